From an optimization exercise on the open Yosys and OpenROAD flow, aimed at small area and a short achievable clock period; shortcuts taken in it are not production practice.
At most, simulation tests tie the RTL to the original design; equivalence was not proved.
Runs are listed by start time; runs that overlapped did not see each other's results, and the first one shown may already differ from the original design.
Some runs may be left out. An edit can pass the tests and still lose a function that they never use.
The RTL of runs 2, 3, 5, 10 to 12, 16 to 18, 21, 22, 24, 27, 28, 30, 33, 35 and 37 was laid out without a check of its function.

==> constraint.sdc <==
create_clock -name core_clock -period 12.0 [get_ports {clk}]
set_input_delay 2.4000 -clock core_clock [delete_from_list [all_inputs] [get_ports {clk}]]
set_output_delay 2.4000 -clock core_clock [all_outputs]
set_load 0.01 [all_outputs]
==> config.mk <==
export PLATFORM = sky130hd
export DESIGN_NAME = fft8_top
export DESIGN_NICKNAME = fft8_top
export VERILOG_FILES = /design/flow/design.v
export SDC_FILE = /design/flow/constraint.sdc
export NUM_CORES = 4
export LEC_CHECK = 0
export CAP_MARGIN = 20
export CORE_MARGIN = 2
export CORE_UTILIZATION = 40
export SLEW_MARGIN = 20
==> design.v <==
package fft_pkg;
    localparam int FFT_N = 8;
    localparam int FFT_LOG2N = 3;
    localparam int DEF_DATA_W = 18;
    localparam int DEF_INT_W = 4;
    localparam logic signed [31:0] COS45_Q30 = 32'sd759250125;
endpackage
module fft_cmul
#(
    parameter int DATA_W = fft_pkg::DEF_DATA_W,
    parameter int FRAC_W = fft_pkg::DEF_DATA_W - fft_pkg::DEF_INT_W,
    parameter int TW_IDX = 0
) (
    input  logic signed [DATA_W-1:0] a_re,
    input  logic signed [DATA_W-1:0] a_im,
    output logic signed [DATA_W-1:0] p_re,
    output logic signed [DATA_W-1:0] p_im
);
    localparam int TW_W = FRAC_W + 2;
    localparam int PROD_W = DATA_W + TW_W + 1;
    localparam logic signed [TW_W-1:0] TW_ONE = TW_W'(2 ** FRAC_W);
    localparam logic signed [TW_W-1:0] TW_C = TW_W'(fft_pkg::COS45_Q30 >>> (30 - FRAC_W));
    localparam logic signed [TW_W-1:0] W_RE =
        (TW_IDX == 0) ? TW_ONE :
        (TW_IDX == 1) ? TW_C :
        (TW_IDX == 2) ? TW_W'(0) :
        -TW_C;
    localparam logic signed [TW_W-1:0] W_IM =
        (TW_IDX == 0) ? TW_W'(0) :
        (TW_IDX == 1) ? -TW_C :
        (TW_IDX == 2) ? -TW_ONE :
        -TW_C;
    logic signed [PROD_W-1:0] prod_re;
    logic signed [PROD_W-1:0] prod_im;
    logic signed [PROD_W-1:0] scaled_re;
    logic signed [PROD_W-1:0] scaled_im;
    assign prod_re = a_re * W_RE - a_im * W_IM;
    assign prod_im = a_re * W_IM + a_im * W_RE;
    assign scaled_re = prod_re >>> FRAC_W;
    assign scaled_im = prod_im >>> FRAC_W;
    assign p_re = scaled_re[DATA_W-1:0];
    assign p_im = scaled_im[DATA_W-1:0];
endmodule
module fft_dif_stage
#(
    parameter int DATA_W    = fft_pkg::DEF_DATA_W,
    parameter int FRAC_W    = fft_pkg::DEF_DATA_W - fft_pkg::DEF_INT_W,
    parameter int SPAN      = 4,
    parameter int TW_STRIDE = 1
) (
    input  logic                     clk,
    input  logic                     reset_n,
    input  logic                     in_valid,
    input  logic [fft_pkg::FFT_N-1:0][DATA_W-1:0] in_re,
    input  logic [fft_pkg::FFT_N-1:0][DATA_W-1:0] in_im,
    output logic                     out_valid,
    output logic [fft_pkg::FFT_N-1:0][DATA_W-1:0] out_re,
    output logic [fft_pkg::FFT_N-1:0][DATA_W-1:0] out_im
);
    localparam int N_PAIRS = fft_pkg::FFT_N / 2;
    logic [N_PAIRS-1:0][DATA_W-1:0] sum_re;
    logic [N_PAIRS-1:0][DATA_W-1:0] sum_im;
    logic [N_PAIRS-1:0][DATA_W-1:0] diff_re;
    logic [N_PAIRS-1:0][DATA_W-1:0] diff_im;
    wire [fft_pkg::FFT_N-1:0][DATA_W-1:0] nxt_re;
    wire [fft_pkg::FFT_N-1:0][DATA_W-1:0] nxt_im;
    for (genvar p = 0; p < N_PAIRS; p++) begin : g_pair
        localparam int GRP = p / SPAN;
        localparam int POS = p % SPAN;
        localparam int LO  = GRP * 2 * SPAN + POS;
        localparam int HI  = LO + SPAN;
        localparam int TW  = POS * TW_STRIDE;
        assign sum_re[p]  = in_re[LO] + in_re[HI];
        assign sum_im[p]  = in_im[LO] + in_im[HI];
        assign diff_re[p] = in_re[LO] - in_re[HI];
        assign diff_im[p] = in_im[LO] - in_im[HI];
        assign nxt_re[LO] = sum_re[p];
        assign nxt_im[LO] = sum_im[p];
        fft_cmul #(
            .DATA_W (DATA_W),
            .FRAC_W (FRAC_W),
            .TW_IDX (TW)
        ) u_cmul (
            .a_re (diff_re[p]),
            .a_im (diff_im[p]),
            .p_re (nxt_re[HI]),
            .p_im (nxt_im[HI])
        );
    end
    always_ff @(posedge clk) begin
        if (!reset_n) begin
            out_valid <= 1'b0;
            for (int i = 0; i < fft_pkg::FFT_N; i++) begin
                out_re[i] <= '0;
                out_im[i] <= '0;
            end
        end else begin
            out_valid <= in_valid;
            for (int i = 0; i < fft_pkg::FFT_N; i++) begin
                out_re[i] <= nxt_re[i];
                out_im[i] <= nxt_im[i];
            end
        end
    end
endmodule
module fft_8pt
#(
    parameter int DATA_W = fft_pkg::DEF_DATA_W,
    parameter int FRAC_W = fft_pkg::DEF_DATA_W - fft_pkg::DEF_INT_W
) (
    input  logic                     clk,
    input  logic                     reset_n,
    input  logic                     valid_in,
    input  logic [fft_pkg::FFT_N-1:0][DATA_W-1:0] x_re,
    input  logic [fft_pkg::FFT_N-1:0][DATA_W-1:0] x_im,
    output logic                     valid_out,
    output logic [fft_pkg::FFT_N-1:0][DATA_W-1:0] y_re,
    output logic [fft_pkg::FFT_N-1:0][DATA_W-1:0] y_im
);
    function automatic int bit_rev(input int idx);
        int rev;
        rev = 0;
        for (int b = 0; b < fft_pkg::FFT_LOG2N; b++) begin
            rev = (rev << 1) | ((idx >> b) & 1);
        end
        bit_rev = rev;
    endfunction
    logic                     s0_valid;
    logic [fft_pkg::FFT_N-1:0][DATA_W-1:0] s0_re;
    logic [fft_pkg::FFT_N-1:0][DATA_W-1:0] s0_im;
    logic                     s1_valid;
    logic [fft_pkg::FFT_N-1:0][DATA_W-1:0] s1_re;
    logic [fft_pkg::FFT_N-1:0][DATA_W-1:0] s1_im;
    logic                     s2_valid;
    logic [fft_pkg::FFT_N-1:0][DATA_W-1:0] s2_re;
    logic [fft_pkg::FFT_N-1:0][DATA_W-1:0] s2_im;
    fft_dif_stage #(
        .DATA_W    (DATA_W),
        .FRAC_W    (FRAC_W),
        .SPAN      (4),
        .TW_STRIDE (1)
    ) u_stage0 (
        .clk       (clk),
        .reset_n   (reset_n),
        .in_valid  (valid_in),
        .in_re     (x_re),
        .in_im     (x_im),
        .out_valid (s0_valid),
        .out_re    (s0_re),
        .out_im    (s0_im)
    );
    fft_dif_stage #(
        .DATA_W    (DATA_W),
        .FRAC_W    (FRAC_W),
        .SPAN      (2),
        .TW_STRIDE (2)
    ) u_stage1 (
        .clk       (clk),
        .reset_n   (reset_n),
        .in_valid  (s0_valid),
        .in_re     (s0_re),
        .in_im     (s0_im),
        .out_valid (s1_valid),
        .out_re    (s1_re),
        .out_im    (s1_im)
    );
    fft_dif_stage #(
        .DATA_W    (DATA_W),
        .FRAC_W    (FRAC_W),
        .SPAN      (1),
        .TW_STRIDE (4)
    ) u_stage2 (
        .clk       (clk),
        .reset_n   (reset_n),
        .in_valid  (s1_valid),
        .in_re     (s1_re),
        .in_im     (s1_im),
        .out_valid (s2_valid),
        .out_re    (s2_re),
        .out_im    (s2_im)
    );
    assign valid_out = s2_valid;
    for (genvar j = 0; j < fft_pkg::FFT_N; j++) begin : g_reorder
        localparam int BIN = bit_rev(j);
        assign y_re[BIN] = s2_re[j];
        assign y_im[BIN] = s2_im[j];
    end
endmodule
module fft8_top (
    input  logic           clk,
    input  logic           reset_n,
    input  logic           valid_in,
    input  logic [143:0]   x_re,
    input  logic [143:0]   x_im,
    output logic           valid_out,
    output logic [143:0]   y_re,
    output logic [143:0]   y_im
);
    fft_8pt u_fft (
        .clk       (clk),
        .reset_n   (reset_n),
        .valid_in  (valid_in),
        .x_re      (x_re),
        .x_im      (x_im),
        .valid_out (valid_out),
        .y_re      (y_re),
        .y_im      (y_im)
    );
endmodule
==> run.sh <==
#!/bin/bash
# synth_recipe.tcl (not shown) runs the flow's synth.tcl, then flattens the netlist and writes it again
# the make line also repeats each setting of config.mk as NAME=value (left out here)
make -C /OpenROAD-flow-scripts/flow DESIGN_CONFIG=/design/flow/config.mk WORK_HOME=/design/flow/orfs CLKGATE_MAP_FILE= SYNTH_SCRIPT=/design/flow/synth_recipe.tcl finish
==> results of run 1 <==
[logic make-up after synthesis]
family,after synthesis,share of synthesized area (%)
other,1,0.004146
adder cells (fa/ha/maj),2300,37.78
buffers and inverters,2296,9.592
multiplexers,46,0.5132
flip-flops,847,18.75
XOR/XNOR,762,7.454
AND/OR/NAND/NOR,2430,12.69
AO/OA/AOI/OAI,1952,13.22
[through the flow]
stage	utilization, %	cell area [sq um]	TNS, ns
2_1_floorplan	-	90460	0
3_3_place_gp	45.79	103000	-1.309
3_5_place_dp	45.79	103000	-1.512
4_1_cts	47.37	106500	0
5_1_grt	47.40	106600	-0.006311
6_report	47.42	106600	0
[worst paths after layout]
check                          endpoint  slack (ns)
min            u_fft.u_stage2.out_valid        0.43
min reg2reg    u_fft.u_stage2.out_valid        0.43
max          u_fft.u_stage0.out_re[107]        0.54
max reg2reg  u_fft.u_stage1.out_re[124]        7.48
[state kept, by name, indices dropped and copies added (netlist names)]
signal                    count
u_fft.u_stage1.out_im       142
u_fft.u_stage2.out_re       140
u_fft.u_stage0.out_im       141
u_fft.u_stage0.out_re       143
u_fft.u_stage2.out_valid      1
u_fft.u_stage2.out_im       140
u_fft.u_stage1.out_re       138
u_fft.u_stage0.out_valid      1
u_fft.u_stage1.out_valid      1
[metal layers]
layer  wire (um)  part of all wire, %  track usage [%]
met5          29               0.0095                0
met4       10460                  3.4            8.387
met3       14810                  4.9            2.617
met2      137500                   45            42.23
met1      141400                   46            35.89
[cell usage after synthesis (10+ instances only)]
| master | count |
|---|---|
| fa_1 | 721 |
| a211oi_1 | 73 |
| o32ai_1 | 16 |
| buf_1 | 26 |
| ha_1 | 1572 |
| or3_1 | 143 |
| nor3b_1 | 36 |
| xnor2_1 | 582 |
| nor3_1 | 275 |
| o211ai_1 | 18 |
| inv_1 | 2028 |
| o2111ai_1 | 17 |
| nor2_1 | 1040 |
| o21a_1 | 73 |
| mux2i_1 | 45 |
| o31ai_1 | 13 |
| a21o_1 | 113 |
| xor2_1 | 175 |
| o21ai_0 | 518 |
| o31a_1 | 10 |
| and2_1 | 50 |
| and3_1 | 75 |
| o21bai_1 | 140 |
| a21oi_1 | 666 |
| nor4_1 | 37 |
| or2_2 | 64 |
| nor2b_1 | 116 |
| nand3_1 | 100 |
| nand2_1 | 311 |
| a31oi_1 | 62 |
| a2111oi_0 | 44 |
| nand2b_1 | 102 |
| dfxtp_1 | 847 |
| a21boi_0 | 42 |
| nand4_1 | 52 |
| o41ai_1 | 66 |
| clkbuf_1 | 221 |
[layout make-up]
type	instances	area [sq um]
Clock buffer	115	2596
Clock inverter	68	937.1
Fill cell	21750	118300
Inverter	2034	7655
Sequential cell	847	16960
Multi-Input combinational cell	7492	64980
Timing Repair Buffer	1091	9738
Antenna cell	14	35.03
Tap cell	2992	3744
==> out/qor.yml, run 1 <==
rr_startpoint: "u_fft.u_stage0.out_re[72]"
grt_pass1_vias: 73710
worst_slew_pin_slew_ns: 1.162
synth_cell_type_count: 96
clock_path_buffers: 3
synthDominantCellAreaShare_pct: 21.74
cpPeakStageDelay_ns: 0.53
path_depth: 45
period_needed_ns: 11.46
port_buffers: 579
postCtsSetupRepairBufs: 0
htreeDepth: 3
drt_wl_total_mm: 304.2
syn_inst: 10630
mostFrequentLayoutCell: "inv_1"
ys_seq_area_share_pct: 18.75
drive_above_1_share_pct: 6.929
crit_buf_inv: 12
ys_ff_latch: 847
outcome: "complete, no violations"
critical_path.max_fanout: 3
postLayoutSetupSlackWorst_ns: 0.5379
finalClockSkew_ns: 0.04658
drt-pass1-iter-count: 6
synth_edf_count: 0
globalRouteTotalUtil_pct: 25.91
cts_tree: "done"
yosysTopAreaCell: "ha_1"
maxCapViolCount: 0
holdWs_ns: 0.4346
die_x_um: 479.5
relSlewSlack_pct: 22.55
avgSynthCellArea_sq_um: 8.506
rows: 174
ys.flop_type: "dfxtp_1"
yosys_warnings: 3
area_growth_pct: 17.89
report.final.slew_viol_count: 0
min_from: "u_fft.u_stage1.out_valid"
async_flop_share_pct: 0
reg2regPathDepth: 15
arrival_ns: 12.05
wl_per_cell_um: 20.76
stdcell_count: 14650
grt.overflow.total: 0
fp.dieH_um: 479.5
place_worst_setup_slack_ns: -0.4162
cts_resized: 0
grt_pass1_wl_mm: 453.6
grt_start_max_net_pins: 190
die_area_sq_um: 230000
crit_required_ns: 12.59
finalSetupViolCount: 0
cts_buffers: 98
clk_latency_ns: 0.77
cts_hold_buf: 0
synth_area_sq_um: 90450
cts_sinks: 847
synth_area_leaders: "ha_1, dfxtp_1, fa_1"
fin_crit_sh_pct: 95.52
clkSlewWorstSetupHoldPaths_ns: 0.07
start_kind: "input pin"
dr.first_iter.drc_count: 4507
critPathKind: "in2reg"
root_buffer: "clkbuf_16"
dp_hpwl_mm: 263.3
finalHoldViolCount: 0
slowest_stage: "fa_1"
gp_congestion: 0.9560
core_area_sq_um: 224900
drc: 0
grt_antenna_before_repair: 24
placedCellCount: 14460
path_common_cell: "a21o_1"
fin_nets: 14150
critical_path.startpoint: "x_re[18]"
worst_hold_path_type: "reg2reg"
vias_per_cell: 5.067
crit_path_end_kind: "flop"
cp_top_family: "adder cells"
fmax_ghz: 0.08724
start_util_pct: 40.22
final_antenna_net_count: 0
ios: 580
worstHoldPathCells: 1
vias: 74240
final_cell_mix: "inv_1, ha_1, nor2_1"
Power of run 1 is left out: the tool's default activity adds up to more than one toggle a clock period on the data nets, which glitch-free logic cannot reach.
--- run 2: outline of the changes from run 1 ---
design.v: 209 -> 5890 lines; modules unchanged: 0
  fft8_top: edited, 21 -> 5890 lines, shown in part
  removed: fft_cmul, fft_dif_stage, fft_8pt
  code outside the modules changed too, not shown
==> module fft8_top, changes in run 2, first 46 of 5909 lines <==
@@ -1,21 +1,5890 @@
 module fft8_top (
-    input  logic           clk,
-    input  logic           reset_n,
-    input  logic           valid_in,
-    input  logic [143:0]   x_re,
-    input  logic [143:0]   x_im,
-    output logic           valid_out,
-    output logic [143:0]   y_re,
-    output logic [143:0]   y_im
+    input  logic         clk,
+    input  logic         reset_n,
+    input  logic         valid_in,
+    input  logic [143:0] x_re,
+    input  logic [143:0] x_im,
+    output logic         valid_out,
+    output logic [143:0] y_re,
+    output logic [143:0] y_im
 );
-    fft_8pt u_fft (
-        .clk       (clk),
-        .reset_n   (reset_n),
-        .valid_in  (valid_in),
-        .x_re      (x_re),
-        .x_im      (x_im),
-        .valid_out (valid_out),
-        .y_re      (y_re),
-        .y_im      (y_im)
-    );
+    wire n288 = x_re[0] ^ x_re[72];
+    wire n289 = x_re[0] & x_re[72];
+    wire n290 = x_re[1] ^ x_re[73] ^ n289;
+    wire n291 = (x_re[1] & x_re[73]) | (n289 & (x_re[1] ^ x_re[73]));
+    wire n292 = x_re[2] ^ x_re[74] ^ n291;
+    wire n293 = (x_re[2] & x_re[74]) | (n291 & (x_re[2] ^ x_re[74]));
+    wire n294 = x_re[3] ^ x_re[75] ^ n293;
+    wire n295 = (x_re[3] & x_re[75]) | (n293 & (x_re[3] ^ x_re[75]));
+    wire n296 = x_re[4] ^ x_re[76] ^ n295;
+    wire n297 = (x_re[4] & x_re[76]) | (n295 & (x_re[4] ^ x_re[76]));
+    wire n298 = x_re[5] ^ x_re[77] ^ n297;
+    wire n299 = (x_re[5] & x_re[77]) | (n297 & (x_re[5] ^ x_re[77]));
+    wire n300 = x_re[6] ^ x_re[78] ^ n299;
+    wire n301 = (x_re[6] & x_re[78]) | (n299 & (x_re[6] ^ x_re[78]));
+    wire n302 = x_re[7] ^ x_re[79] ^ n301;
+    wire n303 = (x_re[7] & x_re[79]) | (n301 & (x_re[7] ^ x_re[79]));
+    wire n304 = x_re[8] ^ x_re[80] ^ n303;
==> out/qor.yml, run 2 <==
outcome: "complete, no violations"  # unchanged
critPathKind: "reg2reg"  # was in2reg
synth_mux_area_share_pct: 0  # was 0.5132%
synthDominantCellAreaShare_pct: 39.04  # was 21.74%
ys_seq_area_share_pct: 38.58  # was 18.75%
die_area_sq_um: 145700  # was 230000 sq um
crit_path_end_kind: "flop"  # unchanged
core_area_sq_um: 141600  # was 224900 sq um
synth_cell_type_count: 25  # was 96
fin_area_sq_um: 67420  # was 106600 sq um
start_util_pct: 40.31  # was 40.22%
rows: 138  # was 174
dp_hpwl_mm: 127.3  # was 263.3 mm
rsz0062_at_grt: "no"
postLayoutSetupSlackWorst_ns: 5.206  # was 0.5379 ns
synth_area_sq_um: 57070  # was 90450 sq um
die_x_um: 381.7  # was 479.5 um
drt_wl_total_mm: 144.3  # was 304.2 mm
async_flop_share_pct: 0  # unchanged
yosys.area_share.simple_pct: 0.2411  # was 12.69%
critical_path.max_fanout: 5  # was 3
drt-pass1-iter-count: 7  # was 6
rr_startpoint: "r99_1"  # was u_fft.u_stage0.out_re[72]
root_buffer: "clkbuf_16"  # unchanged
arrival_ns: 7.38  # was 12.05 ns
grt_antenna_before_repair: 17  # was 24
htreeDepth: 3  # unchanged
grt_start_max_net_pins: 16  # was 190
yosysMostFrequentCell: "inv_1"  # unchanged
grt_pass1_vias: 32770  # was 73.71k
dr.first_iter.drc_count: 1093  # was 4507
ios: 580  # unchanged
yosys_warnings: 1  # was 3
grt.overflow.total: 0  # unchanged
clkSlewWorstSetupHoldPaths_ns: 0.06  # was 0.07 ns
avgSynthCellArea_sq_um: 12.53  # was 8.506 sq um
gp_congestion: 0.8670  # was 0.9560
maxCapViolCount: 0  # unchanged
cts_hold_buf: 0  # unchanged
synthTopCellsByCount: "inv_1, fa_1, dfxtp_1"  # was inv_1, ha_1, nor2_1
yosysTopAreaCell: "fa_1"  # was ha_1
synth_edf_count: 0  # unchanged
fmax_ghz: 0.1472  # was 0.08724 GHz
critical_path.startpoint: "r99_1"  # was x_re[18]
cts_resized: 0  # unchanged
fp.dieH_um: 381.7  # was 479.5 um
area_growth_pct: 18.13  # was 17.89%
place_worst_setup_slack_ns: 4.890  # was -0.4162 ns
finalClockSkew_ns: 0.02892  # was 0.04658 ns
port_buffers: 579  # unchanged
synth_area_leaders: "fa_1, dfxtp_1, inv_1"  # was ha_1, dfxtp_1, fa_1
fin_nets: 6625  # was 14.15k
finalSetupViolCount: 0  # unchanged
synth_adder_area_share_pct: 44.41  # was 37.78%
worst_hold_path_type: "reg2reg"  # unchanged
finalHoldViolCount: 0  # unchanged
min_from: "r3208_2"  # was u_fft.u_stage1.out_valid
final_antenna_net_count: 0  # unchanged
grt_pass1_wl_mm: 214.8  # was 453.6 mm
holdWs_ns: 0.3102  # was 0.4346 ns
cts_buffers: 120  # was 98
postCtsSetupRepairBufs: 0  # unchanged
cts_sinks: 1100  # was 847
fin_crit_sh_pct: 56.62  # was 95.52%
ys_ff_latch: 1100  # was 847
start_kind: "flop"  # was input pin
final_cell_mix: "inv_1, fa_1, dfxtp_1"  # was inv_1, ha_1, nor2_1
drc: 0  # unchanged
report.final.slew_viol_count: 0  # unchanged
drive_above_1_share_pct: 4.351  # was 6.929%
relSlewSlack_pct: 52.23  # was 22.55%
regMostFlops: "vld"  # was u_fft.u_stage0.out_re
globalRouteTotalUtil_pct: 20.69  # was 25.91%
period_needed_ns: 6.794  # was 11.46 ns
place_area_sq_um: 63130  # was 103000 sq um
fin_setup_tns_ns: 0  # unchanged
cts_tree: "done"  # unchanged
vias_per_cell: 4.048  # was 5.067
synth_xor_xnor_area_share_pct: 1.905  # was 7.454%
mostFrequentLayoutCell: "inv_1"  # unchanged
syn_inst: 4555  # was 10.63k
clk_latency_ns: 0.73  # was 0.77 ns
wl_per_cell_um: 20.67  # was 20.76 um
vias: 28250  # was 74.24k
clock_path_buffers: 3  # unchanged
fillCellCount: 12820  # was 21.75k
synth_compound_area_share_pct: 0.3595  # was 13.22%
synth_comb_area_leader: "adder cells"  # unchanged
largest_reg_flops: 3  # was 143
crit_required_ns: 12.59  # about the same
worst_slew_pin_slew_ns: 0.7157  # was 1.162 ns
ys.flop_type: "dfxtp_1"  # unchanged
[run 2: routing by layer]
metal | track usage [%] | vias up | wire length [um] | part of all wire (%)
li1 | - | 12990 | - | -
met1 | 25.98 | 14430 | 59730 | 41
met5 | 0 | - | 122 | 0.085
met3 | 4.332 | 181 | 7797 | 5.4
met4 | 4.899 | 22 | 3643 | 2.5
met2 | 36.40 | 628 | 72980 | 51
[run 2: worst max-delay path: stages, from the launching register on]
cell	delay [ns]
dfxtp_1	0.35
inv_1	0.07
fa_1	0.40
inv_1	0.08
fa_1	0.47
ha_1	0.31
inv_1	0.06
ha_1	0.14
nor2_1	0.06
fa_1	0.39
fa_1	0.39
fa_1	0.69
inv_1	0.20
fa_1	0.52
inv_1	0.05
fa_1	0.47
inv_1	0.04
ha_1	0.25
nand2_1	0.05
o21bai_1	0.17
fa_1	0.19
inv_1	0.05
fa_1	0.66
inv_1	0.12
fa_1	0.49
[run 2: final timing paths]
| kind | to | slack (ns) | depth (start not counted) |
|---|---|---|---|
| max reg2reg | r2870_2 | 5.21 | 24 |
| min reg2reg | r3208_3 | 0.31 | 0 |
| max | r2870_2 | 5.21 | 24 |
| min | r3208_3 | 0.31 | 0 |
[run 2: area by class of cell]
cell class	instances	area, sq um	area share, %
Multi-Input combinational cell	1530	26780	39.72
Inverter	1645	6175	9.158
Clock inverter	62	724.4	1.075
Tap cell	1890	2365	3.507
Clock buffer	163	3541	5.252
Antenna cell	9	22.52	0.03340
Sequential cell	1100	22020	32.66
Timing Repair Buffer	579	5796	8.596
[run 2: cells by family after synthesis]
family / after synthesis
simple gates: 26
fa+ha+maj: 1358
xor+xnor: 116
compound gates: 30
buf+inv: 1925
flops: 1100
[run 2: metrics by stage]
stage               std cells  utilization (%)
floorplan                4555                -
global placement         6744            44.59
detailed placement       6744            44.59
CTS                      6969            47.60
global route             6970            47.60
finish                   6978            47.62
Power of run 2 is left out for the same reason.
==> run 3: too many edits to list; what changed since run 2 <==
design.v: 5890 -> 7378 lines; modules unchanged: 0
  fft8_top: edited, 5890 -> 7378 lines, shown in part
==> module fft8_top, changes in run 3, first 35 of 9547 lines <==
@@ -18,32 +18,32 @@
     wire n295 = (x_re[3] & x_re[75]) | (n293 & (x_re[3] ^ x_re[75]));
     wire n296 = x_re[4] ^ x_re[76] ^ n295;
     wire n297 = (x_re[4] & x_re[76]) | (n295 & (x_re[4] ^ x_re[76]));
-    wire n298 = x_re[5] ^ x_re[77] ^ n297;
-    wire n299 = (x_re[5] & x_re[77]) | (n297 & (x_re[5] ^ x_re[77]));
-    wire n300 = x_re[6] ^ x_re[78] ^ n299;
-    wire n301 = (x_re[6] & x_re[78]) | (n299 & (x_re[6] ^ x_re[78]));
-    wire n302 = x_re[7] ^ x_re[79] ^ n301;
-    wire n303 = (x_re[7] & x_re[79]) | (n301 & (x_re[7] ^ x_re[79]));
-    wire n304 = x_re[8] ^ x_re[80] ^ n303;
-    wire n305 = (x_re[8] & x_re[80]) | (n303 & (x_re[8] ^ x_re[80]));
-    wire n306 = r9_1 ^ r81_1 ^ r305_1;
-    wire n307 = (r9_1 & r81_1) | (r305_1 & (r9_1 ^ r81_1));
+    wire n298 = r5_1 ^ r77_1 ^ r297_1;
+    wire n299 = (r5_1 & r77_1) | (r297_1 & (r5_1 ^ r77_1));
+    wire n300 = r6_1 ^ r78_1 ^ n299;
+    wire n301 = (r6_1 & r78_1) | (n299 & (r6_1 ^ r78_1));
+    wire n302 = r7_1 ^ r79_1 ^ n301;
+    wire n303 = (r7_1 & r79_1) | (n301 & (r7_1 ^ r79_1));
+    wire n304 = r8_1 ^ r80_1 ^ n303;
+    wire n305 = (r8_1 & r80_1) | (n303 & (r8_1 ^ r80_1));
+    wire n306 = r9_1 ^ r81_1 ^ n305;
+    wire n307 = (r9_1 & r81_1) | (n305 & (r9_1 ^ r81_1));
     wire n308 = r10_1 ^ r82_1 ^ n307;
     wire n309 = (r10_1 & r82_1) | (n307 & (r10_1 ^ r82_1));
     wire n310 = r11_1 ^ r83_1 ^ n309;
     wire n311 = (r11_1 & r83_1) | (n309 & (r11_1 ^ r83_1));
     wire n312 = r12_1 ^ r84_1 ^ n311;
     wire n313 = (r12_1 & r84_1) | (n311 & (r12_1 ^ r84_1));
-    wire n314 = r13_1 ^ r85_1 ^ n313;
+    wire n314 = r13_2 ^ r85_2 ^ r313_2;
     wire n315 = (r13_1 & r85_1) | (n313 & (r13_1 ^ r85_1));
-    wire n316 = r14_1 ^ r86_1 ^ n315;
-    wire n317 = (r14_1 & r86_1) | (n315 & (r14_1 ^ r86_1));
==> out/qor.yml, run 3 <==
outcome: "complete, no violations"  # unchanged
period_needed_ns: 5.109  # was 6.794 ns
holdWs_ns: 0.2743  # was 0.3102 ns
synth_cell_type_count: 22  # was 25
clkSlewWorstSetupHoldPaths_ns: 0.06  # about the same
critical_path.max_fanout: 5  # unchanged
slowest_stage: "fa_1"  # unchanged
final_antenna_net_count: 0  # unchanged
grt_pass1_wl_mm: 243.1  # was 214.8 mm
fillCellCount: 16200  # was 12.82k
fin_nets: 7665  # was 6625
clk_latency_ns: 0.85  # was 0.73 ns
start_kind: "flop"  # unchanged
dr.first_iter.drc_count: 1170  # was 1093
clock_path_buffers: 3  # unchanged
path_common_cell: "inv_1"  # was fa_1
die_area_sq_um: 186200  # was 145700 sq um
crit_path_end_kind: "flop"  # unchanged
root_buffer: "clkbuf_16"  # unchanged
cpPeakStageDelay_ns: 0.77  # was 0.69 ns
final_cell_mix: "dfxtp_1, inv_1, fa_1"  # was inv_1, fa_1, dfxtp_1
port_buffers: 579  # unchanged
vias: 34030  # was 28.25k
crit_required_ns: 12.71  # was 12.59 ns
worst_hold_path_type: "reg2reg"  # unchanged
largest_reg_flops: 5  # was 3
vias_per_cell: 3.979  # was 4.048
yosys_warnings: 1  # unchanged
synth_area_sq_um: 73100  # was 57070 sq um
grt_pass1_vias: 39270  # was 32.77k
yosysMostFrequentCell: "dfxtp_1"  # was inv_1
cts_sinks: 1846  # was 1100
rsz0062_at_grt: "no"  # unchanged
ios: 580  # unchanged
cts_resized: 0  # unchanged
area_growth_pct: 18.27  # was 18.13%
rows: 156  # was 138
finalSetupViolCount: 0  # unchanged
seq_area_sq_um: 36960  # was 22020 sq um
cts_tree: "done"  # unchanged
grt_start_max_net_pins: 17  # was 16
synthTopCellsByCount: "dfxtp_1, inv_1, fa_1"  # was inv_1, fa_1, dfxtp_1
core_area_sq_um: 181100  # was 141600 sq um
wl_per_cell_um: 18.90  # was 20.67 um
ys.flop_type: "dfxtp_1"  # unchanged
final_core_util_pct: 47.73  # was 47.62%
fin_setup_tns_ns: 0  # unchanged
syn_inst: 5534  # was 4555
start_util_pct: 40.36  # was 40.31%
drc: 0  # unchanged
multi_input_area_sq_um: 27420  # was 26780 sq um
drt-pass1-iter-count: 5  # was 7
synth_area_leaders: "dfxtp_1, fa_1, inv_1"  # was fa_1, dfxtp_1, inv_1
dp_hpwl_mm: 137.8  # was 127.3 mm
synth_edf_count: 0  # unchanged
gp_congestion: 0.8671  # was 0.8670
regMostFlops: "vld"  # unchanged
relSlewSlack_pct: 37.20  # was 52.23%
ys_seq_area_share_pct: 50.55  # was 38.58%
avgSynthCellArea_sq_um: 13.21  # was 12.53 sq um
fin_area_sq_um: 86460  # was 67420 sq um
htreeDepth: 4  # was 3
grt_antenna_before_repair: 8  # was 17
finalClockSkew_ns: 0.06973  # was 0.02892 ns
cts_hold_buf: 0  # unchanged
drt_wl_total_mm: 161.7  # was 144.3 mm
report.final.slew_viol_count: 0  # unchanged
finalHoldViolCount: 0  # unchanged
fin_crit_sh_pct: 42.57  # was 56.62%
drive_above_1_share_pct: 5.096  # was 4.351%
place_area_sq_um: 79770  # was 63130 sq um
die_x_um: 431.5  # was 381.7 um
path_cells: "xor2_1 > xnor2_1 > inv_1 > fa_1 > inv_1 > fa_1 > inv_1 > fa_1 > inv_1 > ha_1 > nor3b_1 > nor2_1 > fa_1 > inv_1 > ha_1 > ha_1 > inv_1"  # was inv_1 > fa_1 > inv_1 > fa_1 > ha_1 > inv_1 > ha_1 > nor2_1 > fa_1 > fa_1 > fa_1 > inv_1 > fa_1 > inv_1 > fa_1 > inv_1 > ha_1 > nand2_1 > o21bai_1 > fa_1 > inv_1 > fa_1 > inv_1 > fa_1
cts_buffers: 188  # was 120
fmax_ghz: 0.1957  # was 0.1472 GHz
yosysTopAreaCell: "dfxtp_1"  # was fa_1
arrival_ns: 5.81  # was 7.38 ns
async_flop_share_pct: 0  # unchanged
postCtsSetupRepairBufs: 0  # unchanged
ys_ff_latch: 1846  # was 1100
maxCapViolCount: 0  # unchanged
worst_slew_pin_slew_ns: 0.9352  # was 0.7157 ns
grt.overflow.total: 0  # unchanged
critPathKind: "reg2reg"  # unchanged
globalRouteTotalUtil_pct: 18.15  # was 20.69%
synthDominantCellAreaShare_pct: 50.55  # was 39.04%
fp.dieH_um: 431.5  # was 381.7 um
mostFrequentLayoutCell: "dfxtp_1"  # was inv_1
[run 3: cell count changes after synthesis, moves of 3 or more]
cell      before   now
a31oi_1        3     7
ha_1         245   278
o21bai_1       6    14
xor2_1        23    45
a21oi_1        6     1
a21o_1        13    53
fa_1        1113  1072
inv_1       1645  1766
nor2_1         6     3
xnor2_1       87   142
dfxtp_1     1100  1846
[run 3: path summary, 6_finish.rpt]
kind,slack [ns],cells past startpoint,to,startpoint
max,6.89,17,r3737_3,r175_2
min,0.27,0,r2704_4,r2704_3
max reg2reg,6.89,17,r3737_3,r175_2
min reg2reg,0.27,0,r2704_4,r2704_3
[run 3: stage by stage]
| stage | setup WS, ns | cells |
|---|---|---|
| floorplan | 7.379 | 5534 |
| CTS | 6.861 | 8551 |
| global placement | 6.640 | 8204 |
| finish | 6.891 | 8553 |
| global route | 6.550 | 8552 |
| detailed placement | 6.656 | 8204 |
[run 3: per-layer routing]
layer | vias to the layer above | track usage (%) | wire length (um) | part of all wire (%)
li1 | 16080 | - | - | -
met1 | 17160 | 21.38 | 64980 | 40
met2 | 572 | 33.62 | 86390 | 53
met3 | 207 | 3.148 | 6001 | 3.7
met4 | 8 | 5.176 | 4224 | 2.6
met5 | - | 0 | 55 | 0.034
[run 3: area by class of cell]
class                           count  area share [%]
Antenna cell                        2        0.005789
Clock buffer                      261           6.175
Clock inverter                     86           1.553
Inverter                         1766           7.667
Multi-Input combinational cell   1642           31.71
Sequential cell                  1846           42.75
Tap cell                         2370           3.430
Timing Repair Buffer              580           6.712
[run 3: kinds of logic (layout without fill, tap and decap cells)]
logic type                 count (synthesis)  after routing  share of synthesized area [%]
DFF                                     1846           1846                          50.55
xor gates and xnor gates                 195            195                          2.463
other                                      0              2                              0
AOI/OAI and AO/OA                         75             75                         0.7548
and+or+nand+nor                           22             22                         0.1711
adders and majority gates               1350           1350                          34.11
buffers and inverters                   2046           2693                          11.94
[run 3: worst max-delay path: cells and delay by family (launching register included)]
kind | cells | cell delay, ns
fa+ha+maj | 7 | 3.39
simple gates | 2 | 0.29
xor+xnor | 2 | 0.45
buf+inv | 6 | 0.52
flops | 1 | 0.33
Power of run 3 is left out for the same reason.
## Run 4: large edit since run 3, in outline
design.v: 7378 -> 6620 lines; modules unchanged: 0
  fft8_top: edited, 7378 -> 6620 lines, shown in part
==> module fft8_top, changes in run 4, first 36 of 9487 lines <==
@@ -18,12 +18,12 @@
     wire n295 = (x_re[3] & x_re[75]) | (n293 & (x_re[3] ^ x_re[75]));
     wire n296 = x_re[4] ^ x_re[76] ^ n295;
     wire n297 = (x_re[4] & x_re[76]) | (n295 & (x_re[4] ^ x_re[76]));
-    wire n298 = r5_1 ^ r77_1 ^ r297_1;
-    wire n299 = (r5_1 & r77_1) | (r297_1 & (r5_1 ^ r77_1));
-    wire n300 = r6_1 ^ r78_1 ^ n299;
-    wire n301 = (r6_1 & r78_1) | (n299 & (r6_1 ^ r78_1));
-    wire n302 = r7_1 ^ r79_1 ^ n301;
-    wire n303 = (r7_1 & r79_1) | (n301 & (r7_1 ^ r79_1));
+    wire n298 = x_re[5] ^ x_re[77] ^ n297;
+    wire n299 = (x_re[5] & x_re[77]) | (n297 & (x_re[5] ^ x_re[77]));
+    wire n300 = r6_1 ^ r78_1 ^ r299_1;
+    wire n301 = (x_re[6] & x_re[78]) | (n299 & (x_re[6] ^ x_re[78]));
+    wire n302 = r7_1 ^ r79_1 ^ r301_1;
+    wire n303 = (r7_1 & r79_1) | (r301_1 & (r7_1 ^ r79_1));
     wire n304 = r8_1 ^ r80_1 ^ n303;
     wire n305 = (r8_1 & r80_1) | (n303 & (r8_1 ^ r80_1));
     wire n306 = r9_1 ^ r81_1 ^ n305;
@@ -34,16 +34,16 @@
     wire n311 = (r11_1 & r83_1) | (n309 & (r11_1 ^ r83_1));
     wire n312 = r12_1 ^ r84_1 ^ n311;
     wire n313 = (r12_1 & r84_1) | (n311 & (r12_1 ^ r84_1));
-    wire n314 = r13_2 ^ r85_2 ^ r313_2;
+    wire n314 = r13_1 ^ r85_1 ^ n313;
     wire n315 = (r13_1 & r85_1) | (n313 & (r13_1 ^ r85_1));
-    wire n316 = r14_2 ^ r86_2 ^ r315_2;
-    wire n317 = (r14_2 & r86_2) | (r315_2 & (r14_2 ^ r86_2));
-    wire n318 = r15_2 ^ r87_2 ^ n317;
-    wire n319 = (r15_2 & r87_2) | (n317 & (r15_2 ^ r87_2));
-    wire n320 = r16_2 ^ r88_2 ^ n319;
-    wire n321 = (r16_2 & r88_2) | (n319 & (r16_2 ^ r88_2));
+    wire n316 = r14_1 ^ r86_1 ^ n315;
+    wire n317 = (r14_1 & r86_1) | (n315 & (r14_1 ^ r86_1));
+    wire n318 = r15_1 ^ r87_1 ^ n317;
+    wire n319 = (r15_1 & r87_1) | (n317 & (r15_1 ^ r87_1));
==> out/qor.yml, run 4 <==
outcome: "complete, no violations"  # unchanged
worst_hold_path_type: "reg2reg"  # unchanged
cts_hold_buf: 0  # unchanged
start_kind: "flop"  # unchanged
synthTopCellsByCount: "inv_1, dfxtp_1, fa_1"  # was dfxtp_1, inv_1, fa_1
dr.first_iter.drc_count: 1330  # was 1170
finalSetupViolCount: 0  # unchanged
globalRouteTotalUtil_pct: 19.47  # was 18.15%
vias: 31740  # was 34.03k
worst_slew_pin_slew_ns: 0.7878  # was 0.9352 ns
drive_above_1_share_pct: 4.572  # was 5.096%
crit_buf_inv: 2  # was 6
die_area_sq_um: 166900  # was 186200 sq um
synth_area_sq_um: 65470  # was 73100 sq um
drt-pass1-iter-count: 5  # unchanged
grt_pass1_wl_mm: 231.7  # was 243.1 mm
wl_met3_mm: 10.17  # was 6.001 mm
final_core_util_pct: 47.66  # was 47.73%
die_x_um: 408.6  # was 431.5 um
start_util_pct: 40.27  # was 40.36%
arrival_ns: 3.34  # was 5.81 ns
report.final.slew_viol_count: 0  # unchanged
fin_crit_sh_pct: 47.83  # was 42.57%
yosys_warnings: 1  # unchanged
drt_wl_total_mm: 155.9  # was 161.7 mm
grt_start_max_net_pins: 17  # unchanged
htreeDepth: 4  # unchanged
grt.overflow.total: 0  # unchanged
avgSynthCellArea_sq_um: 12.69  # was 13.21 sq um
wl_per_cell_um: 19.63  # was 18.90 um
synth_cell_type_count: 21  # was 22
regMostFlops: "vld"  # unchanged
path_common_cell: "fa_1"  # was inv_1
grt_pass1_vias: 36130  # was 39.27k
postCtsSetupRepairBufs: 0  # unchanged
critical_path.max_fanout: 2  # was 5
final_antenna_net_count: 0  # unchanged
clk_latency_ns: 0.79  # was 0.85 ns
cts_resized: 0  # unchanged
largest_reg_flops: 4  # was 5
ys_seq_area_share_pct: 44.82  # was 50.55%
period_needed_ns: 5.739  # was 5.109 ns
ios: 580  # unchanged
highest_layer: "met5"  # unchanged
finalHoldViolCount: 0  # unchanged
fin_setup_tns_ns: 0  # unchanged
critPathKind: "reg2out"  # was reg2reg
yosysTopAreaCell: "dfxtp_1"  # unchanged
root_buffer: "clkbuf_16"  # unchanged
syn_inst: 5161  # was 5534
drc: 0  # unchanged
synthDominantCellAreaShare_pct: 44.82  # was 50.55%
synth_area_leaders: "dfxtp_1, fa_1, inv_1"  # unchanged
async_flop_share_pct: 0  # unchanged
cts_tree: "done"  # unchanged
cp_top_family: "adder cells"  # unchanged
rows: 148  # was 156
wl_met1_mm: 63.55  # was 64.98 mm
ys_ff_latch: 1466  # was 1846
cts_buffers: 159  # was 188
fp.dieH_um: 408.6  # was 431.5 um
dp_hpwl_mm: 134.8  # was 137.8 mm
ys.flop_type: "dfxtp_1"  # unchanged
area_growth_pct: 18.35  # was 18.27%
relSlewSlack_pct: 47.10  # was 37.20%
wl_met2_mm: 76.74  # was 86.39 mm
rsz0062_at_grt: "no"  # unchanged
grt_antenna_before_repair: 31  # was 8
finalClockSkew_ns: 0.03400  # was 0.06973 ns
yosysMostFrequentCell: "inv_1"  # was dfxtp_1
slowest_stage: "clkdlybuf4s50_1"  # was fa_1
final_cell_mix: "inv_1, dfxtp_1, fa_1"  # was dfxtp_1, inv_1, fa_1
cts_sinks: 1466  # was 1846
mostFrequentLayoutCell: "inv_1"  # was dfxtp_1
port_buffers: 579  # unchanged
crit_path_end_kind: "output pin"  # was flop
synth_edf_count: 0  # unchanged
vias_per_cell: 3.996  # was 3.979
maxCapViolCount: 0  # unchanged
path_cells: "inv_1 > fa_1 > fa_1 > fa_1 > xnor2_1 > clkdlybuf4s50_1"  # was xor2_1 > xnor2_1 > inv_1 > fa_1 > inv_1 > fa_1 > inv_1 > fa_1 > inv_1 > ha_1 > nor3b_1 > nor2_1 > fa_1 > inv_1 > ha_1 > ha_1 > inv_1
gp_congestion: 0.8902  # was 0.8671
fmax_ghz: 0.1742  # was 0.1957 GHz
fin_nets: 7283  # was 7665
clock_path_buffers: 3  # unchanged
cpPeakStageDelay_ns: 0.60  # was 0.77 ns
clkSlewWorstSetupHoldPaths_ns: 0.06  # about the same
core_area_sq_um: 162600  # was 181100 sq um
crit_required_ns: 9.60  # was 12.71 ns
run 4: changes by cell type in the layout (fill, tap and decap cells not counted), moves of 4 or more:
| cell | change |
|---|---|
| a21o_1 | -27 |
| bufinv_16 | -6 |
| clkbuf_1 | -6 |
| clkbuf_16 | -29 |
| clkbuf_8 | -12 |
| clkinv_2 | +5 |
| clkinvlp_4 | -5 |
| dfxtp_1 | -380 |
| diode_2 | +13 |
| fa_1 | +24 |
| inv_1 | +65 |
| xnor2_1 | -34 |
| xnor3_1 | -4 |
run 4: layer usage:
metal	global-route usage [%]	vias to the layer above
met5	0	-
met4	6.477	28
met3	4.868	262
met2	33.15	813
met1	24.12	15870
li1	-	14760
run 4: final timing paths:
kind              startpoint        to  slack (ns)  depth (start not counted)
setup / recovery     r2752_4  y_im[35]        6.26                          6
hold / removal       r3408_3   r3408_4        0.31                          0
setup reg to reg      r646_2   r3638_3        6.35                         16
hold reg to reg      r3408_3   r3408_4        0.31                          0
run 4: cells by family after synthesis:
group	share of synthesized area (%)
adders and majority gates	38.77
AOI/OAI and AO/OA	0.5790
and+or+nand+nor	0.1166
DFF	44.82
xor gates and xnor gates	2.007
buffers and inverters	13.71
run 4: area by class of cell:
type,instances,area [sq um]
repair buffers,579,5796
fillers,14740,85100
well taps,2175,2721
multi-input cells,1584,27150
clock inverters,78,1139
diodes,15,37.54
inverters,1831,6873
flip-flops and latches,1466,29350
clock buffers,214,4425
run 4: worst register-to-register path, stage by stage (launching register included):
cell and delay (ns):
dfxtp_1 0.33, xor2_1 0.17, xnor2_1 0.47, inv_1 0.27
fa_1 0.42, inv_1 0.09, fa_1 0.44, fa_1 0.51
inv_1 0.05, fa_1 0.66, inv_1 0.15, fa_1 0.58
inv_1 0.09, fa_1 0.41, fa_1 0.40, fa_1 0.50
inv_1 0.04
run 4: stage by stage:
stage	hold WS (ns)	area (sq um)	instances	setup slack (ns)
after floorplan	0.3096	65470	5161	6.827
after detailed placement	0.3121	71890	7635	5.954
after CTS	0.3111	77450	7927	6.213
final	0.3149	77490	7942	6.261
after global routing	0.3155	77460	7929	6.066
after global placement	0.3096	71890	7635	5.999
Power of run 4 is left out for the same reason.
==> run 5: changes to the inputs <==
==> design.v: back to that of run 2 <==
==> flow/run.sh (new file) <==
#!/bin/bash
# Standard layout, but the port buffers use the smallest buffer cell.
cp standard.sh standard_sh.log
export BUFFER_PORTS_ARGS="-buffer_cell sky130_fd_sc_hd__buf_1"
bash standard.sh > standard_run.log 2>&1
==> standard.sh (new file) <==
#!/bin/bash
# synth_recipe.tcl (not shown) runs the flow's synth.tcl, then flattens the netlist and writes it again
# the make line also repeats each setting of config.mk as NAME=value (left out here)
make -C /OpenROAD-flow-scripts/flow DESIGN_CONFIG=/design/flow/config.mk WORK_HOME=/design/flow/orfs CLKGATE_MAP_FILE= SYNTH_SCRIPT=/design/flow/synth_recipe.tcl "${@:-finish}"
removed: run.sh
==> out/qor.yml, run 5 <==
htreeDepth: 3  # was 4
ys.flop_type: "dfxtp_1"  # unchanged
cts_tree: "done"  # unchanged
report.final.slew_viol_count: 0  # unchanged
ys_seq_area_share_pct: 38.58  # was 44.82%
async_flop_share_pct: 0  # unchanged
fin_setup_tns_ns: 0  # unchanged
largest_reg_flops: 3  # was 4
synth_cell_type_count: 25  # was 21
final_antenna_net_count: 0  # unchanged
critical_path.max_fanout: 4  # was 2
clock_path_buffers: 3  # unchanged
grt.overflow.total: 0  # unchanged
slowest_stage: "fa_1"  # was clkdlybuf4s50_1
maxCapViolCount: 0  # unchanged
fp.dieH_um: 381.7  # was 408.6 um
core_area_sq_um: 141600  # was 162600 sq um
finalSetupViolCount: 0  # unchanged
grt_pass1_vias: 32600  # was 36.13k
area_growth_pct: 11.49  # was 18.35%
drt-pass1-iter-count: 4  # was 5
grt_antenna_before_repair: 21  # was 31
path_common_cell: "fa_1"  # unchanged
globalRouteTotalUtil_pct: 20.44  # was 19.47%
rsz0062_at_grt: "no"  # unchanged
cp_top_family: "adder cells"  # unchanged
die_x_um: 381.7  # was 408.6 um
worst_hold_path_type: "reg2reg"  # unchanged
worst_slew_pin_slew_ns: 0.6545  # was 0.7878 ns
dp_hpwl_mm: 126.9  # was 134.8 mm
outcome: "complete, no violations"  # unchanged
cts_buffers: 115  # was 159
yosysMostFrequentCell: "inv_1"  # unchanged
cpPeakStageDelay_ns: 0.67  # was 0.60 ns
wl_per_cell_um: 20.49  # was 19.63 um
final_core_util_pct: 44.94  # was 47.66%
crit_required_ns: 12.60  # was 9.60 ns
arrival_ns: 7.22  # was 3.34 ns
root_buffer: "clkbuf_16"  # unchanged
yosysTopAreaCell: "fa_1"  # was dfxtp_1
worstHoldPathCells: 0  # unchanged
synth_area_sq_um: 57070  # was 65470 sq um
rows: 138  # was 148
port_buffers: 579  # unchanged
syn_inst: 4555  # was 5161
grt_pass1_wl_mm: 211.3  # was 231.7 mm
start_kind: "flop"  # unchanged
yosys_warnings: 1  # unchanged
clk_latency_ns: 0.74  # was 0.79 ns
start_util_pct: 40.31  # was 40.27%
synth_edf_count: 0  # unchanged
period_needed_ns: 6.622  # was 5.739 ns
crit_path_end_kind: "flop"  # was output pin
avgSynthCellArea_sq_um: 12.53  # was 12.69 sq um
place_worst_setup_slack_ns: 5.240  # was 5.954 ns
critPathKind: "reg2reg"  # was reg2out
postLayoutSetupSlackWorst_ns: 5.378  # was 6.261 ns
path_depth: 18  # was 6
drive_above_1_share_pct: 3.994  # was 4.572%
fin_crit_sh_pct: 55.18  # was 47.83%
crit_buf_inv: 6  # was 2
drc: 0  # unchanged
regMostFlops: "vld"  # unchanged
clkSlewWorstSetupHoldPaths_ns: 0.06  # about the same
ys_ff_latch: 1100  # was 1466
holdWs_ns: 0.3056  # was 0.3149 ns
fin_nets: 6620  # was 7283
postCtsSetupRepairBufs: 0  # unchanged
vias_per_cell: 4.052  # was 3.996
grt_start_max_net_pins: 16  # was 17
die_area_sq_um: 145700  # was 166900 sq um
fmax_ghz: 0.1510  # was 0.1742 GHz
final_cell_mix: "inv_1, fa_1, dfxtp_1"  # was inv_1, dfxtp_1, fa_1
drt_wl_total_mm: 142.6  # was 155.9 mm
cts_resized: 0  # unchanged
synth_area_leaders: "fa_1, dfxtp_1, inv_1"  # was dfxtp_1, fa_1, inv_1
dr.first_iter.drc_count: 1131  # was 1330
mostFrequentLayoutCell: "inv_1"  # unchanged
vias: 28200  # was 31.74k
cts_sinks: 1100  # was 1466
path_cells: "inv_1 > fa_1 > fa_1 > fa_1 > fa_1 > fa_1 > inv_1 > fa_1 > inv_1 > fa_1 > inv_1 > fa_1 > fa_1 > fa_1 > inv_1 > fa_1 > inv_1 > fa_1"  # was inv_1 > fa_1 > fa_1 > fa_1 > xnor2_1 > clkdlybuf4s50_1
reg2regPathDepth: 18  # was 16
synthTopCellsByCount: "inv_1, fa_1, dfxtp_1"  # was inv_1, dfxtp_1, fa_1
finalHoldViolCount: 0  # unchanged
relSlewSlack_pct: 56.24  # was 47.10%
finalClockSkew_ns: 0.04179  # was 0.03400 ns
ios: 580  # unchanged
cts_hold_buf: 0  # unchanged
synthDominantCellAreaShare_pct: 39.04  # was 44.82%
gp_congestion: 0.8910  # was 0.8902
-- run 5: cell types whose count changed after synthesis, sizes merged, moves of 13 or more --
cell	delta
dfxtp	-366
inv	-186
ha	-30
xnor2	-19
xor2	-19
fa	+17
a21o	-13
-- run 5: kinds of logic (layout without fill, tap and decap cells) --
| logic type | Yosys count | after routing | share of synthesized area [%] |
|---|---|---|---|
| AOI/OAI and AO/OA | 30 | 30 | 0.3595 |
| xor gates and xnor gates | 116 | 116 | 1.905 |
| adders and majority gates | 1358 | 1358 | 44.41 |
| buffers and inverters | 1925 | 2427 | 14.50 |
| DFF | 1100 | 1100 | 38.58 |
| other | 0 | 12 | 0 |
| and+or+nand+nor | 26 | 26 | 0.2411 |
-- run 5: path summary, 6_finish.rpt --
| path | from | slack (ns) | to |
|---|---|---|---|
| setup / recovery | r135_1 | 5.38 | r2870_2 |
| hold / removal | r2806_2 | 0.31 | r2806_3 |
| setup reg to reg | r135_1 | 5.38 | r2870_2 |
| hold reg to reg | r2806_2 | 0.31 | r2806_3 |
-- run 5: routing by layer --
metal  global-route usage (%)  up-vias  part of all wire (%)
li1                         -    12960                     -
met1                    25.86    14270                    41
met2                    34.42      718                    49
met3                    4.615      229                   6.0
met4                    7.152       22                   3.8
met5                        0        -                  0.10
-- run 5: area by class of cell --
| class | instances | area, sq um |
|---|---|---|
| diodes | 12 | 30.03 |
| multi-input cells | 1530 | 26780 |
| clock buffers | 142 | 3192 |
| repair buffers | 579 | 2173 |
| fillers | 13230 | 77950 |
| inverters | 1645 | 6175 |
| flip-flops and latches | 1100 | 22020 |
| clock inverters | 61 | 899.6 |
| well taps | 1890 | 2365 |
-- run 5: worst register-to-register path, stage by stage (launching register included) --
cell	delay (ns)
dfxtp_1	0.35
inv_1	0.06
fa_1	0.44
fa_1	0.40
fa_1	0.41
fa_1	0.40
fa_1	0.67
inv_1	0.10
fa_1	0.38
inv_1	0.07
fa_1	0.52
inv_1	0.29
fa_1	0.49
fa_1	0.47
fa_1	0.40
inv_1	0.08
fa_1	0.40
inv_1	0.12
fa_1	0.43
-- run 5: metrics by stage --
stage	instance area [sq um]	instances
floorplan	57070	4555
global placement	59510	6744
detailed placement	59510	6744
CTS	63600	6947
global route	63600	6947
finish	63630	6959
Power of run 5 is left out for the same reason.
==> run 6: changes to the inputs <==
==> design.v: back to that of run 4 <==
==> out/qor.yml, run 6 <==
seq_area_sq_um: 29350  # was 22020 sq um
synth_cell_type_count: 21  # was 25
crit_required_ns: 12.69  # was 12.60 ns
gp_congestion: 0.8705  # was 0.8910
cts_hold_buf: 0  # unchanged
mostFrequentLayoutCell: "inv_1"  # unchanged
root_buffer: "clkbuf_16"  # unchanged
regMostFlops: "vld"  # unchanged
grt_pass1_wl_mm: 230.1  # was 211.3 mm
grt_pass1_vias: 36380  # was 32.60k
async_flop_share_pct: 0  # unchanged
fillCellCount: 15020  # was 13.23k
die_x_um: 408.6  # was 381.7 um
drt_wl_total_mm: 155.0  # was 142.6 mm
met3_usage_pct: 3.910  # was 4.615%
gr-usage-met1_pct: 24.64  # was 25.86%
maxCapViolCount: 0  # unchanged
die_area_sq_um: 166900  # was 145700 sq um
busiest_layer: "met2"  # unchanged
port_buffers: 579  # unchanged
reg2regPathDepth: 16  # was 18
path_cells: "xor2_1 > xnor2_1 > inv_1 > fa_1 > inv_1 > fa_1 > fa_1 > inv_1 > fa_1 > inv_1 > fa_1 > inv_1 > fa_1 > fa_1 > fa_1 > inv_1"  # was inv_1 > fa_1 > fa_1 > fa_1 > fa_1 > fa_1 > inv_1 > fa_1 > inv_1 > fa_1 > inv_1 > fa_1 > fa_1 > fa_1 > inv_1 > fa_1 > inv_1 > fa_1
rows: 148  # was 138
postCtsSetupRepairBufs: 0  # unchanged
drive_above_1_share_pct: 4.919  # was 3.994%
grt_antenna_before_repair: 14  # was 21
htreeDepth: 4  # was 3
yosysTopAreaCell: "dfxtp_1"  # was fa_1
cpPeakStageDelay_ns: 0.56  # was 0.67 ns
wl_per_cell_um: 19.53  # was 20.49 um
fmax_ghz: 0.1786  # was 0.1510 GHz
synthTopCellsByCount: "inv_1, dfxtp_1, fa_1"  # was inv_1, fa_1, dfxtp_1
clock_path_buffers: 3  # unchanged
critical_path.max_fanout: 4  # unchanged
largest_reg_flops: 4  # was 3
worstHoldPathCells: 0  # unchanged
cts_tree: "done"  # unchanged
drc: 0  # unchanged
synth_edf_count: 0  # unchanged
drt-pass1-iter-count: 5  # was 4
final_cell_mix: "inv_1, dfxtp_1, fa_1"  # was inv_1, fa_1, dfxtp_1
clk_latency_ns: 0.81  # was 0.74 ns
yosysMostFrequentCell: "inv_1"  # unchanged
grt_start_max_net_pins: 17  # was 16
finalClockSkew_ns: 0.03764  # was 0.04179 ns
vias_per_cell: 4.006  # was 4.052
synthDominantCellAreaShare_pct: 44.82  # was 39.04%
cts_buffers: 158  # was 115
vias: 31790  # was 28.20k
arrival_ns: 6.28  # was 7.22 ns
finalHoldViolCount: 0  # unchanged
crit_path_end_kind: "flop"  # unchanged
critPathKind: "reg2reg"  # unchanged
multi_input_area_sq_um: 27150  # was 26780 sq um
relSlewSlack_pct: 48.36  # was 56.24%
outcome: "complete, no violations"  # unchanged
dp_hpwl_mm: 134.7  # was 126.9 mm
fin_nets: 7282  # was 6620
fin_crit_sh_pct: 46.65  # was 55.18%
globalRouteTotalUtil_pct: 19.32  # was 20.44%
area_growth_pct: 12.95  # was 11.49%
path_common_cell: "fa_1"  # unchanged
rsz0062_at_grt: "no"  # unchanged
finalSetupViolCount: 0  # unchanged
core_area_sq_um: 162600  # was 141600 sq um
fin_area_sq_um: 73950  # was 63630 sq um
ys_ff_latch: 1466  # was 1100
worst_hold_path_type: "reg2reg"  # unchanged
worst_slew_pin_slew_ns: 0.7720  # was 0.6545 ns
slowest_stage: "fa_1"  # unchanged
period_needed_ns: 5.599  # was 6.622 ns
avgSynthCellArea_sq_um: 12.69  # was 12.53 sq um
fp.dieH_um: 408.6  # was 381.7 um
syn_inst: 5161  # was 4555
ys_seq_area_share_pct: 44.82  # was 38.58%
final_antenna_net_count: 0  # unchanged
met2_usage_pct: 33.10  # was 34.42%
start_kind: "flop"  # unchanged
synth_area_sq_um: 65470  # was 57070 sq um
cts_resized: 0  # unchanged
start_util_pct: 40.27  # was 40.31%
place_area_sq_um: 68270  # was 59510 sq um
ios: 580  # unchanged
cts_sinks: 1466  # was 1100
yosys_warnings: 1  # unchanged
fin_setup_tns_ns: 0  # unchanged
dr.first_iter.drc_count: 1184  # was 1131
report.final.slew_viol_count: 0  # unchanged
synth_area_leaders: "dfxtp_1, fa_1, inv_1"  # was fa_1, dfxtp_1, inv_1
clkSlewWorstSetupHoldPaths_ns: 0.06  # about the same
grt.overflow.total: 0  # unchanged
ys.flop_type: "dfxtp_1"  # unchanged
-- run 6: cell count changes in the layout (fill, tap and decap cells not counted), moves of 13 or more --
cell / before / now
clkinv_2: 15 / 28
xor2_1: 23 / 42
xnor2_1: 87 / 108
clkbuf_16: 117 / 162
a21o_1: 13 / 26
inv_1: 1645 / 1831
dfxtp_1: 1100 / 1466
fa_1: 1113 / 1096
ha_1: 245 / 275
-- run 6: final timing paths --
kind	from	end	slack, ns
setup / recovery	r646_2	r3638_3	6.40
hold / removal	r3167_3	r3167_4	0.30
setup reg to reg	r646_2	r3638_3	6.40
hold reg to reg	r3167_3	r3167_4	0.30
-- run 6: metrics by stage --
stage | hold WS, ns | setup WS (ns) | utilization [%] | cells
2_1_floorplan | 0.3096 | 6.827 | - | 5161
3_3_place_gp | 0.3097 | 6.393 | 41.99 | 7635
5_1_grt | 0.3089 | 6.066 | 45.48 | 7930
4_1_cts | 0.2985 | 6.312 | 45.47 | 7928
3_5_place_dp | 0.3121 | 6.318 | 41.99 | 7635
6_report | 0.2988 | 6.401 | 45.48 | 7935
-- run 6: metal layers --
layer | up-vias | wire length (um)
met5 | - | 42
met4 | 8 | 4160
met3 | 194 | 7976
met2 | 761 | 76790
met1 | 16050 | 66000
li1 | 14770 | -
-- run 6: critical path: cells and delay by family (launching register included) --
kind	cells	cell delay (ns)
xor+xnor	2	0.66
flops	1	0.32
buf+inv	6	0.69
fa+ha+maj	8	3.79
-- run 6: cell type report --
| class | instances | share of cell area [%] |
|---|---|---|
| Sequential cell | 1466 | 39.69 |
| Multi-Input combinational cell | 1584 | 36.71 |
| Inverter | 1831 | 9.294 |
| Clock buffer | 191 | 5.859 |
| Tap cell | 2175 | 3.680 |
| Timing Repair Buffer | 579 | 2.939 |
| Clock inverter | 102 | 1.804 |
| Antenna cell | 7 | 0.02369 |
-- run 6: cells by family after synthesis --
kind of cell / after synthesis / share of synthesized area [%]
DFF: 1466 / 44.82
adders and majority gates: 1371 / 38.77
AOI/OAI and AO/OA: 51 / 0.5790
and+or+nand+nor: 12 / 0.1166
xor gates and xnor gates: 150 / 2.007
buffers and inverters: 2111 / 13.71
Power of run 6 is left out for the same reason.
==> run 7: changes to the inputs <==
==> flow/run.sh (replaced) <==
#!/bin/bash
# Layout flow: the standard flow (standard.sh), with two changes:
#  1. after the standard synthesis, flow/polopt.py re-chooses the polarity of
#     each full-adder cell (a full adder is self-dual) to remove inverters;
#     the logic function and every register are unchanged;
#  2. the port buffers use sky130_fd_sc_hd__buf_1.
set -euo pipefail
R=$PWD/orfs/results/sky130hd/fft8_top/base
export BUFFER_PORTS_ARGS="-buffer_cell sky130_fd_sc_hd__buf_1"
bash standard.sh $R/1_2_yosys.v > synth_make.log 2>&1
cp $R/1_2_yosys.v standard_synth_netlist.v
python3 flow/polopt.py standard_synth_netlist.v $R/1_2_yosys.v > polopt.log 2>&1
bash standard.sh > layout_make.log 2>&1
==> flow/polopt.py (new file) <==
#!/usr/bin/env python3
"""Remove inverters around full-adder cells of a Yosys gate netlist.

A full adder is self-dual: FA(~a, ~b, ~c) = ~FA(a, b, c) for both SUM and
COUT.  Each fa cell may therefore be "flipped" (its inputs and outputs taken in
the other polarity) without changing what the circuit computes.  This script
chooses flips that minimise the number of inverters, then rewrites the
netlist: every inverter is removed and at most one inverter per signal is put
back where some load needs the other polarity.

usage: polopt.py IN.v OUT.v
"""
import re
import sys
import random

IN, OUT = sys.argv[1], sys.argv[2]
src = open(IN).read()

cell_re = re.compile(r'^\s*(sky130_fd_sc_hd__\w+)\s+(\S+)\s*\((.*?)\);', re.S | re.M)
pin_re = re.compile(r'\.(\w+)\(([^()]*)\)')

m0 = cell_re.search(src)
head = src[:m0.start()]
cells = []
last_end = None
for m in cell_re.finditer(src):
    typ, name, body = m.group(1), m.group(2), m.group(3)
    pins = [(p, n.strip()) for p, n in pin_re.findall(body)]
    cells.append([typ, name, pins])
    last_end = m.end()
tail = src[last_end:]
if re.search(r'\bassign\b', tail) or re.search(r'\bassign\b', head):
    sys.exit('assign statements not supported')

OUTPINS = {'X', 'Y', 'Q', 'Q_N', 'SUM', 'COUT', 'HI', 'LO'}


def is_inv(t):
    return re.match(r'sky130_fd_sc_hd__(inv|clkinv)_\d+$', t) is not None


def is_fa(t):
    return re.match(r'sky130_fd_sc_hd__fa_\d+$', t) is not None


# driver of each net
driver = {}
for ci, (t, n, pins) in enumerate(cells):
    for p, net in pins:
        if p in OUTPINS:
            driver[net] = (ci, p)

# root and parity of each net through inverter chains
inv_in = {}
for ci, (t, n, pins) in enumerate(cells):
    if is_inv(t):
        d = dict(pins)
        inv_in[d['Y']] = d['A']


def root(net):
    par = 0
    while net in inv_in:
        net = inv_in[net]
        par ^= 1
    return net, par


# output port nets
port_out = set()
for m in re.finditer(r'^\s*output\s+(\[(\d+):(\d+)\]\s*)?(\S+);', head, re.M):
    name = m.group(4)
    if m.group(1):
        hi, lo = int(m.group(2)), int(m.group(3))
        for i in range(lo, hi + 1):
            port_out.add(f'{name}[{i}]')
    else:
        port_out.add(name)

fa_idx = [ci for ci, c in enumerate(cells) if is_fa(c[0])]
# a flippable fa must not drive an output port directly
flippable = set()
for ci in fa_idx:
    outs = [net for p, net in cells[ci][2] if p in OUTPINS]
    if not any(o in port_out for o in outs):
        flippable.add(ci)

# consumers: list of (root, parity, consumer cell or None for port, pin)
cons = {}  # root -> list of [cell index or -1, parity]
uses = []  # (ci, pin, root, parity)
for ci, (t, n, pins) in enumerate(cells):
    if is_inv(t):
        continue
    for p, net in pins:
        if p in OUTPINS:
            continue
        r, par = root(net)
        uses.append((ci, p, r, par))
        cons.setdefault(r, []).append((ci, par))
port_uses = []
for pn in sorted(port_out):
    if pn in inv_in:
        r, par = root(pn)
        port_uses.append((pn, r, par))
        cons.setdefault(r, []).append((-1, par))

# driver cell of each root (fa only matter)
root_drv = {}
for r in cons:
    if r in driver:
        root_drv[r] = driver[r][0]

flip = {ci: 0 for ci in flippable}


def fl(ci):
    return flip.get(ci, 0)


def need_inv(r):
    d = fl(root_drv[r]) if r in root_drv else 0
    for ci, par in cons[r]:
        if par ^ d ^ (fl(ci) if ci >= 0 else 0):
            return 1
    return 0


def total():
    return sum(need_inv(r) for r in cons)


# roots touched by each fa
touch = {}
for ci in flippable:
    rs = set()
    for p, net in cells[ci][2]:
        if p in OUTPINS:
            if net in cons:
                rs.add(net)
        else:
            rs.add(root(net)[0])
    touch[ci] = list(rs)

before = total()
n_inv_before = sum(1 for c in cells if is_inv(c[0]))
order = sorted(flippable)
random.seed(1)
best = dict(flip)
best_cost = before
cur = before
for rnd in range(60):
    improved = False
    random.shuffle(order)
    for ci in order:
        rs = touch[ci]
        old = sum(need_inv(r) for r in rs)
        flip[ci] ^= 1
        new = sum(need_inv(r) for r in rs)
        if new < old or (new == old and rnd > 5 and random.random() < 0.3):
            cur += new - old
            if new < old:
                improved = True
        else:
            flip[ci] ^= 1
        if cur < best_cost:
            best_cost = cur
            best = dict(flip)
    if not improved and rnd > 20:
        break
flip = best
after = total()
print(f'inverter cells before {n_inv_before}, needed before {before}, after {after}, '
      f'flipped {sum(flip.values())} of {len(flippable)} fa cells', file=sys.stderr)

# rewrite
inv_net = {}
new_cells = []
cnt = [0]


def inv_of(r):
    if r not in inv_net:
        cnt[0] += 1
        nn = f'_polinv_{cnt[0]}_'
        inv_net[r] = nn
        new_cells.append(['sky130_fd_sc_hd__inv_1', f'_polinv_cell_{cnt[0]}_', [('A', r), ('Y', nn)]])
    return inv_net[r]


use_map = {}
for ci, p, r, par in uses:
    d = fl(root_drv[r]) if r in root_drv else 0
    need = par ^ d ^ fl(ci)
    use_map[(ci, p)] = inv_of(r) if need else r

out_cells = []
for ci, (t, n, pins) in enumerate(cells):
    if is_inv(t):
        continue
    np_ = []
    for p, net in pins:
        if p in OUTPINS:
            np_.append((p, net))
        else:
            np_.append((p, use_map[(ci, p)]))
    out_cells.append([t, n, np_])
for pn, r, par in port_uses:
    d = fl(root_drv[r]) if r in root_drv else 0
    if par ^ d:
        cnt[0] += 1
        out_cells.append(['sky130_fd_sc_hd__inv_1', f'_polinv_cell_{cnt[0]}_', [('A', r), ('Y', pn)]])
    else:
        cnt[0] += 1
        out_cells.append(['sky130_fd_sc_hd__buf_1', f'_polbuf_cell_{cnt[0]}_', [('A', r), ('X', pn)]])
out_cells += new_cells

# declare new wires
decl = ''.join(f'  wire {w};\n' for w in inv_net.values())
hm = head.rstrip('\n') + '\n' + decl
body = []
for t, n, pins in out_cells:
    ps = ',\n'.join(f'    .{p}({net}{" " if net.startswith(chr(92)) else ""})' for p, net in pins)
    body.append(f'  {t} {n} (\n{ps}\n  );\n')
open(OUT, 'w').write(hm + ''.join(body) + tail)
print(f'inverter cells written {sum(1 for c in out_cells if is_inv(c[0]))}', file=sys.stderr)
==> out/qor.yml, run 7 <==
finalHoldViolCount: 0  # unchanged
die_area_sq_um: 156100  # was 166900 sq um
reg2regPathDepth: 12  # was 16
gp_congestion: 0.8738  # was 0.8705
synth_area_sq_um: 61180  # was 65470 sq um
slowest_stage: "xnor2_1"  # was fa_1
cts_sinks: 1466  # unchanged
drc: 0  # unchanged
start_kind: "flop"  # unchanged
largest_reg_flops: 4  # unchanged
clk_latency_ns: 0.78  # was 0.81 ns
finalSetupViolCount: 0  # unchanged
report.final.slew_viol_count: 0  # unchanged
critPathKind: "reg2out"  # was reg2reg
root_buffer: "clkbuf_16"  # unchanged
cts_tree: "done"  # unchanged
drive_above_1_share_pct: 5.565  # was 4.919%
cts_buffers: 157  # was 158
crit_required_ns: 9.60  # was 12.69 ns
drt-pass1-iter-count: 5  # unchanged
globalRouteTotalUtil_pct: 19.89  # was 19.32%
area_growth_pct: 13.16  # was 12.95%
start_util_pct: 40.27  # about the same
fmax_ghz: 0.1840  # was 0.1786 GHz
dp_hpwl_mm: 130.0  # was 134.7 mm
final_antenna_net_count: 0  # unchanged
die_x_um: 395.1  # was 408.6 um
cts_hold_buf: 0  # unchanged
grt_start_max_net_pins: 17  # unchanged
vias_per_cell: 4.163  # was 4.006
maxCapViolCount: 0  # unchanged
fin_setup_tns_ns: 0  # unchanged
clock_path_buffers: 3  # unchanged
grt_antenna_before_repair: 14  # unchanged
core_area_sq_um: 151900  # was 162600 sq um
dr.first_iter.drc_count: 1167  # was 1184
min_from: "r3212_3"  # was r3167_3
port_buffers: 579  # unchanged
crit_path_end_kind: "output pin"  # was flop
period_needed_ns: 5.435  # was 5.599 ns
setup.reg_to_reg.worst_slack_ns: 6.66  # was 6.40 ns
cpPeakStageDelay_ns: 0.47  # was 0.56 ns
worstHoldEndpoint: "r3212_4"  # was r3167_4
cp_top_family: "adder cells"  # unchanged
grt_pass1_vias: 32040  # was 36.38k
vias: 27630  # was 31.79k
yosys_warnings: 1  # unchanged
drt_wl_total_mm: 149.3  # was 155.0 mm
rsz0062_at_grt: "no"  # unchanged
worstHoldPathCells: 0  # unchanged
rows: 143  # was 148
fillCellCount: 13570  # was 15.02k
final_core_util_pct: 45.57  # was 45.48%
postCtsSetupRepairBufs: 0  # unchanged
outcome: "complete, no violations"  # unchanged
fin_crit_sh_pct: 45.29  # was 46.65%
grt_pass1_wl_mm: 217.0  # was 230.1 mm
arrival_ns: 3.03  # was 6.28 ns
cts_resized: 0  # unchanged
critical_path.max_fanout: 2  # was 4
avgSynthCellArea_sq_um: 15.23  # was 12.69 sq um
syn_inst: 4016  # was 5161
grt.overflow.total: 0  # unchanged
crit_buf_inv: 3  # was 6
fp.dieH_um: 395.1  # was 408.6 um
mostFrequentLayoutCell: "dfxtp_1"  # was inv_1
htreeDepth: 4  # unchanged
clkSlewWorstSetupHoldPaths_ns: 0.06  # about the same
finalClockSkew_ns: 0.04136  # was 0.03764 ns
worst_slew_pin_slew_ns: 0.8411  # was 0.7720 ns
worst_hold_path_type: "reg2reg"  # unchanged
ios: 580  # unchanged
rr_startpoint: "r1409_1"  # was r646_2
final_cell_mix: "dfxtp_1, fa_1, inv_1"  # was inv_1, dfxtp_1, fa_1
wl_per_cell_um: 22.50  # was 19.53 um
fin_nets: 6137  # was 7282
reg2reg_to: "r2809_2"  # was r3638_3
path_cells: "xor2_1 > xnor2_1 > inv_1 > fa_1 > fa_1 > inv_1 > xnor2_1 > buf_1"  # was xor2_1 > xnor2_1 > inv_1 > fa_1 > inv_1 > fa_1 > fa_1 > inv_1 > fa_1 > inv_1 > fa_1 > inv_1 > fa_1 > fa_1 > fa_1 > inv_1
regMostFlops: "vld"  # unchanged
relSlewSlack_pct: 43.53  # was 48.36%
run 7: worst max path at each step:
stage | startpoint | endpoint | slack, ns | depth (start not counted)
finish | r1247_4 | y_im[35] | 6.57 | 8
global route | r2318_4 | y_re[71] | 6.41 | 8
CTS | r1537_1 | r3348_2 | 6.51 | 13
detailed placement | x_re[54] | r2269_1 | 6.27 | 10
global placement | x_re[54] | r2269_1 | 6.32 | 10
floorplan | x_re[54] | r2269_1 | 6.81 | 9
run 7: per-stage QoR:
step	std cells	hold slack (ns)	area, sq um	setup WS [ns]
detailed placement	6346	0.3121	63790	6.269
floorplan	4016	0.3096	61180	6.814
global route	6630	0.3177	69210	6.405
CTS	6630	0.3152	69210	6.513
global placement	6346	0.3099	63790	6.316
finish	6636	0.3096	69230	6.565
run 7: per-layer routing:
layer | share of wire [%] | up-vias | global-route usage [%]
met1 | 41 | 14280 | 25.01
met5 | 0.025 | - | 0
met2 | 51 | 679 | 34.81
li1 | - | 12470 | -
met3 | 4.9 | 190 | 3.884
met4 | 2.6 | 8 | 5.507
run 7: layout make-up:
cell class,count,area [sq um],area share [%]
flip-flops and latches,1466,29350,42.39
multi-input cells,1584,27150,39.22
clock buffers,214,4425,6.393
inverters,686,2575,3.720
well taps,2030,2540,3.669
repair buffers,580,2181,3.150
clock inverters,70,992.2,1.433
diodes,6,15.01,0.02169
Power of run 7 is left out for the same reason.
==> run 8: changes to the inputs <==
--- a/config.mk
+++ b/config.mk
@@ -8,4 +8,5 @@
 export CAP_MARGIN = 20
 export CORE_MARGIN = 2
 export CORE_UTILIZATION = 40
+export CTS_BUF_LIST = sky130_fd_sc_hd__clkbuf_4 sky130_fd_sc_hd__clkbuf_8
 export SLEW_MARGIN = 20
==> out/qor.yml, run 8 <==
outcome: "complete, no violations"  # unchanged
port_buffers: 579  # unchanged
yosys_warnings: 1  # unchanged
period_needed_ns: 5.521  # was 5.435 ns
setup.reg_to_reg.worst_slack_ns: 6.63  # was 6.66 ns
fp.dieH_um: 395.1  # unchanged
report.final.slew_viol_count: 0  # unchanged
die_x_um: 395.1  # unchanged
grt_antenna_before_repair: 21  # was 14
fin_nets: 6221  # was 6137
crit_path_end_kind: "output pin"  # unchanged
largest_reg_flops: 4  # unchanged
drive_above_1_share_pct: 9.638  # was 5.565%
root_buffer: "clkbuf_8"  # was clkbuf_16
fmax_ghz: 0.1811  # was 0.1840 GHz
regMostFlops: "vld"  # unchanged
rsz0062_at_grt: "no"  # unchanged
postCtsSetupRepairBufs: 0  # unchanged
syn_inst: 4016  # unchanged
start_kind: "flop"  # unchanged
finalClockSkew_ns: 0.04100  # was 0.04136 ns
grt_start_max_net_pins: 19  # was 17
clk_latency_ns: 0.93  # was 0.78 ns
avgSynthCellArea_sq_um: 15.23  # unchanged
cts_hold_buf: 0  # unchanged
min_from: "r3214_3"  # was r3212_3
final_cell_mix: "dfxtp_1, fa_1, inv_1"  # unchanged
finalSetupViolCount: 0  # unchanged
grt_pass1_vias: 32940  # was 32.04k
critPathKind: "reg2out"  # unchanged
clock_path_buffers: 3  # unchanged
cts_sinks: 1466  # unchanged
fin_crit_sh_pct: 46.01  # was 45.29%
dr.first_iter.drc_count: 963  # was 1167
postLayoutSetupSlackWorst_ns: 6.479  # was 6.565 ns
wl_per_cell_um: 22.12  # was 22.50 um
synth_area_sq_um: 61180  # unchanged
critical_path.startpoint: "r2318_4"  # was r1247_4
cts_buffers: 241  # was 157
relSlewSlack_pct: 42.99  # was 43.53%
drc: 0  # unchanged
critical_path.max_fanout: 2  # unchanged
clkSlewWorstSetupHoldPaths_ns: 0.06  # about the same
maxCapViolCount: 0  # unchanged
mostFrequentLayoutCell: "dfxtp_1"  # unchanged
arrival_ns: 3.12  # was 3.03 ns
final_core_util_pct: 45.78  # was 45.57%
rr_startpoint: "r1409_1"  # unchanged
dp_hpwl_mm: 130.0  # unchanged
ios: 580  # unchanged
fin_area_sq_um: 69540  # was 69230 sq um
final_antenna_net_count: 0  # unchanged
drt_wl_total_mm: 150.6  # was 149.3 mm
die_area_sq_um: 156100  # unchanged
cts_resized: 0  # unchanged
drt-pass1-iter-count: 5  # unchanged
core_area_sq_um: 151900  # unchanged
vias_per_cell: 4.130  # was 4.163
globalRouteTotalUtil_pct: 20.03  # was 19.89%
fin_setup_tns_ns: 0  # unchanged
worst_hold_path_type: "reg2reg"  # unchanged
htreeDepth: 4  # unchanged
place_worst_setup_slack_ns: 6.269  # unchanged
finalHoldViolCount: 0  # unchanged
vias: 28120  # was 27.63k
place_area_sq_um: 63790  # unchanged
cts_tree: "done"  # unchanged
grt.overflow.total: 0  # unchanged
area_growth_pct: 13.67  # was 13.16%
start_util_pct: 40.27  # unchanged
grt_pass1_wl_mm: 220.1  # was 217.0 mm
rows: 143  # unchanged
worst_slew_pin_slew_ns: 0.8491  # was 0.8411 ns
gp_congestion: 0.8738  # unchanged
crit_required_ns: 9.60  # about the same
==> run 8: cell count changes in the layout (fill, tap and decap cells not counted), sizes merged <==
cell / before / now
clkinv: 31 / 67
inv: 698 / 696
clkinvlp: 9 / 13
clkbuf: 214 / 345
bufinv: 18 / 22
==> run 8: cell type report <==
type / count / area (sq um)
antenna: 6 / 15.01
clock buffer: 345 / 4461
clock inverter: 112 / 1270
fill: 13630 / 82360
inverter: 686 / 2575
multi-input combinational: 1584 / 27150
sequential: 1466 / 29350
tap: 2030 / 2540
timing repair buffer: 580 / 2181
==> run 8: worst paths after layout <==
path | endpoint | cells after the start
worst max register to register | r2809_2 | 12
worst min register to register | r3214_4 | 0
worst max-delay path | y_re[71] | 8
worst min-delay path | r3214_4 | 0
==> run 8: through the flow <==
| stage | std cells | hold WS (ns) |
|---|---|---|
| finish | 6809 | 0.2994 |
| detailed placement | 6346 | 0.3121 |
| global route | 6804 | 0.3047 |
| global placement | 6346 | 0.3099 |
| floorplan | 4016 | 0.3096 |
| CTS | 6803 | 0.2874 |
==> run 8: layer usage <==
metal | global-route usage (%) | wire length [um] | vias to the layer above
met1 | 24.97 | 61820 | 14440
met2 | 34.90 | 76820 | 753
li1 | - | - | 12690
met4 | 5.705 | 4094 | 10
met5 | 0 | 62 | -
met3 | 4.366 | 7785 | 227
==> run 8: critical path, cell delays in order, from the launching register on <==
cell	delay (ns)
dfxtp_1	0.32
xor2_1	0.25
xor2_1	0.32
inv_1	0.10
fa_1	0.41
fa_1	0.37
inv_1	0.08
xnor2_1	0.15
buf_1	0.19
Power of run 8 is left out for the same reason.
==> run 9: too many edits to list; what changed since run 8 <==
design.v: 6620 -> 6470 lines; modules unchanged: 0
  fft8_top: edited, 6620 -> 6470 lines, shown in part
==> module fft8_top, changes in run 9, first 40 of 3056 lines <==
@@ -20,7 +20,7 @@
     wire n297 = (x_re[4] & x_re[76]) | (n295 & (x_re[4] ^ x_re[76]));
     wire n298 = x_re[5] ^ x_re[77] ^ n297;
     wire n299 = (x_re[5] & x_re[77]) | (n297 & (x_re[5] ^ x_re[77]));
-    wire n300 = r6_1 ^ r78_1 ^ r299_1;
+    wire n300 = x_re[6] ^ x_re[78] ^ n299;
     wire n301 = (x_re[6] & x_re[78]) | (n299 & (x_re[6] ^ x_re[78]));
     wire n302 = r7_1 ^ r79_1 ^ r301_1;
     wire n303 = (r7_1 & r79_1) | (r301_1 & (r7_1 ^ r79_1));
@@ -43,7 +43,7 @@
     wire n320 = r16_1 ^ r88_1 ^ n319;
     wire n321 = (r16_1 & r88_1) | (n319 & (r16_1 ^ r88_1));
     wire n322 = x_re[17] ^ x_re[89];
-    wire n323 = r322_2 ^ r321_2;
+    wire n323 = r322_1 ^ n321;
     wire n324 = x_im[0] ^ x_im[72];
     wire n325 = x_im[0] & x_im[72];
     wire n326 = x_im[1] ^ x_im[73] ^ n325;
@@ -56,7 +56,7 @@
     wire n333 = (x_im[4] & x_im[76]) | (n331 & (x_im[4] ^ x_im[76]));
     wire n334 = x_im[5] ^ x_im[77] ^ n333;
     wire n335 = (x_im[5] & x_im[77]) | (n333 & (x_im[5] ^ x_im[77]));
-    wire n336 = r150_1 ^ r222_1 ^ r335_1;
+    wire n336 = x_im[6] ^ x_im[78] ^ n335;
     wire n337 = (x_im[6] & x_im[78]) | (n335 & (x_im[6] ^ x_im[78]));
     wire n338 = r151_1 ^ r223_1 ^ r337_1;
     wire n339 = (r151_1 & r223_1) | (r337_1 & (r151_1 ^ r223_1));
@@ -79,7 +79,7 @@
     wire n356 = r160_1 ^ r232_1 ^ n355;
     wire n357 = (r160_1 & r232_1) | (n355 & (r160_1 ^ r232_1));
     wire n358 = x_im[17] ^ x_im[89];
-    wire n359 = r358_2 ^ r357_2;
+    wire n359 = r358_1 ^ n357;
     wire n360 = ~x_re[72];
     wire n361 = ~x_re[73];
     wire n362 = ~x_re[74];
@@ -202,7 +202,7 @@
     wire n479 = (x_re[22] & x_re[94]) | (n477 & (x_re[22] ^ x_re[94]));
     wire n480 = x_re[23] ^ x_re[95] ^ n479;
     wire n481 = (x_re[23] & x_re[95]) | (n479 & (x_re[23] ^ x_re[95]));
--- a/config.mk
+++ b/config.mk
@@ -8,5 +8,4 @@
 export CAP_MARGIN = 20
 export CORE_MARGIN = 2
 export CORE_UTILIZATION = 40
-export CTS_BUF_LIST = sky130_fd_sc_hd__clkbuf_4 sky130_fd_sc_hd__clkbuf_8
 export SLEW_MARGIN = 20
==> out/qor.yml, run 9 <==
start_kind: "flop"  # unchanged
ios: 580  # unchanged
multi_input_area_sq_um: 26560  # was 27150 sq um
fp.dieH_um: 388.1  # was 395.1 um
htreeDepth: 4  # unchanged
core_area_sq_um: 146100  # was 151900 sq um
syn_inst: 3841  # was 4016
largest_reg_flops: 4  # unchanged
postCtsSetupRepairBufs: 0  # unchanged
drt-pass1-iter-count: 4  # was 5
vias_per_cell: 4.196  # was 4.130
clkSlewWorstSetupHoldPaths_ns: 0.06  # about the same
finalClockSkew_ns: 0.03836  # was 0.04100 ns
die_area_sq_um: 150700  # was 156100 sq um
finalSetupViolCount: 0  # unchanged
crit_path_end_kind: "flop"  # was output pin
final_cell_mix: "dfxtp_1, fa_1, inv_1"  # unchanged
root_buffer: "clkbuf_16"  # was clkbuf_8
regMostFlops: "vld"  # unchanged
fmax_ghz: 0.1881  # was 0.1811 GHz
cts_resized: 0  # unchanged
final_antenna_net_count: 0  # unchanged
grt_pass1_vias: 31380  # was 32.94k
port_buffers: 579  # unchanged
start_util_pct: 40.40  # was 40.27%
clock_path_buffers: 3  # unchanged
cts_buffers: 151  # was 241
avgSynthCellArea_sq_um: 15.37  # was 15.23 sq um
cts_hold_buf: 0  # unchanged
maxCapViolCount: 0  # unchanged
min_from: "r3218_3"  # was r3214_3
setup.reg_to_reg.worst_slack_ns: 6.68  # was 6.63 ns
rows: 140  # was 143
report.final.slew_viol_count: 0  # unchanged
die_x_um: 388.1  # was 395.1 um
critPathKind: "reg2reg"  # was reg2out
drive_above_1_share_pct: 5.866  # was 9.638%
drt_wl_total_mm: 144.1  # was 150.6 mm
globalRouteTotalUtil_pct: 19.90  # was 20.03%
grt_antenna_before_repair: 7  # was 21
dp_hpwl_mm: 125.2  # was 130.0 mm
mostFrequentLayoutCell: "dfxtp_1"  # unchanged
fin_nets: 5937  # was 6221
wl_per_cell_um: 22.74  # was 22.12 um
grt_start_max_net_pins: 17  # was 19
relSlewSlack_pct: 48.73  # was 42.99%
vias: 26590  # was 28.12k
finalHoldViolCount: 0  # unchanged
grt_pass1_wl_mm: 211.3  # was 220.1 mm
fillCellCount: 13050  # was 13.63k
arrival_ns: 5.95  # was 3.12 ns
fin_crit_sh_pct: 44.31  # was 46.01%
grt.overflow.total: 0  # unchanged
worst_hold_path_type: "reg2reg"  # unchanged
crit_required_ns: 12.63  # was 9.60 ns
synth_area_sq_um: 59030  # was 61180 sq um
area_growth_pct: 13.28  # was 13.67%
rsz0062_at_grt: "no"  # unchanged
period_needed_ns: 5.317  # was 5.521 ns
critical_path.startpoint: "r680_2"  # was r2318_4
cts_tree: "done"  # unchanged
outcome: "complete, no violations"  # unchanged
fin_setup_tns_ns: 0  # unchanged
rr_startpoint: "r680_2"  # was r1409_1
yosys_warnings: 1  # unchanged
drc: 0  # unchanged
critical_path.max_fanout: 6  # was 2
dr.first_iter.drc_count: 963  # unchanged
clk_latency_ns: 0.78  # was 0.93 ns
worst_slew_pin_slew_ns: 0.7679  # was 0.8491 ns
seq_area_sq_um: 27850  # was 29350 sq um
cts_sinks: 1391  # was 1466
gp_congestion: 0.8859  # was 0.8738
[run 9: metrics by stage]
step           area [sq um]  cells  utilization [%]  hold WS (ns)  setup slack (ns)
2_1_floorplan         59030   3841                -        0.3096             6.687
3_3_place_gp          61500   6057            42.09        0.3103             6.349
3_5_place_dp          61500   6057            42.09        0.3121             6.305
4_1_cts               66850   6332            45.76        0.3054             6.691
5_1_grt               66860   6334            45.76        0.3131             6.541
6_report              66860   6336            45.77        0.3092             6.683
[run 9: layer usage]
metal	vias up	track usage, %	wire length, um
met4	4	5.051	3368
met5	-	0	21
li1	11890	-	-
met3	176	3.842	6435
met2	614	34.61	73000
met1	13900	25.48	61260
[run 9: area by class of cell]
class | instances | area share (%)
inverters | 670 | 3.761
well taps | 1917 | 3.587
flip-flops and latches | 1391 | 41.65
repair buffers | 579 | 3.250
clock buffers | 196 | 6.248
diodes | 4 | 0.01497
multi-input cells | 1500 | 39.73
clock inverters | 79 | 1.765
[run 9: critical path: stages, from the launching register on]
cell and delay (ns):
dfxtp_1 0.58, fa_1 0.52, fa_1 0.47, fa_1 0.41
fa_1 0.63, fa_1 0.76, inv_1 0.10, fa_1 0.44
fa_1 0.42, fa_1 0.40, fa_1 0.44
[run 9: worst paths after layout]
kind / to / depth (start not counted)
max reg2reg: r3638_3 / 10
max: r3638_3 / 10
min reg2reg: r3218_4 / 0
min: r3218_4 / 0
Power of run 9 is left out for the same reason.
## Run 10: large edit since run 9, in outline
design.v: 6470 -> 6424 lines; modules unchanged: 0
  fft8_top: edited, 6470 -> 6424 lines, shown in part
==> module fft8_top, changes in run 10, first 35 of 3261 lines <==
@@ -20,10 +20,10 @@
     wire n297 = (x_re[4] & x_re[76]) | (n295 & (x_re[4] ^ x_re[76]));
     wire n298 = x_re[5] ^ x_re[77] ^ n297;
     wire n299 = (x_re[5] & x_re[77]) | (n297 & (x_re[5] ^ x_re[77]));
-    wire n300 = x_re[6] ^ x_re[78] ^ n299;
-    wire n301 = (x_re[6] & x_re[78]) | (n299 & (x_re[6] ^ x_re[78]));
-    wire n302 = r7_1 ^ r79_1 ^ r301_1;
-    wire n303 = (r7_1 & r79_1) | (r301_1 & (r7_1 ^ r79_1));
+    wire n300 = r6_1 ^ r78_1 ^ r299_1;
+    wire n301 = (r6_1 & r78_1) | (r299_1 & (r6_1 ^ r78_1));
+    wire n302 = r7_1 ^ r79_1 ^ n301;
+    wire n303 = (r7_1 & r79_1) | (n301 & (r7_1 ^ r79_1));
     wire n304 = r8_1 ^ r80_1 ^ n303;
     wire n305 = (r8_1 & r80_1) | (n303 & (r8_1 ^ r80_1));
     wire n306 = r9_1 ^ r81_1 ^ n305;
@@ -111,10 +111,10 @@
     wire n388 = (x_re[4] & n364) | (n386 & (x_re[4] ^ n364));
     wire n389 = x_re[5] ^ n365 ^ n388;
     wire n390 = (x_re[5] & n365) | (n388 & (x_re[5] ^ n365));
-    wire n391 = x_re[6] ^ n366 ^ n390;
-    wire n392 = (x_re[6] & n366) | (n390 & (x_re[6] ^ n366));
-    wire n393 = r7_1 ^ ~r79_1 ^ r392_1;
-    wire n394 = (r7_1 & ~r79_1) | (r392_1 & (r7_1 ^ ~r79_1));
+    wire n391 = r6_1 ^ ~r78_1 ^ r390_1;
+    wire n392 = (r6_1 & ~r78_1) | (r390_1 & (r6_1 ^ ~r78_1));
+    wire n393 = r7_1 ^ ~r79_1 ^ n392;
+    wire n394 = (r7_1 & ~r79_1) | (n392 & (r7_1 ^ ~r79_1));
     wire n395 = r8_1 ^ ~r80_1 ^ n394;
     wire n396 = (r8_1 & ~r80_1) | (n394 & (r8_1 ^ ~r80_1));
     wire n397 = r9_1 ^ ~r81_1 ^ n396;
@@ -202,10 +202,10 @@
     wire n479 = (x_re[22] & x_re[94]) | (n477 & (x_re[22] ^ x_re[94]));
     wire n480 = x_re[23] ^ x_re[95] ^ n479;
     wire n481 = (x_re[23] & x_re[95]) | (n479 & (x_re[23] ^ x_re[95]));
-    wire n482 = x_re[24] ^ x_re[96] ^ n481;
==> out/qor.yml, run 10 <==
outcome: "complete, no violations"  # unchanged
final_core_util_pct: 45.42  # was 45.77%
area_growth_pct: 13.04  # was 13.28%
start_kind: "flop"  # unchanged
fin_setup_tns_ns: 0  # unchanged
rows: 140  # unchanged
grt_antenna_before_repair: 24  # was 7
core_area_sq_um: 145400  # was 146100 sq um
period_needed_ns: 5.826  # was 5.317 ns
place_worst_setup_slack_ns: 6.102  # was 6.305 ns
largest_reg_flops: 4  # unchanged
cts_hold_buf: 0  # unchanged
die_area_sq_um: 149100  # was 150700 sq um
start_util_pct: 40.18  # was 40.40%
worstHoldEndpoint: "r3332_3"  # was r3218_4
final_cell_mix: "dfxtp_1, fa_1, inv_1"  # unchanged
cts_tree: "done"  # unchanged
reg2regPathDepth: 13  # was 10
postCtsSetupRepairBufs: 0  # unchanged
finalHoldViolCount: 0  # unchanged
grt.overflow.total: 0  # unchanged
crit_required_ns: 12.65  # was 12.63 ns
clk_latency_ns: 0.79  # was 0.78 ns
dp_hpwl_mm: 128.6  # was 125.2 mm
clock_path_buffers: 3  # unchanged
critical_path.max_fanout: 3  # was 6
vias: 26390  # was 26.59k
htreeDepth: 4  # unchanged
fillCellCount: 13080  # was 13.05k
cts_resized: 0  # unchanged
grt_start_max_net_pins: 17  # unchanged
drt_wl_total_mm: 146.7  # was 144.1 mm
arrival_ns: 6.48  # was 5.95 ns
fmax_ghz: 0.1717  # was 0.1881 GHz
placedCellCount: 6017  # was 6057
cts_sinks: 1368  # was 1391
reg2reg_to: "r1097_2"  # was r3638_3
cts_buffers: 149  # was 151
report.final.slew_viol_count: 0  # unchanged
rsz0062_at_grt: "no"  # unchanged
finalSetupViolCount: 0  # unchanged
finalClockSkew_ns: 0.03316  # was 0.03836 ns
rr_startpoint: "r96_1"  # was r680_2
fin_crit_sh_pct: 48.55  # was 44.31%
grt_pass1_vias: 30790  # was 31.38k
drc: 0  # unchanged
relSlewSlack_pct: 61.51  # was 48.73%
regMostFlops: "vld"  # unchanged
port_buffers: 579  # unchanged
worstHoldPathCells: 0  # unchanged
worst_hold_path_type: "reg2reg"  # unchanged
fp.dieH_um: 386.2  # was 388.1 um
mostFrequentLayoutCell: "dfxtp_1"  # unchanged
globalRouteTotalUtil_pct: 20.51  # was 19.90%
drt-pass1-iter-count: 4  # unchanged
critPathKind: "reg2reg"  # unchanged
min_from: "r3332_2"  # was r3218_3
postLayoutSetupSlackWorst_ns: 6.174  # was 6.683 ns
wl_per_cell_um: 23.30  # was 22.74 um
fin_nets: 5890  # was 5937
ios: 580  # unchanged
final_antenna_net_count: 0  # unchanged
drive_above_1_share_pct: 5.767  # was 5.866%
gp_congestion: 0.8851  # was 0.8859
syn_inst: 3801  # was 3841
setup.reg_to_reg.worst_slack_ns: 6.17  # was 6.68 ns
crit_path_end_kind: "flop"  # unchanged
die_x_um: 386.2  # was 388.1 um
synth_area_sq_um: 58420  # was 59030 sq um
vias_per_cell: 4.193  # was 4.196
grt_pass1_wl_mm: 211.0  # was 211.3 mm
avgSynthCellArea_sq_um: 15.37  # about the same
dr.first_iter.drc_count: 981  # was 963
maxCapViolCount: 0  # unchanged
stdcell_count: 6295  # was 6336
root_buffer: "clkbuf_16"  # unchanged
clkSlewWorstSetupHoldPaths_ns: 0.06  # about the same
yosys_warnings: 1  # unchanged
worst_slew_pin_slew_ns: 0.5732  # was 0.7679 ns
run 10: worst max-delay path by stage:
| stage | cells past startpoint | start | to | slack, ns |
|---|---|---|---|---|
| after global routing | 13 | r96_1 | r1097_2 | 6.01 |
| after floorplan | 13 | r1755_2 | r2000_3 | 6.65 |
| after CTS | 13 | r96_1 | r1097_2 | 6.11 |
| final | 13 | r96_1 | r1097_2 | 6.17 |
| after detailed placement | 13 | r96_1 | r1097_2 | 6.10 |
| after global placement | 13 | r96_1 | r1097_2 | 6.18 |
run 10: final cells by class:
class | instances | area, sq um | share of cell area (%)
Inverter | 677 | 2541 | 3.848
Antenna cell | 8 | 20.02 | 0.03032
Tap cell | 1917 | 2399 | 3.632
Sequential cell | 1368 | 27390 | 41.47
Clock buffer | 194 | 4140 | 6.270
Multi-Input combinational cell | 1476 | 26390 | 39.96
Timing Repair Buffer | 579 | 2173 | 3.291
Clock inverter | 76 | 984.7 | 1.491
run 10: critical path, cell delays in order, from the launching register on:
cell and delay [ns]:
dfxtp_1 0.41, inv_1 0.08, fa_1 0.40, fa_1 0.41
fa_1 0.47, fa_1 0.42, fa_1 0.40, fa_1 0.39
fa_1 0.42, fa_1 0.61, inv_1 0.09, fa_1 0.65
fa_1 0.49, fa_1 0.44
run 10: per-layer routing:
metal / part of all wire (%) / wire, um / vias up / GRT usage [%]
li1: - / - / 11760 / -
met1: 42 / 61440 / 13760 / 26.02
met3: 4.8 / 7010 / 195 / 4.118
met4: 2.4 / 3450 / 14 / 5.283
met2: 51 / 74690 / 666 / 35.81
met5: 0.059 / 87 / - / 0
run 10: metrics by stage:
step                instance area, sq um  hold slack, ns
finish                             66030          0.3155
global route                       66020          0.3223
CTS                                66010          0.3157
detailed placement                 60890          0.3121
global placement                   60890          0.3098
floorplan                          58420          0.3096
Power of run 10 is left out for the same reason.
## Run 11: large edit since run 10, in outline
design.v: 6424 -> 6496 lines; modules unchanged: 0
  fft8_top: edited, 6424 -> 6496 lines, shown in part
==> module fft8_top, changes in run 11, first 35 of 3298 lines <==
@@ -20,10 +20,10 @@
     wire n297 = (x_re[4] & x_re[76]) | (n295 & (x_re[4] ^ x_re[76]));
     wire n298 = x_re[5] ^ x_re[77] ^ n297;
     wire n299 = (x_re[5] & x_re[77]) | (n297 & (x_re[5] ^ x_re[77]));
-    wire n300 = r6_1 ^ r78_1 ^ r299_1;
-    wire n301 = (r6_1 & r78_1) | (r299_1 & (r6_1 ^ r78_1));
-    wire n302 = r7_1 ^ r79_1 ^ n301;
-    wire n303 = (r7_1 & r79_1) | (n301 & (r7_1 ^ r79_1));
+    wire n300 = x_re[6] ^ x_re[78] ^ n299;
+    wire n301 = (x_re[6] & x_re[78]) | (n299 & (x_re[6] ^ x_re[78]));
+    wire n302 = r7_1 ^ r79_1 ^ r301_1;
+    wire n303 = (r7_1 & r79_1) | (r301_1 & (r7_1 ^ r79_1));
     wire n304 = r8_1 ^ r80_1 ^ n303;
     wire n305 = (r8_1 & r80_1) | (n303 & (r8_1 ^ r80_1));
     wire n306 = r9_1 ^ r81_1 ^ n305;
@@ -111,10 +111,10 @@
     wire n388 = (x_re[4] & n364) | (n386 & (x_re[4] ^ n364));
     wire n389 = x_re[5] ^ n365 ^ n388;
     wire n390 = (x_re[5] & n365) | (n388 & (x_re[5] ^ n365));
-    wire n391 = r6_1 ^ ~r78_1 ^ r390_1;
-    wire n392 = (r6_1 & ~r78_1) | (r390_1 & (r6_1 ^ ~r78_1));
-    wire n393 = r7_1 ^ ~r79_1 ^ n392;
-    wire n394 = (r7_1 & ~r79_1) | (n392 & (r7_1 ^ ~r79_1));
+    wire n391 = x_re[6] ^ n366 ^ n390;
+    wire n392 = (x_re[6] & n366) | (n390 & (x_re[6] ^ n366));
+    wire n393 = r7_1 ^ ~r79_1 ^ r392_1;
+    wire n394 = (r7_1 & ~r79_1) | (r392_1 & (r7_1 ^ ~r79_1));
     wire n395 = r8_1 ^ ~r80_1 ^ n394;
     wire n396 = (r8_1 & ~r80_1) | (n394 & (r8_1 ^ ~r80_1));
     wire n397 = r9_1 ^ ~r81_1 ^ n396;
@@ -202,10 +202,10 @@
     wire n479 = (x_re[22] & x_re[94]) | (n477 & (x_re[22] ^ x_re[94]));
     wire n480 = x_re[23] ^ x_re[95] ^ n479;
     wire n481 = (x_re[23] & x_re[95]) | (n479 & (x_re[23] ^ x_re[95]));
-    wire n482 = r24_1 ^ r96_1 ^ r481_1;
==> out/qor.yml, run 11 <==
drive_above_1_share_pct: 5.816  # was 5.767%
globalRouteTotalUtil_pct: 20.31  # was 20.51%
maxCapViolCount: 0  # unchanged
grt_pass1_wl_mm: 213.6  # was 211.0 mm
relSlewSlack_pct: 49.57  # was 61.51%
grt_antenna_before_repair: 28  # was 24
outcome: "complete, no violations"  # unchanged
cts_tree: "done"  # unchanged
period_needed_ns: 5.452  # was 5.826 ns
port_buffers: 579  # unchanged
critPathKind: "reg2reg"  # unchanged
clock_path_buffers: 3  # unchanged
finalHoldViolCount: 0  # unchanged
core_area_sq_um: 147300  # was 145400 sq um
cts_hold_buf: 0  # unchanged
vias: 26520  # was 26.39k
final_cell_mix: "dfxtp_1, fa_1, inv_1"  # unchanged
htreeDepth: 4  # unchanged
regMostFlops: "vld"  # unchanged
worst_hold_path_type: "reg2reg"  # unchanged
report.final.slew_viol_count: 0  # unchanged
fin_crit_sh_pct: 45.43  # was 48.55%
area_growth_pct: 13.49  # was 13.04%
crit_path_end_kind: "flop"  # unchanged
wl_per_cell_um: 23.13  # was 23.30 um
drt_wl_total_mm: 147.1  # was 146.7 mm
fillCellCount: 13140  # was 13.08k
cts_buffers: 152  # was 149
ios: 580  # unchanged
drc: 0  # unchanged
start_kind: "flop"  # unchanged
finalClockSkew_ns: 0.03112  # was 0.03316 ns
die_area_sq_um: 151100  # was 149100 sq um
rsz0062_at_grt: "no"  # unchanged
start_util_pct: 40.20  # was 40.18%
drt-pass1-iter-count: 5  # was 4
avgSynthCellArea_sq_um: 15.41  # was 15.37 sq um
fp.dieH_um: 388.7  # was 386.2 um
rows: 141  # was 140
gp_congestion: 0.8848  # was 0.8851
crit_required_ns: 12.66  # was 12.65 ns
die_x_um: 388.7  # was 386.2 um
cts_resized: 0  # unchanged
syn_inst: 3843  # was 3801
grt_pass1_vias: 31150  # was 30.79k
finalSetupViolCount: 0  # unchanged
vias_per_cell: 4.168  # was 4.193
clkSlewWorstSetupHoldPaths_ns: 0.06  # about the same
postCtsSetupRepairBufs: 0  # unchanged
largest_reg_flops: 4  # unchanged
dr.first_iter.drc_count: 941  # was 981
final_antenna_net_count: 0  # unchanged
fin_nets: 5937  # was 5890
clk_latency_ns: 0.79  # about the same
synth_area_sq_um: 59210  # was 58420 sq um
worst_slew_pin_slew_ns: 0.7556  # was 0.5732 ns
cts_sinks: 1404  # was 1368
grt_start_max_net_pins: 17  # unchanged
grt.overflow.total: 0  # unchanged
fmax_ghz: 0.1834  # was 0.1717 GHz
arrival_ns: 6.11  # was 6.48 ns
dp_hpwl_mm: 128.6  # about the same
critical_path.max_fanout: 6  # was 3
root_buffer: "clkbuf_16"  # unchanged
fin_setup_tns_ns: 0  # unchanged
mostFrequentLayoutCell: "dfxtp_1"  # unchanged
yosys_warnings: 1  # unchanged
## run 11: worst max-delay path: stages, from the launching register on
cell and delay (ns):
dfxtp_1 0.31, inv_1 0.05, fa_1 0.93, fa_1 0.56, fa_1 0.47, fa_1 0.58, inv_1 0.07, fa_1 0.61
inv_1 0.08, fa_1 0.42, fa_1 0.40, fa_1 0.40, fa_1 0.43
## run 11: area by class of cell
| cell class | instances | area (sq um) | share of cell area (%) |
|---|---|---|---|
| Sequential cell | 1404 | 28110 | 41.82 |
| Multi-Input combinational cell | 1486 | 26480 | 39.40 |
| Clock buffer | 208 | 4315 | 6.422 |
| Inverter | 673 | 2526 | 3.759 |
| Tap cell | 1930 | 2415 | 3.593 |
| Timing Repair Buffer | 579 | 2173 | 3.234 |
| Clock inverter | 69 | 1156 | 1.720 |
| Antenna cell | 13 | 32.53 | 0.04841 |
## run 11: final timing paths
check | start | endpoint | slack, ns | depth (start not counted)
max reg2reg | r1611_2 | r3638_3 | 6.55 | 12
max | r1611_2 | r3638_3 | 6.55 | 12
min reg2reg | r2794_2 | r2794_3 | 0.31 | 0
min | r2794_2 | r2794_3 | 0.31 | 0
## run 11: metrics by stage
stage,cells,area (sq um),setup WS (ns),util (%),hold WS (ns)
after floorplan,3843,59210,6.866,-,0.3096
after CTS,6349,67170,6.546,45.60,0.3055
after detailed placement,6072,61700,6.485,41.88,0.3121
final,6362,67200,6.549,45.62,0.3062
after global routing,6350,67170,6.348,45.60,0.3142
after global placement,6072,61700,6.511,41.88,0.3101
## run 11: per-layer routing
layer	vias up	wire length (um)	GRT usage, %
li1	11900	-	-
met1	13750	61300	25.69
met2	648	74260	35.02
met3	190	8738	5.052
met4	22	2706	4.698
met5	-	118	0
Power of run 11 is left out for the same reason.
--- run 12: outline of the changes from run 11 ---
design.v: 6496 -> 6456 lines; modules unchanged: 0
  fft8_top: edited, 6496 -> 6456 lines, shown in part
==> module fft8_top, changes in run 12, first 35 of 3359 lines <==
@@ -204,10 +204,10 @@
     wire n481 = (x_re[23] & x_re[95]) | (n479 & (x_re[23] ^ x_re[95]));
     wire n482 = x_re[24] ^ x_re[96] ^ n481;
     wire n483 = (x_re[24] & x_re[96]) | (n481 & (x_re[24] ^ x_re[96]));
-    wire n484 = r25_1 ^ r97_1 ^ r483_1;
-    wire n485 = (r25_1 & r97_1) | (r483_1 & (r25_1 ^ r97_1));
-    wire n486 = r26_1 ^ r98_1 ^ n485;
-    wire n487 = (r26_1 & r98_1) | (n485 & (r26_1 ^ r98_1));
+    wire n484 = x_re[25] ^ x_re[97] ^ n483;
+    wire n485 = (x_re[25] & x_re[97]) | (n483 & (x_re[25] ^ x_re[97]));
+    wire n486 = r26_1 ^ r98_1 ^ r485_1;
+    wire n487 = (r26_1 & r98_1) | (r485_1 & (r26_1 ^ r98_1));
     wire n488 = r27_1 ^ r99_1 ^ n487;
     wire n489 = (r27_1 & r99_1) | (n487 & (r27_1 ^ r99_1));
     wire n490 = r28_1 ^ r100_1 ^ n489;
@@ -295,10 +295,10 @@
     wire n572 = (x_re[23] & n547) | (n570 & (x_re[23] ^ n547));
     wire n573 = x_re[24] ^ n548 ^ n572;
     wire n574 = (x_re[24] & n548) | (n572 & (x_re[24] ^ n548));
-    wire n575 = r25_1 ^ ~r97_1 ^ r574_1;
-    wire n576 = (r25_1 & ~r97_1) | (r574_1 & (r25_1 ^ ~r97_1));
-    wire n577 = r26_1 ^ ~r98_1 ^ n576;
-    wire n578 = (r26_1 & ~r98_1) | (n576 & (r26_1 ^ ~r98_1));
+    wire n575 = x_re[25] ^ n549 ^ n574;
+    wire n576 = (x_re[25] & n549) | (n574 & (x_re[25] ^ n549));
+    wire n577 = r26_1 ^ ~r98_1 ^ r576_1;
+    wire n578 = (r26_1 & ~r98_1) | (r576_1 & (r26_1 ^ ~r98_1));
     wire n579 = r27_1 ^ ~r99_1 ^ n578;
     wire n580 = (r27_1 & ~r99_1) | (n578 & (r27_1 ^ ~r99_1));
     wire n581 = r28_1 ^ ~r100_1 ^ n580;
@@ -382,12 +382,12 @@
     wire n659 = (n567 & n622) | (n657 & (n567 ^ n622));
     wire n660 = n569 ^ n624 ^ n659;
     wire n661 = (n569 & n624) | (n659 & (n569 ^ n624));
-    wire n662 = r571_1 ^ r626_1 ^ r661_1;
==> out/qor.yml, run 12 <==
final_cell_mix: "dfxtp_1, fa_1, inv_1"  # unchanged
fin_nets: 5911  # was 5937
worstHoldPathCells: 0  # unchanged
start_util_pct: 40.31  # was 40.20%
cts_resized: 0  # unchanged
relSlewSlack_pct: 53.85  # was 49.57%
drive_above_1_share_pct: 5.645  # was 5.816%
finalHoldViolCount: 0  # unchanged
core_area_sq_um: 145700  # was 147300 sq um
cts_tree: "done"  # unchanged
reg2reg_to: "r3049_4"  # was r3638_3
maxCapViolCount: 0  # unchanged
final_antenna_net_count: 0  # unchanged
ios: 580  # unchanged
period_needed_ns: 5.440  # was 5.452 ns
syn_inst: 3820  # was 3843
min_from: "r2700_2"  # was r2794_2
fp.dieH_um: 387.2  # was 388.7 um
fin_crit_sh_pct: 45.34  # was 45.43%
drc: 0  # unchanged
cts_hold_buf: 0  # unchanged
root_buffer: "clkbuf_16"  # unchanged
fin_setup_tns_ns: 0  # unchanged
regMostFlops: "vld"  # unchanged
arrival_ns: 6.11  # about the same
drt-pass1-iter-count: 5  # unchanged
die_area_sq_um: 149900  # was 151100 sq um
worstHoldEndpoint: "r2700_3"  # was r2794_3
critical_path.max_fanout: 2  # was 6
globalRouteTotalUtil_pct: 20.59  # was 20.31%
crit_required_ns: 12.67  # was 12.66 ns
postCtsSetupRepairBufs: 0  # unchanged
wl_per_cell_um: 23.42  # was 23.13 um
setup.reg_to_reg.worst_slack_ns: 6.56  # was 6.55 ns
synth_area_sq_um: 58740  # was 59210 sq um
clk_latency_ns: 0.80  # was 0.79 ns
rr_startpoint: "r976_3"  # was r1611_2
grt.overflow.total: 0  # unchanged
yosys_warnings: 1  # unchanged
die_x_um: 387.2  # was 388.7 um
gp_congestion: 0.9449  # was 0.8848
reg2regPathDepth: 14  # was 12
rows: 140  # was 141
cts_sinks: 1384  # was 1404
grt_antenna_before_repair: 23  # was 28
critPathKind: "reg2reg"  # unchanged
start_kind: "flop"  # unchanged
dr.first_iter.drc_count: 963  # was 941
vias: 26520  # about the same
fmax_ghz: 0.1838  # was 0.1834 GHz
avgSynthCellArea_sq_um: 15.38  # was 15.41 sq um
htreeDepth: 4  # unchanged
worst_slew_pin_slew_ns: 0.6914  # was 0.7556 ns
grt_pass1_wl_mm: 215.5  # was 213.6 mm
rsz0062_at_grt: "no"  # unchanged
cts_buffers: 151  # was 152
worst_hold_path_type: "reg2reg"  # unchanged
grt_start_max_net_pins: 17  # unchanged
grt_pass1_vias: 31090  # was 31.15k
mostFrequentLayoutCell: "dfxtp_1"  # unchanged
outcome: "complete, no violations"  # unchanged
drt_wl_total_mm: 148.0  # was 147.1 mm
clock_path_buffers: 3  # unchanged
finalSetupViolCount: 0  # unchanged
largest_reg_flops: 4  # unchanged
crit_path_end_kind: "flop"  # unchanged
report.final.slew_viol_count: 0  # unchanged
dp_hpwl_mm: 129.2  # was 128.6 mm
vias_per_cell: 4.196  # was 4.168
port_buffers: 579  # unchanged
finalClockSkew_ns: 0.03690  # was 0.03112 ns
area_growth_pct: 13.29  # was 13.49%
clkSlewWorstSetupHoldPaths_ns: 0.06  # about the same
==> run 12: layer usage <==
layer	vias up	global-route usage [%]	wire length, um
met2	682	35.91	75450
met4	26	5.852	3725
li1	11810	-	-
met1	13800	25.34	60420
met5	-	0	164
met3	198	4.976	8212
==> run 12: layout make-up <==
cell class / instances / area, sq um
Antenna cell: 9 / 22.52
Clock buffer: 208 / 4273
Clock inverter: 66 / 1044
Fill cell: 13100 / 79190
Inverter: 684 / 2567
Multi-Input combinational cell: 1472 / 26370
Sequential cell: 1384 / 27710
Tap cell: 1917 / 2399
Timing Repair Buffer: 579 / 2173
==> run 12: worst max-delay path by stage <==
stage / to / depth (start not counted) / slack [ns] / from
after global routing: r3049_4 / 14 / 6.29 / r976_3
after detailed placement: r3149_1 / 9 / 6.24 / x_re[18]
final: r3049_4 / 14 / 6.56 / r976_3
after global placement: r3149_1 / 9 / 6.27 / x_re[18]
after CTS: r3049_4 / 14 / 6.52 / r976_3
after floorplan: r3149_1 / 8 / 6.55 / x_re[18]
==> run 12: stage by stage <==
stage	cells	area [sq um]	worst slack, ns	utilization (%)	hold WS [ns]
2_1_floorplan	3820	58740	6.553	-	0.3096
3_3_place_gp	6036	61210	6.272	42.00	0.3102
3_5_place_dp	6036	61210	6.240	42.00	0.3121
4_1_cts	6310	66530	6.517	45.65	0.3108
5_1_grt	6311	66530	6.290	45.65	0.3226
6_report	6319	66550	6.560	45.67	0.3148
==> run 12: critical path: stages, from the launching register on <==
cell and delay (ns):
dfxtp_1 0.36, inv_1 0.07, fa_1 0.43, fa_1 0.40, fa_1 0.42, fa_1 0.48
fa_1 0.46, fa_1 0.46, fa_1 0.46, fa_1 0.46, fa_1 0.44, fa_1 0.39
fa_1 0.36, inv_1 0.08, xnor2_1 0.07
Power of run 12 is left out for the same reason.
==> run 13: changes to the inputs <==
==> design.v: back to that of run 9 <==
--- a/flow/polopt.py
+++ b/flow/polopt.py
@@ -215,6 +215,75 @@
         out_cells.append(['sky130_fd_sc_hd__buf_1', f'_polbuf_cell_{cnt[0]}_', [('A', r), ('X', pn)]])
 out_cells += new_cells
 
+# pin assignment: a full adder is symmetric in its inputs; put the latest
+# arriving input on CIN (fastest arc), the next on B, the earliest on A.
+FA_PIN_D = {'A': 0.45, 'B': 0.42, 'CIN': 0.38}
+drv2 = {}
+for k, (t, n, pins) in enumerate(out_cells):
+    for p, net in pins:
+        if p in OUTPINS:
+            drv2[net] = k
+arr = {}
+
+
+def is_ff(t):
+    return re.match(r'sky130_fd_sc_hd__(df|sdf|edf)', t) is not None
+
+
+def cell_delay(t, p):
+    if is_fa(t):
+        return FA_PIN_D.get(p, 0.45)
+    if 'ha_' in t:
+        return 0.3
+    if is_inv(t):
+        return 0.07
+    return 0.2
+
+
+def arrival(net):
+    if net in arr:
+        return arr[net]
+    stack = [net]
+    while stack:
+        x = stack[-1]
+        if x in arr:
+            stack.pop()
+            continue
+        k = drv2.get(x)
+        if k is None or is_ff(out_cells[k][0]):
+            arr[x] = 0.0
+            stack.pop()
+            continue
+        t, n, pins = out_cells[k]
+        ins = [(p, net2) for p, net2 in pins if p not in OUTPINS]
+        miss = [net2 for p, net2 in ins if net2 not in arr]
+        if miss:
+            stack.extend(miss)
+            continue
+        a = 0.0
+        for p, net2 in ins:
+            a = max(a, arr[net2] + cell_delay(t, p))
+        for p, net2 in pins:
+            if p in OUTPINS:
+                arr[net2] = a
+        stack.pop()
+    return arr[net]
+
+
+swapped = 0
+for k in range(len(out_cells)):
+    t, n, pins = out_cells[k]
+    if not is_fa(t):
+        continue
+    d = dict(pins)
+    ins = sorted([d['A'], d['B'], d['CIN']], key=arrival)
+    if [d['A'], d['B'], d['CIN']] != ins:
+        swapped += 1
+    d['A'], d['B'], d['CIN'] = ins
+    out_cells[k] = [t, n, [(p, d[p]) for p, _ in pins]]
+    # arrival of outputs is recomputed lazily only for later cells; keep simple
+print(f'fa input pins reordered on {swapped} cells', file=sys.stderr)
+
 # declare new wires
 decl = ''.join(f'  wire {w};\n' for w in inv_net.values())
 hm = head.rstrip('\n') + '\n' + decl
==> out/qor.yml, run 13 <==
dp_hpwl_mm: 125.3  # was 129.2 mm
relSlewSlack_pct: 61.59  # was 53.85%
worst_hold_path_type: "reg2reg"  # unchanged
critical_path.max_fanout: 6  # was 2
mostFrequentLayoutCell: "dfxtp_1"  # unchanged
die_area_sq_um: 150700  # was 149900 sq um
globalRouteTotalUtil_pct: 19.94  # was 20.59%
cts_resized: 0  # unchanged
setup.reg_to_reg.worst_slack_ns: 6.71  # was 6.56 ns
cts_tree: "done"  # unchanged
crit_required_ns: 12.63  # was 12.67 ns
start_util_pct: 40.40  # was 40.31%
report.final.slew_viol_count: 0  # unchanged
final_antenna_net_count: 0  # unchanged
grt_start_max_net_pins: 17  # unchanged
area_growth_pct: 13.34  # was 13.29%
arrival_ns: 5.91  # was 6.11 ns
finalSetupViolCount: 0  # unchanged
vias_per_cell: 4.213  # was 4.196
rows: 140  # unchanged
critPathKind: "reg2reg"  # unchanged
worstHoldEndpoint: "r3104_4"  # was r2700_3
avgSynthCellArea_sq_um: 15.37  # was 15.38 sq um
grt_pass1_vias: 31180  # was 31.09k
yosys_warnings: 1  # unchanged
finalHoldViolCount: 0  # unchanged
clk_latency_ns: 0.78  # was 0.80 ns
rsz0062_at_grt: "no"  # unchanged
fin_crit_sh_pct: 44.07  # was 45.34%
cts_sinks: 1391  # was 1384
cts_hold_buf: 0  # unchanged
holdWs_ns: 0.3053  # was 0.3148 ns
cpPeakStageDelay_ns: 0.64  # was 0.48 ns
vias: 26670  # was 26.52k
path_cells: "fa_1 > fa_1 > fa_1 > fa_1 > fa_1 > fa_1 > fa_1 > inv_1 > fa_1 > fa_1"  # was inv_1 > fa_1 > fa_1 > fa_1 > fa_1 > fa_1 > fa_1 > fa_1 > fa_1 > fa_1 > fa_1 > fa_1 > inv_1 > xnor2_1
synth_area_sq_um: 59030  # was 58740 sq um
fmax_ghz: 0.1891  # was 0.1838 GHz
drive_above_1_share_pct: 5.825  # was 5.645%
ios: 580  # unchanged
cts_buffers: 149  # was 151
postCtsSetupRepairBufs: 0  # unchanged
grt_antenna_before_repair: 9  # was 23
core_area_sq_um: 146100  # was 145700 sq um
dr.first_iter.drc_count: 1026  # was 963
finalClockSkew_ns: 0.04098  # was 0.03690 ns
clkSlewWorstSetupHoldPaths_ns: 0.06  # about the same
gp_congestion: 0.8897  # was 0.9449
path_common_cell: "fa_1"  # unchanged
seq_area_sq_um: 27850  # was 27710 sq um
final_cell_mix: "dfxtp_1, fa_1, inv_1"  # unchanged
grt_pass1_wl_mm: 210.9  # was 215.5 mm
fp.dieH_um: 388.1  # was 387.2 um
wl_per_cell_um: 22.78  # was 23.42 um
drt_wl_total_mm: 144.2  # was 148.0 mm
drc: 0  # unchanged
drt-pass1-iter-count: 5  # unchanged
largest_reg_flops: 4  # unchanged
worst_slew_pin_slew_ns: 0.5754  # was 0.6914 ns
reg2regPathDepth: 10  # was 14
min_from: "r3104_3"  # was r2700_2
root_buffer: "clkbuf_16"  # unchanged
start_kind: "flop"  # unchanged
clock_path_buffers: 3  # unchanged
multi_input_area_sq_um: 26560  # was 26370 sq um
outcome: "complete, no violations"  # unchanged
htreeDepth: 4  # unchanged
period_needed_ns: 5.288  # was 5.440 ns
grt.overflow.total: 0  # unchanged
maxCapViolCount: 0  # unchanged
rr_startpoint: "r680_2"  # was r976_3
syn_inst: 3841  # was 3820
fin_nets: 5935  # was 5911
reg2reg_to: "r3638_3"  # was r3049_4
slowest_stage: "fa_1"  # unchanged
regMostFlops: "vld"  # unchanged
die_x_um: 388.1  # was 387.2 um
fillCellCount: 13120  # was 13.10k
crit_path_end_kind: "flop"  # unchanged
port_buffers: 579  # unchanged
fin_setup_tns_ns: 0  # unchanged
worstHoldPathCells: 0  # unchanged
==> run 13: final cells by class <==
cell class              count  share of cell area, %
repair buffers            579                  3.249
inverters                 670                  3.759
diodes                      1               0.003741
well taps                1917                  3.585
clock inverters            74                  1.790
multi-input cells        1500                  39.70
clock buffers             198                  6.284
flip-flops and latches   1391                  41.62
==> run 13: critical path, delay by kind of cell (launching register included) <==
family | cells | cell delay, ns
adders and majority gates | 9 | 4.42
DFF | 1 | 0.62
buffers and inverters | 1 | 0.10
==> run 13: worst max-delay path by stage <==
stage	to	slack, ns	from	cells past startpoint
after detailed placement	r2269_1	6.27	x_re[54]	10
final	r3638_3	6.71	r680_2	10
after global placement	r2269_1	6.38	x_re[54]	10
after floorplan	r662_1	6.69	x_re[18]	9
after CTS	r2500_2	6.66	r1299_1	12
after global routing	r2500_2	6.57	r1299_1	12
==> run 13: metrics by stage <==
| stage | instances | setup WS [ns] | util [%] | area (sq um) |
|---|---|---|---|---|
| 6_report | 6330 | 6.712 | 45.79 | 66900 |
| 5_1_grt | 6329 | 6.569 | 45.79 | 66900 |
| 4_1_cts | 6329 | 6.661 | 45.79 | 66900 |
| 3_5_place_dp | 6057 | 6.271 | 42.09 | 61500 |
| 3_3_place_gp | 6057 | 6.379 | 42.09 | 61500 |
| 2_1_floorplan | 3841 | 6.687 | - | 59030 |
==> run 13: per-layer routing <==
metal,wire (um),track usage [%]
met5,24,0
met4,3457,5.207
met3,7027,4.068
met2,72890,34.60
met1,60810,25.40
Power of run 13 is left out for the same reason.
==> run 14: changes to the inputs <==
--- a/config.mk
+++ b/config.mk
@@ -8,4 +8,6 @@
 export CAP_MARGIN = 20
 export CORE_MARGIN = 2
 export CORE_UTILIZATION = 40
+export CTS_CLUSTER_DIAMETER = 100
+export CTS_CLUSTER_SIZE = 28
 export SLEW_MARGIN = 20
==> out/qor.yml, run 14 <==
fin_setup_tns_ns: 0  # unchanged
dp_hpwl_mm: 125.3  # unchanged
clkSlewWorstSetupHoldPaths_ns: 0.11  # was 0.06 ns
cts_tree: "done"  # unchanged
relSlewSlack_pct: 61.72  # was 61.59%
rr_startpoint: "r680_2"  # unchanged
reg2regPathDepth: 10  # unchanged
outcome: "complete, no violations"  # unchanged
met3_usage_pct: 2.912  # was 4.068%
cts_resized: 0  # unchanged
final_antenna_net_count: 0  # unchanged
grt_pass1_wl_mm: 207.2  # was 210.9 mm
busiest_layer: "met2"  # unchanged
start_kind: "flop"  # unchanged
met2_usage_pct: 34.28  # was 34.60%
largest_reg_flops: 4  # unchanged
area_growth_pct: 7.146  # was 13.34%
globalRouteTotalUtil_pct: 19.46  # was 19.94%
finalHoldViolCount: 0  # unchanged
arrival_ns: 5.87  # was 5.91 ns
clk_latency_ns: 0.74  # was 0.78 ns
place_worst_setup_slack_ns: 6.271  # unchanged
worst_hold_path_type: "reg2reg"  # unchanged
htreeDepth: 2  # was 4
fmax_ghz: 0.1894  # was 0.1891 GHz
drt-pass1-iter-count: 4  # was 5
avgSynthCellArea_sq_um: 15.37  # unchanged
period_needed_ns: 5.281  # was 5.288 ns
clock_path_buffers: 3  # unchanged
start_util_pct: 40.40  # unchanged
drive_above_1_share_pct: 1.945  # was 5.825%
dr.first_iter.drc_count: 950  # was 1026
fin_nets: 5845  # was 5935
root_buffer: "clkbuf_16"  # unchanged
crit_buf_inv: 1  # unchanged
seq_area_sq_um: 27850  # unchanged
postCtsSetupRepairBufs: 0  # unchanged
mostFrequentLayoutCell: "dfxtp_1"  # unchanged
syn_inst: 3841  # unchanged
yosys_warnings: 1  # unchanged
path_depth: 10  # unchanged
cpPeakStageDelay_ns: 0.65  # was 0.64 ns
grt_start_max_net_pins: 29  # was 17
worstHoldEndpoint: "r2752_3"  # was r3104_4
fillCellCount: 13410  # was 13.12k
regMostFlops: "vld"  # unchanged
vias_per_cell: 4.222  # was 4.213
die_area_sq_um: 150700  # unchanged
crit_path_end_kind: "flop"  # unchanged
path_cells: "fa_1 > fa_1 > fa_1 > fa_1 > fa_1 > fa_1 > fa_1 > inv_1 > fa_1 > fa_1"  # unchanged
cts_hold_buf: 0  # unchanged
reg2reg_to: "r3638_3"  # unchanged
path_common_cell: "fa_1"  # unchanged
gp_congestion: 0.8897  # unchanged
finalClockSkew_ns: 0.05003  # was 0.04098 ns
report.final.slew_viol_count: 0  # unchanged
drc: 0  # unchanged
cts_buffers: 59  # was 149
cp_top_family: "adder cells"  # unchanged
port_buffers: 579  # unchanged
setup.reg_to_reg.worst_slack_ns: 6.72  # was 6.71 ns
worst_slew_pin_slew_ns: 0.5736  # was 0.5754 ns
multi_input_area_sq_um: 26560  # unchanged
die_x_um: 388.1  # unchanged
core_area_sq_um: 146100  # unchanged
crit_required_ns: 12.59  # was 12.63 ns
grt_antenna_before_repair: 13  # was 9
vias: 25900  # was 26.67k
grt.overflow.total: 0  # unchanged
slowest_stage: "fa_1"  # unchanged
worstHoldPathCells: 0  # unchanged
wl_per_cell_um: 23.07  # was 22.78 um
gr-usage-met1_pct: 25.36  # was 25.40%
synth_area_sq_um: 59030  # unchanged
drt_wl_total_mm: 141.5  # was 144.2 mm
final_cell_mix: "dfxtp_1, fa_1, inv_1"  # unchanged
grt_pass1_vias: 30260  # was 31.18k
fp.dieH_um: 388.1  # unchanged
min_from: "r2752_2"  # was r3104_3
postLayoutSetupSlackWorst_ns: 6.719  # was 6.712 ns
finalSetupViolCount: 0  # unchanged
ios: 580  # unchanged
critPathKind: "reg2reg"  # unchanged
maxCapViolCount: 0  # unchanged
num_antenna_cells: 0  # was 1
rsz0062_at_grt: "no"  # unchanged
rows: 140  # unchanged
cts_sinks: 1391  # unchanged
fin_crit_sh_pct: 44.01  # was 44.07%
critical_path.max_fanout: 6  # unchanged
run 14: changes by cell type in the layout (fill, tap and decap cells not counted), moves of 4 or more:
cell        before  now
clkinv_4         5    1
inv_16           5    1
clkinv_2        20    1
clkinvlp_4      12    0
clkbuf_8        27    1
clkbuf_1        21    1
bufinv_16       21    1
clkinv_16        5    1
clkbuf_16      150   60
run 14: worst register-to-register path, delay by kind of cell (launching register included):
family,cells,cell delay [ns]
fa+ha+maj,9,4.43
flops,1,0.62
buf+inv,1,0.10
run 14: per-stage QoR:
| step | instance area [sq um] | hold WS [ns] | util (%) | instances |
|---|---|---|---|---|
| final | 63240 | 0.3252 | 43.29 | 6134 |
| after global routing | 63240 | 0.3306 | 43.29 | 6134 |
| after CTS | 63240 | 0.3268 | 43.29 | 6134 |
| after detailed placement | 61500 | 0.3121 | 42.09 | 6057 |
| after global placement | 61500 | 0.3106 | 42.09 | 6057 |
| after floorplan | 59030 | 0.3096 | - | 3841 |
run 14: routing by layer:
metal	vias to the layer above	part of all wire [%]
li1	11570	-
met1	13630	43
met2	562	51
met3	132	4.1
met4	8	2.4
met5	-	0.029
run 14: area by class of cell:
type                            count  share of cell area [%]
Multi-Input combinational cell   1500                   42.00
Tap cell                         1917                   3.793
Inverter                          670                   3.977
Timing Repair Buffer              579                   3.436
Clock inverter                     15                  0.3620
Clock buffer                       62                   2.402
Sequential cell                  1391                   44.03
run 14: worst max-delay path by stage:
stage              from        end  slack [ns]
2_1_floorplan  x_re[18]     r662_1        6.69
3_3_place_gp   x_re[54]    r2269_1        6.38
3_5_place_dp   x_re[54]    r2269_1        6.27
4_1_cts         r1299_1    r2500_2        6.70
5_1_grt         r2932_4  y_im[107]        6.59
6_report         r680_2    r3638_3        6.72
Power of run 14 is left out for the same reason.
==> run 15: changes to the inputs <==
--- a/flow/run.sh
+++ b/flow/run.sh
@@ -2,7 +2,8 @@
 # Layout flow: the standard flow (standard.sh), with two changes:
 #  1. after the standard synthesis, flow/polopt.py re-chooses the polarity of
 #     each full-adder cell (a full adder is self-dual) to remove inverters;
-#     the logic function and every register are unchanged;
+#     it also puts the latest-arriving input of each full adder on its fastest
+#     pin (CIN); the logic function and every register are unchanged;
 #  2. the port buffers use sky130_fd_sc_hd__buf_1.
 set -euo pipefail
 R=$PWD/orfs/results/sky130hd/fft8_top/base
==> out/qor.yml, run 15 <==
outcome: "complete, no violations"  # unchanged
reg2regPathDepth: 10  # unchanged
worstHoldPathCells: 0  # unchanged
die_area_sq_um: 150700  # unchanged
finalSetupViolCount: 0  # unchanged
cts_resized: 0  # unchanged
maxCapViolCount: 0  # unchanged
critPathKind: "reg2reg"  # unchanged
grt_antenna_before_repair: 13  # unchanged
start_kind: "flop"  # unchanged
htreeDepth: 2  # unchanged
drive_above_1_share_pct: 1.945  # unchanged
report.final.slew_viol_count: 0  # unchanged
wl_per_cell_um: 23.07  # unchanged
cts_buffers: 59  # unchanged
finalHoldViolCount: 0  # unchanged
grt_pass1_vias: 30260  # unchanged
final_antenna_net_count: 0  # unchanged
dp_hpwl_mm: 125.3  # unchanged
port_buffers: 579  # unchanged
arrival_ns: 5.87  # about the same
grt.overflow.total: 0  # unchanged
regMostFlops: "vld"  # unchanged
relSlewSlack_pct: 61.72  # unchanged
path_depth: 10  # unchanged
syn_inst: 3841  # unchanged
cts_sinks: 1391  # unchanged
crit_path_end_kind: "flop"  # unchanged
drc: 0  # unchanged
rsz0062_at_grt: "no"  # unchanged
globalRouteTotalUtil_pct: 19.46  # unchanged
finalClockSkew_ns: 0.05003  # unchanged
critical_path.startpoint: "r680_2"  # unchanged
vias_per_cell: 4.222  # unchanged
drt-pass1-iter-count: 4  # unchanged
postCtsSetupRepairBufs: 0  # unchanged
fin_crit_sh_pct: 44.01  # unchanged
path_cells: "fa_1 > fa_1 > fa_1 > fa_1 > fa_1 > fa_1 > fa_1 > inv_1 > fa_1 > fa_1"  # unchanged
cts_hold_buf: 0  # unchanged
critPathCapture: "r3638_3"  # unchanged
clkSlewWorstSetupHoldPaths_ns: 0.11  # about the same
path_common_cell: "fa_1"  # unchanged
clk_latency_ns: 0.74  # about the same
fp.dieH_um: 388.1  # unchanged
min_from: "r2752_2"  # unchanged
worst_slew_pin_slew_ns: 0.5736  # unchanged
critical_path.max_fanout: 6  # unchanged
fin_setup_tns_ns: 0  # unchanged
drt_wl_total_mm: 141.5  # unchanged
area_growth_pct: 7.146  # unchanged
worst_hold_path_type: "reg2reg"  # unchanged
crit_required_ns: 12.59  # about the same
mostFrequentLayoutCell: "dfxtp_1"  # unchanged
yosys_warnings: 1  # unchanged
dr.first_iter.drc_count: 950  # unchanged
root_buffer: "clkbuf_16"  # unchanged
start_util_pct: 40.40  # unchanged
grt_start_max_net_pins: 29  # unchanged
setup.reg_to_reg.worst_slack_ns: 6.72  # about the same
final_cell_mix: "dfxtp_1, fa_1, inv_1"  # unchanged
rows: 140  # unchanged
vias: 25900  # unchanged
gp_congestion: 0.8897  # unchanged
slowest_stage: "fa_1"  # unchanged
fmax_ghz: 0.1894  # unchanged
cp_top_family: "adder cells"  # unchanged
clock_path_buffers: 3  # unchanged
num_antenna_cells: 0  # unchanged
synth_area_sq_um: 59030  # unchanged
ios: 580  # unchanged
grt_pass1_wl_mm: 207.2  # unchanged
fin_nets: 5845  # unchanged
rr_startpoint: "r680_2"  # unchanged
core_area_sq_um: 146100  # unchanged
crit_buf_inv: 1  # unchanged
die_x_um: 388.1  # unchanged
avgSynthCellArea_sq_um: 15.37  # unchanged
reg2reg_to: "r3638_3"  # unchanged
period_needed_ns: 5.281  # unchanged
largest_reg_flops: 4  # unchanged
cts_tree: "done"  # unchanged
cpPeakStageDelay_ns: 0.65  # about the same
-- run 15: per-stage QoR --
stage | hold WS [ns] | util, % | cell area (sq um) | setup WS, ns | instances
after global routing | 0.3306 | 43.29 | 63240 | 6.592 | 6134
after CTS | 0.3268 | 43.29 | 63240 | 6.705 | 6134
after global placement | 0.3106 | 42.09 | 61500 | 6.379 | 6057
after floorplan | 0.3096 | - | 59030 | 6.687 | 3841
after detailed placement | 0.3121 | 42.09 | 61500 | 6.271 | 6057
final | 0.3252 | 43.29 | 63240 | 6.719 | 6134
-- run 15: worst min-delay path by stage --
| stage | to | slack (ns) |
|---|---|---|
| after detailed placement | r2688_2 | 0.31 |
| after global placement | r3094_3 | 0.31 |
| after global routing | r3151_4 | 0.33 |
| after floorplan | r1021_2 | 0.31 |
| after CTS | r3151_4 | 0.33 |
| final | r2752_3 | 0.33 |
-- run 15: worst reg2reg max path, stage by stage (launching register included) --
cell	delay, ns
dfxtp_1	0.62
fa_1	0.52
fa_1	0.47
fa_1	0.42
fa_1	0.40
fa_1	0.62
fa_1	0.49
fa_1	0.65
inv_1	0.10
fa_1	0.43
fa_1	0.43
-- run 15: area by class of cell --
type                       count  area (sq um)
clock buffer                  62          1519
clock inverter                15         229.0
fill                       13410         82850
inverter                     670          2515
multi-input combinational   1500         26560
sequential                  1391         27850
tap                         1917          2399
timing repair buffer         579          2173
-- run 15: per-layer routing --
metal  wire length (um)  global-route usage [%]  vias to the layer above
met2              71800                   34.28                      562
met1              60550                   25.36                    13630
met3               5795                   2.912                      132
met4               3328                   4.287                        8
met5                 41                       0                        -
li1                   -                       -                    11570
Power of run 15 is left out for the same reason.
## Run 16: large edit since run 15, in outline
design.v: 6470 -> 7170 lines; modules unchanged: 0
  fft8_top: edited, 6470 -> 7170 lines, shown in part
==> module fft8_top, changes in run 16, first 36 of 9230 lines <==
@@ -18,12 +18,12 @@
     wire n295 = (x_re[3] & x_re[75]) | (n293 & (x_re[3] ^ x_re[75]));
     wire n296 = x_re[4] ^ x_re[76] ^ n295;
     wire n297 = (x_re[4] & x_re[76]) | (n295 & (x_re[4] ^ x_re[76]));
-    wire n298 = x_re[5] ^ x_re[77] ^ n297;
-    wire n299 = (x_re[5] & x_re[77]) | (n297 & (x_re[5] ^ x_re[77]));
-    wire n300 = x_re[6] ^ x_re[78] ^ n299;
-    wire n301 = (x_re[6] & x_re[78]) | (n299 & (x_re[6] ^ x_re[78]));
-    wire n302 = r7_1 ^ r79_1 ^ r301_1;
-    wire n303 = (r7_1 & r79_1) | (r301_1 & (r7_1 ^ r79_1));
+    wire n298 = r5_1 ^ r77_1 ^ r297_1;
+    wire n299 = (r5_1 & r77_1) | (r297_1 & (r5_1 ^ r77_1));
+    wire n300 = r6_1 ^ r78_1 ^ n299;
+    wire n301 = (r6_1 & r78_1) | (n299 & (r6_1 ^ r78_1));
+    wire n302 = r7_1 ^ r79_1 ^ n301;
+    wire n303 = (r7_1 & r79_1) | (n301 & (r7_1 ^ r79_1));
     wire n304 = r8_1 ^ r80_1 ^ n303;
     wire n305 = (r8_1 & r80_1) | (n303 & (r8_1 ^ r80_1));
     wire n306 = r9_1 ^ r81_1 ^ n305;
@@ -34,16 +34,16 @@
     wire n311 = (r11_1 & r83_1) | (n309 & (r11_1 ^ r83_1));
     wire n312 = r12_1 ^ r84_1 ^ n311;
     wire n313 = (r12_1 & r84_1) | (n311 & (r12_1 ^ r84_1));
-    wire n314 = r13_1 ^ r85_1 ^ n313;
-    wire n315 = (r13_1 & r85_1) | (n313 & (r13_1 ^ r85_1));
-    wire n316 = r14_1 ^ r86_1 ^ n315;
-    wire n317 = (r14_1 & r86_1) | (n315 & (r14_1 ^ r86_1));
-    wire n318 = r15_1 ^ r87_1 ^ n317;
-    wire n319 = (r15_1 & r87_1) | (n317 & (r15_1 ^ r87_1));
-    wire n320 = r16_1 ^ r88_1 ^ n319;
-    wire n321 = (r16_1 & r88_1) | (n319 & (r16_1 ^ r88_1));
+    wire n314 = r13_2 ^ r85_2 ^ r313_2;
+    wire n315 = (r13_2 & r85_2) | (r313_2 & (r13_2 ^ r85_2));
+    wire n316 = r14_2 ^ r86_2 ^ n315;
+    wire n317 = (r14_2 & r86_2) | (n315 & (r14_2 ^ r86_2));
+    wire n318 = r15_2 ^ r87_2 ^ n317;
--- a/flow/run.sh
+++ b/flow/run.sh
@@ -2,8 +2,7 @@
 # Layout flow: the standard flow (standard.sh), with two changes:
 #  1. after the standard synthesis, flow/polopt.py re-chooses the polarity of
 #     each full-adder cell (a full adder is self-dual) to remove inverters;
-#     it also puts the latest-arriving input of each full adder on its fastest
-#     pin (CIN); the logic function and every register are unchanged;
+#     the logic function and every register are unchanged;
 #  2. the port buffers use sky130_fd_sc_hd__buf_1.
 set -euo pipefail
 R=$PWD/orfs/results/sky130hd/fft8_top/base
--- a/config.mk
+++ b/config.mk
@@ -8,6 +8,4 @@
 export CAP_MARGIN = 20
 export CORE_MARGIN = 2
 export CORE_UTILIZATION = 40
-export CTS_CLUSTER_DIAMETER = 100
-export CTS_CLUSTER_SIZE = 28
 export SLEW_MARGIN = 20
==> out/qor.yml, run 16 <==
drive_above_1_share_pct: 6.408  # was 1.945%
die_x_um: 409.8  # was 388.1 um
period_needed_ns: 4.845  # was 5.281 ns
largest_reg_flops: 5  # was 4
cts_tree: "done"  # unchanged
reg2reg_to: "r3683_3"  # was r3638_3
regMostFlops: "vld"  # unchanged
crit_buf_inv: 5  # was 1
finalClockSkew_ns: 0.04865  # was 0.05003 ns
area_growth_pct: 13.56  # was 7.146%
dp_hpwl_mm: 133.7  # was 125.3 mm
setup.reg_to_reg.worst_slack_ns: 7.15  # was 6.72 ns
critPathKind: "reg2reg"  # unchanged
cts_resized: 0  # unchanged
vias: 28610  # was 25.90k
globalRouteTotalUtil_pct: 19.32  # was 19.46%
grt_antenna_before_repair: 13  # unchanged
die_area_sq_um: 168000  # was 150700 sq um
worst_hold_path_type: "reg2reg"  # unchanged
grt.overflow.total: 0  # unchanged
grt_pass1_wl_mm: 226.8  # was 207.2 mm
fp.dieH_um: 409.8  # was 388.1 um
report.final.slew_viol_count: 0  # unchanged
outcome: "complete, no violations"  # unchanged
grt_start_max_net_pins: 17  # was 29
worst_slew_pin_slew_ns: 0.6562  # was 0.5736 ns
start_util_pct: 40.38  # was 40.40%
yosys_warnings: 1  # unchanged
ios: 580  # unchanged
clk_latency_ns: 0.82  # was 0.74 ns
grt_pass1_vias: 33400  # was 30.26k
vias_per_cell: 4.105  # was 4.222
path_cells: "inv_1 > fa_1 > fa_1 > fa_1 > fa_1 > ha_1 > nor3b_1 > nor2_1 > inv_1 > fa_1 > inv_1 > ha_1 > inv_1 > ha_1 > inv_1"  # was fa_1 > fa_1 > fa_1 > fa_1 > fa_1 > fa_1 > fa_1 > inv_1 > fa_1 > fa_1
clkSlewWorstSetupHoldPaths_ns: 0.06  # was 0.11 ns
reg2regPathDepth: 15  # was 10
mostFrequentLayoutCell: "dfxtp_1"  # unchanged
cts_hold_buf: 0  # unchanged
port_buffers: 579  # unchanged
cpPeakStageDelay_ns: 0.90  # was 0.65 ns
dr.first_iter.drc_count: 1247  # was 950
fin_nets: 6273  # was 5845
postCtsSetupRepairBufs: 0  # unchanged
gp_congestion: 0.8510  # was 0.8897
rr_startpoint: "r585_2"  # was r680_2
crit_required_ns: 12.70  # was 12.59 ns
drt-pass1-iter-count: 5  # was 4
cts_buffers: 179  # was 59
fin_setup_tns_ns: 0  # unchanged
finalHoldViolCount: 0  # unchanged
drc: 0  # unchanged
final_cell_mix: "dfxtp_1, fa_1, inv_1"  # unchanged
critical_path.max_fanout: 6  # unchanged
relSlewSlack_pct: 55.94  # was 61.72%
cp_top_family: "adder cells"  # unchanged
synth_area_sq_um: 65880  # was 59030 sq um
htreeDepth: 4  # was 2
root_buffer: "clkbuf_16"  # unchanged
clock_path_buffers: 3  # unchanged
finalSetupViolCount: 0  # unchanged
arrival_ns: 5.55  # was 5.87 ns
start_kind: "flop"  # unchanged
maxCapViolCount: 0  # unchanged
worstHoldEndpoint: "r3226_5"  # was r2752_3
wl_per_cell_um: 22.41  # was 23.07 um
worstHoldPathCells: 0  # unchanged
fin_crit_sh_pct: 40.38  # was 44.01%
final_antenna_net_count: 0  # unchanged
fmax_ghz: 0.2064  # was 0.1894 GHz
cts_sinks: 1743  # was 1391
crit_path_end_kind: "flop"  # unchanged
min_from: "r3226_4"  # was r2752_2
avgSynthCellArea_sq_um: 15.83  # was 15.37 sq um
rsz0062_at_grt: "no"  # unchanged
core_area_sq_um: 163100  # was 146100 sq um
drt_wl_total_mm: 156.1  # was 141.5 mm
fillCellCount: 14390  # was 13.41k
rows: 148  # was 140
syn_inst: 4162  # was 3841
slowest_stage: "fa_1"  # unchanged
## run 16: cell count changes in the layout (fill, tap and decap cells not counted), sizes merged, moves of 4 or more
cell	change
a21o	-10
bufinv	+13
clkbuf	+176
clkinv	+41
clkinvlp	+19
dfxtp	+352
fa	+10
ha	-24
o21ai	-4
o21bai	+5
xnor2	-13
xnor3	+4
## run 16: layout make-up
cell class,count,area (sq um),share of cell area [%]
Inverter,669,2511,3.357
Sequential cell,1743,34890,46.64
Tap cell,2175,2721,3.638
Clock inverter,91,1087,1.453
Clock buffer,238,5042,6.740
Multi-Input combinational cell,1470,26370,35.25
Antenna cell,2,5.005,0.006690
Timing Repair Buffer,580,2181,2.915
## run 16: worst max path at each step
stage                     slack [ns]  endpoint  cells after the start     start
after floorplan                 7.49   r1735_1                      8  x_re[54]
after global placement          7.13    r715_1                      9  x_re[18]
after detailed placement        7.13   r3683_3                     15    r585_2
after CTS                       7.10   r3683_3                     15    r585_2
after global routing            6.96   r3683_3                     15    r585_2
final                           7.15   r3683_3                     15    r585_2
## run 16: metal layers
metal  wire length [um]  global-route usage (%)  share of wire [%]  vias to the layer above
li1                   -                       -                  -                    12920
met1              66520                   25.00                 43                    14810
met2              79830                   33.69                 51                      676
met3               6814                   3.540                4.4                      192
met4               2929                   4.310                1.9                        8
met5                 53                       0              0.034                        -
## run 16: through the flow
stage / setup slack (ns) / util, % / hold WS [ns] / cells / area, sq um
after floorplan: 7.493 / - / 0.3096 / 4162 / 65880
after global placement: 7.131 / 42.10 / 0.3101 / 6637 / 68680
after detailed placement: 7.134 / 42.10 / 0.3121 / 6637 / 68680
after CTS: 7.100 / 45.85 / 0.2947 / 6966 / 74810
after global routing: 6.956 / 45.85 / 0.3139 / 6966 / 74810
final: 7.155 / 45.86 / 0.3052 / 6968 / 74810
## run 16: worst register-to-register path: cells and delay by family, from the launching register on
kind	cells	cell delay (ns)
simple gates	2	0.22
buf+inv	5	0.34
flops	1	0.36
fa+ha+maj	8	3.80
Power of run 16 is left out for the same reason.
--- run 17: outline of the changes from run 16 ---
design.v: 7170 -> 6480 lines; modules unchanged: 0
  fft8_top: edited, 7170 -> 6480 lines, shown in part
==> module fft8_top, changes in run 17, first 36 of 9286 lines <==
@@ -18,12 +18,12 @@
     wire n295 = (x_re[3] & x_re[75]) | (n293 & (x_re[3] ^ x_re[75]));
     wire n296 = x_re[4] ^ x_re[76] ^ n295;
     wire n297 = (x_re[4] & x_re[76]) | (n295 & (x_re[4] ^ x_re[76]));
-    wire n298 = r5_1 ^ r77_1 ^ r297_1;
-    wire n299 = (r5_1 & r77_1) | (r297_1 & (r5_1 ^ r77_1));
-    wire n300 = r6_1 ^ r78_1 ^ n299;
-    wire n301 = (r6_1 & r78_1) | (n299 & (r6_1 ^ r78_1));
-    wire n302 = r7_1 ^ r79_1 ^ n301;
-    wire n303 = (r7_1 & r79_1) | (n301 & (r7_1 ^ r79_1));
+    wire n298 = x_re[5] ^ x_re[77] ^ n297;
+    wire n299 = (x_re[5] & x_re[77]) | (n297 & (x_re[5] ^ x_re[77]));
+    wire n300 = x_re[6] ^ x_re[78] ^ n299;
+    wire n301 = (x_re[6] & x_re[78]) | (n299 & (x_re[6] ^ x_re[78]));
+    wire n302 = r7_1 ^ r79_1 ^ r301_1;
+    wire n303 = (r7_1 & r79_1) | (r301_1 & (r7_1 ^ r79_1));
     wire n304 = r8_1 ^ r80_1 ^ n303;
     wire n305 = (r8_1 & r80_1) | (n303 & (r8_1 ^ r80_1));
     wire n306 = r9_1 ^ r81_1 ^ n305;
@@ -34,16 +34,16 @@
     wire n311 = (r11_1 & r83_1) | (n309 & (r11_1 ^ r83_1));
     wire n312 = r12_1 ^ r84_1 ^ n311;
     wire n313 = (r12_1 & r84_1) | (n311 & (r12_1 ^ r84_1));
-    wire n314 = r13_2 ^ r85_2 ^ r313_2;
-    wire n315 = (r13_2 & r85_2) | (r313_2 & (r13_2 ^ r85_2));
-    wire n316 = r14_2 ^ r86_2 ^ n315;
-    wire n317 = (r14_2 & r86_2) | (n315 & (r14_2 ^ r86_2));
-    wire n318 = r15_2 ^ r87_2 ^ n317;
-    wire n319 = (r15_2 & r87_2) | (n317 & (r15_2 ^ r87_2));
-    wire n320 = r16_2 ^ r88_2 ^ n319;
-    wire n321 = (r16_2 & r88_2) | (n319 & (r16_2 ^ r88_2));
+    wire n314 = r13_1 ^ r85_1 ^ n313;
+    wire n315 = (r13_1 & r85_1) | (n313 & (r13_1 ^ r85_1));
+    wire n316 = r14_1 ^ r86_1 ^ n315;
+    wire n317 = (r14_1 & r86_1) | (n315 & (r14_1 ^ r86_1));
+    wire n318 = r15_1 ^ r87_1 ^ n317;
--- a/flow/run.sh
+++ b/flow/run.sh
@@ -2,7 +2,8 @@
 # Layout flow: the standard flow (standard.sh), with two changes:
 #  1. after the standard synthesis, flow/polopt.py re-chooses the polarity of
 #     each full-adder cell (a full adder is self-dual) to remove inverters;
-#     the logic function and every register are unchanged;
+#     it also puts the latest-arriving input of each full adder on its fastest
+#     pin (CIN); the logic function and every register are unchanged;
 #  2. the port buffers use sky130_fd_sc_hd__buf_1.
 set -euo pipefail
 R=$PWD/orfs/results/sky130hd/fft8_top/base
--- a/config.mk
+++ b/config.mk
@@ -8,4 +8,6 @@
 export CAP_MARGIN = 20
 export CORE_MARGIN = 2
 export CORE_UTILIZATION = 40
+export CTS_CLUSTER_DIAMETER = 100
+export CTS_CLUSTER_SIZE = 28
 export SLEW_MARGIN = 20
==> out/qor.yml, run 17 <==
outcome: "complete, no violations"  # unchanged
critPathCapture: "y_im[107]"  # was r3683_3
rr_startpoint: "r241_1"  # was r585_2
cts_sinks: 1396  # was 1743
dr.first_iter.drc_count: 919  # was 1247
largest_reg_flops: 4  # was 5
drc: 0  # unchanged
final_antenna_net_count: 0  # unchanged
worst_hold_path_type: "reg2reg"  # unchanged
finalSetupViolCount: 0  # unchanged
path_cells: "fa_1 > inv_1 > fa_1 > fa_1 > xnor2_1 > buf_1"  # was inv_1 > fa_1 > fa_1 > fa_1 > fa_1 > ha_1 > nor3b_1 > nor2_1 > inv_1 > fa_1 > inv_1 > ha_1 > inv_1 > ha_1 > inv_1
fin_crit_sh_pct: 45.71  # was 40.38%
cp_top_family: "adder cells"  # unchanged
grt_antenna_before_repair: 16  # was 13
reg2regPathDepth: 11  # was 15
worst_slew_pin_slew_ns: 0.7179  # was 0.6562 ns
crit_path_end_kind: "output pin"  # was flop
globalRouteTotalUtil_pct: 19.35  # was 19.32%
cts_buffers: 58  # was 179
crit_buf_inv: 2  # was 5
dp_hpwl_mm: 125.1  # was 133.7 mm
reg2reg_to: "r844_2"  # was r3683_3
regMostFlops: "vld"  # unchanged
critical_path.max_fanout: 2  # was 6
grt.overflow.total: 0  # unchanged
cpPeakStageDelay_ns: 0.74  # was 0.90 ns
fin_setup_tns_ns: 0  # unchanged
fillCellCount: 13370  # was 14.39k
min_from: "r3232_2"  # was r3226_4
cts_tree: "done"  # unchanged
fmax_ghz: 0.1823  # was 0.2064 GHz
drt-pass1-iter-count: 5  # unchanged
relSlewSlack_pct: 52.08  # was 55.94%
avgSynthCellArea_sq_um: 15.42  # was 15.83 sq um
multi_input_area_sq_um: 26380  # was 26370 sq um
port_buffers: 579  # unchanged
finalClockSkew_ns: 0.03301  # was 0.04865 ns
start_util_pct: 40.40  # was 40.38%
yosys_warnings: 1  # unchanged
clkSlewWorstSetupHoldPaths_ns: 0.11  # was 0.06 ns
drive_above_1_share_pct: 1.787  # was 6.408%
vias_per_cell: 4.176  # was 4.105
mostFrequentLayoutCell: "dfxtp_1"  # unchanged
fp.dieH_um: 387.9  # was 409.8 um
clock_path_buffers: 3  # unchanged
maxCapViolCount: 0  # unchanged
path_common_cell: "fa_1"
grt_pass1_vias: 29730  # was 33.40k
start_kind: "flop"  # unchanged
cts_hold_buf: 0  # unchanged
arrival_ns: 3.08  # was 5.55 ns
cts_resized: 0  # unchanged
final_cell_mix: "dfxtp_1, fa_1, inv_1"  # unchanged
rows: 140  # was 148
seq_area_sq_um: 27950  # was 34890 sq um
rsz0062_at_grt: "no"  # unchanged
postCtsSetupRepairBufs: 0  # unchanged
report.final.slew_viol_count: 0  # unchanged
die_area_sq_um: 150500  # was 168000 sq um
setup.reg_to_reg.worst_slack_ns: 6.65  # was 7.15 ns
slowest_stage: "fa_1"  # unchanged
area_growth_pct: 7.008  # was 13.56%
syn_inst: 3823  # was 4162
root_buffer: "clkbuf_16"  # unchanged
path_depth: 6  # was 15
drt_wl_total_mm: 140.5  # was 156.1 mm
critPathKind: "reg2out"  # was reg2reg
grt_pass1_wl_mm: 203.8  # was 226.8 mm
wl_per_cell_um: 22.96  # was 22.41 um
clk_latency_ns: 0.72  # was 0.82 ns
synth_area_sq_um: 58950  # was 65880 sq um
fin_nets: 5821  # was 6273
finalHoldViolCount: 0  # unchanged
ios: 580  # unchanged
period_needed_ns: 5.485  # was 4.845 ns
critical_path.startpoint: "r1247_4"  # was r585_2
vias: 25550  # was 28.61k
core_area_sq_um: 145900  # was 163100 sq um
crit_required_ns: 9.60  # was 12.70 ns
die_x_um: 387.9  # was 409.8 um
gp_congestion: 0.8963  # was 0.8510
grt_start_max_net_pins: 29  # was 17
htreeDepth: 2  # was 4
==> run 17: cell type report <==
| type | count | area share [%] |
|---|---|---|
| Inverter | 672 | 3.998 |
| Clock inverter | 14 | 0.2995 |
| Sequential cell | 1396 | 44.30 |
| Timing Repair Buffer | 579 | 3.445 |
| Tap cell | 1917 | 3.802 |
| Clock buffer | 61 | 2.319 |
| Antenna cell | 4 | 0.01587 |
| Multi-Input combinational cell | 1475 | 41.82 |
==> run 17: per-layer routing <==
metal | track usage, % | part of all wire (%)
met1 | 24.84 | 42
met2 | 33.62 | 50
met3 | 3.466 | 4.8
met4 | 5.192 | 2.9
met5 | 0 | 0.081
==> run 17: worst min-delay path by stage <==
stage	to	depth (start not counted)
finish	r3232_3	0
global route	r3321_3	0
CTS	r3060_4	0
detailed placement	r2724_2	0
global placement	r3198_3	0
floorplan	r2688_2	0
==> run 17: stage by stage <==
stage               util, %  hold WS [ns]  cell area, sq um  instances  setup slack, ns
global route          43.23        0.3302             63080       6114            6.346
global placement      42.10        0.3102             61420       6039            6.423
detailed placement    42.10        0.3121             61420       6039            6.353
CTS                   43.23        0.3243             63080       6114            6.472
floorplan                 -        0.3096             58950       3823            6.687
finish                43.23        0.3195             63090       6118            6.515
==> run 17: worst reg2reg max path: cells and delay by family (launching register included) <==
kind                     cells  cell delay (ns)
flip-flops                   1             0.43
buffers and inverters        1             0.08
adder cells (fa/ha/maj)     10             4.73
Power of run 17 is left out for the same reason.
==> run 18: too many edits to list; what changed since run 17 <==
design.v: 6480 -> 7188 lines; modules unchanged: 0
  fft8_top: edited, 6480 -> 7188 lines, shown in part
==> module fft8_top, changes in run 18, first 38 of 8837 lines <==
@@ -20,10 +20,10 @@
     wire n297 = (x_re[4] & x_re[76]) | (n295 & (x_re[4] ^ x_re[76]));
     wire n298 = x_re[5] ^ x_re[77] ^ n297;
     wire n299 = (x_re[5] & x_re[77]) | (n297 & (x_re[5] ^ x_re[77]));
-    wire n300 = x_re[6] ^ x_re[78] ^ n299;
-    wire n301 = (x_re[6] & x_re[78]) | (n299 & (x_re[6] ^ x_re[78]));
-    wire n302 = r7_1 ^ r79_1 ^ r301_1;
-    wire n303 = (r7_1 & r79_1) | (r301_1 & (r7_1 ^ r79_1));
+    wire n300 = r6_1 ^ r78_1 ^ r299_1;
+    wire n301 = (r6_1 & r78_1) | (r299_1 & (r6_1 ^ r78_1));
+    wire n302 = r7_1 ^ r79_1 ^ n301;
+    wire n303 = (r7_1 & r79_1) | (n301 & (r7_1 ^ r79_1));
     wire n304 = r8_1 ^ r80_1 ^ n303;
     wire n305 = (r8_1 & r80_1) | (n303 & (r8_1 ^ r80_1));
     wire n306 = r9_1 ^ r81_1 ^ n305;
@@ -36,14 +36,14 @@
     wire n313 = (r12_1 & r84_1) | (n311 & (r12_1 ^ r84_1));
     wire n314 = r13_1 ^ r85_1 ^ n313;
     wire n315 = (r13_1 & r85_1) | (n313 & (r13_1 ^ r85_1));
-    wire n316 = r14_1 ^ r86_1 ^ n315;
-    wire n317 = (r14_1 & r86_1) | (n315 & (r14_1 ^ r86_1));
-    wire n318 = r15_1 ^ r87_1 ^ n317;
-    wire n319 = (r15_1 & r87_1) | (n317 & (r15_1 ^ r87_1));
-    wire n320 = r16_1 ^ r88_1 ^ n319;
-    wire n321 = (r16_1 & r88_1) | (n319 & (r16_1 ^ r88_1));
+    wire n316 = r14_2 ^ r86_2 ^ r315_2;
+    wire n317 = (r14_2 & r86_2) | (r315_2 & (r14_2 ^ r86_2));
+    wire n318 = r15_2 ^ r87_2 ^ n317;
+    wire n319 = (r15_2 & r87_2) | (n317 & (r15_2 ^ r87_2));
+    wire n320 = r16_2 ^ r88_2 ^ n319;
+    wire n321 = (r16_2 & r88_2) | (n319 & (r16_2 ^ r88_2));
     wire n322 = x_re[17] ^ x_re[89];
-    wire n323 = r322_1 ^ n321;
+    wire n323 = r322_2 ^ n321;
     wire n324 = x_im[0] ^ x_im[72];
     wire n325 = x_im[0] & x_im[72];
     wire n326 = x_im[1] ^ x_im[73] ^ n325;
@@ -56,10 +56,10 @@
==> out/qor.yml, run 18 <==
fmax_ghz: 0.2031  # was 0.1823 GHz
clkSlewWorstSetupHoldPaths_ns: 0.11  # about the same
maxCapViolCount: 0  # unchanged
critPathKind: "reg2reg"  # was reg2out
cts_buffers: 76  # was 58
drive_above_1_share_pct: 2.205  # was 1.787%
syn_inst: 4184  # was 3823
rr_startpoint: "r150_1"  # was r241_1
ios: 580  # unchanged
rows: 149  # was 140
yosys_warnings: 1  # unchanged
cts_hold_buf: 0  # unchanged
vias_per_cell: 4.117  # was 4.176
path_cells: "fa_1 > fa_1 > fa_1 > fa_1 > fa_1 > fa_1 > ha_1 > inv_1 > ha_1 > or2_2 > fa_1"  # was fa_1 > inv_1 > fa_1 > fa_1 > xnor2_1 > buf_1
port_buffers: 579  # unchanged
start_util_pct: 40.19  # was 40.40%
start_kind: "flop"  # unchanged
fin_setup_tns_ns: 0  # unchanged
worstHoldEndpoint: "r3557_4"  # was r3232_3
cp_top_family: "adder cells"  # unchanged
cpPeakStageDelay_ns: 0.67  # was 0.74 ns
reg2reg_to: "r3108_2"  # was r844_2
path_common_cell: "fa_1"  # unchanged
mostFrequentLayoutCell: "dfxtp_1"  # unchanged
grt_pass1_wl_mm: 221.6  # was 203.8 mm
rsz0062_at_grt: "no"  # unchanged
holdWs_ns: 0.3168  # was 0.3195 ns
cts_resized: 0  # unchanged
area_growth_pct: 7.609  # was 7.008%
grt_antenna_before_repair: 23  # was 16
fillCellCount: 14880  # was 13.37k
root_buffer: "clkbuf_16"  # unchanged
slowest_stage: "fa_1"  # unchanged
drc: 0  # unchanged
cts_tree: "done"  # unchanged
report.final.slew_viol_count: 0  # unchanged
fp.dieH_um: 410.5  # was 387.9 um
min_from: "r3557_3"  # was r3232_2
dr.first_iter.drc_count: 1317  # was 919
placedCellCount: 6672  # was 6039
htreeDepth: 3  # was 2
cts_sinks: 1751  # was 1396
drt_wl_total_mm: 153.0  # was 140.5 mm
globalRouteTotalUtil_pct: 18.89  # was 19.35%
fin_nets: 6194  # was 5821
stdcell_count: 6776  # was 6118
outcome: "complete, no violations"  # unchanged
reg2regPathDepth: 11  # unchanged
worstHoldPathCells: 0  # unchanged
die_x_um: 410.5  # was 387.9 um
core_area_sq_um: 164400  # was 145900 sq um
vias: 27900  # was 25.55k
critical_path.startpoint: "r150_1"  # was r1247_4
critical_path.max_fanout: 2  # unchanged
finalHoldViolCount: 0  # unchanged
postCtsSetupRepairBufs: 0  # unchanged
avgSynthCellArea_sq_um: 15.79  # was 15.42 sq um
grt.overflow.total: 0  # unchanged
die_area_sq_um: 168500  # was 150500 sq um
crit_required_ns: 12.61  # was 9.60 ns
largest_reg_flops: 5  # was 4
arrival_ns: 5.54  # was 3.08 ns
fin_crit_sh_pct: 41.04  # was 45.71%
crit_buf_inv: 1  # was 2
final_cell_mix: "dfxtp_1, fa_1, inv_1"  # unchanged
period_needed_ns: 4.925  # was 5.485 ns
relSlewSlack_pct: 53.43  # was 52.08%
synth_area_sq_um: 66090  # was 58950 sq um
finalClockSkew_ns: 0.04179  # was 0.03301 ns
dp_hpwl_mm: 133.0  # was 125.1 mm
setup.reg_to_reg.worst_slack_ns: 7.08  # was 6.65 ns
worst_slew_pin_slew_ns: 0.6936  # was 0.7179 ns
grt_start_max_net_pins: 29  # unchanged
finalSetupViolCount: 0  # unchanged
crit_path_end_kind: "flop"  # was output pin
wl_per_cell_um: 22.59  # was 22.96 um
drt-pass1-iter-count: 5  # unchanged
worst_hold_path_type: "reg2reg"  # unchanged
clk_latency_ns: 0.73  # was 0.72 ns
final_antenna_net_count: 0  # unchanged
gp_congestion: 0.8606  # was 0.8963
clock_path_buffers: 3  # unchanged
grt_pass1_vias: 32230  # was 29.73k
regMostFlops: "vld"  # unchanged
run 18: worst max path at each step:
stage | end | slack (ns) | cells after the start
final | r3108_2 | 7.08 | 11
after global routing | r3108_2 | 6.92 | 11
after CTS | r3108_2 | 7.05 | 11
after detailed placement | r717_1 | 6.77 | 8
after global placement | r660_1 | 6.86 | 9
after floorplan | r660_1 | 7.07 | 8
run 18: final cells by class:
class                           count  area [sq um]  share of cell area [%]
Sequential cell                  1751         35050                   49.29
Clock buffer                       80          1948                   2.739
Inverter                          683          2564                   3.605
Tap cell                         2189          2739                   3.851
Timing Repair Buffer              579          2173                   3.056
Clock inverter                     17         252.7                  0.3554
Multi-Input combinational cell   1470         26370                   37.08
Antenna cell                        7         17.52                 0.02463
run 18: per-layer routing:
metal  global-route usage, %  vias to the layer above  wire, um  part of all wire, %
li1                        -                    12630         -                    -
met1                   24.33                    14470     64830                   42
met2                   32.50                      616     76770                   50
met3                   3.429                      166      7187                  4.7
met4                   5.420                       20      4134                  2.7
met5                       0                        -       127                0.083
run 18: stage by stage:
step	setup slack (ns)	cell area, sq um	utilization, %
2_1_floorplan	7.067	66090	-
3_3_place_gp	6.858	68900	41.90
3_5_place_dp	6.770	68900	41.90
4_1_cts	7.046	71100	43.24
5_1_grt	6.920	71100	43.24
6_report	7.075	71110	43.25
Power of run 18 is left out for the same reason.
==> run 19: changes to the inputs <==
==> design.v: back to that of run 9 <==
--- a/config.mk
+++ b/config.mk
@@ -7,7 +7,7 @@
 export LEC_CHECK = 0
 export CAP_MARGIN = 20
 export CORE_MARGIN = 2
-export CORE_UTILIZATION = 40
+export CORE_UTILIZATION = 55
 export CTS_CLUSTER_DIAMETER = 100
 export CTS_CLUSTER_SIZE = 28
 export SLEW_MARGIN = 20
==> out/qor.yml, run 19 <==
fillCellCount: 8684  # was 14.88k
finalClockSkew_ns: 0.03025  # was 0.04179 ns
postCtsSetupRepairBufs: 0  # unchanged
worstHoldPathCells: 0  # unchanged
die_area_sq_um: 110000  # was 168500 sq um
fin_setup_tns_ns: 0  # unchanged
port_buffers: 579  # unchanged
die_x_um: 331.6  # was 410.5 um
root_buffer: "clkbuf_16"  # unchanged
period_needed_ns: 5.276  # was 4.925 ns
gp_congestion: 0.8754  # was 0.8606
worst_slew_pin_slew_ns: 0.6599  # was 0.6936 ns
grt_pass1_wl_mm: 191.1  # was 221.6 mm
fin_crit_sh_pct: 43.97  # was 41.04%
multi_input_area_sq_um: 26560  # was 26370 sq um
crit_path_end_kind: "flop"  # unchanged
vias: 25620  # was 27.90k
drive_above_1_share_pct: 1.829  # was 2.205%
finalHoldViolCount: 0  # unchanged
placedCellCount: 5543  # was 6672
cts_resized: 0  # unchanged
reg2regPathDepth: 12  # was 11
seq_area_sq_um: 27850  # was 35050 sq um
synth_area_sq_um: 59030  # was 66090 sq um
cts_buffers: 57  # was 76
cts_tree: "done"  # unchanged
stdcell_count: 5624  # was 6776
yosys_warnings: 1  # unchanged
grt_pass1_vias: 29600  # was 32.23k
critPathKind: "reg2reg"  # unchanged
avgSynthCellArea_sq_um: 15.37  # was 15.79 sq um
fin_nets: 5843  # was 6194
crit_required_ns: 12.58  # was 12.61 ns
globalRouteTotalUtil_pct: 24.64  # was 18.89%
relSlewSlack_pct: 55.69  # was 53.43%
arrival_ns: 5.85  # was 5.54 ns
clk_latency_ns: 0.72  # was 0.73 ns
drt_wl_total_mm: 128.7  # was 153.0 mm
rsz0062_at_grt: "no"  # unchanged
grt_start_max_net_pins: 29  # unchanged
area_growth_pct: 5.848  # was 7.609%
clock_path_buffers: 3  # unchanged
htreeDepth: 2  # was 3
ios: 580  # unchanged
grt_antenna_before_repair: 14  # was 23
dr.first_iter.drc_count: 1015  # was 1317
final_antenna_net_count: 0  # unchanged
cts_hold_buf: 0  # unchanged
vias_per_cell: 4.555  # was 4.117
grt.overflow.total: 0  # unchanged
maxCapViolCount: 0  # unchanged
finalSetupViolCount: 0  # unchanged
core_area_sq_um: 106800  # was 164400 sq um
final_cell_mix: "dfxtp_1, fa_1, inv_1"  # unchanged
drc: 0  # unchanged
place_worst_setup_slack_ns: 6.326  # was 6.770 ns
drt-pass1-iter-count: 5  # unchanged
postLayoutSetupSlackWorst_ns: 6.724  # was 7.075 ns
largest_reg_flops: 4  # was 5
start_util_pct: 55.29  # was 40.19%
fin_area_sq_um: 62480  # was 71110 sq um
worst_hold_path_type: "reg2reg"  # unchanged
dp_hpwl_mm: 113.8  # was 133.0 mm
place_area_sq_um: 60850  # was 68900 sq um
mostFrequentLayoutCell: "dfxtp_1"  # unchanged
regMostFlops: "vld"  # unchanged
rows: 120  # was 149
critical_path.max_fanout: 2  # unchanged
syn_inst: 3841  # was 4184
clkSlewWorstSetupHoldPaths_ns: 0.10  # was 0.11 ns
fmax_ghz: 0.1895  # was 0.2031 GHz
wl_per_cell_um: 22.89  # was 22.59 um
fp.dieH_um: 331.6  # was 410.5 um
start_kind: "flop"  # unchanged
report.final.slew_viol_count: 0  # unchanged
outcome: "complete, no violations"  # unchanged
cts_sinks: 1391  # was 1751
[run 19: through the flow]
stage / util [%] / hold WS [ns]
2_1_floorplan: - / 0.3096
3_3_place_gp: 57.00 / 0.3098
3_5_place_dp: 57.00 / 0.3121
4_1_cts: 58.50 / 0.3237
5_1_grt: 58.51 / 0.3333
6_report: 58.53 / 0.3217
[run 19: cell type report]
type | instances | share of cell area (%)
antenna | 10 | 0.04005
tap | 1403 | 2.810
timing repair buffer | 579 | 3.479
clock inverter | 9 | 0.1322
inverter | 670 | 4.025
clock buffer | 62 | 2.429
multi-input combinational | 1500 | 42.51
sequential | 1391 | 44.57
[run 19: final timing paths]
kind	from	end	slack (ns)
max reg2reg	r1591_1	r2188_2	6.72
min reg2reg	r3214_3	r3214_4	0.32
max	r1591_1	r2188_2	6.72
min	r3214_3	r3214_4	0.32
[run 19: critical path, cell delays in order (launching register included)]
cell,delay [ns]
dfxtp_1,0.34
fa_1,0.44
fa_1,0.40
fa_1,0.44
fa_1,0.41
fa_1,0.39
fa_1,0.41
fa_1,0.40
fa_1,0.38
fa_1,0.64
inv_1,0.14
ha_1,0.34
fa_1,0.43
[run 19: routing by layer]
| metal | global-route usage (%) | share of wire (%) | vias up |
|---|---|---|---|
| li1 | - | - | 11580 |
| met1 | 30.28 | 39 | 13300 |
| met2 | 43.83 | 52 | 582 |
| met3 | 4.315 | 4.7 | 156 |
| met4 | 8.627 | 3.8 | 6 |
| met5 | 0 | 0.030 | - |
Power of run 19 is left out for the same reason.
==> run 20: changes to the inputs <==
--- a/flow/run.sh
+++ b/flow/run.sh
@@ -4,9 +4,12 @@
 #     each full-adder cell (a full adder is self-dual) to remove inverters;
 #     it also puts the latest-arriving input of each full adder on its fastest
 #     pin (CIN); the logic function and every register are unchanged;
-#  2. the port buffers use sky130_fd_sc_hd__buf_1.
+#  2. the port buffers use sky130_fd_sc_hd__buf_1;
+#  3. the timing repair after CTS and global routing works on every path
+#     whose slack is under SETUP_SLACK_MARGIN (the constraints are unchanged).
 set -euo pipefail
 R=$PWD/orfs/results/sky130hd/fft8_top/base
+export SETUP_SLACK_MARGIN=7.8
 export BUFFER_PORTS_ARGS="-buffer_cell sky130_fd_sc_hd__buf_1"
 bash standard.sh $R/1_2_yosys.v > synth_make.log 2>&1
 cp $R/1_2_yosys.v standard_synth_netlist.v
--- a/config.mk
+++ b/config.mk
@@ -7,7 +7,7 @@
 export LEC_CHECK = 0
 export CAP_MARGIN = 20
 export CORE_MARGIN = 2
-export CORE_UTILIZATION = 55
+export CORE_UTILIZATION = 40
 export CTS_CLUSTER_DIAMETER = 100
 export CTS_CLUSTER_SIZE = 28
 export SLEW_MARGIN = 20
==> out/qor.yml, run 20 <==
outcome: "complete, no violations"  # unchanged
placedCellCount: 6057  # was 5543
drt_wl_total_mm: 142.5  # was 128.7 mm
critPathKind: "reg2out"  # was reg2reg
crit_path_end_kind: "output pin"  # was flop
period_needed_ns: 4.913  # was 5.276 ns
cts_sinks: 1391  # unchanged
cts_buffers: 59  # was 57
globalRouteTotalUtil_pct: 19.68  # was 24.64%
maxCapViolCount: 0  # unchanged
cts_tree: "done"  # unchanged
largest_reg_flops: 4  # unchanged
dr.first_iter.drc_count: 802  # was 1015
rows: 140  # was 120
grt_start_max_net_pins: 30  # was 29
finalClockSkew_ns: 0.02635  # was 0.03025 ns
grt_antenna_before_repair: 9  # was 14
drive_above_1_share_pct: 31.99  # was 1.829%
fillCellCount: 13040  # was 8684
start_kind: "flop"  # unchanged
stdcell_count: 6251  # was 5624
clk_latency_ns: 0.71  # was 0.72 ns
core_area_sq_um: 146100  # was 106800 sq um
fin_crit_sh_pct: 40.94  # was 43.97%
vias_per_cell: 4.205  # was 4.555
drt-pass1-iter-count: 4  # was 5
worst_hold_path_type: "reg2reg"  # unchanged
clock_path_buffers: 3  # unchanged
wl_per_cell_um: 22.79  # was 22.89 um
arrival_ns: 2.51  # was 5.85 ns
start_util_pct: 40.40  # was 55.29%
die_x_um: 388.1  # was 331.6 um
worst_slew_pin_slew_ns: 0.5682  # was 0.6599 ns
cts_hold_buf: 0  # unchanged
synth_area_sq_um: 59030  # unchanged
die_area_sq_um: 150700  # was 110000 sq um
report.final.slew_viol_count: 0  # unchanged
critical_path.max_fanout: 2  # unchanged
clkSlewWorstSetupHoldPaths_ns: 0.11  # was 0.10 ns
yosys_warnings: 1  # unchanged
finalSetupViolCount: 0  # unchanged
htreeDepth: 2  # unchanged
grt_pass1_vias: 31080  # was 29.60k
finalHoldViolCount: 0  # unchanged
fp.dieH_um: 388.1  # was 331.6 um
vias: 26290  # was 25.62k
fin_nets: 5954  # was 5843
grt.overflow.total: 0  # unchanged
mostFrequentLayoutCell: "dfxtp_1"  # unchanged
place_area_sq_um: 63610  # was 60850 sq um
drc: 0  # unchanged
holdWs_ns: 0.3148  # was 0.3217 ns
fin_setup_tns_ns: 0  # unchanged
final_antenna_net_count: 0  # unchanged
fmax_ghz: 0.2035  # was 0.1895 GHz
final_cell_mix: "dfxtp_1, fa_2, buf_1"  # was dfxtp_1, fa_1, inv_1
regMostFlops: "vld"  # unchanged
rsz0062_at_grt: "yes"  # was no
crit_required_ns: 9.60  # was 12.58 ns
relSlewSlack_pct: 61.85  # was 55.69%
dp_hpwl_mm: 124.5  # was 113.8 mm
area_growth_pct: 14.36  # was 5.848%
fin_area_sq_um: 67500  # was 62480 sq um
avgSynthCellArea_sq_um: 15.37  # unchanged
ios: 580  # unchanged
grt_pass1_wl_mm: 209.5  # was 191.1 mm
syn_inst: 3841  # unchanged
root_buffer: "clkbuf_16"  # unchanged
gp_congestion: 0.8874  # was 0.8754
port_buffers: 579  # unchanged
==> run 20: repair_timing <==
action / in CTS / in global routing
setup endpoints to repair: 356 / 314
setup buffers: 82 / 27
pin swaps: 213 / 109
resized for setup: 442 / 95
==> run 20: final cells by class <==
class                      count  area (sq um)  area share, %
clock inverter                13         185.2         0.2743
inverter                     670          2640          3.911
antenna                        5         12.51        0.01854
multi-input combinational   1500         29180          43.24
tap                         1917          2399          3.553
sequential                  1391         27980          41.45
clock buffer                  67          1589          2.354
timing repair buffer         688          3512          5.203
==> run 20: layer usage <==
metal  part of all wire, %  track usage (%)
met4                   2.7            4.867
met2                    52            34.97
met5                 0.025                0
met3                   4.3            3.027
met1                    41            25.10
==> run 20: worst paths after layout <==
kind                 from        end  slack (ns)  depth (start not counted)
setup / recovery  r2932_4  y_im[107]        7.09                          6
hold / removal    r2806_3    r2806_4        0.31                          0
setup reg to reg  r1591_1    r2188_2        7.22                         12
hold reg to reg   r2806_3    r2806_4        0.31                          0
==> run 20: through the flow <==
stage / setup slack (ns) / util [%]
3_5_place_dp: 6.321 / 43.54
5_1_grt: 6.971 / 46.20
2_1_floorplan: 6.769 / -
3_3_place_gp: 6.337 / 43.54
4_1_cts: 7.005 / 45.90
6_report: 7.087 / 46.21
==> run 20: worst max-delay path, cell delays in order (launching register included) <==
cell	delay [ns]
dfxtp_4	0.38
inv_2	0.04
fa_2	0.33
fa_2	0.35
fa_2	0.36
xnor2_2	0.18
buf_2	0.17
Power of run 20 is left out for the same reason.
## Run 21: large edit since run 20, in outline
design.v: 6470 -> 6466 lines; modules unchanged: 0
  fft8_top: edited, 6470 -> 6466 lines, shown in part
==> module fft8_top, changes in run 21, first 37 of 2722 lines <==
@@ -382,10 +382,10 @@
     wire n659 = (n567 & n622) | (n657 & (n567 ^ n622));
     wire n660 = n569 ^ n624 ^ n659;
     wire n661 = (n569 & n624) | (n659 & (n569 ^ n624));
-    wire n662 = n571 ^ n626 ^ n661;
-    wire n663 = (n571 & n626) | (n661 & (n571 ^ n626));
-    wire n664 = r573_1 ^ r628_1 ^ r663_1;
-    wire n665 = (r573_1 & r628_1) | (r663_1 & (r573_1 ^ r628_1));
+    wire n662 = r571_1 ^ r626_1 ^ r661_1;
+    wire n663 = (r571_1 & r626_1) | (r661_1 & (r571_1 ^ r626_1));
+    wire n664 = r573_1 ^ r628_1 ^ n663;
+    wire n665 = (r573_1 & r628_1) | (n663 & (r573_1 ^ r628_1));
     wire n666 = n575 ^ n630 ^ n665;
     wire n667 = (n575 & n630) | (n665 & (n575 ^ n630));
     wire n668 = n577 ^ n632 ^ n667;
@@ -439,10 +439,10 @@
     wire n716 = (n622 & n692) | (n714 & (n622 ^ n692));
     wire n717 = n624 ^ n693 ^ n716;
     wire n718 = (n624 & n693) | (n716 & (n624 ^ n693));
-    wire n719 = n626 ^ n694 ^ n718;
-    wire n720 = (n626 & n694) | (n718 & (n626 ^ n694));
-    wire n721 = r628_1 ^ ~r573_1 ^ r720_1;
-    wire n722 = (r628_1 & ~r573_1) | (r720_1 & (r628_1 ^ ~r573_1));
+    wire n719 = r626_1 ^ ~r571_1 ^ r718_1;
+    wire n720 = (r626_1 & ~r571_1) | (r718_1 & (r626_1 ^ ~r571_1));
+    wire n721 = r628_1 ^ ~r573_1 ^ n720;
+    wire n722 = (r628_1 & ~r573_1) | (n720 & (r628_1 ^ ~r573_1));
     wire n723 = n630 ^ n696 ^ n722;
     wire n724 = (n630 & n696) | (n722 & (n630 ^ n696));
     wire n725 = n632 ^ n697 ^ n724;
@@ -479,37 +479,37 @@
     wire n756 = (r654_1 & r658_1) | (n670 & (r654_1 ^ r658_1));
     wire n757 = r652_1 ^ r656_1 ^ r660_1;
     wire n758 = (r652_1 & r656_1) | (r660_1 & (r652_1 ^ r656_1));
-    wire n759 = r652_1 ^ r654_1 ^ r658_1;
+    wire n759 = n652 ^ n654 ^ n658;
     wire n760 = (n652 & n654) | (n658 & (n652 ^ n654));
--- a/flow/run.sh
+++ b/flow/run.sh
@@ -9,7 +9,7 @@
 #     whose slack is under SETUP_SLACK_MARGIN (the constraints are unchanged).
 set -euo pipefail
 R=$PWD/orfs/results/sky130hd/fft8_top/base
-export SETUP_SLACK_MARGIN=7.8
+export SETUP_SLACK_MARGIN=7.35
 export BUFFER_PORTS_ARGS="-buffer_cell sky130_fd_sc_hd__buf_1"
 bash standard.sh $R/1_2_yosys.v > synth_make.log 2>&1
 cp $R/1_2_yosys.v standard_synth_netlist.v
==> out/qor.yml, run 21 <==
cts_hold_buf: 0  # unchanged
relSlewSlack_pct: 60.24  # was 61.85%
vias: 26110  # was 26.29k
port_buffers: 579  # unchanged
fin_crit_sh_pct: 42.06  # was 40.94%
core_area_sq_um: 145900  # was 146100 sq um
rsz0062_at_grt: "yes"  # unchanged
clkSlewWorstSetupHoldPaths_ns: 0.10  # was 0.11 ns
fillCellCount: 13080  # was 13.04k
die_area_sq_um: 150500  # was 150700 sq um
largest_reg_flops: 4  # unchanged
drt_wl_total_mm: 144.3  # was 142.5 mm
crit_path_end_kind: "flop"  # was output pin
cts_sinks: 1389  # was 1391
drt-pass1-iter-count: 5  # was 4
worst_hold_path_type: "reg2reg"  # unchanged
worst_slew_pin_slew_ns: 0.5964  # was 0.5682 ns
fin_nets: 5904  # was 5954
final_antenna_net_count: 0  # unchanged
yosys_warnings: 1  # unchanged
critical_path.startpoint: "r1668_2"  # was r2932_4
grt_antenna_before_repair: 25  # was 9
clk_latency_ns: 0.73  # was 0.71 ns
grt_start_max_net_pins: 29  # was 30
outcome: "complete, no violations"  # unchanged
grt_pass1_vias: 30700  # was 31.08k
critical_path.max_fanout: 2  # unchanged
regMostFlops: "vld"  # unchanged
syn_inst: 3841  # unchanged
critPathKind: "reg2reg"  # was reg2out
crit_required_ns: 12.59  # was 9.60 ns
clock_path_buffers: 3  # unchanged
cts_tree: "done"  # unchanged
avgSynthCellArea_sq_um: 15.35  # was 15.37 sq um
finalClockSkew_ns: 0.02968  # was 0.02635 ns
report.final.slew_viol_count: 0  # unchanged
globalRouteTotalUtil_pct: 19.92  # was 19.68%
grt.overflow.total: 0  # unchanged
rows: 140  # unchanged
fin_setup_tns_ns: 0  # unchanged
vias_per_cell: 4.207  # was 4.205
cts_buffers: 60  # was 59
root_buffer: "clkbuf_16"  # unchanged
dp_hpwl_mm: 126.8  # was 124.5 mm
finalHoldViolCount: 0  # unchanged
final_cell_mix: "dfxtp_1, fa_2, inv_1"  # was dfxtp_1, fa_2, buf_1
mostFrequentLayoutCell: "dfxtp_1"  # unchanged
die_x_um: 387.9  # was 388.1 um
rr_startpoint: "r1668_2"  # was r1591_1
grt_pass1_wl_mm: 211.1  # was 209.5 mm
arrival_ns: 5.64  # was 2.51 ns
finalSetupViolCount: 0  # unchanged
fmax_ghz: 0.1981  # was 0.2035 GHz
maxCapViolCount: 0  # unchanged
period_needed_ns: 5.047  # was 4.913 ns
area_growth_pct: 12.38  # was 14.36%
start_util_pct: 40.40  # about the same
fp.dieH_um: 387.9  # was 388.1 um
drc: 0  # unchanged
start_kind: "flop"  # unchanged
ios: 580  # unchanged
htreeDepth: 2  # unchanged
min_from: "r3098_2"  # was r2806_3
synth_area_sq_um: 58950  # was 59030 sq um
wl_per_cell_um: 23.25  # was 22.79 um
drive_above_1_share_pct: 24.77  # was 31.99%
dr.first_iter.drc_count: 967  # was 802
gp_congestion: 0.8799  # was 0.8874
## run 21: cell types whose count changed in the layout (fill, tap and decap cells not counted), sizes merged, moves of 5 or more
cell | previous run | this run
ha | 230 | 222
buf | 685 | 636
a21o | 12 | 7
xnor2 | 81 | 76
inv | 672 | 699
fa | 1123 | 1128
## run 21: repair_timing
action,CTS,global route
cloned,0,0
setup buffers,40,21
endpoints found under the setup margin,230,154
resized for setup,519,138
pin swaps,164,151
## run 21: path summary, 6_finish.rpt
| path | slack (ns) | to | depth (start not counted) |
|---|---|---|---|
| min reg2reg | 0.32 | r3098_3 | 0 |
| max | 6.95 | r3566_3 | 12 |
| max reg2reg | 6.95 | r3566_3 | 12 |
| min | 0.32 | r3098_3 | 0 |
## run 21: routing by layer
metal  vias to the layer above  share of wire, %  global-route usage, %
met1                     13680                41                  25.28
met4                        28               2.2                  4.432
met3                       149               5.1                  3.957
met2                       558                52                  35.08
met5                         -              0.12                      0
li1                      11690                 -                      -
## run 21: stage by stage
stage          instance area, sq um  hold WS (ns)  setup WS (ns)  instances  utilization, %
5_1_grt                       66240        0.3372          6.851       6201           45.39
3_5_place_dp                  62340        0.3121          6.309       6057           42.73
2_1_floorplan                 59870        0.3096          6.777       3841               -
4_1_cts                       65740        0.3295          6.921       6180           45.05
6_report                      66250        0.3249          6.953       6206           45.40
3_3_place_gp                  62340        0.3098          6.363       6057           42.73
## run 21: cell type report
| class | count | area, sq um | area share (%) |
|---|---|---|---|
| sequential | 1389 | 27910 | 42.13 |
| timing repair buffer | 640 | 2804 | 4.232 |
| clock inverter | 18 | 240.2 | 0.3626 |
| multi-input combinational | 1484 | 28610 | 43.19 |
| inverter | 688 | 2690 | 4.061 |
| antenna | 5 | 12.51 | 0.01889 |
| tap | 1917 | 2399 | 3.621 |
| clock buffer | 65 | 1582 | 2.387 |
## run 21: critical path: stages (launching register included)
cell and delay [ns]:
dfxtp_4 0.38, fa_2 0.62, clkinvlp_4 0.20, fa_2 0.57, fa_1 0.45, ha_4 0.24, fa_2 0.35, fa_2 0.37
fa_2 0.46, buf_4 0.15, fa_2 0.63, inv_2 0.05, fa_1 0.44
Power of run 21 is left out for the same reason.
## Run 22: large edit since run 21, in outline
design.v: 6466 -> 5814 lines; modules unchanged: 0
  fft8_top: edited, 6466 -> 5814 lines, shown in part
==> module fft8_top, changes in run 22, first 34 of 7599 lines <==
@@ -22,12 +22,12 @@
     wire n299 = (x_re[5] & x_re[77]) | (n297 & (x_re[5] ^ x_re[77]));
     wire n300 = x_re[6] ^ x_re[78] ^ n299;
     wire n301 = (x_re[6] & x_re[78]) | (n299 & (x_re[6] ^ x_re[78]));
-    wire n302 = r7_1 ^ r79_1 ^ r301_1;
-    wire n303 = (r7_1 & r79_1) | (r301_1 & (r7_1 ^ r79_1));
-    wire n304 = r8_1 ^ r80_1 ^ n303;
-    wire n305 = (r8_1 & r80_1) | (n303 & (r8_1 ^ r80_1));
-    wire n306 = r9_1 ^ r81_1 ^ n305;
-    wire n307 = (r9_1 & r81_1) | (n305 & (r9_1 ^ r81_1));
+    wire n302 = x_re[7] ^ x_re[79] ^ n301;
+    wire n303 = (x_re[7] & x_re[79]) | (n301 & (x_re[7] ^ x_re[79]));
+    wire n304 = x_re[8] ^ x_re[80] ^ n303;
+    wire n305 = (x_re[8] & x_re[80]) | (n303 & (x_re[8] ^ x_re[80]));
+    wire n306 = r9_1 ^ r81_1 ^ r305_1;
+    wire n307 = (r9_1 & r81_1) | (r305_1 & (r9_1 ^ r81_1));
     wire n308 = r10_1 ^ r82_1 ^ n307;
     wire n309 = (r10_1 & r82_1) | (n307 & (r10_1 ^ r82_1));
     wire n310 = r11_1 ^ r83_1 ^ n309;
@@ -58,12 +58,12 @@
     wire n335 = (x_im[5] & x_im[77]) | (n333 & (x_im[5] ^ x_im[77]));
     wire n336 = x_im[6] ^ x_im[78] ^ n335;
     wire n337 = (x_im[6] & x_im[78]) | (n335 & (x_im[6] ^ x_im[78]));
-    wire n338 = r151_1 ^ r223_1 ^ r337_1;
-    wire n339 = (r151_1 & r223_1) | (r337_1 & (r151_1 ^ r223_1));
-    wire n340 = r152_1 ^ r224_1 ^ n339;
-    wire n341 = (r152_1 & r224_1) | (n339 & (r152_1 ^ r224_1));
-    wire n342 = r153_1 ^ r225_1 ^ n341;
-    wire n343 = (r153_1 & r225_1) | (n341 & (r153_1 ^ r225_1));
+    wire n338 = x_im[7] ^ x_im[79] ^ n337;
+    wire n339 = (x_im[7] & x_im[79]) | (n337 & (x_im[7] ^ x_im[79]));
+    wire n340 = x_im[8] ^ x_im[80] ^ n339;
+    wire n341 = (x_im[8] & x_im[80]) | (n339 & (x_im[8] ^ x_im[80]));
+    wire n342 = r153_1 ^ r225_1 ^ r341_1;
--- a/flow/run.sh
+++ b/flow/run.sh
@@ -9,7 +9,7 @@
 #     whose slack is under SETUP_SLACK_MARGIN (the constraints are unchanged).
 set -euo pipefail
 R=$PWD/orfs/results/sky130hd/fft8_top/base
-export SETUP_SLACK_MARGIN=7.35
+export SETUP_SLACK_MARGIN=6.4
 export BUFFER_PORTS_ARGS="-buffer_cell sky130_fd_sc_hd__buf_1"
 bash standard.sh $R/1_2_yosys.v > synth_make.log 2>&1
 cp $R/1_2_yosys.v standard_synth_netlist.v
==> out/qor.yml, run 22 <==
largest_reg_flops: 3  # was 4
report.final.slew_viol_count: 0  # unchanged
dr.first_iter.drc_count: 1085  # was 967
rr_startpoint: "r27_1"  # was r1668_2
port_buffers: 579  # unchanged
finalClockSkew_ns: 0.03391  # was 0.02968 ns
maxCapViolCount: 0  # unchanged
grt_pass1_vias: 28630  # was 30.70k
grt_pass1_wl_mm: 196.7  # was 211.1 mm
area_growth_pct: 13.37  # was 12.38%
clk_latency_ns: 0.69  # was 0.73 ns
crit_required_ns: 12.63  # was 12.59 ns
final_antenna_net_count: 0  # unchanged
clkSlewWorstSetupHoldPaths_ns: 0.11  # was 0.10 ns
slowest_stage: "fa_2"  # unchanged
ios: 580  # unchanged
cp_top_family: "adder cells"  # unchanged
cts_tree: "done"  # unchanged
start_util_pct: 40.39  # was 40.40%
start_kind: "flop"  # unchanged
finalSetupViolCount: 0  # unchanged
crit_path_end_kind: "flop"  # unchanged
fin_crit_sh_pct: 50.20  # was 42.06%
period_needed_ns: 6.024  # was 5.047 ns
gp_congestion: 0.8675  # was 0.8799
die_area_sq_um: 134000  # was 150500 sq um
final_cell_mix: "dfxtp_1, fa_1, inv_1"  # was dfxtp_1, fa_2, inv_1
drc: 0  # unchanged
fin_setup_tns_ns: 0  # unchanged
htreeDepth: 2  # unchanged
finalHoldViolCount: 0  # unchanged
regMostFlops: "vld"  # unchanged
syn_inst: 3507  # was 3841
globalRouteTotalUtil_pct: 20.78  # was 19.92%
dp_hpwl_mm: 118.2  # was 126.8 mm
clock_path_buffers: 3  # unchanged
fp.dieH_um: 366.1  # was 387.9 um
cts_sinks: 1062  # was 1389
crit_buf_inv: 2  # was 3
vias_per_cell: 4.230  # was 4.207
yosys_warnings: 1  # unchanged
relSlewSlack_pct: 55.22  # was 60.24%
root_buffer: "clkbuf_16"  # unchanged
worst_slew_pin_slew_ns: 0.6709  # was 0.5964 ns
grt_antenna_before_repair: 14  # was 25
drive_above_1_share_pct: 22.04  # was 24.77%
cts_hold_buf: 0  # unchanged
fin_nets: 5590  # was 5904
worst_hold_path_type: "reg2reg"  # unchanged
outcome: "complete, no violations"  # unchanged
wl_per_cell_um: 23.42  # was 23.25 um
grt.overflow.total: 0  # unchanged
synth_area_sq_um: 52430  # was 58950 sq um
min_from: "r3352_2"  # was r3098_2
die_x_um: 366.1  # was 387.9 um
vias: 24170  # was 26.11k
critPathKind: "reg2reg"  # unchanged
critical_path.startpoint: "r27_1"  # was r1668_2
rsz0062_at_grt: "yes"  # unchanged
avgSynthCellArea_sq_um: 14.95  # was 15.35 sq um
path_common_cell: "fa_2"  # unchanged
core_area_sq_um: 129800  # was 145900 sq um
fmax_ghz: 0.1660  # was 0.1981 GHz
cpPeakStageDelay_ns: 0.65  # was 0.63 ns
drt_wl_total_mm: 133.8  # was 144.3 mm
arrival_ns: 6.66  # was 5.64 ns
mostFrequentLayoutCell: "dfxtp_1"  # unchanged
drt-pass1-iter-count: 5  # unchanged
critical_path.max_fanout: 2  # unchanged
grt_start_max_net_pins: 29  # unchanged
rows: 132  # was 140
cts_buffers: 50  # was 60
path_cells: "fa_2 > fa_2 > fa_2 > fa_2 > fa_2 > fa_2 > inv_2 > ha_4 > inv_2 > ha_4 > or2_4 > fa_2 > fa_2 > fa_1 > fa_2 > fa_2"  # was fa_2 > clkinvlp_4 > fa_2 > fa_1 > ha_4 > fa_2 > fa_2 > fa_2 > buf_4 > fa_2 > inv_2 > fa_1
[run 22: area by class of cell]
type | instances | area, sq um
sequential | 1062 | 21310
antenna | 6 | 15.01
clock buffer | 54 | 1276
multi-input combinational | 1487 | 28660
timing repair buffer | 664 | 3074
clock inverter | 21 | 295.3
inverter | 678 | 2635
fill | 11600 | 70370
tap | 1742 | 2180
[run 22: worst reg2reg max path: cells and delay by family (launching register included)]
kind / cells / cell delay, ns
and+or+nand+nor: 1 / 0.24
adders and majority gates: 13 / 5.28
buffers and inverters: 2 / 0.10
DFF: 1 / 0.35
[run 22: path summary, 6_finish.rpt]
kind         cells after the start       to  slack, ns
min reg2reg                      0  r3352_3       0.31
max                             16   r968_2       5.98
min                              0  r3352_3       0.31
max reg2reg                     16   r968_2       5.98
[run 22: metal layers]
layer  vias up  GRT usage [%]  part of all wire, %
li1      10720              -                    -
met1     12750          26.39                   41
met2       546          36.84                   52
met3       132          3.726                  5.0
met4        18          4.812                  2.2
met5         -              0                0.086
[run 22: timing repair]
action / CTS / global route
pin swaps: 136 / 102
gates resized for setup: 293 / 125
setup buffers: 63 / 22
setup endpoints to repair: 180 / 166
[run 22: per-stage QoR]
stage	util (%)	worst slack, ns	hold WS, ns	cell area (sq um)	instances
after floorplan	-	5.851	0.3096	53600	3507
after global placement	43.03	5.340	0.3104	55850	5548
after detailed placement	43.03	5.325	0.3121	55850	5548
after CTS	45.33	5.942	0.3133	58850	5686
after global routing	45.78	5.816	0.3139	59430	5709
final	45.79	5.976	0.3123	59440	5714
Power of run 22 is left out for the same reason.
==> run 23: changes to the inputs <==
==> design.v: back to that of run 9 <==
--- a/flow/run.sh
+++ b/flow/run.sh
@@ -9,7 +9,7 @@
 #     whose slack is under SETUP_SLACK_MARGIN (the constraints are unchanged).
 set -euo pipefail
 R=$PWD/orfs/results/sky130hd/fft8_top/base
-export SETUP_SLACK_MARGIN=6.4
+export SETUP_SLACK_MARGIN=7.2
 export BUFFER_PORTS_ARGS="-buffer_cell sky130_fd_sc_hd__buf_1"
 bash standard.sh $R/1_2_yosys.v > synth_make.log 2>&1
 cp $R/1_2_yosys.v standard_synth_netlist.v
==> out/qor.yml, run 23 <==
outcome: "complete, no violations"  # unchanged
worst_slew_pin_slew_ns: 0.6042  # was 0.6709 ns
period_needed_ns: 4.892  # was 6.024 ns
final_antenna_net_count: 0  # unchanged
final_cell_mix: "dfxtp_1, inv_1, fa_1"  # was dfxtp_1, fa_1, inv_1
worst_hold_path_type: "reg2reg"  # unchanged
die_x_um: 388.1  # was 366.1 um
regMostFlops: "vld"  # unchanged
final_core_util_pct: 44.71  # was 45.79%
cts_sinks: 1391  # was 1062
crit_path_end_kind: "output pin"  # was flop
grt_start_max_net_pins: 29  # unchanged
vias: 25900  # was 24.17k
syn_inst: 3841  # was 3507
globalRouteTotalUtil_pct: 19.36  # was 20.78%
synth_area_sq_um: 59030  # was 52430 sq um
start_kind: "flop"  # unchanged
drive_above_1_share_pct: 17.72  # was 22.04%
cts_buffers: 60  # was 50
drt_wl_total_mm: 141.0  # was 133.8 mm
cp_top_family: "adder cells"  # unchanged
path_cells: "fa_2 > fa_2 > fa_2 > xnor2_2 > buf_2"  # was fa_2 > fa_2 > fa_2 > fa_2 > fa_2 > fa_2 > inv_2 > ha_4 > inv_2 > ha_4 > or2_4 > fa_2 > fa_2 > fa_1 > fa_2 > fa_2
htreeDepth: 2  # unchanged
rsz0062_at_grt: "yes"  # unchanged
fillCellCount: 13200  # was 11.60k
largest_reg_flops: 4  # was 3
root_buffer: "clkbuf_16"  # unchanged
crit_buf_inv: 1  # was 2
path_common_cell: "fa_2"  # unchanged
fin_nets: 5887  # was 5590
drc: 0  # unchanged
slowest_stage: "fa_2"  # unchanged
yosys_warnings: 1  # unchanged
finalSetupViolCount: 0  # unchanged
wl_per_cell_um: 22.78  # was 23.42 um
ios: 580  # unchanged
vias_per_cell: 4.186  # was 4.230
critical_path.max_fanout: 2  # unchanged
report.final.slew_viol_count: 0  # unchanged
clkSlewWorstSetupHoldPaths_ns: 0.11  # about the same
finalHoldViolCount: 0  # unchanged
core_area_sq_um: 146100  # was 129800 sq um
stdcell_count: 6187  # was 5714
arrival_ns: 2.49  # was 6.66 ns
fin_setup_tns_ns: 0  # unchanged
critPathKind: "reg2out"  # was reg2reg
drt-pass1-iter-count: 5  # unchanged
fmax_ghz: 0.2044  # was 0.1660 GHz
start_util_pct: 40.40  # was 40.39%
relSlewSlack_pct: 59.67  # was 55.22%
area_growth_pct: 10.65  # was 13.37%
maxCapViolCount: 0  # unchanged
clock_path_buffers: 3  # unchanged
gp_congestion: 0.8494  # was 0.8675
mostFrequentLayoutCell: "dfxtp_1"  # unchanged
dp_hpwl_mm: 123.3  # was 118.2 mm
grt_pass1_wl_mm: 205.4  # was 196.7 mm
finalClockSkew_ns: 0.03851  # was 0.03391 ns
grt.overflow.total: 0  # unchanged
clk_latency_ns: 0.73  # was 0.69 ns
cts_tree: "done"  # unchanged
grt_pass1_vias: 30430  # was 28.63k
avgSynthCellArea_sq_um: 15.37  # was 14.95 sq um
crit_required_ns: 9.60  # was 12.63 ns
placedCellCount: 6057  # was 5548
grt_antenna_before_repair: 11  # was 14
port_buffers: 579  # unchanged
rows: 140  # was 132
die_area_sq_um: 150700  # was 134000 sq um
cts_hold_buf: 0  # unchanged
cpPeakStageDelay_ns: 0.39  # was 0.65 ns
fp.dieH_um: 388.1  # was 366.1 um
fin_crit_sh_pct: 40.76  # was 50.20%
dr.first_iter.drc_count: 1059  # was 1085
[run 23: metal layers]
metal	share of wire, %	routed length [um]	global-route usage [%]
met3	4.9	6894	3.650
met2	51	72380	34.22
met1	41	58470	24.51
met4	2.3	3193	4.563
met5	0.018	26	0
[run 23: worst register-to-register path: cells and delay by family (launching register included)]
| family | cells | cell delay (ns) |
|---|---|---|
| adders and majority gates | 9 | 4.19 |
| buffers and inverters | 2 | 0.18 |
| DFF | 1 | 0.34 |
[run 23: metrics by stage]
step                instance area [sq um]  worst slack (ns)  hold slack, ns
finish                              65310             7.108          0.3140
global route                        65300             7.015          0.3115
CTS                                 64880             7.014          0.3085
detailed placement                  62000             6.296          0.3121
global placement                    62000             6.340          0.3100
floorplan                           59530             6.769          0.3096
[run 23: path summary, 6_finish.rpt]
check / from / end / slack [ns] / cells after the start
setup / recovery: r2752_4 / y_im[107] / 7.11 / 5
hold / removal: r2806_3 / r2806_4 / 0.31 / 0
hold reg to reg: r2806_3 / r2806_4 / 0.31 / 0
setup reg to reg: r1703_2 / r2969_3 / 7.19 / 11
[run 23: repair_timing]
item                                    CTS  global route
resized for setup                       385           115
setup buffers                            24            17
pin swaps                                99            91
endpoints found under the setup margin  156            99
[run 23: cell type report]
type / count / area (sq um) / share of cell area, %
multi-input cells: 1500 / 28090 / 43.01
flip-flops and latches: 1391 / 27930 / 42.76
inverters: 670 / 2572 / 3.939
repair buffers: 620 / 2547 / 3.901
well taps: 1917 / 2399 / 3.673
clock buffers: 64 / 1548 / 2.370
clock inverters: 16 / 203.9 / 0.3123
diodes: 9 / 22.52 / 0.03448
Power of run 23 is left out for the same reason.
==> run 24: changes to the inputs <==
==> design.v: back to that of run 16 <==
--- a/flow/run.sh
+++ b/flow/run.sh
@@ -9,7 +9,7 @@
 #     whose slack is under SETUP_SLACK_MARGIN (the constraints are unchanged).
 set -euo pipefail
 R=$PWD/orfs/results/sky130hd/fft8_top/base
-export SETUP_SLACK_MARGIN=7.2
+export SETUP_SLACK_MARGIN=7.7
 export BUFFER_PORTS_ARGS="-buffer_cell sky130_fd_sc_hd__buf_1"
 bash standard.sh $R/1_2_yosys.v > synth_make.log 2>&1
 cp $R/1_2_yosys.v standard_synth_netlist.v
==> out/qor.yml, run 24 <==
worstHoldPathCells: 0  # unchanged
synth_area_sq_um: 65880  # was 59030 sq um
start_util_pct: 40.38  # was 40.40%
grt_start_max_net_pins: 29  # unchanged
critical_path.max_fanout: 3  # was 2
drt-pass1-iter-count: 4  # was 5
reg2reg_to: "r3683_3"  # was r2969_3
final_antenna_net_count: 0  # unchanged
cts_tree: "done"  # unchanged
drt_wl_total_mm: 155.9  # was 141.0 mm
regMostFlops: "vld"  # unchanged
die_area_sq_um: 168000  # was 150700 sq um
mostFrequentLayoutCell: "dfxtp_1"  # unchanged
wl_met3_mm: 7.412  # was 6.894 mm
rr_startpoint: "r640_2"  # was r1703_2
port_buffers: 579  # unchanged
fillCellCount: 14620  # was 13.20k
arrival_ns: 4.94  # was 2.49 ns
fin_nets: 6222  # was 5887
start_kind: "flop"  # unchanged
root_buffer: "clkbuf_16"  # unchanged
avgSynthCellArea_sq_um: 15.83  # was 15.37 sq um
period_needed_ns: 4.336  # was 4.892 ns
rsz0062_at_grt: "yes"  # unchanged
crit_required_ns: 12.60  # was 9.60 ns
cts_buffers: 76  # was 60
critical_path.startpoint: "r640_2"  # was r2752_4
reg2regPathDepth: 14  # was 11
clkSlewWorstSetupHoldPaths_ns: 0.12  # was 0.11 ns
area_growth_pct: 9.899  # was 10.65%
wl_met1_mm: 65.70  # was 58.47 mm
cts_sinks: 1743  # was 1391
vias: 28090  # was 25.90k
htreeDepth: 3  # was 2
crit_path_end_kind: "flop"  # was output pin
yosys_warnings: 1  # unchanged
rows: 148  # was 140
dp_hpwl_mm: 134.4  # was 123.3 mm
ios: 580  # unchanged
fin_crit_sh_pct: 36.14  # was 40.76%
outcome: "complete, no violations"  # unchanged
fp.dieH_um: 409.8  # was 388.1 um
maxCapViolCount: 0  # unchanged
largest_reg_flops: 5  # was 4
min_from: "r230_1"  # was r2806_3
finalSetupViolCount: 0  # unchanged
grt_pass1_wl_mm: 225.0  # was 205.4 mm
wl_per_cell_um: 22.95  # was 22.78 um
drive_above_1_share_pct: 10.89  # was 17.72%
syn_inst: 4162  # was 3841
multi_input_area_sq_um: 27310  # was 28090 sq um
critPathKind: "reg2reg"  # was reg2out
drc: 0  # unchanged
worstHoldEndpoint: "r230_2"  # was r2806_4
worst_hold_path_type: "reg2reg"  # unchanged
globalRouteTotalUtil_pct: 19.24  # was 19.36%
clk_latency_ns: 0.72  # was 0.73 ns
seq_area_sq_um: 34940  # was 27930 sq um
fin_setup_tns_ns: 0  # unchanged
die_x_um: 409.8  # was 388.1 um
fmax_ghz: 0.2306  # was 0.2044 GHz
grt.overflow.total: 0  # unchanged
vias_per_cell: 4.135  # was 4.186
clock_path_buffers: 3  # unchanged
dr.first_iter.drc_count: 1350  # was 1059
core_area_sq_um: 163100  # was 146100 sq um
finalClockSkew_ns: 0.03934  # was 0.03851 ns
grt_antenna_before_repair: 18  # was 11
highest_layer: "met5"  # unchanged
finalHoldViolCount: 0  # unchanged
report.final.slew_viol_count: 0  # unchanged
wl_met2_mm: 78.02  # was 72.38 mm
grt_pass1_vias: 32790  # was 30.43k
final_cell_mix: "dfxtp_1, fa_1, inv_1"  # was dfxtp_1, inv_1, fa_1
gp_congestion: 0.8463  # was 0.8494
worst_slew_pin_slew_ns: 0.6593  # was 0.6042 ns
relSlewSlack_pct: 55.73  # was 59.67%
setup.reg_to_reg.worst_slack_ns: 7.66  # was 7.19 ns
## run 24: worst max path at each step
stage,endpoint,slack [ns],cells past startpoint
5_1_grt,r3683_3,7.52,14
3_3_place_gp,r3683_3,7.11,15
6_report,r3683_3,7.66,14
3_5_place_dp,r3683_3,7.08,15
2_1_floorplan,r1735_1,7.58,8
4_1_cts,r3683_3,7.63,15
## run 24: layer usage
layer  up-vias  global-route usage [%]
li1      12680                       -
met1     14590                   24.84
met2       649                   33.13
met3       158                   3.456
met4         6                   5.439
met5         -                       0
## run 24: metrics by stage
stage	hold WS, ns	utilization [%]	area [sq um]	worst slack (ns)	instances
CTS	0.3119	44.04	71850	7.625	6759
floorplan	0.3096	-	66070	7.576	4162
detailed placement	0.3121	42.22	68870	7.077	6637
global placement	0.3104	42.22	68870	7.115	6637
finish	0.3185	44.38	72400	7.664	6793
global route	0.3248	44.37	72380	7.520	6786
## run 24: critical path: stages, from the launching register on
cell	delay (ns)
dfxtp_4	0.37
fa_2	0.39
fa_2	0.65
fa_1	0.46
fa_1	0.45
ha_1	0.28
nor3b_1	0.14
nor2_1	0.10
inv_1	0.07
fa_2	0.62
inv_2	0.07
ha_4	0.29
inv_4	0.05
ha_4	0.26
inv_1	0.03
## run 24: final cells by class
cell class / instances / share of cell area, %
tap: 2175 / 3.759
antenna: 9 / 0.03111
inverter: 669 / 3.484
timing repair buffer: 632 / 3.621
clock inverter: 15 / 0.3716
clock buffer: 80 / 2.750
multi-input combinational: 1470 / 37.72
sequential: 1743 / 48.26
## run 24: timing repair
item | in CTS | in global routing
gates cloned | 0 | 0
hold buffers | 0 | 0
setup endpoints to repair | 124 | 84
setup buffers | 27 | 25
resized for setup | 189 | 115
pin swaps | 51 | 87
Power of run 24 is left out for the same reason.
==> run 25: changes to the inputs <==
==> design.v: back to that of run 9 <==
--- a/flow/run.sh
+++ b/flow/run.sh
@@ -9,7 +9,7 @@
 #     whose slack is under SETUP_SLACK_MARGIN (the constraints are unchanged).
 set -euo pipefail
 R=$PWD/orfs/results/sky130hd/fft8_top/base
-export SETUP_SLACK_MARGIN=7.7
+export SETUP_SLACK_MARGIN=7.4
 export BUFFER_PORTS_ARGS="-buffer_cell sky130_fd_sc_hd__buf_1"
 bash standard.sh $R/1_2_yosys.v > synth_make.log 2>&1
 cp $R/1_2_yosys.v standard_synth_netlist.v
--- a/config.mk
+++ b/config.mk
@@ -7,7 +7,8 @@
 export LEC_CHECK = 0
 export CAP_MARGIN = 20
 export CORE_MARGIN = 2
-export CORE_UTILIZATION = 40
+export CORE_UTILIZATION = 60
 export CTS_CLUSTER_DIAMETER = 100
 export CTS_CLUSTER_SIZE = 28
+export PLACE_DENSITY = 0.8
 export SLEW_MARGIN = 20
==> out/qor.yml, run 25 <==
grt_antenna_before_repair: 20  # was 18
grt.overflow.total: 0  # unchanged
gp_congestion: 0.9066  # was 0.8463
wl_met1_mm: 49.01  # was 65.70 mm
port_buffers: 579  # unchanged
start_kind: "flop"  # unchanged
htreeDepth: 2  # was 3
rows: 115  # was 148
cts_sinks: 1391  # was 1743
syn_inst: 3841  # was 4162
report.final.slew_viol_count: 0  # unchanged
grt_pass1_vias: 31610  # was 32.79k
period_needed_ns: 4.859  # was 4.336 ns
cts_buffers: 55  # was 76
grt_start_max_net_pins: 30  # was 29
fin_setup_tns_ns: 0  # unchanged
path_common_cell: "fa_2"  # unchanged
crit_required_ns: 9.60  # was 12.60 ns
relSlewSlack_pct: 57.89  # was 55.73%
mostFrequentLayoutCell: "dfxtp_1"  # unchanged
clk_latency_ns: 0.70  # was 0.72 ns
dp_hpwl_mm: 111.6  # was 134.4 mm
finalHoldViolCount: 0  # unchanged
maxCapViolCount: 0  # unchanged
die_area_sq_um: 100900  # was 168000 sq um
yosys_warnings: 1  # unchanged
outcome: "complete, no violations"  # unchanged
drt_wl_total_mm: 130.2  # was 155.9 mm
clkSlewWorstSetupHoldPaths_ns: 0.11  # was 0.12 ns
start_util_pct: 60.24  # was 40.38%
vias_per_cell: 4.805  # was 4.135
clock_path_buffers: 3  # unchanged
fp.dieH_um: 317.7  # was 409.8 um
wl_met3_mm: 5.867  # was 7.412 mm
highest_layer: "met5"  # unchanged
ios: 580  # unchanged
critPathKind: "reg2out"  # was reg2reg
slowest_stage: "fa_2"  # unchanged
path_cells: "fa_2 > fa_2 > fa_2 > buf_6"  # was fa_2 > fa_2 > fa_1 > fa_1 > ha_1 > nor3b_1 > nor2_1 > inv_1 > fa_2 > inv_2 > ha_4 > inv_4 > ha_4 > inv_1
finalSetupViolCount: 0  # unchanged
avgSynthCellArea_sq_um: 15.37  # was 15.83 sq um
cpPeakStageDelay_ns: 0.54  # was 0.65 ns
worst_slew_pin_slew_ns: 0.6308  # was 0.6593 ns
fmax_ghz: 0.2058  # was 0.2306 GHz
worst_hold_path_type: "reg2reg"  # unchanged
largest_reg_flops: 4  # was 5
finalClockSkew_ns: 0.04000  # was 0.03934 ns
grt_pass1_wl_mm: 196.7  # was 225.0 mm
globalRouteTotalUtil_pct: 27.16  # was 19.24%
drc: 0  # unchanged
wl_per_cell_um: 23.38  # was 22.95 um
crit_path_end_kind: "output pin"  # was flop
die_x_um: 317.7  # was 409.8 um
root_buffer: "clkbuf_16"  # unchanged
area_growth_pct: 10.52  # was 9.899%
final_cell_mix: "dfxtp_1, fa_2, inv_1"  # was dfxtp_1, fa_1, inv_1
fin_nets: 5912  # was 6222
cts_tree: "done"  # unchanged
synth_area_sq_um: 59030  # was 65880 sq um
core_area_sq_um: 97990  # was 163100 sq um
fin_crit_sh_pct: 40.49  # was 36.14%
regMostFlops: "vld"  # unchanged
drive_above_1_share_pct: 24.45  # was 10.89%
critical_path.max_fanout: 2  # was 3
vias: 26760  # was 28.09k
fillCellCount: 6723  # was 14.62k
wl_met2_mm: 69.23  # was 78.02 mm
final_antenna_net_count: 0  # unchanged
dr.first_iter.drc_count: 1350  # unchanged
rsz0062_at_grt: "yes"  # unchanged
drt-pass1-iter-count: 7  # was 4
arrival_ns: 2.46  # was 4.94 ns
-- run 25: changes by cell type in the layout (fill, tap and decap cells not counted), moves of 14 or more --
| cell | delta |
|---|---|
| xnor2_1 | +14 |
| buf_1 | -27 |
| ha_1 | +18 |
| inv_1 | -50 |
| dfxtp_2 | +36 |
| fa_1 | -446 |
| clkbuf_16 | -24 |
| dfxtp_1 | -390 |
| inv_2 | +41 |
| buf_4 | +17 |
| fa_2 | +436 |
-- run 25: what timing repair did --
item / 4_1_cts / 5_1_grt
resized for setup: 514 / 166
endpoints found under the setup margin: 229 / 147
hold buffers: 0 / 0
cloned: 0 / 0
setup buffers: 30 / 41
pin swaps: 168 / 152
-- run 25: cell type report --
| class | count | area, sq um | area share [%] |
|---|---|---|---|
| Clock inverter | 3 | 62.56 | 0.09590 |
| Antenna cell | 8 | 20.02 | 0.03069 |
| Tap cell | 1287 | 1610 | 2.468 |
| Timing Repair Buffer | 650 | 2874 | 4.406 |
| Inverter | 670 | 2631 | 4.033 |
| Multi-Input combinational cell | 1500 | 28690 | 43.97 |
| Clock buffer | 60 | 1405 | 2.154 |
| Sequential cell | 1391 | 27950 | 42.84 |
-- run 25: worst paths after layout --
check	startpoint	endpoint	slack (ns)	cells after the start
worst max-delay path	r2806_4	y_re[142]	7.14	4
worst min-delay path	r2723_3	r2723_4	0.33	0
worst max register to register	r1757_2	r3511_3	7.21	11
worst min register to register	r2723_3	r2723_4	0.33	0
-- run 25: layer usage --
layer  up-vias  track usage, %
met4        22           10.69
li1      11710               -
met1     14100           32.84
met3       223           4.146
met2       706           48.98
met5         -               0
-- run 25: through the flow --
stage	hold slack [ns]	util, %	instance area (sq um)	setup slack, ns	instances
after floorplan	0.3096	-	59910	6.769	3841
after global placement	0.3097	62.86	61590	6.363	5427
after detailed placement	0.3121	62.86	61590	6.325	5427
after CTS	0.3324	65.87	64540	7.068	5520
after global routing	0.3340	66.57	65230	7.024	5566
final	0.3287	66.58	65240	7.141	5569
-- run 25: critical path, delay by kind of cell (launching register included) --
kind       cells  cell delay, ns
buf+inv        1            0.10
fa+ha+maj      3            1.28
flops          1            0.38
Power of run 25 is left out for the same reason.
==> run 26: changes to the inputs <==
--- a/config.mk
+++ b/config.mk
@@ -7,8 +7,8 @@
 export LEC_CHECK = 0
 export CAP_MARGIN = 20
 export CORE_MARGIN = 2
-export CORE_UTILIZATION = 60
+export CORE_UTILIZATION = 55
 export CTS_CLUSTER_DIAMETER = 100
 export CTS_CLUSTER_SIZE = 28
-export PLACE_DENSITY = 0.8
+export PLACE_DENSITY = 0.7
 export SLEW_MARGIN = 20
==> out/qor.yml, run 26 <==
dr.first_iter.drc_count: 1090  # was 1350
fin_setup_tns_ns: 0  # unchanged
worstHoldEndpoint: "r3250_3"  # was r2723_4
cpPeakStageDelay_ns: 0.55  # was 0.54 ns
gp_congestion: 0.8856  # was 0.9066
setup.reg_to_reg.worst_slack_ns: 7.18  # was 7.21 ns
clk_latency_ns: 0.71  # was 0.70 ns
relSlewSlack_pct: 57.79  # was 57.89%
critPathKind: "reg2out"  # unchanged
clkSlewWorstSetupHoldPaths_ns: 0.10  # was 0.11 ns
grt_antenna_before_repair: 19  # was 20
rr_startpoint: "r1591_1"  # was r1757_2
synth_area_sq_um: 59030  # unchanged
die_area_sq_um: 110000  # was 100900 sq um
crit_buf_inv: 1  # unchanged
postLayoutSetupSlackWorst_ns: 7.155  # was 7.141 ns
crit_path_end_kind: "output pin"  # unchanged
finalClockSkew_ns: 0.03688  # was 0.04000 ns
grt_start_max_net_pins: 30  # unchanged
min_from: "r3250_2"  # was r2723_3
start_kind: "flop"  # unchanged
ios: 580  # unchanged
mostFrequentLayoutCell: "dfxtp_1"  # unchanged
fp.dieH_um: 331.6  # was 317.7 um
final_antenna_net_count: 0  # unchanged
rsz0062_at_grt: "yes"  # unchanged
arrival_ns: 2.44  # was 2.46 ns
area_growth_pct: 10.58  # was 10.52%
grt_pass1_wl_mm: 191.7  # was 196.7 mm
seq_area_sq_um: 27950  # about the same
drt-pass1-iter-count: 7  # unchanged
holdWs_ns: 0.3202  # was 0.3287 ns
path_common_cell: "fa_2"  # unchanged
reg2reg_to: "r2188_2"  # was r3511_3
slowest_stage: "fa_2"  # unchanged
maxCapViolCount: 0  # unchanged
die_x_um: 331.6  # was 317.7 um
final_cell_mix: "dfxtp_1, fa_2, inv_1"  # unchanged
place_worst_setup_slack_ns: 6.330  # was 6.325 ns
core_area_sq_um: 106800  # was 97990 sq um
dp_hpwl_mm: 111.6  # about the same
worst_hold_path_type: "reg2reg"  # unchanged
fin_nets: 5900  # was 5912
period_needed_ns: 4.845  # was 4.859 ns
syn_inst: 3841  # unchanged
root_buffer: "clkbuf_16"  # unchanged
start_util_pct: 55.29  # was 60.24%
drt_wl_total_mm: 128.5  # was 130.2 mm
globalRouteTotalUtil_pct: 24.57  # was 27.16%
finalSetupViolCount: 0  # unchanged
grt.overflow.total: 0  # unchanged
finalHoldViolCount: 0  # unchanged
drc: 0  # unchanged
fmax_ghz: 0.2064  # was 0.2058 GHz
reg2regPathDepth: 12  # was 11
yosys_warnings: 1  # unchanged
cts_hold_buf: 0  # unchanged
report.final.slew_viol_count: 0  # unchanged
avgSynthCellArea_sq_um: 15.37  # unchanged
drive_above_1_share_pct: 23.64  # was 24.45%
fin_crit_sh_pct: 40.37  # was 40.49%
largest_reg_flops: 4  # unchanged
regMostFlops: "vld"  # unchanged
wl_per_cell_um: 22.62  # was 23.38 um
crit_required_ns: 9.60  # about the same
multi_input_area_sq_um: 28650  # was 28690 sq um
clock_path_buffers: 3  # unchanged
fillCellCount: 8128  # was 6723
path_cells: "fa_2 > fa_2 > fa_2 > buf_6"  # unchanged
vias: 26240  # was 26.76k
rows: 120  # was 115
outcome: "complete, no violations"  # unchanged
grt_pass1_vias: 30610  # was 31.61k
critical_path.max_fanout: 2  # unchanged
htreeDepth: 2  # unchanged
port_buffers: 579  # unchanged
cp_top_family: "adder cells"  # unchanged
cts_tree: "done"  # unchanged
worstHoldPathCells: 0  # unchanged
vias_per_cell: 4.620  # was 4.805
cts_sinks: 1391  # unchanged
worst_slew_pin_slew_ns: 0.6323  # was 0.6308 ns
cts_buffers: 56  # was 55
==> run 26: area by class of cell <==
class | instances | share of cell area, %
Multi-Input combinational cell | 1500 | 43.90
Sequential cell | 1391 | 42.82
Timing Repair Buffer | 637 | 4.229
Inverter | 670 | 4.020
Tap cell | 1403 | 2.690
Clock buffer | 60 | 2.185
Clock inverter | 6 | 0.1074
Antenna cell | 13 | 0.04984
==> run 26: routing by layer <==
| metal | routed length, um | global-route usage [%] | part of all wire, % |
|---|---|---|---|
| met4 | 5717 | 9.657 | 4.4 |
| met5 | 66 | 0 | 0.051 |
| met1 | 49810 | 30.30 | 39 |
| met3 | 6470 | 4.250 | 5.0 |
| met2 | 66430 | 43.16 | 52 |
==> run 26: timing repair <==
item | 4_1_cts | 5_1_grt
pin swaps | 139 | 102
setup endpoints to repair | 232 | 132
resized for setup | 539 | 111
setup buffers | 38 | 20
==> run 26: worst max-delay path by stage <==
stage | startpoint | endpoint | slack (ns) | cells after the start
after floorplan | x_re[18] | r662_1 | 6.77 | 9
after global placement | x_re[18] | r662_1 | 6.35 | 10
final | r2752_4 | y_im[106] | 7.16 | 4
after detailed placement | x_re[18] | r662_1 | 6.33 | 10
after CTS | r3475_4 | y_im[35] | 7.06 | 6
after global routing | r2752_4 | y_im[107] | 7.04 | 5
==> run 26: per-stage QoR <==
step,utilization [%],area (sq um),std cells
detailed placement,57.83,61740,5543
floorplan,-,59910,3841
global route,61.11,65240,5669
CTS,60.70,64800,5647
finish,61.14,65270,5680
global placement,57.83,61740,5543
Power of run 26 is left out for the same reason.
==> run 27: changes to the inputs <==
==> design.v: back to that of run 16 <==
--- a/flow/run.sh
+++ b/flow/run.sh
@@ -9,7 +9,7 @@
 #     whose slack is under SETUP_SLACK_MARGIN (the constraints are unchanged).
 set -euo pipefail
 R=$PWD/orfs/results/sky130hd/fft8_top/base
-export SETUP_SLACK_MARGIN=7.4
+export SETUP_SLACK_MARGIN=7.9
 export BUFFER_PORTS_ARGS="-buffer_cell sky130_fd_sc_hd__buf_1"
 bash standard.sh $R/1_2_yosys.v > synth_make.log 2>&1
 cp $R/1_2_yosys.v standard_synth_netlist.v
--- a/config.mk
+++ b/config.mk
@@ -7,8 +7,7 @@
 export LEC_CHECK = 0
 export CAP_MARGIN = 20
 export CORE_MARGIN = 2
-export CORE_UTILIZATION = 55
+export CORE_UTILIZATION = 40
 export CTS_CLUSTER_DIAMETER = 100
 export CTS_CLUSTER_SIZE = 28
-export PLACE_DENSITY = 0.7
 export SLEW_MARGIN = 20
==> out/qor.yml, run 27 <==
finalHoldViolCount: 0  # unchanged
fillCellCount: 14450  # was 8128
dr.first_iter.drc_count: 1142  # was 1090
vias: 28150  # was 26.24k
rows: 148  # was 120
min_from: "r2813_4"  # was r3250_2
gp_congestion: 0.8395  # was 0.8856
clkSlewWorstSetupHoldPaths_ns: 0.11  # was 0.10 ns
fin_crit_sh_pct: 35.91  # was 40.37%
cts_hold_buf: 0  # unchanged
area_growth_pct: 11.81  # was 10.58%
relSlewSlack_pct: 56.25  # was 57.79%
fmax_ghz: 0.2321  # was 0.2064 GHz
crit_required_ns: 12.64  # was 9.60 ns
fin_setup_tns_ns: 0  # unchanged
mostFrequentLayoutCell: "dfxtp_1"  # unchanged
rsz0062_at_grt: "yes"  # unchanged
syn_inst: 4162  # was 3841
clock_path_buffers: 3  # unchanged
fin_nets: 6248  # was 5900
worstHoldPathCells: 0  # unchanged
reg2regPathDepth: 9  # was 12
critical_path.startpoint: "r1661_2"  # was r2752_4
stdcell_count: 6820  # was 5680
placedCellCount: 6636  # was 5543
maxCapViolCount: 0  # unchanged
die_area_sq_um: 168000  # was 110000 sq um
dp_hpwl_mm: 134.2  # was 111.6 mm
ios: 580  # unchanged
cts_tree: "done"  # unchanged
worst_slew_pin_slew_ns: 0.6516  # was 0.6323 ns
grt.overflow.total: 0  # unchanged
outcome: "complete, no violations"  # unchanged
final_antenna_net_count: 0  # unchanged
globalRouteTotalUtil_pct: 19.35  # was 24.57%
regMostFlops: "vld"  # unchanged
finalClockSkew_ns: 0.03679  # was 0.03688 ns
critPathKind: "reg2reg"  # was reg2out
multi_input_area_sq_um: 28180  # was 28650 sq um
drc: 0  # unchanged
drive_above_1_share_pct: 17.87  # was 23.64%
busiest_layer: "met2"  # unchanged
gr-usage-met1_pct: 25.43  # was 30.30%
grt_pass1_wl_mm: 227.7  # was 191.7 mm
cts_buffers: 76  # was 56
drt_wl_total_mm: 156.2  # was 128.5 mm
period_needed_ns: 4.309  # was 4.845 ns
seq_area_sq_um: 34990  # was 27950 sq um
arrival_ns: 4.95  # was 2.44 ns
htreeDepth: 3  # was 2
wl_per_cell_um: 22.91  # was 22.62 um
start_kind: "flop"  # unchanged
root_buffer: "clkbuf_16"  # unchanged
start_util_pct: 40.38  # was 55.29%
cts_sinks: 1743  # was 1391
met2_usage_pct: 33.59  # was 43.16%
rr_startpoint: "r1661_2"  # was r1591_1
final_cell_mix: "dfxtp_1, fa_1, inv_1"  # was dfxtp_1, fa_2, inv_1
synth_area_sq_um: 65880  # was 59030 sq um
avgSynthCellArea_sq_um: 15.83  # was 15.37 sq um
grt_pass1_vias: 32870  # was 30.61k
die_x_um: 409.8  # was 331.6 um
crit_path_end_kind: "flop"  # was output pin
report.final.slew_viol_count: 0  # unchanged
critical_path.max_fanout: 3  # was 2
grt_start_max_net_pins: 29  # was 30
worst_hold_path_type: "reg2reg"  # unchanged
yosys_warnings: 1  # unchanged
grt_antenna_before_repair: 29  # was 19
met3_usage_pct: 3.491  # was 4.250%
fp.dieH_um: 409.8  # was 331.6 um
clk_latency_ns: 0.71  # about the same
final_core_util_pct: 45.15  # was 61.14%
vias_per_cell: 4.128  # was 4.620
finalSetupViolCount: 0  # unchanged
core_area_sq_um: 163100  # was 106800 sq um
largest_reg_flops: 5  # was 4
port_buffers: 579  # unchanged
drt-pass1-iter-count: 5  # was 7
[run 27: changes by cell type in the layout (fill, tap and decap cells not counted), moves of 6 or more]
cell | previous run | this run
dfxtp_2 | 44 | 36
xor2_1 | 22 | 15
ha_4 | 23 | 42
fa_2 | 697 | 469
buf_1 | 545 | 566
inv_6 | 1 | 7
fa_1 | 426 | 664
dfxtp_1 | 1335 | 1693
diode_2 | 13 | 7
buf_2 | 16 | 4
ha_1 | 207 | 159
clkbuf_16 | 56 | 78
xnor2_1 | 74 | 60
a21o_1 | 12 | 2
[run 27: worst paths after layout]
check	end	slack [ns]
hold / removal	r2813_5	0.30
hold reg to reg	r2813_5	0.30
setup reg to reg	r2290_3	7.69
setup / recovery	r2290_3	7.69
[run 27: final cells by class]
class                      instances  share of cell area, %
clock inverter                    19                 0.3618
tap                             2175                  3.695
timing repair buffer             658                  3.983
sequential                      1743                  47.51
multi-input combinational       1470                  38.26
antenna                            7                0.02378
inverter                         669                  3.513
clock buffer                      79                  2.655
[run 27: metrics by stage]
step                      setup WS, ns  hold slack, ns  area (sq um)
after floorplan                  7.581          0.3095         66550
after global placement           7.156          0.3104         69340
after detailed placement         7.123          0.3121         69340
after CTS                        7.654          0.3043         73020
after global routing             7.586          0.3006         73640
final                            7.691          0.3007         73660
[run 27: repair_timing]
item                                    CTS  global route
pin swaps                               155           120
cloned                                    0             0
endpoints found under the setup margin  191           156
hold endpoints to repair                  0             0
resized for setup                       364           137
setup buffers                            55            24
[run 27: metal layers]
| layer | routed length [um] | vias up | part of all wire [%] |
|---|---|---|---|
| li1 | - | 12730 | - |
| met1 | 66420 | 14690 | 43 |
| met2 | 79270 | 585 | 51 |
| met3 | 7803 | 135 | 5.0 |
| met4 | 2613 | 20 | 1.7 |
| met5 | 128 | - | 0.082 |
[run 27: worst max-delay path: stages (launching register included)]
cell	delay, ns
dfxtp_2	0.34
fa_2	0.40
fa_2	0.37
inv_2	0.07
fa_2	0.49
fa_2	0.74
fa_2	0.54
fa_1	0.57
ha_4	0.21
fa_2	0.51
Power of run 27 is left out for the same reason.
## Run 28: large edit since run 27, in outline
design.v: 7170 -> 6060 lines; modules unchanged: 0
  fft8_top: edited, 7170 -> 6060 lines, shown in part
==> module fft8_top, changes in run 28, first 36 of 12106 lines <==
@@ -18,12 +18,12 @@
     wire n295 = (x_re[3] & x_re[75]) | (n293 & (x_re[3] ^ x_re[75]));
     wire n296 = x_re[4] ^ x_re[76] ^ n295;
     wire n297 = (x_re[4] & x_re[76]) | (n295 & (x_re[4] ^ x_re[76]));
-    wire n298 = r5_1 ^ r77_1 ^ r297_1;
-    wire n299 = (r5_1 & r77_1) | (r297_1 & (r5_1 ^ r77_1));
-    wire n300 = r6_1 ^ r78_1 ^ n299;
-    wire n301 = (r6_1 & r78_1) | (n299 & (r6_1 ^ r78_1));
-    wire n302 = r7_1 ^ r79_1 ^ n301;
-    wire n303 = (r7_1 & r79_1) | (n301 & (r7_1 ^ r79_1));
+    wire n298 = x_re[5] ^ x_re[77] ^ n297;
+    wire n299 = (x_re[5] & x_re[77]) | (n297 & (x_re[5] ^ x_re[77]));
+    wire n300 = x_re[6] ^ x_re[78] ^ n299;
+    wire n301 = (x_re[6] & x_re[78]) | (n299 & (x_re[6] ^ x_re[78]));
+    wire n302 = r7_1 ^ r79_1 ^ r301_1;
+    wire n303 = (r7_1 & r79_1) | (r301_1 & (r7_1 ^ r79_1));
     wire n304 = r8_1 ^ r80_1 ^ n303;
     wire n305 = (r8_1 & r80_1) | (n303 & (r8_1 ^ r80_1));
     wire n306 = r9_1 ^ r81_1 ^ n305;
@@ -34,16 +34,16 @@
     wire n311 = (r11_1 & r83_1) | (n309 & (r11_1 ^ r83_1));
     wire n312 = r12_1 ^ r84_1 ^ n311;
     wire n313 = (r12_1 & r84_1) | (n311 & (r12_1 ^ r84_1));
-    wire n314 = r13_2 ^ r85_2 ^ r313_2;
-    wire n315 = (r13_2 & r85_2) | (r313_2 & (r13_2 ^ r85_2));
-    wire n316 = r14_2 ^ r86_2 ^ n315;
-    wire n317 = (r14_2 & r86_2) | (n315 & (r14_2 ^ r86_2));
-    wire n318 = r15_2 ^ r87_2 ^ n317;
-    wire n319 = (r15_2 & r87_2) | (n317 & (r15_2 ^ r87_2));
-    wire n320 = r16_2 ^ r88_2 ^ n319;
-    wire n321 = (r16_2 & r88_2) | (n319 & (r16_2 ^ r88_2));
+    wire n314 = r13_1 ^ r85_1 ^ n313;
+    wire n315 = (r13_1 & r85_1) | (n313 & (r13_1 ^ r85_1));
+    wire n316 = r14_1 ^ r86_1 ^ n315;
+    wire n317 = (r14_1 & r86_1) | (n315 & (r14_1 ^ r86_1));
+    wire n318 = r15_1 ^ r87_1 ^ n317;
--- a/flow/run.sh
+++ b/flow/run.sh
@@ -9,7 +9,7 @@
 #     whose slack is under SETUP_SLACK_MARGIN (the constraints are unchanged).
 set -euo pipefail
 R=$PWD/orfs/results/sky130hd/fft8_top/base
-export SETUP_SLACK_MARGIN=7.9
+export SETUP_SLACK_MARGIN=7.2
 export BUFFER_PORTS_ARGS="-buffer_cell sky130_fd_sc_hd__buf_1"
 bash standard.sh $R/1_2_yosys.v > synth_make.log 2>&1
 cp $R/1_2_yosys.v standard_synth_netlist.v
==> out/qor.yml, run 28 <==
outcome: "complete, no violations"  # unchanged
cts_sinks: 1328  # was 1743
clkSlewWorstSetupHoldPaths_ns: 0.10  # was 0.11 ns
cts_tree: "done"  # unchanged
worst_slew_pin_slew_ns: 0.7858  # was 0.6516 ns
regMostFlops: "vld"  # unchanged
synth_area_sq_um: 55440  # was 65880 sq um
rows: 136  # was 148
htreeDepth: 2  # was 3
start_util_pct: 40.32  # was 40.38%
core_area_sq_um: 137500  # was 163100 sq um
stdcell_count: 5773  # was 6820
die_x_um: 376.3  # was 409.8 um
worst_hold_path_type: "reg2reg"  # unchanged
finalHoldViolCount: 0  # unchanged
gp_congestion: 0.8477  # was 0.8395
rsz0062_at_grt: "yes"  # unchanged
multi_input_area_sq_um: 26150  # was 28180 sq um
yosys_warnings: 1  # unchanged
die_area_sq_um: 141600  # was 168000 sq um
fmax_ghz: 0.2003  # was 0.2321 GHz
fin_crit_sh_pct: 41.61  # was 35.91%
avgSynthCellArea_sq_um: 15.75  # was 15.83 sq um
min_from: "r2787_2"  # was r2813_4
grt_pass1_wl_mm: 186.9  # was 227.7 mm
fin_nets: 5463  # was 6248
placedCellCount: 5615  # was 6636
seq_area_sq_um: 26660  # was 34990 sq um
drc: 0  # unchanged
clk_latency_ns: 0.71  # about the same
place_area_sq_um: 58260  # was 69340 sq um
drt_wl_total_mm: 130.0  # was 156.2 mm
maxCapViolCount: 0  # unchanged
dr.first_iter.drc_count: 971  # was 1142
start_kind: "flop"  # unchanged
drive_above_1_share_pct: 20.37  # was 17.87%
critical_path.startpoint: "r1536_2"  # was r1661_2
root_buffer: "clkbuf_16"  # unchanged
final_cell_mix: "dfxtp_1, fa_1, buf_1"  # was dfxtp_1, fa_1, inv_1
fin_area_sq_um: 61910  # was 73660 sq um
vias_per_cell: 4.160  # was 4.128
rr_startpoint: "r1536_2"  # was r1661_2
grt.overflow.total: 0  # unchanged
clock_path_buffers: 3  # unchanged
syn_inst: 3521  # was 4162
globalRouteTotalUtil_pct: 18.93  # was 19.35%
arrival_ns: 5.64  # was 4.95 ns
largest_reg_flops: 4  # was 5
setup.reg_to_reg.worst_slack_ns: 7.01  # was 7.69 ns
crit_path_end_kind: "flop"  # unchanged
port_buffers: 579  # unchanged
ios: 580  # unchanged
critical_path.max_fanout: 4  # was 3
grt_antenna_before_repair: 23  # was 29
crit_required_ns: 12.64  # about the same
dp_hpwl_mm: 114.5  # was 134.2 mm
final_antenna_net_count: 0  # unchanged
relSlewSlack_pct: 47.24  # was 56.25%
cts_buffers: 59  # was 76
drt-pass1-iter-count: 5  # unchanged
critPathKind: "reg2reg"  # unchanged
cts_hold_buf: 0  # unchanged
mostFrequentLayoutCell: "dfxtp_1"  # unchanged
grt_pass1_vias: 27680  # was 32.87k
report.final.slew_viol_count: 0  # unchanged
vias: 24020  # was 28.15k
period_needed_ns: 4.993  # was 4.309 ns
fp.dieH_um: 376.3  # was 409.8 um
area_growth_pct: 11.66  # was 11.81%
finalSetupViolCount: 0  # unchanged
finalClockSkew_ns: 0.02861  # was 0.03679 ns
grt_start_max_net_pins: 29  # unchanged
fin_setup_tns_ns: 0  # unchanged
fillCellCount: 12350  # was 14.45k
wl_per_cell_um: 22.51  # was 22.91 um
## run 28: routing by layer
layer	vias up	wire length, um	track usage [%]
li1	10750	-	-
met1	12590	52480	23.53
met2	512	67870	34.02
met3	136	6574	3.555
met4	26	2884	4.400
met5	-	165	0
## run 28: worst paths after layout
| path | cells past startpoint | end |
|---|---|---|
| max | 16 | r3403_3 |
| min | 0 | r2787_3 |
| max reg2reg | 16 | r3403_3 |
| min reg2reg | 0 | r2787_3 |
## run 28: worst max-delay path, stage by stage, from the launching register on
cell and delay, ns:
dfxtp_2 0.35, inv_4 0.07, fa_1 0.52, inv_1 0.05
ha_1 0.27, inv_1 0.04, ha_1 0.26, a21o_1 0.17
fa_2 0.34, fa_2 0.37, fa_2 0.38, fa_2 0.37
fa_2 0.57, inv_2 0.04, fa_2 0.59, inv_2 0.05
fa_2 0.51
## run 28: timing repair
item	in CTS	in global routing
resized for setup	374	154
setup buffers	44	24
pin swaps	130	105
endpoints found under the setup margin	134	89
## run 28: per-stage QoR
| step | setup WS, ns | hold WS, ns | utilization (%) |
|---|---|---|---|
| 4_1_cts | 6.979 | 0.3317 | 44.62 |
| 6_report | 7.007 | 0.3295 | 45.02 |
| 2_1_floorplan | 6.792 | 0.3096 | - |
| 5_1_grt | 6.896 | 0.3367 | 45.02 |
| 3_5_place_dp | 6.302 | 0.3121 | 42.38 |
| 3_3_place_gp | 6.361 | 0.3100 | 42.38 |
## run 28: layout make-up
| type | count | area share (%) |
|---|---|---|
| tap | 1794 | 3.626 |
| timing repair buffer | 648 | 4.548 |
| inverter | 575 | 3.567 |
| sequential | 1328 | 43.06 |
| multi-input combinational | 1338 | 42.24 |
| clock inverter | 22 | 0.5033 |
| clock buffer | 61 | 2.429 |
| antenna | 7 | 0.02830 |
Power of run 28 is left out for the same reason.
--- run 29: outline of the changes from run 28 ---
design.v: 6060 -> 6702 lines; modules unchanged: 0
  fft8_top: edited, 6060 -> 6702 lines, shown in part
==> module fft8_top, changes in run 29, first 36 of 8600 lines <==
@@ -18,12 +18,12 @@
     wire n295 = (x_re[3] & x_re[75]) | (n293 & (x_re[3] ^ x_re[75]));
     wire n296 = x_re[4] ^ x_re[76] ^ n295;
     wire n297 = (x_re[4] & x_re[76]) | (n295 & (x_re[4] ^ x_re[76]));
-    wire n298 = x_re[5] ^ x_re[77] ^ n297;
-    wire n299 = (x_re[5] & x_re[77]) | (n297 & (x_re[5] ^ x_re[77]));
-    wire n300 = x_re[6] ^ x_re[78] ^ n299;
-    wire n301 = (x_re[6] & x_re[78]) | (n299 & (x_re[6] ^ x_re[78]));
-    wire n302 = r7_1 ^ r79_1 ^ r301_1;
-    wire n303 = (r7_1 & r79_1) | (r301_1 & (r7_1 ^ r79_1));
+    wire n298 = r5_1 ^ r77_1 ^ r297_1;
+    wire n299 = (r5_1 & r77_1) | (r297_1 & (r5_1 ^ r77_1));
+    wire n300 = r6_1 ^ r78_1 ^ n299;
+    wire n301 = (r6_1 & r78_1) | (n299 & (r6_1 ^ r78_1));
+    wire n302 = r7_1 ^ r79_1 ^ n301;
+    wire n303 = (r7_1 & r79_1) | (n301 & (r7_1 ^ r79_1));
     wire n304 = r8_1 ^ r80_1 ^ n303;
     wire n305 = (r8_1 & r80_1) | (n303 & (r8_1 ^ r80_1));
     wire n306 = r9_1 ^ r81_1 ^ n305;
@@ -34,16 +34,16 @@
     wire n311 = (r11_1 & r83_1) | (n309 & (r11_1 ^ r83_1));
     wire n312 = r12_1 ^ r84_1 ^ n311;
     wire n313 = (r12_1 & r84_1) | (n311 & (r12_1 ^ r84_1));
-    wire n314 = r13_1 ^ r85_1 ^ n313;
-    wire n315 = (r13_1 & r85_1) | (n313 & (r13_1 ^ r85_1));
-    wire n316 = r14_1 ^ r86_1 ^ n315;
-    wire n317 = (r14_1 & r86_1) | (n315 & (r14_1 ^ r86_1));
-    wire n318 = r15_1 ^ r87_1 ^ n317;
-    wire n319 = (r15_1 & r87_1) | (n317 & (r15_1 ^ r87_1));
-    wire n320 = r16_1 ^ r88_1 ^ n319;
-    wire n321 = (r16_1 & r88_1) | (n319 & (r16_1 ^ r88_1));
+    wire n314 = r13_2 ^ r85_2 ^ r313_2;
+    wire n315 = (r13_2 & r85_2) | (r313_2 & (r13_2 ^ r85_2));
+    wire n316 = r14_2 ^ r86_2 ^ n315;
+    wire n317 = (r14_2 & r86_2) | (n315 & (r14_2 ^ r86_2));
+    wire n318 = r15_2 ^ r87_2 ^ n317;
--- a/flow/run.sh
+++ b/flow/run.sh
@@ -9,7 +9,7 @@
 #     whose slack is under SETUP_SLACK_MARGIN (the constraints are unchanged).
 set -euo pipefail
 R=$PWD/orfs/results/sky130hd/fft8_top/base
-export SETUP_SLACK_MARGIN=7.2
+export SETUP_SLACK_MARGIN=7.9
 export BUFFER_PORTS_ARGS="-buffer_cell sky130_fd_sc_hd__buf_1"
 bash standard.sh $R/1_2_yosys.v > synth_make.log 2>&1
 cp $R/1_2_yosys.v standard_synth_netlist.v
==> out/qor.yml, run 29 <==
report.final.slew_viol_count: 0  # unchanged
critical_path.max_fanout: 2  # was 4
grt_start_max_net_pins: 30  # was 29
outcome: "complete, no violations"  # unchanged
vias_per_cell: 4.071  # was 4.160
worst_slew_pin_slew_ns: 0.8724  # was 0.7858 ns
die_area_sq_um: 158000  # was 141600 sq um
root_buffer: "clkbuf_16"  # unchanged
avgSynthCellArea_sq_um: 16.08  # was 15.75 sq um
cts_hold_buf: 0  # unchanged
wl_met1_mm: 56.90  # was 52.48 mm
htreeDepth: 3  # was 2
dp_hpwl_mm: 121.1  # was 114.5 mm
fp.dieH_um: 397.5  # was 376.3 um
yosys_warnings: 1  # unchanged
fin_setup_tns_ns: 0  # unchanged
final_cell_mix: "dfxtp_1, fa_1, buf_1"  # unchanged
vias: 26000  # was 24.02k
grt.overflow.total: 0  # unchanged
clkSlewWorstSetupHoldPaths_ns: 0.11  # was 0.10 ns
grt_pass1_wl_mm: 202.8  # was 186.9 mm
crit_required_ns: 12.65  # was 12.64 ns
rsz0062_at_grt: "yes"  # unchanged
port_buffers: 579  # unchanged
finalHoldViolCount: 0  # unchanged
drc: 0  # unchanged
cts_buffers: 75  # was 59
grt_antenna_before_repair: 22  # was 23
period_needed_ns: 4.263  # was 4.993 ns
highest_layer: "met5"  # unchanged
finalSetupViolCount: 0  # unchanged
start_kind: "flop"  # unchanged
drt-pass1-iter-count: 4  # was 5
globalRouteTotalUtil_pct: 18.36  # was 18.93%
start_util_pct: 40.24  # was 40.32%
wl_met2_mm: 74.17  # was 67.87 mm
drt_wl_total_mm: 140.0  # was 130.0 mm
grt_pass1_vias: 30290  # was 27.68k
cts_tree: "done"  # unchanged
critPathKind: "reg2reg"  # unchanged
area_growth_pct: 11.75  # was 11.66%
rows: 144  # was 136
core_area_sq_um: 153900  # was 137500 sq um
finalClockSkew_ns: 0.03154  # was 0.02861 ns
fillCellCount: 13750  # was 12.35k
clk_latency_ns: 0.71  # about the same
relSlewSlack_pct: 41.02  # was 47.24%
seq_area_sq_um: 33090  # was 26660 sq um
gp_congestion: 0.8425  # was 0.8477
arrival_ns: 4.91  # was 5.64 ns
syn_inst: 3851  # was 3521
crit_path_end_kind: "flop"  # unchanged
worst_hold_path_type: "reg2reg"  # unchanged
final_antenna_net_count: 0  # unchanged
largest_reg_flops: 5  # was 4
fmax_ghz: 0.2346  # was 0.2003 GHz
dr.first_iter.drc_count: 957  # was 971
drive_above_1_share_pct: 17.19  # was 20.37%
wl_met3_mm: 6.060  # was 6.574 mm
mostFrequentLayoutCell: "dfxtp_1"  # unchanged
clock_path_buffers: 3  # unchanged
regMostFlops: "vld"  # unchanged
ios: 580  # unchanged
wl_per_cell_um: 21.92  # was 22.51 um
synth_area_sq_um: 61920  # was 55440 sq um
maxCapViolCount: 0  # unchanged
cts_sinks: 1649  # was 1328
multi_input_area_sq_um: 26010  # was 26150 sq um
fin_nets: 5815  # was 5463
fin_crit_sh_pct: 35.52  # was 41.61%
die_x_um: 397.5  # was 376.3 um
[run 29: worst paths after layout]
kind | cells past startpoint | end | start | slack, ns
worst max-delay path | 12 | r2003_3 | r1441_2 | 7.74
worst min-delay path | 0 | r195_2 | r195_1 | 0.32
worst max register to register | 12 | r2003_3 | r1441_2 | 7.74
worst min register to register | 0 | r195_2 | r195_1 | 0.32
[run 29: timing repair]
| item | CTS | global route |
|---|---|---|
| gates resized for setup | 263 | 140 |
| pin swaps | 94 | 91 |
| setup endpoints to repair | 138 | 99 |
| setup buffers | 45 | 35 |
[run 29: routing by layer]
layer	global-route usage [%]	vias up
met5	0	-
met4	3.605	16
met3	3.162	163
met2	33.52	517
met1	22.76	13500
li1	-	11800
[run 29: area by class of cell]
cell class,instances,share of cell area (%)
Inverter,588,3.285
Clock buffer,81,2.804
Clock inverter,23,0.5877
Tap cell,2044,3.696
Multi-Input combinational cell,1334,37.59
Antenna cell,9,0.03255
Sequential cell,1649,47.82
Timing Repair Buffer,659,4.186
[run 29: metrics by stage]
step	cell area, sq um	cells	util, %	worst slack, ns	hold slack (ns)
4_1_cts	68490	6343	44.51	7.667	0.3201
3_3_place_gp	65150	6194	42.34	7.060	0.3108
3_5_place_dp	65150	6194	42.34	7.017	0.3121
6_report	69200	6387	44.97	7.737	0.3187
2_1_floorplan	62520	3851	-	7.489	0.3096
5_1_grt	69180	6381	44.96	7.621	0.3169
[run 29: worst max-delay path, cell delays in order, from the launching register on]
cell and delay (ns):
dfxtp_2 0.35, fa_2 0.38, fa_2 0.36, fa_2 0.62, fa_1 0.46, ha_1 0.31, inv_2 0.07, ha_4 0.20
a21oi_2 0.13, o21ai_2 0.08, fa_2 0.35, fa_2 0.35, fa_2 0.52
Power of run 29 is left out for the same reason.
==> run 30: too many edits to list; what changed since run 29 <==
design.v: 6702 -> 7368 lines; modules unchanged: 0
  fft8_top: edited, 6702 -> 7368 lines, shown in part
==> module fft8_top, changes in run 30, first 36 of 9377 lines <==
@@ -14,12 +14,12 @@
     wire n291 = (x_re[1] & x_re[73]) | (n289 & (x_re[1] ^ x_re[73]));
     wire n292 = x_re[2] ^ x_re[74] ^ n291;
     wire n293 = (x_re[2] & x_re[74]) | (n291 & (x_re[2] ^ x_re[74]));
-    wire n294 = x_re[3] ^ x_re[75] ^ n293;
-    wire n295 = (x_re[3] & x_re[75]) | (n293 & (x_re[3] ^ x_re[75]));
-    wire n296 = x_re[4] ^ x_re[76] ^ n295;
-    wire n297 = (x_re[4] & x_re[76]) | (n295 & (x_re[4] ^ x_re[76]));
-    wire n298 = r5_1 ^ r77_1 ^ r297_1;
-    wire n299 = (r5_1 & r77_1) | (r297_1 & (r5_1 ^ r77_1));
+    wire n294 = r3_1 ^ r75_1 ^ r293_1;
+    wire n295 = (r3_1 & r75_1) | (r293_1 & (r3_1 ^ r75_1));
+    wire n296 = r4_1 ^ r76_1 ^ n295;
+    wire n297 = (r4_1 & r76_1) | (n295 & (r4_1 ^ r76_1));
+    wire n298 = r5_1 ^ r77_1 ^ n297;
+    wire n299 = (r5_1 & r77_1) | (n297 & (r5_1 ^ r77_1));
     wire n300 = r6_1 ^ r78_1 ^ n299;
     wire n301 = (r6_1 & r78_1) | (n299 & (r6_1 ^ r78_1));
     wire n302 = r7_1 ^ r79_1 ^ n301;
@@ -30,12 +30,12 @@
     wire n307 = (r9_1 & r81_1) | (n305 & (r9_1 ^ r81_1));
     wire n308 = r10_1 ^ r82_1 ^ n307;
     wire n309 = (r10_1 & r82_1) | (n307 & (r10_1 ^ r82_1));
-    wire n310 = r11_1 ^ r83_1 ^ n309;
-    wire n311 = (r11_1 & r83_1) | (n309 & (r11_1 ^ r83_1));
-    wire n312 = r12_1 ^ r84_1 ^ n311;
-    wire n313 = (r12_1 & r84_1) | (n311 & (r12_1 ^ r84_1));
-    wire n314 = r13_2 ^ r85_2 ^ r313_2;
-    wire n315 = (r13_2 & r85_2) | (r313_2 & (r13_2 ^ r85_2));
+    wire n310 = r11_2 ^ r83_2 ^ r309_2;
+    wire n311 = (r11_2 & r83_2) | (r309_2 & (r11_2 ^ r83_2));
+    wire n312 = r12_2 ^ r84_2 ^ n311;
+    wire n313 = (r12_2 & r84_2) | (n311 & (r12_2 ^ r84_2));
+    wire n314 = r13_2 ^ r85_2 ^ n313;
+    wire n315 = (r13_2 & r85_2) | (n313 & (r13_2 ^ r85_2));
     wire n316 = r14_2 ^ r86_2 ^ n315;
--- a/flow/run.sh
+++ b/flow/run.sh
@@ -9,7 +9,7 @@
 #     whose slack is under SETUP_SLACK_MARGIN (the constraints are unchanged).
 set -euo pipefail
 R=$PWD/orfs/results/sky130hd/fft8_top/base
-export SETUP_SLACK_MARGIN=7.9
+export SETUP_SLACK_MARGIN=8.3
 export BUFFER_PORTS_ARGS="-buffer_cell sky130_fd_sc_hd__buf_1"
 bash standard.sh $R/1_2_yosys.v > synth_make.log 2>&1
 cp $R/1_2_yosys.v standard_synth_netlist.v
==> out/qor.yml, run 30 <==
outcome: "complete, no violations"  # unchanged
regMostFlops: "vld"  # unchanged
mostFrequentLayoutCell: "dfxtp_1"  # unchanged
drive_above_1_share_pct: 22.39  # was 17.19%
vias_per_cell: 4.089  # was 4.071
largest_reg_flops: 6  # was 5
ios: 580  # unchanged
finalHoldViolCount: 0  # unchanged
die_area_sq_um: 175300  # was 158000 sq um
rows: 152  # was 144
fillCellCount: 15130  # was 13.75k
syn_inst: 4227  # was 3851
dp_hpwl_mm: 130.6  # was 121.1 mm
arrival_ns: 4.78  # was 4.91 ns
grt_pass1_wl_mm: 219.8  # was 202.8 mm
finalSetupViolCount: 0  # unchanged
critical_path.max_fanout: 2  # unchanged
crit_required_ns: 12.71  # was 12.65 ns
finalClockSkew_ns: 0.03521  # was 0.03154 ns
stdcell_count: 6993  # was 6387
globalRouteTotalUtil_pct: 18.05  # was 18.36%
dr.first_iter.drc_count: 1084  # was 957
port_buffers: 579  # unchanged
cts_buffers: 85  # was 75
drt_wl_total_mm: 153.3  # was 140.0 mm
fp.dieH_um: 418.7  # was 397.5 um
synth_area_sq_um: 68800  # was 61920 sq um
core_area_sq_um: 171200  # was 153900 sq um
final_antenna_net_count: 0  # unchanged
wl_per_cell_um: 21.92  # about the same
report.final.slew_viol_count: 0  # unchanged
critPathKind: "reg2reg"  # unchanged
fin_crit_sh_pct: 33.91  # was 35.52%
yosys_warnings: 1  # unchanged
grt_pass1_vias: 32780  # was 30.29k
cts_sinks: 1984  # was 1649
avgSynthCellArea_sq_um: 16.28  # was 16.08 sq um
gp_congestion: 0.8361  # was 0.8425
drc: 0  # unchanged
die_x_um: 418.7  # was 397.5 um
fin_setup_tns_ns: 0  # unchanged
relSlewSlack_pct: 62.32  # was 41.02%
grt.overflow.total: 0  # unchanged
start_kind: "flop"  # unchanged
maxCapViolCount: 0  # unchanged
htreeDepth: 3  # unchanged
placedCellCount: 6759  # was 6194
grt_start_max_net_pins: 29  # was 30
cts_hold_buf: 0  # unchanged
fmax_ghz: 0.2458  # was 0.2346 GHz
area_growth_pct: 12.25  # was 11.75%
worst_hold_path_type: "reg2reg"  # unchanged
vias: 28590  # was 26.00k
drt-pass1-iter-count: 4  # unchanged
fin_nets: 6250  # was 5815
cts_tree: "done"  # unchanged
worst_slew_pin_slew_ns: 0.5636  # was 0.8724 ns
period_needed_ns: 4.069  # was 4.263 ns
crit_path_end_kind: "flop"  # unchanged
setup.reg_to_reg.worst_slack_ns: 7.93  # was 7.74 ns
clock_path_buffers: 3  # unchanged
start_util_pct: 40.20  # was 40.24%
grt_antenna_before_repair: 29  # was 22
final_cell_mix: "dfxtp_1, fa_1, inv_1"  # was dfxtp_1, fa_1, buf_1
root_buffer: "clkbuf_16"  # unchanged
clkSlewWorstSetupHoldPaths_ns: 0.11  # about the same
rsz0062_at_grt: "yes"  # unchanged
clk_latency_ns: 0.76  # was 0.71 ns
[run 30: stage by stage]
| stage | setup WS (ns) | area [sq um] | util, % | hold slack [ns] |
|---|---|---|---|---|
| after floorplan | 8.055 | 69080 | - | 0.3095 |
| after global placement | 7.769 | 71940 | 42.03 | 0.3102 |
| after detailed placement | 7.742 | 71940 | 42.03 | 0.3121 |
| after CTS | 7.830 | 76310 | 44.58 | 0.3108 |
| after global routing | 7.858 | 77230 | 45.12 | 0.3099 |
| final | 7.931 | 77240 | 45.12 | 0.3094 |
[run 30: area by class of cell]
cell class              count  area [sq um]  area share (%)
well taps                2233          2794           3.617
clock inverters            18         324.1          0.4196
multi-input cells        1363         26220           33.95
inverters                 600          2268           2.937
clock buffers              88          2180           2.822
diodes                     12         30.03         0.03888
repair buffers            695          3540           4.583
flip-flops and latches   1984         39880           51.63
[run 30: final timing paths]
kind | from | to | cells past startpoint
min | r3319_5 | r3319_6 | 0
min reg2reg | r3319_5 | r3319_6 | 0
max | r183_1 | r2507_2 | 12
max reg2reg | r183_1 | r2507_2 | 12
[run 30: worst max-delay path: stages, from the launching register on]
cell     delay [ns]
dfxtp_4        0.37
fa_2           0.38
fa_2           0.35
fa_2           0.35
fa_2           0.38
fa_2           0.38
fa_2           0.44
buf_4          0.16
ha_4           0.27
inv_2          0.04
ha_4           0.16
or2_4          0.23
fa_2           0.52
[run 30: repair_timing]
action,in CTS,in global routing
pin swaps,169,169
setup endpoints to repair,339,152
setup buffers,60,56
resized for setup,653,188
[run 30: routing by layer]
| metal | routed length [um] | GRT usage (%) | share of wire (%) | vias to the layer above |
|---|---|---|---|---|
| li1 | - | - | - | 13020 |
| met1 | 60170 | 21.38 | 39 | 14770 |
| met2 | 81590 | 32.83 | 53 | 594 |
| met3 | 5707 | 2.616 | 3.7 | 210 |
| met4 | 5789 | 7.171 | 3.8 | 0 |
| met5 | 0 | 0 | 0 | - |
Power of run 30 is left out for the same reason.
==> run 31: changes to the inputs <==
==> design.v: back to that of run 29 <==
--- a/flow/run.sh
+++ b/flow/run.sh
@@ -9,7 +9,7 @@
 #     whose slack is under SETUP_SLACK_MARGIN (the constraints are unchanged).
 set -euo pipefail
 R=$PWD/orfs/results/sky130hd/fft8_top/base
-export SETUP_SLACK_MARGIN=8.3
+export SETUP_SLACK_MARGIN=7.5
 export BUFFER_PORTS_ARGS="-buffer_cell sky130_fd_sc_hd__buf_1"
 bash standard.sh $R/1_2_yosys.v > synth_make.log 2>&1
 cp $R/1_2_yosys.v standard_synth_netlist.v
==> out/qor.yml, run 31 <==
outcome: "complete, no violations"  # unchanged
vias_per_cell: 4.129  # was 4.089
yosys_warnings: 1  # unchanged
arrival_ns: 5.05  # was 4.78 ns
worst_slew_pin_slew_ns: 0.8966  # was 0.5636 ns
globalRouteTotalUtil_pct: 18.36  # was 18.05%
clock_path_buffers: 3  # unchanged
crit_required_ns: 12.58  # was 12.71 ns
drive_above_1_share_pct: 4.345  # was 22.39%
avgSynthCellArea_sq_um: 16.08  # was 16.28 sq um
slowest_stage: "fa_1"  # was fa_2
clkSlewWorstSetupHoldPaths_ns: 0.12  # was 0.11 ns
area_growth_pct: 8.145  # was 12.25%
period_needed_ns: 4.471  # was 4.069 ns
wl_met3_mm: 5.021  # was 5.707 mm
worst_hold_path_type: "reg2reg"  # unchanged
path_common_cell: "fa_1"  # was fa_2
fmax_ghz: 0.2236  # was 0.2458 GHz
dr.first_iter.drc_count: 877  # was 1084
grt_antenna_before_repair: 22  # was 29
drt_wl_total_mm: 140.1  # was 153.3 mm
core_area_sq_um: 153900  # was 171200 sq um
syn_inst: 3851  # was 4227
place_area_sq_um: 64600  # was 71940 sq um
worstHoldPathCells: 0  # unchanged
mostFrequentLayoutCell: "dfxtp_1"  # unchanged
root_buffer: "clkbuf_16"  # unchanged
path_depth: 9  # was 12
final_core_util_pct: 43.52  # was 45.12%
min_from: "r1271_1"  # was r3319_5
relSlewSlack_pct: 40.03  # was 62.32%
crit_buf_inv: 1  # was 2
grt_pass1_vias: 30090  # was 32.78k
cp_top_family: "adder cells"  # unchanged
path_cells: "fa_1 > fa_1 > fa_2 > buf_4 > fa_1 > fa_1 > fa_1 > fa_1 > fa_1"  # was fa_2 > fa_2 > fa_2 > fa_2 > fa_2 > fa_2 > buf_4 > ha_4 > inv_2 > ha_4 > or2_4 > fa_2
fin_setup_tns_ns: 0  # unchanged
cts_buffers: 73  # was 85
wl_met1_mm: 58.04  # was 60.17 mm
reg2reg_to: "r3357_4"  # was r2507_2
wl_met2_mm: 74.30  # was 81.59 mm
start_kind: "flop"  # unchanged
grt_start_max_net_pins: 29  # unchanged
rr_startpoint: "r1604_3"  # was r183_1
final_cell_mix: "dfxtp_1, fa_1, inv_1"  # unchanged
port_buffers: 579  # unchanged
clk_latency_ns: 0.71  # was 0.76 ns
critical_path.max_fanout: 2  # unchanged
gp_congestion: 0.8517  # was 0.8361
synth_area_sq_um: 61920  # was 68800 sq um
rsz0062_at_grt: "yes"  # unchanged
final_antenna_net_count: 0  # unchanged
fin_area_sq_um: 66970  # was 77240 sq um
cpPeakStageDelay_ns: 0.60  # was 0.52 ns
setup.reg_to_reg.worst_slack_ns: 7.53  # was 7.93 ns
vias: 26020  # was 28.59k
report.final.slew_viol_count: 0  # unchanged
fin_crit_sh_pct: 37.26  # was 33.91%
dp_hpwl_mm: 122.7  # was 130.6 mm
rows: 144  # was 152
fin_nets: 5746  # was 6250
fillCellCount: 14040  # was 15.13k
finalSetupViolCount: 0  # unchanged
grt_pass1_wl_mm: 203.3  # was 219.8 mm
cts_sinks: 1649  # was 1984
worstHoldEndpoint: "r1271_2"  # was r3319_6
maxCapViolCount: 0  # unchanged
wl_per_cell_um: 22.23  # was 21.92 um
drt-pass1-iter-count: 4  # unchanged
fp.dieH_um: 397.5  # was 418.7 um
regMostFlops: "vld"  # unchanged
largest_reg_flops: 5  # was 6
crit_path_end_kind: "flop"  # unchanged
finalHoldViolCount: 0  # unchanged
cts_tree: "done"  # unchanged
ios: 580  # unchanged
start_util_pct: 40.24  # was 40.20%
grt.overflow.total: 0  # unchanged
reg2regPathDepth: 9  # was 12
htreeDepth: 3  # unchanged
finalClockSkew_ns: 0.03241  # was 0.03521 ns
die_area_sq_um: 158000  # was 175300 sq um
die_x_um: 397.5  # was 418.7 um
drc: 0  # unchanged
critPathKind: "reg2reg"  # unchanged
highest_layer: "met5"  # was met4
==> run 31: cell count changes in the layout (fill, tap and decap cells not counted), moves of 49 or more <==
cell / delta
buf_6: -49
buf_2: -127
dfxtp_2: -77
buf_1: +170
fa_1: +436
buf_4: -93
dfxtp_1: -245
fa_2: -433
==> run 31: through the flow <==
stage / hold WS (ns) / worst slack (ns) / cells
after CTS: 0.3046 / 7.411 / 6292
after global placement: 0.3106 / 7.112 / 6195
after global routing: 0.2983 / 7.458 / 6303
after detailed placement: 0.3121 / 7.060 / 6195
final: 0.3042 / 7.529 / 6303
after floorplan: 0.3096 / 7.447 / 3851
==> run 31: worst max-delay path by stage <==
stage / startpoint / slack [ns] / end
floorplan: x_re[54] / 7.45 / r1516_1
global placement: r1604_3 / 7.11 / r3465_4
detailed placement: r1604_3 / 7.06 / r3465_4
CTS: r1604_3 / 7.41 / r3465_4
global route: r1604_3 / 7.46 / r3357_4
finish: r1604_3 / 7.53 / r3357_4
==> run 31: worst reg2reg max path, delay by kind of cell (launching register included) <==
family | cells | cell delay [ns]
adders and majority gates | 8 | 3.80
buffers and inverters | 1 | 0.17
DFF | 1 | 0.38
==> run 31: metal layers <==
| metal | vias to the layer above | global-route usage (%) |
|---|---|---|
| met4 | 12 | 3.402 |
| li1 | 11650 | - |
| met5 | - | 0 |
| met3 | 136 | 2.502 |
| met1 | 13730 | 23.17 |
| met2 | 497 | 33.68 |
==> run 31: final cells by class <==
| class | instances | area (sq um) | share of cell area [%] |
|---|---|---|---|
| multi-input combinational | 1334 | 24760 | 36.97 |
| antenna | 1 | 2.502 | 0.003737 |
| tap | 2044 | 2557 | 3.819 |
| clock inverter | 18 | 252.7 | 0.3774 |
| inverter | 588 | 2218 | 3.313 |
| sequential | 1649 | 33030 | 49.32 |
| timing repair buffer | 592 | 2287 | 3.415 |
| clock buffer | 77 | 1862 | 2.780 |
==> run 31: timing repair <==
item	in CTS	in global routing
setup buffers	2	10
endpoints found under the hold margin	0	0
pin swaps	0	15
hold buffers	0	0
setup endpoints to repair	26	27
resized for setup	22	42
Power of run 31 is left out for the same reason.
==> run 32: changes to the inputs <==
--- a/flow/run.sh
+++ b/flow/run.sh
@@ -9,7 +9,7 @@
 #     whose slack is under SETUP_SLACK_MARGIN (the constraints are unchanged).
 set -euo pipefail
 R=$PWD/orfs/results/sky130hd/fft8_top/base
-export SETUP_SLACK_MARGIN=7.5
+export SETUP_SLACK_MARGIN=7.7
 export BUFFER_PORTS_ARGS="-buffer_cell sky130_fd_sc_hd__buf_1"
 bash standard.sh $R/1_2_yosys.v > synth_make.log 2>&1
 cp $R/1_2_yosys.v standard_synth_netlist.v
==> out/qor.yml, run 32 <==
busiest_layer: "met2"  # unchanged
cp_top_family: "adder cells"  # unchanged
report.final.slew_viol_count: 0  # unchanged
final_core_util_pct: 44.01  # was 43.52%
grt_pass1_wl_mm: 205.4  # was 203.3 mm
die_area_sq_um: 158000  # unchanged
yosys_warnings: 1  # unchanged
arrival_ns: 4.85  # was 5.05 ns
crit_path_end_kind: "flop"  # unchanged
clkSlewWorstSetupHoldPaths_ns: 0.11  # was 0.12 ns
grt_pass1_vias: 30490  # was 30.09k
grt.overflow.total: 0  # unchanged
worst_hold_path_type: "reg2reg"  # unchanged
cts_hold_buf: 0  # unchanged
cts_sinks: 1649  # unchanged
gp_congestion: 0.8659  # was 0.8517
gr-usage-met1_pct: 22.98  # was 23.17%
relSlewSlack_pct: 39.43  # was 40.03%
grt_antenna_before_repair: 10  # was 22
start_kind: "flop"  # unchanged
regMostFlops: "vld"  # unchanged
avgSynthCellArea_sq_um: 16.08  # unchanged
path_cells: "fa_2 > fa_2 > fa_2 > fa_1 > ha_1 > inv_2 > ha_4 > a21oi_2 > o21ai_2 > fa_2 > fa_2 > fa_1"  # was fa_1 > fa_1 > fa_2 > buf_4 > fa_1 > fa_1 > fa_1 > fa_1 > fa_1
globalRouteTotalUtil_pct: 18.66  # was 18.36%
rsz0062_at_grt: "yes"  # unchanged
dr.first_iter.drc_count: 971  # was 877
ios: 580  # unchanged
fin_nets: 5774  # was 5746
fin_area_sq_um: 67720  # was 66970 sq um
min_from: "r2505_3"  # was r1271_1
maxCapViolCount: 0  # unchanged
crit_required_ns: 12.58  # about the same
start_util_pct: 40.24  # unchanged
fp.dieH_um: 397.5  # unchanged
met3_usage_pct: 3.494  # was 2.502%
largest_reg_flops: 5  # unchanged
fin_crit_sh_pct: 35.56  # was 37.26%
crit_buf_inv: 1  # unchanged
vias: 26080  # was 26.02k
cpPeakStageDelay_ns: 0.60  # about the same
rows: 144  # unchanged
cts_buffers: 74  # was 73
drive_above_1_share_pct: 8.885  # was 4.345%
area_growth_pct: 9.361  # was 8.145%
syn_inst: 3851  # unchanged
slowest_stage: "fa_2"  # was fa_1
synth_area_sq_um: 61920  # unchanged
critPathKind: "reg2reg"  # unchanged
drt-pass1-iter-count: 5  # was 4
place_area_sq_um: 64740  # was 64600 sq um
dp_hpwl_mm: 122.8  # was 122.7 mm
grt_start_max_net_pins: 29  # unchanged
mostFrequentLayoutCell: "dfxtp_1"  # unchanged
final_antenna_net_count: 0  # unchanged
wl_per_cell_um: 22.40  # was 22.23 um
critical_path.max_fanout: 2  # unchanged
reg2regPathDepth: 12  # was 9
path_common_cell: "fa_2"  # was fa_1
fin_setup_tns_ns: 0  # unchanged
htreeDepth: 3  # unchanged
holdWs_ns: 0.3017  # was 0.3042 ns
vias_per_cell: 4.118  # was 4.129
worst_slew_pin_slew_ns: 0.9054  # was 0.8966 ns
core_area_sq_um: 153900  # unchanged
finalHoldViolCount: 0  # unchanged
outcome: "complete, no violations"  # unchanged
clk_latency_ns: 0.72  # was 0.71 ns
period_needed_ns: 4.267  # was 4.471 ns
die_x_um: 397.5  # unchanged
worstHoldPathCells: 0  # unchanged
drc: 0  # unchanged
finalSetupViolCount: 0  # unchanged
port_buffers: 579  # unchanged
rr_startpoint: "r1441_2"  # was r1604_3
critical_path.startpoint: "r1441_2"  # was r1604_3
met2_usage_pct: 33.21  # was 33.68%
root_buffer: "clkbuf_16"  # unchanged
drt_wl_total_mm: 141.9  # was 140.1 mm
clock_path_buffers: 3  # unchanged
fmax_ghz: 0.2343  # was 0.2236 GHz
finalClockSkew_ns: 0.03817  # was 0.03241 ns
final_cell_mix: "dfxtp_1, fa_1, buf_1"  # was dfxtp_1, fa_1, inv_1
cts_tree: "done"  # unchanged
path_depth: 12  # was 9
==> run 32: cell count changes in the layout (fill, tap and decap cells not counted), moves of 7 or more <==
cell	before	now
fa_1	1054	945
fa_2	58	167
buf_4	11	39
dfxtp_1	1641	1621
inv_1	586	568
inv_2	0	15
dfxtp_2	6	19
dfxtp_4	2	9
ha_1	104	97
ha_4	1	8
==> run 32: path summary, 6_finish.rpt <==
check	slack (ns)	endpoint
worst max-delay path	7.73	r2003_3
worst min-delay path	0.30	r2505_4
worst max register to register	7.73	r2003_3
worst min register to register	0.30	r2505_4
==> run 32: per-stage QoR <==
| step | std cells | worst slack (ns) |
|---|---|---|
| after floorplan | 3851 | 7.489 |
| after global placement | 6195 | 7.159 |
| after detailed placement | 6195 | 7.120 |
| after CTS | 6307 | 7.597 |
| after global routing | 6332 | 7.624 |
| final | 6334 | 7.733 |
==> run 32: layout make-up <==
class | instances | area (sq um)
fillers | 13960 | 86150
flip-flops and latches | 1649 | 33070
multi-input cells | 1334 | 25160
well taps | 2044 | 2557
repair buffers | 619 | 2492
inverters | 588 | 2246
clock buffers | 79 | 1912
clock inverters | 19 | 276.5
diodes | 2 | 5.005
==> run 32: metal layers <==
layer,part of all wire (%),vias up
li1,-,11710
met1,41,13630
met2,52,573
met3,4.4,165
met4,3.2,2
met5,0.014,-
==> run 32: what timing repair did <==
action	in CTS	in global routing
pin swaps	21	52
setup endpoints to repair	79	54
resized for setup	103	94
setup buffers	14	25
Power of run 32 is left out for the same reason.
==> run 33: too many edits to list; what changed since run 32 <==
design.v: 6702 -> 6692 lines; modules unchanged: 0
  fft8_top: edited, 6702 -> 6692 lines, shown in part
==> module fft8_top, changes in run 33, first 35 of 2298 lines <==
@@ -198,10 +198,10 @@
     wire n475 = (x_re[20] & x_re[92]) | (n473 & (x_re[20] ^ x_re[92]));
     wire n476 = x_re[21] ^ x_re[93] ^ n475;
     wire n477 = (x_re[21] & x_re[93]) | (n475 & (x_re[21] ^ x_re[93]));
-    wire n478 = x_re[22] ^ x_re[94] ^ n477;
-    wire n479 = (x_re[22] & x_re[94]) | (n477 & (x_re[22] ^ x_re[94]));
-    wire n480 = r23_1 ^ r95_1 ^ r479_1;
-    wire n481 = (r23_1 & r95_1) | (r479_1 & (r23_1 ^ r95_1));
+    wire n478 = r22_1 ^ r94_1 ^ r477_1;
+    wire n479 = (r22_1 & r94_1) | (r477_1 & (r22_1 ^ r94_1));
+    wire n480 = r23_1 ^ r95_1 ^ n479;
+    wire n481 = (r23_1 & r95_1) | (n479 & (r23_1 ^ r95_1));
     wire n482 = r24_1 ^ r96_1 ^ n481;
     wire n483 = (r24_1 & r96_1) | (n481 & (r24_1 ^ r96_1));
     wire n484 = r25_1 ^ r97_1 ^ n483;
@@ -289,10 +289,10 @@
     wire n566 = (x_re[20] & n544) | (n564 & (x_re[20] ^ n544));
     wire n567 = x_re[21] ^ n545 ^ n566;
     wire n568 = (x_re[21] & n545) | (n566 & (x_re[21] ^ n545));
-    wire n569 = x_re[22] ^ n546 ^ n568;
-    wire n570 = (x_re[22] & n546) | (n568 & (x_re[22] ^ n546));
-    wire n571 = r23_1 ^ ~r95_1 ^ r570_1;
-    wire n572 = (r23_1 & ~r95_1) | (r570_1 & (r23_1 ^ ~r95_1));
+    wire n569 = r22_1 ^ ~r94_1 ^ r568_1;
+    wire n570 = (r22_1 & ~r94_1) | (r568_1 & (r22_1 ^ ~r94_1));
+    wire n571 = r23_1 ^ ~r95_1 ^ n570;
+    wire n572 = (r23_1 & ~r95_1) | (n570 & (r23_1 ^ ~r95_1));
     wire n573 = r24_1 ^ ~r96_1 ^ n572;
     wire n574 = (r24_1 & ~r96_1) | (n572 & (r24_1 ^ ~r96_1));
     wire n575 = r25_1 ^ ~r97_1 ^ n574;
@@ -380,8 +380,8 @@
     wire n657 = (n565 & n620) | (n655 & (n565 ^ n620));
     wire n658 = n567 ^ n622 ^ n657;
     wire n659 = (n567 & n622) | (n657 & (n567 ^ n622));
-    wire n660 = r569_1 ^ r624_1 ^ r659_1;
==> out/qor.yml, run 33 <==
grt_pass1_vias: 30310  # was 30.49k
dr.first_iter.drc_count: 888  # was 971
drive_above_1_share_pct: 15.03  # was 8.885%
placedCellCount: 6195  # unchanged
root_buffer: "clkbuf_16"  # unchanged
fin_area_sq_um: 68500  # was 67720 sq um
regMostFlops: "vld"  # unchanged
wl_met3_mm: 6.820  # was 6.284 mm
die_x_um: 397.3  # was 397.5 um
stdcell_count: 6352  # was 6334
mostFrequentLayoutCell: "dfxtp_1"  # unchanged
period_needed_ns: 4.549  # was 4.267 ns
critical_path.max_fanout: 3  # was 2
globalRouteTotalUtil_pct: 18.68  # was 18.66%
synth_area_sq_um: 61870  # was 61920 sq um
cts_buffers: 73  # was 74
avgSynthCellArea_sq_um: 16.06  # was 16.08 sq um
outcome: "complete, no violations"  # unchanged
arrival_ns: 5.16  # was 4.85 ns
fmax_ghz: 0.2199  # was 0.2343 GHz
critPathKind: "reg2reg"  # unchanged
slowest_stage: "fa_2"  # unchanged
yosys_warnings: 1  # unchanged
worst_slew_pin_slew_ns: 0.5635  # was 0.9054 ns
vias: 26120  # was 26.08k
wl_met2_mm: 72.33  # was 73.42 mm
cts_hold_buf: 0  # unchanged
relSlewSlack_pct: 62.40  # was 39.43%
maxCapViolCount: 0  # unchanged
core_area_sq_um: 153900  # unchanged
crit_required_ns: 12.61  # was 12.58 ns
fp.dieH_um: 397.3  # was 397.5 um
crit_buf_inv: 1  # unchanged
cts_tree: "done"  # unchanged
worst_hold_path_type: "reg2reg"  # unchanged
port_buffers: 579  # unchanged
clock_path_buffers: 3  # unchanged
largest_reg_flops: 5  # unchanged
report.final.slew_viol_count: 0  # unchanged
drt-pass1-iter-count: 4  # was 5
rows: 144  # unchanged
place_area_sq_um: 65000  # was 64740 sq um
cpPeakStageDelay_ns: 0.62  # was 0.60 ns
final_antenna_net_count: 0  # unchanged
fin_nets: 5800  # was 5774
cts_sinks: 1644  # was 1649
finalHoldViolCount: 0  # unchanged
wl_per_cell_um: 22.38  # was 22.40 um
wl_met1_mm: 58.43  # was 57.57 mm
start_kind: "flop"  # unchanged
final_core_util_pct: 44.52  # was 44.01%
path_common_cell: "fa_2"  # unchanged
fin_crit_sh_pct: 37.90  # was 35.56%
vias_per_cell: 4.111  # was 4.118
grt.overflow.total: 0  # unchanged
final_cell_mix: "dfxtp_1, fa_1, buf_1"  # unchanged
finalSetupViolCount: 0  # unchanged
fin_setup_tns_ns: 0  # unchanged
cp_top_family: "adder cells"  # unchanged
htreeDepth: 3  # unchanged
crit_path_end_kind: "flop"  # unchanged
clkSlewWorstSetupHoldPaths_ns: 0.11  # about the same
drc: 0  # unchanged
grt_antenna_before_repair: 21  # was 10
area_growth_pct: 10.72  # was 9.361%
grt_start_max_net_pins: 29  # unchanged
path_cells: "fa_2 > fa_2 > fa_2 > buf_4 > fa_2 > fa_2 > ha_4 > a31o_2 > fa_2 > fa_1 > ha_1 > a31o_2"  # was fa_2 > fa_2 > fa_2 > fa_1 > ha_1 > inv_2 > ha_4 > a21oi_2 > o21ai_2 > fa_2 > fa_2 > fa_1
highest_layer: "met5"  # unchanged
finalClockSkew_ns: 0.03617  # was 0.03817 ns
ios: 580  # unchanged
dp_hpwl_mm: 123.7  # was 122.8 mm
drt_wl_total_mm: 142.2  # was 141.9 mm
syn_inst: 3852  # was 3851
grt_pass1_wl_mm: 204.6  # was 205.4 mm
gp_congestion: 0.8691  # was 0.8659
clk_latency_ns: 0.71  # was 0.72 ns
die_area_sq_um: 157800  # was 158000 sq um
rsz0062_at_grt: "yes"  # unchanged
start_util_pct: 40.21  # was 40.24%
[run 33: area by class of cell]
class	instances	area, sq um
clock buffers	76	1869
multi-input cells	1334	25860
diodes	2	5.005
flip-flops and latches	1644	32970
inverters	594	2283
clock inverters	16	294.0
repair buffers	642	2658
well taps	2044	2557
fillers	13830	85370
[run 33: repair_timing]
item                                    CTS  global route
hold endpoints to repair                  0             0
setup buffers                            44            19
endpoints found under the setup margin  127            61
pin swaps                               109            82
gates resized for setup                 247            95
[run 33: worst paths after layout]
path / to / start / slack, ns / depth (start not counted)
worst max-delay path: r874_2 / r22_1 / 7.45 / 12
worst max register to register: r874_2 / r22_1 / 7.45 / 12
worst min-delay path: r196_2 / r196_1 / 0.30 / 0
worst min register to register: r196_2 / r196_1 / 0.30 / 0
[run 33: per-stage QoR]
| step | setup WS, ns | hold slack (ns) |
|---|---|---|
| global route | 7.353 | 0.2969 |
| CTS | 7.406 | 0.2997 |
| detailed placement | 7.078 | 0.3121 |
| global placement | 7.118 | 0.3096 |
| floorplan | 7.483 | 0.3096 |
| finish | 7.451 | 0.3004 |
[run 33: metal layers]
metal / GRT usage [%] / up-vias
met5: 0 / -
met4: 5.432 / 14
met3: 3.752 / 167
met2: 32.82 / 557
met1: 23.26 / 13630
li1: - / 11750
[run 33: worst reg2reg max path, delay by kind of cell (launching register included)]
kind	cells	cell delay, ns
flops	1	0.36
buf+inv	1	0.16
fa+ha+maj	9	3.45
compound gates	2	0.48
Power of run 33 is left out for the same reason.
--- run 34: outline of the changes from run 33 ---
design.v: 6692 -> 6607 lines; modules unchanged: 0
  fft8_top: edited, 6692 -> 6607 lines, shown in part
==> module fft8_top, changes in run 34, first 35 of 11383 lines <==
@@ -16,10 +16,10 @@
     wire n293 = (x_re[2] & x_re[74]) | (n291 & (x_re[2] ^ x_re[74]));
     wire n294 = x_re[3] ^ x_re[75] ^ n293;
     wire n295 = (x_re[3] & x_re[75]) | (n293 & (x_re[3] ^ x_re[75]));
-    wire n296 = x_re[4] ^ x_re[76] ^ n295;
-    wire n297 = (x_re[4] & x_re[76]) | (n295 & (x_re[4] ^ x_re[76]));
-    wire n298 = r5_1 ^ r77_1 ^ r297_1;
-    wire n299 = (r5_1 & r77_1) | (r297_1 & (r5_1 ^ r77_1));
+    wire n296 = r4_1 ^ r76_1 ^ r295_1;
+    wire n297 = (r4_1 & r76_1) | (r295_1 & (r4_1 ^ r76_1));
+    wire n298 = r5_1 ^ r77_1 ^ n297;
+    wire n299 = (r5_1 & r77_1) | (n297 & (r5_1 ^ r77_1));
     wire n300 = r6_1 ^ r78_1 ^ n299;
     wire n301 = (r6_1 & r78_1) | (n299 & (r6_1 ^ r78_1));
     wire n302 = r7_1 ^ r79_1 ^ n301;
@@ -32,10 +32,10 @@
     wire n309 = (r10_1 & r82_1) | (n307 & (r10_1 ^ r82_1));
     wire n310 = r11_1 ^ r83_1 ^ n309;
     wire n311 = (r11_1 & r83_1) | (n309 & (r11_1 ^ r83_1));
-    wire n312 = r12_1 ^ r84_1 ^ n311;
-    wire n313 = (r12_1 & r84_1) | (n311 & (r12_1 ^ r84_1));
-    wire n314 = r13_2 ^ r85_2 ^ r313_2;
-    wire n315 = (r13_2 & r85_2) | (r313_2 & (r13_2 ^ r85_2));
+    wire n312 = r12_2 ^ r84_2 ^ r311_2;
+    wire n313 = (r12_2 & r84_2) | (r311_2 & (r12_2 ^ r84_2));
+    wire n314 = r13_2 ^ r85_2 ^ n313;
+    wire n315 = (r13_2 & r85_2) | (n313 & (r13_2 ^ r85_2));
     wire n316 = r14_2 ^ r86_2 ^ n315;
     wire n317 = (r14_2 & r86_2) | (n315 & (r14_2 ^ r86_2));
     wire n318 = r15_2 ^ r87_2 ^ n317;
@@ -52,10 +52,10 @@
     wire n329 = (x_im[2] & x_im[74]) | (n327 & (x_im[2] ^ x_im[74]));
     wire n330 = x_im[3] ^ x_im[75] ^ n329;
     wire n331 = (x_im[3] & x_im[75]) | (n329 & (x_im[3] ^ x_im[75]));
-    wire n332 = x_im[4] ^ x_im[76] ^ n331;
--- a/flow/run.sh
+++ b/flow/run.sh
@@ -9,7 +9,7 @@
 #     whose slack is under SETUP_SLACK_MARGIN (the constraints are unchanged).
 set -euo pipefail
 R=$PWD/orfs/results/sky130hd/fft8_top/base
-export SETUP_SLACK_MARGIN=7.7
+export SETUP_SLACK_MARGIN=7.9
 export BUFFER_PORTS_ARGS="-buffer_cell sky130_fd_sc_hd__buf_1"
 bash standard.sh $R/1_2_yosys.v > synth_make.log 2>&1
 cp $R/1_2_yosys.v standard_synth_netlist.v
==> out/qor.yml, run 34 <==
fin_crit_sh_pct: 35.48  # was 37.90%
vias: 25780  # was 26.12k
core_area_sq_um: 152300  # was 153900 sq um
yosys_warnings: 1  # unchanged
clkSlewWorstSetupHoldPaths_ns: 0.10  # was 0.11 ns
syn_inst: 3792  # was 3852
arrival_ns: 1.86  # was 5.16 ns
cpPeakStageDelay_ns: 0.40  # was 0.62 ns
outcome: "complete, no violations"  # unchanged
largest_reg_flops: 5  # unchanged
cts_buffers: 70  # was 73
critPathCapture: "y_re[143]"  # was r874_2
area_growth_pct: 10.15  # was 10.72%
path_cells: "fa_2 > inv_4 > xnor2_4 > buf_6"  # was fa_2 > fa_2 > fa_2 > buf_4 > fa_2 > fa_2 > ha_4 > a31o_2 > fa_2 > fa_1 > ha_1 > a31o_2
drc: 0  # unchanged
fmax_ghz: 0.2349  # was 0.2199 GHz
reg2reg_to: "r3378_3"  # was r874_2
start_kind: "flop"  # unchanged
grt_pass1_wl_mm: 204.4  # was 204.6 mm
crit_path_end_kind: "output pin"  # was flop
critical_path.max_fanout: 2  # was 3
reg2regPathDepth: 10  # was 12
ios: 580  # unchanged
rsz0062_at_grt: "yes"  # unchanged
globalRouteTotalUtil_pct: 18.67  # was 18.68%
grt_antenna_before_repair: 34  # was 21
finalHoldViolCount: 0  # unchanged
clock_path_buffers: 3  # unchanged
finalClockSkew_ns: 0.03366  # was 0.03617 ns
htreeDepth: 3  # unchanged
cts_tree: "done"  # unchanged
crit_required_ns: 9.60  # was 12.61 ns
synth_area_sq_um: 61470  # was 61870 sq um
setup.reg_to_reg.worst_slack_ns: 7.91  # was 7.45 ns
cts_sinks: 1616  # was 1644
fp.dieH_um: 396  # was 397.3 um
drt-pass1-iter-count: 4  # unchanged
die_x_um: 396  # was 397.3 um
grt_pass1_vias: 29960  # was 30.31k
drt_wl_total_mm: 141.1  # was 142.2 mm
vias_per_cell: 4.113  # was 4.111
finalSetupViolCount: 0  # unchanged
worst_slew_pin_slew_ns: 0.6334  # was 0.5635 ns
clk_latency_ns: 0.71  # about the same
start_util_pct: 40.37  # was 40.21%
report.final.slew_viol_count: 0  # unchanged
dp_hpwl_mm: 123.2  # was 123.7 mm
final_cell_mix: "dfxtp_1, fa_1, buf_1"  # unchanged
period_needed_ns: 4.258  # was 4.549 ns
grt_start_max_net_pins: 29  # unchanged
regMostFlops: "vld"  # unchanged
cts_hold_buf: 0  # unchanged
mostFrequentLayoutCell: "dfxtp_1"  # unchanged
relSlewSlack_pct: 57.47  # was 62.40%
die_area_sq_um: 156800  # was 157800 sq um
fin_setup_tns_ns: 0  # unchanged
worst_hold_path_type: "reg2reg"  # unchanged
drive_above_1_share_pct: 12.75  # was 15.03%
dr.first_iter.drc_count: 1118  # was 888
fin_nets: 5722  # was 5800
grt.overflow.total: 0  # unchanged
port_buffers: 579  # unchanged
slowest_stage: "fa_2"  # unchanged
critPathKind: "reg2out"  # was reg2reg
root_buffer: "clkbuf_16"  # unchanged
wl_per_cell_um: 22.51  # was 22.38 um
rr_startpoint: "r30_2"  # was r22_1
final_antenna_net_count: 0  # unchanged
gp_congestion: 0.8588  # was 0.8691
rows: 143  # was 144
maxCapViolCount: 0  # unchanged
avgSynthCellArea_sq_um: 16.21  # was 16.06 sq um
critical_path.startpoint: "r2505_5"  # was r22_1
-- run 34: cell type report --
| cell class | instances | area, sq um |
|---|---|---|
| clock inverters | 15 | 200.2 |
| clock buffers | 75 | 1834 |
| repair buffers | 625 | 2570 |
| diodes | 12 | 30.03 |
| well taps | 2030 | 2540 |
| inverters | 551 | 2083 |
| multi-input cells | 1345 | 26000 |
| flip-flops and latches | 1616 | 32450 |
| fillers | 13610 | 84560 |
-- run 34: stage by stage --
| stage | setup WS, ns | std cells | hold WS, ns | area [sq um] | util (%) |
|---|---|---|---|---|---|
| after global routing | 7.657 | 6262 | 0.3262 | 67690 | 44.45 |
| after global placement | 7.295 | 6122 | 0.3099 | 64280 | 42.22 |
| after CTS | 7.659 | 6233 | 0.3135 | 67130 | 44.09 |
| final | 7.742 | 6269 | 0.3203 | 67700 | 44.47 |
| after detailed placement | 7.274 | 6122 | 0.3121 | 64280 | 42.22 |
| after floorplan | 7.757 | 3792 | 0.3096 | 61660 | - |
-- run 34: worst min-delay path by stage --
stage	startpoint	depth (start not counted)	endpoint	slack, ns
2_1_floorplan	r102_1	0	r102_2	0.31
3_3_place_gp	r1390_1	0	r1390_2	0.31
3_5_place_dp	r2815_3	0	r2815_4	0.31
4_1_cts	r2429_2	0	r2429_3	0.31
5_1_grt	r2990_4	0	r2990_5	0.33
6_report	r2429_2	0	r2429_3	0.32
-- run 34: what timing repair did --
item                       CTS  global route
setup endpoints to repair  140           100
setup buffers               21            24
resized for setup          258           134
cloned                       0             0
pin swaps                   75            84
-- run 34: layer usage --
metal	routed length [um]	vias to the layer above	GRT usage, %
li1	-	11530	-
met1	55890	13550	22.70
met2	74230	518	33.64
met3	7315	155	3.871
met4	3441	34	4.719
met5	217	-	0
-- run 34: critical path, delay by kind of cell, from the launching register on --
| kind | cells | cell delay (ns) |
|---|---|---|
| adders and majority gates | 1 | 0.40 |
| DFF | 1 | 0.37 |
| xor gates and xnor gates | 1 | 0.15 |
| buffers and inverters | 2 | 0.23 |
Power of run 34 is left out for the same reason.
==> run 35: too many edits to list; what changed since run 34 <==
design.v: 6607 -> 6009 lines; modules unchanged: 0
  fft8_top: edited, 6607 -> 6009 lines, shown in part
==> module fft8_top, changes in run 35, first 36 of 8406 lines <==
@@ -16,12 +16,12 @@
     wire n293 = (x_re[2] & x_re[74]) | (n291 & (x_re[2] ^ x_re[74]));
     wire n294 = x_re[3] ^ x_re[75] ^ n293;
     wire n295 = (x_re[3] & x_re[75]) | (n293 & (x_re[3] ^ x_re[75]));
-    wire n296 = r4_1 ^ r76_1 ^ r295_1;
-    wire n297 = (r4_1 & r76_1) | (r295_1 & (r4_1 ^ r76_1));
-    wire n298 = r5_1 ^ r77_1 ^ n297;
-    wire n299 = (r5_1 & r77_1) | (n297 & (r5_1 ^ r77_1));
-    wire n300 = r6_1 ^ r78_1 ^ n299;
-    wire n301 = (r6_1 & r78_1) | (n299 & (r6_1 ^ r78_1));
+    wire n296 = x_re[4] ^ x_re[76] ^ n295;
+    wire n297 = (x_re[4] & x_re[76]) | (n295 & (x_re[4] ^ x_re[76]));
+    wire n298 = x_re[5] ^ x_re[77] ^ n297;
+    wire n299 = (x_re[5] & x_re[77]) | (n297 & (x_re[5] ^ x_re[77]));
+    wire n300 = r6_1 ^ r78_1 ^ r299_1;
+    wire n301 = (r6_1 & r78_1) | (r299_1 & (r6_1 ^ r78_1));
     wire n302 = r7_1 ^ r79_1 ^ n301;
     wire n303 = (r7_1 & r79_1) | (n301 & (r7_1 ^ r79_1));
     wire n304 = r8_1 ^ r80_1 ^ n303;
@@ -32,16 +32,16 @@
     wire n309 = (r10_1 & r82_1) | (n307 & (r10_1 ^ r82_1));
     wire n310 = r11_1 ^ r83_1 ^ n309;
     wire n311 = (r11_1 & r83_1) | (n309 & (r11_1 ^ r83_1));
-    wire n312 = r12_2 ^ r84_2 ^ r311_2;
-    wire n313 = (r12_2 & r84_2) | (r311_2 & (r12_2 ^ r84_2));
-    wire n314 = r13_2 ^ r85_2 ^ n313;
-    wire n315 = (r13_2 & r85_2) | (n313 & (r13_2 ^ r85_2));
-    wire n316 = r14_2 ^ r86_2 ^ n315;
-    wire n317 = (r14_2 & r86_2) | (n315 & (r14_2 ^ r86_2));
-    wire n318 = r15_2 ^ r87_2 ^ n317;
-    wire n319 = (r15_2 & r87_2) | (n317 & (r15_2 ^ r87_2));
-    wire n320 = r16_2 ^ r88_2 ^ n319;
-    wire n321 = (r16_2 & r88_2) | (n319 & (r16_2 ^ r88_2));
+    wire n312 = r12_1 ^ r84_1 ^ n311;
+    wire n313 = (r12_1 & r84_1) | (n311 & (r12_1 ^ r84_1));
+    wire n314 = r13_1 ^ r85_1 ^ n313;
--- a/flow/run.sh
+++ b/flow/run.sh
@@ -9,7 +9,7 @@
 #     whose slack is under SETUP_SLACK_MARGIN (the constraints are unchanged).
 set -euo pipefail
 R=$PWD/orfs/results/sky130hd/fft8_top/base
-export SETUP_SLACK_MARGIN=7.9
+export SETUP_SLACK_MARGIN=7.8
 export BUFFER_PORTS_ARGS="-buffer_cell sky130_fd_sc_hd__buf_1"
 bash standard.sh $R/1_2_yosys.v > synth_make.log 2>&1
 cp $R/1_2_yosys.v standard_synth_netlist.v
==> out/qor.yml, run 35 <==
area_growth_pct: 15.56  # was 10.15%
clk_latency_ns: 0.71  # about the same
finalHoldViolCount: 0  # unchanged
globalRouteTotalUtil_pct: 19.64  # was 18.67%
drt-pass1-iter-count: 4  # unchanged
fillCellCount: 12050  # was 13.61k
worst_hold_path_type: "reg2reg"  # unchanged
cp_top_family: "adder cells"  # unchanged
slowest_stage: "fa_2"  # unchanged
rows: 136  # was 143
worst_slew_pin_slew_ns: 0.7158  # was 0.6334 ns
yosys_warnings: 1  # unchanged
maxCapViolCount: 0  # unchanged
port_buffers: 579  # unchanged
start_kind: "flop"  # unchanged
finalClockSkew_ns: 0.03830  # was 0.03366 ns
root_buffer: "clkbuf_16"  # unchanged
crit_buf_inv: 3  # was 2
finalSetupViolCount: 0  # unchanged
mostFrequentLayoutCell: "dfxtp_1"  # unchanged
cts_tree: "done"  # unchanged
grt_start_max_net_pins: 29  # unchanged
holdWs_ns: 0.3175  # was 0.3203 ns
cpPeakStageDelay_ns: 0.64  # was 0.40 ns
critPathKind: "reg2reg"  # was reg2out
grt_antenna_before_repair: 42  # was 34
gp_congestion: 0.8728  # was 0.8588
wl_per_cell_um: 22.75  # was 22.51 um
clkSlewWorstSetupHoldPaths_ns: 0.11  # was 0.10 ns
fin_setup_tns_ns: 0  # unchanged
start_util_pct: 40.22  # was 40.37%
regMostFlops: "vld"  # unchanged
critical_path.max_fanout: 4  # was 2
place_area_sq_um: 59270  # was 64280 sq um
drt_wl_total_mm: 133.3  # was 141.1 mm
postLayoutSetupSlackWorst_ns: 7.121  # was 7.742 ns
ios: 580  # unchanged
largest_reg_flops: 4  # was 5
final_antenna_net_count: 0  # unchanged
path_cells: "fa_2 > fa_2 > inv_2 > ha_4 > inv_2 > ha_4 > nor2_4 > fa_1 > inv_4 > fa_2 > fa_2 > fa_2 > fa_2 > fa_2"  # was fa_2 > inv_4 > xnor2_4 > buf_6
cts_buffers: 56  # was 70
die_x_um: 375.6  # was 396 um
crit_path_end_kind: "flop"  # was output pin
fin_nets: 5557  # was 5722
path_common_cell: "fa_2"
period_needed_ns: 4.879  # was 4.258 ns
fp.dieH_um: 375.6  # was 396 um
arrival_ns: 5.47  # was 1.86 ns
drive_above_1_share_pct: 34.95  # was 12.75%
clock_path_buffers: 3  # unchanged
syn_inst: 3503  # was 3792
grt_pass1_vias: 28650  # was 29.96k
fin_crit_sh_pct: 40.66  # was 35.48%
fin_area_sq_um: 63820  # was 67700 sq um
die_area_sq_um: 141100  # was 156800 sq um
cts_hold_buf: 0  # unchanged
vias_per_cell: 4.198  # was 4.113
fmax_ghz: 0.2050  # was 0.2349 GHz
grt.overflow.total: 0  # unchanged
grt_pass1_wl_mm: 193.4  # was 204.4 mm
rsz0062_at_grt: "yes"  # unchanged
dr.first_iter.drc_count: 978  # was 1118
drc: 0  # unchanged
dp_hpwl_mm: 116.0  # was 123.2 mm
outcome: "complete, no violations"  # unchanged
avgSynthCellArea_sq_um: 15.77  # was 16.21 sq um
crit_required_ns: 12.59  # was 9.60 ns
core_area_sq_um: 137300  # was 152300 sq um
htreeDepth: 2  # was 3
final_cell_mix: "dfxtp_1, fa_2, buf_1"  # was dfxtp_1, fa_1, buf_1
relSlewSlack_pct: 51.94  # was 57.47%
report.final.slew_viol_count: 0  # unchanged
synth_area_sq_um: 55230  # was 61470 sq um
place_worst_setup_slack_ns: 6.672  # was 7.274 ns
cts_sinks: 1304  # was 1616
setup.reg_to_reg.worst_slack_ns: 7.12  # was 7.91 ns
vias: 24590  # was 25.78k
run 35: cell types whose count changed in the layout (fill, tap and decap cells not counted), moves of 12 or more:
cell	delta
clkbuf_16	-15
buf_6	+55
fa_1	-566
ha_4	+16
buf_2	+12
dfxtp_1	-337
fa_2	+559
a21o_1	-12
buf_4	+89
inv_1	-114
buf_1	-35
inv_2	+111
dfxtp_2	+24
run 35: worst paths after layout:
check | depth (start not counted) | to | startpoint
hold / removal | 0 | r2435_3 | r2435_2
setup reg to reg | 14 | r1941_3 | r69_2
hold reg to reg | 0 | r2435_3 | r2435_2
setup / recovery | 14 | r1941_3 | r69_2
run 35: metrics by stage:
step | instances | util (%)
after detailed placement | 5598 | 43.16
after CTS | 5808 | 45.97
after floorplan | 3503 | -
after global placement | 5598 | 43.16
after global routing | 5853 | 46.46
final | 5858 | 46.47
run 35: area by class of cell:
class	instances	area (sq um)	share of cell area [%]
multi-input combinational	1359	27530	43.14
tap	1794	2245	3.517
timing repair buffer	756	3891	6.098
sequential	1304	26240	41.11
antenna	7	17.52	0.02745
clock buffer	61	1463	2.292
inverter	560	2213	3.468
clock inverter	17	222.7	0.3490
run 35: repair_timing:
action,4_1_cts,5_1_grt
setup buffers,132,43
pin swaps,270,151
gates resized for setup,498,133
endpoints found under the setup margin,297,239
run 35: routing by layer:
| layer | vias to the layer above | global-route usage (%) | share of wire [%] |
|---|---|---|---|
| met5 | - | 0 | 0.24 |
| met4 | 52 | 5.388 | 3.1 |
| met3 | 193 | 4.524 | 5.8 |
| met2 | 591 | 35.21 | 52 |
| met1 | 12850 | 23.61 | 39 |
| li1 | 10910 | - | - |
Power of run 35 is left out for the same reason.
==> run 36: changes to the inputs <==
==> design.v: back to that of run 34 <==
--- a/flow/run.sh
+++ b/flow/run.sh
@@ -9,7 +9,7 @@
 #     whose slack is under SETUP_SLACK_MARGIN (the constraints are unchanged).
 set -euo pipefail
 R=$PWD/orfs/results/sky130hd/fft8_top/base
-export SETUP_SLACK_MARGIN=7.8
+export SETUP_SLACK_MARGIN=7.7
 export BUFFER_PORTS_ARGS="-buffer_cell sky130_fd_sc_hd__buf_1"
 bash standard.sh $R/1_2_yosys.v > synth_make.log 2>&1
 cp $R/1_2_yosys.v standard_synth_netlist.v
==> out/qor.yml, run 36 <==
outcome: "complete, no violations"  # unchanged
fin_setup_tns_ns: 0  # unchanged
clk_latency_ns: 0.70  # was 0.71 ns
fin_crit_sh_pct: 35.49  # was 40.66%
vias: 25560  # was 24.59k
critPathKind: "reg2out"  # was reg2reg
reg2regPathDepth: 9  # was 14
drive_above_1_share_pct: 6.263  # was 34.95%
vias_per_cell: 4.095  # was 4.198
drc: 0  # unchanged
root_buffer: "clkbuf_16"  # unchanged
setup.reg_to_reg.worst_slack_ns: 7.81  # was 7.12 ns
clkSlewWorstSetupHoldPaths_ns: 0.10  # was 0.11 ns
worstHoldPathCells: 0  # unchanged
cpPeakStageDelay_ns: 0.37  # was 0.64 ns
finalClockSkew_ns: 0.02653  # was 0.03830 ns
dp_hpwl_mm: 123.1  # was 116.0 mm
grt.overflow.total: 0  # unchanged
start_kind: "flop"  # unchanged
start_util_pct: 40.37  # was 40.22%
grt_pass1_vias: 29640  # was 28.65k
syn_inst: 3792  # was 3503
avgSynthCellArea_sq_um: 16.21  # was 15.77 sq um
dr.first_iter.drc_count: 1041  # was 978
min_from: "r2772_3"  # was r2435_2
rows: 143  # was 136
drt-pass1-iter-count: 4  # unchanged
critical_path.max_fanout: 2  # was 4
fmax_ghz: 0.2348  # was 0.2050 GHz
core_area_sq_um: 152300  # was 137300 sq um
arrival_ns: 1.86  # was 5.47 ns
regMostFlops: "vld"  # unchanged
grt_antenna_before_repair: 36  # was 42
drt_wl_total_mm: 140.6  # was 133.3 mm
port_buffers: 579  # unchanged
fp.dieH_um: 396  # was 375.6 um
cts_buffers: 72  # was 56
fin_nets: 5696  # was 5557
worst_hold_path_type: "reg2reg"  # unchanged
cts_sinks: 1616  # was 1304
grt_start_max_net_pins: 29  # unchanged
cts_tree: "done"  # unchanged
slowest_stage: "dfxtp_2"  # was fa_2
final_core_util_pct: 43.87  # was 46.47%
worst_slew_pin_slew_ns: 0.7499  # was 0.7158 ns
place_worst_setup_slack_ns: 7.340  # was 6.672 ns
mostFrequentLayoutCell: "dfxtp_1"  # unchanged
final_cell_mix: "dfxtp_1, fa_1, buf_1"  # was dfxtp_1, fa_2, buf_1
clock_path_buffers: 3  # unchanged
final_antenna_net_count: 0  # unchanged
yosys_warnings: 1  # unchanged
reg2reg_to: "r2547_2"  # was r1941_3
die_area_sq_um: 156800  # was 141100 sq um
crit_path_end_kind: "output pin"  # was flop
gp_congestion: 0.8560  # was 0.8728
crit_required_ns: 9.60  # was 12.59 ns
finalHoldViolCount: 0  # unchanged
htreeDepth: 3  # was 2
maxCapViolCount: 0  # unchanged
cts_hold_buf: 0  # unchanged
synth_area_sq_um: 61470  # was 55230 sq um
ios: 580  # unchanged
rsz0062_at_grt: "yes"  # unchanged
path_cells: "inv_1 > fa_2 > inv_2 > xnor2_2 > buf_2"  # was fa_2 > fa_2 > inv_2 > ha_4 > inv_2 > ha_4 > nor2_4 > fa_1 > inv_4 > fa_2 > fa_2 > fa_2 > fa_2 > fa_2
area_growth_pct: 8.664  # was 15.56%
die_x_um: 396  # was 375.6 um
postLayoutSetupSlackWorst_ns: 7.741  # was 7.121 ns
globalRouteTotalUtil_pct: 18.54  # was 19.64%
largest_reg_flops: 5  # was 4
grt_pass1_wl_mm: 201.6  # was 193.4 mm
period_needed_ns: 4.259  # was 4.879 ns
worstHoldEndpoint: "r2772_4"  # was r2435_3
finalSetupViolCount: 0  # unchanged
holdWs_ns: 0.3147  # was 0.3175 ns
relSlewSlack_pct: 50.01  # was 51.94%
rr_startpoint: "r220_1"  # was r69_2
report.final.slew_viol_count: 0  # unchanged
wl_per_cell_um: 22.53  # was 22.75 um
-- run 36: metrics by stage --
stage | instances | area [sq um]
finish | 6242 | 66790
detailed placement | 6123 | 64100
CTS | 6214 | 66440
floorplan | 3792 | 61470
global placement | 6123 | 64100
global route | 6232 | 66770
-- run 36: cell type report --
class / instances / area (sq um)
inverter: 551 / 2071
multi-input combinational: 1345 / 25310
antenna: 13 / 32.53
fill: 13730 / 85470
clock buffer: 76 / 1879
sequential: 1616 / 32380
clock inverter: 14 / 249.0
tap: 2030 / 2540
timing repair buffer: 597 / 2326
-- run 36: repair_timing --
action                                  CTS  global route
setup buffers                             1            15
endpoints found under the setup margin   57            66
resized for setup                        78            81
pin swaps                                11            25
-- run 36: per-layer routing --
layer	vias up	GRT usage [%]	routed length [um]
li1	11490	-	-
met3	171	4.373	7708
met2	537	33.48	74250
met5	-	0	210
met4	34	4.834	3684
met1	13330	22.07	54760
-- run 36: worst max path at each step --
| stage | startpoint | end | slack [ns] | depth (start not counted) |
|---|---|---|---|---|
| 6_report | r2649_5 | y_im[107] | 7.74 | 5 |
| 5_1_grt | r2685_5 | y_re[71] | 7.65 | 4 |
| 4_1_cts | r2685_5 | y_re[143] | 7.66 | 5 |
| 3_5_place_dp | x_re[18] | r2837_1 | 7.34 | 6 |
| 3_3_place_gp | x_re[18] | r2837_1 | 7.37 | 6 |
| 2_1_floorplan | x_im[54] | r3018_1 | 7.71 | 6 |
-- run 36: critical path, delay by kind of cell, from the launching register on --
| family | cells | cell delay (ns) |
|---|---|---|
| DFF | 1 | 0.37 |
| adders and majority gates | 1 | 0.33 |
| buffers and inverters | 3 | 0.32 |
| xor gates and xnor gates | 1 | 0.14 |
Power of run 36 is left out for the same reason.
## Run 37: large edit since run 36, in outline
design.v: 6607 -> 6593 lines; modules unchanged: 0
  fft8_top: edited, 6607 -> 6593 lines, shown in part
==> module fft8_top, changes in run 37, first 98 of 5921 lines <==
@@ -8,6 +8,1610 @@
     output logic [143:0] y_re,
     output logic [143:0] y_im
 );
+    logic r5_1;
+    logic r6_1;
+    logic r7_1;
+    logic r8_1;
+    logic r9_1;
+    logic r10_1;
+    logic r11_1;
+    logic r12_1;
+    logic r13_1;
+    logic r13_2;
+    logic r14_1;
+    logic r14_2;
+    logic r15_1;
+    logic r15_2;
+    logic r16_1;
+    logic r16_2;
+    logic r23_1;
+    logic r24_1;
+    logic r25_1;
+    logic r26_1;
+    logic r27_1;
+    logic r28_1;
+    logic r29_1;
+    logic r30_1;
+    logic r31_1;
+    logic r31_2;
+    logic r32_1;
+    logic r32_2;
+    logic r33_1;
+    logic r33_2;
+    logic r34_1;
+    logic r34_2;
+    logic r41_1;
+    logic r42_1;
+    logic r43_1;
+    logic r44_1;
+    logic r45_1;
+    logic r46_1;
+    logic r47_1;
+    logic r48_1;
+    logic r49_1;
+    logic r49_2;
+    logic r50_1;
+    logic r50_2;
+    logic r51_1;
+    logic r51_2;
+    logic r52_1;
+    logic r52_2;
+    logic r59_1;
+    logic r60_1;
+    logic r61_1;
+    logic r62_1;
+    logic r63_1;
+    logic r64_1;
+    logic r65_1;
+    logic r66_1;
+    logic r67_1;
+    logic r67_2;
+    logic r68_1;
+    logic r68_2;
+    logic r69_1;
+    logic r69_2;
+    logic r70_1;
+    logic r70_2;
+    logic r77_1;
+    logic r78_1;
+    logic r79_1;
+    logic r80_1;
+    logic r81_1;
+    logic r82_1;
+    logic r83_1;
+    logic r84_1;
+    logic r85_1;
+    logic r85_2;
+    logic r86_1;
+    logic r86_2;
+    logic r87_1;
+    logic r87_2;
+    logic r88_1;
+    logic r88_2;
+    logic r95_1;
+    logic r96_1;
+    logic r97_1;
+    logic r98_1;
+    logic r99_1;
+    logic r100_1;
+    logic r101_1;
+    logic r102_1;
+    logic r103_1;
+    logic r103_2;
+    logic r104_1;
+    logic r104_2;
+    logic r105_1;
+    logic r105_2;
==> out/qor.yml, run 37 <==
outcome: "complete, no violations"  # unchanged
period_needed_ns: 4.238  # was 4.259 ns
crit_required_ns: 12.58  # was 9.60 ns
clock_path_buffers: 3  # unchanged
drc: 0  # unchanged
area_growth_pct: 9.152  # was 8.664%
final_antenna_net_count: 0  # unchanged
fin_crit_sh_pct: 35.32  # was 35.49%
grt_pass1_wl_mm: 198.0  # was 201.6 mm
stdcell_count: 6241  # was 6242
crit_buf_inv: 0  # was 3
htreeDepth: 3  # unchanged
placedCellCount: 6108  # was 6123
grt_pass1_vias: 29320  # was 29.64k
cp_top_family: "adder cells"  # was flip-flops
vias: 25330  # was 25.56k
ios: 580  # unchanged
finalSetupViolCount: 0  # unchanged
crit_path_end_kind: "flop"  # was output pin
rows: 143  # unchanged
final_cell_mix: "dfxtp_1, fa_1, buf_1"  # unchanged
fillCellCount: 13640  # was 13.73k
gp_congestion: 0.8439  # was 0.8560
cpPeakStageDelay_ns: 0.69  # was 0.37 ns
drt_wl_total_mm: 136.4  # was 140.6 mm
place_area_sq_um: 64010  # was 64100 sq um
port_buffers: 579  # unchanged
critical_path.startpoint: "r5_1"  # was r2649_5
dp_hpwl_mm: 119.7  # was 123.1 mm
arrival_ns: 4.82  # was 1.86 ns
root_buffer: "clkbuf_16"  # unchanged
die_x_um: 395.0  # was 396 um
finalClockSkew_ns: 0.03490  # was 0.02653 ns
mostFrequentLayoutCell: "dfxtp_1"  # unchanged
finalHoldViolCount: 0  # unchanged
cts_sinks: 1605  # was 1616
dr.first_iter.drc_count: 861  # was 1041
fmax_ghz: 0.2360  # was 0.2348 GHz
wl_per_cell_um: 21.85  # was 22.53 um
reg2reg_to: "r2853_2"  # was r2547_2
drt-pass1-iter-count: 4  # unchanged
grt_antenna_before_repair: 31  # was 36
fin_nets: 5685  # was 5696
rr_startpoint: "r5_1"  # was r220_1
start_util_pct: 40.26  # was 40.37%
vias_per_cell: 4.058  # was 4.095
path_common_cell: "fa_1"
rsz0062_at_grt: "yes"  # unchanged
setup.reg_to_reg.worst_slack_ns: 7.76  # was 7.81 ns
reg2regPathDepth: 7  # was 9
avgSynthCellArea_sq_um: 16.19  # was 16.21 sq um
critical_path.max_fanout: 2  # unchanged
globalRouteTotalUtil_pct: 18.15  # was 18.54%
worstHoldEndpoint: "r196_2"  # was r2772_4
report.final.slew_viol_count: 0  # unchanged
maxCapViolCount: 0  # unchanged
yosys_warnings: 1  # unchanged
slowest_stage: "fa_1"  # was dfxtp_2
largest_reg_flops: 5  # unchanged
clkSlewWorstSetupHoldPaths_ns: 0.10  # about the same
cts_hold_buf: 0  # unchanged
die_area_sq_um: 156000  # was 156800 sq um
start_kind: "flop"  # unchanged
syn_inst: 3776  # was 3792
fin_area_sq_um: 66750  # was 66790 sq um
cts_buffers: 72  # unchanged
min_from: "r196_1"  # was r2772_3
clk_latency_ns: 0.71  # was 0.70 ns
path_cells: "fa_1 > fa_1 > fa_1 > fa_1 > fa_1 > fa_1 > fa_1"  # was inv_1 > fa_2 > inv_2 > xnor2_2 > buf_2
core_area_sq_um: 151900  # was 152300 sq um
grt_start_max_net_pins: 29  # unchanged
cts_tree: "done"  # unchanged
worst_hold_path_type: "reg2reg"  # unchanged
fin_setup_tns_ns: 0  # unchanged
place_worst_setup_slack_ns: 7.124  # was 7.340 ns
critPathKind: "reg2reg"  # was reg2out
postLayoutSetupSlackWorst_ns: 7.762  # was 7.741 ns
drive_above_1_share_pct: 6.962  # was 6.263%
fp.dieH_um: 395.0  # was 396 um
worst_slew_pin_slew_ns: 0.6110  # was 0.7499 ns
worstHoldPathCells: 0  # unchanged
grt.overflow.total: 0  # unchanged
relSlewSlack_pct: 58.98  # was 50.01%
synth_area_sq_um: 61150  # was 61470 sq um
regMostFlops: "vld"  # unchanged
-- run 37: cell types whose count changed in the layout (fill, tap and decap cells not counted), moves of 8 or more --
cell and change:
ha_4 +8, inv_1 -13, xor2_1 -10, xnor2_1 +20, ha_1 -9, fa_2 +20
fa_1 -20
-- run 37: worst max path at each step --
stage | cells after the start | slack (ns) | end
3_5_place_dp | 8 | 7.12 | r1544_1
6_report | 7 | 7.76 | r2853_2
5_1_grt | 10 | 7.68 | r3177_5
2_1_floorplan | 7 | 7.53 | r2389_1
3_3_place_gp | 8 | 7.15 | r2389_1
4_1_cts | 11 | 7.67 | r2712_3
-- run 37: metal layers --
layer / part of all wire, % / global-route usage [%] / vias to the layer above
li1: - / - / 11470
met1: 40 / 22.40 / 13130
met2: 52 / 32.02 / 519
met3: 5.6 / 4.099 / 170
met4: 2.5 / 4.641 / 34
met5: 0.16 / 0 / -
-- run 37: area by class of cell --
type	count	area [sq um]	share of cell area [%]
flip-flops and latches	1605	32150	48.17
multi-input cells	1345	25330	37.95
well taps	2030	2540	3.805
repair buffers	602	2406	3.605
inverters	546	2077	3.112
clock buffers	76	1881	2.817
clock inverters	20	321.6	0.4818
diodes	17	42.54	0.06373
-- run 37: worst reg2reg max path, stage by stage (launching register included) --
cell	delay, ns
dfxtp_1	0.36
fa_1	0.46
fa_1	0.43
fa_1	0.49
fa_1	0.67
fa_1	0.55
fa_1	0.69
fa_1	0.47
-- run 37: through the flow --
| step | hold WS, ns | utilization, % |
|---|---|---|
| finish | 0.2995 | 43.94 |
| global route | 0.2943 | 43.92 |
| CTS | 0.2993 | 43.71 |
| detailed placement | 0.3121 | 42.14 |
| global placement | 0.3103 | 42.14 |
| floorplan | 0.3096 | - |
-- run 37: timing repair --
item	4_1_cts	5_1_grt
resized for setup	63	54
pin swaps	9	14
endpoints found under the setup margin	49	41
setup buffers	2	18
Power of run 37 is left out for the same reason.
==> run 38: too many edits to list; what changed since run 37 <==
design.v: 6593 -> 6607 lines; modules unchanged: 0
  fft8_top: edited, 6593 -> 6607 lines, shown in part
==> module fft8_top, changes in run 38, first 96 of 3606 lines <==
@@ -8,6 +8,7 @@
     output logic [143:0] y_re,
     output logic [143:0] y_im
 );
+    logic r4_1;
     logic r5_1;
     logic r6_1;
     logic r7_1;
@@ -16,6 +17,7 @@
     logic r10_1;
     logic r11_1;
     logic r12_1;
+    logic r12_2;
     logic r13_1;
     logic r13_2;
     logic r14_1;
@@ -32,6 +34,7 @@
     logic r28_1;
     logic r29_1;
     logic r30_1;
+    logic r30_2;
     logic r31_1;
     logic r31_2;
     logic r32_1;
@@ -72,6 +75,7 @@
     logic r69_2;
     logic r70_1;
     logic r70_2;
+    logic r76_1;
     logic r77_1;
     logic r78_1;
     logic r79_1;
@@ -80,6 +84,7 @@
     logic r82_1;
     logic r83_1;
     logic r84_1;
+    logic r84_2;
     logic r85_1;
     logic r85_2;
     logic r86_1;
@@ -96,6 +101,7 @@
     logic r100_1;
     logic r101_1;
     logic r102_1;
+    logic r102_2;
     logic r103_1;
     logic r103_2;
     logic r104_1;
@@ -136,6 +142,7 @@
     logic r141_2;
     logic r142_1;
     logic r142_2;
+    logic r148_1;
     logic r149_1;
     logic r150_1;
     logic r151_1;
@@ -144,6 +151,7 @@
     logic r154_1;
     logic r155_1;
     logic r156_1;
+    logic r156_2;
     logic r157_1;
     logic r157_2;
     logic r158_1;
@@ -152,6 +160,7 @@
     logic r159_2;
     logic r160_1;
     logic r160_2;
+    logic r166_1;
     logic r167_1;
     logic r168_1;
     logic r169_1;
@@ -168,6 +177,7 @@
     logic r177_2;
     logic r178_1;
     logic r178_2;
+    logic r184_1;
     logic r185_1;
     logic r186_1;
     logic r187_1;
@@ -200,6 +210,7 @@
     logic r213_2;
     logic r214_1;
     logic r214_2;
+    logic r220_1;
     logic r221_1;
     logic r222_1;
     logic r223_1;
@@ -208,6 +219,7 @@
     logic r226_1;
     logic r227_1;
     logic r228_1;
+    logic r228_2;
     logic r229_1;
     logic r229_2;
     logic r230_1;
==> out/qor.yml, run 38 <==
fin_crit_sh_pct: 35.37  # was 35.32%
drt_wl_total_mm: 139.4  # was 136.4 mm
vias: 25480  # was 25.33k
reg2reg_to: "r2779_3"  # was r2853_2
grt_start_max_net_pins: 29  # unchanged
globalRouteTotalUtil_pct: 18.52  # was 18.15%
worst_slew_pin_slew_ns: 0.6062  # was 0.6110 ns
die_x_um: 395.9  # was 395.0 um
grt_antenna_before_repair: 22  # was 31
crit_path_end_kind: "output pin"  # was flop
grt_pass1_vias: 29750  # was 29.32k
avgSynthCellArea_sq_um: 16.23  # was 16.19 sq um
syn_inst: 3785  # was 3776
clk_latency_ns: 0.71  # about the same
fp.dieH_um: 395.9  # was 395.0 um
arrival_ns: 1.84  # was 4.82 ns
die_area_sq_um: 156800  # was 156000 sq um
critical_path.max_fanout: 2  # unchanged
maxCapViolCount: 0  # unchanged
drive_above_1_share_pct: 5.672  # was 6.962%
finalClockSkew_ns: 0.03365  # was 0.03490 ns
start_util_pct: 40.35  # was 40.26%
yosys_warnings: 1  # unchanged
fmax_ghz: 0.2356  # was 0.2360 GHz
regMostFlops: "vld"  # unchanged
report.final.slew_viol_count: 0  # unchanged
finalHoldViolCount: 0  # unchanged
largest_reg_flops: 5  # unchanged
cts_buffers: 74  # was 72
worstHoldEndpoint: "r1354_2"  # was r196_2
worst_hold_path_type: "reg2reg"  # unchanged
wl_per_cell_um: 22.37  # was 21.85 um
dp_hpwl_mm: 122.5  # was 119.7 mm
drt-pass1-iter-count: 5  # was 4
final_core_util_pct: 43.85  # was 43.94%
mostFrequentLayoutCell: "dfxtp_1"  # unchanged
cts_tree: "done"  # unchanged
setup.reg_to_reg.worst_slack_ns: 7.77  # was 7.76 ns
postLayoutSetupSlackWorst_ns: 7.755  # was 7.762 ns
crit_required_ns: 9.60  # was 12.58 ns
holdWs_ns: 0.2935  # was 0.2995 ns
htreeDepth: 3  # unchanged
vias_per_cell: 4.088  # was 4.058
rsz0062_at_grt: "yes"  # unchanged
period_needed_ns: 4.245  # was 4.238 ns
finalSetupViolCount: 0  # unchanged
min_from: "r1354_1"  # was r196_1
critPathKind: "reg2out"  # was reg2reg
port_buffers: 579  # unchanged
start_kind: "flop"  # unchanged
grt.overflow.total: 0  # unchanged
rr_startpoint: "r493_2"  # was r5_1
grt_pass1_wl_mm: 201.8  # was 198.0 mm
area_growth_pct: 8.679  # was 9.152%
place_worst_setup_slack_ns: 7.352  # was 7.124 ns
final_cell_mix: "dfxtp_1, fa_1, buf_1"  # unchanged
gp_congestion: 0.8385  # was 0.8439
clkSlewWorstSetupHoldPaths_ns: 0.11  # was 0.10 ns
clock_path_buffers: 3  # unchanged
final_antenna_net_count: 0  # unchanged
ios: 580  # unchanged
outcome: "complete, no violations"  # unchanged
relSlewSlack_pct: 59.54  # was 58.98%
worstHoldPathCells: 0  # unchanged
fin_nets: 5685  # unchanged
cts_sinks: 1616  # was 1605
root_buffer: "clkbuf_16"  # unchanged
dr.first_iter.drc_count: 993  # was 861
reg2regPathDepth: 11  # was 7
synth_area_sq_um: 61440  # was 61150 sq um
rows: 143  # unchanged
drc: 0  # unchanged
core_area_sq_um: 152300  # was 151900 sq um
cts_hold_buf: 0  # unchanged
fin_setup_tns_ns: 0  # unchanged
run 38: layer usage:
metal,vias up,wire [um],global-route usage [%]
li1,11470,-,-
met1,13270,56440,22.96
met2,562,72890,33.26
met3,168,5821,3.086
met4,12,4173,5.106
met5,-,80,0
run 38: worst max-delay path: stages (launching register included):
cell and delay (ns):
dfxtp_4 0.39, inv_2 0.04, fa_2 0.59, buf_6 0.12
run 38: timing repair:
| item | 4_1_cts | 5_1_grt |
|---|---|---|
| pin swaps | 11 | 16 |
| gates resized for setup | 57 | 74 |
| setup endpoints to repair | 36 | 59 |
| setup buffers | 2 | 6 |
run 38: layout make-up:
type	count	area [sq um]
inverters	544	2042
fillers	13690	85490
well taps	2030	2540
clock buffers	78	1919
diodes	6	15.01
flip-flops and latches	1616	32380
multi-input cells	1345	25230
clock inverters	22	359.1
repair buffers	591	2283
run 38: how the worst max path moves through the flow:
| stage | startpoint | cells past startpoint | to |
|---|---|---|---|
| detailed placement | x_re[36] | 6 | r2928_1 |
| CTS | r2685_5 | 3 | y_re[142] |
| floorplan | r1632_3 | 7 | r1761_4 |
| global placement | x_re[36] | 6 | r3018_1 |
| finish | r2685_5 | 3 | y_re[142] |
| global route | r493_2 | 11 | r2779_3 |
run 38: stage by stage:
stage               cells  instance area [sq um]
floorplan            3785                  61440
global placement     6118                  64080
detailed placement   6118                  64080
CTS                  6220                  66520
global route         6227                  66760
finish               6232                  66770
Power of run 38 is left out for the same reason.

## port drivers added, routing unchanged
In the flow no input, the clock included, has a driving cell. The finished layouts below were timed again as built, in two steps.
Step 1 sets driving cells, clkbuf_16 on the clock port and buf_2 on the other inputs (assumed; they add their load-dependent delay and slew).
Step 2, shift: input delay + t, output delay - t, t = (earliest + latest rising clock arrival at the registers) / 2. This alone moves slack from input paths to output paths.
a / b / c = ideal / step 1 / step 2; a / b = the first two.
| run | t, ns | slack for setup (ns) | worst hold slack (ns) | clock arrival spread, ns |
|---|---|---|---|---|
| run 1 | 0.829 | 0.538 / 0.598 / -0.231 | 0.435 / 0.435 / 0.435 | 0.054 / 0.054 |
| run 2 | 0.790 | 5.206 / 5.206 / 4.909 | 0.310 / 0.310 / 0.310 | 0.031 / 0.031 |
| run 3 | 0.899 | 6.891 / 6.891 / 6.728 | 0.274 / 0.274 / 0.274 | 0.080 / 0.080 |
| run 4 | 0.853 | 6.261 / 6.177 / 5.952 | 0.315 / 0.315 / 0.315 | 0.037 / 0.037 |
| run 5 | 0.800 | 5.378 / 5.378 / 5.257 | 0.306 / 0.306 / 0.306 | 0.042 / 0.042 |
| run 6 | 0.870 | 6.401 / 6.401 / 6.317 | 0.299 / 0.299 / 0.299 | 0.038 / 0.038 |
| run 7 | 0.843 | 6.565 / 6.486 / 6.271 | 0.310 / 0.310 / 0.310 | 0.044 / 0.044 |
| run 8 | 0.990 | 6.479 / 6.401 / 6.270 | 0.299 / 0.299 / 0.299 | 0.045 / 0.045 |
| run 9 | 0.842 | 6.683 / 6.683 / 6.284 | 0.309 / 0.309 / 0.309 | 0.038 / 0.038 |
| run 10 | 0.851 | 6.174 / 6.174 / 6.174 | 0.316 / 0.316 / 0.316 | 0.037 / 0.037 |
| run 11 | 0.855 | 6.548 / 6.548 / 6.507 | 0.306 / 0.306 / 0.306 | 0.035 / 0.035 |
| run 12 | 0.861 | 6.560 / 6.560 / 6.245 | 0.315 / 0.315 / 0.315 | 0.041 / 0.040 |
| run 13 | 0.839 | 6.712 / 6.712 / 6.291 | 0.305 / 0.305 / 0.305 | 0.041 / 0.041 |
| run 14 | 0.787 | 6.719 / 6.719 / 6.222 | 0.325 / 0.325 / 0.325 | 0.051 / 0.051 |
| run 15 | 0.787 | 6.719 / 6.719 / 6.222 | 0.325 / 0.325 / 0.325 | 0.051 / 0.051 |
| run 16 | 0.880 | 7.155 / 7.155 / 7.107 | 0.305 / 0.305 / 0.305 | 0.054 / 0.054 |
| run 17 | 0.777 | 6.515 / 6.443 / 6.367 | 0.319 / 0.319 / 0.319 | 0.034 / 0.034 |
| run 18 | 0.792 | 7.075 / 7.075 / 6.771 | 0.317 / 0.317 / 0.317 | 0.057 / 0.056 |
| run 19 | 0.772 | 6.724 / 6.724 / 6.399 | 0.322 / 0.322 / 0.322 | 0.034 / 0.034 |
| run 20 | 0.777 | 7.087 / 7.006 / 6.579 | 0.315 / 0.315 / 0.315 | 0.028 / 0.028 |
| run 21 | 0.792 | 6.953 / 6.953 / 6.527 | 0.325 / 0.325 / 0.325 | 0.035 / 0.035 |
| run 22 | 0.748 | 5.976 / 5.976 / 5.598 | 0.312 / 0.312 / 0.312 | 0.043 / 0.043 |
| run 23 | 0.795 | 7.108 / 7.025 / 6.455 | 0.314 / 0.314 / 0.314 | 0.051 / 0.050 |
| run 24 | 0.786 | 7.664 / 7.664 / 7.178 | 0.319 / 0.319 / 0.319 | 0.046 / 0.045 |
| run 25 | 0.758 | 7.141 / 7.067 / 6.580 | 0.329 / 0.329 / 0.329 | 0.041 / 0.042 |
| run 26 | 0.762 | 7.155 / 7.082 / 6.577 | 0.320 / 0.320 / 0.320 | 0.040 / 0.039 |
| run 27 | 0.772 | 7.691 / 7.691 / 7.147 | 0.301 / 0.301 / 0.301 | 0.052 / 0.052 |
| run 28 | 0.772 | 7.007 / 7.007 / 6.476 | 0.330 / 0.330 / 0.330 | 0.028 / 0.029 |
| run 29 | 0.770 | 7.737 / 7.737 / 7.152 | 0.319 / 0.319 / 0.319 | 0.035 / 0.035 |
| run 30 | 0.817 | 7.931 / 7.931 / 7.861 | 0.309 / 0.309 / 0.309 | 0.051 / 0.051 |
| run 31 | 0.763 | 7.529 / 7.529 / 7.169 | 0.304 / 0.304 / 0.304 | 0.048 / 0.048 |
| run 32 | 0.776 | 7.733 / 7.725 / 7.124 | 0.302 / 0.302 / 0.302 | 0.044 / 0.044 |
| run 33 | 0.775 | 7.451 / 7.451 / 7.073 | 0.300 / 0.300 / 0.300 | 0.047 / 0.048 |
| run 34 | 0.772 | 7.742 / 7.661 / 7.292 | 0.320 / 0.320 / 0.320 | 0.038 / 0.039 |
| run 35 | 0.762 | 7.121 / 7.121 / 6.958 | 0.317 / 0.317 / 0.317 | 0.043 / 0.043 |
| run 36 | 0.765 | 7.741 / 7.663 / 7.374 | 0.315 / 0.315 / 0.315 | 0.028 / 0.028 |
| run 37 | 0.771 | 7.762 / 7.762 / 7.100 | 0.300 / 0.300 / 0.300 | 0.038 / 0.038 |
| run 38 | 0.771 | 7.755 / 7.674 / 7.387 | 0.293 / 0.293 / 0.293 | 0.046 / 0.046 |
With both steps, setup timing fails in run 1, where it was met with ideal ports. The setup slack of run 1, which loses most, moves by +0.060 ns with the drivers and by -0.769 ns with both steps.
